Background: an optimization exercise with open tools, aiming at small area. Do not read the settings as production practice.
At most, simulation tests tie the RTL to the original design; equivalence was not proved.
Runs are listed by start time; runs that overlapped did not see each other's results, and the first one shown may already differ from the original design.
Some runs may be left out. An edit can pass the tests and still lose a function that they never use.
Function not checked in runs 4, 5 and 23: the RTL went through the layout flow alone.
Power figures rest on the tool's default switching activity, not on a simulated workload.

$ cat design/flow/run.sh
#!/bin/bash
# synth_recipe.tcl (not shown) runs the flow's synth.tcl, then flattens the netlist and writes it again
# the make line also repeats each setting of config.mk as NAME=value (left out here)
make -C /OpenROAD-flow-scripts/flow DESIGN_CONFIG=/design/flow/config.mk WORK_HOME=/design/flow/orfs CLKGATE_MAP_FILE= SYNTH_SCRIPT=/design/flow/synth_recipe.tcl finish
$ cat design/flow/config.mk
export PLATFORM = sky130hd
export DESIGN_NAME = gauss_filter_top
export DESIGN_NICKNAME = gauss_filter_top
export VERILOG_FILES = /design/flow/design.v
export SDC_FILE = /design/flow/constraint.sdc
export NUM_CORES = 4
export LEC_CHECK = 0
export CAP_MARGIN = 20
export CORE_MARGIN = 2
export CORE_UTILIZATION = 40
export SLEW_MARGIN = 20
$ cat design/flow/constraint.sdc
create_clock -name core_clock -period 5.0 [get_ports {clk}]
set_input_delay 1.0000 -clock core_clock [delete_from_list [all_inputs] [get_ports {clk}]]
set_output_delay 1.0000 -clock core_clock [all_outputs]
set_load 0.01 [all_outputs]
$ cat design/flow/design.v
package gauss_pkg;
  typedef logic [8-1:0] pixel_t;
  typedef logic signed [18-1:0] coeff_t;
  typedef logic signed [8+18-1:0] product_t;
  typedef logic signed [48-1:0] sum_t;
endpackage
`timescale 1ns/100ps
module row_delay_line
#(
  parameter int DEPTH = 5                   
) (
  input  logic   clk,
  input  logic   rst,
  input  gauss_pkg::pixel_t din,                       
  output gauss_pkg::pixel_t dout                       
);
  gauss_pkg::pixel_t shreg [DEPTH];                    
  always_ff @(posedge clk) begin
    if (rst) begin
      for (int i = 0; i < DEPTH; i++) begin
        shreg[i] <= '0;                     
      end
    end else begin
      shreg[0] <= din;                      
      for (int i = 1; i < DEPTH; i++) begin
        shreg[i] <= shreg[i-1];             
      end
    end
  end
  assign dout = shreg[DEPTH-1];
endmodule
`timescale 1ns/100ps
module mac_tap
#(
  parameter gauss_pkg::coeff_t COEF = '0               
) (
  input  logic   clk,
  input  logic   rst,
  input  gauss_pkg::pixel_t pix,                       
  input  gauss_pkg::sum_t   sum_in,                    
  output gauss_pkg::sum_t   sum_out                    
);
  localparam gauss_pkg::product_t COEF_EXT = gauss_pkg::product_t'(COEF);
  gauss_pkg::pixel_t   pix_q;                          
  gauss_pkg::product_t pix_ext;                        
  gauss_pkg::product_t prod_q;                         
  gauss_pkg::sum_t     sum_q;                          
  assign pix_ext = gauss_pkg::product_t'(pix_q);       
  always_ff @(posedge clk) begin
    if (rst) begin
      pix_q <= '0;
    end else begin
      pix_q <= pix;
    end
  end
  always_ff @(posedge clk) begin
    if (rst) begin
      prod_q <= '0;
    end else begin
      prod_q <= pix_ext * COEF_EXT;         
    end
  end
  always_ff @(posedge clk) begin
    if (rst) begin
      sum_q <= '0;
    end else begin
      sum_q <= sum_in + gauss_pkg::sum_t'(prod_q);     
    end
  end
  assign sum_out = sum_q;                   
endmodule
`timescale 1ns/100ps
module mac_chain
(
  input  logic   clk,
  input  logic   rst,
  input  gauss_pkg::pixel_t row_a,                     
  input  gauss_pkg::pixel_t row_b,                     
  input  gauss_pkg::pixel_t row_c,
  input  gauss_pkg::pixel_t row_d,
  input  gauss_pkg::pixel_t row_e,
  output gauss_pkg::sum_t   sum                        
);
  localparam logic [25*18-1:0] KERNEL = { 
  18'sh001E0, 18'sh00780, 18'sh00D20, 18'sh00780, 18'sh001E0, 
  18'sh00780, 18'sh01E01, 18'sh030C3, 18'sh01E01, 18'sh00780, 
  18'sh00D20, 18'sh030C3, 18'sh04CE4, 18'sh030C3, 18'sh00D20, 
  18'sh00780, 18'sh01E01, 18'sh030C3, 18'sh01E01, 18'sh00780, 
  18'sh001E0, 18'sh00780, 18'sh00D20, 18'sh00780, 18'sh001E0  
};
  gauss_pkg::pixel_t rows [5];              
  gauss_pkg::sum_t   casc [25+1];              
  assign rows[0] = row_a;
  assign rows[1] = row_b;
  assign rows[2] = row_c;
  assign rows[3] = row_d;
  assign rows[4] = row_e;
  assign casc[0] = '0;                      
  for (genvar r = 0; r < 5; r++) begin : g_row
    for (genvar j = 0; j < 5; j++) begin : g_col
      localparam int K = r * 5 + j;    
      mac_tap #(
        .COEF    (gauss_pkg::coeff_t'(KERNEL[(25-1-K)*18 +: 18]))
      ) u_tap (
        .clk     (clk),
        .rst     (rst),
        .pix     (rows[r]),
        .sum_in  (casc[K]),
        .sum_out (casc[K+1])
      );
    end
  end
  assign sum = casc[25];
endmodule
`timescale 1ns/100ps
module gauss_filter_top
(
  input  logic   clk,
  input  logic   rst,
  input  gauss_pkg::pixel_t pa,                        
  input  gauss_pkg::pixel_t pb,                        
  input  gauss_pkg::pixel_t pc,
  input  gauss_pkg::pixel_t pd,
  input  gauss_pkg::pixel_t pe,
  output gauss_pkg::pixel_t p_out                      
);
  gauss_pkg::pixel_t pb_dly;                           
  gauss_pkg::pixel_t pc_dly;                           
  gauss_pkg::pixel_t pd_dly;                           
  gauss_pkg::pixel_t pe_dly;                           
  gauss_pkg::sum_t   full_sum;                         
  row_delay_line #(.DEPTH(1 * 5)) u_dly_b (
    .clk  (clk),
    .rst  (rst),
    .din  (pb),
    .dout (pb_dly)
  );
  row_delay_line #(.DEPTH(2 * 5)) u_dly_c (
    .clk  (clk),
    .rst  (rst),
    .din  (pc),
    .dout (pc_dly)
  );
  row_delay_line #(.DEPTH(3 * 5)) u_dly_d (
    .clk  (clk),
    .rst  (rst),
    .din  (pd),
    .dout (pd_dly)
  );
  row_delay_line #(.DEPTH(4 * 5)) u_dly_e (
    .clk  (clk),
    .rst  (rst),
    .din  (pe),
    .dout (pe_dly)
  );
  mac_chain u_chain (
    .clk   (clk),
    .rst   (rst),
    .row_a (pa),
    .row_b (pb_dly),
    .row_c (pc_dly),
    .row_d (pd_dly),
    .row_e (pe_dly),
    .sum   (full_sum)
  );
  assign p_out = full_sum[(17 - 0) +: 8];
endmodule
==> summary.md, run 1 <==
| Metric | Value |
|---|---|
| Outcome | `no timing/DRC/antenna violations` |
| Synth Instances | `6052` |
| Worst-path cell chain | `fa_1 -> inv_1 -> fa_1 -> fa_1 -> fa_1 -> inv_1 -> ha_1 -> o21a_1 -> o21ai_0 -> a21o_1 -> a21oi_1 -> o41ai_1 -> o21ai_0 -> xnor2_1 -> nor2_1` |
| CTS tree | `built` |
| WP data required | `5.64 ns` |
| Die area | `148100 um^2` |
| PwrDens | `324.1 nW/um^2` |
| WP data arrival | `5.21 ns` |
| Vias in the first global route | `39209` |
| Bufs on Longest Clock Path | `3` |
| Worst Path Buf+Inv | `2` |
| Core area | `143800 um^2` |
| Period minus WS final | `4.567 ns` |
| Post-Syn Area | `58000 um^2` |
| Final Cycle Share | `0.9133` |
| Via/cell ratio | `4.861` |
| Critical path type | `reg2reg` |
| Top Usage Layer GRT | `met2` |
| Hold WC Path Type | `reg2reg` |
| Met3 usage | `0.02682` |
| Synth top area cells | `dfxtp_1, ha_1, nor2b_1, fa_1, nor2_1` |
| Number of remaining DRC errors | `0` |
| Rows | `139` |
| Sequential Power Share | `0.457` |
| Grt ovf | `0` |
| Sw frac | `0.2335` |
| I/O pins | `50` |
| Cell taking the most area after synthesis | `dfxtp_1` |
| Most frequent cells in the layout | `dfxtp_1, ha_1, nor2b_1` |
| DP Wirelength | `87200 um` |
| Crit end category | `flip-flop` |
| Slew Viols, Final | `0` |
| Fin util | `0.4537` |
| Total Wirelength | `116700 um` |
| Skew-Pair Late Insertion Delay | `0.78 ns` |
| Crit start category | `flip-flop` |
| Avg WL per Cell | `14.38 um` |
| Pin count of the biggest net entering global routing | `153` |
| Static Leakage | `29.98 nW` |
| Fin. Hold Viols | `0` |
| Design area | `65260 um^2` |
| CTS Buf Count | `135` |
| Register area | `23340 um^2` |
| Yosys top cell area share | `0.4025` |
| Synth warn | `19` |
| Filler instances | `13556` |
| CTS HTree Levels | `4` |
| Comb pwr share | `0.061` |
| Area grow syn2layout | `12.52%` |
| Post-synth EDFFs | `0` |
| Total GRT Usage | `0.1602` |
| Cell-internal power | `16.21 mW` |
| Initial Utilization | `0.4032` |
| Worst-path clk slew | `0.06 ns` |
| Peak Freq | `219.0 MHz` |
| Nets | `7009` |
| Maxcap violations | `0` |
| I/O Buffers | `49` |
| Syn nets | `6953` |
| Grt met1 use | `0.2028` |
| Post-synth top flop | `dfxtp_1` |
| Final setup violation count | `0` |
| Routability congestion estimate | `0.8595` |
| Starting DRC count in detailed routing | `1624` |
| Clock sinks | `1166` |
| Worst-path maximum fanout | `7` |
| DP Area | `60560 um^2` |
| Chip width | `384.8 um` |
| Peak VDD IR | `0.2856 mV` |
| Syn_area_per_cell | `9.583 um^2` |
| Placed cell count | `7874` |
| Post-synth ARST share | `0` |
| Slowest stage delay, CP | `0.55 ns` |
| Number of synthesized register bits | `1166` |
| RSZ-0062 raised after global routing | `false` |
| First-pass GRT wire length | `194200 um` |
| Postcts setup bufs | `0` |
| Worst-Margin Slew | `0.8392 ns` |
| Antenna fix cells | `0` |
| Clock power frac | `0.483` |
| Sequential area share after synthesis | `0.4025` |
| Resize count post-CTS | `0` |
| Slowest-stage cell, CP | `fa_1` |
| Setup Skew | `0.04226 ns` |
| Most common cell after layout, fill and taps aside | `dfxtp_1` |
| Share of cells above drive strength 1 | `0.05053` |
| Sw power | `4.939 mW` |
| Hold_buf cts | `0` |
| Fin cells | `8117` |
| Slew margin rel. | `0.4346` |
| Met2 GRT Util | `0.2720` |
| Cell variety after synth | `91` |
| Antenna Nets Post-Route | `0` |
| Drt pass-1 iters | `5` |
| Vias | `39453` |
| Multi-input logic area | `32540 um^2` |
| CP most frequent cell | `fa_1` |
| CP top delay family | `adder cells` |
| Initial antenna violation count | `0` |
| Die height | `384.8 um` |
| Root buffer cell | `clkbuf_16` |
| Total Neg Setup Slack | `0 ns` |
## sequential cells by signal, indices dropped and copies added (netlist names)
signal	count
u_chain.g_row.g_col.u_tap.pix_q	40
u_dly_e.shreg	160
u_dly_b.shreg	40
u_dly_d.shreg	120
u_dly_c.shreg	80
u_chain.g_row.g_col.u_tap.sum_q	525
u_chain.g_row.g_col.u_tap.prod_q	201
## final timing paths
path | from | slack [ns] | cells past startpoint | end
max | u_chain.g_row[2].g_col[0].u_tap.pix_q[6]$_SDFF_PP0_ | 0.43 | 15 | u_chain.g_row[2].g_col[2].u_tap.prod_q[21]$_SDFF_PP0_
min | u_dly_c.shreg[3][2]$_SDFF_PP0_ | 0.42 | 1 | u_dly_c.shreg[4][2]$_SDFF_PP0_
max reg2reg | u_chain.g_row[2].g_col[0].u_tap.pix_q[6]$_SDFF_PP0_ | 0.43 | 15 | u_chain.g_row[2].g_col[2].u_tap.prod_q[21]$_SDFF_PP0_
min reg2reg | u_dly_c.shreg[3][2]$_SDFF_PP0_ | 0.42 | 1 | u_dly_c.shreg[4][2]$_SDFF_PP0_
## through the flow
stage | hold slack [ns] | total power, mW | setup WS (ns)
after floorplan | 0.4138 | 10.84 | 0.8112
final | 0.4205 | 21.15 | 0.4334
after CTS | 0.4232 | 21.49 | 0.4155
after detailed placement | 0.4204 | 11.16 | 0.4427
after global routing | 0.4348 | 22.06 | 0.1016
after global placement | 0.4169 | 11.14 | 0.4191
## layer usage
layer,vias up,share of wire
met5,-,0
met2,479,0.47
met4,0,0.033
met1,18260,0.47
met3,221,0.034
li1,20493,-
## synth_stat cells, drive strengths merged, types with 34 or more instances
master / instances
nand2b: 46
fa: 138
a21o: 134
ha: 721
xnor2: 225
o21bai: 68
nor2: 645
xor2: 196
a211oi: 40
dfxtp: 1166
o21a: 59
inv: 409
o21ai: 228
nor3: 134
clkbuf: 145
and3: 40
nor2b: 660
nand2: 182
a21oi: 350
nand3: 81
a31oi: 34
or3: 56
## logic make-up (layout without fill, tap and decap cells)
| family | count (synthesis) | in the layout | share of synthesized area |
|---|---|---|---|
| buffers and inverters | 562 | 724 | 0.03642 |
| muxes | 20 | 20 | 0.003797 |
| DFF | 1166 | 1166 | 0.4025 |
| AOI/OAI and AO/OA | 1072 | 1072 | 0.1185 |
| and+or+nand+nor | 1952 | 1952 | 0.1721 |
| adders and majority gates | 859 | 859 | 0.2032 |
| xor gates and xnor gates | 421 | 421 | 0.06358 |
## power groups by stage
stage / registers [mW] / logic, mW / clock network (mW)
floorplan: 9.80 / 1.03 / 0
global placement: 9.87 / 1.27 / 0
detailed placement: 9.87 / 1.29 / 0
CTS: 9.66 / 1.30 / 10.5
global route: 9.68 / 1.47 / 10.9
finish: 9.66 / 1.28 / 10.2
## cell type report
type	count	area share
Inverter	409	0.02353
Tap cell	1903	0.03649
Timing Repair Buffer	72	0.01158
Clock inverter	64	0.01480
Sequential cell	1166	0.3577
Clock buffer	179	0.05723
Multi-Input combinational cell	4324	0.4987
==> run 2: changes to the inputs <==
==> design/flow/design.v (replaced) <==
package gauss_pkg;
  typedef logic [8-1:0] pixel_t;
  typedef logic signed [18-1:0] coeff_t;
  typedef logic signed [8+18-1:0] product_t;
  typedef logic signed [48-1:0] sum_t;
endpackage
`timescale 1ns/100ps
module gauss_filter_top
(
  input  logic   clk,
  input  logic   rst,
  input  gauss_pkg::pixel_t pa,
  input  gauss_pkg::pixel_t pb,
  input  gauss_pkg::pixel_t pc,
  input  gauss_pkg::pixel_t pd,
  input  gauss_pkg::pixel_t pe,
  output gauss_pkg::pixel_t p_out
);
  localparam int ODLY = 21;                 
  logic [8:0] x04, x13;
  logic [7:0] x2;
  always_ff @(posedge clk) begin
    if (rst) begin
      x04 <= '0;
      x13 <= '0;
      x2  <= '0;
    end else begin
      x04 <= {1'b0, pa} + {1'b0, pe};
      x13 <= {1'b0, pb} + {1'b0, pd};
      x2  <= pc;
    end
  end
  logic [12:0] v0;
  logic [14:0] v1;
  logic [15:0] v2;
  logic [10:0] q1;
  logic [11:0] q2;
  assign v0 = 13'(x04) + 13'({x13, 2'b00}) + 13'({x2, 3'b000}) - 13'(x2);
  assign v1 = 15'({v0, 2'b00}) - 15'({x2, 1'b0});
  assign v2 = 16'(7 * x04) + 16'(26 * x13) + 16'(41 * x2);
  assign q1 = 11'(x13) + 11'(3 * x2);
  assign q2 = 12'(3 * x13) + 12'({x2, 2'b00});
  logic [12:0] r1;
  logic [14:0] r2p;
  logic [10:0] r2q;
  logic [15:0] r3p;
  logic [11:0] r3q;
  logic [15:0] r4p;
  logic [7:0]  r4q;                         
  logic [12:0] r4q_full;
  assign r4q_full = 13'(r3q) + 13'(q1);
  always_ff @(posedge clk) begin
    if (rst) begin
      r1  <= '0;
      r2p <= '0;
      r2q <= '0;
      r3p <= '0;
      r3q <= '0;
      r4p <= '0;
      r4q <= '0;
    end else begin
      r1  <= v0;
      r2p <= 15'(r1) + v1;
      r2q <= q1;
      r3p <= 16'(r2p) + v2;
      r3q <= 12'(r2q) + q2;
      r4p <= r3p + 16'(v1);
      r4q <= r4q_full[12:5];
    end
  end
  logic [16:0] pfull;
  logic [19:0] tsum;
  assign pfull = 17'(r4p) + 17'(v0);
  assign tsum  = {pfull[15:0], 4'b0000} - 20'(pfull) + 20'(r4q);
  logic [7:0] dly [ODLY+1];
  always_ff @(posedge clk) begin
    dly[0] <= tsum[19:12];
    for (int i = 1; i <= ODLY; i++) begin
      dly[i] <= dly[i-1];
    end
  end
  logic [4:0] since_rst;
  always_ff @(posedge clk) begin
    if (rst) begin
      since_rst <= '0;
    end else if (since_rst != 5'd23) begin
      since_rst <= since_rst + 5'd1;
    end
  end
  assign p_out = (since_rst == 5'd23) ? dly[ODLY] : '0;
endmodule
==> run 2 against run 1 <==
Compared with the run above: clock skew shrank 0.013 ns; largest cell class unchanged; via count shrank 74%; register-to-register slack lost 1.2 ns; the layout now fails its checks (setup timing).
==> summary.md, run 2 <==
| Metric | Value |
|---|---|
| R2R Path End | `dly[0][6]$_DFF_P_ (was u_chain.g_row[2].g_col[2].u_tap.prod_q[21]$_SDFF_PP0_)` |
| Filler instances | `3383 (was 13556)` |
| Rows | `71 (was 139)` |
| Fin util | `0.5250 (was 0.4537)` |
| Root buffer cell | `clkbuf_16 (unchanged)` |
| Regs by FF count | `dly: 176 flops, r3p: 16 flops, r4p: 16 flops (was u_chain.g_row.g_col.u_tap.sum_q: 525 flops, u_chain.g_row.g_col.u_tap.prod_q: 201 flops, u_dly_e.shreg: 160 flops)` |
| Clock sinks | `298 (was 1166)` |
| Routability congestion estimate | `0.8131 (was 0.8595)` |
| Synth Instances | `1454 (was 6052)` |
| I/O Buffers | `49 (unchanged)` |
| Crit start category | `flip-flop (unchanged)` |
| Initial antenna violation count | `1 (was 0)` |
| Setup Skew | `0.02881 ns (was 0.04226 ns)` |
| Peak Freq | `172.5 MHz (was 219.0 MHz)` |
| HP Start | `dly[1][0]$_DFF_P_ (was u_dly_c.shreg[3][2]$_SDFF_PP0_)` |
| Cell taking the most area after synthesis | `dfxtp_1 (unchanged)` |
| Reg2reg start | `x04[4]$_SDFF_PP0_ (was u_chain.g_row[2].g_col[0].u_tap.pix_q[6]$_SDFF_PP0_)` |
| Period minus WS final | `5.797 ns (was 4.567 ns)` |
| Post-synth ARST share | `0 (unchanged)` |
| Final Cycle Share | `1.159 (was 0.9133)` |
| Drt pass-1 iters | `4 (was 5)` |
| Largest reg by FF count | `dly (was u_chain.g_row.g_col.u_tap.sum_q)` |
| Max FFs per register | `176 (was 525)` |
| Total GRT Usage | `0.1633 (was 0.1602)` |
| Worst Path Buf+Inv | `4 (was 2)` |
| CTS HTree Levels | `1 (was 4)` |
| Skew-Pair Late Insertion Delay | `0.59 ns (was 0.78 ns)` |
| Hold WC Path Type | `reg2reg (unchanged)` |
| Total Wirelength | `31770 um (was 116700 um)` |
| Slowest-stage cell, CP | `fa_1 (unchanged)` |
| WP data arrival | `6.25 ns (was 5.21 ns)` |
| Antenna Nets Post-Route | `0 (unchanged)` |
| Number of remaining DRC errors | `0 (unchanged)` |
| Cell variety after synth | `59 (was 91)` |
| Worst-Margin Slew | `0.7759 ns (was 0.8392 ns)` |
| Final setup violation count | `13 (was 0)` |
| WP data required | `5.45 ns (was 5.64 ns)` |
| Fraction of synthesized area in multiplexers | `0.003975 (was 0.003797)` |
| Area grow syn2layout | `28.82% (was 12.52%)` |
| Grt ovf | `0 (unchanged)` |
| Chip width | `200.4 um (was 384.8 um)` |
| Slowest stage delay, CP | `0.53 ns (was 0.55 ns)` |
| Yosys top cell area share | `0.3868 (was 0.4025)` |
| Worst-path clk slew | `0.06 ns (about the same)` |
| Layout Check Fails | `setup timing` |
| RSZ-0062 raised after global routing | `true (was false)` |
| Outcome | `complete, but fails checks (was no timing/DRC/antenna violations)` |
| Hold path depth | `0 (was 1)` |
| Most frequent cell after synthesis | `dfxtp_1 (unchanged)` |
| Syn_area_per_cell | `10.61 um^2 (was 9.583 um^2)` |
| Simple-Gate Fraction of Synth Area | `0.09622 (was 0.1721)` |
| I/O pins | `50 (unchanged)` |
| Worst-path maximum fanout | `4 (was 7)` |
| Post-synth EDFFs | `0 (unchanged)` |
| CTS tree | `built (unchanged)` |
| Largest family of logic cells by synthesized area | `adder cells (unchanged)` |
| Most frequent cells in the layout | `dfxtp_1, buf_4, inv_1 (was dfxtp_1, ha_1, nor2b_1)` |
| Crit end category | `flip-flop (unchanged)` |
| DP Wirelength | `24480 um (was 87200 um)` |
| List of most frequent post-synthesis cells | `dfxtp_1, ha_1, inv_1, nor2_1, fa_1 (was dfxtp_1, ha_1, nor2b_1, nor2_1, inv_1)` |
| Bufs on Longest Clock Path | `3 (unchanged)` |
| Post-synth top flop | `dfxtp_1 (unchanged)` |
| Number of synthesized register bits | `298 (was 1166)` |
| Post-Syn Area | `15420 um^2 (was 58000 um^2)` |
| Via/cell ratio | `4.581 (was 4.861)` |
| Slew margin rel. | `0.4827 (was 0.4346)` |
| Fin worst setup slack | `-0.7970 ns (was 0.4334 ns)` |
| Most common cell after layout, fill and taps aside | `dfxtp_1 (unchanged)` |
| Synth warn | `2 (was 19)` |
| Critical path type | `reg2reg (unchanged)` |
| Area share of xor/xnor cells in the synthesized design | `0.06571 (was 0.06358)` |
| Compound-Gate Fraction of Synth Area | `0.08965 (was 0.1185)` |
| Antenna fix cells | `0 (unchanged)` |
| Die height | `200.4 um (was 384.8 um)` |
| Syn nets | `1809 (was 6953)` |
| Slew Viols, Final | `0 (unchanged)` |
| Avg WL per Cell | `14.05 um (was 14.38 um)` |
| Adder-Cell Fraction of Synth Area | `0.3050 (was 0.2032)` |
| First-pass GRT wire length | `53300 um (was 194200 um)` |
| Nets | `2083 (was 7009)` |
| CTS Buf Count | `30 (was 135)` |
| Initial Utilization | `0.4075 (was 0.4032)` |
| Sequential area share after synthesis | `0.3868 (was 0.4025)` |
| Worst R2R Path Depth | `27 (was 15)` |
| Register-to-Register Setup Slack | `-0.80 ns (was 0.43 ns)` |
| Starting DRC count in detailed routing | `366 (was 1624)` |
| Maxcap violations | `0 (unchanged)` |
| Die area | `40140 um^2 (was 148100 um^2)` |
| CP top delay family | `compound AO/OA/AOI/OAI gates (was adder cells)` |
| Synth top area cells | `dfxtp_1, ha_1, fa_1, inv_1, xnor2_1 (was dfxtp_1, ha_1, nor2b_1, fa_1, nor2_1)` |
| Pin count of the biggest net entering global routing | `68 (was 153)` |
| Core area | `37840 um^2 (was 143800 um^2)` |
| Vias in the first global route | `10918 (was 39209)` |
| Hold_buf cts | `0 (unchanged)` |
| Fin. Hold Viols | `0 (unchanged)` |
| Worst Hold Path EP | `dly[2][0]$_DFF_P_ (was u_dly_c.shreg[4][2]$_SDFF_PP0_)` |
| Vias | `10357 (was 39453)` |
| Share of cells above drive strength 1 | `0.2291 (was 0.05053)` |
run 2: cell types whose count changed after synthesis, moves of 105 or more:
cell      before  now
a21oi_1      341   71
xnor2_1      225   70
inv_1        409  201
nand2_1      182   29
a21o_1       134   29
dfxtp_1     1166  298
nor2b_1      659   65
o21ai_0      194   35
clkbuf_1     145   15
xor2_1       196   42
nor2_1       645  107
ha_1         721  208
nor3_1       134   22
run 2: timing repair:
item                       CTS  global route
pin swaps                   71            42
setup endpoints to repair   24            25
setup buffers               15             9
gates resized for setup     68            56
run 2: kinds of logic (layout without fill, tap and decap cells):
kind of cell / count (synthesis) / count (layout)
adders and majority gates: 313 / 313
DFF: 298 / 298
and+or+nand+nor: 293 / 293
buffers and inverters: 216 / 512
AOI/OAI and AO/OA: 214 / 214
xor gates and xnor gates: 114 / 114
muxes: 6 / 6
run 2: worst register-to-register path, delay by kind of cell, from the launching register on:
kind,cells,cell delay [ns]
buffers and inverters,4,0.35
XOR/XNOR,3,0.51
adder cells (fa/ha/maj),5,1.71
AND/OR/NAND/NOR,4,0.87
flip-flops,1,0.33
multiplexers,1,0.07
AO/OA/AOI/OAI,10,1.83
run 2: metal layers:
layer  vias to the layer above  track usage  part of all wire  routed length, um
met3                        32      0.02018             0.027                846
met1                      4943       0.2250              0.50              15760
li1                       5300            -                 -                  -
met2                        82       0.2724              0.46              14600
met4                         0      0.04153             0.018                565
met5                         -            0                 0                  0
run 2: worst max path at each step:
stage	from	end	slack (ns)	cells after the start
after global routing	x04[4]$_SDFF_PP0_	dly[0][6]$_DFF_P_	-1.08	27
after floorplan	x2[3]$_SDFF_PP0_	dly[0][7]$_DFF_P_	-0.83	27
after CTS	x04[5]$_SDFF_PP0_	dly[0][6]$_DFF_P_	-0.86	27
after detailed placement	x2[3]$_SDFF_PP0_	dly[0][6]$_DFF_P_	-0.96	23
final	x04[4]$_SDFF_PP0_	dly[0][6]$_DFF_P_	-0.80	27
after global placement	x2[3]$_SDFF_PP0_	dly[0][7]$_DFF_P_	-0.88	25
run 2: metrics by stage:
stage          cell area (um^2)  instances  hold slack [ns]  TNS [ns]  setup WS (ns)
3_5_place_dp              18080       2183           0.3121    -8.057        -0.9607
4_1_cts                   19520       2252           0.3135    -5.797        -0.8636
3_3_place_gp              18080       2183           0.3098    -6.979        -0.8752
2_1_floorplan             15630       1454           0.3096    -2.998        -0.8291
5_1_grt                   19870       2261           0.3267    -8.859         -1.084
6_report                  19870       2261           0.3028    -5.328        -0.7970
run 2: final cells by class:
cell class,instances,area (um^2),share of cell area
Timing Repair Buffer,257,2098,0.1056
Inverter,201,754.5,0.03798
Tap cell,511,639.4,0.03218
Clock buffer,43,849.6,0.04276
Multi-Input combinational cell,940,9394,0.4729
Clock inverter,11,132.6,0.006676
Sequential cell,298,5998,0.3019
Power of run 2 is not shown: default switching activity piles up to over one toggle a cycle in this logic, so the estimate is an artifact.
==> run 3: changes to the inputs <==
==> design/flow/design.v (replaced) <==
package gauss_pkg;
  typedef logic [8-1:0] pixel_t;
  typedef logic signed [18-1:0] coeff_t;
  typedef logic signed [8+18-1:0] product_t;
  typedef logic signed [48-1:0] sum_t;
endpackage
`timescale 1ns/100ps
module gauss_filter_top
(
  input  logic   clk,
  input  logic   rst,
  input  gauss_pkg::pixel_t pa,
  input  gauss_pkg::pixel_t pb,
  input  gauss_pkg::pixel_t pc,
  input  gauss_pkg::pixel_t pd,
  input  gauss_pkg::pixel_t pe,
  output gauss_pkg::pixel_t p_out
);
  logic s0;
  logic c1;
  logic s2;
  logic c3;
  logic s4;
  logic c5;
  logic s6;
  logic c7;
  logic s8;
  logic c9;
  logic s10;
  logic c11;
  logic s12;
  logic c13;
  logic s14;
  logic c15;
  logic s16;
  logic c17;
  logic s18;
  logic c19;
  logic s20;
  logic c21;
  logic s22;
  logic c23;
  logic s24;
  logic c25;
  logic s26;
  logic c27;
  logic s28;
  logic c29;
  logic s30;
  logic c31;
  logic s32;
  logic c33;
  logic s34;
  logic c35;
  logic s36;
  logic c37;
  logic s38;
  logic c39;
  logic s40;
  logic c41;
  logic s42;
  logic c43;
  logic s44;
  logic c45;
  logic s46;
  logic c47;
  logic s48;
  logic c49;
  logic s50;
  logic c51;
  logic s52;
  logic c53;
  logic s54;
  logic c55;
  logic s56;
  logic c57;
  logic s58;
  logic c59;
  logic s60;
  logic c61;
  logic s62;
  logic c63;
  logic s64;
  logic c65;
  logic s66;
  logic c67;
  logic s68;
  logic c69;
  logic s70;
  logic c71;
  logic s72;
  logic c73;
  logic s74;
  logic c75;
  logic s76;
  logic c77;
  logic s78;
  logic c79;
  logic s80;
  logic c81;
  logic s82;
  logic c83;
  logic s84;
  logic c85;
  logic [13:0] xv0;
  logic [13:0] xv0_d;
  logic xv0_c9;
  logic s86;
  logic c87;
  logic s88;
  logic c89;
  logic s90;
  logic c91;
  logic s92;
  logic c93;
  logic s94;
  logic c95;
  logic s96;
  logic c97;
  logic s98;
  logic c99;
  logic s100;
  logic c101;
  logic [8:0] xb;
  logic [8:0] xb_d;
  logic [7:0] xc;
  logic [7:0] xc_d;
  logic [13:0] r1;
  logic [13:0] r1_d;
  logic r1_c9;
  logic s102;
  logic c103;
  logic s104;
  logic c105;
  logic s106;
  logic c107;
  logic s108;
  logic c109;
  logic s110;
  logic c111;
  logic s112;
  logic c113;
  logic s114;
  logic c115;
  logic s116;
  logic c117;
  logic s118;
  logic c119;
  logic s120;
  logic c121;
  logic s122;
  logic c123;
  logic s124;
  logic c125;
  logic s126;
  logic c127;
  logic s128;
  logic c129;
  logic s130;
  logic c131;
  logic s132;
  logic c133;
  logic s134;
  logic c135;
  logic s136;
  logic c137;
  logic s138;
  logic c139;
  logic s140;
  logic c141;
  logic s142;
  logic c143;
  logic s144;
  logic c145;
  logic s146;
  logic c147;
  logic s148;
  logic c149;
  logic s150;
  logic c151;
  logic s152;
  logic c153;
  logic s154;
  logic c155;
  logic s156;
  logic c157;
  logic s158;
  logic c159;
  logic s160;
  logic c161;
  logic s162;
  logic c163;
  logic [15:0] r2p;
  logic [15:0] r2p_d;
  logic r2p_c12;
  logic s164;
  logic c165;
  logic s166;
  logic c167;
  logic s168;
  logic c169;
  logic s170;
  logic c171;
  logic s172;
  logic c173;
  logic s174;
  logic c175;
  logic s176;
  logic c177;
  logic s178;
  logic c179;
  logic s180;
  logic c181;
  logic s182;
  logic c183;
  logic s184;
  logic c185;
  logic s186;
  logic c187;
  logic s188;
  logic c189;
  logic s190;
  logic c191;
  logic s192;
  logic c193;
  logic s194;
  logic c195;
  logic s196;
  logic c197;
  logic s198;
  logic c199;
  logic s200;
  logic c201;
  logic s202;
  logic c203;
  logic [10:0] r2q;
  logic [10:0] r2q_d;
  logic s204;
  logic c205;
  logic s206;
  logic c207;
  logic s208;
  logic c209;
  logic s210;
  logic c211;
  logic s212;
  logic c213;
  logic s214;
  logic c215;
  logic s216;
  logic c217;
  logic s218;
  logic c219;
  logic s220;
  logic c221;
  logic s222;
  logic c223;
  logic s224;
  logic c225;
  logic s226;
  logic c227;
  logic s228;
  logic c229;
  logic s230;
  logic c231;
  logic s232;
  logic c233;
  logic s234;
  logic c235;
  logic s236;
  logic c237;
  logic s238;
  logic c239;
  logic s240;
  logic c241;
  logic s242;
  logic c243;
  logic s244;
  logic c245;
  logic s246;
  logic c247;
  logic s248;
  logic c249;
  logic s250;
  logic c251;
  logic s252;
  logic c253;
  logic s254;
  logic c255;
  logic s256;
  logic c257;
  logic s258;
  logic c259;
  logic s260;
  logic c261;
  logic s262;
  logic c263;
  logic s264;
  logic c265;
  logic s266;
  logic c267;
  logic s268;
  logic c269;
  logic s270;
  logic c271;
  logic s272;
  logic c273;
  logic s274;
  logic c275;
  logic s276;
  logic c277;
  logic s278;
  logic c279;
  logic s280;
  logic c281;
  logic s282;
  logic c283;
  logic s284;
  logic c285;
  logic s286;
  logic c287;
  logic s288;
  logic c289;
  logic s290;
  logic c291;
  logic s292;
  logic c293;
  logic s294;
  logic c295;
  logic s296;
  logic c297;
  logic s298;
  logic c299;
  logic s300;
  logic c301;
  logic s302;
  logic c303;
  logic s304;
  logic c305;
  logic s306;
  logic c307;
  logic s308;
  logic c309;
  logic s310;
  logic c311;
  logic [16:0] r3p;
  logic [16:0] r3p_d;
  logic r3p_c10;
  logic s312;
  logic c313;
  logic s314;
  logic c315;
  logic s316;
  logic c317;
  logic s318;
  logic c319;
  logic s320;
  logic c321;
  logic s322;
  logic c323;
  logic s324;
  logic c325;
  logic s326;
  logic c327;
  logic s328;
  logic c329;
  logic s330;
  logic c331;
  logic s332;
  logic c333;
  logic s334;
  logic c335;
  logic s336;
  logic c337;
  logic s338;
  logic c339;
  logic s340;
  logic c341;
  logic s342;
  logic c343;
  logic s344;
  logic c345;
  logic s346;
  logic c347;
  logic s348;
  logic c349;
  logic s350;
  logic c351;
  logic s352;
  logic c353;
  logic s354;
  logic c355;
  logic s356;
  logic c357;
  logic s358;
  logic c359;
  logic s360;
  logic c361;
  logic s362;
  logic c363;
  logic s364;
  logic c365;
  logic s366;
  logic c367;
  logic s368;
  logic c369;
  logic s370;
  logic c371;
  logic [12:0] r3q;
  logic [12:0] r3q_d;
  logic r3q_c11;
  logic s372;
  logic c373;
  logic s374;
  logic c375;
  logic s376;
  logic c377;
  logic s378;
  logic c379;
  logic s380;
  logic c381;
  logic s382;
  logic c383;
  logic s384;
  logic c385;
  logic s386;
  logic c387;
  logic s388;
  logic c389;
  logic s390;
  logic c391;
  logic s392;
  logic c393;
  logic s394;
  logic c395;
  logic s396;
  logic c397;
  logic s398;
  logic c399;
  logic s400;
  logic c401;
  logic s402;
  logic c403;
  logic s404;
  logic c405;
  logic s406;
  logic c407;
  logic s408;
  logic c409;
  logic s410;
  logic c411;
  logic s412;
  logic c413;
  logic s414;
  logic c415;
  logic s416;
  logic c417;
  logic s418;
  logic c419;
  logic s420;
  logic c421;
  logic s422;
  logic c423;
  logic s424;
  logic c425;
  logic s426;
  logic c427;
  logic s428;
  logic c429;
  logic s430;
  logic c431;
  logic s432;
  logic c433;
  logic s434;
  logic c435;
  logic [16:0] r4p;
  logic [16:0] r4p_d;
  logic r4p_c12;
  logic s436;
  logic c437;
  logic s438;
  logic c439;
  logic s440;
  logic c441;
  logic s442;
  logic c443;
  logic s444;
  logic c445;
  logic s446;
  logic c447;
  logic s448;
  logic c449;
  logic s450;
  logic c451;
  logic s452;
  logic c453;
  logic s454;
  logic c455;
  logic s456;
  logic c457;
  logic s458;
  logic c459;
  logic s460;
  logic c461;
  logic s462;
  logic c463;
  logic s464;
  logic c465;
  logic s466;
  logic c467;
  logic s468;
  logic c469;
  logic s470;
  logic c471;
  logic s472;
  logic c473;
  logic s474;
  logic c475;
  logic s476;
  logic c477;
  logic s478;
  logic c479;
  logic s480;
  logic c481;
  logic s482;
  logic c483;
  logic s484;
  logic c485;
  logic s486;
  logic c487;
  logic s488;
  logic c489;
  logic s490;
  logic c491;
  logic s492;
  logic c493;
  logic s494;
  logic c495;
  logic s496;
  logic c497;
  logic s498;
  logic c499;
  logic s500;
  logic c501;
  logic s502;
  logic c503;
  logic [8:0] r4q;
  logic [8:0] r4q_d;
  logic r4q_c5;
  logic s504;
  logic c505;
  logic s506;
  logic c507;
  logic s508;
  logic c509;
  logic s510;
  logic c511;
  logic s512;
  logic c513;
  logic s514;
  logic c515;
  logic s516;
  logic c517;
  logic s518;
  logic c519;
  logic s520;
  logic c521;
  logic s522;
  logic c523;
  logic s524;
  logic c525;
  logic s526;
  logic c527;
  logic s528;
  logic c529;
  logic s530;
  logic c531;
  logic s532;
  logic c533;
  logic s534;
  logic c535;
  logic s536;
  logic c537;
  logic s538;
  logic c539;
  logic s540;
  logic c541;
  logic s542;
  logic c543;
  logic s544;
  logic c545;
  logic s546;
  logic c547;
  logic s548;
  logic c549;
  logic s550;
  logic c551;
  logic s552;
  logic c553;
  logic s554;
  logic c555;
  logic s556;
  logic c557;
  logic s558;
  logic c559;
  logic s560;
  logic c561;
  logic s562;
  logic c563;
  logic s564;
  logic c565;
  logic s566;
  logic c567;
  logic s568;
  logic c569;
  logic s570;
  logic c571;
  logic s572;
  logic c573;
  logic s574;
  logic c575;
  logic s576;
  logic c577;
  logic s578;
  logic c579;
  logic s580;
  logic c581;
  logic s582;
  logic c583;
  logic s584;
  logic c585;
  logic s586;
  logic c587;
  logic s588;
  logic c589;
  logic s590;
  logic c591;
  logic s592;
  logic c593;
  logic s594;
  logic c595;
  logic s596;
  logic c597;
  logic s598;
  logic c599;
  logic s600;
  logic c601;
  logic s602;
  logic c603;
  logic s604;
  logic c605;
  logic s606;
  logic c607;
  logic s608;
  logic c609;
  logic s610;
  logic c611;
  logic s612;
  logic c613;
  logic s614;
  logic c615;
  logic s616;
  logic c617;
  logic s618;
  logic c619;
  logic s620;
  logic c621;
  logic x622;
  logic s623;
  logic c624;
  logic s625;
  logic c626;
  logic s627;
  logic c628;
  logic p629;
  logic s630;
  logic c631;
  logic s632;
  logic c633;
  logic s634;
  logic c635;
  logic [7:0] f1;
  logic [7:0] f1_d;
  logic f1_c3;
  logic f1_c0;
  logic f1_g1;
  logic f1_p2;
  logic ci636;
  logic s637;
  logic c638;
  logic s639;
  logic c640;
  logic s641;
  logic c642;
  logic s643;
  logic c644;
  logic s645;
  logic c646;
  logic s647;
  logic c648;
  logic s649;
  logic c650;
  logic s651;
  logic c652;
  logic [7:0] res;
  assign s0 = 1'b1 ^ pa[0] ^ pe[0];
  assign c1 = (1'b1 & pa[0]) | (1'b1 & pe[0]) | (pa[0] & pe[0]);
  assign s2 = pa[1] ^ pe[1] ^ ~pc[1];
  assign c3 = (pa[1] & pe[1]) | (pa[1] & ~pc[1]) | (pe[1] & ~pc[1]);
  assign s4 = pa[2] ^ pe[2] ^ pb[0];
  assign c5 = (pa[2] & pe[2]) | (pa[2] & pb[0]) | (pe[2] & pb[0]);
  assign s6 = pd[0] ^ ~pc[2] ^ c3;
  assign c7 = (pd[0] & ~pc[2]) | (pd[0] & c3) | (~pc[2] & c3);
  assign s8 = pa[3] ^ pe[3] ^ pb[1];
  assign c9 = (pa[3] & pe[3]) | (pa[3] & pb[1]) | (pe[3] & pb[1]);
  assign s10 = pd[1] ^ ~pc[3] ^ pc[0];
  assign c11 = (pd[1] & ~pc[3]) | (pd[1] & pc[0]) | (~pc[3] & pc[0]);
  assign s12 = c5 ^ s8 ^ s10;
  assign c13 = (c5 & s8) | (c5 & s10) | (s8 & s10);
  assign s14 = pa[4] ^ pe[4] ^ pb[2];
  assign c15 = (pa[4] & pe[4]) | (pa[4] & pb[2]) | (pe[4] & pb[2]);
  assign s16 = pd[2] ^ ~pc[4] ^ pc[1];
  assign c17 = (pd[2] & ~pc[4]) | (pd[2] & pc[1]) | (~pc[4] & pc[1]);
  assign s18 = c9 ^ c11 ^ s14;
  assign c19 = (c9 & c11) | (c9 & s14) | (c11 & s14);
  assign s20 = s16 ^ c13 ^ s18;
  assign c21 = (s16 & c13) | (s16 & s18) | (c13 & s18);
  assign s22 = pa[5] ^ pe[5] ^ pb[3];
  assign c23 = (pa[5] & pe[5]) | (pa[5] & pb[3]) | (pe[5] & pb[3]);
  assign s24 = pd[3] ^ ~pc[5] ^ pc[2];
  assign c25 = (pd[3] & ~pc[5]) | (pd[3] & pc[2]) | (~pc[5] & pc[2]);
  assign s26 = c15 ^ c17 ^ s22;
  assign c27 = (c15 & c17) | (c15 & s22) | (c17 & s22);
  assign s28 = s24 ^ c19 ^ s26;
  assign c29 = (s24 & c19) | (s24 & s26) | (c19 & s26);
  assign s30 = pa[6] ^ pe[6] ^ pb[4];
  assign c31 = (pa[6] & pe[6]) | (pa[6] & pb[4]) | (pe[6] & pb[4]);
  assign s32 = pd[4] ^ ~pc[6] ^ pc[3];
  assign c33 = (pd[4] & ~pc[6]) | (pd[4] & pc[3]) | (~pc[6] & pc[3]);
  assign s34 = c23 ^ c25 ^ s30;
  assign c35 = (c23 & c25) | (c23 & s30) | (c25 & s30);
  assign s36 = s32 ^ c27 ^ s34;
  assign c37 = (s32 & c27) | (s32 & s34) | (c27 & s34);
  assign s38 = pa[7] ^ pe[7] ^ pb[5];
  assign c39 = (pa[7] & pe[7]) | (pa[7] & pb[5]) | (pe[7] & pb[5]);
  assign s40 = pd[5] ^ ~pc[7] ^ pc[4];
  assign c41 = (pd[5] & ~pc[7]) | (pd[5] & pc[4]) | (~pc[7] & pc[4]);
  assign s42 = c31 ^ c33 ^ s38;
  assign c43 = (c31 & c33) | (c31 & s38) | (c33 & s38);
  assign s44 = s40 ^ c35 ^ s42;
  assign c45 = (s40 & c35) | (s40 & s42) | (c35 & s42);
  assign s46 = 1'b1 ^ pb[6] ^ pd[6];
  assign c47 = (1'b1 & pb[6]) | (1'b1 & pd[6]) | (pb[6] & pd[6]);
  assign s48 = pc[5] ^ c39 ^ c41;
  assign c49 = (pc[5] & c39) | (pc[5] & c41) | (c39 & c41);
  assign s50 = s46 ^ c43 ^ s48;
  assign c51 = (s46 & c43) | (s46 & s48) | (c43 & s48);
  assign s52 = 1'b1 ^ pb[7] ^ pd[7];
  assign c53 = (1'b1 & pb[7]) | (1'b1 & pd[7]) | (pb[7] & pd[7]);
  assign s54 = pc[6] ^ c47 ^ s52;
  assign c55 = (pc[6] & c47) | (pc[6] & s52) | (c47 & s52);
  assign s56 = c49 ^ s54 ^ c51;
  assign c57 = (c49 & s54) | (c49 & c51) | (s54 & c51);
  assign s58 = 1'b1 ^ pc[7] ^ c53;
  assign c59 = (1'b1 & pc[7]) | (1'b1 & c53) | (pc[7] & c53);
  assign s60 = c55 ^ s58 ^ c57;
  assign c61 = (c55 & s58) | (c55 & c57) | (s58 & c57);
  assign s62 = 1'b1 ^ c59 ^ c61;
  assign c63 = (1'b1 & c59) | (1'b1 & c61) | (c59 & c61);
  assign s64 = ~pc[0] ^ s0;
  assign c65 = ~pc[0] & s0;
  assign s66 = c1 ^ s2 ^ c65;
  assign c67 = (c1 & s2) | (c1 & c65) | (s2 & c65);
  assign s68 = s4 ^ s6 ^ c67;
  assign c69 = (s4 & s6) | (s4 & c67) | (s6 & c67);
  assign s70 = c7 ^ s12 ^ c69;
  assign c71 = (c7 & s12) | (c7 & c69) | (s12 & c69);
  assign s72 = s20 ^ c71;
  assign c73 = s20 & c71;
  assign s74 = c21 ^ s28 ^ c73;
  assign c75 = (c21 & s28) | (c21 & c73) | (s28 & c73);
  assign s76 = c29 ^ s36 ^ c75;
  assign c77 = (c29 & s36) | (c29 & c75) | (s36 & c75);
  assign s78 = c37 ^ s44 ^ c77;
  assign c79 = (c37 & s44) | (c37 & c77) | (s44 & c77);
  assign s80 = c45 ^ s50 ^ c79;
  assign c81 = (c45 & s50) | (c45 & c79) | (s50 & c79);
  assign s82 = 1'b1 ^ c63;
  assign c83 = 1'b1 & c63;
  assign s84 = 1'b1 ^ c83;
  assign c85 = 1'b1 & c83;
  assign xv0_d[0] = s64;
  assign xv0_d[1] = s66;
  assign xv0_d[2] = s68;
  assign xv0_d[3] = s70;
  assign xv0_d[4] = s72;
  assign xv0_d[5] = s74;
  assign xv0_d[6] = s76;
  assign xv0_d[7] = s78;
  assign xv0_d[8] = s80;
  assign xv0_d[9] = s56;
  assign xv0_d[10] = s60;
  assign xv0_d[11] = s62;
  assign xv0_d[12] = s82;
  assign xv0_d[13] = s84;
  assign s86 = pb[0] ^ pd[0];
  assign c87 = pb[0] & pd[0];
  assign s88 = pb[1] ^ pd[1] ^ c87;
  assign c89 = (pb[1] & pd[1]) | (pb[1] & c87) | (pd[1] & c87);
  assign s90 = pb[2] ^ pd[2] ^ c89;
  assign c91 = (pb[2] & pd[2]) | (pb[2] & c89) | (pd[2] & c89);
  assign s92 = pb[3] ^ pd[3] ^ c91;
  assign c93 = (pb[3] & pd[3]) | (pb[3] & c91) | (pd[3] & c91);
  assign s94 = pb[4] ^ pd[4] ^ c93;
  assign c95 = (pb[4] & pd[4]) | (pb[4] & c93) | (pd[4] & c93);
  assign s96 = pb[5] ^ pd[5] ^ c95;
  assign c97 = (pb[5] & pd[5]) | (pb[5] & c95) | (pd[5] & c95);
  assign s98 = pb[6] ^ pd[6] ^ c97;
  assign c99 = (pb[6] & pd[6]) | (pb[6] & c97) | (pd[6] & c97);
  assign s100 = pb[7] ^ pd[7] ^ c99;
  assign c101 = (pb[7] & pd[7]) | (pb[7] & c99) | (pd[7] & c99);
  assign xb_d[0] = s86;
  assign xb_d[1] = s88;
  assign xb_d[2] = s90;
  assign xb_d[3] = s92;
  assign xb_d[4] = s94;
  assign xb_d[5] = s96;
  assign xb_d[6] = s98;
  assign xb_d[7] = s100;
  assign xb_d[8] = c101;
  assign xc_d[0] = pc[0];
  assign xc_d[1] = pc[1];
  assign xc_d[2] = pc[2];
  assign xc_d[3] = pc[3];
  assign xc_d[4] = pc[4];
  assign xc_d[5] = pc[5];
  assign xc_d[6] = pc[6];
  assign xc_d[7] = pc[7];
  assign r1_d[0] = xv0[0];
  assign r1_d[1] = xv0[1];
  assign r1_d[2] = xv0[2];
  assign r1_d[3] = xv0[3];
  assign r1_d[4] = xv0[4];
  assign r1_d[5] = xv0[5];
  assign r1_d[6] = xv0[6];
  assign r1_d[7] = xv0[7];
  assign r1_d[8] = xv0[8];
  assign r1_d[9] = xv0[9];
  assign r1_d[10] = xv0[10];
  assign r1_d[11] = xv0[11];
  assign r1_d[12] = xv0[12];
  assign r1_d[13] = xv0[13];
  assign s102 = 1'b1 ^ r1[1] ^ ~xc[0];
  assign c103 = (1'b1 & r1[1]) | (1'b1 & ~xc[0]) | (r1[1] & ~xc[0]);
  assign s104 = r1[2] ^ xv0[0] ^ ~xc[1];
  assign c105 = (r1[2] & xv0[0]) | (r1[2] & ~xc[1]) | (xv0[0] & ~xc[1]);
  assign s106 = r1[3] ^ xv0[1] ^ ~xc[2];
  assign c107 = (r1[3] & xv0[1]) | (r1[3] & ~xc[2]) | (xv0[1] & ~xc[2]);
  assign s108 = r1[4] ^ xv0[2] ^ ~xc[3];
  assign c109 = (r1[4] & xv0[2]) | (r1[4] & ~xc[3]) | (xv0[2] & ~xc[3]);
  assign s110 = r1[5] ^ xv0[3] ^ ~xc[4];
  assign c111 = (r1[5] & xv0[3]) | (r1[5] & ~xc[4]) | (xv0[3] & ~xc[4]);
  assign s112 = r1[6] ^ xv0[4] ^ ~xc[5];
  assign c113 = (r1[6] & xv0[4]) | (r1[6] & ~xc[5]) | (xv0[4] & ~xc[5]);
  assign s114 = r1[7] ^ xv0[5] ^ ~xc[6];
  assign c115 = (r1[7] & xv0[5]) | (r1[7] & ~xc[6]) | (xv0[5] & ~xc[6]);
  assign s116 = r1[8] ^ xv0[6] ^ ~xc[7];
  assign c117 = (r1[8] & xv0[6]) | (r1[8] & ~xc[7]) | (xv0[6] & ~xc[7]);
  assign s118 = 1'b1 ^ r1[9] ^ r1_c9;
  assign c119 = (1'b1 & r1[9]) | (1'b1 & r1_c9) | (r1[9] & r1_c9);
  assign s120 = xv0[7] ^ c117 ^ s118;
  assign c121 = (xv0[7] & c117) | (xv0[7] & s118) | (c117 & s118);
  assign s122 = 1'b1 ^ r1[10] ^ xv0[8];
  assign c123 = (1'b1 & r1[10]) | (1'b1 & xv0[8]) | (r1[10] & xv0[8]);
  assign s124 = c119 ^ s122 ^ c121;
  assign c125 = (c119 & s122) | (c119 & c121) | (s122 & c121);
  assign s126 = 1'b1 ^ r1[11] ^ xv0[9];
  assign c127 = (1'b1 & r1[11]) | (1'b1 & xv0[9]) | (r1[11] & xv0[9]);
  assign s128 = xv0_c9 ^ c123 ^ s126;
  assign c129 = (xv0_c9 & c123) | (xv0_c9 & s126) | (c123 & s126);
  assign s130 = 1'b1 ^ r1[12] ^ xv0[10];
  assign c131 = (1'b1 & r1[12]) | (1'b1 & xv0[10]) | (r1[12] & xv0[10]);
  assign s132 = c127 ^ s130 ^ c129;
  assign c133 = (c127 & s130) | (c127 & c129) | (s130 & c129);
  assign s134 = ~r1[13] ^ xv0[11] ^ c131;
  assign c135 = (~r1[13] & xv0[11]) | (~r1[13] & c131) | (xv0[11] & c131);
  assign s136 = 1'b1 ^ xv0[12] ^ c135;
  assign c137 = (1'b1 & xv0[12]) | (1'b1 & c135) | (xv0[12] & c135);
  assign s138 = c103 ^ s104;
  assign c139 = c103 & s104;
  assign s140 = c105 ^ s106 ^ c139;
  assign c141 = (c105 & s106) | (c105 & c139) | (s106 & c139);
  assign s142 = c107 ^ s108 ^ c141;
  assign c143 = (c107 & s108) | (c107 & c141) | (s108 & c141);
  assign s144 = c109 ^ s110 ^ c143;
  assign c145 = (c109 & s110) | (c109 & c143) | (s110 & c143);
  assign s146 = c111 ^ s112 ^ c145;
  assign c147 = (c111 & s112) | (c111 & c145) | (s112 & c145);
  assign s148 = c113 ^ s114 ^ c147;
  assign c149 = (c113 & s114) | (c113 & c147) | (s114 & c147);
  assign s150 = c115 ^ s116 ^ c149;
  assign c151 = (c115 & s116) | (c115 & c149) | (s116 & c149);
  assign s152 = s120 ^ c151;
  assign c153 = s120 & c151;
  assign s154 = s124 ^ c153;
  assign c155 = s124 & c153;
  assign s156 = c125 ^ s128 ^ c155;
  assign c157 = (c125 & s128) | (c125 & c155) | (s128 & c155);
  assign s158 = c133 ^ s134;
  assign c159 = c133 & s134;
  assign s160 = s136 ^ c159;
  assign c161 = s136 & c159;
  assign s162 = ~xv0[13] ^ c137 ^ c161;
  assign c163 = (~xv0[13] & c137) | (~xv0[13] & c161) | (c137 & c161);
  assign r2p_d[0] = r1[0];
  assign r2p_d[1] = s102;
  assign r2p_d[2] = s138;
  assign r2p_d[3] = s140;
  assign r2p_d[4] = s142;
  assign r2p_d[5] = s144;
  assign r2p_d[6] = s146;
  assign r2p_d[7] = s148;
  assign r2p_d[8] = s150;
  assign r2p_d[9] = s152;
  assign r2p_d[10] = s154;
  assign r2p_d[11] = s156;
  assign r2p_d[12] = s132;
  assign r2p_d[13] = s158;
  assign r2p_d[14] = s160;
  assign r2p_d[15] = s162;
  assign s164 = 1'b1 ^ xb[0] ^ ~xc[0];
  assign c165 = (1'b1 & xb[0]) | (1'b1 & ~xc[0]) | (xb[0] & ~xc[0]);
  assign s166 = xb[1] ^ ~xc[1] ^ c165;
  assign c167 = (xb[1] & ~xc[1]) | (xb[1] & c165) | (~xc[1] & c165);
  assign s168 = xb[2] ^ ~xc[2] ^ xc[0];
  assign c169 = (xb[2] & ~xc[2]) | (xb[2] & xc[0]) | (~xc[2] & xc[0]);
  assign s170 = xb[3] ^ ~xc[3] ^ xc[1];
  assign c171 = (xb[3] & ~xc[3]) | (xb[3] & xc[1]) | (~xc[3] & xc[1]);
  assign s172 = xb[4] ^ ~xc[4] ^ xc[2];
  assign c173 = (xb[4] & ~xc[4]) | (xb[4] & xc[2]) | (~xc[4] & xc[2]);
  assign s174 = xb[5] ^ ~xc[5] ^ xc[3];
  assign c175 = (xb[5] & ~xc[5]) | (xb[5] & xc[3]) | (~xc[5] & xc[3]);
  assign s176 = xb[6] ^ ~xc[6] ^ xc[4];
  assign c177 = (xb[6] & ~xc[6]) | (xb[6] & xc[4]) | (~xc[6] & xc[4]);
  assign s178 = xb[7] ^ ~xc[7] ^ xc[5];
  assign c179 = (xb[7] & ~xc[7]) | (xb[7] & xc[5]) | (~xc[7] & xc[5]);
  assign s180 = 1'b1 ^ xb[8] ^ xc[6];
  assign c181 = (1'b1 & xb[8]) | (1'b1 & xc[6]) | (xb[8] & xc[6]);
  assign s182 = 1'b1 ^ xc[7] ^ c181;
  assign c183 = (1'b1 & xc[7]) | (1'b1 & c181) | (xc[7] & c181);
  assign s184 = c167 ^ s168;
  assign c185 = c167 & s168;
  assign s186 = c169 ^ s170 ^ c185;
  assign c187 = (c169 & s170) | (c169 & c185) | (s170 & c185);
  assign s188 = c171 ^ s172 ^ c187;
  assign c189 = (c171 & s172) | (c171 & c187) | (s172 & c187);
  assign s190 = c173 ^ s174 ^ c189;
  assign c191 = (c173 & s174) | (c173 & c189) | (s174 & c189);
  assign s192 = c175 ^ s176 ^ c191;
  assign c193 = (c175 & s176) | (c175 & c191) | (s176 & c191);
  assign s194 = c177 ^ s178 ^ c193;
  assign c195 = (c177 & s178) | (c177 & c193) | (s178 & c193);
  assign s196 = c179 ^ s180 ^ c195;
  assign c197 = (c179 & s180) | (c179 & c195) | (s180 & c195);
  assign s198 = s182 ^ c197;
  assign c199 = s182 & c197;
  assign s200 = 1'b1 ^ c183 ^ c199;
  assign c201 = (1'b1 & c183) | (1'b1 & c199) | (c183 & c199);
  assign s202 = 1'b1 ^ c201;
  assign c203 = 1'b1 & c201;
  assign r2q_d[0] = s164;
  assign r2q_d[1] = s166;
  assign r2q_d[2] = s184;
  assign r2q_d[3] = s186;
  assign r2q_d[4] = s188;
  assign r2q_d[5] = s190;
  assign r2q_d[6] = s192;
  assign r2q_d[7] = s194;
  assign r2q_d[8] = s196;
  assign r2q_d[9] = s198;
  assign r2q_d[10] = s200;
  assign s204 = 1'b1 ^ r2p[0] ^ ~xv0[0];
  assign c205 = (1'b1 & r2p[0]) | (1'b1 & ~xv0[0]) | (r2p[0] & ~xv0[0]);
  assign s206 = 1'b1 ^ r2p[1] ^ ~xv0[1];
  assign c207 = (1'b1 & r2p[1]) | (1'b1 & ~xv0[1]) | (r2p[1] & ~xv0[1]);
  assign s208 = ~xb[0] ^ c205 ^ s206;
  assign c209 = (~xb[0] & c205) | (~xb[0] & s206) | (c205 & s206);
  assign s210 = r2p[2] ^ ~xv0[2] ^ ~xb[1];
  assign c211 = (r2p[2] & ~xv0[2]) | (r2p[2] & ~xb[1]) | (~xv0[2] & ~xb[1]);
  assign s212 = c207 ^ s210 ^ c209;
  assign c213 = (c207 & s210) | (c207 & c209) | (s210 & c209);
  assign s214 = 1'b1 ^ r2p[3] ^ ~xv0[3];
  assign c215 = (1'b1 & r2p[3]) | (1'b1 & ~xv0[3]) | (r2p[3] & ~xv0[3]);
  assign s216 = xv0[0] ^ ~xb[2] ^ ~xc[0];
  assign c217 = (xv0[0] & ~xb[2]) | (xv0[0] & ~xc[0]) | (~xb[2] & ~xc[0]);
  assign s218 = c211 ^ s214 ^ s216;
  assign c219 = (c211 & s214) | (c211 & s216) | (s214 & s216);
  assign s220 = r2p[4] ^ ~xv0[4] ^ xv0[1];
  assign c221 = (r2p[4] & ~xv0[4]) | (r2p[4] & xv0[1]) | (~xv0[4] & xv0[1]);
  assign s222 = ~xb[3] ^ ~xc[1] ^ c215;
  assign c223 = (~xb[3] & ~xc[1]) | (~xb[3] & c215) | (~xc[1] & c215);
  assign s224 = c217 ^ s220 ^ c219;
  assign c225 = (c217 & s220) | (c217 & c219) | (s220 & c219);
  assign s226 = r2p[5] ^ ~xv0[5] ^ xv0[2];
  assign c227 = (r2p[5] & ~xv0[5]) | (r2p[5] & xv0[2]) | (~xv0[5] & xv0[2]);
  assign s228 = ~xb[4] ^ ~xc[2] ^ c221;
  assign c229 = (~xb[4] & ~xc[2]) | (~xb[4] & c221) | (~xc[2] & c221);
  assign s230 = s226 ^ c223 ^ s228;
  assign c231 = (s226 & c223) | (s226 & s228) | (c223 & s228);
  assign s232 = r2p[6] ^ ~xv0[6] ^ xv0[3];
  assign c233 = (r2p[6] & ~xv0[6]) | (r2p[6] & xv0[3]) | (~xv0[6] & xv0[3]);
  assign s234 = ~xb[5] ^ ~xc[3] ^ c227;
  assign c235 = (~xb[5] & ~xc[3]) | (~xb[5] & c227) | (~xc[3] & c227);
  assign s236 = s232 ^ c229 ^ s234;
  assign c237 = (s232 & c229) | (s232 & s234) | (c229 & s234);
  assign s238 = r2p[7] ^ ~xv0[7] ^ xv0[4];
  assign c239 = (r2p[7] & ~xv0[7]) | (r2p[7] & xv0[4]) | (~xv0[7] & xv0[4]);
  assign s240 = ~xb[6] ^ ~xc[4] ^ c233;
  assign c241 = (~xb[6] & ~xc[4]) | (~xb[6] & c233) | (~xc[4] & c233);
  assign s242 = s238 ^ c235 ^ s240;
  assign c243 = (s238 & c235) | (s238 & s240) | (c235 & s240);
  assign s244 = r2p[8] ^ ~xv0[8] ^ xv0[5];
  assign c245 = (r2p[8] & ~xv0[8]) | (r2p[8] & xv0[5]) | (~xv0[8] & xv0[5]);
  assign s246 = ~xb[7] ^ ~xc[5] ^ c239;
  assign c247 = (~xb[7] & ~xc[5]) | (~xb[7] & c239) | (~xc[5] & c239);
  assign s248 = s244 ^ c241 ^ s246;
  assign c249 = (s244 & c241) | (s244 & s246) | (c241 & s246);
  assign s250 = 1'b1 ^ r2p[9] ^ ~xv0[9];
  assign c251 = (1'b1 & r2p[9]) | (1'b1 & ~xv0[9]) | (r2p[9] & ~xv0[9]);
  assign s252 = ~xv0_c9 ^ xv0[6] ^ ~xb[8];
  assign c253 = (~xv0_c9 & xv0[6]) | (~xv0_c9 & ~xb[8]) | (xv0[6] & ~xb[8]);
  assign s254 = ~xc[6] ^ c245 ^ s250;
  assign c255 = (~xc[6] & c245) | (~xc[6] & s250) | (c245 & s250);
  assign s256 = s252 ^ c247 ^ s254;
  assign c257 = (s252 & c247) | (s252 & s254) | (c247 & s254);
  assign s258 = r2p[10] ^ ~xv0[10] ^ xv0[7];
  assign c259 = (r2p[10] & ~xv0[10]) | (r2p[10] & xv0[7]) | (~xv0[10] & xv0[7]);
  assign s260 = ~xc[7] ^ c251 ^ c253;
  assign c261 = (~xc[7] & c251) | (~xc[7] & c253) | (c251 & c253);
  assign s262 = s258 ^ c255 ^ s260;
  assign c263 = (s258 & c255) | (s258 & s260) | (c255 & s260);
  assign s264 = r2p[11] ^ ~xv0[11] ^ xv0[8];
  assign c265 = (r2p[11] & ~xv0[11]) | (r2p[11] & xv0[8]) | (~xv0[11] & xv0[8]);
  assign s266 = c259 ^ s264 ^ c261;
  assign c267 = (c259 & s264) | (c259 & c261) | (s264 & c261);
  assign s268 = 1'b1 ^ r2p[12] ^ r2p_c12;
  assign c269 = (1'b1 & r2p[12]) | (1'b1 & r2p_c12) | (r2p[12] & r2p_c12);
  assign s270 = ~xv0[12] ^ xv0[9] ^ xv0_c9;
  assign c271 = (~xv0[12] & xv0[9]) | (~xv0[12] & xv0_c9) | (xv0[9] & xv0_c9);
  assign s272 = c265 ^ s268 ^ s270;
  assign c273 = (c265 & s268) | (c265 & s270) | (s268 & s270);
  assign s274 = r2p[13] ^ xv0[13] ^ xv0[10];
  assign c275 = (r2p[13] & xv0[13]) | (r2p[13] & xv0[10]) | (xv0[13] & xv0[10]);
  assign s276 = c269 ^ c271 ^ s274;
  assign c277 = (c269 & c271) | (c269 & s274) | (c271 & s274);
  assign s278 = 1'b1 ^ r2p[14] ^ xv0[11];
  assign c279 = (1'b1 & r2p[14]) | (1'b1 & xv0[11]) | (r2p[14] & xv0[11]);
  assign s280 = c275 ^ s278 ^ c277;
  assign c281 = (c275 & s278) | (c275 & c277) | (s278 & c277);
  assign s282 = ~r2p[15] ^ xv0[12] ^ c279;
  assign c283 = (~r2p[15] & xv0[12]) | (~r2p[15] & c279) | (xv0[12] & c279);
  assign s284 = c213 ^ s218;
  assign c285 = c213 & s218;
  assign s286 = s222 ^ s224 ^ c285;
  assign c287 = (s222 & s224) | (s222 & c285) | (s224 & c285);
  assign s288 = c225 ^ s230 ^ c287;
  assign c289 = (c225 & s230) | (c225 & c287) | (s230 & c287);
  assign s290 = c231 ^ s236 ^ c289;
  assign c291 = (c231 & s236) | (c231 & c289) | (s236 & c289);
  assign s292 = c237 ^ s242 ^ c291;
  assign c293 = (c237 & s242) | (c237 & c291) | (s242 & c291);
  assign s294 = c243 ^ s248 ^ c293;
  assign c295 = (c243 & s248) | (c243 & c293) | (s248 & c293);
  assign s296 = c249 ^ s256 ^ c295;
  assign c297 = (c249 & s256) | (c249 & c295) | (s256 & c295);
  assign s298 = c257 ^ s262;
  assign c299 = c257 & s262;
  assign s300 = c263 ^ s266 ^ c299;
  assign c301 = (c263 & s266) | (c263 & c299) | (s266 & c299);
  assign s302 = c267 ^ s272 ^ c301;
  assign c303 = (c267 & s272) | (c267 & c301) | (s272 & c301);
  assign s304 = c273 ^ s276 ^ c303;
  assign c305 = (c273 & s276) | (c273 & c303) | (s276 & c303);
  assign s306 = s280 ^ c305;
  assign c307 = s280 & c305;
  assign s308 = c281 ^ s282 ^ c307;
  assign c309 = (c281 & s282) | (c281 & c307) | (s282 & c307);
  assign s310 = ~xv0[13] ^ c283 ^ c309;
  assign c311 = (~xv0[13] & c283) | (~xv0[13] & c309) | (c283 & c309);
  assign r3p_d[0] = s204;
  assign r3p_d[1] = s208;
  assign r3p_d[2] = s212;
  assign r3p_d[3] = s284;
  assign r3p_d[4] = s286;
  assign r3p_d[5] = s288;
  assign r3p_d[6] = s290;
  assign r3p_d[7] = s292;
  assign r3p_d[8] = s294;
  assign r3p_d[9] = s296;
  assign r3p_d[10] = s298;
  assign r3p_d[11] = s300;
  assign r3p_d[12] = s302;
  assign r3p_d[13] = s304;
  assign r3p_d[14] = s306;
  assign r3p_d[15] = s308;
  assign r3p_d[16] = s310;
  assign s312 = 1'b1 ^ r2q[0] ^ ~xb[0];
  assign c313 = (1'b1 & r2q[0]) | (1'b1 & ~xb[0]) | (r2q[0] & ~xb[0]);
  assign s314 = r2q[1] ^ ~xb[1] ^ c313;
  assign c315 = (r2q[1] & ~xb[1]) | (r2q[1] & c313) | (~xb[1] & c313);
  assign s316 = r2q[2] ^ ~xb[2] ^ xb[0];
  assign c317 = (r2q[2] & ~xb[2]) | (r2q[2] & xb[0]) | (~xb[2] & xb[0]);
  assign s318 = xc[0] ^ s316 ^ c315;
  assign c319 = (xc[0] & s316) | (xc[0] & c315) | (s316 & c315);
  assign s320 = r2q[3] ^ ~xb[3] ^ xb[1];
  assign c321 = (r2q[3] & ~xb[3]) | (r2q[3] & xb[1]) | (~xb[3] & xb[1]);
  assign s322 = xc[1] ^ c317 ^ s320;
  assign c323 = (xc[1] & c317) | (xc[1] & s320) | (c317 & s320);
  assign s324 = r2q[4] ^ ~xb[4] ^ xb[2];
  assign c325 = (r2q[4] & ~xb[4]) | (r2q[4] & xb[2]) | (~xb[4] & xb[2]);
  assign s326 = xc[2] ^ c321 ^ s324;
  assign c327 = (xc[2] & c321) | (xc[2] & s324) | (c321 & s324);
  assign s328 = r2q[5] ^ ~xb[5] ^ xb[3];
  assign c329 = (r2q[5] & ~xb[5]) | (r2q[5] & xb[3]) | (~xb[5] & xb[3]);
  assign s330 = xc[3] ^ c325 ^ s328;
  assign c331 = (xc[3] & c325) | (xc[3] & s328) | (c325 & s328);
  assign s332 = r2q[6] ^ ~xb[6] ^ xb[4];
  assign c333 = (r2q[6] & ~xb[6]) | (r2q[6] & xb[4]) | (~xb[6] & xb[4]);
  assign s334 = xc[4] ^ c329 ^ s332;
  assign c335 = (xc[4] & c329) | (xc[4] & s332) | (c329 & s332);
  assign s336 = r2q[7] ^ ~xb[7] ^ xb[5];
  assign c337 = (r2q[7] & ~xb[7]) | (r2q[7] & xb[5]) | (~xb[7] & xb[5]);
  assign s338 = xc[5] ^ c333 ^ s336;
  assign c339 = (xc[5] & c333) | (xc[5] & s336) | (c333 & s336);
  assign s340 = r2q[8] ^ ~xb[8] ^ xb[6];
  assign c341 = (r2q[8] & ~xb[8]) | (r2q[8] & xb[6]) | (~xb[8] & xb[6]);
  assign s342 = xc[6] ^ c337 ^ s340;
  assign c343 = (xc[6] & c337) | (xc[6] & s340) | (c337 & s340);
  assign s344 = 1'b1 ^ r2q[9] ^ xb[7];
  assign c345 = (1'b1 & r2q[9]) | (1'b1 & xb[7]) | (r2q[9] & xb[7]);
  assign s346 = xc[7] ^ c341 ^ s344;
  assign c347 = (xc[7] & c341) | (xc[7] & s344) | (c341 & s344);
  assign s348 = 1'b1 ^ r2q[10] ^ xb[8];
  assign c349 = (1'b1 & r2q[10]) | (1'b1 & xb[8]) | (r2q[10] & xb[8]);
  assign s350 = c345 ^ s348 ^ c347;
  assign c351 = (c345 & s348) | (c345 & c347) | (s348 & c347);
  assign s352 = 1'b1 ^ c349 ^ c351;
  assign c353 = (1'b1 & c349) | (1'b1 & c351) | (c349 & c351);
  assign s354 = c319 ^ s322;
  assign c355 = c319 & s322;
  assign s356 = c323 ^ s326 ^ c355;
  assign c357 = (c323 & s326) | (c323 & c355) | (s326 & c355);
  assign s358 = c327 ^ s330 ^ c357;
  assign c359 = (c327 & s330) | (c327 & c357) | (s330 & c357);
  assign s360 = c331 ^ s334 ^ c359;
  assign c361 = (c331 & s334) | (c331 & c359) | (s334 & c359);
  assign s362 = c335 ^ s338 ^ c361;
  assign c363 = (c335 & s338) | (c335 & c361) | (s338 & c361);
  assign s364 = c339 ^ s342 ^ c363;
  assign c365 = (c339 & s342) | (c339 & c363) | (s342 & c363);
  assign s366 = c343 ^ s346 ^ c365;
  assign c367 = (c343 & s346) | (c343 & c365) | (s346 & c365);
  assign s368 = s350 ^ c367;
  assign c369 = s350 & c367;
  assign s370 = 1'b1 ^ c353;
  assign c371 = 1'b1 & c353;
  assign r3q_d[0] = s312;
  assign r3q_d[1] = s314;
  assign r3q_d[2] = s318;
  assign r3q_d[3] = s354;
  assign r3q_d[4] = s356;
  assign r3q_d[5] = s358;
  assign r3q_d[6] = s360;
  assign r3q_d[7] = s362;
  assign r3q_d[8] = s364;
  assign r3q_d[9] = s366;
  assign r3q_d[10] = s368;
  assign r3q_d[11] = s352;
  assign r3q_d[12] = s370;
  assign s372 = 1'b1 ^ r3p[1] ^ ~xc[0];
  assign c373 = (1'b1 & r3p[1]) | (1'b1 & ~xc[0]) | (r3p[1] & ~xc[0]);
  assign s374 = r3p[2] ^ xv0[0] ^ ~xc[1];
  assign c375 = (r3p[2] & xv0[0]) | (r3p[2] & ~xc[1]) | (xv0[0] & ~xc[1]);
  assign s376 = r3p[3] ^ xv0[1] ^ ~xc[2];
  assign c377 = (r3p[3] & xv0[1]) | (r3p[3] & ~xc[2]) | (xv0[1] & ~xc[2]);
  assign s378 = r3p[4] ^ xv0[2] ^ ~xc[3];
  assign c379 = (r3p[4] & xv0[2]) | (r3p[4] & ~xc[3]) | (xv0[2] & ~xc[3]);
  assign s380 = r3p[5] ^ xv0[3] ^ ~xc[4];
  assign c381 = (r3p[5] & xv0[3]) | (r3p[5] & ~xc[4]) | (xv0[3] & ~xc[4]);
  assign s382 = r3p[6] ^ xv0[4] ^ ~xc[5];
  assign c383 = (r3p[6] & xv0[4]) | (r3p[6] & ~xc[5]) | (xv0[4] & ~xc[5]);
  assign s384 = r3p[7] ^ xv0[5] ^ ~xc[6];
  assign c385 = (r3p[7] & xv0[5]) | (r3p[7] & ~xc[6]) | (xv0[5] & ~xc[6]);
  assign s386 = r3p[8] ^ xv0[6] ^ ~xc[7];
  assign c387 = (r3p[8] & xv0[6]) | (r3p[8] & ~xc[7]) | (xv0[6] & ~xc[7]);
  assign s388 = 1'b1 ^ r3p[9] ^ xv0[7];
  assign c389 = (1'b1 & r3p[9]) | (1'b1 & xv0[7]) | (r3p[9] & xv0[7]);
  assign s390 = 1'b1 ^ r3p[10] ^ r3p_c10;
  assign c391 = (1'b1 & r3p[10]) | (1'b1 & r3p_c10) | (r3p[10] & r3p_c10);
  assign s392 = xv0[8] ^ c389 ^ s390;
  assign c393 = (xv0[8] & c389) | (xv0[8] & s390) | (c389 & s390);
  assign s394 = 1'b1 ^ r3p[11] ^ xv0[9];
  assign c395 = (1'b1 & r3p[11]) | (1'b1 & xv0[9]) | (r3p[11] & xv0[9]);
  assign s396 = xv0_c9 ^ c391 ^ s394;
  assign c397 = (xv0_c9 & c391) | (xv0_c9 & s394) | (c391 & s394);
  assign s398 = 1'b1 ^ r3p[12] ^ xv0[10];
  assign c399 = (1'b1 & r3p[12]) | (1'b1 & xv0[10]) | (r3p[12] & xv0[10]);
  assign s400 = c395 ^ s398 ^ c397;
  assign c401 = (c395 & s398) | (c395 & c397) | (s398 & c397);
  assign s402 = 1'b1 ^ r3p[13] ^ xv0[11];
  assign c403 = (1'b1 & r3p[13]) | (1'b1 & xv0[11]) | (r3p[13] & xv0[11]);
  assign s404 = c399 ^ s402 ^ c401;
  assign c405 = (c399 & s402) | (c399 & c401) | (s402 & c401);
  assign s406 = 1'b1 ^ r3p[14] ^ xv0[12];
  assign c407 = (1'b1 & r3p[14]) | (1'b1 & xv0[12]) | (r3p[14] & xv0[12]);
  assign s408 = c403 ^ s406 ^ c405;
  assign c409 = (c403 & s406) | (c403 & c405) | (s406 & c405);
  assign s410 = r3p[15] ^ ~xv0[13] ^ c407;
  assign c411 = (r3p[15] & ~xv0[13]) | (r3p[15] & c407) | (~xv0[13] & c407);
  assign s412 = c373 ^ s374;
  assign c413 = c373 & s374;
  assign s414 = c375 ^ s376 ^ c413;
  assign c415 = (c375 & s376) | (c375 & c413) | (s376 & c413);
  assign s416 = c377 ^ s378 ^ c415;
  assign c417 = (c377 & s378) | (c377 & c415) | (s378 & c415);
  assign s418 = c379 ^ s380 ^ c417;
  assign c419 = (c379 & s380) | (c379 & c417) | (s380 & c417);
  assign s420 = c381 ^ s382 ^ c419;
  assign c421 = (c381 & s382) | (c381 & c419) | (s382 & c419);
  assign s422 = c383 ^ s384 ^ c421;
  assign c423 = (c383 & s384) | (c383 & c421) | (s384 & c421);
  assign s424 = c385 ^ s386 ^ c423;
  assign c425 = (c385 & s386) | (c385 & c423) | (s386 & c423);
  assign s426 = c387 ^ s388 ^ c425;
  assign c427 = (c387 & s388) | (c387 & c425) | (s388 & c425);
  assign s428 = s392 ^ c427;
  assign c429 = s392 & c427;
  assign s430 = c393 ^ s396 ^ c429;
  assign c431 = (c393 & s396) | (c393 & c429) | (s396 & c429);
  assign s432 = c409 ^ s410;
  assign c433 = c409 & s410;
  assign s434 = ~r3p[16] ^ c411 ^ c433;
  assign c435 = (~r3p[16] & c411) | (~r3p[16] & c433) | (c411 & c433);
  assign r4p_d[0] = r3p[0];
  assign r4p_d[1] = s372;
  assign r4p_d[2] = s412;
  assign r4p_d[3] = s414;
  assign r4p_d[4] = s416;
  assign r4p_d[5] = s418;
  assign r4p_d[6] = s420;
  assign r4p_d[7] = s422;
  assign r4p_d[8] = s424;
  assign r4p_d[9] = s426;
  assign r4p_d[10] = s428;
  assign r4p_d[11] = s430;
  assign r4p_d[12] = s400;
  assign r4p_d[13] = s404;
  assign r4p_d[14] = s408;
  assign r4p_d[15] = s432;
  assign r4p_d[16] = s434;
  assign s436 = 1'b1 ^ r3q[0] ^ xb[0];
  assign c437 = (1'b1 & r3q[0]) | (1'b1 & xb[0]) | (r3q[0] & xb[0]);
  assign s438 = r3q[1] ^ xb[1] ^ ~xc[1];
  assign c439 = (r3q[1] & xb[1]) | (r3q[1] & ~xc[1]) | (xb[1] & ~xc[1]);
  assign s440 = r3q[2] ^ xb[2] ^ ~xc[2];
  assign c441 = (r3q[2] & xb[2]) | (r3q[2] & ~xc[2]) | (xb[2] & ~xc[2]);
  assign s442 = xc[0] ^ c439 ^ s440;
  assign c443 = (xc[0] & c439) | (xc[0] & s440) | (c439 & s440);
  assign s444 = r3q[3] ^ xb[3] ^ ~xc[3];
  assign c445 = (r3q[3] & xb[3]) | (r3q[3] & ~xc[3]) | (xb[3] & ~xc[3]);
  assign s446 = xc[1] ^ c441 ^ s444;
  assign c447 = (xc[1] & c441) | (xc[1] & s444) | (c441 & s444);
  assign s448 = r3q[4] ^ xb[4] ^ ~xc[4];
  assign c449 = (r3q[4] & xb[4]) | (r3q[4] & ~xc[4]) | (xb[4] & ~xc[4]);
  assign s450 = xc[2] ^ c445 ^ s448;
  assign c451 = (xc[2] & c445) | (xc[2] & s448) | (c445 & s448);
  assign s452 = r3q[5] ^ xb[5] ^ ~xc[5];
  assign c453 = (r3q[5] & xb[5]) | (r3q[5] & ~xc[5]) | (xb[5] & ~xc[5]);
  assign s454 = xc[3] ^ c449 ^ s452;
  assign c455 = (xc[3] & c449) | (xc[3] & s452) | (c449 & s452);
  assign s456 = r3q[6] ^ xb[6] ^ ~xc[6];
  assign c457 = (r3q[6] & xb[6]) | (r3q[6] & ~xc[6]) | (xb[6] & ~xc[6]);
  assign s458 = xc[4] ^ c453 ^ s456;
  assign c459 = (xc[4] & c453) | (xc[4] & s456) | (c453 & s456);
  assign s460 = r3q[7] ^ xb[7] ^ ~xc[7];
  assign c461 = (r3q[7] & xb[7]) | (r3q[7] & ~xc[7]) | (xb[7] & ~xc[7]);
  assign s462 = xc[5] ^ c457 ^ s460;
  assign c463 = (xc[5] & c457) | (xc[5] & s460) | (c457 & s460);
  assign s464 = 1'b1 ^ r3q[8] ^ xb[8];
  assign c465 = (1'b1 & r3q[8]) | (1'b1 & xb[8]) | (r3q[8] & xb[8]);
  assign s466 = xc[6] ^ c461 ^ s464;
  assign c467 = (xc[6] & c461) | (xc[6] & s464) | (c461 & s464);
  assign s468 = 1'b1 ^ r3q[9] ^ xc[7];
  assign c469 = (1'b1 & r3q[9]) | (1'b1 & xc[7]) | (r3q[9] & xc[7]);
  assign s470 = c465 ^ s468 ^ c467;
  assign c471 = (c465 & s468) | (c465 & c467) | (s468 & c467);
  assign s472 = 1'b1 ^ r3q[10] ^ c469;
  assign c473 = (1'b1 & r3q[10]) | (1'b1 & c469) | (r3q[10] & c469);
  assign s474 = 1'b1 ^ r3q[11] ^ r3q_c11;
  assign c475 = (1'b1 & r3q[11]) | (1'b1 & r3q_c11) | (r3q[11] & r3q_c11);
  assign s476 = ~xc[0] ^ s436;
  assign c477 = ~xc[0] & s436;
  assign s478 = c437 ^ s438 ^ c477;
  assign c479 = (c437 & s438) | (c437 & c477) | (s438 & c477);
  assign s480 = s442 ^ c479;
  assign c481 = s442 & c479;
  assign s482 = c443 ^ s446 ^ c481;
  assign c483 = (c443 & s446) | (c443 & c481) | (s446 & c481);
  assign s484 = c447 ^ s450 ^ c483;
  assign c485 = (c447 & s450) | (c447 & c483) | (s450 & c483);
  assign s486 = c451 ^ s454 ^ c485;
  assign c487 = (c451 & s454) | (c451 & c485) | (s454 & c485);
  assign s488 = c455 ^ s458 ^ c487;
  assign c489 = (c455 & s458) | (c455 & c487) | (s458 & c487);
  assign s490 = c459 ^ s462 ^ c489;
  assign c491 = (c459 & s462) | (c459 & c489) | (s462 & c489);
  assign s492 = c463 ^ s466 ^ c491;
  assign c493 = (c463 & s466) | (c463 & c491) | (s466 & c491);
  assign s494 = s470 ^ c493;
  assign c495 = s470 & c493;
  assign s496 = c471 ^ s472;
  assign c497 = c471 & s472;
  assign s498 = c473 ^ s474 ^ c497;
  assign c499 = (c473 & s474) | (c473 & c497) | (s474 & c497);
  assign s500 = ~r3q[12] ^ c475 ^ c499;
  assign c501 = (~r3q[12] & c475) | (~r3q[12] & c499) | (c475 & c499);
  assign s502 = 1'b1 ^ c501;
  assign c503 = 1'b1 & c501;
  assign r4q_d[0] = s486;
  assign r4q_d[1] = s488;
  assign r4q_d[2] = s490;
  assign r4q_d[3] = s492;
  assign r4q_d[4] = s494;
  assign r4q_d[5] = s496;
  assign r4q_d[6] = s498;
  assign r4q_d[7] = s500;
  assign r4q_d[8] = s502;
  assign s504 = ~r4p[0] ^ ~xv0[0] ^ r4q[0];
  assign c505 = (~r4p[0] & ~xv0[0]) | (~r4p[0] & r4q[0]) | (~xv0[0] & r4q[0]);
  assign s506 = 1'b1 ^ ~r4p[1] ^ ~xv0[1];
  assign c507 = (1'b1 & ~r4p[1]) | (1'b1 & ~xv0[1]) | (~r4p[1] & ~xv0[1]);
  assign s508 = r4q[1] ^ c505 ^ s506;
  assign c509 = (r4q[1] & c505) | (r4q[1] & s506) | (c505 & s506);
  assign s510 = ~r4p[2] ^ ~xv0[2] ^ r4q[2];
  assign c511 = (~r4p[2] & ~xv0[2]) | (~r4p[2] & r4q[2]) | (~xv0[2] & r4q[2]);
  assign s512 = c507 ^ s510 ^ c509;
  assign c513 = (c507 & s510) | (c507 & c509) | (s510 & c509);
  assign s514 = ~r4p[3] ^ ~xv0[3] ^ r4q[3];
  assign c515 = (~r4p[3] & ~xv0[3]) | (~r4p[3] & r4q[3]) | (~xv0[3] & r4q[3]);
  assign s516 = c511 ^ s514 ^ c513;
  assign c517 = (c511 & s514) | (c511 & c513) | (s514 & c513);
  assign s518 = ~r4p[4] ^ r4p[0] ^ ~xv0[4];
  assign c519 = (~r4p[4] & r4p[0]) | (~r4p[4] & ~xv0[4]) | (r4p[0] & ~xv0[4]);
  assign s520 = xv0[0] ^ r4q[4] ^ c515;
  assign c521 = (xv0[0] & r4q[4]) | (xv0[0] & c515) | (r4q[4] & c515);
  assign s522 = s518 ^ s520 ^ c517;
  assign c523 = (s518 & s520) | (s518 & c517) | (s520 & c517);
  assign s524 = ~r4p[5] ^ r4p[1] ^ ~xv0[5];
  assign c525 = (~r4p[5] & r4p[1]) | (~r4p[5] & ~xv0[5]) | (r4p[1] & ~xv0[5]);
  assign s526 = xv0[1] ^ r4q[5] ^ r4q_c5;
  assign c527 = (xv0[1] & r4q[5]) | (xv0[1] & r4q_c5) | (r4q[5] & r4q_c5);
  assign s528 = c519 ^ s524 ^ s526;
  assign c529 = (c519 & s524) | (c519 & s526) | (s524 & s526);
  assign s530 = c521 ^ s528 ^ c523;
  assign c531 = (c521 & s528) | (c521 & c523) | (s528 & c523);
  assign s532 = ~r4p[6] ^ r4p[2] ^ ~xv0[6];
  assign c533 = (~r4p[6] & r4p[2]) | (~r4p[6] & ~xv0[6]) | (r4p[2] & ~xv0[6]);
  assign s534 = xv0[2] ^ r4q[6] ^ c525;
  assign c535 = (xv0[2] & r4q[6]) | (xv0[2] & c525) | (r4q[6] & c525);
  assign s536 = c527 ^ s532 ^ c529;
  assign c537 = (c527 & s532) | (c527 & c529) | (s532 & c529);
  assign s538 = s534 ^ s536 ^ c531;
  assign c539 = (s534 & s536) | (s534 & c531) | (s536 & c531);
  assign s540 = ~r4p[7] ^ r4p[3] ^ ~xv0[7];
  assign c541 = (~r4p[7] & r4p[3]) | (~r4p[7] & ~xv0[7]) | (r4p[3] & ~xv0[7]);
  assign s542 = xv0[3] ^ r4q[7] ^ c533;
  assign c543 = (xv0[3] & r4q[7]) | (xv0[3] & c533) | (r4q[7] & c533);
  assign s544 = s540 ^ c535 ^ s542;
  assign c545 = (s540 & c535) | (s540 & s542) | (c535 & s542);
  assign s546 = c537 ^ s544 ^ c539;
  assign c547 = (c537 & s544) | (c537 & c539) | (s544 & c539);
  assign s548 = 1'b1 ^ ~r4p[8] ^ r4p[4];
  assign c549 = (1'b1 & ~r4p[8]) | (1'b1 & r4p[4]) | (~r4p[8] & r4p[4]);
  assign s550 = ~xv0[8] ^ xv0[4] ^ ~r4q[8];
  assign c551 = (~xv0[8] & xv0[4]) | (~xv0[8] & ~r4q[8]) | (xv0[4] & ~r4q[8]);
  assign s552 = c541 ^ s548 ^ s550;
  assign c553 = (c541 & s548) | (c541 & s550) | (s548 & s550);
  assign s554 = c543 ^ s552 ^ c545;
  assign c555 = (c543 & s552) | (c543 & c545) | (s552 & c545);
  assign s556 = ~r4p[9] ^ r4p[5] ^ ~xv0[9];
  assign c557 = (~r4p[9] & r4p[5]) | (~r4p[9] & ~xv0[9]) | (r4p[5] & ~xv0[9]);
  assign s558 = ~xv0_c9 ^ xv0[5] ^ c549;
  assign c559 = (~xv0_c9 & xv0[5]) | (~xv0_c9 & c549) | (xv0[5] & c549);
  assign s560 = c551 ^ s556 ^ c553;
  assign c561 = (c551 & s556) | (c551 & c553) | (s556 & c553);
  assign s562 = s558 ^ s560 ^ c555;
  assign c563 = (s558 & s560) | (s558 & c555) | (s560 & c555);
  assign s564 = 1'b1 ^ ~r4p[10] ^ r4p[6];
  assign c565 = (1'b1 & ~r4p[10]) | (1'b1 & r4p[6]) | (~r4p[10] & r4p[6]);
  assign s566 = ~xv0[10] ^ xv0[6] ^ c557;
  assign c567 = (~xv0[10] & xv0[6]) | (~xv0[10] & c557) | (xv0[6] & c557);
  assign s568 = s564 ^ c559 ^ s566;
  assign c569 = (s564 & c559) | (s564 & s566) | (c559 & s566);
  assign s570 = c561 ^ s568 ^ c563;
  assign c571 = (c561 & s568) | (c561 & c563) | (s568 & c563);
  assign s572 = 1'b1 ^ ~r4p[11] ^ r4p[7];
  assign c573 = (1'b1 & ~r4p[11]) | (1'b1 & r4p[7]) | (~r4p[11] & r4p[7]);
  assign s574 = ~xv0[11] ^ xv0[7] ^ c565;
  assign c575 = (~xv0[11] & xv0[7]) | (~xv0[11] & c565) | (xv0[7] & c565);
  assign s576 = s572 ^ c567 ^ s574;
  assign c577 = (s572 & c567) | (s572 & s574) | (c567 & s574);
  assign s578 = c569 ^ s576 ^ c571;
  assign c579 = (c569 & s576) | (c569 & c571) | (s576 & c571);
  assign s580 = ~r4p[12] ^ ~r4p_c12 ^ r4p[8];
  assign c581 = (~r4p[12] & ~r4p_c12) | (~r4p[12] & r4p[8]) | (~r4p_c12 & r4p[8]);
  assign s582 = ~xv0[12] ^ xv0[8] ^ c573;
  assign c583 = (~xv0[12] & xv0[8]) | (~xv0[12] & c573) | (xv0[8] & c573);
  assign s584 = s580 ^ c575 ^ s582;
  assign c585 = (s580 & c575) | (s580 & s582) | (c575 & s582);
  assign s586 = c577 ^ s584 ^ c579;
  assign c587 = (c577 & s584) | (c577 & c579) | (s584 & c579);
  assign s588 = ~r4p[13] ^ r4p[9] ^ xv0[13];
  assign c589 = (~r4p[13] & r4p[9]) | (~r4p[13] & xv0[13]) | (r4p[9] & xv0[13]);
  assign s590 = xv0[9] ^ xv0_c9 ^ c581;
  assign c591 = (xv0[9] & xv0_c9) | (xv0[9] & c581) | (xv0_c9 & c581);
  assign s592 = s588 ^ c583 ^ s590;
  assign c593 = (s588 & c583) | (s588 & s590) | (c583 & s590);
  assign s594 = c585 ^ s592 ^ c587;
  assign c595 = (c585 & s592) | (c585 & c587) | (s592 & c587);
  assign s596 = 1'b1 ^ ~r4p[14] ^ r4p[10];
  assign c597 = (1'b1 & ~r4p[14]) | (1'b1 & r4p[10]) | (~r4p[14] & r4p[10]);
  assign s598 = xv0[10] ^ c589 ^ s596;
  assign c599 = (xv0[10] & c589) | (xv0[10] & s596) | (c589 & s596);
  assign s600 = c591 ^ s598 ^ c593;
  assign c601 = (c591 & s598) | (c591 & c593) | (s598 & c593);
  assign s602 = 1'b1 ^ ~r4p[15] ^ r4p[11];
  assign c603 = (1'b1 & ~r4p[15]) | (1'b1 & r4p[11]) | (~r4p[15] & r4p[11]);
  assign s604 = xv0[11] ^ c597 ^ s602;
  assign c605 = (xv0[11] & c597) | (xv0[11] & s602) | (c597 & s602);
  assign s606 = c599 ^ s604 ^ c601;
  assign c607 = (c599 & s604) | (c599 & c601) | (s604 & c601);
  assign s608 = r4p[16] ^ r4p[12] ^ r4p_c12;
  assign c609 = (r4p[16] & r4p[12]) | (r4p[16] & r4p_c12) | (r4p[12] & r4p_c12);
  assign s610 = xv0[12] ^ c603 ^ s608;
  assign c611 = (xv0[12] & c603) | (xv0[12] & s608) | (c603 & s608);
  assign s612 = c605 ^ s610 ^ c607;
  assign c613 = (c605 & s610) | (c605 & c607) | (s610 & c607);
  assign s614 = r4p[13] ^ ~xv0[13] ^ c609;
  assign c615 = (r4p[13] & ~xv0[13]) | (r4p[13] & c609) | (~xv0[13] & c609);
  assign s616 = c611 ^ s614 ^ c613;
  assign c617 = (c611 & s614) | (c611 & c613) | (s614 & c613);
  assign s618 = 1'b1 ^ r4p[14] ^ c615;
  assign c619 = (1'b1 & r4p[14]) | (1'b1 & c615) | (r4p[14] & c615);
  assign s620 = 1'b1 ^ r4p[15] ^ c619;
  assign c621 = (1'b1 & r4p[15]) | (1'b1 & c619) | (r4p[15] & c619);
  assign x622 = c547 ^ s554;
  assign s623 = c547 ^ s554;
  assign c624 = c547 & s554;
  assign s625 = s562 ^ c624;
  assign c626 = s562 & c624;
  assign s627 = s570 ^ c626;
  assign c628 = s570 & c626;
  assign p629 = s578;
  assign s630 = c595 ^ s600;
  assign c631 = c595 & s600;
  assign s632 = c617 ^ s618;
  assign c633 = c617 & s618;
  assign s634 = s620 ^ c633;
  assign c635 = s620 & c633;
  assign f1_d[0] = s586;
  assign f1_d[1] = s594;
  assign f1_d[2] = s630;
  assign f1_d[3] = s606;
  assign f1_d[4] = s612;
  assign f1_d[5] = s616;
  assign f1_d[6] = s632;
  assign f1_d[7] = s634;
  assign ci636 = (f1_g1 | (f1_p2 & f1_c0));
  assign s637 = f1[0] ^ ci636;
  assign c638 = f1[0] & ci636;
  assign s639 = f1[1] ^ c638;
  assign c640 = f1[1] & c638;
  assign s641 = f1[2] ^ c640;
  assign c642 = f1[2] & c640;
  assign s643 = f1[3] ^ f1_c3 ^ c642;
  assign c644 = (f1[3] & f1_c3) | (f1[3] & c642) | (f1_c3 & c642);
  assign s645 = f1[4] ^ c644;
  assign c646 = f1[4] & c644;
  assign s647 = f1[5] ^ c646;
  assign c648 = f1[5] & c646;
  assign s649 = f1[6] ^ c648;
  assign c650 = f1[6] & c648;
  assign s651 = f1[7] ^ c650;
  assign c652 = f1[7] & c650;
  assign res[0] = s637;
  assign res[1] = s639;
  assign res[2] = s641;
  assign res[3] = s643;
  assign res[4] = s645;
  assign res[5] = s647;
  assign res[6] = s649;
  assign res[7] = s651;
  always_ff @(posedge clk) begin
    if (rst) begin
      xv0 <= '0;
      xv0_c9 <= '0;
      xb <= '0;
      xc <= '0;
      r1 <= '0;
      r1_c9 <= '0;
      r2p <= '0;
      r2p_c12 <= '0;
      r2q <= '0;
      r3p <= '0;
      r3p_c10 <= '0;
      r3q <= '0;
      r3q_c11 <= '0;
    end else begin
      xv0 <= xv0_d;
      xv0_c9 <= c81;
      xb <= xb_d;
      xc <= xc_d;
      r1 <= r1_d;
      r1_c9 <= xv0_c9;
      r2p <= r2p_d;
      r2p_c12 <= c157;
      r2q <= r2q_d;
      r3p <= r3p_d;
      r3p_c10 <= c297;
      r3q <= r3q_d;
      r3q_c11 <= c369;
    end
  end
  always_ff @(posedge clk) begin
    r4p <= r4p_d;
    r4p_c12 <= c431;
    r4q <= r4q_d;
    r4q_c5 <= c495;
    f1 <= f1_d;
    f1_c3 <= c631;
    f1_c0 <= c628;
    f1_g1 <= 1'b0;
    f1_p2 <= p629;
  end
  localparam int ODLY = 20;
  logic [7:0] dly [ODLY+1];
  always_ff @(posedge clk) begin
    dly[0] <= res;
    for (int i = 1; i <= ODLY; i++) begin
      dly[i] <= dly[i-1];
    end
  end
  logic [4:0] since_rst;
  always_ff @(posedge clk) begin
    if (rst) begin
      since_rst <= '0;
    end else if (since_rst != 5'd23) begin
      since_rst <= since_rst + 5'd1;
    end
  end
  assign p_out = (since_rst == 5'd23) ? dly[ODLY] : '0;
endmodule
==> run 3 against run 2 <==
Compared with the run above: the run now finishes clean; clock skew is 0.016 ns lower; hold slack better by 0.022 ns; cell count is 24% lower; non-clock buffer count is 186 lower; maximum frequency is 22% higher; flip-flop and latch count is 19 higher; critical path type is now in2reg.
==> summary.md, run 3 <==
| Metric | Value |
|---|---|
| Cell variety after synth | `28 (was 59)` |
| Die height | `191.9 um (was 200.4 um)` |
| Cell taking the most area after synthesis | `dfxtp_1 (unchanged)` |
| Worst-Margin Slew | `0.8461 ns (was 0.7759 ns)` |
| Share of cells above drive strength 1 | `0.06270 (was 0.2291)` |
| Post-synth EDFFs | `0 (unchanged)` |
| Skew-Pair Late Insertion Delay | `0.56 ns (was 0.59 ns)` |
| Post-synth ARST share | `0 (unchanged)` |
| Synth top area cells | `dfxtp_1, fa_1, inv_1, ha_1, nor2b_1 (was dfxtp_1, ha_1, fa_1, inv_1, xnor2_1)` |
| Root buffer cell | `clkbuf_16 (unchanged)` |
| Starting DRC count in detailed routing | `204 (was 366)` |
| Maxcap violations | `0 (unchanged)` |
| Via/cell ratio | `4.038 (was 4.581)` |
| RSZ-0062 raised after global routing | `false (was true)` |
| WP data arrival | `5.17 ns (was 6.25 ns)` |
| Syn_area_per_cell | `12.33 um^2 (was 10.61 um^2)` |
| Fin. Hold Viols | `0 (unchanged)` |
| Resize count post-CTS | `0 (was 68)` |
| Hold path depth | `0 (unchanged)` |
| Initial antenna violation count | `0 (was 1)` |
| Postcts setup bufs | `0 (was 15)` |
| Final hold slack | `0.3245 ns (was 0.3028 ns)` |
| Syn nets | `1486 (was 1809)` |
| DP Wirelength | `16210 um (was 24480 um)` |
| Most common cell after layout, fill and taps aside | `inv_1 (was dfxtp_1)` |
| Max FFs per register | `168 (was 176)` |
| WP data required | `5.42 ns (was 5.45 ns)` |
| Yosys top cell area share | `0.4495 (was 0.3868)` |
| Synth warn | `2 (unchanged)` |
| Core area | `34630 um^2 (was 37840 um^2)` |
| Vias in the first global route | `7659 (was 10918)` |
| Total Neg Setup Slack | `0 ns (was -5.328 ns)` |
| Vias | `6926 (was 10357)` |
| Pre-CTS setup slack | `-0.3712 ns (was -0.9607 ns)` |
| Synth Instances | `1145 (was 1454)` |
| Number of synthesized register bits | `317 (was 298)` |
| Slew margin rel. | `0.4360 (was 0.4827)` |
| Bufs on Longest Clock Path | `3 (unchanged)` |
| Die area | `36810 um^2 (was 40140 um^2)` |
| Post-synth top flop | `dfxtp_1 (unchanged)` |
| CP most frequent cell | `fa_1` |
| Peak Freq | `210.6 MHz (was 172.5 MHz)` |
| Critical path type | `in2reg (was reg2reg)` |
| Worst-path clk slew | `0.06 ns (about the same)` |
| Slowest-stage cell, CP | `fa_1 (unchanged)` |
| Final setup violation count | `0 (was 13)` |
| Chip width | `191.9 um (was 200.4 um)` |
| Worst Hold Path EP | `dly[10][5]$_DFF_P_ (was dly[2][0]$_DFF_P_)` |
| Hold_buf cts | `0 (unchanged)` |
| Sequential area share after synthesis | `0.4495 (was 0.3868)` |
| Multi-input logic area | `6390 um^2 (was 9394 um^2)` |
| Reg2reg start | `xc[1]$_SDFF_PP0_ (was x04[4]$_SDFF_PP0_)` |
| Worst-path maximum fanout | `1 (was 4)` |
| Drt pass-1 iters | `5 (was 4)` |
| List of most frequent post-synthesis cells | `inv_1, dfxtp_1, fa_1, ha_1, nor2b_1 (was dfxtp_1, ha_1, inv_1, nor2_1, fa_1)` |
| Crit start category | `primary input (was flip-flop)` |
| Regs by FF count | `dly: 168 flops, r3p: 17 flops, r4p: 17 flops (was dly: 176 flops, r3p: 16 flops, r4p: 16 flops)` |
| I/O pins | `50 (unchanged)` |
| Total GRT Usage | `0.1280 (was 0.1633)` |
| Setup Skew | `0.01298 ns (was 0.02881 ns)` |
| Rows | `68 (was 71)` |
| Hold WC Path Type | `reg2reg (unchanged)` |
| Final Cycle Share | `0.9497 (was 1.159)` |
| Largest reg by FF count | `dly (unchanged)` |
| Crit end category | `flip-flop (unchanged)` |
| Worst-path cell chain | `clkdlybuf4s50_1 -> inv_1 -> fa_1 -> inv_1 -> fa_1 -> fa_1 -> fa_1 -> ha_1 -> fa_1 -> fa_1 -> fa_1 -> fa_1 -> nor2b_1` |
| Post-Syn Area | `14120 um^2 (was 15420 um^2)` |
| Fin util | `0.4731 (was 0.5250)` |
| CTS tree | `built (unchanged)` |
| Most frequent cells in the layout | `inv_1, dfxtp_1, fa_1 (was dfxtp_1, buf_4, inv_1)` |
| Grt ovf | `0 (unchanged)` |
| Total Wirelength | `20530 um (was 31770 um)` |
| I/O Buffers | `49 (unchanged)` |
| Initial Utilization | `0.4077 (was 0.4075)` |
| Slowest stage delay, CP | `0.52 ns (was 0.53 ns)` |
| CTS Buf Count | `31 (was 30)` |
| Slew Viols, Final | `0 (unchanged)` |
| Register-to-Register Setup Slack | `0.31 ns (was -0.80 ns)` |
| Period minus WS final | `4.749 ns (was 5.797 ns)` |
| CTS HTree Levels | `1 (unchanged)` |
| Pin count of the biggest net entering global routing | `111 (was 68)` |
| Antenna Nets Post-Route | `0 (unchanged)` |
| Outcome | `no timing/DRC/antenna violations (was complete, but fails checks)` |
| Fin worst setup slack | `0.2513 ns (was -0.7970 ns)` |
| Avg WL per Cell | `11.97 um (was 14.05 um)` |
| HP Start | `dly[9][5]$_DFF_P_ (was dly[1][0]$_DFF_P_)` |
| Register area | `6346 um^2 (was 5998 um^2)` |
| Number of remaining DRC errors | `0 (unchanged)` |
| Antenna fix cells | `0 (unchanged)` |
| Most frequent cell after synthesis | `inv_1 (was dfxtp_1)` |
| First-pass GRT wire length | `37120 um (was 53300 um)` |
| R2R Path End | `r2p[11]$_SDFF_PP0_ (was dly[0][6]$_DFF_P_)` |
| Nets | `1577 (was 2083)` |
| Area grow syn2layout | `16.05% (was 28.82%)` |
| Clock sinks | `317 (was 298)` |
| Filler instances | `3102 (was 3383)` |
| Routability congestion estimate | `0.7693 (was 0.8131)` |
| Worst R2R Path Depth | `13 (was 27)` |
==> run 3: cell types whose count changed after synthesis, moves of 19 or more <==
cell | before | now
a21oi_1 | 71 | 1
fa_1 | 105 | 225
nand2_1 | 29 | 4
ha_1 | 208 | 74
o21bai_1 | 20 | 0
dfxtp_1 | 298 | 317
xnor2_1 | 70 | 9
a21o_1 | 29 | 0
nor3_1 | 22 | 1
o21ai_0 | 35 | 1
nor2_1 | 107 | 44
xor2_1 | 42 | 5
inv_1 | 201 | 355
==> run 3: per-stage QoR <==
stage | cells | cell area [um^2]
finish | 1715 | 16380
global route | 1715 | 16380
CTS | 1715 | 16380
detailed placement | 1658 | 15290
global placement | 1658 | 15290
floorplan | 1145 | 14120
==> run 3: layer usage <==
layer | global-route usage | part of all wire
met1 | 0.1720 | 0.47
met2 | 0.2147 | 0.47
met3 | 0.02357 | 0.035
met4 | 0.03077 | 0.021
met5 | 0 | 0
==> run 3: worst max-delay path: cells and delay by family <==
kind / cells / cell delay (ns)
and+or+nand+nor: 1 / 0.13
buffers and inverters: 3 / 0.56
adders and majority gates: 9 / 3.46
==> run 3: worst max-delay path by stage <==
stage          depth (start not counted)               from                 to
2_1_floorplan                         12              pa[1]  xv0[8]$_SDFF_PP0_
3_3_place_gp                          13              pa[1]  xv0[8]$_SDFF_PP0_
3_5_place_dp                          13              pa[1]  xv0[8]$_SDFF_PP0_
4_1_cts                               13              pa[1]  xv0[8]$_SDFF_PP0_
5_1_grt                               14  xv0[1]$_SDFF_PP0_    r4p[11]$_DFF_P_
6_report                              13              pa[1]  xv0[8]$_SDFF_PP0_
==> run 3: cell type report <==
type | instances | share of cell area
clock buffer | 36 | 0.04911
sequential | 317 | 0.3874
clock inverter | 21 | 0.01734
multi-input combinational | 460 | 0.3900
tap | 455 | 0.03475
timing repair buffer | 71 | 0.04009
inverter | 355 | 0.08134
==> run 3: logic make-up after synthesis <==
| logic type | count (synthesis) | share of synthesized area |
|---|---|---|
| simple gates | 130 | 0.04919 |
| xor+xnor | 14 | 0.008686 |
| mux | 1 | 0.0007091 |
| buf+inv | 368 | 0.09785 |
| fa+ha+maj | 301 | 0.3862 |
| compound gates | 14 | 0.007799 |
| flops | 317 | 0.4495 |
Power of run 3 is not shown: the default activity estimate is doubtful for this run.
## Run 4: large edit since run 3, in outline
design/flow/design.v: 1562 -> 1295 lines; modules unchanged: 0
  gauss_filter_top: edited, 1555 -> 1280 lines, shown in part
  gauss_fa: new, 4 lines
  gauss_ha: new, 4 lines
==> module gauss_filter_top as of run 4, first 124 of 1280 lines <==
module gauss_filter_top
(
  input  logic   clk,
  input  logic   rst,
  input  gauss_pkg::pixel_t pa,
  input  gauss_pkg::pixel_t pb,
  input  gauss_pkg::pixel_t pc,
  input  gauss_pkg::pixel_t pd,
  input  gauss_pkg::pixel_t pe,
  output gauss_pkg::pixel_t p_out
);
  logic s0;
  logic c1;
  logic s2;
  logic c3;
  logic s4;
  logic c5;
  logic s6;
  logic c7;
  logic s8;
  logic c9;
  logic s10;
  logic c11;
  logic s12;
  logic c13;
  logic s14;
  logic c15;
  logic s16;
  logic c17;
  logic s18;
  logic c19;
  logic s20;
  logic c21;
  logic s22;
  logic c23;
  logic s24;
  logic c25;
  logic s26;
  logic c27;
  logic s28;
  logic c29;
  logic s30;
  logic c31;
  logic s32;
  logic c33;
  logic s34;
  logic c35;
  logic s36;
  logic c37;
  logic s38;
  logic c39;
  logic s40;
  logic c41;
  logic s42;
  logic c43;
  logic s44;
  logic c45;
  logic s46;
  logic c47;
  logic s48;
  logic c49;
  logic s50;
  logic c51;
  logic s52;
  logic c53;
  logic s54;
  logic c55;
  logic s56;
  logic c57;
  logic s58;
  logic c59;
  logic s60;
  logic c61;
  logic s62;
  logic c63;
  logic s64;
  logic c65;
  logic s66;
  logic c67;
  logic s68;
  logic c69;
  logic s70;
  logic c71;
  logic s72;
  logic c73;
  logic s74;
  logic c75;
  logic s76;
  logic c77;
  logic s78;
  logic c79;
  logic s80;
  logic c81;
  logic s82;
  logic c83;
  logic s84;
  logic c85;
  logic [13:0] xv0;
  logic [13:0] xv0_d;
  logic xv0_c9;
  logic s86;
  logic c87;
  logic s88;
  logic c89;
  logic s90;
  logic c91;
  logic s92;
  logic c93;
  logic s94;
  logic c95;
  logic s96;
  logic c97;
  logic s98;
  logic c99;
  logic s100;
  logic c101;
  logic [8:0] xb;
  logic [8:0] xb_d;
  logic [7:0] xc;
  logic [7:0] xc_d;
  logic [13:0] r1;
  logic [13:0] r1_d;
  logic r1_c9;
  logic s102;
==> module gauss_fa as of run 4 <==
module gauss_fa (input logic a, b, ci, output logic s, co);
  assign s  = a ^ b ^ ci;
  assign co = (a & b) | (a & ci) | (b & ci);
endmodule
==> module gauss_ha as of run 4 <==
module gauss_ha (input logic a, b, output logic s, co);
  assign s  = a ^ b;
  assign co = a & b;
endmodule
--- a/design/flow/config.mk
+++ b/design/flow/config.mk
@@ -11 +11,2 @@
 export SLEW_MARGIN = 20
+export SYNTH_HIERARCHICAL = 1
==> run 4 against run 3 <==
Compared with the run above: count of clock-buffer cells in the layout up 12; wire length down 3.1%; still clean; flip-flop and latch count unchanged; setup slack worse by 0.0081 ns; critical path depth down 1; critical endpoint unchanged; non-clock buffer count up 14; die area down 3.5%.
==> summary.md, run 4 <==
| Metric | Value |
|---|---|
| Outcome | `no timing/DRC/antenna violations (unchanged)` |
| Syn_area_per_cell | `14.37 um^2 (was 12.33 um^2)` |
| Largest reg by FF count | `dly (unchanged)` |
| Via/cell ratio | `4.058 (was 4.038)` |
| Initial antenna violation count | `0 (unchanged)` |
| RSZ-0062 raised after global routing | `false (unchanged)` |
| Final Cycle Share | `0.9513 (was 0.9497)` |
| Clock sinks | `317 (unchanged)` |
| Yosys top cell area share | `0.4664 (was 0.4495)` |
| Chip width | `188.4 um (was 191.9 um)` |
| Skew-Pair Late Insertion Delay | `0.52 ns (was 0.56 ns)` |
| Filler instances | `2970 (was 3102)` |
| Synth warn | `8 (was 2)` |
| Antenna fix cells | `0 (unchanged)` |
| WP data required | `5.39 ns (was 5.42 ns)` |
| Nets | `1417 (was 1577)` |
| Post-synth EDFFs | `0 (unchanged)` |
| Resize count post-CTS | `0 (unchanged)` |
| Fin cells | `1530 (was 1715)` |
| CTS HTree Levels | `2 (was 1)` |
| Drt pass-1 iters | `4 (was 5)` |
| Rows | `67 (was 68)` |
| Slew Viols, Final | `0 (unchanged)` |
| Largest family of logic cells by synthesized area | `adder cells (unchanged)` |
| Vias in the first global route | `7322 (was 7659)` |
| Most common cell after layout, fill and taps aside | `dfxtp_1 (was inv_1)` |
| Core area | `33530 um^2 (was 34630 um^2)` |
| Adder-Cell Fraction of Synth Area | `0.4258 (was 0.3862)` |
| Die height | `188.4 um (was 191.9 um)` |
| Postcts setup bufs | `0 (unchanged)` |
| Worst-Margin Slew | `0.9267 ns (was 0.8461 ns)` |
| Slowest-stage cell, CP | `clkdlybuf4s50_1 (was fa_1)` |
| Crit end category | `flip-flop (unchanged)` |
| Regs by FF count | `dly: 168 flops, r3p: 17 flops, r4p: 17 flops (unchanged)` |
| Routability congestion estimate | `0.7646 (was 0.7693)` |
| Die area | `35510 um^2 (was 36810 um^2)` |
| Starting DRC count in detailed routing | `118 (was 204)` |
| CP most frequent cell | `fa_1 (unchanged)` |
| I/O Buffers | `49 (unchanged)` |
| Bufs on Longest Clock Path | `3 (unchanged)` |
| CTS tree | `built (unchanged)` |
| Synth Instances | `947 (was 1145)` |
| Vias | `6208 (was 6926)` |
| Slowest stage delay, CP | `0.47 ns (was 0.52 ns)` |
| Fraction of synthesized area in multiplexers | `0.0007357 (was 0.0007090)` |
| Hold WC Path Type | `reg2reg (unchanged)` |
| Share of cells above drive strength 1 | `0.08965 (was 0.06270)` |
| Area share of xor/xnor cells in the synthesized design | `0.003770 (was 0.008686)` |
| Cell variety after synth | `24 (was 28)` |
| Most frequent cells in the layout | `dfxtp_1, fa_1, inv_1 (was inv_1, dfxtp_1, fa_1)` |
| Sequential area share after synthesis | `0.4664 (was 0.4495)` |
| First-pass GRT wire length | `35950 um (was 37120 um)` |
| Area grow syn2layout | `17.51% (was 16.05%)` |
| Crit start category | `primary input (unchanged)` |
| Max FFs per register | `168 (unchanged)` |
| Setup Skew | `0.01643 ns (was 0.01298 ns)` |
| WP data arrival | `5.14 ns (was 5.17 ns)` |
| Number of remaining DRC errors | `0 (unchanged)` |
| Initial Utilization | `0.4057 (was 0.4077)` |
| Placed cell count | `1467 (was 1658)` |
| Syn nets | `1308 (was 1486)` |
| Worst R2R Path Depth | `11 (was 13)` |
| Antenna Nets Post-Route | `0 (unchanged)` |
| Post-synth ARST share | `0 (unchanged)` |
| Post-synth top flop | `dfxtp_1 (unchanged)` |
| Fin. Hold Viols | `0 (unchanged)` |
| Maxcap violations | `0 (unchanged)` |
| Hold path depth | `0 (unchanged)` |
| Total Wirelength | `19900 um (was 20530 um)` |
| Number of synthesized register bits | `317 (unchanged)` |
| Slew margin rel. | `0.3822 (was 0.4360)` |
| Compound-Gate Fraction of Synth Area | `0.001012 (was 0.007799)` |
| CTS Buf Count | `35 (was 31)` |
| Grt ovf | `0 (unchanged)` |
| Most frequent cell after synthesis | `dfxtp_1 (was inv_1)` |
| Cell taking the most area after synthesis | `dfxtp_1 (unchanged)` |
| Root buffer cell | `clkbuf_16 (unchanged)` |
| Multi-input logic area | `6565 um^2 (was 6390 um^2)` |
| Total GRT Usage | `0.1283 (was 0.1280)` |
| Period minus WS final | `4.757 ns (was 4.749 ns)` |
| Register area | `6346 um^2 (unchanged)` |
| Worst-path clk slew | `0.06 ns (about the same)` |
| Worst-path maximum fanout | `2 (was 1)` |
| Synth top area cells | `dfxtp_1, fa_1, ha_1, inv_1, nor2b_1 (was dfxtp_1, fa_1, inv_1, ha_1, nor2b_1)` |
| Final setup violation count | `0 (unchanged)` |
| Hold_buf cts | `0 (unchanged)` |
| Critical path type | `in2reg (unchanged)` |
| I/O pins | `50 (unchanged)` |
| Simple-Gate Fraction of Synth Area | `0.05122 (was 0.04919)` |
| Pin count of the biggest net entering global routing | `82 (was 111)` |
| Post-Syn Area | `13610 um^2 (was 14120 um^2)` |
| List of most frequent post-synthesis cells | `dfxtp_1, fa_1, inv_1, ha_1, nor2b_1 (was inv_1, dfxtp_1, fa_1, ha_1, nor2b_1)` |
| Avg WL per Cell | `13.00 um (was 11.97 um)` |
| DP Wirelength | `15780 um (was 16210 um)` |
| Peak Freq | `210.2 MHz (was 210.6 MHz)` |
| Worst-path cell chain | `clkdlybuf4s50_1 -> inv_1 -> fa_1 -> fa_1 -> fa_1 -> fa_1 -> ha_1 -> fa_1 -> fa_1 -> fa_1 -> fa_1 -> nor2b_1 (was clkdlybuf4s50_1 -> inv_1 -> fa_1 -> inv_1 -> fa_1 -> fa_1 -> fa_1 -> ha_1 -> fa_1 -> fa_1 -> fa_1 -> fa_1 -> nor2b_1)` |
run 4: worst paths after layout:
check,start,to,slack (ns)
max,pc[1],xv0[8]$_SDFF_PP0_,0.24
min,dly[3][0]$_DFF_P_,dly[4][0]$_DFF_P_,0.31
max reg2reg,xv0[0]$_SDFF_PP0_,r4p[11]$_DFF_P_,0.33
min reg2reg,dly[3][0]$_DFF_P_,dly[4][0]$_DFF_P_,0.31
run 4: cells by family (layout without fill, tap and decap cells):
| kind of cell | Yosys count | in the layout |
|---|---|---|
| AND/OR/NAND/NOR | 122 | 122 |
| buffers and inverters | 181 | 316 |
| XOR/XNOR | 5 | 5 |
| AO/OA/AOI/OAI | 2 | 2 |
| flip-flops | 317 | 317 |
| multiplexers | 1 | 1 |
| adder cells (fa/ha/maj) | 319 | 319 |
run 4: layer usage:
layer  GRT usage  wire, um  up-vias
li1            -         -     2985
met1      0.1666      9064     3135
met2      0.2200      9809       53
met3     0.02030       490       35
met4     0.04297       532        0
met5           0         0        -
run 4: worst max-delay path, delay by kind of cell:
family,cells,cell delay [ns]
buffers and inverters,2,0.55
adders and majority gates,9,3.47
and+or+nand+nor,1,0.13
run 4: per-stage QoR:
step                setup TNS [ns]  hold WS [ns]  instance area [um^2]  setup slack (ns)    util
finish                           0        0.3125                 15990            0.2433  0.4768
floorplan                        0        0.3096                 13610            0.3674       -
CTS                              0        0.3139                 15990            0.2071  0.4768
detailed placement         -0.5656        0.3121                 14860           -0.3203  0.4432
global placement           -0.4659        0.3101                 14860           -0.2674  0.4432
global route                     0        0.3157                 15990           0.09312  0.4768
run 4: final cells by class:
type,instances,area share
clock buffer,48,0.06284
clock inverter,15,0.007669
inverter,168,0.03944
multi-input combinational,449,0.4106
sequential,317,0.3969
tap,448,0.03506
timing repair buffer,85,0.04743
run 4: modules after synthesis (local to each module, per instance):
module | times used | cells inside | flip-flops and latches
gauss_ha | 35 | 1 | 0
gauss_filter_top | 1 | 672 | 317
gauss_fa | 240 | 1 | 0
Power of run 4 is not shown: the default activity estimate is doubtful for this run.
==> run 5: changes to the inputs <==
--- a/design/flow/config.mk
+++ b/design/flow/config.mk
@@ -10,2 +10,4 @@
 export CORE_UTILIZATION = 40
+export CTS_BUF_LIST = sky130_fd_sc_hd__clkbuf_4 sky130_fd_sc_hd__clkbuf_8
+export CTS_CLUSTER_SIZE = 30
 export SLEW_MARGIN = 20
==> run 5 against run 4 <==
Compared with the run above: die area unchanged; register-to-register slack got worse by 0.03 ns; design area decreased by 0.26%; utilization decreased by 0.12 points; via count increased by 0.87%; non-clock buffer count unchanged; sequential share of layout area increased by 0.10 points; setup slack improved by 0.055 ns; cell count increased by 1.8%; global-route usage increased by 0.078 points; critical path type unchanged.
==> summary.md, run 5 <==
| Metric | Value |
|---|---|
| Skew-Pair Late Insertion Delay | `0.59 ns (was 0.52 ns)` |
| Worst R2R Path Depth | `12 (was 11)` |
| Most frequent cell after synthesis | `dfxtp_1 (unchanged)` |
| Clock sinks | `317 (unchanged)` |
| Share of cells above drive strength 1 | `0.1163 (was 0.08965)` |
| Setup Skew | `0.04452 ns (was 0.01643 ns)` |
| R2R Path End | `r2p[11]$_SDFF_PP0_ (was r4p[11]$_DFF_P_)` |
| Number of synthesized register bits | `317 (unchanged)` |
| Vias | `6262 (was 6208)` |
| Total GRT Usage | `0.1291 (was 0.1283)` |
| Slew Viols, Final | `0 (unchanged)` |
| Postcts setup bufs | `0 (unchanged)` |
| Worst-path maximum fanout | `2 (unchanged)` |
| Total Wirelength | `19980 um (was 19900 um)` |
| Cell taking the most area after synthesis | `dfxtp_1 (unchanged)` |
| Most common cell after layout, fill and taps aside | `dfxtp_1 (unchanged)` |
| Worst-Margin Slew | `0.9333 ns (was 0.9267 ns)` |
| Grt ovf | `0 (unchanged)` |
| Crit end category | `flip-flop (unchanged)` |
| Initial Utilization | `0.4057 (unchanged)` |
| Drt pass-1 iters | `4 (unchanged)` |
| WP data arrival | `5.14 ns (about the same)` |
| Post-synth top flop | `dfxtp_1 (unchanged)` |
| Core area | `33530 um^2 (unchanged)` |
| Cell variety after synth | `24 (unchanged)` |
| Bufs on Longest Clock Path | `3 (unchanged)` |
| Area grow syn2layout | `17.21% (was 17.51%)` |
| Pin count of the biggest net entering global routing | `82 (unchanged)` |
| Resize count post-CTS | `0 (unchanged)` |
| I/O Buffers | `49 (unchanged)` |
| Final setup violation count | `0 (unchanged)` |
| Yosys top cell area share | `0.4664 (unchanged)` |
| Initial antenna violation count | `0 (unchanged)` |
| Outcome | `no timing/DRC/antenna violations (unchanged)` |
| RSZ-0062 raised after global routing | `false (unchanged)` |
| Antenna fix cells | `0 (unchanged)` |
| CTS Buf Count | `52 (was 35)` |
| Worst-path clk slew | `0.06 ns (about the same)` |
| DP Wirelength | `15780 um (unchanged)` |
| Most frequent cells in the layout | `dfxtp_1, fa_1, inv_1 (unchanged)` |
| Avg WL per Cell | `12.83 um (was 13.00 um)` |
| Regs by FF count | `dly: 168 flops, r3p: 17 flops, r4p: 17 flops (unchanged)` |
| Routability congestion estimate | `0.7646 (unchanged)` |
| Die area | `35510 um^2 (unchanged)` |
| Post-synth ARST share | `0 (unchanged)` |
| Worst Hold Path EP | `dly[11][6]$_DFF_P_ (was dly[4][0]$_DFF_P_)` |
| First-pass GRT wire length | `36200 um (was 35950 um)` |
| Crit path from | `pc[1] (unchanged)` |
| HP Start | `dly[10][6]$_DFF_P_ (was dly[3][0]$_DFF_P_)` |
| Root buffer cell | `clkbuf_8 (was clkbuf_16)` |
| Via/cell ratio | `4.022 (was 4.058)` |
| Synth Instances | `947 (unchanged)` |
| Syn_area_per_cell | `14.37 um^2 (unchanged)` |
| Synth top area cells | `dfxtp_1, fa_1, ha_1, inv_1, nor2b_1 (unchanged)` |
| Number of remaining DRC errors | `0 (unchanged)` |
| Antenna Nets Post-Route | `0 (unchanged)` |
| Fin. Hold Viols | `0 (unchanged)` |
| Maxcap violations | `0 (unchanged)` |
| CTS HTree Levels | `2 (unchanged)` |
| Final Cycle Share | `0.9403 (was 0.9513)` |
| Starting DRC count in detailed routing | `122 (was 118)` |
| Crit start category | `primary input (unchanged)` |
| List of most frequent post-synthesis cells | `dfxtp_1, fa_1, inv_1, ha_1, nor2b_1 (unchanged)` |
| Nets | `1434 (was 1417)` |
| Chip width | `188.4 um (unchanged)` |
| Pre-CTS setup slack | `-0.3203 ns (unchanged)` |
| Syn nets | `1308 (unchanged)` |
| Peak Freq | `212.7 MHz (was 210.2 MHz)` |
| Post-synth EDFFs | `0 (unchanged)` |
| Post-Syn Area | `13610 um^2 (unchanged)` |
| I/O pins | `50 (unchanged)` |
| Die height | `188.4 um (unchanged)` |
| Sequential area share after synthesis | `0.4664 (unchanged)` |
| Hold WC Path Type | `reg2reg (unchanged)` |
| Register-to-Register Setup Slack | `0.30 ns (was 0.33 ns)` |
| Critical path type | `in2reg (unchanged)` |
| Fin worst setup slack | `0.2987 ns (was 0.2433 ns)` |
| Max FFs per register | `168 (unchanged)` |
| CTS tree | `built (unchanged)` |
| Period minus WS final | `4.701 ns (was 4.757 ns)` |
| Hold_buf cts | `0 (unchanged)` |
| WP data required | `5.44 ns (was 5.39 ns)` |
| Slew margin rel. | `0.3778 (was 0.3822)` |
| Synth warn | `8 (unchanged)` |
| Reg2reg start | `xv0[0]$_SDFF_PP0_ (unchanged)` |
| Hold path depth | `0 (unchanged)` |
| Rows | `67 (unchanged)` |
| Vias in the first global route | `7395 (was 7322)` |
| Largest reg by FF count | `dly (unchanged)` |
-- run 5: Yosys stat by module, one instance, submodules excluded --
module / flip-flops and latches / cell area, um^2
gauss_ha: 0 / 12.51
gauss_filter_top: 317 / 8363
gauss_fa: 0 / 20.02
-- run 5: cell families (layout without fill, tap and decap cells) --
group	after synthesis	after routing	share of synthesized area
XOR/XNOR	5	5	0.003771
buffers and inverters	181	343	0.05104
AND/OR/NAND/NOR	122	122	0.05122
AO/OA/AOI/OAI	2	2	0.001012
multiplexers	1	1	0.0007357
flip-flops	317	317	0.4664
adder cells (fa/ha/maj)	319	319	0.4258
-- run 5: worst max-delay path: stages --
cell and delay [ns]:
clkdlybuf4s50_1 0.47, inv_1 0.08, fa_1 0.39, fa_1 0.47
fa_1 0.42, fa_1 0.37, ha_1 0.21, fa_1 0.38
fa_1 0.39, fa_1 0.40, fa_1 0.43, nor2b_1 0.13
-- run 5: how the worst max path moves through the flow --
stage | endpoint | cells after the start
after floorplan | xv0[8]$_SDFF_PP0_ | 10
after global placement | xv0[8]$_SDFF_PP0_ | 12
after detailed placement | xv0[8]$_SDFF_PP0_ | 12
after CTS | r4p[11]$_DFF_P_ | 11
after global routing | r4p[11]$_DFF_P_ | 11
final | xv0[8]$_SDFF_PP0_ | 12
-- run 5: metrics by stage --
| step | area [um^2] | hold slack, ns | cells | util | setup TNS (ns) |
|---|---|---|---|---|---|
| 6_report | 15950 | 0.3087 | 1557 | 0.4756 | 0 |
| 3_3_place_gp | 14860 | 0.3101 | 1467 | 0.4432 | -0.4659 |
| 2_1_floorplan | 13610 | 0.3096 | 947 | - | 0 |
| 3_5_place_dp | 14860 | 0.3121 | 1467 | 0.4432 | -0.5656 |
| 4_1_cts | 15950 | 0.3046 | 1557 | 0.4756 | 0 |
| 5_1_grt | 15950 | 0.3084 | 1557 | 0.4756 | 0 |
-- run 5: routing by layer --
layer  global-route usage  share of wire  up-vias
met2               0.2191           0.49       63
met1               0.1661           0.45     3146
met5                    0              0        -
met4              0.04267          0.022        0
li1                     -              -     3019
met3              0.02589          0.032       34
-- run 5: cell type report --
type	count	area (um^2)
flip-flops and latches	317	6346
multi-input cells	449	6565
clock inverters	12	93.84
fillers	2997	17590
clock buffers	78	992.2
inverters	168	630.6
repair buffers	85	758.2
well taps	448	560.5
Power of run 5 is not shown: the default activity estimate is doubtful for this run.
--- run 6: outline of the changes from run 5 ---
design/flow/design.v: 1295 -> 1264 lines; modules unchanged: 2
  gauss_filter_top: edited, 1280 -> 1243 lines, shown in part
  gauss_xnor: new, 3 lines
  gauss_or: new, 3 lines
==> module gauss_filter_top, changes in run 6, first 117 of 1663 lines <==
@@ -91,27 +91,22 @@
   logic c79;
-  logic s80;
-  logic c81;
-  logic s82;
-  logic c83;
-  logic s84;
-  logic c85;
-  logic [13:0] xv0;
-  logic [13:0] xv0_d;
+  logic [12:0] xv0;
+  logic [12:0] xv0_d;
   logic xv0_c9;
-  logic s86;
-  logic c87;
-  logic s88;
-  logic c89;
-  logic s90;
-  logic c91;
-  logic s92;
-  logic c93;
-  logic s94;
-  logic c95;
-  logic s96;
-  logic c97;
-  logic s98;
-  logic c99;
-  logic s100;
-  logic c101;
+  logic sg80;
+  logic s81;
+  logic c82;
+  logic s83;
+  logic c84;
+  logic s85;
+  logic c86;
+  logic s87;
+  logic c88;
+  logic s89;
+  logic c90;
+  logic s91;
+  logic c92;
+  logic s93;
+  logic c94;
+  logic s95;
+  logic c96;
   logic [8:0] xb;
@@ -120,51 +115,60 @@
   logic [7:0] xc_d;
-  logic [13:0] r1;
-  logic [13:0] r1_d;
+  logic [12:0] r1;
+  logic [12:0] r1_d;
   logic r1_c9;
-  logic s102;
-  logic c103;
-  logic s104;
-  logic c105;
-  logic s106;
-  logic c107;
-  logic s108;
-  logic c109;
-  logic s110;
-  logic c111;
-  logic s112;
-  logic c113;
-  logic s114;
-  logic c115;
-  logic s116;
-  logic c117;
-  logic s118;
-  logic c119;
-  logic s120;
-  logic c121;
-  logic s122;
-  logic c123;
-  logic s124;
-  logic c125;
-  logic s126;
-  logic c127;
-  logic s128;
-  logic c129;
-  logic s130;
-  logic c131;
-  logic s132;
-  logic c133;
-  logic s134;
-  logic c135;
-  logic s136;
-  logic c137;
-  logic s138;
-  logic c139;
-  logic s140;
-  logic c141;
-  logic s142;
-  logic c143;
-  logic s144;
-  logic c145;
-  logic s146;
-  logic c147;
+  logic r1_c13;
+  logic s97;
+  logic c98;
+  logic s99;
+  logic c100;
+  logic s101;
+  logic c102;
+  logic s103;
+  logic c104;
+  logic s105;
+  logic c106;
+  logic s107;
+  logic c108;
+  logic s109;
+  logic c110;
+  logic s111;
+  logic c112;
==> module gauss_xnor as of run 6 <==
module gauss_xnor (input logic a, b, output logic o);
  assign o = ~(a ^ b);
endmodule
==> module gauss_or as of run 6 <==
module gauss_or (input logic a, b, output logic o);
  assign o = a | b;
endmodule
--- a/design/flow/config.mk
+++ b/design/flow/config.mk
@@ -10,4 +10,5 @@
 export CORE_UTILIZATION = 40
-export CTS_BUF_LIST = sky130_fd_sc_hd__clkbuf_4 sky130_fd_sc_hd__clkbuf_8
-export CTS_CLUSTER_SIZE = 30
+export CTS_BUF_LIST = sky130_fd_sc_hd__clkbuf_8
+export CTS_CLUSTER_DIAMETER = 60
+export CTS_CLUSTER_SIZE = 16
 export SLEW_MARGIN = 20
==> run 6 against run 5 <==
Compared with the run above: clock skew fell by 0.031 ns; non-clock buffer count shrank 12; synthesized cell count is 11% lower; count of clock-buffer cells in the layout fell by 52; utilization down 2.2 points; design area decreased by 7.9%; critical path type is now reg2reg; sequential share of layout area is 2.9 points higher; still clean on timing, DRC and antenna.
==> summary.md, run 6 <==
| Metric | Value |
|---|---|
| Vias | `5774 (was 6262)` |
| Number of remaining DRC errors | `0 (unchanged)` |
| Hold_buf cts | `0 (unchanged)` |
| WP data required | `5.45 ns (was 5.44 ns)` |
| Register area | `6266 um^2 (was 6346 um^2)` |
| Core area | `32370 um^2 (was 33530 um^2)` |
| Most common cell after layout, fill and taps aside | `dfxtp_1 (unchanged)` |
| Placed cell count | `1344 (was 1467)` |
| Antenna fix cells | `0 (unchanged)` |
| Post-synth top flop | `dfxtp_1 (unchanged)` |
| Die area | `34130 um^2 (was 35510 um^2)` |
| Critical path type | `reg2reg (was in2reg)` |
| Synth Instances | `842 (was 947)` |
| Post-Syn Area | `13070 um^2 (was 13610 um^2)` |
| Resize count post-CTS | `0 (unchanged)` |
| Hold WC Path Type | `reg2reg (unchanged)` |
| Crit path from | `xc[1]$_SDFF_PP0_ (was pc[1])` |
| Nets | `1262 (was 1434)` |
| Register-to-Register Setup Slack | `0.29 ns (was 0.30 ns)` |
| Pin count of the biggest net entering global routing | `44 (was 82)` |
| Synth top area cells | `dfxtp_1, fa_1, ha_1, or2_2, nor2b_1 (was dfxtp_1, fa_1, ha_1, inv_1, nor2b_1)` |
| Grt ovf | `0 (unchanged)` |
| Cell taking the most area after synthesis | `dfxtp_1 (unchanged)` |
| Most frequent cell after synthesis | `dfxtp_1 (unchanged)` |
| Cell variety after synth | `26 (was 24)` |
| Number of synthesized register bits | `313 (was 317)` |
| Largest reg by FF count | `dly (unchanged)` |
| Yosys top cell area share | `0.4796 (was 0.4664)` |
| Syn_area_per_cell | `15.52 um^2 (was 14.37 um^2)` |
| CTS Buf Count | `25 (was 52)` |
| R2R Path End | `r2p[11]$_SDFF_PP0_ (unchanged)` |
| Sequential area share after synthesis | `0.4796 (was 0.4664)` |
| DP Area | `14220 um^2 (was 14860 um^2)` |
| Routability congestion estimate | `0.7454 (was 0.7646)` |
| Outcome | `no timing/DRC/antenna violations (unchanged)` |
| DP Wirelength | `16130 um (was 15780 um)` |
| Starting DRC count in detailed routing | `143 (was 122)` |
| Total Neg Setup Slack | `0 ns (unchanged)` |
| Final setup violation count | `0 (unchanged)` |
| Chip width | `184.7 um (was 188.4 um)` |
| Peak Freq | `212.4 MHz (was 212.7 MHz)` |
| Postcts setup bufs | `0 (unchanged)` |
| Post-synth EDFFs | `0 (unchanged)` |
| Slew Viols, Final | `0 (unchanged)` |
| Vias in the first global route | `6757 (was 7395)` |
| Setup Skew | `0.01302 ns (was 0.04452 ns)` |
| Clock sinks | `313 (was 317)` |
| Post-synth ARST share | `0 (unchanged)` |
| Fin. Hold Viols | `0 (unchanged)` |
| Initial antenna violation count | `0 (unchanged)` |
| Total GRT Usage | `0.1351 (was 0.1291)` |
| Via/cell ratio | `4.187 (was 4.022)` |
| Worst-path maximum fanout | `2 (unchanged)` |
| Skew-Pair Late Insertion Delay | `0.57 ns (was 0.59 ns)` |
| Drt pass-1 iters | `4 (unchanged)` |
| Root buffer cell | `clkbuf_8 (unchanged)` |
| List of most frequent post-synthesis cells | `dfxtp_1, fa_1, inv_1, ha_1, or2_2 (was dfxtp_1, fa_1, inv_1, ha_1, nor2b_1)` |
| Filler instances | `2969 (was 2997)` |
| Regs by FF count | `dly: 168 flops, r3p: 16 flops, r4p: 16 flops (was dly: 168 flops, r3p: 17 flops, r4p: 17 flops)` |
| Antenna Nets Post-Route | `0 (unchanged)` |
| I/O Buffers | `49 (unchanged)` |
| Worst R2R Path Depth | `13 (was 12)` |
| Final Cycle Share | `0.9416 (was 0.9403)` |
| Crit end category | `flip-flop (unchanged)` |
| Fin cells | `1379 (was 1557)` |
| I/O pins | `50 (unchanged)` |
| Initial Utilization | `0.4036 (was 0.4057)` |
| Worst-path clk slew | `0.10 ns (was 0.06 ns)` |
| Slew margin rel. | `0.6793 (was 0.3778)` |
| Multi-input logic area | `6519 um^2 (was 6565 um^2)` |
| Worst-Margin Slew | `0.4810 ns (was 0.9333 ns)` |
| First-pass GRT wire length | `35380 um (was 36200 um)` |
| Maxcap violations | `0 (unchanged)` |
| Area grow syn2layout | `12.41% (was 17.21%)` |
| RSZ-0062 raised after global routing | `false (unchanged)` |
| Critical Path End | `r2p[11]$_SDFF_PP0_ (was xv0[8]$_SDFF_PP0_)` |
| Share of cells above drive strength 1 | `0.1174 (was 0.1163)` |
| Most frequent cells in the layout | `dfxtp_1, fa_1, inv_1 (unchanged)` |
| Avg WL per Cell | `14.65 um (was 12.83 um)` |
| CTS tree | `built (unchanged)` |
| Synth warn | `8 (unchanged)` |
| Reg2reg start | `xc[1]$_SDFF_PP0_ (was xv0[0]$_SDFF_PP0_)` |
| Bufs on Longest Clock Path | `3 (unchanged)` |
| Design area | `14690 um^2 (was 15950 um^2)` |
| Crit start category | `flip-flop (was primary input)` |
| Rows | `66 (was 67)` |
| CTS HTree Levels | `1 (was 2)` |
| Die height | `184.7 um (was 188.4 um)` |
| Total Wirelength | `20200 um (was 19980 um)` |
| Period minus WS final | `4.708 ns (was 4.701 ns)` |
| Max FFs per register | `168 (unchanged)` |
| WP data arrival | `5.16 ns (was 5.14 ns)` |
| Syn nets | `1175 (was 1308)` |
-- run 6: cell types whose count changed after synthesis, moves of 4 or more --
cell / change
and2b_1: -6
dfxtp_1: -4
ha_1: -28
inv_1: -111
nor2_1: -13
nor2b_1: -33
or2_1: +17
or2_2: +49
xnor2_1: +19
-- run 6: stage by stage --
stage          utilization  hold WS [ns]  setup WS (ns)
6_report            0.4537        0.3288         0.2921
5_1_grt             0.4537        0.3321        0.09443
4_1_cts             0.4537        0.3305         0.2187
3_5_place_dp        0.4392        0.3121        -0.1988
3_3_place_gp        0.4392        0.3097        -0.1206
2_1_floorplan            -        0.3096         0.2825
-- run 6: worst min-delay path by stage --
stage | start | slack, ns | end | cells past startpoint
floorplan | dly[9][0]$_DFF_P_ | 0.31 | dly[10][0]$_DFF_P_ | 0
global placement | dly[12][5]$_DFF_P_ | 0.31 | dly[13][5]$_DFF_P_ | 0
detailed placement | dly[9][4]$_DFF_P_ | 0.31 | dly[10][4]$_DFF_P_ | 0
CTS | dly[10][4]$_DFF_P_ | 0.33 | dly[11][4]$_DFF_P_ | 0
global route | dly[10][4]$_DFF_P_ | 0.33 | dly[11][4]$_DFF_P_ | 0
finish | dly[10][4]$_DFF_P_ | 0.33 | dly[11][4]$_DFF_P_ | 0
-- run 6: area by class of cell --
cell class,count,share of cell area
Tap cell,442,0.03765
Inverter,57,0.01457
Sequential cell,313,0.4266
Multi-Input combinational cell,459,0.4438
Timing Repair Buffer,73,0.04532
Clock buffer,26,0.02436
Clock inverter,9,0.007667
-- run 6: cells by family (layout without fill, tap and decap cells) --
group                    count (synthesis)  count (layout)  share of synthesized area
flip-flops                             313             313                     0.4796
adder cells (fa/ha/maj)                291             291                     0.4165
AND/OR/NAND/NOR                        142             142                    0.06454
buffers and inverters                   70             165                    0.02155
XOR/XNOR                                23              23                    0.01599
AO/OA/AOI/OAI                            2               2                   0.001054
multiplexers                             1               1                  0.0007661
-- run 6: worst max-delay path: stages (launching register included) --
cell,delay (ns)
dfxtp_1,0.36
inv_1,0.07
fa_1,0.43
ha_1,0.23
fa_1,0.40
fa_1,0.40
fa_1,0.40
fa_1,0.39
fa_1,0.39
fa_1,0.40
fa_1,0.38
ha_1,0.20
fa_1,0.42
nor2b_1,0.13
-- run 6: Yosys stat by module (local to each module, per instance) --
module | copies in the design | cells inside | cell area, um^2
gauss_xnor | 20 | 1 | 8.758
gauss_fa | 240 | 1 | 20.02
gauss_filter_top | 1 | 516 | 7361
gauss_or | 16 | 1 | 6.256
gauss_ha | 50 | 1 | 12.51
-- run 6: metal layers --
layer	vias to the layer above	GRT usage	wire length (um)
met4	0	0.02857	396
met2	63	0.2284	9786
met1	3002	0.1859	9390
met3	21	0.01956	624
li1	2688	-	-
met5	-	0	0
Power of run 6 is not shown: the default activity estimate is doubtful for this run.
==> run 7: changes to the inputs <==
--- a/design/flow/config.mk
+++ b/design/flow/config.mk
@@ -9,3 +9,3 @@
 export CORE_MARGIN = 2
-export CORE_UTILIZATION = 40
+export CORE_UTILIZATION = 60
 export CTS_BUF_LIST = sky130_fd_sc_hd__clkbuf_8
==> run 7 against run 6 <==
Compared with the run above: non-clock buffer count decreased by 3; via count increased by 0.73%; still clean; first-iteration DRC count increased by 15%; die area decreased by 33%; count of clock-buffer cells in the layout increased by 1; critical path depth unchanged; synthesized cell count unchanged; area after synthesis unchanged; global-route usage increased by 6.5 points; critical endpoint unchanged; flip-flop and latch count unchanged.
==> summary.md, run 7 <==
| Metric | Value |
|---|---|
| Worst-path clk slew | `0.10 ns (about the same)` |
| Initial Utilization | `0.6157 (was 0.4036)` |
| CTS Buf Count | `26 (was 25)` |
| Sequential area share after synthesis | `0.4796 (unchanged)` |
| Peak Freq | `211.0 MHz (was 212.4 MHz)` |
| Regs by FF count | `dly: 168 flops, r3p: 16 flops, r4p: 16 flops (unchanged)` |
| Die height | `151.6 um (was 184.7 um)` |
| Bufs on Longest Clock Path | `3 (unchanged)` |
| Pin count of the biggest net entering global routing | `72 (was 44)` |
| Core area | `21220 um^2 (was 32370 um^2)` |
| Filler instances | `1554 (was 2969)` |
| Hold WC Path Type | `reg2reg (unchanged)` |
| Initial antenna violation count | `0 (unchanged)` |
| DP Area | `13990 um^2 (was 14220 um^2)` |
| Postcts setup bufs | `0 (unchanged)` |
| CTS tree | `built (unchanged)` |
| Max FFs per register | `168 (unchanged)` |
| Root buffer cell | `clkbuf_8 (unchanged)` |
| CP top delay family | `adder cells (unchanged)` |
| Synth top area cells | `dfxtp_1, fa_1, ha_1, or2_2, nor2b_1 (unchanged)` |
| Number of remaining DRC errors | `0 (unchanged)` |
| Worst Path Buf+Inv | `1 (unchanged)` |
| Vias in the first global route | `6956 (was 6757)` |
| Crit path from | `xc[1]$_SDFF_PP0_ (unchanged)` |
| Worst-path maximum fanout | `2 (unchanged)` |
| RSZ-0062 raised after global routing | `false (unchanged)` |
| Critical path type | `reg2reg (unchanged)` |
| Antenna Nets Post-Route | `0 (unchanged)` |
| Grt ovf | `0 (unchanged)` |
| Outcome | `no timing/DRC/antenna violations (unchanged)` |
| Post-synth EDFFs | `0 (unchanged)` |
| Final setup violation count | `0 (unchanged)` |
| WP data arrival | `5.18 ns (was 5.16 ns)` |
| Slowest-stage cell, CP | `fa_1 (unchanged)` |
| Post-synth top flop | `dfxtp_1 (unchanged)` |
| Slew Viols, Final | `0 (unchanged)` |
| Largest reg by FF count | `dly (unchanged)` |
| Clock sinks | `313 (unchanged)` |
| Skew-Pair Late Insertion Delay | `0.57 ns (about the same)` |
| Starting DRC count in detailed routing | `164 (was 143)` |
| DP Wirelength | `16100 um (was 16130 um)` |
| Rows | `53 (was 66)` |
| Syn nets | `1175 (unchanged)` |
| Pre-CTS setup slack | `-0.1962 ns (was -0.1988 ns)` |
| HP Start | `dly[13][6]$_DFF_P_ (was dly[10][4]$_DFF_P_)` |
| Crit start category | `flip-flop (unchanged)` |
| Reg2reg start | `xc[1]$_SDFF_PP0_ (unchanged)` |
| Post-synth ARST share | `0 (unchanged)` |
| Slew margin rel. | `0.5359 (was 0.6793)` |
| Most frequent cell after synthesis | `dfxtp_1 (unchanged)` |
| Cell variety after synth | `26 (unchanged)` |
| Number of synthesized register bits | `313 (unchanged)` |
| Slowest stage delay, CP | `0.44 ns (was 0.43 ns)` |
| Final Cycle Share | `0.9478 (was 0.9416)` |
| Synth Instances | `842 (unchanged)` |
| Antenna fix cells | `0 (unchanged)` |
| Multi-input logic area | `6519 um^2 (unchanged)` |
| Fin worst setup slack | `0.2611 ns (was 0.2921 ns)` |
| Setup Skew | `0.02364 ns (was 0.01302 ns)` |
| Register area | `6266 um^2 (unchanged)` |
| Hold_buf cts | `0 (unchanged)` |
| Crit end category | `flip-flop (unchanged)` |
| Area grow syn2layout | `10.53% (was 12.41%)` |
| Avg WL per Cell | `16.54 um (was 14.65 um)` |
| Maxcap violations | `0 (unchanged)` |
| WP data required | `5.44 ns (was 5.45 ns)` |
| Via/cell ratio | `4.811 (was 4.187)` |
| Cell taking the most area after synthesis | `dfxtp_1 (unchanged)` |
| List of most frequent post-synthesis cells | `dfxtp_1, fa_1, inv_1, ha_1, or2_2 (unchanged)` |
| Period minus WS final | `4.739 ns (was 4.708 ns)` |
| Vias | `5816 (was 5774)` |
| CTS HTree Levels | `1 (unchanged)` |
| Drt pass-1 iters | `4 (unchanged)` |
| Share of cells above drive strength 1 | `0.1156 (was 0.1174)` |
| I/O Buffers | `49 (unchanged)` |
| Yosys top cell area share | `0.4796 (unchanged)` |
| First-pass GRT wire length | `34910 um (was 35380 um)` |
| Routability congestion estimate | `0.8360 (was 0.7454)` |
| Total Wirelength | `20000 um (was 20200 um)` |
| Worst-Margin Slew | `0.6961 ns (was 0.4810 ns)` |
| Synth warn | `8 (unchanged)` |
| Worst-path cell chain | `inv_1 -> fa_1 -> ha_1 -> fa_1 -> fa_1 -> fa_1 -> fa_1 -> fa_1 -> fa_1 -> fa_1 -> ha_1 -> fa_1 -> nor2b_1 (unchanged)` |
| Post-Syn Area | `13070 um^2 (unchanged)` |
| CP most frequent cell | `fa_1 (unchanged)` |
| Design area | `14440 um^2 (was 14690 um^2)` |
| Chip width | `151.6 um (was 184.7 um)` |
| Syn_area_per_cell | `15.52 um^2 (unchanged)` |
| Nets | `1260 (was 1262)` |
| Total GRT Usage | `0.1996 (was 0.1351)` |
| Die area | `22970 um^2 (was 34130 um^2)` |
| Fin. Hold Viols | `0 (unchanged)` |
| Most frequent cells in the layout | `dfxtp_1, fa_1, inv_1 (unchanged)` |
| Resize count post-CTS | `0 (unchanged)` |
| Total Neg Setup Slack | `0 ns (unchanged)` |
| Most common cell after layout, fill and taps aside | `dfxtp_1 (unchanged)` |
| I/O pins | `50 (unchanged)` |
## run 7: worst reg2reg max path, stage by stage (launching register included)
cell     delay (ns)
dfxtp_1        0.35
inv_1          0.07
fa_1           0.44
ha_1           0.23
fa_1           0.39
fa_1           0.40
fa_1           0.40
fa_1           0.40
fa_1           0.39
fa_1           0.39
fa_1           0.39
ha_1           0.21
fa_1           0.42
nor2b_1        0.14
## run 7: stage by stage
stage	util	cells	hold slack (ns)
after global routing	0.6806	1209	0.3309
after CTS	0.6806	1209	0.3284
final	0.6806	1209	0.3127
after detailed placement	0.6592	1174	0.3121
after floorplan	-	842	0.3096
after global placement	0.6591	1174	0.3099
## run 7: layer usage
metal,up-vias,wire [um],GRT usage
met5,-,0,0
met4,0,475,0.05231
met3,39,558,0.02874
met2,79,10180,0.3493
met1,3001,8782,0.2651
li1,2697,-,-
## run 7: path summary, 6_finish.rpt
path                                            to  slack, ns  cells after the start
worst max-delay path            r2p[11]$_SDFF_PP0_       0.26                     13
worst max register to register  r2p[11]$_SDFF_PP0_       0.26                     13
worst min register to register  dly[14][6]$_DFF_P_       0.31                      0
worst min-delay path            dly[14][6]$_DFF_P_       0.31                      0
## run 7: cell type report
class,instances,share of cell area
clock buffer,27,0.02573
clock inverter,8,0.005718
inverter,57,0.01481
multi-input combinational,459,0.4514
sequential,313,0.4339
tap,275,0.02382
timing repair buffer,70,0.04470
## run 7: cells by family (layout without fill, tap and decap cells)
family | count (synthesis) | after routing | synth area share
AOI/OAI and AO/OA | 2 | 2 | 0.001054
xor gates and xnor gates | 23 | 23 | 0.01599
adders and majority gates | 291 | 291 | 0.4165
buffers and inverters | 70 | 162 | 0.02155
DFF | 313 | 313 | 0.4796
muxes | 1 | 1 | 0.0007661
and+or+nand+nor | 142 | 142 | 0.06454
## run 7: modules after synthesis, one instance, submodules excluded
module / area, um^2 / cells
gauss_fa: 20.02 / 1
gauss_filter_top: 7361 / 516
gauss_ha: 12.51 / 1
gauss_or: 6.256 / 1
gauss_xnor: 8.758 / 1
Power of run 7 is not shown: the default activity estimate is doubtful for this run.
==> run 8: changes to the inputs <==
--- a/design/flow/config.mk
+++ b/design/flow/config.mk
@@ -9,3 +9,3 @@
 export CORE_MARGIN = 2
-export CORE_UTILIZATION = 60
+export CORE_UTILIZATION = 55
 export CTS_BUF_LIST = sky130_fd_sc_hd__clkbuf_8
@@ -13,2 +13,3 @@
 export CTS_CLUSTER_SIZE = 16
+export PLACE_DENSITY = 0.7
 export SLEW_MARGIN = 20
==> run 8 against run 7 <==
Compared with the run above: still clean on timing, DRC and antenna; cell count grew 3.1%; sequential share of layout area is essentially flat; non-clock buffer count shrank 2; utilization shrank 6.4 points; flip-flop and latch count is the same; largest cell class unchanged.
==> summary.md, run 8 <==
| Metric | Value |
|---|---|
| Die area | `25010 um^2 (was 22970 um^2)` |
| Number of synthesized register bits | `313 (unchanged)` |
| Fin cells | `1247 (was 1209)` |
| Worst-path maximum fanout | `2 (unchanged)` |
| Peak Freq | `209.4 MHz (was 211.0 MHz)` |
| Largest reg by FF count | `dly (unchanged)` |
| Multi-input logic area | `6519 um^2 (unchanged)` |
| Slew Viols, Final | `0 (unchanged)` |
| Starting DRC count in detailed routing | `190 (was 164)` |
| CTS Buf Count | `24 (was 26)` |
| Fraction of synthesized area in multiplexers | `0.0007661 (unchanged)` |
| Outcome | `no timing/DRC/antenna violations (unchanged)` |
| Cell variety after synth | `26 (unchanged)` |
| Drt pass-1 iters | `4 (unchanged)` |
| Final Cycle Share | `0.9549 (was 0.9478)` |
| Yosys top cell area share | `0.4796 (unchanged)` |
| First-pass GRT wire length | `35890 um (was 34910 um)` |
| Via/cell ratio | `4.668 (was 4.811)` |
| Compound-Gate Fraction of Synth Area | `0.001053 (unchanged)` |
| Most frequent cell after synthesis | `dfxtp_1 (unchanged)` |
| Fin. Hold Viols | `0 (unchanged)` |
| List of most frequent post-synthesis cells | `dfxtp_1, fa_1, inv_1, ha_1, or2_2 (unchanged)` |
| Pin count of the biggest net entering global routing | `72 (unchanged)` |
| Vias in the first global route | `7095 (was 6956)` |
| Synth Instances | `842 (unchanged)` |
| Synth top area cells | `dfxtp_1, fa_1, ha_1, or2_2, nor2b_1 (unchanged)` |
| Maxcap violations | `0 (unchanged)` |
| Routability congestion estimate | `0.8030 (was 0.8360)` |
| Worst-path clk slew | `0.10 ns (about the same)` |
| WP data required | `5.44 ns (about the same)` |
| Die height | `158.1 um (was 151.6 um)` |
| RSZ-0062 raised after global routing | `false (unchanged)` |
| Syn_area_per_cell | `15.52 um^2 (unchanged)` |
| Initial Utilization | `0.5583 (was 0.6157)` |
| Root buffer cell | `clkbuf_8 (unchanged)` |
| Regs by FF count | `dly: 168 flops, r3p: 16 flops, r4p: 16 flops (unchanged)` |
| Final setup violation count | `0 (unchanged)` |
| Core area | `23400 um^2 (was 21220 um^2)` |
| Total Wirelength | `20300 um (was 20000 um)` |
| Crit end category | `flip-flop (unchanged)` |
| Total Neg Setup Slack | `0 ns (unchanged)` |
| Total GRT Usage | `0.1870 (was 0.1996)` |
| Sequential area share after synthesis | `0.4796 (unchanged)` |
| Top Usage Layer GRT | `met2 (unchanged)` |
| Share of cells above drive strength 1 | `0.1088 (was 0.1156)` |
| Critical path type | `reg2reg (unchanged)` |
| Met2 GRT Util | `0.3360 (was 0.3493)` |
| Register area | `6266 um^2 (unchanged)` |
| Vias | `5821 (was 5816)` |
| CTS HTree Levels | `1 (unchanged)` |
| Post-synth ARST share | `0 (unchanged)` |
| Hold WC Path Type | `reg2reg (unchanged)` |
| Number of remaining DRC errors | `0 (unchanged)` |
| Initial antenna violation count | `0 (unchanged)` |
| Bufs on Longest Clock Path | `3 (unchanged)` |
| DP Wirelength | `16620 um (was 16100 um)` |
| Syn nets | `1175 (unchanged)` |
| Postcts setup bufs | `0 (unchanged)` |
| Antenna Nets Post-Route | `0 (unchanged)` |
| Grt met1 use | `0.2444 (was 0.2651)` |
| Cell taking the most area after synthesis | `dfxtp_1 (unchanged)` |
| Worst-Margin Slew | `0.6653 ns (was 0.6961 ns)` |
| Largest family of logic cells by synthesized area | `adder cells (unchanged)` |
| Resize count post-CTS | `0 (unchanged)` |
| Simple-Gate Fraction of Synth Area | `0.06454 (unchanged)` |
| Placed cell count | `1216 (was 1174)` |
| Most frequent cells in the layout | `dfxtp_1, fa_1, inv_1 (unchanged)` |
| Final hold slack | `0.3195 ns (was 0.3127 ns)` |
| Nets | `1256 (was 1260)` |
| Hold_buf cts | `0 (unchanged)` |
| Avg WL per Cell | `16.28 um (was 16.54 um)` |
| Clock sinks | `313 (unchanged)` |
| Synth warn | `8 (unchanged)` |
| Met3 usage | `0.02874 (about the same)` |
| Post-Syn Area | `13070 um^2 (unchanged)` |
| Area grow syn2layout | `10.42% (was 10.53%)` |
| Most common cell after layout, fill and taps aside | `dfxtp_1 (unchanged)` |
| Post-synth EDFFs | `0 (unchanged)` |
| Post-synth top flop | `dfxtp_1 (unchanged)` |
| Crit start category | `flip-flop (unchanged)` |
| Filler instances | `1834 (was 1554)` |
| Antenna fix cells | `0 (unchanged)` |
| Slew margin rel. | `0.5565 (was 0.5359)` |
| Skew-Pair Late Insertion Delay | `0.56 ns (was 0.57 ns)` |
| Adder-Cell Fraction of Synth Area | `0.4165 (unchanged)` |
| Grt ovf | `0 (unchanged)` |
| WP data arrival | `5.22 ns (was 5.18 ns)` |
| I/O Buffers | `49 (unchanged)` |
| CTS tree | `built (unchanged)` |
| Chip width | `158.1 um (was 151.6 um)` |
| Setup Skew | `0.01898 ns (was 0.02364 ns)` |
| Period minus WS final | `4.775 ns (was 4.739 ns)` |
| Rows | `56 (was 53)` |
| I/O pins | `50 (unchanged)` |
| Area share of xor/xnor cells in the synthesized design | `0.01599 (unchanged)` |
| Register-to-Register Setup Slack | `0.23 ns (was 0.26 ns)` |
| Max FFs per register | `168 (unchanged)` |
## run 8: cell counts after synthesis
No cell type changed its count.
## run 8: worst paths after layout
check / from / endpoint / cells past startpoint
hold reg to reg: dly[7][6]$_DFF_P_ / dly[8][6]$_DFF_P_ / 0
setup reg to reg: xc[1]$_SDFF_PP0_ / r2p[11]$_SDFF_PP0_ / 13
hold / removal: dly[7][6]$_DFF_P_ / dly[8][6]$_DFF_P_ / 0
setup / recovery: xc[1]$_SDFF_PP0_ / r2p[11]$_SDFF_PP0_ / 13
## run 8: per-stage QoR
step	instance area [um^2]	setup slack (ns)	util
4_1_cts	14430	0.1750	0.6164
2_1_floorplan	13070	0.2825	-
6_report	14430	0.2253	0.6165
3_5_place_dp	14030	-0.2312	0.5993
5_1_grt	14430	0.1070	0.6165
3_3_place_gp	14030	-0.1045	0.5993
## run 8: layout make-up
cell class / count / share of cell area
Tap cell: 319 / 0.02766
Multi-Input combinational cell: 459 / 0.4518
Sequential cell: 313 / 0.4343
Clock inverter: 7 / 0.004770
Clock buffer: 24 / 0.02289
Timing Repair Buffer: 68 / 0.04371
Inverter: 57 / 0.01483
## run 8: cells by family after synthesis
| group | after synthesis |
|---|---|
| AO/OA/AOI/OAI | 2 |
| XOR/XNOR | 23 |
| adder cells (fa/ha/maj) | 291 |
| buffers and inverters | 70 |
| flip-flops | 313 |
| multiplexers | 1 |
| AND/OR/NAND/NOR | 142 |
## run 8: routing by layer
layer	up-vias	share of wire
li1	2678	-
met1	3048	0.43
met2	69	0.52
met3	26	0.030
met4	0	0.016
met5	-	0
## run 8: modules after synthesis (local to each module, per instance)
module | cell area (um^2) | flip-flops and latches | cells
gauss_fa | 20.02 | 0 | 1
gauss_filter_top | 7361 | 313 | 516
gauss_ha | 12.51 | 0 | 1
gauss_or | 6.256 | 0 | 1
gauss_xnor | 8.758 | 0 | 1
## run 8: critical path, cell delays in order, from the launching register on
cell,delay [ns]
dfxtp_1,0.35
inv_1,0.07
fa_1,0.46
ha_1,0.23
fa_1,0.39
fa_1,0.40
fa_1,0.40
fa_1,0.40
fa_1,0.39
fa_1,0.40
fa_1,0.39
ha_1,0.21
fa_1,0.44
nor2b_1,0.14
Power of run 8 is not shown: the default activity estimate is doubtful for this run.
==> run 9: changes to the inputs <==
--- a/design/flow/config.mk
+++ b/design/flow/config.mk
@@ -9,3 +9,3 @@
 export CORE_MARGIN = 2
-export CORE_UTILIZATION = 55
+export CORE_UTILIZATION = 70
 export CTS_BUF_LIST = sky130_fd_sc_hd__clkbuf_8
@@ -13,3 +13,3 @@
 export CTS_CLUSTER_SIZE = 16
-export PLACE_DENSITY = 0.7
+export PLACE_DENSITY = 0.8
 export SLEW_MARGIN = 20
==> run 9 against run 8 <==
Compared with the run above: cell count down 7.2%; flip-flop and latch count unchanged; critical path depth unchanged; utilization grew 17 points; synthesized cell count unchanged; sequential share of layout area rose by 0.32 points; die area shrank 21%; critical path type unchanged; wire length fell by 1.6%; global-route usage up 4.4 points; via count grew 2.0%; clock skew grew 0.0081 ns.
==> summary.md, run 9 <==
| Metric | Value |
|---|---|
| Outcome | `no timing/DRC/antenna violations (unchanged)` |
| Chip width | `140.6 um (was 158.1 um)` |
| CTS tree | `built (unchanged)` |
| Vias | `5937 (was 5821)` |
| CTS HTree Levels | `1 (unchanged)` |
| Share of cells above drive strength 1 | `0.1099 (was 0.1088)` |
| Peak Freq | `211.0 MHz (was 209.4 MHz)` |
| Die area | `19780 um^2 (was 25010 um^2)` |
| Nets | `1258 (was 1256)` |
| Pin count of the biggest net entering global routing | `69 (was 72)` |
| Final setup violation count | `0 (unchanged)` |
| Antenna fix cells | `0 (unchanged)` |
| Max FFs per register | `168 (unchanged)` |
| Avg WL per Cell | `17.26 um (was 16.28 um)` |
| Most frequent cells in the layout | `dfxtp_1, fa_1, inv_1 (unchanged)` |
| Critical path type | `reg2reg (unchanged)` |
| CTS Buf Count | `25 (was 24)` |
| Regs by FF count | `dly: 168 flops, r3p: 16 flops, r4p: 16 flops (unchanged)` |
| Slew Viols, Final | `0 (unchanged)` |
| First-pass GRT wire length | `35330 um (was 35890 um)` |
| WP data required | `5.42 ns (was 5.44 ns)` |
| Clock sinks | `313 (unchanged)` |
| Vias in the first global route | `7202 (was 7095)` |
| DP Wirelength | `15740 um (was 16620 um)` |
| Crit end category | `flip-flop (unchanged)` |
| Simple-Gate Fraction of Synth Area | `0.06454 (unchanged)` |
| Cell taking the most area after synthesis | `dfxtp_1 (unchanged)` |
| Synth top area cells | `dfxtp_1, fa_1, ha_1, or2_2, nor2b_1 (unchanged)` |
| Worst-path clk slew | `0.10 ns (about the same)` |
| Skew-Pair Late Insertion Delay | `0.56 ns (about the same)` |
| Post-synth ARST share | `0 (unchanged)` |
| Placed cell count | `1127 (was 1216)` |
| Largest family of logic cells by synthesized area | `adder cells (unchanged)` |
| Post-Syn Area | `13070 um^2 (unchanged)` |
| Number of synthesized register bits | `313 (unchanged)` |
| Number of remaining DRC errors | `0 (unchanged)` |
| Hold_buf cts | `0 (unchanged)` |
| I/O pins | `50 (unchanged)` |
| Bufs on Longest Clock Path | `3 (unchanged)` |
| Drt pass-1 iters | `4 (unchanged)` |
| I/O Buffers | `49 (unchanged)` |
| Total GRT Usage | `0.2306 (was 0.1870)` |
| Cell variety after synth | `26 (unchanged)` |
| Fin. Hold Viols | `0 (unchanged)` |
| Root buffer cell | `clkbuf_8 (unchanged)` |
| Synth warn | `8 (unchanged)` |
| Most frequent cell after synthesis | `dfxtp_1 (unchanged)` |
| Grt ovf | `0 (unchanged)` |
| Adder-Cell Fraction of Synth Area | `0.4165 (unchanged)` |
| Fraction of synthesized area in multiplexers | `0.0007661 (unchanged)` |
| Most common cell after layout, fill and taps aside | `dfxtp_1 (unchanged)` |
| Initial Utilization | `0.7200 (was 0.5583)` |
| Largest reg by FF count | `dly (unchanged)` |
| Setup Skew | `0.02707 ns (was 0.01898 ns)` |
| Initial antenna violation count | `0 (unchanged)` |
| Fin worst setup slack | `0.2611 ns (was 0.2253 ns)` |
| Filler instances | `1016 (was 1834)` |
| Compound-Gate Fraction of Synth Area | `0.001053 (unchanged)` |
| Core area | `18150 um^2 (was 23400 um^2)` |
| Via/cell ratio | `5.131 (was 4.668)` |
| Period minus WS final | `4.739 ns (was 4.775 ns)` |
| Total Wirelength | `19970 um (was 20300 um)` |
| Area grow syn2layout | `9.623% (was 10.42%)` |
| Postcts setup bufs | `0 (unchanged)` |
| Final Cycle Share | `0.9478 (was 0.9549)` |
| Hold WC Path Type | `reg2reg (unchanged)` |
| Rows | `49 (was 56)` |
| Yosys top cell area share | `0.4796 (unchanged)` |
| Routability congestion estimate | `0.8554 (was 0.8030)` |
| RSZ-0062 raised after global routing | `false (unchanged)` |
| Post-synth top flop | `dfxtp_1 (unchanged)` |
| List of most frequent post-synthesis cells | `dfxtp_1, fa_1, inv_1, ha_1, or2_2 (unchanged)` |
| Sequential area share after synthesis | `0.4796 (unchanged)` |
| Worst-path maximum fanout | `2 (unchanged)` |
| Design area | `14320 um^2 (was 14430 um^2)` |
| Area share of xor/xnor cells in the synthesized design | `0.01599 (unchanged)` |
| Syn nets | `1175 (unchanged)` |
| Pre-CTS setup slack | `-0.2014 ns (was -0.2312 ns)` |
| Synth Instances | `842 (unchanged)` |
| Syn_area_per_cell | `15.52 um^2 (unchanged)` |
| Antenna Nets Post-Route | `0 (unchanged)` |
| DP Area | `13920 um^2 (was 14030 um^2)` |
| Starting DRC count in detailed routing | `174 (was 190)` |
| WP data arrival | `5.16 ns (was 5.22 ns)` |
| Worst-Margin Slew | `0.6692 ns (was 0.6653 ns)` |
| Maxcap violations | `0 (unchanged)` |
| Fin util | `0.7893 (was 0.6165)` |
| Crit start category | `flip-flop (unchanged)` |
| Slew margin rel. | `0.5539 (was 0.5565)` |
| Die height | `140.6 um (was 158.1 um)` |
| Resize count post-CTS | `0 (unchanged)` |
| Post-synth EDFFs | `0 (unchanged)` |
| Fin cells | `1157 (was 1247)` |
-- run 9: cell count changes in the layout (fill, tap and decap cells not counted), sizes merged --
cell / change
inv: -2
bufinv: -1
clkinvlp: +2
clkinv: -1
clkbuf: +1
buf: +1
-- run 9: area by class of cell --
type                       instances  area [um^2]  share of cell area
clock inverter                     5        58.81            0.004106
timing repair buffer              69        635.6             0.04437
sequential                       313         6266              0.4375
multi-input combinational        459         6519              0.4551
inverter                          57        214.0             0.01494
tap                              229        286.5             0.02000
clock buffer                      25        344.1             0.02402
-- run 9: worst paths after layout --
| kind | start | cells past startpoint | slack [ns] | endpoint |
|---|---|---|---|---|
| worst max-delay path | xc[1]$_SDFF_PP0_ | 13 | 0.26 | r2p[11]$_SDFF_PP0_ |
| worst min-delay path | dly[6][4]$_DFF_P_ | 0 | 0.33 | dly[7][4]$_DFF_P_ |
| worst max register to register | xc[1]$_SDFF_PP0_ | 13 | 0.26 | r2p[11]$_SDFF_PP0_ |
| worst min register to register | dly[6][4]$_DFF_P_ | 0 | 0.33 | dly[7][4]$_DFF_P_ |
-- run 9: logic make-up (layout without fill, tap and decap cells) --
family,Yosys count,in the layout
flops,313,313
fa+ha+maj,291,291
simple gates,142,142
buf+inv,70,156
xor+xnor,23,23
compound gates,2,2
mux,1,1
-- run 9: critical path: stages (launching register included) --
cell and delay, ns:
dfxtp_1 0.36, inv_1 0.07, fa_1 0.44, ha_1 0.23, fa_1 0.39, fa_1 0.40
fa_1 0.40, fa_1 0.40, fa_1 0.40, fa_1 0.39, fa_1 0.37, ha_1 0.20
fa_1 0.42, nor2b_1 0.13
-- run 9: per-layer routing --
metal | global-route usage | up-vias | part of all wire
met3 | 0.03601 | 43 | 0.028
met1 | 0.2952 | 3117 | 0.41
met4 | 0.06105 | 0 | 0.028
li1 | - | 2682 | -
met2 | 0.4162 | 95 | 0.54
met5 | 0 | - | 0
-- run 9: stage by stage --
stage / TNS (ns) / hold WS, ns
after floorplan: 0 / 0.3096
after CTS: 0 / 0.3204
after global placement: -0.07607 / 0.3097
final: 0 / 0.3256
after detailed placement: -0.4150 / 0.3121
after global routing: 0 / 0.3218
-- run 9: Yosys stat by module (local to each module, per instance) --
module            flops+latches  times used
gauss_ha                      0          50
gauss_or                      0          16
gauss_xnor                    0          20
gauss_fa                      0         240
gauss_filter_top            313           1
Power of run 9 is not shown: the default activity estimate is doubtful for this run.
==> run 10: changes to the inputs <==
--- a/design/flow/config.mk
+++ b/design/flow/config.mk
@@ -7,3 +7,3 @@
 export LEC_CHECK = 0
-export CAP_MARGIN = 20
+export CAP_MARGIN = 5
 export CORE_MARGIN = 2
@@ -13,4 +13,5 @@
 export CTS_CLUSTER_SIZE = 16
+export GPL_TIMING_DRIVEN = 0
 export PLACE_DENSITY = 0.8
-export SLEW_MARGIN = 20
+export SLEW_MARGIN = 5
 export SYNTH_HIERARCHICAL = 1
==> run 10 against run 9 <==
Compared with the run above: wire length rose by 2.4%; non-clock buffer count shrank 1; die area did not move; cell count down 0.35%; hold slack lost 0.0052 ns; maximum frequency fell by 2.2%; highest routed layer unchanged.
==> summary.md, run 10 <==
| Metric | Value |
|---|---|
| I/O Buffers | `48 (was 49)` |
| Cell taking the most area after synthesis | `dfxtp_1 (unchanged)` |
| Post-Syn Area | `13070 um^2 (unchanged)` |
| Antenna Nets Post-Route | `0 (unchanged)` |
| CTS HTree Levels | `1 (unchanged)` |
| Final Cycle Share | `0.9690 (was 0.9478)` |
| Most common cell after layout, fill and taps aside | `dfxtp_1 (unchanged)` |
| Hold_buf cts | `0 (unchanged)` |
| Syn nets | `1175 (unchanged)` |
| Avg WL per Cell | `17.74 um (was 17.26 um)` |
| DP Area | `13830 um^2 (was 13920 um^2)` |
| Outcome | `no timing/DRC/antenna violations (unchanged)` |
| CTS tree | `built (unchanged)` |
| Worst-Margin Slew | `0.9362 ns (was 0.6692 ns)` |
| Peak Freq | `206.4 MHz (was 211.0 MHz)` |
| Initial antenna violation count | `0 (unchanged)` |
| Skew-Pair Late Insertion Delay | `0.54 ns (was 0.56 ns)` |
| Slowest stage delay, CP | `0.44 ns (about the same)` |
| Core area | `18150 um^2 (unchanged)` |
| Filler instances | `1063 (was 1016)` |
| Via/cell ratio | `5.100 (was 5.131)` |
| Slowest-stage cell, CP | `fa_1 (unchanged)` |
| Post-synth top flop | `dfxtp_1 (unchanged)` |
| Hold path depth | `0 (unchanged)` |
| Final hold slack | `0.3204 ns (was 0.3256 ns)` |
| Grt ovf | `0 (unchanged)` |
| Vias | `5880 (was 5937)` |
| Pre-CTS setup slack | `-0.2595 ns (was -0.2014 ns)` |
| Vias in the first global route | `7024 (was 7202)` |
| Worst-path clk slew | `0.10 ns (about the same)` |
| Die height | `140.6 um (unchanged)` |
| Crit start category | `flip-flop (unchanged)` |
| WP data required | `5.39 ns (was 5.42 ns)` |
| Regs by FF count | `dly: 168 flops, r3p: 16 flops, r4p: 16 flops (unchanged)` |
| Total GRT Usage | `0.2341 (was 0.2306)` |
| Most frequent cell after synthesis | `dfxtp_1 (unchanged)` |
| Hold WC Path Type | `reg2reg (unchanged)` |
| Yosys top cell area share | `0.4796 (unchanged)` |
| DP Wirelength | `16620 um (was 15740 um)` |
| Maxcap violations | `0 (unchanged)` |
| Worst R2R Path Depth | `13 (unchanged)` |
| Crit end category | `flip-flop (unchanged)` |
| Number of remaining DRC errors | `0 (unchanged)` |
| Number of synthesized register bits | `313 (unchanged)` |
| Rows | `49 (unchanged)` |
| List of most frequent post-synthesis cells | `dfxtp_1, fa_1, inv_1, ha_1, or2_2 (unchanged)` |
| WP data arrival | `5.24 ns (was 5.16 ns)` |
| Antenna fix cells | `0 (unchanged)` |
| Bufs on Longest Clock Path | `3 (unchanged)` |
| Clock sinks | `313 (unchanged)` |
| Synth warn | `8 (unchanged)` |
| Syn_area_per_cell | `15.52 um^2 (unchanged)` |
| CP most frequent cell | `fa_1 (unchanged)` |
| Fin worst setup slack | `0.1549 ns (was 0.2611 ns)` |
| Cell variety after synth | `26 (unchanged)` |
| Most frequent cells in the layout | `dfxtp_1, fa_1, inv_1 (unchanged)` |
| Final setup violation count | `0 (unchanged)` |
| Die area | `19780 um^2 (unchanged)` |
| Total Wirelength | `20450 um (was 19970 um)` |
| Worst-path cell chain | `clkinvlp_4 -> fa_1 -> ha_1 -> fa_1 -> fa_1 -> fa_1 -> fa_1 -> fa_1 -> fa_1 -> fa_1 -> ha_1 -> fa_1 -> nor2b_1 (was inv_1 -> fa_1 -> ha_1 -> fa_1 -> fa_1 -> fa_1 -> fa_1 -> fa_1 -> fa_1 -> fa_1 -> ha_1 -> fa_1 -> nor2b_1)` |
| Drt pass-1 iters | `4 (unchanged)` |
| Nets | `1255 (was 1258)` |
| CTS Buf Count | `23 (was 25)` |
| Share of cells above drive strength 1 | `0.1061 (was 0.1099)` |
| Setup Skew | `0.02123 ns (was 0.02707 ns)` |
| Root buffer cell | `clkbuf_8 (unchanged)` |
| Slew Viols, Final | `0 (unchanged)` |
| Chip width | `140.6 um (unchanged)` |
| Worst-path maximum fanout | `3 (was 2)` |
| Post-synth ARST share | `0 (unchanged)` |
| Fin. Hold Viols | `0 (unchanged)` |
| Critical path type | `reg2reg (unchanged)` |
| Max FFs per register | `168 (unchanged)` |
| Routability congestion estimate | `0.8211 (was 0.8554)` |
| Post-synth EDFFs | `0 (unchanged)` |
| Total Neg Setup Slack | `0 ns (unchanged)` |
| First-pass GRT wire length | `35340 um (was 35330 um)` |
| Synth top area cells | `dfxtp_1, fa_1, ha_1, or2_2, nor2b_1 (unchanged)` |
| Initial Utilization | `0.7200 (unchanged)` |
| Area grow syn2layout | `9.020% (was 9.623%)` |
| Design area | `14240 um^2 (was 14320 um^2)` |
| Starting DRC count in detailed routing | `198 (was 174)` |
| Period minus WS final | `4.845 ns (was 4.739 ns)` |
| Sequential area share after synthesis | `0.4796 (unchanged)` |
| I/O pins | `50 (unchanged)` |
| Pin count of the biggest net entering global routing | `17 (was 69)` |
| Synth Instances | `842 (unchanged)` |
| Slew margin rel. | `0.3758 (was 0.5539)` |
| Largest reg by FF count | `dly (unchanged)` |
run 10: area by class of cell:
| class | count | area [um^2] | share of cell area |
|---|---|---|---|
| plain buffers | 13 | 67.56 | 0.004743 |
| clock buffers | 23 | 316.6 | 0.02222 |
| clock inverters | 4 | 21.27 | 0.001493 |
| inverters | 57 | 225.2 | 0.01581 |
| multi-input cells | 459 | 6519 | 0.4576 |
| flip-flops and latches | 313 | 6276 | 0.4406 |
| well taps | 229 | 286.5 | 0.02011 |
| repair buffers | 55 | 533.0 | 0.03742 |
run 10: stage by stage:
step,util,cells
4_1_cts,0.7817,1147
3_5_place_dp,0.7623,1119
6_report,0.7850,1153
5_1_grt,0.7850,1153
3_3_place_gp,0.7623,1119
2_1_floorplan,-,842
run 10: timing repair:
item	CTS	global route
setup buffers	1	6
endpoints found under the setup margin	3	3
resized for setup	4	6
run 10: path summary, 6_finish.rpt:
| kind | from | to | slack (ns) |
|---|---|---|---|
| max | xc[1]$_SDFF_PP0_ | r2p[11]$_SDFF_PP0_ | 0.15 |
| min | dly[10][4]$_DFF_P_ | dly[11][4]$_DFF_P_ | 0.32 |
| max reg2reg | xc[1]$_SDFF_PP0_ | r2p[11]$_SDFF_PP0_ | 0.15 |
| min reg2reg | dly[10][4]$_DFF_P_ | dly[11][4]$_DFF_P_ | 0.32 |
run 10: critical path: cells and delay by family, from the launching register on:
kind / cells / cell delay, ns
adder cells (fa/ha/maj): 11 / 4.05
buffers and inverters: 1 / 0.10
flip-flops: 1 / 0.39
AND/OR/NAND/NOR: 1 / 0.14
run 10: metal layers:
metal	global-route usage	up-vias	share of wire
met5	0	-	0
met4	0.05263	0	0.023
met1	0.3154	3078	0.42
li1	-	2676	-
met3	0.04144	37	0.031
met2	0.4069	89	0.52
run 10: per-module statistics from Yosys (local to each module, per instance):
module / cells / times used / flops+latches
gauss_filter_top: 516 / 1 / 313
gauss_fa: 1 / 240 / 0
gauss_ha: 1 / 50 / 0
gauss_xnor: 1 / 20 / 0
gauss_or: 1 / 16 / 0
run 10: cell families (layout without fill, tap and decap cells):
| family | after synthesis | count (layout) | synth area share |
|---|---|---|---|
| multiplexers | 1 | 1 | 0.0007661 |
| AND/OR/NAND/NOR | 142 | 142 | 0.06454 |
| buffers and inverters | 70 | 152 | 0.02155 |
| XOR/XNOR | 23 | 23 | 0.01599 |
| AO/OA/AOI/OAI | 2 | 2 | 0.001054 |
| flip-flops | 313 | 313 | 0.4796 |
| adder cells (fa/ha/maj) | 291 | 291 | 0.4165 |
Power of run 10 is not shown: the default activity estimate is doubtful for this run.
==> run 11: changes to the inputs <==
--- a/design/flow/config.mk
+++ b/design/flow/config.mk
@@ -7,3 +7,3 @@
 export LEC_CHECK = 0
-export CAP_MARGIN = 5
+export CAP_MARGIN = 20
 export CORE_MARGIN = 2
@@ -15,3 +15,3 @@
 export PLACE_DENSITY = 0.8
-export SLEW_MARGIN = 5
+export SLEW_MARGIN = 20
 export SYNTH_HIERARCHICAL = 1
==> run 11 against run 10 <==
Compared with the run above: synthesized cell count did not move; sequential share of layout area did not move; cell count did not move; register-to-register slack barely moved; area after synthesis did not move; non-clock buffer count did not move; highest routed layer unchanged.
==> summary.md, run 11 <==
| Metric | Value |
|---|---|
| Starting DRC count in detailed routing | `198 (unchanged)` |
| Setup Skew | `0.02123 ns (unchanged)` |
| Max FFs per register | `168 (unchanged)` |
| Rows | `49 (unchanged)` |
| Initial antenna violation count | `0 (unchanged)` |
| Number of remaining DRC errors | `0 (unchanged)` |
| Final setup violation count | `0 (unchanged)` |
| Share of cells above drive strength 1 | `0.1061 (unchanged)` |
| CTS Buf Count | `23 (unchanged)` |
| Most frequent cell after synthesis | `dfxtp_1 (unchanged)` |
| Slew margin rel. | `0.3758 (unchanged)` |
| Routability congestion estimate | `0.8211 (unchanged)` |
| Regs by FF count | `dly: 168 flops, r3p: 16 flops, r4p: 16 flops (unchanged)` |
| Synth top area cells | `dfxtp_1, fa_1, ha_1, or2_2, nor2b_1 (unchanged)` |
| Synth Instances | `842 (unchanged)` |
| CTS tree | `built (unchanged)` |
| Area grow syn2layout | `9.020% (unchanged)` |
| CP most frequent cell | `fa_1 (unchanged)` |
| Most common cell after layout, fill and taps aside | `dfxtp_1 (unchanged)` |
| Fin worst setup slack | `0.1549 ns (unchanged)` |
| Post-synth ARST share | `0 (unchanged)` |
| Most frequent cells in the layout | `dfxtp_1, fa_1, inv_1 (unchanged)` |
| Worst-Margin Slew | `0.9362 ns (unchanged)` |
| First-pass GRT wire length | `35340 um (unchanged)` |
| Chip width | `140.6 um (unchanged)` |
| Die area | `19780 um^2 (unchanged)` |
| List of most frequent post-synthesis cells | `dfxtp_1, fa_1, inv_1, ha_1, or2_2 (unchanged)` |
| Cell variety after synth | `26 (unchanged)` |
| Antenna fix cells | `0 (unchanged)` |
| Fin util | `0.7850 (unchanged)` |
| Pin count of the biggest net entering global routing | `17 (unchanged)` |
| WP data arrival | `5.24 ns (about the same)` |
| Total Wirelength | `20450 um (unchanged)` |
| Crit end category | `flip-flop (unchanged)` |
| Slowest stage delay, CP | `0.44 ns (about the same)` |
| Bufs on Longest Clock Path | `3 (unchanged)` |
| Post-Syn Area | `13070 um^2 (unchanged)` |
| Critical path type | `reg2reg (unchanged)` |
| Yosys top cell area share | `0.4796 (unchanged)` |
| Via/cell ratio | `5.100 (unchanged)` |
| Metal3 WL | `642 um (unchanged)` |
| Multi-input logic area | `6519 um^2 (unchanged)` |
| Met1 Wirelength | `8630 um (unchanged)` |
| Skew-Pair Late Insertion Delay | `0.54 ns (about the same)` |
| Root buffer cell | `clkbuf_8 (unchanged)` |
| Hold WC Path Type | `reg2reg (unchanged)` |
| Syn nets | `1175 (unchanged)` |
| Slowest-stage cell, CP | `fa_1 (unchanged)` |
| Grt ovf | `0 (unchanged)` |
| Filler instances | `1063 (unchanged)` |
| Worst-path maximum fanout | `3 (unchanged)` |
| Vias in the first global route | `7024 (unchanged)` |
| Die height | `140.6 um (unchanged)` |
| Initial Utilization | `0.7200 (unchanged)` |
| Final hold slack | `0.3204 ns (unchanged)` |
| Final Cycle Share | `0.9690 (unchanged)` |
| Placed cell count | `1119 (unchanged)` |
| Clock sinks | `313 (unchanged)` |
| Total GRT Usage | `0.2341 (unchanged)` |
| DR top layer | `met4 (unchanged)` |
| Core area | `18150 um^2 (unchanged)` |
| Sequential area share after synthesis | `0.4796 (unchanged)` |
| CTS HTree Levels | `1 (unchanged)` |
| Post-synth EDFFs | `0 (unchanged)` |
| Outcome | `no timing/DRC/antenna violations (unchanged)` |
| Cell taking the most area after synthesis | `dfxtp_1 (unchanged)` |
| Avg WL per Cell | `17.74 um (unchanged)` |
| Fin cells | `1153 (unchanged)` |
| Number of synthesized register bits | `313 (unchanged)` |
| Synth warn | `8 (unchanged)` |
| Syn_area_per_cell | `15.52 um^2 (unchanged)` |
| Vias | `5880 (unchanged)` |
| Antenna Nets Post-Route | `0 (unchanged)` |
| WP data required | `5.39 ns (about the same)` |
| Register area | `6276 um^2 (unchanged)` |
| Maxcap violations | `0 (unchanged)` |
| Slew Viols, Final | `0 (unchanged)` |
| Worst-path clk slew | `0.10 ns (about the same)` |
| Period minus WS final | `4.845 ns (unchanged)` |
| Hold_buf cts | `0 (unchanged)` |
| Fin. Hold Viols | `0 (unchanged)` |
| Pre-CTS setup slack | `-0.2595 ns (unchanged)` |
| DP Wirelength | `16620 um (unchanged)` |
| Nets | `1255 (unchanged)` |
| Met2 wire len | `10710 um (unchanged)` |
| Worst-path cell chain | `clkinvlp_4 -> fa_1 -> ha_1 -> fa_1 -> fa_1 -> fa_1 -> fa_1 -> fa_1 -> fa_1 -> fa_1 -> ha_1 -> fa_1 -> nor2b_1 (unchanged)` |
| I/O pins | `50 (unchanged)` |
| Crit start category | `flip-flop (unchanged)` |
| Peak Freq | `206.4 MHz (unchanged)` |
| Largest reg by FF count | `dly (unchanged)` |
| I/O Buffers | `48 (unchanged)` |
| Drt pass-1 iters | `4 (unchanged)` |
| Post-synth top flop | `dfxtp_1 (unchanged)` |
[run 11: final cells by class]
class | count | share of cell area
multi-input combinational | 459 | 0.4576
sequential | 313 | 0.4406
timing repair buffer | 55 | 0.03742
clock buffer | 23 | 0.02222
tap | 229 | 0.02011
inverter | 57 | 0.01581
buffer | 13 | 0.004743
clock inverter | 4 | 0.001493
[run 11: per-module statistics from Yosys (local to each module, per instance)]
module            cells  area [um^2]  flip-flops and latches  copies in the design
gauss_filter_top    516         7361                     313                     1
gauss_fa              1        20.02                       0                   240
gauss_ha              1        12.51                       0                    50
gauss_xnor            1        8.758                       0                    20
gauss_or              1        6.256                       0                    16
[run 11: per-stage QoR]
| stage | setup TNS [ns] | instance area, um^2 |
|---|---|---|
| 6_report | 0 | 14240 |
| 5_1_grt | -0.006695 | 14240 |
| 4_1_cts | 0 | 14190 |
| 3_5_place_dp | -0.6994 | 13830 |
| 3_3_place_gp | -0.4706 | 13830 |
| 2_1_floorplan | 0 | 13070 |
[run 11: kinds of logic after synthesis]
| kind of cell | Yosys count | synth area share |
|---|---|---|
| DFF | 313 | 0.4796 |
| buffers and inverters | 70 | 0.02155 |
| muxes | 1 | 0.0007661 |
| and+or+nand+nor | 142 | 0.06454 |
| adders and majority gates | 291 | 0.4165 |
| xor gates and xnor gates | 23 | 0.01599 |
| AOI/OAI and AO/OA | 2 | 0.001054 |
[run 11: critical path: cells and delay by family, from the launching register on]
family                     cells  cell delay [ns]
adders and majority gates     11             4.05
buffers and inverters          1             0.10
DFF                            1             0.39
and+or+nand+nor                1             0.14
[run 11: final timing paths]
kind	endpoint	slack [ns]	startpoint	cells past startpoint
worst max-delay path	r2p[11]$_SDFF_PP0_	0.15	xc[1]$_SDFF_PP0_	13
worst min-delay path	dly[11][4]$_DFF_P_	0.32	dly[10][4]$_DFF_P_	0
worst max register to register	r2p[11]$_SDFF_PP0_	0.15	xc[1]$_SDFF_PP0_	13
worst min register to register	dly[11][4]$_DFF_P_	0.32	dly[10][4]$_DFF_P_	0
[run 11: per-layer routing]
layer	vias to the layer above	track usage
li1	2676	-
met1	3078	0.3154
met2	89	0.4069
met3	37	0.04144
met4	0	0.05263
met5	-	0
[run 11: timing repair]
action / CTS / global route
endpoints found under the hold margin: 0 / 0
resized for setup: 4 / 6
setup buffers: 1 / 6
endpoints found under the setup margin: 3 / 3
Power of run 11 is not shown: the default activity estimate is doubtful for this run.
## Run 12: large edit since run 11, in outline
design/flow/design.v: 1264 -> 1168 lines; modules unchanged: 4
  gauss_filter_top: edited, 1243 -> 1147 lines, shown in part
==> module gauss_filter_top, changes in run 12, first 121 of 1639 lines <==
@@ -63,4 +63,4 @@
   logic c51;
-  logic s52;
-  logic c53;
+  logic o52;
+  logic o53;
   logic s54;
@@ -94,19 +94,18 @@
   logic xv0_c9;
-  logic sg80;
-  logic s81;
-  logic c82;
-  logic s83;
-  logic c84;
-  logic s85;
-  logic c86;
-  logic s87;
-  logic c88;
-  logic s89;
-  logic c90;
-  logic s91;
-  logic c92;
-  logic s93;
-  logic c94;
-  logic s95;
-  logic c96;
+  logic s80;
+  logic c81;
+  logic s82;
+  logic c83;
+  logic s84;
+  logic c85;
+  logic s86;
+  logic c87;
+  logic s88;
+  logic c89;
+  logic s90;
+  logic c91;
+  logic s92;
+  logic c93;
+  logic s94;
+  logic c95;
   logic [8:0] xb;
@@ -118,57 +117,57 @@
   logic r1_c9;
-  logic r1_c13;
-  logic s97;
-  logic c98;
-  logic s99;
-  logic c100;
-  logic s101;
-  logic c102;
-  logic s103;
-  logic c104;
-  logic s105;
-  logic c106;
-  logic s107;
-  logic c108;
-  logic s109;
-  logic c110;
-  logic s111;
-  logic c112;
-  logic s113;
-  logic c114;
-  logic s115;
-  logic c116;
-  logic s117;
-  logic c118;
-  logic s119;
-  logic c120;
-  logic s121;
-  logic c122;
-  logic s123;
-  logic c124;
-  logic s125;
-  logic c126;
-  logic s127;
-  logic c128;
-  logic s129;
-  logic c130;
-  logic s131;
-  logic c132;
-  logic s133;
-  logic c134;
-  logic s135;
-  logic c136;
-  logic s137;
-  logic c138;
-  logic s139;
-  logic c140;
-  logic s141;
-  logic c142;
-  logic s143;
-  logic c144;
-  logic o145;
-  logic o146;
+  logic s96;
+  logic c97;
+  logic s98;
+  logic c99;
+  logic s100;
+  logic c101;
+  logic s102;
+  logic c103;
+  logic s104;
+  logic c105;
+  logic s106;
+  logic c107;
+  logic s108;
+  logic c109;
+  logic s110;
+  logic c111;
+  logic s112;
+  logic c113;
+  logic s114;
+  logic c115;
+  logic s116;
+  logic c117;
+  logic s118;
+  logic c119;
+  logic s120;
==> run 12 against run 11 <==
Compared with the run above: still clean; utilization decreased by 0.62 points; sequential share of layout area up 0.88 points; design area down 1.8%; area after synthesis is 2.1% lower; non-clock buffer count rose by 2; cell count shrank 2.6%; count of clock-buffer cells in the layout unchanged; critical path type unchanged; critical endpoint is now r4p[12]$_DFF_P_.
==> summary.md, run 12 <==
| Metric | Value |
|---|---|
| Routability congestion estimate | `0.8385 (was 0.8211)` |
| Nets | `1218 (was 1255)` |
| Register-to-Register Setup Slack | `0.18 ns (was 0.15 ns)` |
| Worst R2R Path Depth | `13 (unchanged)` |
| Vias in the first global route | `6927 (was 7024)` |
| Fin. Hold Viols | `0 (unchanged)` |
| Hold path depth | `0 (unchanged)` |
| CTS HTree Levels | `1 (unchanged)` |
| DP Wirelength | `16040 um (was 16620 um)` |
| Fin worst setup slack | `0.1787 ns (was 0.1549 ns)` |
| Slew margin rel. | `0.4417 (was 0.3758)` |
| Post-synth EDFFs | `0 (unchanged)` |
| Die area | `19370 um^2 (was 19780 um^2)` |
| Yosys top cell area share | `0.4900 (was 0.4796)` |
| Post-Syn Area | `12790 um^2 (was 13070 um^2)` |
| Worst-path maximum fanout | `4 (was 3)` |
| Rows | `49 (unchanged)` |
| R2R Path End | `r4p[12]$_DFF_P_ (was r2p[11]$_SDFF_PP0_)` |
| Number of remaining DRC errors | `0 (unchanged)` |
| Reg2reg start | `xc[1]$_SDFF_PP0_ (unchanged)` |
| I/O pins | `50 (unchanged)` |
| First-pass GRT wire length | `34520 um (was 35340 um)` |
| Most frequent cells in the layout | `dfxtp_1, fa_1, inv_1 (unchanged)` |
| Core area | `17960 um^2 (was 18150 um^2)` |
| Crit start category | `flip-flop (unchanged)` |
| RSZ-0062 raised after global routing | `false` |
| Die height | `139.2 um (was 140.6 um)` |
| Pin count of the biggest net entering global routing | `17 (unchanged)` |
| Critical path type | `reg2reg (unchanged)` |
| Hold_buf cts | `0 (unchanged)` |
| Total GRT Usage | `0.2322 (was 0.2341)` |
| Worst-path clk slew | `0.11 ns (was 0.10 ns)` |
| Antenna fix cells | `0 (unchanged)` |
| Area grow syn2layout | `9.393% (was 9.020%)` |
| Setup Skew | `0.01860 ns (was 0.02123 ns)` |
| Max FFs per register | `168 (unchanged)` |
| HP Start | `dly[14][6]$_DFF_P_ (was dly[10][4]$_DFF_P_)` |
| Pre-CTS setup slack | `-0.2005 ns (was -0.2595 ns)` |
| Most common cell after layout, fill and taps aside | `dfxtp_1 (unchanged)` |
| Syn nets | `1136 (was 1175)` |
| Period minus WS final | `4.821 ns (was 4.845 ns)` |
| Bufs on Longest Clock Path | `3 (unchanged)` |
| Root buffer cell | `clkbuf_8 (unchanged)` |
| Most frequent cell after synthesis | `dfxtp_1 (unchanged)` |
| Number of synthesized register bits | `313 (unchanged)` |
| WP data arrival | `5.26 ns (was 5.24 ns)` |
| Clock sinks | `313 (unchanged)` |
| Cell taking the most area after synthesis | `dfxtp_1 (unchanged)` |
| Skew-Pair Late Insertion Delay | `0.55 ns (was 0.54 ns)` |
| Synth top area cells | `dfxtp_1, fa_1, ha_1, or2_2, nor2b_1 (unchanged)` |
| List of most frequent post-synthesis cells | `dfxtp_1, fa_1, inv_1, or2_2, ha_1 (was dfxtp_1, fa_1, inv_1, ha_1, or2_2)` |
| Avg WL per Cell | `17.85 um (was 17.74 um)` |
| Grt ovf | `0 (unchanged)` |
| Slew Viols, Final | `0 (unchanged)` |
| Chip width | `139.2 um (was 140.6 um)` |
| Drt pass-1 iters | `4 (unchanged)` |
| Peak Freq | `207.4 MHz (was 206.4 MHz)` |
| Worst-Margin Slew | `0.8374 ns (was 0.9362 ns)` |
| Initial Utilization | `0.7119 (was 0.7200)` |
| Crit end category | `flip-flop (unchanged)` |
| CTS Buf Count | `23 (unchanged)` |
| Fin cells | `1123 (was 1153)` |
| Hold WC Path Type | `reg2reg (unchanged)` |
| Cell variety after synth | `22 (was 26)` |
| CTS tree | `built (unchanged)` |
| Sequential area share after synthesis | `0.4900 (was 0.4796)` |
| Maxcap violations | `0 (unchanged)` |
| Final hold slack | `0.3183 ns (was 0.3204 ns)` |
| Syn_area_per_cell | `15.75 um^2 (was 15.52 um^2)` |
| Final Cycle Share | `0.9643 (was 0.9690)` |
| WP data required | `5.44 ns (was 5.39 ns)` |
| Starting DRC count in detailed routing | `124 (was 198)` |
| I/O Buffers | `48 (unchanged)` |
| Worst Hold Path EP | `dly[15][6]$_DFF_P_ (was dly[11][4]$_DFF_P_)` |
| Share of cells above drive strength 1 | `0.1152 (was 0.1061)` |
| Post-synth ARST share | `0 (unchanged)` |
| Total Wirelength | `20040 um (was 20450 um)` |
| Final setup violation count | `0 (unchanged)` |
| Initial antenna violation count | `0 (unchanged)` |
| Synth Instances | `812 (was 842)` |
| Largest reg by FF count | `dly (unchanged)` |
| Regs by FF count | `dly: 168 flops, r4p: 17 flops, r3p: 16 flops (was dly: 168 flops, r3p: 16 flops, r4p: 16 flops)` |
| Placed cell count | `1089 (was 1119)` |
| Vias | `5687 (was 5880)` |
| Via/cell ratio | `5.064 (was 5.100)` |
| Post-synth top flop | `dfxtp_1 (unchanged)` |
| Synth warn | `8 (unchanged)` |
| Outcome | `no timing/DRC/antenna violations (unchanged)` |
| Antenna Nets Post-Route | `0 (unchanged)` |
run 12: cell count changes after synthesis, sizes merged, moves of 2 or more:
cell and change:
ha -4, nor2 -2, fa -5, xnor2 -9, nand4 -2, or2 -6
run 12: layout make-up:
type                    count  area, um^2
flip-flops and latches    313        6287
multi-input cells         428        6222
fillers                  1062        3974
repair buffers             57       548.0
clock buffers              23       316.6
well taps                 229       286.5
inverters                  58       225.2
plain buffers              13       87.58
clock inverters             2       16.27
run 12: how the worst max path moves through the flow:
stage	startpoint	end	slack, ns	depth (start not counted)
after floorplan	xc[1]$_SDFF_PP0_	r4p[12]$_DFF_P_	0.25	13
after global placement	pc[1]	xv0[8]$_SDFF_PP0_	-0.17	12
after detailed placement	xv0[1]$_SDFF_PP1_	r3p[11]$_SDFF_PP0_	-0.20	14
after CTS	xv0[1]$_SDFF_PP1_	r3p[11]$_SDFF_PP0_	0.01	14
after global routing	xc[1]$_SDFF_PP0_	r4p[12]$_DFF_P_	0.02	13
final	xc[1]$_SDFF_PP0_	r4p[12]$_DFF_P_	0.18	13
run 12: what timing repair did:
| item | 4_1_cts | 5_1_grt |
|---|---|---|
| endpoints found under the hold margin | 0 | 0 |
| setup buffers | 1 | 8 |
| gates resized for setup | 8 | 9 |
| endpoints found under the setup margin | 4 | 4 |
run 12: worst max-delay path: stages (launching register included):
cell,delay [ns]
dfxtp_4,0.40
clkinvlp_4,0.12
fa_1,0.45
ha_1,0.23
fa_1,0.39
fa_2,0.35
fa_1,0.38
fa_1,0.38
fa_1,0.39
fa_1,0.39
ha_1,0.21
ha_1,0.21
fa_1,0.39
fa_1,0.43
run 12: per-layer routing:
layer | up-vias | global-route usage | wire length [um]
li1 | 2575 | - | -
met1 | 2972 | 0.3098 | 8375
met2 | 90 | 0.3988 | 10430
met3 | 50 | 0.03384 | 576
met4 | 0 | 0.07974 | 662
met5 | - | 0 | 0
run 12: per-module statistics from Yosys, one instance, submodules excluded:
module	flops+latches	cell area [um^2]	copies in the design	cells
gauss_fa	0	20.02	235	1
gauss_ha	0	12.51	46	1
gauss_filter_top	313	7350	1	510
gauss_or	0	6.256	10	1
gauss_xnor	0	8.758	11	1
run 12: logic make-up after synthesis:
logic type / Yosys count / share of synthesized area
AND/OR/NAND/NOR: 129 / 0.06027
multiplexers: 1 / 0.0007827
AO/OA/AOI/OAI: 2 / 0.001077
flip-flops: 313 / 0.4900
XOR/XNOR: 14 / 0.01018
adder cells (fa/ha/maj): 282 / 0.4139
buffers and inverters: 71 / 0.02387
run 12: through the flow:
| stage | instance area, um^2 | setup TNS [ns] | util |
|---|---|---|---|
| after floorplan | 12790 | 0 | - |
| after global placement | 13560 | -0.6313 | 0.7546 |
| after detailed placement | 13560 | -0.9428 | 0.7546 |
| after CTS | 13910 | 0 | 0.7743 |
| after global routing | 13990 | 0 | 0.7788 |
| final | 13990 | 0 | 0.7788 |
Power of run 12 is not shown: the default activity estimate is doubtful for this run.
==> run 13: changes to the inputs <==
==> design/flow/flow/run.sh (new file) <==
#!/bin/bash
cp standard.sh standard_copy.txt
export BUFFER_PORTS_ARGS="-buffer_cell sky130_fd_sc_hd__buf_1"
bash standard.sh finish > standard_flow.log 2>&1
==> design/flow/standard.sh (new file) <==
#!/bin/bash
# synth_recipe.tcl (not shown) runs the flow's synth.tcl, then flattens the netlist and writes it again
# the make line also repeats each setting of config.mk as NAME=value (left out here)
make -C /OpenROAD-flow-scripts/flow DESIGN_CONFIG=/design/flow/config.mk WORK_HOME=/design/flow/orfs CLKGATE_MAP_FILE= SYNTH_SCRIPT=/design/flow/synth_recipe.tcl "${@:-finish}"
removed: design/flow/run.sh
==> run 13 against run 12 <==
Compared with the run above: maximum frequency fell by 0.19%; first-iteration DRC count up 76%; global-route usage about the same; via count rose by 0.77%; register-to-register slack about the same; die area stayed put; count of clock-buffer cells in the layout up 3; critical endpoint unchanged; highest routed layer unchanged.
==> summary.md, run 13 <==
| Metric | Value |
|---|---|
| Outcome | `no timing/DRC/antenna violations (unchanged)` |
| Fin cells | `1125 (was 1123)` |
| Post-synth ARST share | `0 (unchanged)` |
| Hold WC Path Type | `reg2reg (unchanged)` |
| Sequential area share after synthesis | `0.4900 (unchanged)` |
| Final hold slack | `0.3249 ns (was 0.3183 ns)` |
| Grt ovf | `0 (unchanged)` |
| Syn nets | `1136 (unchanged)` |
| Fin. Hold Viols | `0 (unchanged)` |
| Synth warn | `8 (unchanged)` |
| Slew margin rel. | `0.4194 (was 0.4417)` |
| CTS tree | `built (unchanged)` |
| Most common cell after layout, fill and taps aside | `dfxtp_1 (unchanged)` |
| Fin worst setup slack | `0.1697 ns (was 0.1787 ns)` |
| Slowest stage delay, CP | `0.44 ns (was 0.45 ns)` |
| Design area | `13740 um^2 (was 13990 um^2)` |
| Core area | `17960 um^2 (unchanged)` |
| Bufs on Longest Clock Path | `3 (unchanged)` |
| WP data required | `5.43 ns (was 5.44 ns)` |
| DP Area | `13260 um^2 (was 13560 um^2)` |
| Crit start category | `flip-flop (unchanged)` |
| Placed cell count | `1089 (unchanged)` |
| Initial antenna violation count | `0 (unchanged)` |
| Final setup violation count | `0 (unchanged)` |
| Hold_buf cts | `0 (unchanged)` |
| Die height | `139.2 um (unchanged)` |
| Worst-path clk slew | `0.10 ns (was 0.11 ns)` |
| Antenna fix cells | `0 (unchanged)` |
| Number of remaining DRC errors | `0 (unchanged)` |
| Slowest-stage cell, CP | `fa_1 (unchanged)` |
| Most frequent cell after synthesis | `dfxtp_1 (unchanged)` |
| Total GRT Usage | `0.2322 (about the same)` |
| Rows | `49 (unchanged)` |
| Worst-Margin Slew | `0.8709 ns (was 0.8374 ns)` |
| Critical path type | `reg2reg (unchanged)` |
| Slew Viols, Final | `0 (unchanged)` |
| Crit end category | `flip-flop (unchanged)` |
| Clock sinks | `313 (unchanged)` |
| List of most frequent post-synthesis cells | `dfxtp_1, fa_1, inv_1, or2_2, ha_1 (unchanged)` |
| Share of cells above drive strength 1 | `0.1172 (was 0.1152)` |
| Initial Utilization | `0.7119 (unchanged)` |
| Post-Syn Area | `12790 um^2 (unchanged)` |
| Pin count of the biggest net entering global routing | `17 (unchanged)` |
| Most frequent cells in the layout | `dfxtp_1, fa_1, inv_1 (unchanged)` |
| Synth Instances | `812 (unchanged)` |
| Worst-path maximum fanout | `5 (was 4)` |
| Vias | `5731 (was 5687)` |
| Antenna Nets Post-Route | `0 (unchanged)` |
| CTS Buf Count | `24 (was 23)` |
| Drt pass-1 iters | `4 (unchanged)` |
| RSZ-0062 raised after global routing | `false (unchanged)` |
| Total Wirelength | `20020 um (was 20040 um)` |
| Die area | `19370 um^2 (unchanged)` |
| Root buffer cell | `clkbuf_8 (unchanged)` |
| Chip width | `139.2 um (unchanged)` |
| I/O pins | `50 (unchanged)` |
| I/O Buffers | `48 (unchanged)` |
| Post-synth top flop | `dfxtp_1 (unchanged)` |
| Yosys top cell area share | `0.4900 (unchanged)` |
| CP most frequent cell | `fa_1 (unchanged)` |
| Avg WL per Cell | `17.80 um (was 17.85 um)` |
| Regs by FF count | `dly: 168 flops, r4p: 17 flops, r3p: 16 flops (unchanged)` |
| Area grow syn2layout | `7.446% (was 9.393%)` |
| Nets | `1216 (was 1218)` |
| CTS HTree Levels | `1 (unchanged)` |
| Starting DRC count in detailed routing | `218 (was 124)` |
| Via/cell ratio | `5.094 (was 5.064)` |
| Worst-path cell chain | `inv_4 -> fa_1 -> ha_1 -> fa_1 -> fa_1 -> fa_2 -> fa_1 -> fa_1 -> fa_1 -> ha_1 -> ha_1 -> fa_1 -> fa_1 (was clkinvlp_4 -> fa_1 -> ha_1 -> fa_1 -> fa_2 -> fa_1 -> fa_1 -> fa_1 -> fa_1 -> ha_1 -> ha_1 -> fa_1 -> fa_1)` |
| Largest reg by FF count | `dly (unchanged)` |
| Peak Freq | `207.0 MHz (was 207.4 MHz)` |
| Post-synth EDFFs | `0 (unchanged)` |
| Routability congestion estimate | `0.8184 (was 0.8385)` |
| First-pass GRT wire length | `34780 um (was 34520 um)` |
| Number of synthesized register bits | `313 (unchanged)` |
| Max FFs per register | `168 (unchanged)` |
| Cell variety after synth | `22 (unchanged)` |
| Maxcap violations | `0 (unchanged)` |
| Skew-Pair Late Insertion Delay | `0.54 ns (was 0.55 ns)` |
| Synth top area cells | `dfxtp_1, fa_1, ha_1, or2_2, nor2b_1 (unchanged)` |
| Pre-CTS setup slack | `-0.1594 ns (was -0.2005 ns)` |
| DP Wirelength | `15850 um (was 16040 um)` |
| Syn_area_per_cell | `15.75 um^2 (unchanged)` |
| Cell taking the most area after synthesis | `dfxtp_1 (unchanged)` |
| Setup Skew | `0.01690 ns (was 0.01860 ns)` |
| Vias in the first global route | `6941 (was 6927)` |
| Final Cycle Share | `0.9661 (was 0.9643)` |
| Period minus WS final | `4.830 ns (was 4.821 ns)` |
| WP data arrival | `5.26 ns (about the same)` |
run 13: layer usage:
metal  up-vias  global-route usage  wire length [um]
met5         -                   0                 0
met1      3000              0.3046              8133
met4         0             0.06858               648
met2       105              0.4058             10470
met3        52             0.03902               772
li1       2574                   -                 -
run 13: path summary, 6_finish.rpt:
check	slack (ns)	cells past startpoint	from	end
worst max register to register	0.17	13	xc[1]$_SDFF_PP0_	r4p[12]$_DFF_P_
worst min register to register	0.32	0	dly[4][0]$_DFF_P_	dly[5][0]$_DFF_P_
worst min-delay path	0.32	0	dly[4][0]$_DFF_P_	dly[5][0]$_DFF_P_
worst max-delay path	0.17	13	xc[1]$_SDFF_PP0_	r4p[12]$_DFF_P_
run 13: timing repair:
item,CTS,global route
setup buffers,0,6
gates cloned,0,0
setup endpoints to repair,4,4
resized for setup,5,12
run 13: Yosys stat by module, one instance, submodules excluded:
module	cell area (um^2)	cells inside	copies in the design	flops+latches
gauss_filter_top	7350	510	1	313
gauss_fa	20.02	1	235	0
gauss_ha	12.51	1	46	0
gauss_xnor	8.758	1	11	0
gauss_or	6.256	1	10	0
run 13: cell type report:
cell class | count | area [um^2]
tap | 229 | 286.5
timing repair buffer | 54 | 225.2
clock buffer | 26 | 357.8
buffer | 13 | 87.58
fill | 1058 | 4223
multi-input combinational | 428 | 6220
clock inverter | 4 | 53.80
sequential | 313 | 6286
inverter | 58 | 224.0
run 13: worst max-delay path: cells and delay by family, from the launching register on:
kind,cells,cell delay [ns]
buffers and inverters,1,0.12
flip-flops,1,0.39
adder cells (fa/ha/maj),12,4.18
run 13: metrics by stage:
step	utilization	setup TNS, ns
after global placement	0.7379	-0.1903
final	0.7649	0
after CTS	0.7611	0
after floorplan	-	0
after detailed placement	0.7379	-0.4192
after global routing	0.7649	0
run 13: logic make-up (layout without fill, tap and decap cells):
logic type | Yosys count | in the layout | share of synthesized area
xor gates and xnor gates | 14 | 14 | 0.01018
DFF | 313 | 313 | 0.4900
and+or+nand+nor | 129 | 129 | 0.06027
buffers and inverters | 71 | 155 | 0.02387
adders and majority gates | 282 | 282 | 0.4139
AOI/OAI and AO/OA | 2 | 2 | 0.001077
muxes | 1 | 1 | 0.0007827
Power of run 13 is not shown: the default activity estimate is doubtful for this run.
==> run 14: changes to the inputs <==
--- a/design/flow/design.v
+++ b/design/flow/design.v
@@ -18,2 +18,3 @@
 );
+  logic rst_d;                              
   logic s0;
@@ -760,3 +761,3 @@
   gauss_fa u_s142 (.a(xv0[11]), .b(c117), .ci(c141), .s(s142), .co(c143));
-  gauss_ha u_s144 (.a(xv0[12]), .b(c143), .s(s144), .co(c145));
+  assign s144 = xv0[12] ^ c143;
   assign r2p_d[0] = r1[0];
@@ -856,4 +857,2 @@
   gauss_ha u_s278 (.a(c251), .b(o252), .s(s278), .co(c279));
-  gauss_xnor u_o280 (.a(o253), .b(c279), .o(o280));
-  gauss_or u_o281 (.a(o253), .b(c279), .o(o281));
   assign r3p_d[0] = s254;
@@ -979,7 +978,7 @@
   gauss_fa u_s423 (.a(r3q[9]), .b(xc[7]), .ci(c420), .s(s423), .co(c424));
-  gauss_ha u_s425 (.a(~xc[0]), .b(o389), .s(s425), .co(c426));
-  gauss_ha u_s427 (.a(s393), .b(c426), .s(s427), .co(c428));
-  gauss_fa u_s429 (.a(c394), .b(s397), .ci(c428), .s(s429), .co(c430));
-  gauss_fa u_s431 (.a(c398), .b(s401), .ci(c430), .s(s431), .co(c432));
-  gauss_fa u_s433 (.a(c402), .b(s405), .ci(c432), .s(s433), .co(c434));
+  assign c426 = ~xc[0] & o389;
+  assign c428 = s393 & c426;
+  gauss_maj u_s429 (.a(c394), .b(s397), .ci(c428), .o(c430));
+  gauss_maj u_s431 (.a(c398), .b(s401), .ci(c430), .o(c432));
+  gauss_maj u_s433 (.a(c402), .b(s405), .ci(c432), .o(c434));
   gauss_fa u_s435 (.a(c406), .b(s409), .ci(c434), .s(s435), .co(c436));
@@ -991,3 +990,3 @@
   gauss_fa u_s447 (.a(r3q[11]), .b(r3q_c11), .ci(c446), .s(s447), .co(c448));
-  gauss_ha u_s449 (.a(r3q[12]), .b(c448), .s(s449), .co(c450));
+  assign s449 = r3q[12] ^ c448;
   assign r4q_d[0] = s435;
@@ -1000,13 +999,13 @@
   assign r4q_d[7] = s449;
-  gauss_fa u_s451 (.a(r4q[0]), .b(~r4p[0]), .ci(~xv0[0]), .s(s451), .co(c452));
+  gauss_maj u_s451 (.a(r4q[0]), .b(~r4p[0]), .ci(~xv0[0]), .o(c452));
   gauss_xnor u_o453 (.a(r4q[1]), .b(~r4p[1]), .o(o453));
   gauss_or u_o454 (.a(r4q[1]), .b(~r4p[1]), .o(o454));
-  gauss_fa u_s455 (.a(~xv0[1]), .b(o453), .ci(c452), .s(s455), .co(c456));
+  gauss_maj u_s455 (.a(~xv0[1]), .b(o453), .ci(c452), .o(c456));
   gauss_fa u_s457 (.a(r4q[2]), .b(~r4p[2]), .ci(~xv0[2]), .s(s457), .co(c458));
-  gauss_fa u_s459 (.a(o454), .b(s457), .ci(c456), .s(s459), .co(c460));
+  gauss_maj u_s459 (.a(o454), .b(s457), .ci(c456), .o(c460));
   gauss_fa u_s461 (.a(r4q[3]), .b(~r4p[3]), .ci(~xv0[3]), .s(s461), .co(c462));
-  gauss_fa u_s463 (.a(c458), .b(s461), .ci(c460), .s(s463), .co(c464));
+  gauss_maj u_s463 (.a(c458), .b(s461), .ci(c460), .o(c464));
   gauss_fa u_s465 (.a(r4p[0]), .b(xv0[0]), .ci(r4q[4]), .s(s465), .co(c466));
   gauss_fa u_s467 (.a(~r4p[4]), .b(~xv0[4]), .ci(s465), .s(s467), .co(c468));
-  gauss_fa u_s469 (.a(c462), .b(s467), .ci(c464), .s(s469), .co(c470));
+  gauss_maj u_s469 (.a(c462), .b(s467), .ci(c464), .o(c470));
   gauss_fa u_s471 (.a(r4p[1]), .b(xv0[1]), .ci(r4q[5]), .s(s471), .co(c472));
@@ -1014,3 +1013,3 @@
   gauss_fa u_s475 (.a(c466), .b(s471), .ci(s473), .s(s475), .co(c476));
-  gauss_fa u_s477 (.a(c468), .b(s475), .ci(c470), .s(s477), .co(c478));
+  gauss_maj u_s477 (.a(c468), .b(s475), .ci(c470), .o(c478));
   gauss_fa u_s479 (.a(r4p[2]), .b(xv0[2]), .ci(r4q[6]), .s(s479), .co(c480));
@@ -1018,3 +1017,3 @@
   gauss_fa u_s483 (.a(s479), .b(c474), .ci(s481), .s(s483), .co(c484));
-  gauss_fa u_s485 (.a(c476), .b(s483), .ci(c478), .s(s485), .co(c486));
+  gauss_maj u_s485 (.a(c476), .b(s483), .ci(c478), .o(c486));
   gauss_xnor u_o487 (.a(r4p[3]), .b(xv0[3]), .o(o487));
@@ -1054,9 +1053,9 @@
   assign x547 = c486 ^ s493;
-  gauss_ha u_s548 (.a(c486), .b(s493), .s(s548), .co(c549));
+  assign c549 = c486 & s493;
   assign x550 = c494 ^ s499;
-  gauss_fa u_s551 (.a(c494), .b(s499), .ci(c549), .s(s551), .co(c552));
+  gauss_maj u_s551 (.a(c494), .b(s499), .ci(c549), .o(c552));
   assign x553 = c500 ^ s505;
-  gauss_fa u_s554 (.a(c500), .b(s505), .ci(c552), .s(s554), .co(c555));
+  gauss_maj u_s554 (.a(c500), .b(s505), .ci(c552), .o(c555));
   assign x556 = c506 ^ s511;
-  gauss_fa u_s557 (.a(c506), .b(s511), .ci(c555), .s(s557), .co(c558));
+  gauss_maj u_s557 (.a(c506), .b(s511), .ci(c555), .o(c558));
   assign p559 = s517;
@@ -1086,3 +1085,3 @@
   gauss_ha u_s589 (.a(f1[6]), .b(c588), .s(s589), .co(c590));
-  gauss_ha u_s591 (.a(f1[7]), .b(c590), .s(s591), .co(c592));
+  assign s591 = f1[7] ^ c590;
   assign res[0] = s577;
@@ -1101,11 +1100,4 @@
       xc <= 8'd0;
-      r1 <= 13'd767;
-      r1_c9 <= 1'd0;
-      r2p <= 15'd4345;
-      r2p_c11 <= 1'd0;
-      r2q <= 11'd255;
       r3p <= 16'd5095;
       r3p_c12 <= 1'd0;
-      r3q <= 13'd2814;
-      r3q_c11 <= 1'd0;
     end else begin
@@ -1115,9 +1107,15 @@
       xc <= xc_d;
-      r1 <= r1_d;
-      r1_c9 <= xv0_c9;
-      r2p <= r2p_d;
-      r2p_c11 <= c137;
-      r2q <= r2q_d;
       r3p <= r3p_d;
       r3p_c12 <= c277;
+    end
+  end
+  always_ff @(posedge clk) begin
+    if (rst | rst_d) begin
+      r2p <= 15'd4345;
+      r2p_c11 <= 1'd0;
+      r3q <= 13'd2814;
+      r3q_c11 <= 1'd0;
+    end else begin
+      r2p <= r2p_d;
+      r2p_c11 <= c137;
       r3q <= r3q_d;
@@ -1127,2 +1125,5 @@
   always_ff @(posedge clk) begin
+    r1 <= r1_d;
+    r1_c9 <= xv0_c9;
+    r2q <= r2q_d;
     r4p <= r4p_d;
@@ -1136,2 +1137,5 @@
   end
+  always_ff @(posedge clk) begin
+    rst_d <= rst;
+  end
   localparam int ODLY = 20;
@@ -1162,2 +1166,5 @@
 endmodule
+module gauss_maj (input logic a, b, ci, output logic o);
+  assign o = (a & b) | (a & ci) | (b & ci);
+endmodule
 module gauss_xnor (input logic a, b, output logic o);
--- a/design/flow/config.mk
+++ b/design/flow/config.mk
@@ -10,5 +10,5 @@
 export CORE_UTILIZATION = 70
-export CTS_BUF_LIST = sky130_fd_sc_hd__clkbuf_8
-export CTS_CLUSTER_DIAMETER = 60
-export CTS_CLUSTER_SIZE = 16
+export CTS_BUF_LIST = sky130_fd_sc_hd__clkbuf_4 sky130_fd_sc_hd__clkbuf_8
+export CTS_CLUSTER_DIAMETER = 50
+export CTS_CLUSTER_SIZE = 12
 export GPL_TIMING_DRIVEN = 0
==> run 14 against run 13 <==
Compared with the run above: via count fell by 2.0%; register-to-register slack worse by 0.02 ns; area after synthesis is 2.4% lower; wire length down 1.3%; synthesized cell count is 3.3% lower; setup slack worse by 0.020 ns; design area down 1.4%; critical path type unchanged; critical endpoint is now r3p[11]$_SDFF_PP0_.
==> summary.md, run 14 <==
| Metric | Value |
|---|---|
| Outcome | `no timing/DRC/antenna violations (unchanged)` |
| Syn nets | `1090 (was 1136)` |
| Hold_buf cts | `0 (unchanged)` |
| Most frequent cell after synthesis | `dfxtp_1 (unchanged)` |
| Antenna Nets Post-Route | `0 (unchanged)` |
| Number of synthesized register bits | `314 (was 313)` |
| Grt ovf | `0 (unchanged)` |
| Die area | `18910 um^2 (was 19370 um^2)` |
| Chip width | `137.5 um (was 139.2 um)` |
| R2R Path End | `r3p[11]$_SDFF_PP0_ (was r4p[12]$_DFF_P_)` |
| Slowest stage delay, CP | `0.51 ns (was 0.44 ns)` |
| Filler instances | `1004 (was 1058)` |
| Yosys top cell area share | `0.5038 (was 0.4900)` |
| Setup Skew | `0.02799 ns (was 0.01690 ns)` |
| Crit end category | `flip-flop (unchanged)` |
| Number of remaining DRC errors | `0 (unchanged)` |
| CTS HTree Levels | `1 (unchanged)` |
| Nets | `1180 (was 1216)` |
| Slowest-stage cell, CP | `fa_1 (unchanged)` |
| Largest reg by FF count | `dly (unchanged)` |
| Cell taking the most area after synthesis | `dfxtp_1 (unchanged)` |
| Regs by FF count | `dly: 168 flops, r4p: 17 flops, r3p: 16 flops (unchanged)` |
| Bufs on Longest Clock Path | `3 (unchanged)` |
| Vias | `5618 (was 5731)` |
| Worst-path cell chain | `inv_1 -> fa_1 -> fa_1 -> fa_1 -> ha_1 -> fa_1 -> fa_1 -> fa_1 -> fa_1 -> ha_1 -> fa_1 -> ha_1 -> nor2b_1 (was inv_4 -> fa_1 -> ha_1 -> fa_1 -> fa_1 -> fa_2 -> fa_1 -> fa_1 -> fa_1 -> ha_1 -> ha_1 -> fa_1 -> fa_1)` |
| Worst Path Buf+Inv | `1 (unchanged)` |
| Slew Viols, Final | `0 (unchanged)` |
| Vias in the first global route | `6741 (was 6941)` |
| Crit path from | `xv0[3]$_SDFF_PP1_ (was xc[1]$_SDFF_PP0_)` |
| Via/cell ratio | `5.075 (was 5.094)` |
| Post-synth top flop | `dfxtp_1 (unchanged)` |
| Final Cycle Share | `0.9700 (was 0.9661)` |
| Levels on crit path | `13 (unchanged)` |
| Area grow syn2layout | `8.604% (was 7.446%)` |
| CP top delay family | `adder cells (unchanged)` |
| Root buffer cell | `clkbuf_8 (unchanged)` |
| Initial antenna violation count | `0 (unchanged)` |
| Share of cells above drive strength 1 | `0.1067 (was 0.1172)` |
| Worst-Margin Slew | `0.7472 ns (was 0.8709 ns)` |
| Post-Syn Area | `12480 um^2 (was 12790 um^2)` |
| Post-synth ARST share | `0 (unchanged)` |
| Post-synth EDFFs | `0 (unchanged)` |
| CTS tree | `built (unchanged)` |
| Multi-input logic area | `5928 um^2 (was 6220 um^2)` |
| Routability congestion estimate | `0.8310 (was 0.8184)` |
| Max FFs per register | `168 (unchanged)` |
| Slew margin rel. | `0.5019 (was 0.4194)` |
| Worst R2R Path Depth | `13 (unchanged)` |
| Cell variety after synth | `25 (was 22)` |
| Fin. Hold Viols | `0 (unchanged)` |
| Register-to-Register Setup Slack | `0.15 ns (was 0.17 ns)` |
| Peak Freq | `206.2 MHz (was 207.0 MHz)` |
| Most frequent cells in the layout | `dfxtp_1, fa_1, inv_1 (unchanged)` |
| Skew-Pair Late Insertion Delay | `0.60 ns (was 0.54 ns)` |
| Crit start category | `flip-flop (unchanged)` |
| Core area | `17360 um^2 (was 17960 um^2)` |
| Total GRT Usage | `0.2399 (was 0.2322)` |
| List of most frequent post-synthesis cells | `dfxtp_1, fa_1, inv_1, ha_1, and2_1 (was dfxtp_1, fa_1, inv_1, or2_2, ha_1)` |
| Syn_area_per_cell | `15.89 um^2 (was 15.75 um^2)` |
| Starting DRC count in detailed routing | `140 (was 218)` |
| WP data required | `5.44 ns (was 5.43 ns)` |
| Worst-path maximum fanout | `7 (was 5)` |
| Register area | `6304 um^2 (was 6286 um^2)` |
| Fin worst setup slack | `0.1501 ns (was 0.1697 ns)` |
| Period minus WS final | `4.850 ns (was 4.830 ns)` |
| Die height | `137.5 um (was 139.2 um)` |
| Synth warn | `8 (unchanged)` |
| Total Wirelength | `19750 um (was 20020 um)` |
| CP most frequent cell | `fa_1 (unchanged)` |
| I/O Buffers | `49 (was 48)` |
| Maxcap violations | `0 (unchanged)` |
| Pre-CTS setup slack | `-0.1477 ns (was -0.1594 ns)` |
| RSZ-0062 raised after global routing | `false (unchanged)` |
| Pin count of the biggest net entering global routing | `17 (unchanged)` |
| Critical Path End | `r3p[11]$_SDFF_PP0_ (was r4p[12]$_DFF_P_)` |
| Worst-path clk slew | `0.08 ns (was 0.10 ns)` |
| WP data arrival | `5.29 ns (was 5.26 ns)` |
| Clock sinks | `314 (was 313)` |
| Hold WC Path Type | `reg2reg (unchanged)` |
| Initial Utilization | `0.7189 (was 0.7119)` |
| CTS Buf Count | `31 (was 24)` |
| Rows | `48 (was 49)` |
| Sequential area share after synthesis | `0.5038 (was 0.4900)` |
| Most common cell after layout, fill and taps aside | `dfxtp_1 (unchanged)` |
| I/O pins | `50 (unchanged)` |
| Synth Instances | `785 (was 812)` |
| Synth top area cells | `dfxtp_1, fa_1, ha_1, inv_1, maj3_2 (was dfxtp_1, fa_1, ha_1, or2_2, nor2b_1)` |
| Avg WL per Cell | `17.84 um (was 17.80 um)` |
| Critical path type | `reg2reg (unchanged)` |
| Reg2reg start | `xv0[3]$_SDFF_PP1_ (was xc[1]$_SDFF_PP0_)` |
| Drt pass-1 iters | `4 (unchanged)` |
| DP Wirelength | `15670 um (was 15850 um)` |
| First-pass GRT wire length | `33890 um (was 34780 um)` |
| Final setup violation count | `0 (unchanged)` |
-- run 14: cell types whose count changed after synthesis, moves of 2 or more --
cell	previous run	this run
or3_1	0	15
buf_6	5	1
maj3_2	0	13
and2_1	9	23
fa_1	235	222
nor2_1	16	12
ha_1	47	41
or2_1	12	10
or2_2	48	18
nor2b_1	39	22
xor2_1	2	4
-- run 14: what timing repair did --
item                                    in CTS  in global routing
cloned                                       0                  0
gates resized for setup                      7                  7
setup buffers                                1                  7
endpoints found under the setup margin       4                  4
-- run 14: area by class of cell --
type                    instances  area share
well taps                     225     0.02078
multi-input cells             403      0.4375
clock buffers                  34     0.03361
inverters                      58     0.01662
repair buffers                 57     0.01801
diodes                          1   0.0001847
clock inverters                 5    0.004617
plain buffers                  10    0.003509
flip-flops and latches        314      0.4652
-- run 14: cell families after synthesis --
kind of cell	after synthesis	synth area share
flops	314	0.5038
fa+ha+maj	276	0.4090
simple gates	107	0.05144
buf+inv	68	0.02126
xor+xnor	17	0.01254
compound gates	2	0.001104
mux	1	0.0008023
-- run 14: modules after synthesis, one instance, submodules excluded --
module | cells | flops+latches | times used
gauss_filter_top | 489 | 314 | 1
gauss_fa | 1 | 0 | 222
gauss_ha | 1 | 0 | 40
gauss_maj | 1 | 0 | 13
gauss_xnor | 1 | 0 | 11
gauss_or | 1 | 0 | 10
-- run 14: how the worst min path moves through the flow --
stage / from / to / slack (ns) / cells past startpoint
final: dly[4][0]$_DFF_P_ / dly[5][0]$_DFF_P_ / 0.31 / 0
after global routing: dly[1][0]$_DFF_P_ / dly[2][0]$_DFF_P_ / 0.33 / 0
after CTS: dly[4][0]$_DFF_P_ / dly[5][0]$_DFF_P_ / 0.32 / 0
after detailed placement: dly[13][4]$_DFF_P_ / dly[14][4]$_DFF_P_ / 0.31 / 0
after global placement: dly[4][3]$_DFF_P_ / dly[5][3]$_DFF_P_ / 0.31 / 0
after floorplan: dly[9][0]$_DFF_P_ / dly[10][0]$_DFF_P_ / 0.31 / 0
-- run 14: layer usage --
layer / routed length [um] / track usage
met5: 0 / 0
met4: 475 / 0.06816
met3: 789 / 0.04121
met2: 10160 / 0.4110
met1: 8323 / 0.3208
-- run 14: through the flow --
stage	hold WS (ns)	TNS [ns]	cell area [um^2]	util	std cells
CTS	0.3174	0	13480	0.7767	1099
detailed placement	0.3121	-0.3512	12940	0.7457	1059
global route	0.3260	0	13550	0.7806	1106
floorplan	0.3096	0	12480	-	785
finish	0.3075	0	13550	0.7807	1107
global placement	0.3095	-0.1203	12940	0.7457	1059
Power of run 14 is not shown: the default activity estimate is doubtful for this run.
==> run 15: changes to the inputs <==
--- a/design/flow/config.mk
+++ b/design/flow/config.mk
@@ -10,5 +10,5 @@
 export CORE_UTILIZATION = 70
-export CTS_BUF_LIST = sky130_fd_sc_hd__clkbuf_4 sky130_fd_sc_hd__clkbuf_8
+export CTS_BUF_LIST = sky130_fd_sc_hd__clkbuf_4
 export CTS_CLUSTER_DIAMETER = 50
-export CTS_CLUSTER_SIZE = 12
+export CTS_CLUSTER_SIZE = 10
 export GPL_TIMING_DRIVEN = 0
==> run 15 against run 14 <==
Compared with the run above: still clean on timing, DRC and antenna; global-route usage up 0.36 points; flip-flop and latch count unchanged; via count up 0.37%; hold slack worse by 0.020 ns; critical path depth unchanged; utilization down 0.82 points; cell count up 0.36%; wire length up 0.38%; sequential share of layout area up 0.54 points; largest cell class unchanged.
==> summary.md, run 15 <==
| Metric | Value |
|---|---|
| Outcome | `no timing/DRC/antenna violations (unchanged)` |
| Reg2reg start | `xc[1]$_SDFF_PP0_ (was xv0[3]$_SDFF_PP1_)` |
| Pin count of the biggest net entering global routing | `12 (was 17)` |
| Syn nets | `1090 (unchanged)` |
| Synth Instances | `785 (unchanged)` |
| Slew Viols, Final | `0 (unchanged)` |
| First-pass GRT wire length | `33990 um (was 33890 um)` |
| CTS HTree Levels | `2 (was 1)` |
| Grt ovf | `0 (unchanged)` |
| Chip width | `137.5 um (unchanged)` |
| Vias in the first global route | `6865 (was 6741)` |
| Regs by FF count | `dly: 168 flops, r4p: 17 flops, r3p: 16 flops (unchanged)` |
| Setup Skew | `0.04858 ns (was 0.02799 ns)` |
| Cell taking the most area after synthesis | `dfxtp_1 (unchanged)` |
| Initial Utilization | `0.7189 (unchanged)` |
| Routability congestion estimate | `0.8310 (unchanged)` |
| Slew margin rel. | `0.5078 (was 0.5019)` |
| Avg WL per Cell | `17.85 um (was 17.84 um)` |
| Core area | `17360 um^2 (unchanged)` |
| CTS Buf Count | `37 (was 31)` |
| Worst-Margin Slew | `0.7383 ns (was 0.7472 ns)` |
| CTS tree | `built (unchanged)` |
| Rows | `48 (unchanged)` |
| Fin. Hold Viols | `0 (unchanged)` |
| Yosys top cell area share | `0.5038 (unchanged)` |
| Initial antenna violation count | `1 (was 0)` |
| Most common cell after layout, fill and taps aside | `dfxtp_1 (unchanged)` |
| Post-synth EDFFs | `0 (unchanged)` |
| Period minus WS final | `4.836 ns (was 4.850 ns)` |
| Maxcap violations | `0 (unchanged)` |
| Clock sinks | `314 (unchanged)` |
| Skew-Pair Late Insertion Delay | `0.66 ns (was 0.60 ns)` |
| I/O pins | `50 (unchanged)` |
| Die area | `18910 um^2 (unchanged)` |
| Total Wirelength | `19830 um (was 19750 um)` |
| Hold_buf cts | `0 (unchanged)` |
| Critical path type | `reg2reg (unchanged)` |
| Crit end category | `flip-flop (unchanged)` |
| Fin cells | `1111 (was 1107)` |
| Total GRT Usage | `0.2435 (was 0.2399)` |
| Drt pass-1 iters | `6 (was 4)` |
| Fin worst setup slack | `0.1644 ns (was 0.1501 ns)` |
| Multi-input logic area | `5928 um^2 (unchanged)` |
| Via/cell ratio | `5.076 (was 5.075)` |
| Number of remaining DRC errors | `0 (unchanged)` |
| Die height | `137.5 um (unchanged)` |
| Root buffer cell | `clkbuf_4 (was clkbuf_8)` |
| Syn_area_per_cell | `15.89 um^2 (unchanged)` |
| Nets | `1186 (was 1180)` |
| Cell variety after synth | `25 (unchanged)` |
| Synth warn | `8 (unchanged)` |
| Bufs on Longest Clock Path | `3 (unchanged)` |
| Post-synth top flop | `dfxtp_1 (unchanged)` |
| Hold WC Path Type | `reg2reg (unchanged)` |
| Synth top area cells | `dfxtp_1, fa_1, ha_1, inv_1, maj3_2 (unchanged)` |
| Post-Syn Area | `12480 um^2 (unchanged)` |
| Placed cell count | `1059 (unchanged)` |
| I/O Buffers | `49 (unchanged)` |
| Final Cycle Share | `0.9671 (was 0.9700)` |
| Sequential area share after synthesis | `0.5038 (unchanged)` |
| Worst R2R Path Depth | `13 (unchanged)` |
| Share of cells above drive strength 1 | `0.1119 (was 0.1067)` |
| WP data arrival | `5.35 ns (was 5.29 ns)` |
| Crit path from | `xc[1]$_SDFF_PP0_ (was xv0[3]$_SDFF_PP1_)` |
| R2R Path End | `r4p[12]$_DFF_P_ (was r3p[11]$_SDFF_PP0_)` |
| Number of synthesized register bits | `314 (unchanged)` |
| Antenna Nets Post-Route | `0 (unchanged)` |
| Final setup violation count | `0 (unchanged)` |
| Max FFs per register | `168 (unchanged)` |
| Peak Freq | `206.8 MHz (was 206.2 MHz)` |
| Largest reg by FF count | `dly (unchanged)` |
| Crit start category | `flip-flop (unchanged)` |
| Starting DRC count in detailed routing | `195 (was 140)` |
| Post-synth ARST share | `0 (unchanged)` |
| Vias | `5639 (was 5618)` |
| Critical Path End | `r4p[12]$_DFF_P_ (was r3p[11]$_SDFF_PP0_)` |
| Pre-CTS setup slack | `-0.1477 ns (unchanged)` |
| Worst-path clk slew | `0.11 ns (was 0.08 ns)` |
| Register area | `6310 um^2 (was 6304 um^2)` |
| List of most frequent post-synthesis cells | `dfxtp_1, fa_1, inv_1, ha_1, and2_1 (unchanged)` |
| Filler instances | `1020 (was 1004)` |
| DP Wirelength | `15670 um (unchanged)` |
| WP data required | `5.52 ns (was 5.44 ns)` |
| Area grow syn2layout | `7.461% (was 8.604%)` |
| Worst-path maximum fanout | `2 (was 7)` |
| Most frequent cell after synthesis | `dfxtp_1 (unchanged)` |
| Most frequent cells in the layout | `dfxtp_1, fa_1, inv_1 (unchanged)` |
| Fin util | `0.7725 (was 0.7807)` |
| Register-to-Register Setup Slack | `0.16 ns (was 0.15 ns)` |
run 15: how the worst min path moves through the flow:
stage | start | end | slack [ns] | cells after the start
global route | dly[5][1]$_DFF_P_ | dly[6][1]$_DFF_P_ | 0.31 | 0
finish | dly[2][0]$_DFF_P_ | dly[3][0]$_DFF_P_ | 0.29 | 0
detailed placement | dly[13][4]$_DFF_P_ | dly[14][4]$_DFF_P_ | 0.31 | 0
global placement | dly[4][3]$_DFF_P_ | dly[5][3]$_DFF_P_ | 0.31 | 0
CTS | dly[2][0]$_DFF_P_ | dly[3][0]$_DFF_P_ | 0.32 | 0
floorplan | dly[9][0]$_DFF_P_ | dly[10][0]$_DFF_P_ | 0.31 | 0
run 15: layout make-up:
cell class,count,share of cell area
Antenna cell,1,0.0001866
Clock inverter,4,0.005692
Inverter,58,0.01680
Timing Repair Buffer,57,0.01820
Sequential cell,314,0.4706
Buffer,10,0.003546
Clock buffer,39,0.02184
Multi-Input combinational cell,403,0.4421
Tap cell,225,0.02100
run 15: per-layer routing:
layer	wire [um]	track usage	vias to the layer above	part of all wire
met5	0	0	-	0
met4	539	0.09221	0	0.027
met3	763	0.04709	41	0.038
met2	10260	0.4093	102	0.52
met1	8263	0.3186	2913	0.42
li1	-	-	2583	-
run 15: kinds of logic after synthesis:
family,share of synthesized area
buffers and inverters,0.02126
xor gates and xnor gates,0.01254
adders and majority gates,0.4090
DFF,0.5038
and+or+nand+nor,0.05144
AOI/OAI and AO/OA,0.001104
muxes,0.0008023
run 15: critical path: stages (launching register included):
cell	delay, ns
dfxtp_4	0.37
clkinvlp_4	0.12
fa_1	0.45
ha_1	0.22
fa_1	0.38
fa_1	0.39
fa_1	0.40
fa_1	0.38
fa_1	0.40
fa_1	0.40
ha_1	0.22
ha_1	0.20
fa_1	0.38
fa_1	0.42
run 15: Yosys stat by module (local to each module, per instance):
| module | cells | copies in the design | cell area [um^2] | flops+latches |
|---|---|---|---|---|
| gauss_filter_top | 489 | 1 | 7227 | 314 |
| gauss_or | 1 | 10 | 6.256 | 0 |
| gauss_ha | 1 | 40 | 12.51 | 0 |
| gauss_maj | 1 | 13 | 11.26 | 0 |
| gauss_xnor | 1 | 11 | 8.758 | 0 |
| gauss_fa | 1 | 222 | 20.02 | 0 |
run 15: what timing repair did:
item                       in CTS  in global routing
resized for setup               5                 12
setup endpoints to repair       4                  4
setup buffers                   1                  7
run 15: stage by stage:
stage                     setup TNS, ns  area, um^2  hold slack, ns
after global placement          -0.1203       12940          0.3095
after global routing          -0.003603       13410          0.3070
after CTS                             0       13330          0.3153
after floorplan                       0       12480          0.3096
after detailed placement        -0.3512       12940          0.3121
final                                 0       13410          0.2878
Power of run 15 is not shown: the default activity estimate is doubtful for this run.
==> run 16: changes to the inputs <==
--- a/design/flow/config.mk
+++ b/design/flow/config.mk
@@ -10,5 +10,5 @@
 export CORE_UTILIZATION = 70
-export CTS_BUF_LIST = sky130_fd_sc_hd__clkbuf_4
-export CTS_CLUSTER_DIAMETER = 50
-export CTS_CLUSTER_SIZE = 10
+export CTS_BUF_LIST = sky130_fd_sc_hd__clkbuf_8
+export CTS_CLUSTER_DIAMETER = 70
+export CTS_CLUSTER_SIZE = 20
 export GPL_TIMING_DRIVEN = 0
==> run 16 against run 15 <==
Compared with the run above: maximum frequency is 0.25% lower; synthesized cell count stayed put; critical path depth stayed put; clock skew is 0.030 ns lower; die area stayed put; hold slack better by 0.035 ns; flip-flop and latch count stayed put; non-clock buffer count is 3 lower.
==> summary.md, run 16 <==
| Metric | Value |
|---|---|
| Rows | `48 (unchanged)` |
| Slew margin rel. | `0.4972 (was 0.5078)` |
| Crit start category | `flip-flop (unchanged)` |
| Die area | `18910 um^2 (unchanged)` |
| Outcome | `no timing/DRC/antenna violations (unchanged)` |
| Skew-Pair Late Insertion Delay | `0.53 ns (was 0.66 ns)` |
| Period minus WS final | `4.848 ns (was 4.836 ns)` |
| Largest family of logic cells by synthesized area | `adder cells (unchanged)` |
| Most frequent cell after synthesis | `dfxtp_1 (unchanged)` |
| Area share of xor/xnor cells in the synthesized design | `0.01254 (unchanged)` |
| Slew Viols, Final | `0 (unchanged)` |
| Nets | `1165 (was 1186)` |
| First-pass GRT wire length | `33290 um (was 33990 um)` |
| Register-to-Register Setup Slack | `0.15 ns (was 0.16 ns)` |
| CTS tree | `built (unchanged)` |
| Final setup violation count | `0 (unchanged)` |
| Initial antenna violation count | `0 (was 1)` |
| Total Neg Setup Slack | `0 ns (unchanged)` |
| HP Start | `dly[0][0]$_DFF_P_ (was dly[2][0]$_DFF_P_)` |
| Hold path depth | `0 (unchanged)` |
| Worst-path maximum fanout | `2 (unchanged)` |
| DP Wirelength | `15670 um (unchanged)` |
| Worst-path cell chain | `clkinvlp_4 -> fa_1 -> ha_1 -> fa_1 -> fa_1 -> fa_1 -> fa_1 -> fa_1 -> fa_1 -> ha_1 -> ha_1 -> fa_2 -> fa_1 (was clkinvlp_4 -> fa_1 -> ha_1 -> fa_1 -> fa_1 -> fa_1 -> fa_1 -> fa_1 -> fa_1 -> ha_1 -> ha_1 -> fa_1 -> fa_1)` |
| WP data required | `5.42 ns (was 5.52 ns)` |
| Vias | `5546 (was 5639)` |
| Simple-Gate Fraction of Synth Area | `0.05144 (unchanged)` |
| CP most frequent cell | `fa_1 (unchanged)` |
| Share of cells above drive strength 1 | `0.08585 (was 0.1119)` |
| Worst R2R Path Depth | `13 (unchanged)` |
| Hold WC Path Type | `reg2reg (unchanged)` |
| Clock sinks | `314 (unchanged)` |
| Antenna Nets Post-Route | `0 (unchanged)` |
| Fin. Hold Viols | `0 (unchanged)` |
| Routability congestion estimate | `0.8310 (unchanged)` |
| WP data arrival | `5.27 ns (was 5.35 ns)` |
| Post-synth ARST share | `0 (unchanged)` |
| Post-synth top flop | `dfxtp_1 (unchanged)` |
| Fin cells | `1089 (was 1111)` |
| Regs by FF count | `dly: 168 flops, r4p: 17 flops, r3p: 16 flops (unchanged)` |
| I/O Buffers | `49 (unchanged)` |
| Worst Hold Path EP | `dly[1][0]$_DFF_P_ (was dly[3][0]$_DFF_P_)` |
| Final Cycle Share | `0.9696 (was 0.9671)` |
| Max FFs per register | `168 (unchanged)` |
| Hold_buf cts | `0 (unchanged)` |
| Initial Utilization | `0.7189 (unchanged)` |
| Number of synthesized register bits | `314 (unchanged)` |
| Root buffer cell | `clkbuf_8 (was clkbuf_4)` |
| Slowest stage delay, CP | `0.45 ns (about the same)` |
| Cell taking the most area after synthesis | `dfxtp_1 (unchanged)` |
| Bufs on Longest Clock Path | `3 (unchanged)` |
| Syn_area_per_cell | `15.89 um^2 (unchanged)` |
| Final hold slack | `0.3232 ns (was 0.2878 ns)` |
| Via/cell ratio | `5.093 (was 5.076)` |
| Worst-path clk slew | `0.13 ns (was 0.11 ns)` |
| Die height | `137.5 um (unchanged)` |
| Area grow syn2layout | `6.649% (was 7.461%)` |
| Drt pass-1 iters | `4 (was 6)` |
| RSZ-0062 raised after global routing | `false` |
| Critical path type | `reg2reg (unchanged)` |
| Post-synth EDFFs | `0 (unchanged)` |
| Cell variety after synth | `25 (unchanged)` |
| Yosys top cell area share | `0.5038 (unchanged)` |
| Largest reg by FF count | `dly (unchanged)` |
| Total GRT Usage | `0.2359 (was 0.2435)` |
| Slowest-stage cell, CP | `fa_1 (unchanged)` |
| Vias in the first global route | `6642 (was 6865)` |
| Setup Skew | `0.01848 ns (was 0.04858 ns)` |
| Total Wirelength | `19390 um (was 19830 um)` |
| Grt ovf | `0 (unchanged)` |
| Pin count of the biggest net entering global routing | `21 (was 12)` |
| Core area | `17360 um^2 (unchanged)` |
| Compound-Gate Fraction of Synth Area | `0.001103 (unchanged)` |
| Placed cell count | `1059 (unchanged)` |
| Peak Freq | `206.3 MHz (was 206.8 MHz)` |
| Synth warn | `8 (unchanged)` |
| R2R Path End | `r4p[12]$_DFF_P_ (unchanged)` |
| CTS HTree Levels | `1 (was 2)` |
| Most frequent cells in the layout | `dfxtp_1, fa_1, inv_1 (unchanged)` |
| I/O pins | `50 (unchanged)` |
| Syn nets | `1090 (unchanged)` |
| Avg WL per Cell | `17.81 um (was 17.85 um)` |
| Number of remaining DRC errors | `0 (unchanged)` |
| Worst-Margin Slew | `0.7543 ns (was 0.7383 ns)` |
| Fraction of synthesized area in multiplexers | `0.0008022 (unchanged)` |
| Adder-Cell Fraction of Synth Area | `0.4090 (unchanged)` |
| Reg2reg start | `xc[1]$_SDFF_PP0_ (unchanged)` |
| Post-Syn Area | `12480 um^2 (unchanged)` |
| Sequential area share after synthesis | `0.5038 (unchanged)` |
| Crit end category | `flip-flop (unchanged)` |
| List of most frequent post-synthesis cells | `dfxtp_1, fa_1, inv_1, ha_1, and2_1 (unchanged)` |
| CTS Buf Count | `19 (was 37)` |
| Synth Instances | `785 (unchanged)` |
| Maxcap violations | `0 (unchanged)` |
| Starting DRC count in detailed routing | `173 (was 195)` |
| Most common cell after layout, fill and taps aside | `dfxtp_1 (unchanged)` |
| Synth top area cells | `dfxtp_1, fa_1, ha_1, inv_1, maj3_2 (unchanged)` |
| Chip width | `137.5 um (unchanged)` |
-- run 16: cell counts after synthesis --
Identical to the previous run, type by type.
-- run 16: metal layers --
metal / vias up / track usage / routed length, um
met1: 2895 / 0.3205 / 8284
met4: 0 / 0.06243 / 552
met5: - / 0 / 0
li1: 2524 / - / -
met2: 87 / 0.4022 / 9911
met3: 40 / 0.03900 / 644
-- run 16: per-module statistics from Yosys, one instance, submodules excluded --
module	times used	flip-flops and latches	cells inside	cell area, um^2
gauss_filter_top	1	314	489	7227
gauss_ha	40	0	1	12.51
gauss_maj	13	0	1	11.26
gauss_xnor	11	0	1	8.758
gauss_fa	222	0	1	20.02
gauss_or	10	0	1	6.256
-- run 16: worst max-delay path, delay by kind of cell, from the launching register on --
family / cells / cell delay (ns)
fa+ha+maj: 12 / 4.22
buf+inv: 1 / 0.12
flops: 1 / 0.38
-- run 16: cell families after synthesis --
group	Yosys count
and+or+nand+nor	107
DFF	314
xor gates and xnor gates	17
muxes	1
buffers and inverters	68
AOI/OAI and AO/OA	2
adders and majority gates	276
-- run 16: worst max-delay path by stage --
stage                           start            endpoint  slack [ns]  cells past startpoint
detailed placement   xc[1]$_SDFF_PP0_     r4p[12]$_DFF_P_       -0.15                     13
global placement     xc[1]$_SDFF_PP0_     r4p[12]$_DFF_P_       -0.07                     13
CTS                 xv0[1]$_SDFF_PP1_  r3p[11]$_SDFF_PP0_        0.03                     14
floorplan            xc[1]$_SDFF_PP0_     r4p[12]$_DFF_P_        0.25                     13
global route        xv0[4]$_SDFF_PP1_  r3p[11]$_SDFF_PP0_       0.007                     12
finish               xc[1]$_SDFF_PP0_     r4p[12]$_DFF_P_        0.15                     13
-- run 16: what timing repair did --
action | in CTS | in global routing
gates cloned | 0 | 0
setup endpoints to repair | 4 | 3
resized for setup | 10 | 5
setup buffers | 2 | 3
-- run 16: final cells by class --
cell class | instances | area, um^2
inverter | 58 | 225.2
sequential | 314 | 6306
clock inverter | 3 | 16.27
clock buffer | 20 | 275.3
buffer | 10 | 47.55
timing repair buffer | 54 | 221.5
tap | 225 | 281.5
fill | 1037 | 4050
multi-input combinational | 403 | 5928
antenna | 2 | 5.005
-- run 16: per-stage QoR --
stage	worst slack, ns	cell area, um^2	utilization
global route	0.006720	13300	0.7664
detailed placement	-0.1477	12940	0.7457
finish	0.1521	13310	0.7667
global placement	-0.07159	12940	0.7457
floorplan	0.2499	12480	-
CTS	0.02830	13270	0.7645
Power of run 16 is not shown: the default activity estimate is doubtful for this run.
==> run 17: changes to the inputs <==
--- a/design/flow/config.mk
+++ b/design/flow/config.mk
@@ -10,5 +10,5 @@
 export CORE_UTILIZATION = 70
-export CTS_BUF_LIST = sky130_fd_sc_hd__clkbuf_8
-export CTS_CLUSTER_DIAMETER = 70
-export CTS_CLUSTER_SIZE = 20
+export CTS_BUF_LIST = sky130_fd_sc_hd__clkbuf_16
+export CTS_CLUSTER_DIAMETER = 80
+export CTS_CLUSTER_SIZE = 30
 export GPL_TIMING_DRIVEN = 0
==> run 17 against run 16 <==
Compared with the run above: still clean on timing, DRC and antenna; maximum frequency grew 0.65%; cell count shrank 0.37%; flip-flop and latch count is the same; register-to-register slack gained 0.03 ns; clock skew shrank 0.0019 ns; design area grew 0.98%; setup slack gained 0.032 ns; count of clock-buffer cells in the layout shrank 5; hold slack gained 0.0040 ns; via count shrank 0.11%; critical path depth is the same; non-clock buffer count grew 3; critical path type unchanged.
==> summary.md, run 17 <==
| Metric | Value |
|---|---|
| Die height | `137.5 um (unchanged)` |
| Period minus WS final | `4.816 ns (was 4.848 ns)` |
| Met3 usage | `0.03863 (was 0.03900)` |
| Yosys top cell area share | `0.5038 (unchanged)` |
| Skew-Pair Late Insertion Delay | `0.49 ns (was 0.53 ns)` |
| Crit end category | `flip-flop (unchanged)` |
| Crit start category | `flip-flop (unchanged)` |
| List of most frequent post-synthesis cells | `dfxtp_1, fa_1, inv_1, ha_1, and2_1 (unchanged)` |
| Rows | `48 (unchanged)` |
| Reg2reg start | `xc[1]$_SDFF_PP0_ (unchanged)` |
| Drt pass-1 iters | `4 (unchanged)` |
| Crit path from | `xc[1]$_SDFF_PP0_ (unchanged)` |
| Post-synth top flop | `dfxtp_1 (unchanged)` |
| Final Cycle Share | `0.9633 (was 0.9696)` |
| Worst R2R Path Depth | `13 (unchanged)` |
| Antenna Nets Post-Route | `0 (unchanged)` |
| Synth warn | `8 (unchanged)` |
| HP Start | `dly[8][0]$_DFF_P_ (was dly[0][0]$_DFF_P_)` |
| Post-synth EDFFs | `0 (unchanged)` |
| Worst-Margin Slew | `0.7794 ns (was 0.7543 ns)` |
| R2R Path End | `r4p[12]$_DFF_P_ (unchanged)` |
| Cell variety after synth | `25 (unchanged)` |
| Grt ovf | `0 (unchanged)` |
| Initial antenna violation count | `0 (unchanged)` |
| Number of synthesized register bits | `314 (unchanged)` |
| Antenna fix cells | `0 (was 2)` |
| RSZ-0062 raised after global routing | `false (unchanged)` |
| Total Wirelength | `19900 um (was 19390 um)` |
| Clock sinks | `314 (unchanged)` |
| Outcome | `no timing/DRC/antenna violations (unchanged)` |
| Final setup violation count | `0 (unchanged)` |
| Routability congestion estimate | `0.8310 (unchanged)` |
| Avg WL per Cell | `18.34 um (was 17.81 um)` |
| CP most frequent cell | `fa_1 (unchanged)` |
| CTS Buf Count | `14 (was 19)` |
| DP Wirelength | `15670 um (unchanged)` |
| CTS HTree Levels | `1 (unchanged)` |
| Cell taking the most area after synthesis | `dfxtp_1 (unchanged)` |
| Regs by FF count | `dly: 168 flops, r4p: 17 flops, r3p: 16 flops (unchanged)` |
| Setup Skew | `0.01663 ns (was 0.01848 ns)` |
| Grt met1 use | `0.3241 (was 0.3205)` |
| Vias | `5540 (was 5546)` |
| Root buffer cell | `clkbuf_16 (was clkbuf_8)` |
| Post-synth ARST share | `0 (unchanged)` |
| Maxcap violations | `0 (unchanged)` |
| WP data required | `5.37 ns (was 5.42 ns)` |
| Number of remaining DRC errors | `0 (unchanged)` |
| Slew margin rel. | `0.4804 (was 0.4972)` |
| Final hold slack | `0.3272 ns (was 0.3232 ns)` |
| Nets | `1163 (was 1165)` |
| Most frequent cell after synthesis | `dfxtp_1 (unchanged)` |
| Worst-path clk slew | `0.11 ns (was 0.13 ns)` |
| Bufs on Longest Clock Path | `3 (unchanged)` |
| Slowest-stage cell, CP | `fa_1 (unchanged)` |
| Post-Syn Area | `12480 um^2 (unchanged)` |
| Fin. Hold Viols | `0 (unchanged)` |
| WP data arrival | `5.19 ns (was 5.27 ns)` |
| Synth Instances | `785 (unchanged)` |
| Core area | `17360 um^2 (unchanged)` |
| Pin count of the biggest net entering global routing | `31 (was 21)` |
| Share of cells above drive strength 1 | `0.08605 (was 0.08585)` |
| Slowest stage delay, CP | `0.45 ns (about the same)` |
| Syn nets | `1090 (unchanged)` |
| Register-to-Register Setup Slack | `0.18 ns (was 0.15 ns)` |
| Total GRT Usage | `0.2397 (was 0.2359)` |
| Slew Viols, Final | `0 (unchanged)` |
| Vias in the first global route | `6582 (was 6642)` |
| Worst-path maximum fanout | `2 (unchanged)` |
| Hold WC Path Type | `reg2reg (unchanged)` |
| Die area | `18910 um^2 (unchanged)` |
| I/O pins | `50 (unchanged)` |
| Max FFs per register | `168 (unchanged)` |
| Critical path type | `reg2reg (unchanged)` |
| Initial Utilization | `0.7189 (unchanged)` |
| Hold path depth | `0 (unchanged)` |
| Chip width | `137.5 um (unchanged)` |
| Peak Freq | `207.6 MHz (was 206.3 MHz)` |
| CTS tree | `built (unchanged)` |
| Top Usage Layer GRT | `met2 (unchanged)` |
| Hold_buf cts | `0 (unchanged)` |
| Largest reg by FF count | `dly (unchanged)` |
| I/O Buffers | `49 (unchanged)` |
| Sequential area share after synthesis | `0.5038 (unchanged)` |
| Most frequent cells in the layout | `dfxtp_1, fa_1, inv_1 (unchanged)` |
| Area grow syn2layout | `7.691% (was 6.649%)` |
| Syn_area_per_cell | `15.89 um^2 (unchanged)` |
| Met2 GRT Util | `0.4143 (was 0.4022)` |
| Via/cell ratio | `5.106 (was 5.093)` |
| Most common cell after layout, fill and taps aside | `dfxtp_1 (unchanged)` |
| Worst-path cell chain | `clkinvlp_4 -> fa_1 -> ha_1 -> fa_1 -> fa_1 -> fa_2 -> fa_1 -> fa_1 -> fa_1 -> ha_1 -> ha_1 -> fa_1 -> fa_1 (was clkinvlp_4 -> fa_1 -> ha_1 -> fa_1 -> fa_1 -> fa_1 -> fa_1 -> fa_1 -> fa_1 -> ha_1 -> ha_1 -> fa_2 -> fa_1)` |
| Critical Path End | `r4p[12]$_DFF_P_ (unchanged)` |
| Starting DRC count in detailed routing | `202 (was 173)` |
| First-pass GRT wire length | `33720 um (was 33290 um)` |
| Synth top area cells | `dfxtp_1, fa_1, ha_1, inv_1, maj3_2 (unchanged)` |
## run 17: cell counts after synthesis
Identical to the previous run, type by type.
## run 17: cell families (layout without fill, tap and decap cells)
kind of cell / after synthesis / after routing / share of synthesized area
buffers and inverters: 68 / 143 / 0.02126
AND/OR/NAND/NOR: 107 / 107 / 0.05144
flip-flops: 314 / 314 / 0.5038
adder cells (fa/ha/maj): 276 / 276 / 0.4090
AO/OA/AOI/OAI: 2 / 2 / 0.001104
multiplexers: 1 / 1 / 0.0008023
XOR/XNOR: 17 / 17 / 0.01254
## run 17: layout make-up
type	count	area [um^2]
Sequential cell	314	6310
Inverter	58	225.2
Fill cell	1008	3920
Clock inverter	3	22.52
Timing Repair Buffer	57	244.0
Buffer	10	47.55
Multi-Input combinational cell	403	5931
Clock buffer	15	375.4
Tap cell	225	281.5
## run 17: timing repair
item                                    4_1_cts  5_1_grt
gates resized for setup                       7       11
endpoints found under the setup margin        4        4
setup buffers                                 1        7
## run 17: per-module statistics from Yosys (local to each module, per instance)
module	area, um^2	cells	flip-flops and latches	times used
gauss_fa	20.02	1	0	222
gauss_filter_top	7227	489	314	1
gauss_ha	12.51	1	0	40
gauss_maj	11.26	1	0	13
gauss_or	6.256	1	0	10
gauss_xnor	8.758	1	0	11
## run 17: worst min-delay path by stage
| stage | end |
|---|---|
| 5_1_grt | dly[12][5]$_DFF_P_ |
| 2_1_floorplan | dly[10][0]$_DFF_P_ |
| 6_report | dly[9][0]$_DFF_P_ |
| 3_3_place_gp | dly[5][3]$_DFF_P_ |
| 4_1_cts | dly[5][0]$_DFF_P_ |
| 3_5_place_dp | dly[14][4]$_DFF_P_ |
## run 17: critical path, delay by kind of cell, from the launching register on
kind | cells | cell delay (ns)
fa+ha+maj | 12 | 4.19
buf+inv | 1 | 0.12
flops | 1 | 0.38
## run 17: metal layers
| layer | wire length, um | vias up |
|---|---|---|
| met4 | 481 | 0 |
| met3 | 626 | 42 |
| li1 | - | 2522 |
| met5 | 0 | - |
| met1 | 8459 | 2891 |
| met2 | 10340 | 85 |
## run 17: per-stage QoR
step	instances	setup WS (ns)	cell area, um^2	utilization	setup TNS [ns]
2_1_floorplan	785	0.2499	12480	-	0
3_3_place_gp	1059	-0.07159	12940	0.7457	-0.1203
3_5_place_dp	1059	-0.1477	12940	0.7457	-0.3512
4_1_cts	1078	0.005157	13360	0.7698	0
5_1_grt	1085	0.01808	13440	0.7741	0
6_report	1085	0.1836	13440	0.7741	0
Power of run 17 is not shown: the default activity estimate is doubtful for this run.
==> run 18: changes to the inputs <==
==> design/flow/run.sh (new file) <==
#!/bin/bash
# synth_recipe.tcl (not shown) runs the flow's synth.tcl, then flattens the netlist and writes it again
# the make line also repeats each setting of config.mk as NAME=value (left out here)
make -C /OpenROAD-flow-scripts/flow DESIGN_CONFIG=/design/flow/config.mk WORK_HOME=/design/flow/orfs CLKGATE_MAP_FILE= SYNTH_SCRIPT=/design/flow/synth_recipe.tcl finish
--- a/design/flow/config.mk
+++ b/design/flow/config.mk
@@ -10,5 +10,5 @@
 export CORE_UTILIZATION = 70
-export CTS_BUF_LIST = sky130_fd_sc_hd__clkbuf_16
-export CTS_CLUSTER_DIAMETER = 80
-export CTS_CLUSTER_SIZE = 30
+export CTS_BUF_LIST = sky130_fd_sc_hd__clkbuf_8
+export CTS_CLUSTER_DIAMETER = 60
+export CTS_CLUSTER_SIZE = 16
 export GPL_TIMING_DRIVEN = 0
removed: design/flow/flow/run.sh
removed: design/flow/standard.sh
==> run 18 against run 17 <==
Compared with the run above: critical path type unchanged; synthesized cell count unchanged; flip-flop and latch count unchanged; via count increased by 0.69%; highest routed layer unchanged; critical path depth unchanged; design area increased by 2.2%.
==> summary.md, run 18 <==
| Metric | Value |
|---|---|
| Max FFs per register | `168 (unchanged)` |
| Most frequent cell after synthesis | `dfxtp_1 (unchanged)` |
| Largest reg by FF count | `dly (unchanged)` |
| Initial Utilization | `0.7189 (unchanged)` |
| Cell variety after synth | `25 (unchanged)` |
| CTS Buf Count | `24 (was 14)` |
| WP data arrival | `5.27 ns (was 5.19 ns)` |
| Number of synthesized register bits | `314 (unchanged)` |
| Chip width | `137.5 um (unchanged)` |
| Slew margin rel. | `0.4962 (was 0.4804)` |
| Number of remaining DRC errors | `0 (unchanged)` |
| Post-synth ARST share | `0 (unchanged)` |
| Total GRT Usage | `0.2336 (was 0.2397)` |
| Worst-path clk slew | `0.10 ns (was 0.11 ns)` |
| Nets | `1175 (was 1163)` |
| Critical path type | `reg2reg (unchanged)` |
| Worst Path Buf+Inv | `1 (unchanged)` |
| Avg WL per Cell | `17.78 um (was 18.34 um)` |
| Most frequent cells in the layout | `dfxtp_1, fa_1, inv_1 (unchanged)` |
| Vias | `5578 (was 5540)` |
| Hold_buf cts | `0 (unchanged)` |
| Crit start category | `flip-flop (unchanged)` |
| Peak Freq | `205.8 MHz (was 207.6 MHz)` |
| Worst-path cell chain | `inv_1 -> fa_1 -> fa_1 -> fa_1 -> ha_1 -> fa_1 -> fa_1 -> fa_1 -> fa_1 -> ha_1 -> fa_1 -> ha_1 -> nor2b_1 (was clkinvlp_4 -> fa_1 -> ha_1 -> fa_1 -> fa_1 -> fa_2 -> fa_1 -> fa_1 -> fa_1 -> ha_1 -> ha_1 -> fa_1 -> fa_1)` |
| Fin. Hold Viols | `0 (unchanged)` |
| Syn_area_per_cell | `15.89 um^2 (unchanged)` |
| CTS tree | `built (unchanged)` |
| Register-to-Register Setup Slack | `0.14 ns (was 0.18 ns)` |
| Post-synth top flop | `dfxtp_1 (unchanged)` |
| Slew Viols, Final | `0 (unchanged)` |
| WP data required | `5.41 ns (was 5.37 ns)` |
| Grt ovf | `0 (unchanged)` |
| CP most frequent cell | `fa_1 (unchanged)` |
| Hold WC Path Type | `reg2reg (unchanged)` |
| DP Wirelength | `15710 um (was 15670 um)` |
| Period minus WS final | `4.860 ns (was 4.816 ns)` |
| Slowest-stage cell, CP | `fa_1 (unchanged)` |
| Routability congestion estimate | `0.8242 (was 0.8310)` |
| Bufs on Longest Clock Path | `3 (unchanged)` |
| Pin count of the biggest net entering global routing | `17 (was 31)` |
| Starting DRC count in detailed routing | `224 (was 202)` |
| Sequential area share after synthesis | `0.5038 (unchanged)` |
| Final Cycle Share | `0.9719 (was 0.9633)` |
| Drt pass-1 iters | `4 (unchanged)` |
| DP Area | `13250 um^2 (was 12940 um^2)` |
| Vias in the first global route | `6487 (was 6582)` |
| Slowest stage delay, CP | `0.51 ns (was 0.45 ns)` |
| Crit end category | `flip-flop (unchanged)` |
| Die area | `18910 um^2 (unchanged)` |
| Most common cell after layout, fill and taps aside | `dfxtp_1 (unchanged)` |
| I/O pins | `50 (unchanged)` |
| First-pass GRT wire length | `32820 um (was 33720 um)` |
| Design area | `13730 um^2 (was 13440 um^2)` |
| Worst-path maximum fanout | `7 (was 2)` |
| Area grow syn2layout | `10.02% (was 7.691%)` |
| Clock sinks | `314 (unchanged)` |
| CP top delay family | `adder cells (unchanged)` |
| Maxcap violations | `0 (unchanged)` |
| Outcome | `no timing/DRC/antenna violations (unchanged)` |
| Final setup violation count | `0 (unchanged)` |
| Share of cells above drive strength 1 | `0.09851 (was 0.08605)` |
| Die height | `137.5 um (unchanged)` |
| Total Wirelength | `19540 um (was 19900 um)` |
| Syn nets | `1090 (unchanged)` |
| Yosys top cell area share | `0.5038 (unchanged)` |
| Synth Instances | `785 (unchanged)` |
| Cell taking the most area after synthesis | `dfxtp_1 (unchanged)` |
| Fin worst setup slack | `0.1403 ns (was 0.1836 ns)` |
| Pre-CTS setup slack | `-0.2354 ns (was -0.1477 ns)` |
| Antenna Nets Post-Route | `0 (unchanged)` |
| Core area | `17360 um^2 (unchanged)` |
| List of most frequent post-synthesis cells | `dfxtp_1, fa_1, inv_1, ha_1, and2_1 (unchanged)` |
| Synth warn | `8 (unchanged)` |
| Post-Syn Area | `12480 um^2 (unchanged)` |
| Worst-Margin Slew | `0.7557 ns (was 0.7794 ns)` |
| Setup Skew | `0.01411 ns (was 0.01663 ns)` |
| Post-synth EDFFs | `0 (unchanged)` |
| Rows | `48 (unchanged)` |
| Via/cell ratio | `5.076 (was 5.106)` |
| Skew-Pair Late Insertion Delay | `0.54 ns (was 0.49 ns)` |
| Initial antenna violation count | `0 (unchanged)` |
| Root buffer cell | `clkbuf_8 (was clkbuf_16)` |
| Synth top area cells | `dfxtp_1, fa_1, ha_1, inv_1, maj3_2 (unchanged)` |
| Regs by FF count | `dly: 168 flops, r4p: 17 flops, r3p: 16 flops (unchanged)` |
| I/O Buffers | `49 (unchanged)` |
| CTS HTree Levels | `1 (unchanged)` |
## run 18: cell counts after synthesis
No cell type changed its count.
## run 18: worst register-to-register path, cell delays in order (launching register included)
cell,delay (ns)
dfxtp_2,0.46
inv_1,0.12
fa_1,0.39
fa_1,0.51
fa_1,0.44
ha_1,0.25
fa_1,0.40
fa_1,0.40
fa_1,0.40
fa_1,0.38
ha_1,0.21
fa_1,0.38
ha_1,0.27
nor2b_1,0.13
## run 18: worst paths after layout
kind / depth (start not counted) / end / start
setup reg to reg: 13 / r3p[11]$_SDFF_PP0_ / xv0[3]$_SDFF_PP1_
setup / recovery: 13 / r3p[11]$_SDFF_PP0_ / xv0[3]$_SDFF_PP1_
hold / removal: 0 / dly[15][5]$_DFF_P_ / dly[14][5]$_DFF_P_
hold reg to reg: 0 / dly[15][5]$_DFF_P_ / dly[14][5]$_DFF_P_
## run 18: logic make-up after synthesis
family	synth area share
XOR/XNOR	0.01254
buffers and inverters	0.02126
AND/OR/NAND/NOR	0.05144
multiplexers	0.0008023
adder cells (fa/ha/maj)	0.4090
AO/OA/AOI/OAI	0.001104
flip-flops	0.5038
## run 18: final cells by class
cell class	instances	area [um^2]
diodes	1	2.502
plain buffers	10	47.55
clock buffers	24	330.3
clock inverters	5	40.04
fillers	961	3630
inverters	58	225.2
multi-input cells	403	5931
flip-flops and latches	314	6304
well taps	225	281.5
repair buffers	59	565.5
## run 18: what timing repair did
action	in CTS	in global routing
endpoints found under the hold margin	0	0
cloned	0	0
endpoints found under the setup margin	5	4
resized for setup	9	6
setup buffers	1	9
## run 18: modules after synthesis (local to each module, per instance)
module	cells	copies in the design	area (um^2)
gauss_fa	1	222	20.02
gauss_filter_top	489	1	7227
gauss_ha	1	40	12.51
gauss_maj	1	13	11.26
gauss_or	1	10	6.256
gauss_xnor	1	11	8.758
## run 18: per-stage QoR
step                utilization  hold slack, ns  setup TNS (ns)  instances
floorplan                     -          0.3096               0        785
global placement         0.7633          0.3097         -0.5505       1059
detailed placement       0.7633          0.3121         -0.8268       1059
CTS                      0.7860          0.3143        -0.01035       1089
global route             0.7907          0.3261       -0.003005       1098
finish                   0.7909          0.3176               0       1099
## run 18: metal layers
metal,global-route usage,vias up,part of all wire
met4,0.04926,0,0.016
met3,0.03164,27,0.027
met2,0.4066,72,0.52
met5,0,-,0
li1,-,2544,-
met1,0.3199,2935,0.44
Power of run 18 is not shown: the default activity estimate is doubtful for this run.
==> run 19: changes to the inputs <==
==> design/flow/flow/run.sh (new file) <==
#!/bin/bash
cp standard.sh standard_copy.txt
export BUFFER_PORTS_ARGS="-buffer_cell sky130_fd_sc_hd__buf_1"
bash standard.sh finish > standard_flow.log 2>&1
==> design/flow/standard.sh (new file) <==
#!/bin/bash
# synth_recipe.tcl (not shown) runs the flow's synth.tcl, then flattens the netlist and writes it again
# the make line also repeats each setting of config.mk as NAME=value (left out here)
make -C /OpenROAD-flow-scripts/flow DESIGN_CONFIG=/design/flow/config.mk WORK_HOME=/design/flow/orfs CLKGATE_MAP_FILE= SYNTH_SCRIPT=/design/flow/synth_recipe.tcl "${@:-finish}"
removed: design/flow/run.sh
==> run 19 against run 18 <==
Compared with the run above: critical path depth unchanged; hold slack gained 0.0097 ns; utilization fell by 1.9 points; area after synthesis stayed put; wire length is essentially flat; maximum frequency rose by 0.49%; design area is 2.4% lower; via count is 0.41% higher; die area unchanged; non-clock buffer count down 2; global-route usage rose by 0.49 points; synthesized cell count did not move.
==> summary.md, run 19 <==
| Metric | Value |
|---|---|
| Fin. Hold Viols | `0 (unchanged)` |
| Post-synth EDFFs | `0 (unchanged)` |
| Largest reg by FF count | `dly (unchanged)` |
| Design area | `13390 um^2 (was 13730 um^2)` |
| Yosys top cell area share | `0.5038 (unchanged)` |
| Crit start category | `flip-flop (unchanged)` |
| Chip width | `137.5 um (unchanged)` |
| Crit end category | `flip-flop (unchanged)` |
| Grt ovf | `0 (unchanged)` |
| First-pass GRT wire length | `33620 um (was 32820 um)` |
| Number of remaining DRC errors | `0 (unchanged)` |
| Initial Utilization | `0.7189 (unchanged)` |
| Routability congestion estimate | `0.8310 (was 0.8242)` |
| Total Neg Setup Slack | `0 ns (unchanged)` |
| Initial antenna violation count | `0 (unchanged)` |
| I/O Buffers | `49 (unchanged)` |
| Bufs on Longest Clock Path | `3 (unchanged)` |
| Synth Instances | `785 (unchanged)` |
| Sequential area share after synthesis | `0.5038 (unchanged)` |
| Peak Freq | `206.8 MHz (was 205.8 MHz)` |
| Die area | `18910 um^2 (unchanged)` |
| Vias | `5601 (was 5578)` |
| Cell taking the most area after synthesis | `dfxtp_1 (unchanged)` |
| Met2 GRT Util | `0.4063 (was 0.4066)` |
| Synth top area cells | `dfxtp_1, fa_1, ha_1, inv_1, maj3_2 (unchanged)` |
| Levels on crit path | `13 (unchanged)` |
| I/O pins | `50 (unchanged)` |
| Worst Path Buf+Inv | `1 (unchanged)` |
| Avg WL per Cell | `17.83 um (was 17.78 um)` |
| Critical path type | `reg2reg (unchanged)` |
| Final Cycle Share | `0.9672 (was 0.9719)` |
| Slew margin rel. | `0.4941 (was 0.4962)` |
| Met3 usage | `0.04194 (was 0.03164)` |
| Worst-path clk slew | `0.11 ns (was 0.10 ns)` |
| Core area | `17360 um^2 (unchanged)` |
| CTS tree | `built (unchanged)` |
| Area grow syn2layout | `7.351% (was 10.02%)` |
| Setup Skew | `0.02903 ns (was 0.01411 ns)` |
| Antenna fix cells | `0 (was 1)` |
| CP top delay family | `adder cells (unchanged)` |
| Root buffer cell | `clkbuf_8 (unchanged)` |
| Worst R2R Path Depth | `13 (unchanged)` |
| Most frequent cells in the layout | `dfxtp_1, fa_1, inv_1 (unchanged)` |
| Slew Viols, Final | `0 (unchanged)` |
| Most common cell after layout, fill and taps aside | `dfxtp_1 (unchanged)` |
| Vias in the first global route | `6691 (was 6487)` |
| Final setup violation count | `0 (unchanged)` |
| Synth warn | `8 (unchanged)` |
| Slowest-stage cell, CP | `fa_1 (unchanged)` |
| Worst-path cell chain | `inv_1 -> fa_1 -> fa_1 -> fa_1 -> ha_1 -> fa_1 -> fa_1 -> fa_1 -> fa_1 -> ha_1 -> fa_1 -> ha_1 -> nor2b_1 (unchanged)` |
| Post-Syn Area | `12480 um^2 (unchanged)` |
| Syn_area_per_cell | `15.89 um^2 (unchanged)` |
| Die height | `137.5 um (unchanged)` |
| Skew-Pair Late Insertion Delay | `0.56 ns (was 0.54 ns)` |
| List of most frequent post-synthesis cells | `dfxtp_1, fa_1, inv_1, ha_1, and2_1 (unchanged)` |
| Worst-Margin Slew | `0.7588 ns (was 0.7557 ns)` |
| Rows | `48 (unchanged)` |
| CTS Buf Count | `23 (was 24)` |
| DP Wirelength | `15670 um (was 15710 um)` |
| Post-synth ARST share | `0 (unchanged)` |
| Grt met1 use | `0.3208 (was 0.3199)` |
| Syn nets | `1090 (unchanged)` |
| WP data required | `5.43 ns (was 5.41 ns)` |
| DP Area | `12940 um^2 (was 13250 um^2)` |
| Pin count of the biggest net entering global routing | `17 (unchanged)` |
| Worst-path maximum fanout | `7 (unchanged)` |
| CTS HTree Levels | `1 (unchanged)` |
| Hold path depth | `0 (unchanged)` |
| Nets | `1172 (was 1175)` |
| Cell variety after synth | `25 (unchanged)` |
| Final hold slack | `0.3273 ns (was 0.3176 ns)` |
| Total GRT Usage | `0.2385 (was 0.2336)` |
| WP data arrival | `5.27 ns (about the same)` |
| Drt pass-1 iters | `4 (unchanged)` |
| Top Usage Layer GRT | `met2 (unchanged)` |
| Max FFs per register | `168 (unchanged)` |
| Antenna Nets Post-Route | `0 (unchanged)` |
| Number of synthesized register bits | `314 (unchanged)` |
| Share of cells above drive strength 1 | `0.09425 (was 0.09851)` |
| Period minus WS final | `4.836 ns (was 4.860 ns)` |
| Maxcap violations | `0 (unchanged)` |
| Slowest stage delay, CP | `0.51 ns (about the same)` |
| Total Wirelength | `19520 um (was 19540 um)` |
| Starting DRC count in detailed routing | `159 (was 224)` |
| Clock sinks | `314 (unchanged)` |
| Post-synth top flop | `dfxtp_1 (unchanged)` |
| Via/cell ratio | `5.115 (was 5.076)` |
| CP most frequent cell | `fa_1 (unchanged)` |
| Hold WC Path Type | `reg2reg (unchanged)` |
| Outcome | `no timing/DRC/antenna violations (unchanged)` |
| Regs by FF count | `dly: 168 flops, r4p: 17 flops, r3p: 16 flops (unchanged)` |
| Most frequent cell after synthesis | `dfxtp_1 (unchanged)` |
| Hold_buf cts | `0 (unchanged)` |
==> run 19: kinds of logic (layout without fill, tap and decap cells) <==
family                   Yosys count  in the layout  synth area share
XOR/XNOR                          17             17           0.01254
flip-flops                       314            314            0.5038
buffers and inverters             68            153           0.02126
adder cells (fa/ha/maj)          276            276            0.4090
AND/OR/NAND/NOR                  107            107           0.05144
AO/OA/AOI/OAI                      2              2          0.001104
multiplexers                       1              1         0.0008023
==> run 19: timing repair <==
item	in CTS	in global routing
gates cloned	0	0
gates resized for setup	6	9
pin swaps	0	0
setup buffers	1	7
endpoints found under the hold margin	0	0
setup endpoints to repair	4	4
==> run 19: through the flow <==
stage               utilization  cells  worst slack, ns
global route             0.7717   1095       -0.0008034
CTS                      0.7676   1088         0.003612
finish                   0.7717   1095           0.1639
floorplan                     -    785           0.2499
global placement         0.7457   1059         -0.07159
detailed placement       0.7457   1059          -0.1477
==> run 19: worst paths after layout <==
kind / from / slack (ns) / endpoint
setup / recovery: xv0[3]$_SDFF_PP1_ / 0.16 / r3p[11]$_SDFF_PP0_
hold / removal: dly[4][0]$_DFF_P_ / 0.33 / dly[5][0]$_DFF_P_
setup reg to reg: xv0[3]$_SDFF_PP1_ / 0.16 / r3p[11]$_SDFF_PP0_
hold reg to reg: dly[4][0]$_DFF_P_ / 0.33 / dly[5][0]$_DFF_P_
==> run 19: Yosys stat by module, one instance, submodules excluded <==
| module | cells | cell area (um^2) | times used | flip-flops and latches |
|---|---|---|---|---|
| gauss_maj | 1 | 11.26 | 13 | 0 |
| gauss_fa | 1 | 20.02 | 222 | 0 |
| gauss_xnor | 1 | 8.758 | 11 | 0 |
| gauss_or | 1 | 6.256 | 10 | 0 |
| gauss_filter_top | 489 | 7227 | 1 | 314 |
| gauss_ha | 1 | 12.51 | 40 | 0 |
==> run 19: cell type report <==
class / count / area (um^2)
Buffer: 10 / 47.55
Clock buffer: 25 / 344.1
Clock inverter: 3 / 18.77
Fill cell: 1022 / 3963
Inverter: 58 / 225.2
Multi-Input combinational cell: 403 / 5928
Sequential cell: 314 / 6305
Tap cell: 225 / 281.5
Timing Repair Buffer: 57 / 244.0
==> run 19: worst reg2reg max path: cells and delay by family, from the launching register on <==
kind / cells / cell delay, ns
adder cells (fa/ha/maj): 11 / 3.98
flip-flops: 1 / 0.47
buffers and inverters: 1 / 0.13
AND/OR/NAND/NOR: 1 / 0.12
==> run 19: metal layers <==
layer	vias up	wire length [um]
met5	-	0
met4	0	423
met3	30	791
met2	94	9977
met1	2938	8331
li1	2539	-
Power of run 19 is not shown: the default activity estimate is doubtful for this run.
==> run 20: changes to the inputs <==
==> design/flow/flow/run.sh (replaced) <==
#!/bin/bash
cp standard.sh standard_copy.txt
export BUFFER_PORTS_ARGS="-buffer_cell sky130_fd_sc_hd__buf_1"
export CTS_ARGS="-sink_clustering_enable -repair_clock_nets -dont_use_dummy_load -buf_list sky130_fd_sc_hd__clkbuf_8 -sink_clustering_size 16 -sink_clustering_max_diameter 60"
bash standard.sh finish > standard_flow.log 2>&1
==> run 20 against run 19 <==
Compared with the run above: setup slack improved by 0.0056 ns; critical endpoint is now r4p[12]$_DFF_P_; highest routed layer unchanged; die area did not move; utilization fell by 0.28 points; via count fell by 0.18%; wire length fell by 0.75%; non-clock buffer count did not move.
==> summary.md, run 20 <==
| Metric | Value |
|---|---|
| Pin count of the biggest net entering global routing | `17 (unchanged)` |
| CTS tree | `built (unchanged)` |
| Regs by FF count | `dly: 168 flops, r4p: 17 flops, r3p: 16 flops (unchanged)` |
| Largest reg by FF count | `dly (unchanged)` |
| Critical path type | `reg2reg (unchanged)` |
| Avg WL per Cell | `17.76 um (was 17.83 um)` |
| Peak Freq | `207.0 MHz (was 206.8 MHz)` |
| Antenna Nets Post-Route | `0 (unchanged)` |
| Crit path from | `xc[1]$_SDFF_PP0_ (was xv0[3]$_SDFF_PP1_)` |
| Number of synthesized register bits | `314 (unchanged)` |
| DP Wirelength | `15670 um (unchanged)` |
| Worst-path cell chain | `clkinvlp_4 -> fa_1 -> ha_1 -> fa_1 -> fa_1 -> fa_1 -> fa_1 -> fa_1 -> fa_1 -> ha_1 -> ha_1 -> fa_1 -> fa_1 (was inv_1 -> fa_1 -> fa_1 -> fa_1 -> ha_1 -> fa_1 -> fa_1 -> fa_1 -> fa_1 -> ha_1 -> fa_1 -> ha_1 -> nor2b_1)` |
| Starting DRC count in detailed routing | `146 (was 159)` |
| Most frequent cell after synthesis | `dfxtp_1 (unchanged)` |
| Worst Hold Path EP | `dly[5][0]$_DFF_P_ (unchanged)` |
| Setup Skew | `0.02535 ns (was 0.02903 ns)` |
| Post-synth top flop | `dfxtp_1 (unchanged)` |
| Rows | `48 (unchanged)` |
| Post-Syn Area | `12480 um^2 (unchanged)` |
| HP Start | `dly[4][0]$_DFF_P_ (unchanged)` |
| Routability congestion estimate | `0.8310 (unchanged)` |
| Post-synth ARST share | `0 (unchanged)` |
| Syn_area_per_cell | `15.89 um^2 (unchanged)` |
| CTS Buf Count | `23 (unchanged)` |
| Period minus WS final | `4.831 ns (was 4.836 ns)` |
| Vias in the first global route | `6686 (was 6691)` |
| Synth warn | `8 (unchanged)` |
| Worst-path clk slew | `0.10 ns (was 0.11 ns)` |
| Number of remaining DRC errors | `0 (unchanged)` |
| Fin. Hold Viols | `0 (unchanged)` |
| Area grow syn2layout | `6.959% (was 7.351%)` |
| Most frequent cells in the layout | `dfxtp_1, fa_1, inv_1 (unchanged)` |
| Root buffer cell | `clkbuf_8 (unchanged)` |
| Outcome | `no timing/DRC/antenna violations (unchanged)` |
| WP data required | `5.43 ns (about the same)` |
| Multi-input logic area | `5926 um^2 (was 5928 um^2)` |
| Crit end category | `flip-flop (unchanged)` |
| Design area | `13350 um^2 (was 13390 um^2)` |
| RSZ-0062 raised after global routing | `false` |
| Chip width | `137.5 um (unchanged)` |
| Register area | `6302 um^2 (was 6305 um^2)` |
| R2R Path End | `r4p[12]$_DFF_P_ (was r3p[11]$_SDFF_PP0_)` |
| Worst Path Buf+Inv | `1 (unchanged)` |
| Die area | `18910 um^2 (unchanged)` |
| Initial antenna violation count | `0 (unchanged)` |
| Clock sinks | `314 (unchanged)` |
| Slew Viols, Final | `0 (unchanged)` |
| Hold WC Path Type | `reg2reg (unchanged)` |
| Via/cell ratio | `5.125 (was 5.115)` |
| Yosys top cell area share | `0.5038 (unchanged)` |
| Hold path depth | `0 (unchanged)` |
| Slew margin rel. | `0.4959 (was 0.4941)` |
| Cell taking the most area after synthesis | `dfxtp_1 (unchanged)` |
| Cell variety after synth | `25 (unchanged)` |
| Worst-Margin Slew | `0.7562 ns (was 0.7588 ns)` |
| Maxcap violations | `0 (unchanged)` |
| Synth top area cells | `dfxtp_1, fa_1, ha_1, inv_1, maj3_2 (unchanged)` |
| Synth Instances | `785 (unchanged)` |
| Nets | `1172 (unchanged)` |
| Reg2reg start | `xc[1]$_SDFF_PP0_ (was xv0[3]$_SDFF_PP1_)` |
| Grt ovf | `0 (unchanged)` |
| Skew-Pair Late Insertion Delay | `0.54 ns (was 0.56 ns)` |
| First-pass GRT wire length | `33500 um (was 33620 um)` |
| I/O pins | `50 (unchanged)` |
| Drt pass-1 iters | `4 (unchanged)` |
| Slowest-stage cell, CP | `fa_1 (unchanged)` |
| Final setup violation count | `0 (unchanged)` |
| Filler instances | `1029 (was 1022)` |
| Sequential area share after synthesis | `0.5038 (unchanged)` |
| CP most frequent cell | `fa_1 (unchanged)` |
| Fin cells | `1091 (was 1095)` |
| Worst R2R Path Depth | `13 (unchanged)` |
| Total Wirelength | `19380 um (was 19520 um)` |
| Most common cell after layout, fill and taps aside | `dfxtp_1 (unchanged)` |
| Die height | `137.5 um (unchanged)` |
| I/O Buffers | `49 (unchanged)` |
| Placed cell count | `1059 (unchanged)` |
| Share of cells above drive strength 1 | `0.09017 (was 0.09425)` |
| Worst-path maximum fanout | `2 (was 7)` |
| Crit start category | `flip-flop (unchanged)` |
| Post-synth EDFFs | `0 (unchanged)` |
| List of most frequent post-synthesis cells | `dfxtp_1, fa_1, inv_1, ha_1, and2_1 (unchanged)` |
| Initial Utilization | `0.7189 (unchanged)` |
| CP top delay family | `adder cells (unchanged)` |
| Total GRT Usage | `0.2374 (was 0.2385)` |
| Final Cycle Share | `0.9661 (was 0.9672)` |
| Syn nets | `1090 (unchanged)` |
| Register-to-Register Setup Slack | `0.17 ns (was 0.16 ns)` |
| DP Area | `12940 um^2 (unchanged)` |
| Bufs on Longest Clock Path | `3 (unchanged)` |
| Final hold slack | `0.3273 ns (about the same)` |
| CTS HTree Levels | `1 (unchanged)` |
| Max FFs per register | `168 (unchanged)` |
| Core area | `17360 um^2 (unchanged)` |
| Vias | `5591 (was 5601)` |
| Slowest stage delay, CP | `0.45 ns (was 0.51 ns)` |
| WP data arrival | `5.26 ns (was 5.27 ns)` |
run 20: kinds of logic after synthesis:
group                    Yosys count  synth area share
flip-flops                       314            0.5038
multiplexers                       1         0.0008023
buffers and inverters             68           0.02126
AO/OA/AOI/OAI                      2          0.001104
AND/OR/NAND/NOR                  107           0.05144
adder cells (fa/ha/maj)          276            0.4090
XOR/XNOR                          17           0.01254
run 20: worst register-to-register path: cells and delay by family (launching register included):
kind,cells,cell delay [ns]
buffers and inverters,1,0.13
flip-flops,1,0.37
adder cells (fa/ha/maj),12,4.25
run 20: per-module statistics from Yosys, one instance, submodules excluded:
module            copies in the design  area (um^2)  flops+latches  cells
gauss_filter_top                     1         7227            314    489
gauss_fa                           222        20.02              0      1
gauss_ha                            40        12.51              0      1
gauss_maj                           13        11.26              0      1
gauss_xnor                          11        8.758              0      1
gauss_or                            10        6.256              0      1
run 20: cell type report:
| cell class | instances | share of cell area |
|---|---|---|
| well taps | 225 | 0.02110 |
| flip-flops and latches | 314 | 0.4722 |
| clock buffers | 23 | 0.02372 |
| plain buffers | 10 | 0.003563 |
| inverters | 58 | 0.01688 |
| repair buffers | 57 | 0.01828 |
| multi-input cells | 403 | 0.4440 |
| diodes | 1 | 0.0001875 |
run 20: layer usage:
| metal | up-vias | wire, um | track usage | share of wire |
|---|---|---|---|---|
| li1 | 2538 | - | - | - |
| met1 | 2919 | 8195 | 0.3205 | 0.42 |
| met2 | 93 | 9854 | 0.4008 | 0.51 |
| met3 | 41 | 779 | 0.03974 | 0.040 |
| met4 | 0 | 548 | 0.07446 | 0.028 |
| met5 | - | 0 | 0 | 0 |
run 20: worst max path at each step:
| stage | endpoint | slack, ns | cells after the start |
|---|---|---|---|
| floorplan | r4p[12]$_DFF_P_ | 0.25 | 13 |
| global placement | r4p[12]$_DFF_P_ | -0.07 | 13 |
| detailed placement | r4p[12]$_DFF_P_ | -0.15 | 13 |
| CTS | r4p[12]$_DFF_P_ | 0.02 | 12 |
| global route | r3p[11]$_SDFF_PP0_ | 0.002 | 14 |
| finish | r4p[12]$_DFF_P_ | 0.17 | 13 |
run 20: metrics by stage:
| step | setup TNS (ns) | util | setup slack, ns |
|---|---|---|---|
| after floorplan | 0 | - | 0.2499 |
| after global placement | -0.1203 | 0.7457 | -0.07159 |
| final | 0 | 0.7689 | 0.1695 |
| after global routing | 0 | 0.7687 | 0.002481 |
| after detailed placement | -0.3512 | 0.7457 | -0.1477 |
| after CTS | 0 | 0.7649 | 0.02444 |
run 20: repair_timing:
action | in CTS | in global routing
gates cloned | 0 | 0
hold buffers | 0 | 0
gates resized for setup | 5 | 8
setup buffers | 1 | 7
setup endpoints to repair | 4 | 4
Power of run 20 is not shown: the default activity estimate is doubtful for this run.
==> run 21: changes to the inputs <==
--- a/design/flow/design.v
+++ b/design/flow/design.v
@@ -480,6 +480,9 @@
   logic c436;
+  logic [7:0] r4q;
+  logic [7:0] r4q_d;
+  logic r4q_c5;
   logic s437;
   logic c438;
-  logic s439;
-  logic c440;
+  logic o439;
+  logic o440;
   logic s441;
@@ -494,9 +497,6 @@
   logic c450;
-  logic [7:0] r4q;
-  logic [7:0] r4q_d;
-  logic r4q_c5;
   logic s451;
   logic c452;
-  logic o453;
-  logic o454;
+  logic s453;
+  logic c454;
   logic s455;
@@ -519,4 +519,4 @@
   logic c472;
-  logic s473;
-  logic c474;
+  logic o473;
+  logic o474;
   logic s475;
@@ -533,4 +533,4 @@
   logic c486;
-  logic o487;
-  logic o488;
+  logic s487;
+  logic c488;
   logic s489;
@@ -539,4 +539,4 @@
   logic c492;
-  logic s493;
-  logic c494;
+  logic o493;
+  logic o494;
   logic s495;
@@ -551,6 +551,6 @@
   logic c504;
-  logic s505;
-  logic c506;
-  logic o507;
-  logic o508;
+  logic o505;
+  logic o506;
+  logic s507;
+  logic c508;
   logic s509;
@@ -565,4 +565,4 @@
   logic c518;
-  logic o519;
-  logic o520;
+  logic s519;
+  logic c520;
   logic s521;
@@ -577,47 +577,33 @@
   logic c530;
-  logic s531;
-  logic c532;
-  logic s533;
-  logic c534;
-  logic s535;
-  logic c536;
+  logic o531;
+  logic o532;
+  logic x533;
+  logic s534;
+  logic c535;
+  logic x536;
   logic s537;
   logic c538;
-  logic s539;
-  logic c540;
-  logic s541;
-  logic c542;
+  logic x539;
+  logic s540;
+  logic c541;
+  logic x542;
   logic s543;
   logic c544;
-  logic o545;
-  logic o546;
-  logic x547;
+  logic p545;
+  logic s546;
+  logic c547;
   logic s548;
   logic c549;
-  logic x550;
-  logic s551;
-  logic c552;
-  logic x553;
+  logic s550;
+  logic c551;
+  logic s552;
+  logic c553;
   logic s554;
   logic c555;
-  logic x556;
-  logic s557;
-  logic c558;
-  logic p559;
+  logic s556;
+  logic c557;
+  logic s558;
+  logic c559;
   logic s560;
   logic c561;
-  logic s562;
-  logic c563;
-  logic s564;
-  logic c565;
-  logic s566;
-  logic c567;
-  logic s568;
-  logic c569;
-  logic s570;
-  logic c571;
-  logic s572;
-  logic c573;
-  logic s574;
-  logic c575;
   logic [7:0] f1;
@@ -627,19 +613,19 @@
   logic f1_p2;
-  logic ci576;
+  logic ci562;
+  logic s563;
+  logic c564;
+  logic s565;
+  logic c566;
+  logic s567;
+  logic c568;
+  logic s569;
+  logic c570;
+  logic s571;
+  logic c572;
+  logic s573;
+  logic c574;
+  logic s575;
+  logic c576;
   logic s577;
   logic c578;
-  logic s579;
-  logic c580;
-  logic s581;
-  logic c582;
-  logic s583;
-  logic c584;
-  logic s585;
-  logic c586;
-  logic s587;
-  logic c588;
-  logic s589;
-  logic c590;
-  logic s591;
-  logic c592;
   logic [7:0] res;
@@ -963,133 +949,126 @@
   gauss_fa u_s393 (.a(~xc[1]), .b(o391), .ci(o390), .s(s393), .co(c394));
-  gauss_fa u_s395 (.a(r3q[2]), .b(xb[2]), .ci(xc[0]), .s(s395), .co(c396));
-  gauss_fa u_s397 (.a(~xc[2]), .b(o392), .ci(s395), .s(s397), .co(c398));
-  gauss_fa u_s399 (.a(r3q[3]), .b(xb[3]), .ci(xc[1]), .s(s399), .co(c400));
-  gauss_fa u_s401 (.a(~xc[3]), .b(c396), .ci(s399), .s(s401), .co(c402));
-  gauss_fa u_s403 (.a(r3q[4]), .b(xb[4]), .ci(xc[2]), .s(s403), .co(c404));
-  gauss_fa u_s405 (.a(~xc[4]), .b(c400), .ci(s403), .s(s405), .co(c406));
-  gauss_fa u_s407 (.a(r3q[5]), .b(xb[5]), .ci(xc[3]), .s(s407), .co(c408));
-  gauss_fa u_s409 (.a(~xc[5]), .b(c404), .ci(s407), .s(s409), .co(c410));
-  gauss_fa u_s411 (.a(r3q[6]), .b(xb[6]), .ci(xc[4]), .s(s411), .co(c412));
-  gauss_fa u_s413 (.a(~xc[6]), .b(c408), .ci(s411), .s(s413), .co(c414));
-  gauss_fa u_s415 (.a(r3q[7]), .b(xb[7]), .ci(xc[5]), .s(s415), .co(c416));
-  gauss_fa u_s417 (.a(~xc[7]), .b(c412), .ci(s415), .s(s417), .co(c418));
-  gauss_fa u_s419 (.a(r3q[8]), .b(xb[8]), .ci(xc[6]), .s(s419), .co(c420));
-  gauss_fa u_s421 (.a(c416), .b(s419), .ci(c418), .s(s421), .co(c422));
-  gauss_fa u_s423 (.a(r3q[9]), .b(xc[7]), .ci(c420), .s(s423), .co(c424));
-  assign c426 = ~xc[0] & o389;
-  assign c428 = s393 & c426;
-  gauss_maj u_s429 (.a(c394), .b(s397), .ci(c428), .o(c430));
-  gauss_maj u_s431 (.a(c398), .b(s401), .ci(c430), .o(c432));
-  gauss_maj u_s433 (.a(c402), .b(s405), .ci(c432), .o(c434));
-  gauss_fa u_s435 (.a(c406), .b(s409), .ci(c434), .s(s435), .co(c436));
-  gauss_fa u_s437 (.a(c410), .b(s413), .ci(c436), .s(s437), .co(c438));
-  gauss_fa u_s439 (.a(c414), .b(s417), .ci(c438), .s(s439), .co(c440));
-  gauss_ha u_s441 (.a(s421), .b(c440), .s(s441), .co(c442));
-  gauss_fa u_s443 (.a(c422), .b(s423), .ci(c442), .s(s443), .co(c444));
-  gauss_ha u_s445 (.a(r3q[10]), .b(c424), .s(s445), .co(c446));
-  gauss_fa u_s447 (.a(r3q[11]), .b(r3q_c11), .ci(c446), .s(s447), .co(c448));
-  assign s449 = r3q[12] ^ c448;
-  assign r4q_d[0] = s435;
-  assign r4q_d[1] = s437;
-  assign r4q_d[2] = s439;
-  assign r4q_d[3] = s441;
-  assign r4q_d[4] = s443;
-  assign r4q_d[5] = s445;
-  assign r4q_d[6] = s447;
-  assign r4q_d[7] = s449;
-  gauss_maj u_s451 (.a(r4q[0]), .b(~r4p[0]), .ci(~xv0[0]), .o(c452));
-  gauss_xnor u_o453 (.a(r4q[1]), .b(~r4p[1]), .o(o453));
-  gauss_or u_o454 (.a(r4q[1]), .b(~r4p[1]), .o(o454));
-  gauss_maj u_s455 (.a(~xv0[1]), .b(o453), .ci(c452), .o(c456));
-  gauss_fa u_s457 (.a(r4q[2]), .b(~r4p[2]), .ci(~xv0[2]), .s(s457), .co(c458));
-  gauss_maj u_s459 (.a(o454), .b(s457), .ci(c456), .o(c460));
-  gauss_fa u_s461 (.a(r4q[3]), .b(~r4p[3]), .ci(~xv0[3]), .s(s461), .co(c462));
-  gauss_maj u_s463 (.a(c458), .b(s461), .ci(c460), .o(c464));
-  gauss_fa u_s465 (.a(r4p[0]), .b(xv0[0]), .ci(r4q[4]), .s(s465), .co(c466));
-  gauss_fa u_s467 (.a(~r4p[4]), .b(~xv0[4]), .ci(s465), .s(s467), .co(c468));
-  gauss_maj u_s469 (.a(c462), .b(s467), .ci(c464), .o(c470));
-  gauss_fa u_s471 (.a(r4p[1]), .b(xv0[1]), .ci(r4q[5]), .s(s471), .co(c472));
-  gauss_fa u_s473 (.a(r4q_c5), .b(~r4p[5]), .ci(~xv0[5]), .s(s473), .co(c474));
-  gauss_fa u_s475 (.a(c466), .b(s471), .ci(s473), .s(s475), .co(c476));
-  gauss_maj u_s477 (.a(c468), .b(s475), .ci(c470), .o(c478));
-  gauss_fa u_s479 (.a(r4p[2]), .b(xv0[2]), .ci(r4q[6]), .s(s479), .co(c480));
-  gauss_fa u_s481 (.a(~r4p[6]), .b(~xv0[6]), .ci(c472), .s(s481), .co(c482));
-  gauss_fa u_s483 (.a(s479), .b(c474), .ci(s481), .s(s483), .co(c484));
-  gauss_maj u_s485 (.a(c476), .b(s483), .ci(c478), .o(c486));
-  gauss_xnor u_o487 (.a(r4p[3]), .b(xv0[3]), .o(o487));
-  gauss_or u_o488 (.a(r4p[3]), .b(xv0[3]), .o(o488));
-  gauss_fa u_s489 (.a(r4q[7]), .b(~r4p[7]), .ci(~xv0[7]), .s(s489), .co(c490));
-  gauss_fa u_s491 (.a(o487), .b(c480), .ci(s489), .s(s491), .co(c492));
-  gauss_fa u_s493 (.a(c482), .b(s491), .ci(c484), .s(s493), .co(c494));
-  gauss_fa u_s495 (.a(r4p[4]), .b(xv0[4]), .ci(~r4p[8]), .s(s495), .co(c496));
-  gauss_fa u_s497 (.a(~xv0[8]), .b(o488), .ci(c490), .s(s497), .co(c498));
-  gauss_fa u_s499 (.a(s495), .b(c492), .ci(s497), .s(s499), .co(c500));
-  gauss_fa u_s501 (.a(r4p[5]), .b(xv0[5]), .ci(~r4p[9]), .s(s501), .co(c502));
-  gauss_fa u_s503 (.a(~xv0[9]), .b(~xv0_c9), .ci(c496), .s(s503), .co(c504));
-  gauss_fa u_s505 (.a(s501), .b(c498), .ci(s503), .s(s505), .co(c506));
-  gauss_xnor u_o507 (.a(r4p[6]), .b(xv0[6]), .o(o507));
-  gauss_or u_o508 (.a(r4p[6]), .b(xv0[6]), .o(o508));
-  gauss_fa u_s509 (.a(~r4p[10]), .b(~xv0[10]), .ci(o507), .s(s509), .co(c510));
-  gauss_fa u_s511 (.a(c502), .b(s509), .ci(c504), .s(s511), .co(c512));
-  gauss_fa u_s513 (.a(r4p[7]), .b(xv0[7]), .ci(~r4p[11]), .s(s513), .co(c514));
-  gauss_fa u_s515 (.a(~xv0[11]), .b(o508), .ci(s513), .s(s515), .co(c516));
-  gauss_fa u_s517 (.a(c510), .b(s515), .ci(c512), .s(s517), .co(c518));
-  gauss_xnor u_o519 (.a(r4p[8]), .b(xv0[8]), .o(o519));
-  gauss_or u_o520 (.a(r4p[8]), .b(xv0[8]), .o(o520));
-  gauss_fa u_s521 (.a(~r4p[12]), .b(~xv0[12]), .ci(o519), .s(s521), .co(c522));
-  gauss_fa u_s523 (.a(c514), .b(s521), .ci(c516), .s(s523), .co(c524));
-  gauss_fa u_s525 (.a(r4p[9]), .b(xv0[9]), .ci(xv0_c9), .s(s525), .co(c526));
-  gauss_fa u_s527 (.a(~r4p[13]), .b(~r4p_c13), .ci(o520), .s(s527), .co(c528));
-  gauss_fa u_s529 (.a(s525), .b(c522), .ci(s527), .s(s529), .co(c530));
-  gauss_fa u_s531 (.a(r4p[10]), .b(xv0[10]), .ci(~r4p[14]), .s(s531), .co(c532));
-  gauss_fa u_s533 (.a(c526), .b(s531), .ci(c528), .s(s533), .co(c534));
-  gauss_fa u_s535 (.a(r4p[11]), .b(xv0[11]), .ci(~r4p[15]), .s(s535), .co(c536));
-  gauss_fa u_s537 (.a(c532), .b(s535), .ci(c534), .s(s537), .co(c538));
-  gauss_fa u_s539 (.a(r4p[12]), .b(xv0[12]), .ci(~r4p[16]), .s(s539), .co(c540));
-  gauss_fa u_s541 (.a(c536), .b(s539), .ci(c538), .s(s541), .co(c542));
-  gauss_fa u_s543 (.a(r4p[13]), .b(r4p_c13), .ci(c540), .s(s543), .co(c544));
-  gauss_xnor u_o545 (.a(r4p[14]), .b(c544), .o(o545));
-  gauss_or u_o546 (.a(r4p[14]), .b(c544), .o(o546));
-  assign x547 = c486 ^ s493;
-  assign c549 = c486 & s493;
-  assign x550 = c494 ^ s499;
-  gauss_maj u_s551 (.a(c494), .b(s499), .ci(c549), .o(c552));
-  assign x553 = c500 ^ s505;
-  gauss_maj u_s554 (.a(c500), .b(s505), .ci(c552), .o(c555));
-  assign x556 = c506 ^ s511;
-  gauss_maj u_s557 (.a(c506), .b(s511), .ci(c555), .o(c558));
-  assign p559 = s517;
-  gauss_ha u_s560 (.a(c518), .b(s523), .s(s560), .co(c561));
-  gauss_fa u_s562 (.a(c524), .b(s529), .ci(c561), .s(s562), .co(c563));
-  gauss_fa u_s564 (.a(c530), .b(s533), .ci(c563), .s(s564), .co(c565));
-  gauss_ha u_s566 (.a(s537), .b(c565), .s(s566), .co(c567));
-  gauss_ha u_s568 (.a(s541), .b(c567), .s(s568), .co(c569));
-  gauss_fa u_s570 (.a(c542), .b(s543), .ci(c569), .s(s570), .co(c571));
-  gauss_ha u_s572 (.a(o545), .b(c571), .s(s572), .co(c573));
-  gauss_fa u_s574 (.a(r4p[15]), .b(o546), .ci(c573), .s(s574), .co(c575));
-  assign f1_d[0] = s560;
-  assign f1_d[1] = s562;
-  assign f1_d[2] = s564;
-  assign f1_d[3] = s566;
-  assign f1_d[4] = s568;
-  assign f1_d[5] = s570;
-  assign f1_d[6] = s572;
-  assign f1_d[7] = s574;
-  assign ci576 = (f1_g1 | (f1_p2 & f1_c0));
-  gauss_ha u_s577 (.a(f1[0]), .b(ci576), .s(s577), .co(c578));
-  gauss_ha u_s579 (.a(f1[1]), .b(c578), .s(s579), .co(c580));
-  gauss_ha u_s581 (.a(f1[2]), .b(c580), .s(s581), .co(c582));
-  gauss_ha u_s583 (.a(f1[3]), .b(c582), .s(s583), .co(c584));
-  gauss_ha u_s585 (.a(f1[4]), .b(c584), .s(s585), .co(c586));
-  gauss_ha u_s587 (.a(f1[5]), .b(c586), .s(s587), .co(c588));
-  gauss_ha u_s589 (.a(f1[6]), .b(c588), .s(s589), .co(c590));
-  assign s591 = f1[7] ^ c590;
-  assign res[0] = s577;
-  assign res[1] = s579;
-  assign res[2] = s581;
-  assign res[3] = s583;
-  assign res[4] = s585;
-  assign res[5] = s587;
-  assign res[6] = s589;
-  assign res[7] = s591;
+  gauss_fa u_s395 (.a(r3q[2]), .b(o392), .ci(s146), .s(s395), .co(c396));
+  gauss_fa u_s397 (.a(r3q[3]), .b(c147), .ci(s148), .s(s397), .co(c398));
+  gauss_fa u_s399 (.a(r3q[4]), .b(c149), .ci(s150), .s(s399), .co(c400));
+  gauss_fa u_s401 (.a(r3q[5]), .b(c151), .ci(s152), .s(s401), .co(c402));
+  gauss_fa u_s403 (.a(r3q[6]), .b(c153), .ci(s154), .s(s403), .co(c404));
+  gauss_fa u_s405 (.a(r3q[7]), .b(c155), .ci(s156), .s(s405), .co(c406));
+  gauss_fa u_s407 (.a(r3q[8]), .b(s158), .ci(c406), .s(s407), .co(c408));
+  gauss_fa u_s409 (.a(r3q[9]), .b(xc[7]), .ci(c159), .s(s409), .co(c410));
+  assign c412 = ~xc[0] & o389;
+  assign c414 = s393 & c412;
+  gauss_maj u_s415 (.a(c394), .b(s395), .ci(c414), .o(c416));
+  gauss_maj u_s417 (.a(c396), .b(s397), .ci(c416), .o(c418));
+  gauss_maj u_s419 (.a(c398), .b(s399), .ci(c418), .o(c420));
+  gauss_fa u_s421 (.a(c400), .b(s401), .ci(c420), .s(s421), .co(c422));
+  gauss_fa u_s423 (.a(c402), .b(s403), .ci(c422), .s(s423), .co(c424));
+  gauss_fa u_s425 (.a(c404), .b(s405), .ci(c424), .s(s425), .co(c426));
+  gauss_ha u_s427 (.a(s407), .b(c426), .s(s427), .co(c428));
+  gauss_fa u_s429 (.a(c408), .b(s409), .ci(c428), .s(s429), .co(c430));
+  gauss_ha u_s431 (.a(r3q[10]), .b(c410), .s(s431), .co(c432));
+  gauss_fa u_s433 (.a(r3q[11]), .b(r3q_c11), .ci(c432), .s(s433), .co(c434));
+  assign s435 = r3q[12] ^ c434;
+  assign r4q_d[0] = s421;
+  assign r4q_d[1] = s423;
+  assign r4q_d[2] = s425;
+  assign r4q_d[3] = s427;
+  assign r4q_d[4] = s429;
+  assign r4q_d[5] = s431;
+  assign r4q_d[6] = s433;
+  assign r4q_d[7] = s435;
+  gauss_maj u_s437 (.a(r4q[0]), .b(~r4p[0]), .ci(~xv0[0]), .o(c438));
+  gauss_xnor u_o439 (.a(r4q[1]), .b(~r4p[1]), .o(o439));
+  gauss_or u_o440 (.a(r4q[1]), .b(~r4p[1]), .o(o440));
+  gauss_maj u_s441 (.a(~xv0[1]), .b(o439), .ci(c438), .o(c442));
+  gauss_fa u_s443 (.a(r4q[2]), .b(~r4p[2]), .ci(~xv0[2]), .s(s443), .co(c444));
+  gauss_maj u_s445 (.a(o440), .b(s443), .ci(c442), .o(c446));
+  gauss_fa u_s447 (.a(r4q[3]), .b(~r4p[3]), .ci(~xv0[3]), .s(s447), .co(c448));
+  gauss_maj u_s449 (.a(c444), .b(s447), .ci(c446), .o(c450));
+  gauss_fa u_s451 (.a(r4p[0]), .b(xv0[0]), .ci(r4q[4]), .s(s451), .co(c452));
+  gauss_fa u_s453 (.a(~r4p[4]), .b(~xv0[4]), .ci(s451), .s(s453), .co(c454));
+  gauss_maj u_s455 (.a(c448), .b(s453), .ci(c450), .o(c456));
+  gauss_fa u_s457 (.a(r4p[1]), .b(xv0[1]), .ci(r4q[5]), .s(s457), .co(c458));
+  gauss_fa u_s459 (.a(r4q_c5), .b(~r4p[5]), .ci(~xv0[5]), .s(s459), .co(c460));
+  gauss_fa u_s461 (.a(c452), .b(s457), .ci(s459), .s(s461), .co(c462));
+  gauss_maj u_s463 (.a(c454), .b(s461), .ci(c456), .o(c464));
+  gauss_fa u_s465 (.a(r4p[2]), .b(xv0[2]), .ci(r4q[6]), .s(s465), .co(c466));
+  gauss_fa u_s467 (.a(~r4p[6]), .b(~xv0[6]), .ci(c458), .s(s467), .co(c468));
+  gauss_fa u_s469 (.a(s465), .b(c460), .ci(s467), .s(s469), .co(c470));
+  gauss_maj u_s471 (.a(c462), .b(s469), .ci(c464), .o(c472));
+  gauss_xnor u_o473 (.a(r4p[3]), .b(xv0[3]), .o(o473));
+  gauss_or u_o474 (.a(r4p[3]), .b(xv0[3]), .o(o474));
+  gauss_fa u_s475 (.a(r4q[7]), .b(~r4p[7]), .ci(~xv0[7]), .s(s475), .co(c476));
+  gauss_fa u_s477 (.a(o473), .b(c466), .ci(s475), .s(s477), .co(c478));
+  gauss_fa u_s479 (.a(c468), .b(s477), .ci(c470), .s(s479), .co(c480));
+  gauss_fa u_s481 (.a(r4p[4]), .b(xv0[4]), .ci(~r4p[8]), .s(s481), .co(c482));
+  gauss_fa u_s483 (.a(~xv0[8]), .b(o474), .ci(c476), .s(s483), .co(c484));
+  gauss_fa u_s485 (.a(s481), .b(c478), .ci(s483), .s(s485), .co(c486));
+  gauss_fa u_s487 (.a(r4p[5]), .b(xv0[5]), .ci(~r4p[9]), .s(s487), .co(c488));
+  gauss_fa u_s489 (.a(~xv0[9]), .b(~xv0_c9), .ci(c482), .s(s489), .co(c490));
+  gauss_fa u_s491 (.a(s487), .b(c484), .ci(s489), .s(s491), .co(c492));
+  gauss_xnor u_o493 (.a(r4p[6]), .b(xv0[6]), .o(o493));
+  gauss_or u_o494 (.a(r4p[6]), .b(xv0[6]), .o(o494));
+  gauss_fa u_s495 (.a(~r4p[10]), .b(~xv0[10]), .ci(o493), .s(s495), .co(c496));
+  gauss_fa u_s497 (.a(c488), .b(s495), .ci(c490), .s(s497), .co(c498));
+  gauss_fa u_s499 (.a(r4p[7]), .b(xv0[7]), .ci(~r4p[11]), .s(s499), .co(c500));
+  gauss_fa u_s501 (.a(~xv0[11]), .b(o494), .ci(s499), .s(s501), .co(c502));
+  gauss_fa u_s503 (.a(c496), .b(s501), .ci(c498), .s(s503), .co(c504));
+  gauss_xnor u_o505 (.a(r4p[8]), .b(xv0[8]), .o(o505));
+  gauss_or u_o506 (.a(r4p[8]), .b(xv0[8]), .o(o506));
+  gauss_fa u_s507 (.a(~r4p[12]), .b(~xv0[12]), .ci(o505), .s(s507), .co(c508));
+  gauss_fa u_s509 (.a(c500), .b(s507), .ci(c502), .s(s509), .co(c510));
+  gauss_fa u_s511 (.a(r4p[9]), .b(xv0[9]), .ci(xv0_c9), .s(s511), .co(c512));
+  gauss_fa u_s513 (.a(~r4p[13]), .b(~r4p_c13), .ci(o506), .s(s513), .co(c514));
+  gauss_fa u_s515 (.a(s511), .b(c508), .ci(s513), .s(s515), .co(c516));
+  gauss_fa u_s517 (.a(r4p[10]), .b(xv0[10]), .ci(~r4p[14]), .s(s517), .co(c518));
+  gauss_fa u_s519 (.a(c512), .b(s517), .ci(c514), .s(s519), .co(c520));
+  gauss_fa u_s521 (.a(r4p[11]), .b(xv0[11]), .ci(~r4p[15]), .s(s521), .co(c522));
+  gauss_fa u_s523 (.a(c518), .b(s521), .ci(c520), .s(s523), .co(c524));
+  gauss_fa u_s525 (.a(r4p[12]), .b(xv0[12]), .ci(~r4p[16]), .s(s525), .co(c526));
+  gauss_fa u_s527 (.a(c522), .b(s525), .ci(c524), .s(s527), .co(c528));
+  gauss_fa u_s529 (.a(r4p[13]), .b(r4p_c13), .ci(c526), .s(s529), .co(c530));
+  gauss_xnor u_o531 (.a(r4p[14]), .b(c530), .o(o531));
+  gauss_or u_o532 (.a(r4p[14]), .b(c530), .o(o532));
+  assign x533 = c472 ^ s479;
+  assign c535 = c472 & s479;
+  assign x536 = c480 ^ s485;
+  gauss_maj u_s537 (.a(c480), .b(s485), .ci(c535), .o(c538));
+  assign x539 = c486 ^ s491;
+  gauss_maj u_s540 (.a(c486), .b(s491), .ci(c538), .o(c541));
+  assign x542 = c492 ^ s497;
+  gauss_maj u_s543 (.a(c492), .b(s497), .ci(c541), .o(c544));
+  assign p545 = s503;
+  gauss_ha u_s546 (.a(c504), .b(s509), .s(s546), .co(c547));
+  gauss_fa u_s548 (.a(c510), .b(s515), .ci(c547), .s(s548), .co(c549));
+  gauss_fa u_s550 (.a(c516), .b(s519), .ci(c549), .s(s550), .co(c551));
+  gauss_ha u_s552 (.a(s523), .b(c551), .s(s552), .co(c553));
+  gauss_ha u_s554 (.a(s527), .b(c553), .s(s554), .co(c555));
+  gauss_fa u_s556 (.a(c528), .b(s529), .ci(c555), .s(s556), .co(c557));
+  gauss_ha u_s558 (.a(o531), .b(c557), .s(s558), .co(c559));
+  gauss_fa u_s560 (.a(r4p[15]), .b(o532), .ci(c559), .s(s560), .co(c561));
+  assign f1_d[0] = s546;
+  assign f1_d[1] = s548;
+  assign f1_d[2] = s550;
+  assign f1_d[3] = s552;
+  assign f1_d[4] = s554;
+  assign f1_d[5] = s556;
+  assign f1_d[6] = s558;
+  assign f1_d[7] = s560;
+  assign ci562 = (f1_g1 | (f1_p2 & f1_c0));
+  gauss_ha u_s563 (.a(f1[0]), .b(ci562), .s(s563), .co(c564));
+  gauss_ha u_s565 (.a(f1[1]), .b(c564), .s(s565), .co(c566));
+  gauss_ha u_s567 (.a(f1[2]), .b(c566), .s(s567), .co(c568));
+  gauss_ha u_s569 (.a(f1[3]), .b(c568), .s(s569), .co(c570));
+  gauss_ha u_s571 (.a(f1[4]), .b(c570), .s(s571), .co(c572));
+  gauss_ha u_s573 (.a(f1[5]), .b(c572), .s(s573), .co(c574));
+  gauss_ha u_s575 (.a(f1[6]), .b(c574), .s(s575), .co(c576));
+  assign s577 = f1[7] ^ c576;
+  assign res[0] = s563;
+  assign res[1] = s565;
+  assign res[2] = s567;
+  assign res[3] = s569;
+  assign res[4] = s571;
+  assign res[5] = s573;
+  assign res[6] = s575;
+  assign res[7] = s577;
   always_ff @(posedge clk) begin
@@ -1131,7 +1110,7 @@
     r4q <= r4q_d;
-    r4q_c5 <= c444;
+    r4q_c5 <= c430;
     f1 <= f1_d;
-    f1_c0 <= c558;
+    f1_c0 <= c544;
     f1_g1 <= 1'b0;
-    f1_p2 <= p559;
+    f1_p2 <= p545;
   end
--- a/design/flow/flow/run.sh
+++ b/design/flow/flow/run.sh
@@ -4,2 +4,3 @@
 export CTS_ARGS="-sink_clustering_enable -repair_clock_nets -dont_use_dummy_load -buf_list sky130_fd_sc_hd__clkbuf_8 -sink_clustering_size 16 -sink_clustering_max_diameter 60"
+export RECOVER_POWER=50
 bash standard.sh finish > standard_flow.log 2>&1
==> run 21 against run 20 <==
Compared with the run above: clock skew up 0.025 ns; utilization fell by 0.50 points; area after synthesis is 1.1% lower; global-route usage is 0.35 points lower; synthesized cell count is 0.89% lower; wire length down 3.8%; die area is 1.1% lower; first-iteration DRC count up 27%; flip-flop and latch count is the same; sequential share of layout area grew 0.67 points; critical endpoint is now r3p[11]$_SDFF_PP0_; highest routed layer unchanged.
==> summary.md, run 21 <==
| Metric | Value |
|---|---|
| Core area | `17240 um^2 (was 17360 um^2)` |
| Fin cells | `1078 (was 1091)` |
| Slew Viols, Final | `0 (unchanged)` |
| Outcome | `no timing/DRC/antenna violations (unchanged)` |
| Critical path type | `reg2reg (unchanged)` |
| Synth warn | `8 (unchanged)` |
| Avg WL per Cell | `17.29 um (was 17.76 um)` |
| Rows | `48 (unchanged)` |
| Syn_area_per_cell | `15.86 um^2 (was 15.89 um^2)` |
| Most common cell after layout, fill and taps aside | `dfxtp_1 (unchanged)` |
| Worst R2R Path Depth | `13 (unchanged)` |
| Worst-path clk slew | `0.11 ns (was 0.10 ns)` |
| List of most frequent post-synthesis cells | `dfxtp_1, fa_1, inv_1, ha_1, and2_1 (unchanged)` |
| Antenna fix cells | `0 (was 1)` |
| Vias in the first global route | `6655 (was 6686)` |
| I/O Buffers | `49 (unchanged)` |
| CTS Buf Count | `23 (unchanged)` |
| Final setup violation count | `0 (unchanged)` |
| Crit start category | `flip-flop (unchanged)` |
| Share of cells above drive strength 1 | `0.08441 (was 0.09017)` |
| Post-synth top flop | `dfxtp_1 (unchanged)` |
| Pre-CTS setup slack | `-0.09106 ns (was -0.1477 ns)` |
| Starting DRC count in detailed routing | `186 (was 146)` |
| I/O pins | `50 (unchanged)` |
| Met3 usage | `0.04074 (was 0.03974)` |
| Routability congestion estimate | `0.8232 (was 0.8310)` |
| Pin count of the biggest net entering global routing | `17 (unchanged)` |
| First-pass GRT wire length | `32820 um (was 33500 um)` |
| Chip width | `136.8 um (was 137.5 um)` |
| Setup Skew | `0.05071 ns (was 0.02535 ns)` |
| R2R Path End | `r3p[11]$_SDFF_PP0_ (was r4p[12]$_DFF_P_)` |
| WP data arrival | `5.21 ns (was 5.26 ns)` |
| Grt met1 use | `0.3044 (was 0.3205)` |
| Number of remaining DRC errors | `0 (unchanged)` |
| Total Wirelength | `18640 um (was 19380 um)` |
| Area grow syn2layout | `6.734% (was 6.959%)` |
| Fin. Hold Viols | `0 (unchanged)` |
| Die height | `136.8 um (was 137.5 um)` |
| Via/cell ratio | `5.029 (was 5.125)` |
| CP most frequent cell | `fa_1 (unchanged)` |
| Antenna Nets Post-Route | `0 (unchanged)` |
| CTS tree | `built (unchanged)` |
| Post-synth ARST share | `0 (unchanged)` |
| Top Usage Layer GRT | `met2 (unchanged)` |
| Worst Hold Path EP | `dly[9][3]$_DFF_P_ (was dly[5][0]$_DFF_P_)` |
| Maxcap violations | `0 (unchanged)` |
| Placed cell count | `1052 (was 1059)` |
| Vias | `5421 (was 5591)` |
| Post-synth EDFFs | `0 (unchanged)` |
| Max FFs per register | `168 (unchanged)` |
| Sequential area share after synthesis | `0.5095 (was 0.5038)` |
| Initial Utilization | `0.7157 (was 0.7189)` |
| WP data required | `5.39 ns (was 5.43 ns)` |
| Largest reg by FF count | `dly (unchanged)` |
| Final Cycle Share | `0.9657 (was 0.9661)` |
| Met2 GRT Util | `0.4136 (was 0.4008)` |
| Crit path from | `xv0[2]$_SDFF_PP1_ (was xc[1]$_SDFF_PP0_)` |
| Bufs on Longest Clock Path | `3 (unchanged)` |
| Design area | `13170 um^2 (was 13350 um^2)` |
| Reg2reg start | `xv0[2]$_SDFF_PP1_ (was xc[1]$_SDFF_PP0_)` |
| Initial antenna violation count | `0 (unchanged)` |
| Peak Freq | `207.1 MHz (was 207.0 MHz)` |
| Register-to-Register Setup Slack | `0.17 ns (about the same)` |
| RSZ-0062 raised after global routing | `false (unchanged)` |
| CTS HTree Levels | `1 (unchanged)` |
| Most frequent cell after synthesis | `dfxtp_1 (unchanged)` |
| Die area | `18700 um^2 (was 18910 um^2)` |
| Period minus WS final | `4.828 ns (was 4.831 ns)` |
| Nets | `1153 (was 1172)` |
| Regs by FF count | `dly: 168 flops, r4p: 17 flops, r3p: 16 flops (unchanged)` |
| Yosys top cell area share | `0.5095 (was 0.5038)` |
| DP Area | `12800 um^2 (was 12940 um^2)` |
| Cell variety after synth | `25 (unchanged)` |
| Number of synthesized register bits | `314 (unchanged)` |
| Crit end category | `flip-flop (unchanged)` |
| Skew-Pair Late Insertion Delay | `0.55 ns (was 0.54 ns)` |
| Hold path depth | `0 (unchanged)` |
| Total GRT Usage | `0.2339 (was 0.2374)` |
| Worst-path maximum fanout | `6 (was 2)` |
| Root buffer cell | `clkbuf_8 (unchanged)` |
| Cell taking the most area after synthesis | `dfxtp_1 (unchanged)` |
| Grt ovf | `0 (unchanged)` |
| Filler instances | `1056 (was 1029)` |
| Synth Instances | `778 (was 785)` |
| Hold WC Path Type | `reg2reg (unchanged)` |
| Slowest stage delay, CP | `0.48 ns (was 0.45 ns)` |
| Slowest-stage cell, CP | `dfxtp_2 (was fa_1)` |
| Worst-path cell chain | `inv_1 -> fa_1 -> fa_1 -> fa_1 -> ha_1 -> fa_1 -> fa_1 -> fa_1 -> fa_1 -> ha_1 -> fa_1 -> ha_1 -> nor2b_1 (was clkinvlp_4 -> fa_1 -> ha_1 -> fa_1 -> fa_1 -> fa_1 -> fa_1 -> fa_1 -> fa_1 -> ha_1 -> ha_1 -> fa_1 -> fa_1)` |
| HP Start | `dly[8][3]$_DFF_P_ (was dly[4][0]$_DFF_P_)` |
| Fin worst setup slack | `0.1716 ns (was 0.1695 ns)` |
| Slew margin rel. | `0.5153 (was 0.4959)` |
| DP Wirelength | `15110 um (was 15670 um)` |
| Syn nets | `1076 (was 1090)` |
| Worst-Margin Slew | `0.7270 ns (was 0.7562 ns)` |
| Synth top area cells | `dfxtp_1, fa_1, ha_1, inv_1, maj3_2 (unchanged)` |
| Most frequent cells in the layout | `dfxtp_1, fa_1, inv_1 (unchanged)` |
| Clock sinks | `314 (unchanged)` |
| Post-Syn Area | `12340 um^2 (was 12480 um^2)` |
| Drt pass-1 iters | `4 (unchanged)` |
-- run 21: cell types whose count changed in the layout (fill, tap and decap cells not counted), sizes merged --
cell / delta
buf: -5
inv: +1
diode: -1
fa: -7
clkinvlp: -1
-- run 21: kinds of logic (layout without fill, tap and decap cells) --
kind of cell / after synthesis / in the layout / share of synthesized area
adder cells (fa/ha/maj): 269 / 269 / 0.4023
multiplexers: 1 / 1 / 0.0008114
flip-flops: 314 / 314 / 0.5095
AO/OA/AOI/OAI: 2 / 2 / 0.001116
buffers and inverters: 68 / 143 / 0.02150
AND/OR/NAND/NOR: 107 / 107 / 0.05203
XOR/XNOR: 17 / 17 / 0.01268
-- run 21: layer usage --
metal	part of all wire	up-vias
met3	0.037	31
met5	0	-
met2	0.52	84
met4	0.021	0
li1	-	2502
met1	0.42	2804
-- run 21: how the worst max path moves through the flow --
stage | to | slack [ns] | depth (start not counted)
2_1_floorplan | r4p[12]$_DFF_P_ | 0.28 | 13
3_3_place_gp | r3p[11]$_SDFF_PP0_ | -0.05 | 14
3_5_place_dp | r3p[11]$_SDFF_PP0_ | -0.09 | 14
4_1_cts | r3p[11]$_SDFF_PP0_ | 0.01 | 14
5_1_grt | r3p[11]$_SDFF_PP0_ | 0.0008 | 14
6_report | r3p[11]$_SDFF_PP0_ | 0.17 | 13
-- run 21: per-stage QoR --
step / TNS (ns) / hold WS (ns) / utilization
after floorplan: 0 / 0.3096 / -
after global placement: -0.07381 / 0.3095 / 0.7427
after detailed placement: -0.1364 / 0.3121 / 0.7427
after CTS: 0 / 0.2992 / 0.7621
after global routing: 0 / 0.3126 / 0.7639
final: 0 / 0.3081 / 0.7639
-- run 21: layout make-up --
cell class	instances	area, um^2	area share
Clock buffer	23	316.6	0.02404
Timing Repair Buffer	52	206.4	0.01568
Multi-Input combinational cell	396	5788	0.4396
Sequential cell	314	6306	0.4789
Tap cell	225	281.5	0.02138
Buffer	10	47.55	0.003611
Inverter	58	221.5	0.01682
-- run 21: Yosys stat by module, one instance, submodules excluded --
module / flops+latches / cells
gauss_maj: 0 / 1
gauss_ha: 0 / 1
gauss_or: 0 / 1
gauss_filter_top: 314 / 489
gauss_xnor: 0 / 1
gauss_fa: 0 / 1
-- run 21: worst max-delay path: cells and delay by family, from the launching register on --
family / cells / cell delay [ns]
buf+inv: 1 / 0.14
fa+ha+maj: 11 / 3.92
flops: 1 / 0.48
simple gates: 1 / 0.13
-- run 21: repair_timing --
item                                    4_1_cts  5_1_grt
gates resized for setup                       6        8
setup buffers                                 1        2
hold buffers                                  0        0
endpoints found under the setup margin        4        3
gates cloned                                  0        0
Power of run 21 is not shown: the default activity estimate is doubtful for this run.
==> run 22: changes to the inputs <==
--- a/design/flow/flow/run.sh
+++ b/design/flow/flow/run.sh
@@ -4,3 +4,2 @@
 export CTS_ARGS="-sink_clustering_enable -repair_clock_nets -dont_use_dummy_load -buf_list sky130_fd_sc_hd__clkbuf_8 -sink_clustering_size 16 -sink_clustering_max_diameter 60"
-export RECOVER_POWER=50
 bash standard.sh finish > standard_flow.log 2>&1
==> run 22 against run 21 <==
Compared with the run above: still clean; global-route usage unchanged; die area unchanged; clock skew unchanged; setup slack unchanged; flip-flop and latch count unchanged; critical endpoint unchanged.
==> summary.md, run 22 <==
| Metric | Value |
|---|---|
| Post-Syn Area | `12340 um^2 (unchanged)` |
| Hold WC Path Type | `reg2reg (unchanged)` |
| Skew-Pair Late Insertion Delay | `0.55 ns (about the same)` |
| DP Wirelength | `15110 um (unchanged)` |
| Final setup violation count | `0 (unchanged)` |
| Synth warn | `8 (unchanged)` |
| Drt pass-1 iters | `4 (unchanged)` |
| Fin util | `0.7639 (unchanged)` |
| Routability congestion estimate | `0.8232 (unchanged)` |
| Crit end category | `flip-flop (unchanged)` |
| Bufs on Longest Clock Path | `3 (unchanged)` |
| CTS Buf Count | `23 (unchanged)` |
| Peak Freq | `207.1 MHz (unchanged)` |
| Total GRT Usage | `0.2339 (unchanged)` |
| Register-to-Register Setup Slack | `0.17 ns (about the same)` |
| Crit start category | `flip-flop (unchanged)` |
| Vias in the first global route | `6655 (unchanged)` |
| Worst Path Buf+Inv | `1 (unchanged)` |
| Yosys top cell area share | `0.5095 (unchanged)` |
| RSZ-0062 raised after global routing | `false (unchanged)` |
| First-pass GRT wire length | `32820 um (unchanged)` |
| Fin worst setup slack | `0.1716 ns (unchanged)` |
| Rows | `48 (unchanged)` |
| Worst Hold Path EP | `dly[9][3]$_DFF_P_ (unchanged)` |
| Hold path depth | `0 (unchanged)` |
| Slew margin rel. | `0.5153 (unchanged)` |
| Synth top area cells | `dfxtp_1, fa_1, ha_1, inv_1, maj3_2 (unchanged)` |
| Number of remaining DRC errors | `0 (unchanged)` |
| Starting DRC count in detailed routing | `186 (unchanged)` |
| Critical path type | `reg2reg (unchanged)` |
| Max FFs per register | `168 (unchanged)` |
| CP top delay family | `adder cells (unchanged)` |
| Fin. Hold Viols | `0 (unchanged)` |
| Pre-CTS setup slack | `-0.09106 ns (unchanged)` |
| Slowest stage delay, CP | `0.48 ns (about the same)` |
| Via/cell ratio | `5.029 (unchanged)` |
| Post-synth ARST share | `0 (unchanged)` |
| Most frequent cell after synthesis | `dfxtp_1 (unchanged)` |
| Most frequent cells in the layout | `dfxtp_1, fa_1, inv_1 (unchanged)` |
| HP Start | `dly[8][3]$_DFF_P_ (unchanged)` |
| Antenna Nets Post-Route | `0 (unchanged)` |
| Core area | `17240 um^2 (unchanged)` |
| Chip width | `136.8 um (unchanged)` |
| Syn_area_per_cell | `15.86 um^2 (unchanged)` |
| CP most frequent cell | `fa_1 (unchanged)` |
| Sequential area share after synthesis | `0.5095 (unchanged)` |
| I/O Buffers | `49 (unchanged)` |
| WP data arrival | `5.21 ns (about the same)` |
| Number of synthesized register bits | `314 (unchanged)` |
| Area grow syn2layout | `6.734% (unchanged)` |
| Maxcap violations | `0 (unchanged)` |
| Post-synth top flop | `dfxtp_1 (unchanged)` |
| Die height | `136.8 um (unchanged)` |
| Pin count of the biggest net entering global routing | `17 (unchanged)` |
| Largest reg by FF count | `dly (unchanged)` |
| Root buffer cell | `clkbuf_8 (unchanged)` |
| Total Wirelength | `18640 um (unchanged)` |
| WP data required | `5.39 ns (about the same)` |
| Initial Utilization | `0.7157 (unchanged)` |
| Worst-path cell chain | `inv_1 -> fa_1 -> fa_1 -> fa_1 -> ha_1 -> fa_1 -> fa_1 -> fa_1 -> fa_1 -> ha_1 -> fa_1 -> ha_1 -> nor2b_1 (unchanged)` |
| Vias | `5421 (unchanged)` |
| Outcome | `no timing/DRC/antenna violations (unchanged)` |
| Grt ovf | `0 (unchanged)` |
| Post-synth EDFFs | `0 (unchanged)` |
| CTS tree | `built (unchanged)` |
| List of most frequent post-synthesis cells | `dfxtp_1, fa_1, inv_1, ha_1, and2_1 (unchanged)` |
| Syn nets | `1076 (unchanged)` |
| Hold_buf cts | `0 (unchanged)` |
| I/O pins | `50 (unchanged)` |
| Clock sinks | `314 (unchanged)` |
| Most common cell after layout, fill and taps aside | `dfxtp_1 (unchanged)` |
| Setup Skew | `0.05071 ns (unchanged)` |
| Worst-path clk slew | `0.11 ns (about the same)` |
| Worst-Margin Slew | `0.7270 ns (unchanged)` |
| Worst-path maximum fanout | `6 (unchanged)` |
| Fin cells | `1078 (unchanged)` |
| Avg WL per Cell | `17.29 um (unchanged)` |
| Die area | `18700 um^2 (unchanged)` |
| Levels on crit path | `13 (unchanged)` |
| Worst R2R Path Depth | `13 (unchanged)` |
| Slowest-stage cell, CP | `dfxtp_2 (unchanged)` |
| Final Cycle Share | `0.9657 (unchanged)` |
| CTS HTree Levels | `1 (unchanged)` |
| Reg2reg start | `xv0[2]$_SDFF_PP1_ (unchanged)` |
| Antenna fix cells | `0 (unchanged)` |
| Cell variety after synth | `25 (unchanged)` |
| Share of cells above drive strength 1 | `0.08441 (unchanged)` |
| R2R Path End | `r3p[11]$_SDFF_PP0_ (unchanged)` |
| Period minus WS final | `4.828 ns (unchanged)` |
| Cell taking the most area after synthesis | `dfxtp_1 (unchanged)` |
| Nets | `1153 (unchanged)` |
| Regs by FF count | `dly: 168 flops, r4p: 17 flops, r3p: 16 flops (unchanged)` |
| Slew Viols, Final | `0 (unchanged)` |
| Placed cell count | `1052 (unchanged)` |
| Initial antenna violation count | `0 (unchanged)` |
| Synth Instances | `778 (unchanged)` |
[run 22: modules after synthesis, one instance, submodules excluded]
module	flip-flops and latches	cell area [um^2]
gauss_fa	0	20.02
gauss_maj	0	11.26
gauss_or	0	6.256
gauss_xnor	0	8.758
gauss_ha	0	12.51
gauss_filter_top	314	7227
[run 22: logic make-up (layout without fill, tap and decap cells)]
group                      after synthesis  in the layout  share of synthesized area
and+or+nand+nor                        107            107                    0.05203
adders and majority gates              269            269                     0.4023
AOI/OAI and AO/OA                        2              2                   0.001116
xor gates and xnor gates                17             17                    0.01268
muxes                                    1              1                  0.0008114
buffers and inverters                   68            143                    0.02150
DFF                                    314            314                     0.5095
[run 22: metal layers]
layer  global-route usage  wire length [um]  vias up
li1                     -                 -     2502
met1               0.3044              7784     2804
met2               0.4136              9772       84
met3              0.04074               683       31
met4              0.05556               400        0
met5                    0                 0        -
[run 22: final cells by class]
cell class                 instances  area, um^2
multi-input combinational        396        5788
timing repair buffer              52       206.4
buffer                            10       47.55
clock buffer                      23       316.6
fill                            1056        4069
sequential                       314        6306
tap                              225       281.5
inverter                          58       221.5
[run 22: worst max path at each step]
stage                 startpoint                  to  slack [ns]
3_3_place_gp   xv0[1]$_SDFF_PP1_  r3p[11]$_SDFF_PP0_       -0.05
6_report       xv0[2]$_SDFF_PP1_  r3p[11]$_SDFF_PP0_        0.17
4_1_cts        xv0[1]$_SDFF_PP1_  r3p[11]$_SDFF_PP0_        0.01
2_1_floorplan   xc[1]$_SDFF_PP0_     r4p[12]$_DFF_P_        0.28
5_1_grt        xv0[1]$_SDFF_PP1_  r3p[11]$_SDFF_PP0_      0.0008
3_5_place_dp   xv0[1]$_SDFF_PP1_  r3p[11]$_SDFF_PP0_       -0.09
[run 22: what timing repair did]
item	4_1_cts	5_1_grt
gates resized for setup	6	8
endpoints found under the setup margin	4	3
setup buffers	1	2
pin swaps	0	0
[run 22: stage by stage]
step | instance area, um^2 | TNS [ns] | hold slack, ns
CTS | 13140 | 0 | 0.2992
global route | 13170 | 0 | 0.3126
finish | 13170 | 0 | 0.3081
floorplan | 12340 | 0 | 0.3096
global placement | 12800 | -0.07381 | 0.3095
detailed placement | 12800 | -0.1364 | 0.3121
Power of run 22 is not shown: the default activity estimate is doubtful for this run.
==> run 23: changes to the inputs <==
==> design/flow/design.v (replaced) <==
package gauss_pkg;
  typedef logic [8-1:0] pixel_t;
  typedef logic signed [18-1:0] coeff_t;
  typedef logic signed [8+18-1:0] product_t;
  typedef logic signed [48-1:0] sum_t;
endpackage
`timescale 1ns/100ps
module gauss_filter_top
(
  input  logic   clk,
  input  logic   rst,
  input  gauss_pkg::pixel_t pa,
  input  gauss_pkg::pixel_t pb,
  input  gauss_pkg::pixel_t pc,
  input  gauss_pkg::pixel_t pd,
  input  gauss_pkg::pixel_t pe,
  output gauss_pkg::pixel_t p_out
);
  logic rst_d;                              
  logic s0;
  logic c1;
  logic s2;
  logic c3;
  logic s4;
  logic c5;
  logic s6;
  logic c7;
  logic s8;
  logic c9;
  logic s10;
  logic c11;
  logic s12;
  logic c13;
  logic s14;
  logic c15;
  logic s16;
  logic c17;
  logic s18;
  logic c19;
  logic s20;
  logic c21;
  logic s22;
  logic c23;
  logic s24;
  logic c25;
  logic s26;
  logic c27;
  logic s28;
  logic c29;
  logic s30;
  logic c31;
  logic s32;
  logic c33;
  logic s34;
  logic c35;
  logic s36;
  logic c37;
  logic s38;
  logic c39;
  logic s40;
  logic c41;
  logic s42;
  logic c43;
  logic s44;
  logic c45;
  logic s46;
  logic c47;
  logic s48;
  logic c49;
  logic s50;
  logic c51;
  logic o52;
  logic o53;
  logic s54;
  logic c55;
  logic s56;
  logic c57;
  logic s58;
  logic c59;
  logic s60;
  logic c61;
  logic s62;
  logic c63;
  logic s64;
  logic c65;
  logic s66;
  logic c67;
  logic s68;
  logic c69;
  logic s70;
  logic c71;
  logic s72;
  logic c73;
  logic s74;
  logic c75;
  logic s76;
  logic c77;
  logic s78;
  logic c79;
  logic [12:0] xv0;
  logic [12:0] xv0_d;
  logic xv0_c9;
  logic s80;
  logic c81;
  logic s82;
  logic c83;
  logic s84;
  logic c85;
  logic s86;
  logic c87;
  logic s88;
  logic c89;
  logic s90;
  logic c91;
  logic s92;
  logic c93;
  logic s94;
  logic c95;
  logic [8:0] xb;
  logic [8:0] xb_d;
  logic [7:0] xc;
  logic [7:0] xc_d;
  logic [12:0] r1;
  logic [12:0] r1_d;
  logic r1_c9;
  logic s96;
  logic c97;
  logic s98;
  logic c99;
  logic s100;
  logic c101;
  logic s102;
  logic c103;
  logic s104;
  logic c105;
  logic s106;
  logic c107;
  logic s108;
  logic c109;
  logic s110;
  logic c111;
  logic s112;
  logic c113;
  logic s114;
  logic c115;
  logic s116;
  logic c117;
  logic s118;
  logic c119;
  logic s120;
  logic c121;
  logic s122;
  logic c123;
  logic s124;
  logic c125;
  logic s126;
  logic c127;
  logic s128;
  logic c129;
  logic s130;
  logic c131;
  logic s132;
  logic c133;
  logic s134;
  logic c135;
  logic s136;
  logic c137;
  logic s138;
  logic c139;
  logic s140;
  logic c141;
  logic s142;
  logic c143;
  logic [14:0] r2p;
  logic [14:0] r2p_d;
  logic r2p_c12;
  logic s144;
  logic c145;
  logic s146;
  logic c147;
  logic s148;
  logic c149;
  logic s150;
  logic c151;
  logic s152;
  logic c153;
  logic s154;
  logic c155;
  logic s156;
  logic c157;
  logic s158;
  logic c159;
  logic s160;
  logic c161;
  logic s162;
  logic c163;
  logic s164;
  logic c165;
  logic s166;
  logic c167;
  logic s168;
  logic c169;
  logic s170;
  logic c171;
  logic s172;
  logic c173;
  logic s174;
  logic c175;
  logic s176;
  logic c177;
  logic [10:0] r2q;
  logic [10:0] r2q_d;
  logic s178;
  logic c179;
  logic s180;
  logic c181;
  logic s182;
  logic c183;
  logic s184;
  logic c185;
  logic s186;
  logic c187;
  logic s188;
  logic c189;
  logic s190;
  logic c191;
  logic s192;
  logic c193;
  logic s194;
  logic c195;
  logic s196;
  logic c197;
  logic s198;
  logic c199;
  logic s200;
  logic c201;
  logic s202;
  logic c203;
  logic s204;
  logic c205;
  logic s206;
  logic c207;
  logic s208;
  logic c209;
  logic s210;
  logic c211;
  logic s212;
  logic c213;
  logic s214;
  logic c215;
  logic s216;
  logic c217;
  logic s218;
  logic c219;
  logic s220;
  logic c221;
  logic s222;
  logic c223;
  logic s224;
  logic c225;
  logic s226;
  logic c227;
  logic s228;
  logic c229;
  logic s230;
  logic c231;
  logic s232;
  logic c233;
  logic s234;
  logic c235;
  logic s236;
  logic c237;
  logic s238;
  logic c239;
  logic s240;
  logic c241;
  logic s242;
  logic c243;
  logic o244;
  logic o245;
  logic s246;
  logic c247;
  logic o248;
  logic o249;
  logic s250;
  logic c251;
  logic s252;
  logic c253;
  logic s254;
  logic c255;
  logic s256;
  logic c257;
  logic s258;
  logic c259;
  logic s260;
  logic c261;
  logic s262;
  logic c263;
  logic s264;
  logic c265;
  logic s266;
  logic c267;
  logic s268;
  logic c269;
  logic s270;
  logic c271;
  logic s272;
  logic c273;
  logic s274;
  logic c275;
  logic o276;
  logic o277;
  logic [15:0] r3p;
  logic [15:0] r3p_d;
  logic r3p_c12;
  logic s278;
  logic c279;
  logic s280;
  logic c281;
  logic s282;
  logic c283;
  logic s284;
  logic c285;
  logic s286;
  logic c287;
  logic s288;
  logic c289;
  logic s290;
  logic c291;
  logic s292;
  logic c293;
  logic s294;
  logic c295;
  logic s296;
  logic c297;
  logic s298;
  logic c299;
  logic s300;
  logic c301;
  logic s302;
  logic c303;
  logic o304;
  logic o305;
  logic s306;
  logic c307;
  logic o308;
  logic o309;
  logic s310;
  logic c311;
  logic o312;
  logic o313;
  logic s314;
  logic c315;
  logic s316;
  logic c317;
  logic s318;
  logic c319;
  logic s320;
  logic c321;
  logic s322;
  logic c323;
  logic s324;
  logic c325;
  logic s326;
  logic c327;
  logic s328;
  logic c329;
  logic s330;
  logic c331;
  logic s332;
  logic c333;
  logic s334;
  logic c335;
  logic s336;
  logic c337;
  logic o338;
  logic o339;
  logic [11:0] r3q;
  logic [11:0] r3q_d;
  logic s340;
  logic c341;
  logic s342;
  logic c343;
  logic s344;
  logic c345;
  logic s346;
  logic c347;
  logic s348;
  logic c349;
  logic s350;
  logic c351;
  logic s352;
  logic c353;
  logic s354;
  logic c355;
  logic s356;
  logic c357;
  logic s358;
  logic c359;
  logic s360;
  logic c361;
  logic s362;
  logic c363;
  logic s364;
  logic c365;
  logic o366;
  logic o367;
  logic s368;
  logic c369;
  logic s370;
  logic c371;
  logic s372;
  logic c373;
  logic s374;
  logic c375;
  logic s376;
  logic c377;
  logic s378;
  logic c379;
  logic s380;
  logic c381;
  logic s382;
  logic c383;
  logic s384;
  logic c385;
  logic s386;
  logic c387;
  logic s388;
  logic c389;
  logic s390;
  logic c391;
  logic [16:0] r4p;
  logic [16:0] r4p_d;
  logic r4p_c13;
  logic o392;
  logic o393;
  logic o394;
  logic o395;
  logic s396;
  logic c397;
  logic s398;
  logic c399;
  logic s400;
  logic c401;
  logic s402;
  logic c403;
  logic s404;
  logic c405;
  logic s406;
  logic c407;
  logic s408;
  logic c409;
  logic s410;
  logic c411;
  logic s412;
  logic c413;
  logic s414;
  logic c415;
  logic s416;
  logic c417;
  logic s418;
  logic c419;
  logic s420;
  logic c421;
  logic s422;
  logic c423;
  logic s424;
  logic c425;
  logic s426;
  logic c427;
  logic s428;
  logic c429;
  logic s430;
  logic c431;
  logic s432;
  logic c433;
  logic s434;
  logic c435;
  logic n436;
  logic [7:0] r4q;
  logic [7:0] r4q_d;
  logic r4q_c6;
  logic s437;
  logic c438;
  logic o439;
  logic o440;
  logic s441;
  logic c442;
  logic s443;
  logic c444;
  logic s445;
  logic c446;
  logic s447;
  logic c448;
  logic s449;
  logic c450;
  logic o451;
  logic o452;
  logic s453;
  logic c454;
  logic s455;
  logic c456;
  logic s457;
  logic c458;
  logic s459;
  logic c460;
  logic s461;
  logic c462;
  logic s463;
  logic c464;
  logic s465;
  logic c466;
  logic s467;
  logic c468;
  logic s469;
  logic c470;
  logic o471;
  logic o472;
  logic s473;
  logic c474;
  logic s475;
  logic c476;
  logic s477;
  logic c478;
  logic s479;
  logic c480;
  logic s481;
  logic c482;
  logic s483;
  logic c484;
  logic s485;
  logic c486;
  logic s487;
  logic c488;
  logic s489;
  logic c490;
  logic o491;
  logic o492;
  logic s493;
  logic c494;
  logic s495;
  logic c496;
  logic s497;
  logic c498;
  logic s499;
  logic c500;
  logic s501;
  logic c502;
  logic o503;
  logic o504;
  logic s505;
  logic c506;
  logic s507;
  logic c508;
  logic s509;
  logic c510;
  logic s511;
  logic c512;
  logic s513;
  logic c514;
  logic s515;
  logic c516;
  logic s517;
  logic c518;
  logic s519;
  logic c520;
  logic s521;
  logic c522;
  logic s523;
  logic c524;
  logic s525;
  logic c526;
  logic s527;
  logic c528;
  logic o529;
  logic o530;
  logic x531;
  logic s532;
  logic c533;
  logic x534;
  logic s535;
  logic c536;
  logic s537;
  logic c538;
  logic x539;
  logic s540;
  logic c541;
  logic x542;
  logic s543;
  logic c544;
  logic x545;
  logic s546;
  logic c547;
  logic x548;
  logic s549;
  logic c550;
  logic s551;
  logic c552;
  logic s553;
  logic c554;
  logic s555;
  logic c556;
  logic s557;
  logic c558;
  logic s559;
  logic c560;
  logic s561;
  logic c562;
  logic s563;
  logic c564;
  logic s565;
  logic c566;
  logic s567;
  logic c568;
  logic [7:0] f1;
  logic [7:0] f1_d;
  logic f1_c0;
  logic ci569;
  logic s570;
  logic c571;
  logic s572;
  logic c573;
  logic s574;
  logic c575;
  logic s576;
  logic c577;
  logic s578;
  logic c579;
  logic s580;
  logic c581;
  logic s582;
  logic c583;
  logic s584;
  logic c585;
  logic [7:0] res;
  gauss_fa u_s0 (.a(pa[0]), .b(pe[0]), .ci(~pc[0]), .s(s0), .co(c1));
  gauss_fa u_s2 (.a(pa[1]), .b(pe[1]), .ci(~pc[1]), .s(s2), .co(c3));
  gauss_fa u_s4 (.a(pa[2]), .b(pe[2]), .ci(pb[0]), .s(s4), .co(c5));
  gauss_fa u_s6 (.a(pd[0]), .b(~pc[2]), .ci(c3), .s(s6), .co(c7));
  gauss_fa u_s8 (.a(pa[3]), .b(pe[3]), .ci(pb[1]), .s(s8), .co(c9));
  gauss_fa u_s10 (.a(pd[1]), .b(pc[0]), .ci(~pc[3]), .s(s10), .co(c11));
  gauss_fa u_s12 (.a(c5), .b(s8), .ci(s10), .s(s12), .co(c13));
  gauss_fa u_s14 (.a(pa[4]), .b(pe[4]), .ci(pb[2]), .s(s14), .co(c15));
  gauss_fa u_s16 (.a(pd[2]), .b(pc[1]), .ci(~pc[4]), .s(s16), .co(c17));
  gauss_fa u_s18 (.a(c9), .b(c11), .ci(s14), .s(s18), .co(c19));
  gauss_fa u_s20 (.a(s16), .b(s18), .ci(c13), .s(s20), .co(c21));
  gauss_fa u_s22 (.a(pa[5]), .b(pe[5]), .ci(pb[3]), .s(s22), .co(c23));
  gauss_fa u_s24 (.a(pd[3]), .b(pc[2]), .ci(~pc[5]), .s(s24), .co(c25));
  gauss_fa u_s26 (.a(c15), .b(c17), .ci(s22), .s(s26), .co(c27));
  gauss_fa u_s28 (.a(s24), .b(c19), .ci(s26), .s(s28), .co(c29));
  gauss_fa u_s30 (.a(pa[6]), .b(pe[6]), .ci(pb[4]), .s(s30), .co(c31));
  gauss_fa u_s32 (.a(pd[4]), .b(pc[3]), .ci(~pc[6]), .s(s32), .co(c33));
  gauss_fa u_s34 (.a(c23), .b(c25), .ci(s30), .s(s34), .co(c35));
  gauss_fa u_s36 (.a(s32), .b(c27), .ci(s34), .s(s36), .co(c37));
  gauss_fa u_s38 (.a(pa[7]), .b(pe[7]), .ci(pb[5]), .s(s38), .co(c39));
  gauss_fa u_s40 (.a(pd[5]), .b(pc[4]), .ci(~pc[7]), .s(s40), .co(c41));
  gauss_fa u_s42 (.a(c31), .b(c33), .ci(s38), .s(s42), .co(c43));
  gauss_fa u_s44 (.a(s40), .b(c35), .ci(s42), .s(s44), .co(c45));
  gauss_fa u_s46 (.a(pb[6]), .b(pd[6]), .ci(pc[5]), .s(s46), .co(c47));
  gauss_fa u_s48 (.a(c39), .b(c41), .ci(s46), .s(s48), .co(c49));
  gauss_fa u_s50 (.a(c43), .b(s48), .ci(c45), .s(s50), .co(c51));
  gauss_xnor u_o52 (.a(pb[7]), .b(pd[7]), .o(o52));
  gauss_or u_o53 (.a(pb[7]), .b(pd[7]), .o(o53));
  gauss_fa u_s54 (.a(pc[6]), .b(o52), .ci(c47), .s(s54), .co(c55));
  gauss_fa u_s56 (.a(c49), .b(s54), .ci(c51), .s(s56), .co(c57));
  gauss_fa u_s58 (.a(pc[7]), .b(o53), .ci(c55), .s(s58), .co(c59));
  gauss_ha u_s60 (.a(c1), .b(s2), .s(s60), .co(c61));
  gauss_fa u_s62 (.a(s4), .b(s6), .ci(c61), .s(s62), .co(c63));
  gauss_fa u_s64 (.a(c7), .b(s12), .ci(c63), .s(s64), .co(c65));
  gauss_ha u_s66 (.a(s20), .b(c65), .s(s66), .co(c67));
  gauss_fa u_s68 (.a(c21), .b(s28), .ci(c67), .s(s68), .co(c69));
  gauss_fa u_s70 (.a(c29), .b(s36), .ci(c69), .s(s70), .co(c71));
  gauss_fa u_s72 (.a(c37), .b(s44), .ci(c71), .s(s72), .co(c73));
  gauss_ha u_s74 (.a(s50), .b(c73), .s(s74), .co(c75));
  gauss_ha u_s76 (.a(c57), .b(s58), .s(s76), .co(c77));
  gauss_ha u_s78 (.a(c59), .b(c77), .s(s78), .co(c79));
  assign xv0_d[0] = s0;
  assign xv0_d[1] = s60;
  assign xv0_d[2] = s62;
  assign xv0_d[3] = s64;
  assign xv0_d[4] = s66;
  assign xv0_d[5] = s68;
  assign xv0_d[6] = s70;
  assign xv0_d[7] = s72;
  assign xv0_d[8] = s74;
  assign xv0_d[9] = s56;
  assign xv0_d[10] = s76;
  assign xv0_d[11] = s78;
  assign xv0_d[12] = c79;
  gauss_ha u_s80 (.a(pb[0]), .b(pd[0]), .s(s80), .co(c81));
  gauss_fa u_s82 (.a(pb[1]), .b(pd[1]), .ci(c81), .s(s82), .co(c83));
  gauss_fa u_s84 (.a(pb[2]), .b(pd[2]), .ci(c83), .s(s84), .co(c85));
  gauss_fa u_s86 (.a(pb[3]), .b(pd[3]), .ci(c85), .s(s86), .co(c87));
  gauss_fa u_s88 (.a(pb[4]), .b(pd[4]), .ci(c87), .s(s88), .co(c89));
  gauss_fa u_s90 (.a(pb[5]), .b(pd[5]), .ci(c89), .s(s90), .co(c91));
  gauss_fa u_s92 (.a(pb[6]), .b(pd[6]), .ci(c91), .s(s92), .co(c93));
  gauss_fa u_s94 (.a(pb[7]), .b(pd[7]), .ci(c93), .s(s94), .co(c95));
  assign xb_d[0] = s80;
  assign xb_d[1] = s82;
  assign xb_d[2] = s84;
  assign xb_d[3] = s86;
  assign xb_d[4] = s88;
  assign xb_d[5] = s90;
  assign xb_d[6] = s92;
  assign xb_d[7] = s94;
  assign xb_d[8] = c95;
  assign xc_d[0] = pc[0];
  assign xc_d[1] = pc[1];
  assign xc_d[2] = pc[2];
  assign xc_d[3] = pc[3];
  assign xc_d[4] = pc[4];
  assign xc_d[5] = pc[5];
  assign xc_d[6] = pc[6];
  assign xc_d[7] = pc[7];
  assign r1_d[0] = xv0[0];
  assign r1_d[1] = xv0[1];
  assign r1_d[2] = xv0[2];
  assign r1_d[3] = xv0[3];
  assign r1_d[4] = xv0[4];
  assign r1_d[5] = xv0[5];
  assign r1_d[6] = xv0[6];
  assign r1_d[7] = xv0[7];
  assign r1_d[8] = xv0[8];
  assign r1_d[9] = xv0[9];
  assign r1_d[10] = xv0[10];
  assign r1_d[11] = xv0[11];
  assign r1_d[12] = xv0[12];
  gauss_fa u_s96 (.a(r1[2]), .b(xv0[0]), .ci(~xc[1]), .s(s96), .co(c97));
  gauss_fa u_s98 (.a(r1[3]), .b(xv0[1]), .ci(~xc[2]), .s(s98), .co(c99));
  gauss_fa u_s100 (.a(r1[4]), .b(xv0[2]), .ci(~xc[3]), .s(s100), .co(c101));
  gauss_fa u_s102 (.a(r1[5]), .b(xv0[3]), .ci(~xc[4]), .s(s102), .co(c103));
  gauss_fa u_s104 (.a(r1[6]), .b(xv0[4]), .ci(~xc[5]), .s(s104), .co(c105));
  gauss_fa u_s106 (.a(r1[7]), .b(xv0[5]), .ci(~xc[6]), .s(s106), .co(c107));
  gauss_fa u_s108 (.a(r1[8]), .b(xv0[6]), .ci(~xc[7]), .s(s108), .co(c109));
  gauss_fa u_s110 (.a(r1[9]), .b(r1_c9), .ci(xv0[7]), .s(s110), .co(c111));
  gauss_fa u_s112 (.a(r1[10]), .b(xv0[8]), .ci(c111), .s(s112), .co(c113));
  gauss_fa u_s114 (.a(r1[11]), .b(xv0[9]), .ci(xv0_c9), .s(s114), .co(c115));
  gauss_fa u_s116 (.a(r1[12]), .b(xv0[10]), .ci(c115), .s(s116), .co(c117));
  gauss_ha u_s118 (.a(r1[1]), .b(~xc[0]), .s(s118), .co(c119));
  gauss_ha u_s120 (.a(s96), .b(c119), .s(s120), .co(c121));
  gauss_fa u_s122 (.a(c97), .b(s98), .ci(c121), .s(s122), .co(c123));
  gauss_fa u_s124 (.a(c99), .b(s100), .ci(c123), .s(s124), .co(c125));
  gauss_fa u_s126 (.a(c101), .b(s102), .ci(c125), .s(s126), .co(c127));
  gauss_fa u_s128 (.a(c103), .b(s104), .ci(c127), .s(s128), .co(c129));
  gauss_fa u_s130 (.a(c105), .b(s106), .ci(c129), .s(s130), .co(c131));
  gauss_fa u_s132 (.a(c107), .b(s108), .ci(c131), .s(s132), .co(c133));
  gauss_fa u_s134 (.a(c109), .b(s110), .ci(c133), .s(s134), .co(c135));
  gauss_ha u_s136 (.a(s112), .b(c135), .s(s136), .co(c137));
  gauss_fa u_s138 (.a(c113), .b(s114), .ci(c137), .s(s138), .co(c139));
  gauss_ha u_s140 (.a(xv0[11]), .b(c117), .s(s140), .co(c141));
  assign s142 = xv0[12] ^ c141;
  assign r2p_d[0] = r1[0];
  assign r2p_d[1] = s118;
  assign r2p_d[2] = s120;
  assign r2p_d[3] = s122;
  assign r2p_d[4] = s124;
  assign r2p_d[5] = s126;
  assign r2p_d[6] = s128;
  assign r2p_d[7] = s130;
  assign r2p_d[8] = s132;
  assign r2p_d[9] = s134;
  assign r2p_d[10] = s136;
  assign r2p_d[11] = s138;
  assign r2p_d[12] = s116;
  assign r2p_d[13] = s140;
  assign r2p_d[14] = s142;
  gauss_fa u_s144 (.a(xb[2]), .b(xc[0]), .ci(~xc[2]), .s(s144), .co(c145));
  gauss_fa u_s146 (.a(xb[3]), .b(xc[1]), .ci(~xc[3]), .s(s146), .co(c147));
  gauss_fa u_s148 (.a(xb[4]), .b(xc[2]), .ci(~xc[4]), .s(s148), .co(c149));
  gauss_fa u_s150 (.a(xb[5]), .b(xc[3]), .ci(~xc[5]), .s(s150), .co(c151));
  gauss_fa u_s152 (.a(xb[6]), .b(xc[4]), .ci(~xc[6]), .s(s152), .co(c153));
  gauss_fa u_s154 (.a(xb[7]), .b(xc[5]), .ci(~xc[7]), .s(s154), .co(c155));
  gauss_fa u_s156 (.a(xb[8]), .b(xc[6]), .ci(c155), .s(s156), .co(c157));
  gauss_ha u_s158 (.a(xb[0]), .b(~xc[0]), .s(s158), .co(c159));
  gauss_fa u_s160 (.a(xb[1]), .b(~xc[1]), .ci(c159), .s(s160), .co(c161));
  gauss_ha u_s162 (.a(s144), .b(c161), .s(s162), .co(c163));
  gauss_fa u_s164 (.a(c145), .b(s146), .ci(c163), .s(s164), .co(c165));
  gauss_fa u_s166 (.a(c147), .b(s148), .ci(c165), .s(s166), .co(c167));
  gauss_fa u_s168 (.a(c149), .b(s150), .ci(c167), .s(s168), .co(c169));
  gauss_fa u_s170 (.a(c151), .b(s152), .ci(c169), .s(s170), .co(c171));
  gauss_fa u_s172 (.a(c153), .b(s154), .ci(c171), .s(s172), .co(c173));
  gauss_ha u_s174 (.a(s156), .b(c173), .s(s174), .co(c175));
  gauss_fa u_s176 (.a(xc[7]), .b(c157), .ci(c175), .s(s176), .co(c177));
  assign r2q_d[0] = s158;
  assign r2q_d[1] = s160;
  assign r2q_d[2] = s162;
  assign r2q_d[3] = s164;
  assign r2q_d[4] = s166;
  assign r2q_d[5] = s168;
  assign r2q_d[6] = s170;
  assign r2q_d[7] = s172;
  assign r2q_d[8] = s174;
  assign r2q_d[9] = s176;
  assign r2q_d[10] = c177;
  gauss_fa u_s178 (.a(r2p[1]), .b(~xv0[1]), .ci(~xb[0]), .s(s178), .co(c179));
  gauss_fa u_s180 (.a(r2p[2]), .b(~xv0[2]), .ci(~xb[1]), .s(s180), .co(c181));
  gauss_fa u_s182 (.a(r2p[3]), .b(xv0[0]), .ci(~xv0[3]), .s(s182), .co(c183));
  gauss_fa u_s184 (.a(~xb[2]), .b(~xc[0]), .ci(c181), .s(s184), .co(c185));
  gauss_fa u_s186 (.a(r2p[4]), .b(xv0[1]), .ci(~xv0[4]), .s(s186), .co(c187));
  gauss_fa u_s188 (.a(~xb[3]), .b(~xc[1]), .ci(c183), .s(s188), .co(c189));
  gauss_fa u_s190 (.a(s186), .b(c185), .ci(s188), .s(s190), .co(c191));
  gauss_fa u_s192 (.a(r2p[5]), .b(xv0[2]), .ci(~xv0[5]), .s(s192), .co(c193));
  gauss_fa u_s194 (.a(~xb[4]), .b(~xc[2]), .ci(c187), .s(s194), .co(c195));
  gauss_fa u_s196 (.a(s192), .b(c189), .ci(s194), .s(s196), .co(c197));
  gauss_fa u_s198 (.a(r2p[6]), .b(xv0[3]), .ci(~xv0[6]), .s(s198), .co(c199));
  gauss_fa u_s200 (.a(~xb[5]), .b(~xc[3]), .ci(c193), .s(s200), .co(c201));
  gauss_fa u_s202 (.a(s198), .b(c195), .ci(s200), .s(s202), .co(c203));
  gauss_fa u_s204 (.a(r2p[7]), .b(xv0[4]), .ci(~xv0[7]), .s(s204), .co(c205));
  gauss_fa u_s206 (.a(~xb[6]), .b(~xc[4]), .ci(c199), .s(s206), .co(c207));
  gauss_fa u_s208 (.a(s204), .b(c201), .ci(s206), .s(s208), .co(c209));
  gauss_fa u_s210 (.a(r2p[8]), .b(xv0[5]), .ci(~xv0[8]), .s(s210), .co(c211));
  gauss_fa u_s212 (.a(~xb[7]), .b(~xc[5]), .ci(c205), .s(s212), .co(c213));
  gauss_fa u_s214 (.a(s210), .b(c207), .ci(s212), .s(s214), .co(c215));
  gauss_fa u_s216 (.a(r2p[9]), .b(xv0[6]), .ci(~xv0[9]), .s(s216), .co(c217));
  gauss_fa u_s218 (.a(~xv0_c9), .b(~xb[8]), .ci(~xc[6]), .s(s218), .co(c219));
  gauss_fa u_s220 (.a(c211), .b(s216), .ci(s218), .s(s220), .co(c221));
  gauss_fa u_s222 (.a(c213), .b(s220), .ci(c215), .s(s222), .co(c223));
  gauss_fa u_s224 (.a(r2p[10]), .b(xv0[7]), .ci(~xv0[10]), .s(s224), .co(c225));
  gauss_fa u_s226 (.a(~xc[7]), .b(c217), .ci(c219), .s(s226), .co(c227));
  gauss_fa u_s228 (.a(s224), .b(c221), .ci(s226), .s(s228), .co(c229));
  gauss_fa u_s230 (.a(r2p[11]), .b(xv0[8]), .ci(~xv0[11]), .s(s230), .co(c231));
  gauss_fa u_s232 (.a(c225), .b(s230), .ci(c227), .s(s232), .co(c233));
  gauss_fa u_s234 (.a(r2p[12]), .b(r2p_c12), .ci(xv0[9]), .s(s234), .co(c235));
  gauss_fa u_s236 (.a(xv0_c9), .b(~xv0[12]), .ci(c231), .s(s236), .co(c237));
  gauss_fa u_s238 (.a(s234), .b(s236), .ci(c233), .s(s238), .co(c239));
  gauss_fa u_s240 (.a(r2p[13]), .b(xv0[10]), .ci(c235), .s(s240), .co(c241));
  gauss_fa u_s242 (.a(c237), .b(s240), .ci(c239), .s(s242), .co(c243));
  gauss_xnor u_o244 (.a(r2p[14]), .b(xv0[11]), .o(o244));
  gauss_or u_o245 (.a(r2p[14]), .b(xv0[11]), .o(o245));
  gauss_fa u_s246 (.a(o244), .b(c241), .ci(c243), .s(s246), .co(c247));
  gauss_xnor u_o248 (.a(xv0[12]), .b(o245), .o(o248));
  gauss_or u_o249 (.a(xv0[12]), .b(o245), .o(o249));
  gauss_ha u_s250 (.a(r2p[0]), .b(~xv0[0]), .s(s250), .co(c251));
  gauss_ha u_s252 (.a(s178), .b(c251), .s(s252), .co(c253));
  gauss_fa u_s254 (.a(c179), .b(s180), .ci(c253), .s(s254), .co(c255));
  gauss_fa u_s256 (.a(s182), .b(s184), .ci(c255), .s(s256), .co(c257));
  gauss_ha u_s258 (.a(s190), .b(c257), .s(s258), .co(c259));
  gauss_fa u_s260 (.a(c191), .b(s196), .ci(c259), .s(s260), .co(c261));
  gauss_fa u_s262 (.a(c197), .b(s202), .ci(c261), .s(s262), .co(c263));
  gauss_fa u_s264 (.a(c203), .b(s208), .ci(c263), .s(s264), .co(c265));
  gauss_fa u_s266 (.a(c209), .b(s214), .ci(c265), .s(s266), .co(c267));
  gauss_ha u_s268 (.a(s222), .b(c267), .s(s268), .co(c269));
  gauss_fa u_s270 (.a(c223), .b(s228), .ci(c269), .s(s270), .co(c271));
  gauss_fa u_s272 (.a(c229), .b(s232), .ci(c271), .s(s272), .co(c273));
  gauss_ha u_s274 (.a(c247), .b(o248), .s(s274), .co(c275));
  assign r3p_d[0] = s250;
  assign r3p_d[1] = s252;
  assign r3p_d[2] = s254;
  assign r3p_d[3] = s256;
  assign r3p_d[4] = s258;
  assign r3p_d[5] = s260;
  assign r3p_d[6] = s262;
  assign r3p_d[7] = s264;
  assign r3p_d[8] = s266;
  assign r3p_d[9] = s268;
  assign r3p_d[10] = s270;
  assign r3p_d[11] = s272;
  assign r3p_d[12] = s238;
  assign r3p_d[13] = s242;
  assign r3p_d[14] = s246;
  assign r3p_d[15] = s274;
  gauss_fa u_s278 (.a(r2q[2]), .b(xb[0]), .ci(xc[0]), .s(s278), .co(c279));
  gauss_fa u_s280 (.a(r2q[3]), .b(xb[1]), .ci(xc[1]), .s(s280), .co(c281));
  gauss_fa u_s282 (.a(~xb[3]), .b(c279), .ci(s280), .s(s282), .co(c283));
  gauss_fa u_s284 (.a(r2q[4]), .b(xb[2]), .ci(xc[2]), .s(s284), .co(c285));
  gauss_fa u_s286 (.a(~xb[4]), .b(c281), .ci(s284), .s(s286), .co(c287));
  gauss_fa u_s288 (.a(r2q[5]), .b(xb[3]), .ci(xc[3]), .s(s288), .co(c289));
  gauss_fa u_s290 (.a(~xb[5]), .b(c285), .ci(s288), .s(s290), .co(c291));
  gauss_fa u_s292 (.a(r2q[6]), .b(xb[4]), .ci(xc[4]), .s(s292), .co(c293));
  gauss_fa u_s294 (.a(~xb[6]), .b(c289), .ci(s292), .s(s294), .co(c295));
  gauss_fa u_s296 (.a(r2q[7]), .b(xb[5]), .ci(xc[5]), .s(s296), .co(c297));
  gauss_fa u_s298 (.a(~xb[7]), .b(c293), .ci(s296), .s(s298), .co(c299));
  gauss_fa u_s300 (.a(r2q[8]), .b(xb[6]), .ci(xc[6]), .s(s300), .co(c301));
  gauss_fa u_s302 (.a(~xb[8]), .b(c297), .ci(s300), .s(s302), .co(c303));
  gauss_xnor u_o304 (.a(r2q[9]), .b(xb[7]), .o(o304));
  gauss_or u_o305 (.a(r2q[9]), .b(xb[7]), .o(o305));
  gauss_fa u_s306 (.a(xc[7]), .b(o304), .ci(c301), .s(s306), .co(c307));
  gauss_xnor u_o308 (.a(r2q[10]), .b(xb[8]), .o(o308));
  gauss_or u_o309 (.a(r2q[10]), .b(xb[8]), .o(o309));
  gauss_fa u_s310 (.a(o308), .b(o305), .ci(c307), .s(s310), .co(c311));
  gauss_xnor u_o312 (.a(o309), .b(c311), .o(o312));
  gauss_or u_o313 (.a(o309), .b(c311), .o(o313));
  gauss_ha u_s314 (.a(r2q[0]), .b(~xb[0]), .s(s314), .co(c315));
  gauss_fa u_s316 (.a(r2q[1]), .b(~xb[1]), .ci(c315), .s(s316), .co(c317));
  gauss_fa u_s318 (.a(~xb[2]), .b(s278), .ci(c317), .s(s318), .co(c319));
  gauss_ha u_s320 (.a(s282), .b(c319), .s(s320), .co(c321));
  gauss_fa u_s322 (.a(c283), .b(s286), .ci(c321), .s(s322), .co(c323));
  gauss_fa u_s324 (.a(c287), .b(s290), .ci(c323), .s(s324), .co(c325));
  gauss_fa u_s326 (.a(c291), .b(s294), .ci(c325), .s(s326), .co(c327));
  gauss_fa u_s328 (.a(c295), .b(s298), .ci(c327), .s(s328), .co(c329));
  gauss_fa u_s330 (.a(c299), .b(s302), .ci(c329), .s(s330), .co(c331));
  gauss_fa u_s332 (.a(c303), .b(s306), .ci(c331), .s(s332), .co(c333));
  gauss_ha u_s334 (.a(s310), .b(c333), .s(s334), .co(c335));
  gauss_ha u_s336 (.a(o312), .b(c335), .s(s336), .co(c337));
  assign r3q_d[0] = s314;
  assign r3q_d[1] = s316;
  assign r3q_d[2] = s318;
  assign r3q_d[3] = s320;
  assign r3q_d[4] = s322;
  assign r3q_d[5] = s324;
  assign r3q_d[6] = s326;
  assign r3q_d[7] = s328;
  assign r3q_d[8] = s330;
  assign r3q_d[9] = s332;
  assign r3q_d[10] = s334;
  assign r3q_d[11] = s336;
  gauss_fa u_s340 (.a(r3p[2]), .b(xv0[0]), .ci(~xc[1]), .s(s340), .co(c341));
  gauss_fa u_s342 (.a(r3p[3]), .b(xv0[1]), .ci(~xc[2]), .s(s342), .co(c343));
  gauss_fa u_s344 (.a(r3p[4]), .b(xv0[2]), .ci(~xc[3]), .s(s344), .co(c345));
  gauss_fa u_s346 (.a(r3p[5]), .b(xv0[3]), .ci(~xc[4]), .s(s346), .co(c347));
  gauss_fa u_s348 (.a(r3p[6]), .b(xv0[4]), .ci(~xc[5]), .s(s348), .co(c349));
  gauss_fa u_s350 (.a(r3p[7]), .b(xv0[5]), .ci(~xc[6]), .s(s350), .co(c351));
  gauss_fa u_s352 (.a(r3p[8]), .b(xv0[6]), .ci(~xc[7]), .s(s352), .co(c353));
  gauss_fa u_s354 (.a(r3p[9]), .b(xv0[7]), .ci(c353), .s(s354), .co(c355));
  gauss_fa u_s356 (.a(r3p[10]), .b(xv0[8]), .ci(c355), .s(s356), .co(c357));
  gauss_fa u_s358 (.a(r3p[11]), .b(xv0[9]), .ci(xv0_c9), .s(s358), .co(c359));
  gauss_fa u_s360 (.a(r3p[12]), .b(r3p_c12), .ci(xv0[10]), .s(s360), .co(c361));
  gauss_fa u_s362 (.a(r3p[13]), .b(xv0[11]), .ci(c361), .s(s362), .co(c363));
  gauss_fa u_s364 (.a(r3p[14]), .b(xv0[12]), .ci(c363), .s(s364), .co(c365));
  gauss_xnor u_o366 (.a(r3p[15]), .b(c365), .o(o366));
  gauss_or u_o367 (.a(r3p[15]), .b(c365), .o(o367));
  gauss_ha u_s368 (.a(r3p[1]), .b(~xc[0]), .s(s368), .co(c369));
  gauss_ha u_s370 (.a(s340), .b(c369), .s(s370), .co(c371));
  gauss_fa u_s372 (.a(c341), .b(s342), .ci(c371), .s(s372), .co(c373));
  gauss_fa u_s374 (.a(c343), .b(s344), .ci(c373), .s(s374), .co(c375));
  gauss_fa u_s376 (.a(c345), .b(s346), .ci(c375), .s(s376), .co(c377));
  gauss_fa u_s378 (.a(c347), .b(s348), .ci(c377), .s(s378), .co(c379));
  gauss_fa u_s380 (.a(c349), .b(s350), .ci(c379), .s(s380), .co(c381));
  gauss_fa u_s382 (.a(c351), .b(s352), .ci(c381), .s(s382), .co(c383));
  gauss_ha u_s384 (.a(s354), .b(c383), .s(s384), .co(c385));
  gauss_ha u_s386 (.a(s356), .b(c385), .s(s386), .co(c387));
  gauss_fa u_s388 (.a(c357), .b(s358), .ci(c387), .s(s388), .co(c389));
  gauss_fa u_s390 (.a(c359), .b(s360), .ci(c389), .s(s390), .co(c391));
  assign r4p_d[0] = r3p[0];
  assign r4p_d[1] = s368;
  assign r4p_d[2] = s370;
  assign r4p_d[3] = s372;
  assign r4p_d[4] = s374;
  assign r4p_d[5] = s376;
  assign r4p_d[6] = s378;
  assign r4p_d[7] = s380;
  assign r4p_d[8] = s382;
  assign r4p_d[9] = s384;
  assign r4p_d[10] = s386;
  assign r4p_d[11] = s388;
  assign r4p_d[12] = s390;
  assign r4p_d[13] = s362;
  assign r4p_d[14] = s364;
  assign r4p_d[15] = o366;
  assign r4p_d[16] = o367;
  gauss_xnor u_o392 (.a(r3q[0]), .b(xb[0]), .o(o392));
  gauss_or u_o393 (.a(r3q[0]), .b(xb[0]), .o(o393));
  gauss_xnor u_o394 (.a(r3q[1]), .b(xb[1]), .o(o394));
  gauss_or u_o395 (.a(r3q[1]), .b(xb[1]), .o(o395));
  gauss_fa u_s396 (.a(~xc[1]), .b(o394), .ci(o393), .s(s396), .co(c397));
  gauss_fa u_s398 (.a(r3q[2]), .b(o395), .ci(s144), .s(s398), .co(c399));
  gauss_fa u_s400 (.a(r3q[3]), .b(c145), .ci(s146), .s(s400), .co(c401));
  gauss_fa u_s402 (.a(r3q[4]), .b(c147), .ci(s148), .s(s402), .co(c403));
  gauss_fa u_s404 (.a(r3q[5]), .b(c149), .ci(s150), .s(s404), .co(c405));
  gauss_fa u_s406 (.a(r3q[6]), .b(c151), .ci(s152), .s(s406), .co(c407));
  gauss_fa u_s408 (.a(r3q[7]), .b(c153), .ci(s154), .s(s408), .co(c409));
  gauss_fa u_s410 (.a(r3q[8]), .b(s156), .ci(c409), .s(s410), .co(c411));
  gauss_fa u_s412 (.a(r3q[9]), .b(xc[7]), .ci(c157), .s(s412), .co(c413));
  assign c415 = ~xc[0] & o392;
  assign c417 = s396 & c415;
  gauss_maj u_s418 (.a(c397), .b(s398), .ci(c417), .o(c419));
  gauss_maj u_s420 (.a(c399), .b(s400), .ci(c419), .o(c421));
  gauss_maj u_s422 (.a(c401), .b(s402), .ci(c421), .o(c423));
  gauss_fa u_s424 (.a(c403), .b(s404), .ci(c423), .s(s424), .co(c425));
  gauss_fa u_s426 (.a(c405), .b(s406), .ci(c425), .s(s426), .co(c427));
  gauss_fa u_s428 (.a(c407), .b(s408), .ci(c427), .s(s428), .co(c429));
  gauss_ha u_s430 (.a(s410), .b(c429), .s(s430), .co(c431));
  gauss_fa u_s432 (.a(c411), .b(s412), .ci(c431), .s(s432), .co(c433));
  gauss_fa u_s434 (.a(r3q[10]), .b(c413), .ci(c433), .s(s434), .co(c435));
  assign n436 = ~r3q[11];
  assign r4q_d[0] = s424;
  assign r4q_d[1] = s426;
  assign r4q_d[2] = s428;
  assign r4q_d[3] = s430;
  assign r4q_d[4] = s432;
  assign r4q_d[5] = s434;
  assign r4q_d[6] = n436;
  assign r4q_d[7] = r3q[11];
  gauss_maj u_s437 (.a(r4q[0]), .b(~r4p[0]), .ci(~xv0[0]), .o(c438));
  gauss_xnor u_o439 (.a(r4q[1]), .b(~r4p[1]), .o(o439));
  gauss_or u_o440 (.a(r4q[1]), .b(~r4p[1]), .o(o440));
  gauss_maj u_s441 (.a(~xv0[1]), .b(o439), .ci(c438), .o(c442));
  gauss_fa u_s443 (.a(r4q[2]), .b(~r4p[2]), .ci(~xv0[2]), .s(s443), .co(c444));
  gauss_maj u_s445 (.a(o440), .b(s443), .ci(c442), .o(c446));
  gauss_fa u_s447 (.a(r4q[3]), .b(~r4p[3]), .ci(~xv0[3]), .s(s447), .co(c448));
  gauss_maj u_s449 (.a(c444), .b(s447), .ci(c446), .o(c450));
  gauss_xnor u_o451 (.a(r4p[0]), .b(xv0[0]), .o(o451));
  gauss_or u_o452 (.a(r4p[0]), .b(xv0[0]), .o(o452));
  gauss_fa u_s453 (.a(r4q[4]), .b(~r4p[4]), .ci(~xv0[4]), .s(s453), .co(c454));
  gauss_fa u_s455 (.a(o451), .b(c448), .ci(s453), .s(s455), .co(c456));
  gauss_fa u_s457 (.a(r4p[1]), .b(xv0[1]), .ci(r4q[5]), .s(s457), .co(c458));
  gauss_fa u_s459 (.a(~r4p[5]), .b(~xv0[5]), .ci(o452), .s(s459), .co(c460));
  gauss_fa u_s461 (.a(s457), .b(c454), .ci(s459), .s(s461), .co(c462));
  gauss_fa u_s463 (.a(r4p[2]), .b(xv0[2]), .ci(r4q[6]), .s(s463), .co(c464));
  gauss_fa u_s465 (.a(r4q_c6), .b(~r4p[6]), .ci(~xv0[6]), .s(s465), .co(c466));
  gauss_fa u_s467 (.a(c458), .b(s463), .ci(s465), .s(s467), .co(c468));
  gauss_fa u_s469 (.a(c460), .b(s467), .ci(c462), .s(s469), .co(c470));
  gauss_xnor u_o471 (.a(r4p[3]), .b(xv0[3]), .o(o471));
  gauss_or u_o472 (.a(r4p[3]), .b(xv0[3]), .o(o472));
  gauss_fa u_s473 (.a(r4q[7]), .b(~r4p[7]), .ci(~xv0[7]), .s(s473), .co(c474));
  gauss_fa u_s475 (.a(o471), .b(c464), .ci(c466), .s(s475), .co(c476));
  gauss_fa u_s477 (.a(s473), .b(c468), .ci(s475), .s(s477), .co(c478));
  gauss_fa u_s479 (.a(r4p[4]), .b(xv0[4]), .ci(~r4p[8]), .s(s479), .co(c480));
  gauss_fa u_s481 (.a(~xv0[8]), .b(o472), .ci(c474), .s(s481), .co(c482));
  gauss_fa u_s483 (.a(s479), .b(c476), .ci(s481), .s(s483), .co(c484));
  gauss_fa u_s485 (.a(r4p[5]), .b(xv0[5]), .ci(~r4p[9]), .s(s485), .co(c486));
  gauss_fa u_s487 (.a(~xv0[9]), .b(~xv0_c9), .ci(c480), .s(s487), .co(c488));
  gauss_fa u_s489 (.a(s485), .b(c482), .ci(s487), .s(s489), .co(c490));
  gauss_xnor u_o491 (.a(r4p[6]), .b(xv0[6]), .o(o491));
  gauss_or u_o492 (.a(r4p[6]), .b(xv0[6]), .o(o492));
  gauss_fa u_s493 (.a(~r4p[10]), .b(~xv0[10]), .ci(o491), .s(s493), .co(c494));
  gauss_fa u_s495 (.a(c486), .b(s493), .ci(c488), .s(s495), .co(c496));
  gauss_fa u_s497 (.a(r4p[7]), .b(xv0[7]), .ci(~r4p[11]), .s(s497), .co(c498));
  gauss_fa u_s499 (.a(~xv0[11]), .b(o492), .ci(s497), .s(s499), .co(c500));
  gauss_fa u_s501 (.a(c494), .b(s499), .ci(c496), .s(s501), .co(c502));
  gauss_xnor u_o503 (.a(r4p[8]), .b(xv0[8]), .o(o503));
  gauss_or u_o504 (.a(r4p[8]), .b(xv0[8]), .o(o504));
  gauss_fa u_s505 (.a(~r4p[12]), .b(~xv0[12]), .ci(o503), .s(s505), .co(c506));
  gauss_fa u_s507 (.a(c498), .b(s505), .ci(c500), .s(s507), .co(c508));
  gauss_fa u_s509 (.a(r4p[9]), .b(xv0[9]), .ci(xv0_c9), .s(s509), .co(c510));
  gauss_fa u_s511 (.a(~r4p[13]), .b(~r4p_c13), .ci(o504), .s(s511), .co(c512));
  gauss_fa u_s513 (.a(s509), .b(c506), .ci(s511), .s(s513), .co(c514));
  gauss_fa u_s515 (.a(r4p[10]), .b(xv0[10]), .ci(~r4p[14]), .s(s515), .co(c516));
  gauss_fa u_s517 (.a(c510), .b(s515), .ci(c512), .s(s517), .co(c518));
  gauss_fa u_s519 (.a(r4p[11]), .b(xv0[11]), .ci(~r4p[15]), .s(s519), .co(c520));
  gauss_fa u_s521 (.a(c516), .b(s519), .ci(c518), .s(s521), .co(c522));
  gauss_fa u_s523 (.a(r4p[12]), .b(xv0[12]), .ci(~r4p[16]), .s(s523), .co(c524));
  gauss_fa u_s525 (.a(c520), .b(s523), .ci(c522), .s(s525), .co(c526));
  gauss_fa u_s527 (.a(r4p[13]), .b(r4p_c13), .ci(c524), .s(s527), .co(c528));
  gauss_xnor u_o529 (.a(r4p[14]), .b(c528), .o(o529));
  gauss_or u_o530 (.a(r4p[14]), .b(c528), .o(o530));
  assign x531 = c450 ^ s455;
  assign c533 = c450 & s455;
  assign x534 = c456 ^ s461;
  gauss_maj u_s535 (.a(c456), .b(s461), .ci(c533), .o(c536));
  assign c538 = s469 & c536;
  assign x539 = c470 ^ s477;
  gauss_maj u_s540 (.a(c470), .b(s477), .ci(c538), .o(c541));
  assign x542 = c478 ^ s483;
  gauss_maj u_s543 (.a(c478), .b(s483), .ci(c541), .o(c544));
  assign x545 = c484 ^ s489;
  gauss_maj u_s546 (.a(c484), .b(s489), .ci(c544), .o(c547));
  assign x548 = c490 ^ s495;
  gauss_maj u_s549 (.a(c490), .b(s495), .ci(c547), .o(c550));
  assign c552 = s501 & c550;
  gauss_ha u_s553 (.a(c502), .b(s507), .s(s553), .co(c554));
  gauss_fa u_s555 (.a(c508), .b(s513), .ci(c554), .s(s555), .co(c556));
  gauss_fa u_s557 (.a(c514), .b(s517), .ci(c556), .s(s557), .co(c558));
  gauss_ha u_s559 (.a(s521), .b(c558), .s(s559), .co(c560));
  gauss_ha u_s561 (.a(s525), .b(c560), .s(s561), .co(c562));
  gauss_fa u_s563 (.a(c526), .b(s527), .ci(c562), .s(s563), .co(c564));
  gauss_ha u_s565 (.a(o529), .b(c564), .s(s565), .co(c566));
  gauss_fa u_s567 (.a(r4p[15]), .b(o530), .ci(c566), .s(s567), .co(c568));
  assign f1_d[0] = s553;
  assign f1_d[1] = s555;
  assign f1_d[2] = s557;
  assign f1_d[3] = s559;
  assign f1_d[4] = s561;
  assign f1_d[5] = s563;
  assign f1_d[6] = s565;
  assign f1_d[7] = s567;
  assign ci569 = f1_c0;
  gauss_ha u_s570 (.a(f1[0]), .b(ci569), .s(s570), .co(c571));
  gauss_ha u_s572 (.a(f1[1]), .b(c571), .s(s572), .co(c573));
  gauss_ha u_s574 (.a(f1[2]), .b(c573), .s(s574), .co(c575));
  gauss_ha u_s576 (.a(f1[3]), .b(c575), .s(s576), .co(c577));
  gauss_ha u_s578 (.a(f1[4]), .b(c577), .s(s578), .co(c579));
  gauss_ha u_s580 (.a(f1[5]), .b(c579), .s(s580), .co(c581));
  gauss_ha u_s582 (.a(f1[6]), .b(c581), .s(s582), .co(c583));
  assign s584 = f1[7] ^ c583;
  assign res[0] = s570;
  assign res[1] = s572;
  assign res[2] = s574;
  assign res[3] = s576;
  assign res[4] = s578;
  assign res[5] = s580;
  assign res[6] = s582;
  assign res[7] = s584;
  always_ff @(posedge clk) begin
    if (rst) begin
      xv0 <= 13'd767;
      xv0_c9 <= 1'd0;
      xb <= 9'd0;
      xc <= 8'd0;
      r3p <= 16'd5095;
      r3p_c12 <= 1'd0;
    end else begin
      xv0 <= xv0_d;
      xv0_c9 <= c75;
      xb <= xb_d;
      xc <= xc_d;
      r3p <= r3p_d;
      r3p_c12 <= c273;
    end
  end
  always_ff @(posedge clk) begin
    if (rst | rst_d) begin
      r2p <= 15'd4345;
      r2p_c12 <= 1'd0;
      r3q <= 12'd254;
    end else begin
      r2p <= r2p_d;
      r2p_c12 <= c139;
      r3q <= r3q_d;
    end
  end
  always_ff @(posedge clk) begin
    r1 <= r1_d;
    r1_c9 <= xv0_c9;
    r2q <= r2q_d;
    r4p <= r4p_d;
    r4p_c13 <= c391;
    r4q <= r4q_d;
    r4q_c6 <= c435;
    f1 <= f1_d;
    f1_c0 <= c552;
  end
  always_ff @(posedge clk) begin
    rst_d <= rst;
  end
  localparam int ODLY = 20;
  logic [7:0] dly [ODLY+1];
  always_ff @(posedge clk) begin
    dly[0] <= res;
    for (int i = 1; i <= ODLY; i++) begin
      dly[i] <= dly[i-1];
    end
  end
  logic [4:0] since_rst;
  always_ff @(posedge clk) begin
    if (rst) begin
      since_rst <= '0;
    end else if (since_rst != 5'd23) begin
      since_rst <= since_rst + 5'd1;
    end
  end
  assign p_out = (since_rst == 5'd23) ? dly[ODLY] : '0;
endmodule
module gauss_fa (input logic a, b, ci, output logic s, co);
  assign s  = a ^ b ^ ci;
  assign co = (a & b) | (a & ci) | (b & ci);
endmodule
module gauss_ha (input logic a, b, output logic s, co);
  assign s  = a ^ b;
  assign co = a & b;
endmodule
module gauss_maj (input logic a, b, ci, output logic o);
  assign o = (a & b) | (a & ci) | (b & ci);
endmodule
module gauss_xnor (input logic a, b, output logic o);
  assign o = ~(a ^ b);
endmodule
module gauss_or (input logic a, b, output logic o);
  assign o = a | b;
endmodule
==> run 23 against run 22 <==
Compared with the run above: critical path type unchanged; critical endpoint unchanged; still clean on timing, DRC and antenna; wire length fell by 2.4%; first-iteration DRC count fell by 29%; via count rose by 1.0%.
==> summary.md, run 23 <==
| Metric | Value |
|---|---|
| Synth top area cells | `dfxtp_1, fa_1, ha_1, inv_1, and2_1 (was dfxtp_1, fa_1, ha_1, inv_1, maj3_2)` |
| Vias | `5477 (was 5421)` |
| Post-Syn Area | `12290 um^2 (was 12340 um^2)` |
| R2R Path End | `r3p[11]$_SDFF_PP0_ (unchanged)` |
| Final hold slack | `0.3047 ns (was 0.3081 ns)` |
| First-pass GRT wire length | `31880 um (was 32820 um)` |
| Sequential area share after synthesis | `0.5067 (was 0.5095)` |
| Setup Skew | `0.04891 ns (was 0.05071 ns)` |
| Met2 GRT Util | `0.3867 (was 0.4136)` |
| Area share of xor/xnor cells in the synthesized design | `0.01487 (was 0.01268)` |
| Fin. Hold Viols | `0 (unchanged)` |
| Largest reg by FF count | `dly (unchanged)` |
| Initial Utilization | `0.7129 (was 0.7157)` |
| Post-synth ARST share | `0 (unchanged)` |
| Design area | `13170 um^2 (about the same)` |
| Initial antenna violation count | `0 (unchanged)` |
| Antenna fix cells | `0 (unchanged)` |
| Final setup violation count | `0 (unchanged)` |
| CP most frequent cell | `fa_1 (unchanged)` |
| Root buffer cell | `clkbuf_8 (unchanged)` |
| Most frequent cell after synthesis | `dfxtp_1 (unchanged)` |
| RSZ-0062 raised after global routing | `false (unchanged)` |
| Crit end category | `flip-flop (unchanged)` |
| Hold WC Path Type | `reg2reg (unchanged)` |
| Worst-path maximum fanout | `3 (was 6)` |
| DP Wirelength | `14530 um (was 15110 um)` |
| Yosys top cell area share | `0.5067 (was 0.5095)` |
| Share of cells above drive strength 1 | `0.09779 (was 0.08441)` |
| Number of remaining DRC errors | `0 (unchanged)` |
| I/O Buffers | `49 (unchanged)` |
| Filler instances | `1014 (was 1056)` |
| Synth Instances | `778 (unchanged)` |
| Slowest-stage cell, CP | `fa_1 (was dfxtp_2)` |
| Worst-path cell chain | `inv_2 -> fa_1 -> ha_1 -> fa_1 -> fa_1 -> ha_1 -> fa_1 -> fa_1 -> fa_2 -> fa_2 -> ha_1 -> fa_1 -> fa_1 -> nor2b_1 (was inv_1 -> fa_1 -> fa_1 -> fa_1 -> ha_1 -> fa_1 -> fa_1 -> fa_1 -> fa_1 -> ha_1 -> fa_1 -> ha_1 -> nor2b_1)` |
| Bufs on Longest Clock Path | `3 (unchanged)` |
| Clock sinks | `311 (was 314)` |
| Adder-Cell Fraction of Synth Area | `0.4010 (was 0.4023)` |
| Met3 usage | `0.03741 (was 0.04074)` |
| Syn nets | `1074 (was 1076)` |
| Total Wirelength | `18190 um (was 18640 um)` |
| Core area | `17240 um^2 (unchanged)` |
| Top Usage Layer GRT | `met2 (unchanged)` |
| WP data arrival | `5.25 ns (was 5.21 ns)` |
| Period minus WS final | `4.849 ns (was 4.828 ns)` |
| Reg2reg start | `xb[0]$_SDFF_PP0_ (was xv0[2]$_SDFF_PP1_)` |
| Fraction of synthesized area in multiplexers | `0.0008146 (was 0.0008114)` |
| Crit path from | `xb[0]$_SDFF_PP0_ (was xv0[2]$_SDFF_PP1_)` |
| Grt ovf | `0 (unchanged)` |
| Skew-Pair Late Insertion Delay | `0.55 ns (about the same)` |
| Area grow syn2layout | `7.209% (was 6.734%)` |
| Cell variety after synth | `26 (was 25)` |
| Worst R2R Path Depth | `14 (was 13)` |
| Number of synthesized register bits | `311 (was 314)` |
| Worst-Margin Slew | `0.7295 ns (was 0.7270 ns)` |
| Avg WL per Cell | `16.78 um (was 17.29 um)` |
| Most frequent cells in the layout | `dfxtp_1, fa_1, inv_1 (unchanged)` |
| CTS tree | `built (unchanged)` |
| Total GRT Usage | `0.2251 (was 0.2339)` |
| Crit start category | `flip-flop (unchanged)` |
| Rows | `48 (unchanged)` |
| DP Area | `12750 um^2 (was 12800 um^2)` |
| Simple-Gate Fraction of Synth Area | `0.05376 (was 0.05203)` |
| Chip width | `136.5 um (was 136.8 um)` |
| Pin count of the biggest net entering global routing | `17 (unchanged)` |
| Post-synth top flop | `dfxtp_1 (unchanged)` |
| Most common cell after layout, fill and taps aside | `dfxtp_1 (unchanged)` |
| Vias in the first global route | `6586 (was 6655)` |
| Routability congestion estimate | `0.8516 (was 0.8232)` |
| Outcome | `no timing/DRC/antenna violations (unchanged)` |
| Worst-path clk slew | `0.11 ns (about the same)` |
| Syn_area_per_cell | `15.79 um^2 (was 15.86 um^2)` |
| Post-synth EDFFs | `0 (unchanged)` |
| I/O pins | `50 (unchanged)` |
| Nets | `1157 (was 1153)` |
| Final Cycle Share | `0.9698 (was 0.9657)` |
| Die area | `18630 um^2 (was 18700 um^2)` |
| CTS HTree Levels | `1 (unchanged)` |
| Drt pass-1 iters | `4 (unchanged)` |
| Max FFs per register | `168 (unchanged)` |
| Slew margin rel. | `0.5136 (was 0.5153)` |
| Fin util | `0.7643 (was 0.7639)` |
| WP data required | `5.40 ns (was 5.39 ns)` |
| Peak Freq | `206.2 MHz (was 207.1 MHz)` |
| Slew Viols, Final | `0 (unchanged)` |
| Register-to-Register Setup Slack | `0.15 ns (was 0.17 ns)` |
| Die height | `136.5 um (was 136.8 um)` |
| Maxcap violations | `0 (unchanged)` |
| Antenna Nets Post-Route | `0 (unchanged)` |
| Slowest stage delay, CP | `0.45 ns (was 0.48 ns)` |
| Synth warn | `8 (unchanged)` |
| Critical Path End | `r3p[11]$_SDFF_PP0_ (unchanged)` |
| Regs by FF count | `dly: 168 flops, r4p: 17 flops, r3p: 16 flops (unchanged)` |
| Largest family of logic cells by synthesized area | `adder cells (unchanged)` |
| Grt met1 use | `0.3061 (was 0.3044)` |
| Critical path type | `reg2reg (unchanged)` |
| Hold path depth | `0 (unchanged)` |
| Cell taking the most area after synthesis | `dfxtp_1 (unchanged)` |
| Compound-Gate Fraction of Synth Area | `0.001120 (was 0.001116)` |
| Via/cell ratio | `5.053 (was 5.029)` |
| CTS Buf Count | `23 (unchanged)` |
| List of most frequent post-synthesis cells | `dfxtp_1, fa_1, inv_1, ha_1, and2_1 (unchanged)` |
| Starting DRC count in detailed routing | `132 (was 186)` |
-- run 23: cell types whose count changed after synthesis, moves of 2 or more --
| cell | previous run | this run |
|---|---|---|
| ha_1 | 41 | 39 |
| clkbuf_1 | 7 | 5 |
| xnor2_1 | 12 | 16 |
| or2_1 | 10 | 13 |
| dfxtp_1 | 314 | 311 |
-- run 23: cell type report --
type                            count  area, um^2  area share
Sequential cell                   311        6251      0.4745
Timing Repair Buffer               58       251.5     0.01909
Tap cell                          225       281.5     0.02137
Multi-Input combinational cell    399        5802      0.4404
Buffer                             10       50.05    0.003799
Inverter                           58       221.5     0.01681
Clock buffer                       23       316.6     0.02403
-- run 23: modules after synthesis (local to each module, per instance) --
module,flip-flops and latches,cells
gauss_ha,0,1
gauss_xnor,0,1
gauss_or,0,1
gauss_fa,0,1
gauss_filter_top,311,485
gauss_maj,0,1
-- run 23: routing by layer --
layer / vias to the layer above / wire, um / part of all wire
met5: - / 0 / 0
met4: 0 / 372 / 0.020
met2: 78 / 9124 / 0.50
met1: 2850 / 8043 / 0.44
met3: 35 / 646 / 0.036
li1: 2514 / - / -
-- run 23: worst max-delay path, delay by kind of cell (launching register included) --
family	cells	cell delay, ns
flops	1	0.38
simple gates	1	0.15
fa+ha+maj	12	4.16
buf+inv	1	0.05
-- run 23: logic make-up after synthesis --
logic type / count (synthesis)
buffers and inverters: 68
AO/OA/AOI/OAI: 2
AND/OR/NAND/NOR: 110
multiplexers: 1
adder cells (fa/ha/maj): 266
XOR/XNOR: 20
flip-flops: 311
-- run 23: metrics by stage --
step | setup TNS (ns) | setup slack (ns) | cells
CTS | 0 | 0.004542 | 1078
detailed placement | -0.5888 | -0.2861 | 1052
finish | 0 | 0.1511 | 1084
global route | 0 | 0.004145 | 1084
floorplan | 0 | 0.1024 | 778
global placement | -0.4013 | -0.2182 | 1052
-- run 23: how the worst min path moves through the flow --
| stage | to | slack (ns) | start |
|---|---|---|---|
| 2_1_floorplan | dly[10][0]$_DFF_P_ | 0.31 | dly[9][0]$_DFF_P_ |
| 3_3_place_gp | dly[5][7]$_DFF_P_ | 0.31 | dly[4][7]$_DFF_P_ |
| 3_5_place_dp | dly[15][4]$_DFF_P_ | 0.31 | dly[14][4]$_DFF_P_ |
| 4_1_cts | dly[6][0]$_DFF_P_ | 0.32 | dly[5][0]$_DFF_P_ |
| 5_1_grt | dly[6][0]$_DFF_P_ | 0.32 | dly[5][0]$_DFF_P_ |
| 6_report | dly[6][0]$_DFF_P_ | 0.30 | dly[5][0]$_DFF_P_ |
-- run 23: timing repair --
item / CTS / global route
setup buffers: 3 / 6
gates resized for setup: 13 / 8
setup endpoints to repair: 4 / 6
hold buffers: 0 / 0
Power of run 23 is not shown: the default activity estimate is doubtful for this run.
==> run 24: changes to the inputs <==
==> design/flow/design.v: back to that of run 21 <==
--- a/design/flow/config.mk
+++ b/design/flow/config.mk
@@ -9,3 +9,3 @@
 export CORE_MARGIN = 2
-export CORE_UTILIZATION = 70
+export CORE_UTILIZATION = 75
 export CTS_BUF_LIST = sky130_fd_sc_hd__clkbuf_8
@@ -14,3 +14,3 @@
 export GPL_TIMING_DRIVEN = 0
-export PLACE_DENSITY = 0.8
+export PLACE_DENSITY = 0.9
 export SLEW_MARGIN = 20
==> run 24 against run 23 <==
Compared with the run above: count of clock-buffer cells in the layout did not move; still clean; setup slack got worse by 0.028 ns; synthesized cell count unchanged; area after synthesis rose by 0.40%; non-clock buffer count down 6; wire length is 19% higher; register-to-register slack got worse by 0.03 ns.
==> summary.md, run 24 <==
| Metric | Value |
|---|---|
| Area grow syn2layout | `6.724% (was 7.209%)` |
| Synth warn | `8 (unchanged)` |
| Synth top area cells | `dfxtp_1, fa_1, ha_1, inv_1, maj3_2 (was dfxtp_1, fa_1, ha_1, inv_1, and2_1)` |
| Fin. Hold Viols | `0 (unchanged)` |
| Period minus WS final | `4.877 ns (was 4.849 ns)` |
| Sequential area share after synthesis | `0.5095 (was 0.5067)` |
| Hold path depth | `0 (unchanged)` |
| Worst-path maximum fanout | `3 (unchanged)` |
| Peak Freq | `205.0 MHz (was 206.2 MHz)` |
| Initial Utilization | `0.7710 (was 0.7129)` |
| Crit end category | `flip-flop (unchanged)` |
| Most frequent cells in the layout | `dfxtp_1, fa_1, inv_1 (unchanged)` |
| Drt pass-1 iters | `4 (unchanged)` |
| WP data required | `5.42 ns (was 5.40 ns)` |
| Antenna Nets Post-Route | `0 (unchanged)` |
| Slowest-stage cell, CP | `fa_1 (unchanged)` |
| Number of remaining DRC errors | `0 (unchanged)` |
| Die height | `132.3 um (was 136.5 um)` |
| DP Wirelength | `16290 um (was 14530 um)` |
| Worst Path Buf+Inv | `1 (unchanged)` |
| CP top delay family | `adder cells (unchanged)` |
| Avg WL per Cell | `20.22 um (was 16.78 um)` |
| Final hold slack | `0.3192 ns (was 0.3047 ns)` |
| Worst R2R Path Depth | `13 (was 14)` |
| Levels on crit path | `13 (was 14)` |
| Slew margin rel. | `0.4615 (was 0.5136)` |
| Number of synthesized register bits | `314 (was 311)` |
| CP most frequent cell | `fa_1 (unchanged)` |
| Total GRT Usage | `0.2723 (was 0.2251)` |
| Grt ovf | `0 (unchanged)` |
| Most common cell after layout, fill and taps aside | `dfxtp_1 (unchanged)` |
| List of most frequent post-synthesis cells | `dfxtp_1, fa_1, inv_1, ha_1, and2_1 (unchanged)` |
| Skew-Pair Late Insertion Delay | `0.54 ns (was 0.55 ns)` |
| Regs by FF count | `dly: 168 flops, r4p: 17 flops, r3p: 16 flops (unchanged)` |
| Worst-path cell chain | `clkinvlp_4 -> fa_1 -> ha_1 -> fa_1 -> fa_2 -> fa_2 -> fa_1 -> fa_1 -> fa_1 -> ha_1 -> ha_1 -> fa_1 -> fa_1 (was inv_2 -> fa_1 -> ha_1 -> fa_1 -> fa_1 -> ha_1 -> fa_1 -> fa_1 -> fa_2 -> fa_2 -> ha_1 -> fa_1 -> fa_1 -> nor2b_1)` |
| CTS HTree Levels | `1 (unchanged)` |
| Final Cycle Share | `0.9754 (was 0.9698)` |
| Cell variety after synth | `25 (was 26)` |
| Placed cell count | `1043 (was 1052)` |
| I/O Buffers | `49 (unchanged)` |
| WP data arrival | `5.30 ns (was 5.25 ns)` |
| Bufs on Longest Clock Path | `3 (unchanged)` |
| Root buffer cell | `clkbuf_8 (unchanged)` |
| Crit start category | `flip-flop (unchanged)` |
| Hold_buf cts | `0 (unchanged)` |
| Yosys top cell area share | `0.5095 (was 0.5067)` |
| Fin util | `0.8229 (was 0.7643)` |
| Vias in the first global route | `6857 (was 6586)` |
| Via/cell ratio | `5.363 (was 5.053)` |
| Routability congestion estimate | `0.8556 (was 0.8516)` |
| Slowest stage delay, CP | `0.45 ns (about the same)` |
| Initial antenna violation count | `0 (unchanged)` |
| Cell taking the most area after synthesis | `dfxtp_1 (unchanged)` |
| Post-synth ARST share | `0 (unchanged)` |
| Outcome | `no timing/DRC/antenna violations (unchanged)` |
| Final setup violation count | `0 (unchanged)` |
| Clock sinks | `314 (was 311)` |
| Register-to-Register Setup Slack | `0.12 ns (was 0.15 ns)` |
| Worst-Margin Slew | `0.8077 ns (was 0.7295 ns)` |
| Maxcap violations | `0 (unchanged)` |
| CTS tree | `built (unchanged)` |
| Slew Viols, Final | `0 (unchanged)` |
| Setup Skew | `0.02749 ns (was 0.04891 ns)` |
| Hold WC Path Type | `reg2reg (unchanged)` |
| Pin count of the biggest net entering global routing | `17 (unchanged)` |
| Largest reg by FF count | `dly (unchanged)` |
| Most frequent cell after synthesis | `dfxtp_1 (unchanged)` |
| Synth Instances | `778 (unchanged)` |
| First-pass GRT wire length | `35870 um (was 31880 um)` |
| Share of cells above drive strength 1 | `0.08910 (was 0.09779)` |
| Syn nets | `1076 (was 1074)` |
| Total Wirelength | `21620 um (was 18190 um)` |
| Post-synth EDFFs | `0 (unchanged)` |
| Syn_area_per_cell | `15.86 um^2 (was 15.79 um^2)` |
| I/O pins | `50 (unchanged)` |
| Worst-path clk slew | `0.11 ns (about the same)` |
| Critical path type | `reg2reg (unchanged)` |
| Max FFs per register | `168 (unchanged)` |
| Die area | `17490 um^2 (was 18630 um^2)` |
| Rows | `46 (was 48)` |
| Core area | `16000 um^2 (was 17240 um^2)` |
| CTS Buf Count | `23 (unchanged)` |
| Fin cells | `1069 (was 1084)` |
| Chip width | `132.3 um (was 136.5 um)` |
| Vias | `5733 (was 5477)` |
| RSZ-0062 raised after global routing | `false (unchanged)` |
| Starting DRC count in detailed routing | `184 (was 132)` |
| Post-synth top flop | `dfxtp_1 (unchanged)` |
| Nets | `1153 (was 1157)` |
| Post-Syn Area | `12340 um^2 (was 12290 um^2)` |
| Antenna fix cells | `0 (unchanged)` |
## run 24: cell families after synthesis
group           after synthesis  synth area share
mux                           1         0.0008114
buf+inv                      68           0.02150
xor+xnor                     17           0.01268
fa+ha+maj                   269            0.4023
compound gates                2          0.001116
flops                       314            0.5095
simple gates                107           0.05203
## run 24: repair_timing
action / in CTS / in global routing
cloned: 0 / 0
pin swaps: 0 / 0
setup buffers: 1 / 2
resized for setup: 9 / 10
endpoints found under the setup margin: 5 / 4
## run 24: per-module statistics from Yosys (local to each module, per instance)
module / times used / cells / cell area, um^2
gauss_or: 10 / 1 / 6.256
gauss_filter_top: 1 / 489 / 7227
gauss_ha: 40 / 1 / 12.51
gauss_fa: 215 / 1 / 20.02
gauss_xnor: 11 / 1 / 8.758
gauss_maj: 13 / 1 / 11.26
## run 24: path summary, 6_finish.rpt
path	startpoint	end
max reg2reg	xc[1]$_SDFF_PP0_	r4p[12]$_DFF_P_
min	dly[9][0]$_DFF_P_	dly[10][0]$_DFF_P_
min reg2reg	dly[9][0]$_DFF_P_	dly[10][0]$_DFF_P_
max	xc[1]$_SDFF_PP0_	r4p[12]$_DFF_P_
## run 24: metrics by stage
step                TNS [ns]  worst slack, ns  instance area, um^2
floorplan                  0           0.2777                12340
global placement    -0.04147         -0.02972                12790
detailed placement   -0.3468          -0.1512                12790
CTS                        0          0.01758                13130
global route               0          0.02675                13170
finish                     0           0.1231                13170
## run 24: area by class of cell
type	instances	area (um^2)
tap	216	270.3
inverter	58	221.5
multi-input combinational	396	5796
sequential	314	6309
clock buffer	23	316.6
buffer	10	47.55
fill	825	2834
timing repair buffer	52	206.4
## run 24: metal layers
layer  vias to the layer above  track usage  wire length (um)
met1                      3011       0.3345              8375
met3                        68      0.05152               899
met4                         0       0.1004               777
met5                         -            0                 0
met2                       150       0.4852             11570
li1                       2504            -                 -
Power of run 24 is not shown: the default activity estimate is doubtful for this run.
==> run 25: changes to the inputs <==
--- a/design/flow/config.mk
+++ b/design/flow/config.mk
@@ -9,3 +9,3 @@
 export CORE_MARGIN = 2
-export CORE_UTILIZATION = 75
+export CORE_UTILIZATION = 80
 export CTS_BUF_LIST = sky130_fd_sc_hd__clkbuf_8
@@ -14,3 +14,3 @@
 export GPL_TIMING_DRIVEN = 0
-export PLACE_DENSITY = 0.9
+export PLACE_DENSITY = 0.85
 export SLEW_MARGIN = 20
==> run 25 against run 24 <==
Compared with the run above: area after synthesis did not move; hold slack better by 0.0051 ns; clock skew rose by 0.025 ns; setup slack better by 0.0072 ns; synthesized cell count did not move; highest routed layer unchanged; critical path depth did not move; still clean; via count shrank 0.51%; non-clock buffer count increased by 1; register-to-register slack about the same; cell count down 2.5%.
==> summary.md, run 25 <==
| Metric | Value |
|---|---|
| Initial Utilization | `0.8145 (was 0.7710)` |
| Crit start category | `flip-flop (unchanged)` |
| Critical path type | `reg2reg (unchanged)` |
| Area grow syn2layout | `6.450% (was 6.724%)` |
| Cell taking the most area after synthesis | `dfxtp_1 (unchanged)` |
| Adder-Cell Fraction of Synth Area | `0.4023 (unchanged)` |
| I/O Buffers | `49 (unchanged)` |
| Reg2reg start | `xc[1]$_SDFF_PP0_ (unchanged)` |
| Yosys top cell area share | `0.5095 (unchanged)` |
| CTS HTree Levels | `1 (unchanged)` |
| Peak Freq | `205.4 MHz (was 205.0 MHz)` |
| Number of remaining DRC errors | `0 (unchanged)` |
| Chip width | `128.2 um (was 132.3 um)` |
| Sequential area share after synthesis | `0.5095 (unchanged)` |
| Routability congestion estimate | `0.8413 (was 0.8556)` |
| Final Cycle Share | `0.9739 (was 0.9754)` |
| Worst-path maximum fanout | `5 (was 3)` |
| Post-synth EDFFs | `0 (unchanged)` |
| Synth warn | `8 (unchanged)` |
| Die area | `16430 um^2 (was 17490 um^2)` |
| Drt pass-1 iters | `5 (was 4)` |
| Total Wirelength | `21390 um (was 21620 um)` |
| Crit end category | `flip-flop (unchanged)` |
| Avg WL per Cell | `20.53 um (was 20.22 um)` |
| Maxcap violations | `0 (unchanged)` |
| Number of synthesized register bits | `314 (unchanged)` |
| Worst-path clk slew | `0.11 ns (about the same)` |
| CTS Buf Count | `23 (unchanged)` |
| Largest reg by FF count | `dly (unchanged)` |
| Via/cell ratio | `5.474 (was 5.363)` |
| Area share of xor/xnor cells in the synthesized design | `0.01268 (unchanged)` |
| Multi-input logic area | `5791 um^2 (was 5796 um^2)` |
| Core area | `15150 um^2 (was 16000 um^2)` |
| Most frequent cell after synthesis | `dfxtp_1 (unchanged)` |
| Die height | `128.2 um (was 132.3 um)` |
| Hold path depth | `0 (unchanged)` |
| Final hold slack | `0.3243 ns (was 0.3192 ns)` |
| Synth Instances | `778 (unchanged)` |
| Bufs on Longest Clock Path | `3 (unchanged)` |
| Slew margin rel. | `0.4466 (was 0.4615)` |
| Outcome | `no timing/DRC/antenna violations (unchanged)` |
| Simple-Gate Fraction of Synth Area | `0.05203 (unchanged)` |
| Post-synth ARST share | `0 (unchanged)` |
| Initial antenna violation count | `0 (unchanged)` |
| Setup Skew | `0.05221 ns (was 0.02749 ns)` |
| Worst R2R Path Depth | `13 (unchanged)` |
| Regs by FF count | `dly: 168 flops, r4p: 17 flops, r3p: 16 flops (unchanged)` |
| List of most frequent post-synthesis cells | `dfxtp_1, fa_1, inv_1, ha_1, and2_1 (unchanged)` |
| Post-synth top flop | `dfxtp_1 (unchanged)` |
| Final setup violation count | `0 (unchanged)` |
| Fraction of synthesized area in multiplexers | `0.0008114 (unchanged)` |
| Compound-Gate Fraction of Synth Area | `0.001116 (unchanged)` |
| Clock sinks | `314 (unchanged)` |
| Filler instances | `628 (was 825)` |
| Vias in the first global route | `7068 (was 6857)` |
| CTS tree | `built (unchanged)` |
| Synth top area cells | `dfxtp_1, fa_1, ha_1, inv_1, maj3_2 (unchanged)` |
| Period minus WS final | `4.870 ns (was 4.877 ns)` |
| Slew Viols, Final | `0 (unchanged)` |
| R2R Path End | `r4p[12]$_DFF_P_ (unchanged)` |
| DP Wirelength | `16230 um (was 16290 um)` |
| Hold WC Path Type | `reg2reg (unchanged)` |
| HP Start | `dly[12][7]$_DFF_P_ (was dly[9][0]$_DFF_P_)` |
| Root buffer cell | `clkbuf_8 (unchanged)` |
| Most frequent cells in the layout | `dfxtp_1, fa_1, inv_1 (unchanged)` |
| Total GRT Usage | `0.2941 (was 0.2723)` |
| Fin worst setup slack | `0.1304 ns (was 0.1231 ns)` |
| Fin. Hold Viols | `0 (unchanged)` |
| Pin count of the biggest net entering global routing | `17 (unchanged)` |
| Skew-Pair Late Insertion Delay | `0.54 ns (about the same)` |
| WP data required | `5.41 ns (was 5.42 ns)` |
| Register area | `6309 um^2 (unchanged)` |
| Antenna fix cells | `0 (unchanged)` |
| Max FFs per register | `168 (unchanged)` |
| Share of cells above drive strength 1 | `0.08782 (was 0.08910)` |
| Vias | `5704 (was 5733)` |
| Grt ovf | `0 (unchanged)` |
| Cell variety after synth | `25 (unchanged)` |
| I/O pins | `50 (unchanged)` |
| Syn nets | `1076 (unchanged)` |
| Most common cell after layout, fill and taps aside | `dfxtp_1 (unchanged)` |
| First-pass GRT wire length | `35820 um (was 35870 um)` |
| WP data arrival | `5.28 ns (was 5.30 ns)` |
| Worst-Margin Slew | `0.8301 ns (was 0.8077 ns)` |
| Syn_area_per_cell | `15.86 um^2 (unchanged)` |
| Largest family of logic cells by synthesized area | `adder cells (unchanged)` |
| Pre-CTS setup slack | `-0.1560 ns (was -0.1512 ns)` |
| Nets | `1154 (was 1153)` |
| Register-to-Register Setup Slack | `0.13 ns (was 0.12 ns)` |
| Antenna Nets Post-Route | `0 (unchanged)` |
| Rows | `45 (was 46)` |
| Hold_buf cts | `0 (unchanged)` |
| Worst Hold Path EP | `dly[13][7]$_DFF_P_ (was dly[10][0]$_DFF_P_)` |
| Starting DRC count in detailed routing | `254 (was 184)` |
| Post-Syn Area | `12340 um^2 (unchanged)` |
run 25: cell counts after synthesis:
No cell type changed its count.
run 25: cells by family after synthesis:
family                     count (synthesis)
AOI/OAI and AO/OA                          2
xor gates and xnor gates                  17
adders and majority gates                269
buffers and inverters                     68
DFF                                      314
muxes                                      1
and+or+nand+nor                          107
run 25: layout make-up:
cell class	count	share of cell area
flip-flops and latches	314	0.4804
inverters	58	0.01677
multi-input cells	396	0.4409
well taps	188	0.01791
plain buffers	10	0.003620
clock buffers	23	0.02410
repair buffers	53	0.01629
run 25: through the flow:
| step | std cells | util | instance area, um^2 | setup TNS (ns) |
|---|---|---|---|---|
| 6_report | 1042 | 0.8671 | 13130 | 0 |
| 3_5_place_dp | 1015 | 0.8422 | 12760 | -0.3853 |
| 5_1_grt | 1042 | 0.8671 | 13130 | -0.002126 |
| 4_1_cts | 1038 | 0.8634 | 13080 | 0 |
| 3_3_place_gp | 1015 | 0.8422 | 12760 | -0.04901 |
| 2_1_floorplan | 778 | - | 12340 | 0 |
run 25: routing by layer:
layer | up-vias | track usage | routed length, um
met4 | 0 | 0.1241 | 846
met3 | 65 | 0.04967 | 872
li1 | 2501 | - | -
met1 | 2976 | 0.3649 | 8075
met2 | 162 | 0.5172 | 11590
met5 | - | 0 | 0
run 25: critical path, stage by stage, from the launching register on:
cell     delay (ns)
dfxtp_4        0.38
inv_4          0.12
fa_1           0.45
ha_1           0.25
fa_1           0.39
fa_1           0.40
fa_2           0.35
fa_1           0.39
fa_1           0.41
fa_1           0.38
ha_1           0.21
ha_1           0.20
fa_1           0.39
fa_1           0.45
run 25: modules after synthesis (local to each module, per instance):
module / times used / cells inside
gauss_fa: 215 / 1
gauss_filter_top: 1 / 489
gauss_or: 10 / 1
gauss_xnor: 11 / 1
gauss_ha: 40 / 1
gauss_maj: 13 / 1
run 25: worst max path at each step:
stage	start	to	slack [ns]	depth (start not counted)
after floorplan	xc[1]$_SDFF_PP0_	r4p[12]$_DFF_P_	0.28	13
after global placement	xv0[1]$_SDFF_PP1_	r3p[11]$_SDFF_PP0_	-0.03	14
after detailed placement	xv0[1]$_SDFF_PP1_	r3p[11]$_SDFF_PP0_	-0.16	14
after CTS	xv0[2]$_SDFF_PP1_	r3p[11]$_SDFF_PP0_	0.03	13
after global routing	xc[1]$_SDFF_PP0_	r4p[12]$_DFF_P_	-0.002	13
final	xc[1]$_SDFF_PP0_	r4p[12]$_DFF_P_	0.13	13
run 25: timing repair:
action,CTS,global route
resized for setup,5,13
setup buffers,0,4
gates cloned,0,0
endpoints found under the setup margin,4,4
Power of run 25 is not shown: the default activity estimate is doubtful for this run.
==> run 26: changes to the inputs <==
--- a/design/flow/config.mk
+++ b/design/flow/config.mk
@@ -9,3 +9,3 @@
 export CORE_MARGIN = 2
-export CORE_UTILIZATION = 80
+export CORE_UTILIZATION = 70
 export CTS_BUF_LIST = sky130_fd_sc_hd__clkbuf_8
@@ -13,4 +13,5 @@
 export CTS_CLUSTER_SIZE = 16
+export GPL_ROUTABILITY_DRIVEN = 0
 export GPL_TIMING_DRIVEN = 0
-export PLACE_DENSITY = 0.85
+export PLACE_DENSITY = 0.8
 export SLEW_MARGIN = 20
==> run 26 against run 25 <==
Compared with the run above: still clean on timing, DRC and antenna; critical path depth did not move; wire length fell by 13%; die area rose by 14%.
==> summary.md, run 26 <==
| Metric | Value |
|---|---|
| Outcome | `no timing/DRC/antenna violations (unchanged)` |
| Fin. Hold Viols | `0 (unchanged)` |
| Core area | `17240 um^2 (was 15150 um^2)` |
| Slew margin rel. | `0.5153 (was 0.4466)` |
| Post-synth EDFFs | `0 (unchanged)` |
| Synth Instances | `778 (unchanged)` |
| Most frequent cell after synthesis | `dfxtp_1 (unchanged)` |
| DP Area | `12800 um^2 (was 12760 um^2)` |
| Design area | `13170 um^2 (was 13130 um^2)` |
| Final setup violation count | `0 (unchanged)` |
| Clock sinks | `314 (unchanged)` |
| Total GRT Usage | `0.2339 (was 0.2941)` |
| Slew Viols, Final | `0 (unchanged)` |
| Fin worst setup slack | `0.1716 ns (was 0.1304 ns)` |
| Crit start category | `flip-flop (unchanged)` |
| Avg WL per Cell | `17.29 um (was 20.53 um)` |
| Vias in the first global route | `6655 (was 7068)` |
| Worst-Margin Slew | `0.7270 ns (was 0.8301 ns)` |
| Post-synth top flop | `dfxtp_1 (unchanged)` |
| Regs by FF count | `dly: 168 flops, r4p: 17 flops, r3p: 16 flops (unchanged)` |
| CP top delay family | `adder cells (unchanged)` |
| Pin count of the biggest net entering global routing | `17 (unchanged)` |
| Total Wirelength | `18640 um (was 21390 um)` |
| Antenna Nets Post-Route | `0 (unchanged)` |
| Vias | `5421 (was 5704)` |
| Starting DRC count in detailed routing | `186 (was 254)` |
| Area grow syn2layout | `6.734% (was 6.450%)` |
| Synth top area cells | `dfxtp_1, fa_1, ha_1, inv_1, maj3_2 (unchanged)` |
| CTS Buf Count | `23 (unchanged)` |
| Synth warn | `8 (unchanged)` |
| Worst-path clk slew | `0.11 ns (about the same)` |
| Syn_area_per_cell | `15.86 um^2 (unchanged)` |
| Bufs on Longest Clock Path | `3 (unchanged)` |
| Period minus WS final | `4.828 ns (was 4.870 ns)` |
| Nets | `1153 (was 1154)` |
| Syn nets | `1076 (unchanged)` |
| Skew-Pair Late Insertion Delay | `0.55 ns (was 0.54 ns)` |
| Share of cells above drive strength 1 | `0.08441 (was 0.08782)` |
| RSZ-0062 raised after global routing | `false` |
| Yosys top cell area share | `0.5095 (unchanged)` |
| Initial Utilization | `0.7157 (was 0.8145)` |
| Slowest-stage cell, CP | `dfxtp_2 (was fa_1)` |
| Post-Syn Area | `12340 um^2 (unchanged)` |
| DP Wirelength | `15110 um (was 16230 um)` |
| Worst-path cell chain | `inv_1 -> fa_1 -> fa_1 -> fa_1 -> ha_1 -> fa_1 -> fa_1 -> fa_1 -> fa_1 -> ha_1 -> fa_1 -> ha_1 -> nor2b_1 (was inv_4 -> fa_1 -> ha_1 -> fa_1 -> fa_1 -> fa_2 -> fa_1 -> fa_1 -> fa_1 -> ha_1 -> ha_1 -> fa_1 -> fa_1)` |
| Peak Freq | `207.1 MHz (was 205.4 MHz)` |
| Most frequent cells in the layout | `dfxtp_1, fa_1, inv_1 (unchanged)` |
| Critical path type | `reg2reg (unchanged)` |
| Sequential area share after synthesis | `0.5095 (unchanged)` |
| Post-synth ARST share | `0 (unchanged)` |
| CP most frequent cell | `fa_1 (unchanged)` |
| Chip width | `136.8 um (was 128.2 um)` |
| Root buffer cell | `clkbuf_8 (unchanged)` |
| Initial antenna violation count | `0 (unchanged)` |
| List of most frequent post-synthesis cells | `dfxtp_1, fa_1, inv_1, ha_1, and2_1 (unchanged)` |
| Drt pass-1 iters | `4 (was 5)` |
| WP data required | `5.39 ns (was 5.41 ns)` |
| Worst-path maximum fanout | `6 (was 5)` |
| Max FFs per register | `168 (unchanged)` |
| Die height | `136.8 um (was 128.2 um)` |
| Die area | `18700 um^2 (was 16430 um^2)` |
| Cell taking the most area after synthesis | `dfxtp_1 (unchanged)` |
| Number of synthesized register bits | `314 (unchanged)` |
| Largest reg by FF count | `dly (unchanged)` |
| First-pass GRT wire length | `32820 um (was 35820 um)` |
| Number of remaining DRC errors | `0 (unchanged)` |
| Pre-CTS setup slack | `-0.09106 ns (was -0.1560 ns)` |
| Cell variety after synth | `25 (unchanged)` |
| Hold WC Path Type | `reg2reg (unchanged)` |
| Worst Path Buf+Inv | `1 (unchanged)` |
| Crit end category | `flip-flop (unchanged)` |
| Final Cycle Share | `0.9657 (was 0.9739)` |
| WP data arrival | `5.21 ns (was 5.28 ns)` |
| Setup Skew | `0.05071 ns (was 0.05221 ns)` |
| I/O Buffers | `49 (unchanged)` |
| CTS HTree Levels | `1 (unchanged)` |
| CTS tree | `built (unchanged)` |
| Slowest stage delay, CP | `0.48 ns (was 0.45 ns)` |
| I/O pins | `50 (unchanged)` |
| Maxcap violations | `0 (unchanged)` |
| Most common cell after layout, fill and taps aside | `dfxtp_1 (unchanged)` |
| Total Neg Setup Slack | `0 ns (unchanged)` |
| Rows | `48 (was 45)` |
| Antenna fix cells | `0 (unchanged)` |
| Grt ovf | `0 (unchanged)` |
| Via/cell ratio | `5.029 (was 5.474)` |
-- run 26: layout make-up --
| cell class | count | area, um^2 |
|---|---|---|
| buffer | 10 | 47.55 |
| tap | 225 | 281.5 |
| multi-input combinational | 396 | 5788 |
| timing repair buffer | 52 | 206.4 |
| fill | 1056 | 4069 |
| sequential | 314 | 6306 |
| inverter | 58 | 221.5 |
| clock buffer | 23 | 316.6 |
-- run 26: layer usage --
layer | global-route usage | part of all wire | wire, um
met1 | 0.3044 | 0.42 | 7784
met2 | 0.4136 | 0.52 | 9772
met3 | 0.04074 | 0.037 | 683
met4 | 0.05556 | 0.021 | 400
met5 | 0 | 0 | 0
-- run 26: modules after synthesis, one instance, submodules excluded --
module	flops+latches	area (um^2)	cells	times used
gauss_fa	0	20.02	1	215
gauss_ha	0	12.51	1	40
gauss_or	0	6.256	1	10
gauss_filter_top	314	7227	489	1
gauss_maj	0	11.26	1	13
gauss_xnor	0	8.758	1	11
-- run 26: cell families (layout without fill, tap and decap cells) --
| group | count (synthesis) | count (layout) | synth area share |
|---|---|---|---|
| xor+xnor | 17 | 17 | 0.01268 |
| fa+ha+maj | 269 | 269 | 0.4023 |
| compound gates | 2 | 2 | 0.001116 |
| flops | 314 | 314 | 0.5095 |
| mux | 1 | 1 | 0.0008114 |
| buf+inv | 68 | 143 | 0.02150 |
| simple gates | 107 | 107 | 0.05203 |
-- run 26: final timing paths --
path	endpoint	cells past startpoint	slack, ns	from
setup / recovery	r3p[11]$_SDFF_PP0_	13	0.17	xv0[2]$_SDFF_PP1_
hold / removal	dly[9][3]$_DFF_P_	0	0.31	dly[8][3]$_DFF_P_
setup reg to reg	r3p[11]$_SDFF_PP0_	13	0.17	xv0[2]$_SDFF_PP1_
hold reg to reg	dly[9][3]$_DFF_P_	0	0.31	dly[8][3]$_DFF_P_
-- run 26: timing repair --
item,4_1_cts,5_1_grt
hold buffers,0,0
resized for setup,6,8
setup buffers,1,2
endpoints found under the setup margin,4,3
-- run 26: through the flow --
step                      hold slack (ns)  cells  utilization
after floorplan                    0.3096    778            -
after global placement             0.3095   1052       0.7427
after detailed placement           0.3121   1052       0.7427
after CTS                          0.2992   1076       0.7621
after global routing               0.3126   1078       0.7639
final                              0.3081   1078       0.7639
Power of run 26 is not shown: the default activity estimate is doubtful for this run.
==> run 27: changes to the inputs <==
--- a/design/flow/config.mk
+++ b/design/flow/config.mk
@@ -9,3 +9,3 @@
 export CORE_MARGIN = 2
-export CORE_UTILIZATION = 70
+export CORE_UTILIZATION = 60
 export CTS_BUF_LIST = sky130_fd_sc_hd__clkbuf_8
@@ -13,5 +13,4 @@
 export CTS_CLUSTER_SIZE = 16
-export GPL_ROUTABILITY_DRIVEN = 0
 export GPL_TIMING_DRIVEN = 0
-export PLACE_DENSITY = 0.8
+export PLACE_DENSITY = 0.7
 export SLEW_MARGIN = 20
==> run 27 against run 26 <==
Compared with the run above: still clean; count of clock-buffer cells in the layout is 1 higher; register-to-register slack is essentially flat; maximum frequency about the same; global-route usage decreased by 3.9 points; clock skew is 0.00070 ns lower; hold slack better by 0.0073 ns; die area grew 16%; critical path depth decreased by 1; via count rose by 0.70%; design area increased by 0.48%; cell count increased by 4.3%; wire length down 0.89%; critical endpoint is now r4p[12]$_DFF_P_.
==> summary.md, run 27 <==
| Metric | Value |
|---|---|
| Largest family of logic cells by synthesized area | `adder cells (unchanged)` |
| Vias in the first global route | `6573 (was 6655)` |
| Worst-path maximum fanout | `4 (was 6)` |
| Fin. Hold Viols | `0 (unchanged)` |
| WP data arrival | `5.27 ns (was 5.21 ns)` |
| DP Wirelength | `14800 um (was 15110 um)` |
| Grt ovf | `0 (unchanged)` |
| Initial Utilization | `0.6097 (was 0.7157)` |
| Cell taking the most area after synthesis | `dfxtp_1 (unchanged)` |
| Simple-Gate Fraction of Synth Area | `0.05203 (unchanged)` |
| Area share of xor/xnor cells in the synthesized design | `0.01268 (unchanged)` |
| Drt pass-1 iters | `4 (unchanged)` |
| Initial antenna violation count | `0 (unchanged)` |
| Antenna fix cells | `0 (unchanged)` |
| CTS Buf Count | `24 (was 23)` |
| Total Wirelength | `18480 um (was 18640 um)` |
| Syn_area_per_cell | `15.86 um^2 (unchanged)` |
| Nets | `1154 (was 1153)` |
| Avg WL per Cell | `16.44 um (was 17.29 um)` |
| CTS HTree Levels | `1 (unchanged)` |
| Period minus WS final | `4.824 ns (was 4.828 ns)` |
| Worst-Margin Slew | `0.7958 ns (was 0.7270 ns)` |
| Cell variety after synth | `25 (unchanged)` |
| Fraction of synthesized area in multiplexers | `0.0008114 (unchanged)` |
| Number of remaining DRC errors | `0 (unchanged)` |
| Adder-Cell Fraction of Synth Area | `0.4023 (unchanged)` |
| RSZ-0062 raised after global routing | `false (unchanged)` |
| Die height | `147.4 um (was 136.8 um)` |
| Final Cycle Share | `0.9649 (was 0.9657)` |
| Area grow syn2layout | `7.241% (was 6.734%)` |
| Post-Syn Area | `12340 um^2 (unchanged)` |
| Critical path type | `reg2reg (unchanged)` |
| Crit start category | `flip-flop (unchanged)` |
| Worst-path clk slew | `0.10 ns (was 0.11 ns)` |
| Post-synth ARST share | `0 (unchanged)` |
| Hold WC Path Type | `reg2reg (unchanged)` |
| Vias | `5459 (was 5421)` |
| Core area | `20230 um^2 (was 17240 um^2)` |
| Design area | `13230 um^2 (was 13170 um^2)` |
| CP most frequent cell | `fa_1 (unchanged)` |
| Clock sinks | `314 (unchanged)` |
| Root buffer cell | `clkbuf_8 (unchanged)` |
| Slowest stage delay, CP | `0.49 ns (was 0.48 ns)` |
| Slowest-stage cell, CP | `fa_1 (was dfxtp_2)` |
| Share of cells above drive strength 1 | `0.08431 (was 0.08441)` |
| Skew-Pair Late Insertion Delay | `0.55 ns (about the same)` |
| Rows | `52 (was 48)` |
| Slew Viols, Final | `0 (unchanged)` |
| I/O Buffers | `49 (unchanged)` |
| Hold_buf cts | `0 (unchanged)` |
| Total GRT Usage | `0.1950 (was 0.2339)` |
| Post-synth top flop | `dfxtp_1 (unchanged)` |
| Final setup violation count | `0 (unchanged)` |
| Worst R2R Path Depth | `12 (was 13)` |
| Slew margin rel. | `0.4695 (was 0.5153)` |
| Sequential area share after synthesis | `0.5095 (unchanged)` |
| List of most frequent post-synthesis cells | `dfxtp_1, fa_1, inv_1, ha_1, and2_1 (unchanged)` |
| Regs by FF count | `dly: 168 flops, r4p: 17 flops, r3p: 16 flops (unchanged)` |
| Antenna Nets Post-Route | `0 (unchanged)` |
| Setup Skew | `0.05002 ns (was 0.05071 ns)` |
| WP data required | `5.44 ns (was 5.39 ns)` |
| Most frequent cell after synthesis | `dfxtp_1 (unchanged)` |
| Bufs on Longest Clock Path | `3 (unchanged)` |
| Synth Instances | `778 (unchanged)` |
| Syn nets | `1076 (unchanged)` |
| Fin cells | `1124 (was 1078)` |
| Hold path depth | `0 (unchanged)` |
| Largest reg by FF count | `dly (unchanged)` |
| Peak Freq | `207.3 MHz (was 207.1 MHz)` |
| Synth warn | `8 (unchanged)` |
| Most common cell after layout, fill and taps aside | `dfxtp_1 (unchanged)` |
| Die area | `21720 um^2 (was 18700 um^2)` |
| Yosys top cell area share | `0.5095 (unchanged)` |
| Maxcap violations | `0 (unchanged)` |
| Outcome | `no timing/DRC/antenna violations (unchanged)` |
| Most frequent cells in the layout | `dfxtp_1, fa_1, inv_1 (unchanged)` |
| DP Area | `12860 um^2 (was 12800 um^2)` |
| Routability congestion estimate | `0.7907` |
| Starting DRC count in detailed routing | `169 (was 186)` |
| First-pass GRT wire length | `33000 um (was 32820 um)` |
| Chip width | `147.4 um (was 136.8 um)` |
| Max FFs per register | `168 (unchanged)` |
| Post-synth EDFFs | `0 (unchanged)` |
| Compound-Gate Fraction of Synth Area | `0.001116 (unchanged)` |
| Placed cell count | `1097 (was 1052)` |
| Fin util | `0.6538 (was 0.7639)` |
| CTS tree | `built (unchanged)` |
| Pin count of the biggest net entering global routing | `17 (unchanged)` |
| I/O pins | `50 (unchanged)` |
| Crit end category | `flip-flop (unchanged)` |
| Worst-path cell chain | `inv_1 -> fa_1 -> fa_1 -> fa_1 -> fa_1 -> fa_1 -> fa_1 -> fa_1 -> ha_1 -> ha_1 -> fa_1 -> fa_1 (was inv_1 -> fa_1 -> fa_1 -> fa_1 -> ha_1 -> fa_1 -> fa_1 -> fa_1 -> fa_1 -> ha_1 -> fa_1 -> ha_1 -> nor2b_1)` |
| Via/cell ratio | `4.857 (was 5.029)` |
| Number of synthesized register bits | `314 (unchanged)` |
| Synth top area cells | `dfxtp_1, fa_1, ha_1, inv_1, maj3_2 (unchanged)` |
[run 27: area by class of cell]
cell class                 count  area (um^2)
clock buffer                  24        330.3
buffer                        10        47.55
tap                          270        337.8
multi-input combinational    396         5788
timing repair buffer          52        206.4
fill                        1478         7004
inverter                      58        220.2
sequential                   314         6300
[run 27: worst max-delay path, delay by kind of cell, from the launching register on]
family / cells / cell delay (ns)
flops: 1 / 0.37
fa+ha+maj: 11 / 4.08
buf+inv: 1 / 0.27
[run 27: kinds of logic after synthesis]
kind of cell	count (synthesis)
AO/OA/AOI/OAI	2
XOR/XNOR	17
flip-flops	314
buffers and inverters	68
adder cells (fa/ha/maj)	269
multiplexers	1
AND/OR/NAND/NOR	107
[run 27: worst paths after layout]
path                      from                end  slack, ns
max           xc[2]$_SDFF_PP0_    r4p[12]$_DFF_P_       0.18
min          dly[8][0]$_DFF_P_  dly[9][0]$_DFF_P_       0.32
max reg2reg   xc[2]$_SDFF_PP0_    r4p[12]$_DFF_P_       0.18
min reg2reg  dly[8][0]$_DFF_P_  dly[9][0]$_DFF_P_       0.32
[run 27: repair_timing]
action                                  CTS  global route
endpoints found under the setup margin    4             5
resized for setup                         2            10
setup buffers                             0             3
[run 27: stage by stage]
| step | setup TNS, ns | worst slack [ns] | hold slack (ns) |
|---|---|---|---|
| final | 0 | 0.1756 | 0.3154 |
| after global routing | 0 | 0.01685 | 0.3140 |
| after CTS | 0 | 0.009582 | 0.3148 |
| after detailed placement | -0.2921 | -0.1096 | 0.3121 |
| after global placement | -0.1161 | -0.07438 | 0.3095 |
| after floorplan | 0 | 0.2777 | 0.3096 |
[run 27: modules after synthesis, one instance, submodules excluded]
| module | cell area [um^2] | copies in the design |
|---|---|---|
| gauss_filter_top | 7227 | 1 |
| gauss_xnor | 8.758 | 11 |
| gauss_ha | 12.51 | 40 |
| gauss_or | 6.256 | 10 |
| gauss_maj | 11.26 | 13 |
| gauss_fa | 20.02 | 215 |
[run 27: per-layer routing]
layer  routed length [um]  GRT usage
met1                 8168     0.2687
met5                    0          0
met2                 9220     0.3313
met4                  341    0.04856
met3                  746    0.03025
Power of run 27 is not shown: the default activity estimate is doubtful for this run.
==> run 28: changes to the inputs <==
==> design/flow/run.sh (new file) <==
#!/bin/bash
# synth_recipe.tcl (not shown) runs the flow's synth.tcl, then flattens the netlist and writes it again
# the make line also repeats each setting of config.mk as NAME=value (left out here)
make -C /OpenROAD-flow-scripts/flow DESIGN_CONFIG=/design/flow/config.mk WORK_HOME=/design/flow/orfs CLKGATE_MAP_FILE= SYNTH_SCRIPT=/design/flow/synth_recipe.tcl finish
--- a/design/flow/config.mk
+++ b/design/flow/config.mk
@@ -9,3 +9,3 @@
 export CORE_MARGIN = 2
-export CORE_UTILIZATION = 60
+export CORE_UTILIZATION = 70
 export CTS_BUF_LIST = sky130_fd_sc_hd__clkbuf_8
@@ -14,3 +14,3 @@
 export GPL_TIMING_DRIVEN = 0
-export PLACE_DENSITY = 0.7
+export PLACE_DENSITY = 0.8
 export SLEW_MARGIN = 20
removed: design/flow/flow/run.sh
removed: design/flow/standard.sh
==> run 28 against run 27 <==
Compared with the run above: setup slack worse by 0.0045 ns; count of clock-buffer cells in the layout stayed put; wire length is 3.6% higher; still clean on timing, DRC and antenna; first-iteration DRC count is 15% higher; global-route usage is 4.3 points higher; sequential share of layout area is 0.94 points lower; hold slack better by 0.0094 ns.
==> summary.md, run 28 <==
| Metric | Value |
|---|---|
| Outcome | `no timing/DRC/antenna violations (unchanged)` |
| Reg2reg start | `xc[1]$_SDFF_PP0_ (was xc[2]$_SDFF_PP0_)` |
| Area grow syn2layout | `9.514% (was 7.241%)` |
| Worst-path maximum fanout | `3 (was 4)` |
| Critical path type | `reg2reg (unchanged)` |
| List of most frequent post-synthesis cells | `dfxtp_1, fa_1, inv_1, ha_1, and2_1 (unchanged)` |
| Synth Instances | `778 (unchanged)` |
| Placed cell count | `1052 (was 1097)` |
| Die area | `18700 um^2 (was 21720 um^2)` |
| Most frequent cells in the layout | `dfxtp_1, fa_1, inv_1 (unchanged)` |
| Vias in the first global route | `6479 (was 6573)` |
| CTS tree | `built (unchanged)` |
| Hold WC Path Type | `reg2reg (unchanged)` |
| Routability congestion estimate | `0.8127 (was 0.7907)` |
| Slowest-stage cell, CP | `fa_1 (unchanged)` |
| Period minus WS final | `4.829 ns (was 4.824 ns)` |
| CP top delay family | `adder cells (unchanged)` |
| Cell taking the most area after synthesis | `dfxtp_1 (unchanged)` |
| Regs by FF count | `dly: 168 flops, r4p: 17 flops, r3p: 16 flops (unchanged)` |
| Post-synth ARST share | `0 (unchanged)` |
| HP Start | `dly[14][3]$_DFF_P_ (was dly[8][0]$_DFF_P_)` |
| Yosys top cell area share | `0.5095 (unchanged)` |
| I/O Buffers | `49 (unchanged)` |
| Core area | `17240 um^2 (was 20230 um^2)` |
| Sequential area share after synthesis | `0.5095 (unchanged)` |
| Final Cycle Share | `0.9658 (was 0.9649)` |
| Rows | `48 (was 52)` |
| Design area | `13510 um^2 (was 13230 um^2)` |
| Initial Utilization | `0.7157 (was 0.6097)` |
| Worst-path clk slew | `0.10 ns (about the same)` |
| Pin count of the biggest net entering global routing | `17 (unchanged)` |
| Number of synthesized register bits | `314 (unchanged)` |
| RSZ-0062 raised after global routing | `false (unchanged)` |
| Post-synth EDFFs | `0 (unchanged)` |
| Slowest stage delay, CP | `0.44 ns (was 0.49 ns)` |
| Worst-Margin Slew | `0.7141 ns (was 0.7958 ns)` |
| Clock sinks | `314 (unchanged)` |
| Worst-path cell chain | `clkinvlp_4 -> fa_1 -> ha_1 -> fa_1 -> fa_1 -> fa_1 -> fa_1 -> fa_2 -> fa_1 -> ha_1 -> ha_1 -> fa_1 -> fa_1 (was inv_1 -> fa_1 -> fa_1 -> fa_1 -> fa_1 -> fa_1 -> fa_1 -> fa_1 -> ha_1 -> ha_1 -> fa_1 -> fa_1)` |
| Syn_area_per_cell | `15.86 um^2 (unchanged)` |
| Most common cell after layout, fill and taps aside | `dfxtp_1 (unchanged)` |
| Most frequent cell after synthesis | `dfxtp_1 (unchanged)` |
| Post-synth top flop | `dfxtp_1 (unchanged)` |
| Antenna Nets Post-Route | `0 (unchanged)` |
| Synth warn | `8 (unchanged)` |
| Max FFs per register | `168 (unchanged)` |
| Antenna fix cells | `0 (unchanged)` |
| Total GRT Usage | `0.2383 (was 0.1950)` |
| Chip width | `136.8 um (was 147.4 um)` |
| Maxcap violations | `0 (unchanged)` |
| Grt ovf | `0 (unchanged)` |
| I/O pins | `50 (unchanged)` |
| Synth top area cells | `dfxtp_1, fa_1, ha_1, inv_1, maj3_2 (unchanged)` |
| DP Wirelength | `15570 um (was 14800 um)` |
| CTS HTree Levels | `1 (unchanged)` |
| Initial antenna violation count | `0 (unchanged)` |
| CP most frequent cell | `fa_1 (unchanged)` |
| Die height | `136.8 um (was 147.4 um)` |
| Via/cell ratio | `5.045 (was 4.857)` |
| Setup Skew | `0.008563 ns (was 0.05002 ns)` |
| Worst Path Buf+Inv | `1 (unchanged)` |
| Final setup violation count | `0 (unchanged)` |
| Avg WL per Cell | `17.68 um (was 16.44 um)` |
| Crit end category | `flip-flop (unchanged)` |
| Drt pass-1 iters | `4 (unchanged)` |
| Fin cells | `1082 (was 1124)` |
| Post-Syn Area | `12340 um^2 (unchanged)` |
| Skew-Pair Late Insertion Delay | `0.55 ns (about the same)` |
| WP data required | `5.43 ns (was 5.44 ns)` |
| Bufs on Longest Clock Path | `3 (unchanged)` |
| Root buffer cell | `clkbuf_8 (unchanged)` |
| WP data arrival | `5.26 ns (was 5.27 ns)` |
| Nets | `1153 (was 1154)` |
| Crit path from | `xc[1]$_SDFF_PP0_ (was xc[2]$_SDFF_PP0_)` |
| Vias | `5459 (unchanged)` |
| Fin. Hold Viols | `0 (unchanged)` |
| DP Area | `13110 um^2 (was 12860 um^2)` |
| Crit start category | `flip-flop (unchanged)` |
| Total Wirelength | `19130 um (was 18480 um)` |
| Slew Viols, Final | `0 (unchanged)` |
| Cell variety after synth | `25 (unchanged)` |
| Share of cells above drive strength 1 | `0.08985 (was 0.08431)` |
| CTS Buf Count | `23 (was 24)` |
| Syn nets | `1076 (unchanged)` |
| Slew margin rel. | `0.5239 (was 0.4695)` |
| Hold_buf cts | `0 (unchanged)` |
| Largest reg by FF count | `dly (unchanged)` |
| Peak Freq | `207.1 MHz (was 207.3 MHz)` |
| Number of remaining DRC errors | `0 (unchanged)` |
| Starting DRC count in detailed routing | `195 (was 169)` |
| First-pass GRT wire length | `33200 um (was 33000 um)` |
-- run 28: what timing repair did --
action | in CTS | in global routing
endpoints found under the setup margin | 4 | 3
resized for setup | 5 | 11
pin swaps | 0 | 0
setup buffers | 1 | 2
endpoints found under the hold margin | 0 | 0
-- run 28: path summary, 6_finish.rpt --
path / end / slack [ns] / cells after the start
worst max-delay path: r4p[12]$_DFF_P_ / 0.17 / 13
worst min-delay path: dly[15][3]$_DFF_P_ / 0.32 / 0
worst max register to register: r4p[12]$_DFF_P_ / 0.17 / 13
worst min register to register: dly[15][3]$_DFF_P_ / 0.32 / 0
-- run 28: worst reg2reg max path, delay by kind of cell, from the launching register on --
kind	cells	cell delay (ns)
buffers and inverters	1	0.13
adders and majority gates	12	4.20
DFF	1	0.39
-- run 28: routing by layer --
layer  global-route usage  share of wire  vias to the layer above
met5                    0              0                        -
met4              0.06713          0.022                        0
met3              0.04333          0.038                       33
met2               0.4172           0.53                       90
met1               0.3078           0.41                     2831
li1                     -              -                     2505
-- run 28: cell families (layout without fill, tap and decap cells) --
logic type | count (synthesis) | in the layout | synth area share
AOI/OAI and AO/OA | 2 | 2 | 0.001116
xor gates and xnor gates | 17 | 17 | 0.01268
adders and majority gates | 269 | 269 | 0.4023
buffers and inverters | 68 | 147 | 0.02150
DFF | 314 | 314 | 0.5095
muxes | 1 | 1 | 0.0008114
and+or+nand+nor | 107 | 107 | 0.05203
-- run 28: cell type report --
type | count | area, um^2
buffer | 10 | 47.55
clock buffer | 24 | 330.3
clock inverter | 3 | 20.02
fill | 939 | 3726
inverter | 58 | 221.5
multi-input combinational | 396 | 5791
sequential | 314 | 6306
tap | 225 | 281.5
timing repair buffer | 52 | 513.0
-- run 28: stage by stage --
| stage | util | setup TNS, ns | setup WS (ns) | hold WS, ns |
|---|---|---|---|---|
| 2_1_floorplan | - | 0 | 0.2777 | 0.3096 |
| 3_3_place_gp | 0.7605 | -0.4881 | -0.2274 | 0.3095 |
| 3_5_place_dp | 0.7605 | -0.6555 | -0.2281 | 0.3121 |
| 4_1_cts | 0.7818 | 0 | 0.04357 | 0.3272 |
| 5_1_grt | 0.7838 | 0 | 0.03212 | 0.3306 |
| 6_report | 0.7838 | 0 | 0.1711 | 0.3248 |
-- run 28: Yosys stat by module (local to each module, per instance) --
module | times used | area (um^2)
gauss_filter_top | 1 | 7227
gauss_fa | 215 | 20.02
gauss_ha | 40 | 12.51
gauss_maj | 13 | 11.26
gauss_xnor | 11 | 8.758
gauss_or | 10 | 6.256
Power of run 28 is not shown: the default activity estimate is doubtful for this run.
==> run 29: changes to the inputs <==
==> design/flow/design.v (replaced) <==
package gauss_pkg;
  typedef logic [8-1:0] pixel_t;
  typedef logic signed [18-1:0] coeff_t;
  typedef logic signed [8+18-1:0] product_t;
  typedef logic signed [48-1:0] sum_t;
endpackage
`timescale 1ns/100ps
module gauss_filter_top
(
  input  logic   clk,
  input  logic   rst,
  input  gauss_pkg::pixel_t pa,
  input  gauss_pkg::pixel_t pb,
  input  gauss_pkg::pixel_t pc,
  input  gauss_pkg::pixel_t pd,
  input  gauss_pkg::pixel_t pe,
  output gauss_pkg::pixel_t p_out
);
  logic rst_d;                              
  logic s0;
  logic c1;
  logic s2;
  logic c3;
  logic s4;
  logic c5;
  logic s6;
  logic c7;
  logic s8;
  logic c9;
  logic s10;
  logic c11;
  logic s12;
  logic c13;
  logic s14;
  logic c15;
  logic s16;
  logic c17;
  logic s18;
  logic c19;
  logic s20;
  logic c21;
  logic s22;
  logic c23;
  logic s24;
  logic c25;
  logic s26;
  logic c27;
  logic s28;
  logic c29;
  logic s30;
  logic c31;
  logic s32;
  logic c33;
  logic s34;
  logic c35;
  logic s36;
  logic c37;
  logic s38;
  logic c39;
  logic s40;
  logic c41;
  logic s42;
  logic c43;
  logic s44;
  logic c45;
  logic s46;
  logic c47;
  logic s48;
  logic c49;
  logic s50;
  logic c51;
  logic s52;
  logic c53;
  logic s54;
  logic c55;
  logic s56;
  logic c57;
  logic s58;
  logic c59;
  logic s60;
  logic c61;
  logic s62;
  logic c63;
  logic s64;
  logic c65;
  logic s66;
  logic c67;
  logic s68;
  logic c69;
  logic s70;
  logic c71;
  logic s72;
  logic c73;
  logic s74;
  logic c75;
  logic s76;
  logic c77;
  logic s78;
  logic c79;
  logic [12:0] xv0;
  logic [12:0] xv0_d;
  logic s80;
  logic c81;
  logic s82;
  logic c83;
  logic s84;
  logic c85;
  logic s86;
  logic c87;
  logic s88;
  logic c89;
  logic s90;
  logic c91;
  logic s92;
  logic c93;
  logic s94;
  logic c95;
  logic [8:0] xb;
  logic [8:0] xb_d;
  logic [7:0] xc;
  logic [7:0] xc_d;
  logic [12:0] r1;
  logic [12:0] r1_d;
  logic s96;
  logic c97;
  logic s98;
  logic c99;
  logic s100;
  logic c101;
  logic s102;
  logic c103;
  logic s104;
  logic c105;
  logic s106;
  logic c107;
  logic s108;
  logic c109;
  logic o110;
  logic o111;
  logic s112;
  logic c113;
  logic s114;
  logic c115;
  logic s116;
  logic c117;
  logic s118;
  logic c119;
  logic s120;
  logic c121;
  logic s122;
  logic c123;
  logic s124;
  logic c125;
  logic s126;
  logic c127;
  logic s128;
  logic c129;
  logic s130;
  logic c131;
  logic s132;
  logic c133;
  logic s134;
  logic c135;
  logic s136;
  logic c137;
  logic s138;
  logic c139;
  logic s140;
  logic c141;
  logic [14:0] r2p;
  logic [14:0] r2p_d;
  logic r2p_c11;
  logic s142;
  logic c143;
  logic s144;
  logic c145;
  logic s146;
  logic c147;
  logic s148;
  logic c149;
  logic s150;
  logic c151;
  logic s152;
  logic c153;
  logic s154;
  logic c155;
  logic s156;
  logic c157;
  logic s158;
  logic c159;
  logic s160;
  logic c161;
  logic s162;
  logic c163;
  logic s164;
  logic c165;
  logic s166;
  logic c167;
  logic s168;
  logic c169;
  logic s170;
  logic c171;
  logic s172;
  logic c173;
  logic s174;
  logic c175;
  logic [10:0] r2q;
  logic [10:0] r2q_d;
  logic s176;
  logic c177;
  logic s178;
  logic c179;
  logic s180;
  logic c181;
  logic s182;
  logic c183;
  logic s184;
  logic c185;
  logic s186;
  logic c187;
  logic s188;
  logic c189;
  logic s190;
  logic c191;
  logic s192;
  logic c193;
  logic s194;
  logic c195;
  logic s196;
  logic c197;
  logic s198;
  logic c199;
  logic s200;
  logic c201;
  logic s202;
  logic c203;
  logic s204;
  logic c205;
  logic s206;
  logic c207;
  logic s208;
  logic c209;
  logic s210;
  logic c211;
  logic s212;
  logic c213;
  logic s214;
  logic c215;
  logic s216;
  logic c217;
  logic s218;
  logic c219;
  logic s220;
  logic c221;
  logic s222;
  logic c223;
  logic s224;
  logic c225;
  logic s226;
  logic c227;
  logic s228;
  logic c229;
  logic s230;
  logic c231;
  logic s232;
  logic c233;
  logic s234;
  logic c235;
  logic s236;
  logic c237;
  logic s238;
  logic c239;
  logic s240;
  logic c241;
  logic s242;
  logic c243;
  logic s244;
  logic c245;
  logic s246;
  logic c247;
  logic s248;
  logic c249;
  logic s250;
  logic c251;
  logic s252;
  logic c253;
  logic s254;
  logic c255;
  logic s256;
  logic c257;
  logic s258;
  logic c259;
  logic s260;
  logic c261;
  logic s262;
  logic c263;
  logic s264;
  logic c265;
  logic s266;
  logic c267;
  logic s268;
  logic c269;
  logic [15:0] r3p;
  logic [15:0] r3p_d;
  logic r3p_c11;
  logic s270;
  logic c271;
  logic s272;
  logic c273;
  logic s274;
  logic c275;
  logic s276;
  logic c277;
  logic s278;
  logic c279;
  logic s280;
  logic c281;
  logic s282;
  logic c283;
  logic s284;
  logic c285;
  logic s286;
  logic c287;
  logic s288;
  logic c289;
  logic s290;
  logic c291;
  logic s292;
  logic c293;
  logic s294;
  logic c295;
  logic s296;
  logic c297;
  logic s298;
  logic c299;
  logic s300;
  logic c301;
  logic s302;
  logic c303;
  logic s304;
  logic c305;
  logic s306;
  logic c307;
  logic s308;
  logic c309;
  logic s310;
  logic c311;
  logic s312;
  logic c313;
  logic s314;
  logic c315;
  logic s316;
  logic c317;
  logic s318;
  logic c319;
  logic s320;
  logic c321;
  logic s322;
  logic c323;
  logic n324;
  logic [12:0] r3q;
  logic [12:0] r3q_d;
  logic r3q_c11;
  logic s325;
  logic c326;
  logic s327;
  logic c328;
  logic s329;
  logic c330;
  logic s331;
  logic c332;
  logic s333;
  logic c334;
  logic s335;
  logic c336;
  logic s337;
  logic c338;
  logic s339;
  logic c340;
  logic o341;
  logic o342;
  logic o343;
  logic o344;
  logic s345;
  logic c346;
  logic s347;
  logic c348;
  logic s349;
  logic c350;
  logic s351;
  logic c352;
  logic s353;
  logic c354;
  logic s355;
  logic c356;
  logic s357;
  logic c358;
  logic s359;
  logic c360;
  logic s361;
  logic c362;
  logic s363;
  logic c364;
  logic s365;
  logic c366;
  logic s367;
  logic c368;
  logic s369;
  logic c370;
  logic s371;
  logic c372;
  logic s373;
  logic c374;
  logic s375;
  logic c376;
  logic s377;
  logic c378;
  logic [16:0] r4p;
  logic [16:0] r4p_d;
  logic r4p_c13;
  logic o379;
  logic o380;
  logic o381;
  logic o382;
  logic s383;
  logic c384;
  logic s385;
  logic c386;
  logic s387;
  logic c388;
  logic s389;
  logic c390;
  logic s391;
  logic c392;
  logic s393;
  logic c394;
  logic s395;
  logic c396;
  logic s397;
  logic c398;
  logic s399;
  logic c400;
  logic s401;
  logic c402;
  logic s403;
  logic c404;
  logic s405;
  logic c406;
  logic s407;
  logic c408;
  logic s409;
  logic c410;
  logic s411;
  logic c412;
  logic s413;
  logic c414;
  logic s415;
  logic c416;
  logic s417;
  logic c418;
  logic s419;
  logic c420;
  logic s421;
  logic c422;
  logic s423;
  logic c424;
  logic s425;
  logic c426;
  logic [7:0] r4q;
  logic [7:0] r4q_d;
  logic r4q_c5;
  logic s427;
  logic c428;
  logic o429;
  logic o430;
  logic s431;
  logic c432;
  logic s433;
  logic c434;
  logic s435;
  logic c436;
  logic s437;
  logic c438;
  logic s439;
  logic c440;
  logic s441;
  logic c442;
  logic s443;
  logic c444;
  logic s445;
  logic c446;
  logic s447;
  logic c448;
  logic s449;
  logic c450;
  logic s451;
  logic c452;
  logic s453;
  logic c454;
  logic s455;
  logic c456;
  logic s457;
  logic c458;
  logic s459;
  logic c460;
  logic s461;
  logic c462;
  logic o463;
  logic o464;
  logic s465;
  logic c466;
  logic s467;
  logic c468;
  logic s469;
  logic c470;
  logic s471;
  logic c472;
  logic s473;
  logic c474;
  logic s475;
  logic c476;
  logic s477;
  logic c478;
  logic s479;
  logic c480;
  logic s481;
  logic c482;
  logic s483;
  logic c484;
  logic s485;
  logic c486;
  logic s487;
  logic c488;
  logic s489;
  logic c490;
  logic s491;
  logic c492;
  logic s493;
  logic c494;
  logic s495;
  logic c496;
  logic s497;
  logic c498;
  logic s499;
  logic c500;
  logic o501;
  logic o502;
  logic s503;
  logic c504;
  logic s505;
  logic c506;
  logic s507;
  logic c508;
  logic s509;
  logic c510;
  logic s511;
  logic c512;
  logic s513;
  logic c514;
  logic o515;
  logic o516;
  logic s517;
  logic c518;
  logic s519;
  logic c520;
  logic x521;
  logic s522;
  logic c523;
  logic x524;
  logic s525;
  logic c526;
  logic s527;
  logic c528;
  logic s529;
  logic c530;
  logic s531;
  logic c532;
  logic s533;
  logic c534;
  logic s535;
  logic c536;
  logic s537;
  logic c538;
  logic s539;
  logic c540;
  logic s541;
  logic c542;
  logic s543;
  logic c544;
  logic o545;
  logic o546;
  logic [7:0] f1;
  logic [7:0] f1_d;
  logic f1_c5;
  logic f1_c0;
  logic ci547;
  logic s548;
  logic c549;
  logic s550;
  logic c551;
  logic s552;
  logic c553;
  logic s554;
  logic c555;
  logic s556;
  logic c557;
  logic s558;
  logic c559;
  logic s560;
  logic c561;
  logic s562;
  logic c563;
  logic [7:0] res;
  gauss_fa u_s0 (.a(pa[0]), .b(pe[0]), .ci(~pc[0]), .s(s0), .co(c1));
  gauss_fa u_s2 (.a(pa[1]), .b(pe[1]), .ci(~pc[1]), .s(s2), .co(c3));
  gauss_fa u_s4 (.a(pa[2]), .b(pe[2]), .ci(pb[0]), .s(s4), .co(c5));
  gauss_fa u_s6 (.a(pd[0]), .b(~pc[2]), .ci(s4), .s(s6), .co(c7));
  gauss_fa u_s8 (.a(pa[3]), .b(pe[3]), .ci(pb[1]), .s(s8), .co(c9));
  gauss_fa u_s10 (.a(pd[1]), .b(pc[0]), .ci(~pc[3]), .s(s10), .co(c11));
  gauss_fa u_s12 (.a(c5), .b(s8), .ci(s10), .s(s12), .co(c13));
  gauss_fa u_s14 (.a(pa[4]), .b(pe[4]), .ci(pb[2]), .s(s14), .co(c15));
  gauss_fa u_s16 (.a(pd[2]), .b(pc[1]), .ci(~pc[4]), .s(s16), .co(c17));
  gauss_fa u_s18 (.a(c9), .b(s14), .ci(c11), .s(s18), .co(c19));
  gauss_fa u_s20 (.a(s16), .b(c13), .ci(s18), .s(s20), .co(c21));
  gauss_fa u_s22 (.a(pa[5]), .b(pe[5]), .ci(pb[3]), .s(s22), .co(c23));
  gauss_fa u_s24 (.a(pd[3]), .b(pc[2]), .ci(~pc[5]), .s(s24), .co(c25));
  gauss_fa u_s26 (.a(c15), .b(s22), .ci(c17), .s(s26), .co(c27));
  gauss_fa u_s28 (.a(s24), .b(c19), .ci(s26), .s(s28), .co(c29));
  gauss_fa u_s30 (.a(pa[6]), .b(pe[6]), .ci(pb[4]), .s(s30), .co(c31));
  gauss_fa u_s32 (.a(pd[4]), .b(pc[3]), .ci(~pc[6]), .s(s32), .co(c33));
  gauss_fa u_s34 (.a(c23), .b(s30), .ci(c25), .s(s34), .co(c35));
  gauss_fa u_s36 (.a(s32), .b(c27), .ci(s34), .s(s36), .co(c37));
  gauss_fa u_s38 (.a(pa[7]), .b(pe[7]), .ci(pb[5]), .s(s38), .co(c39));
  gauss_fa u_s40 (.a(pd[5]), .b(pc[4]), .ci(~pc[7]), .s(s40), .co(c41));
  gauss_fa u_s42 (.a(c31), .b(s38), .ci(c33), .s(s42), .co(c43));
  gauss_fa u_s44 (.a(s40), .b(c35), .ci(s42), .s(s44), .co(c45));
  gauss_fa u_s46 (.a(pb[6]), .b(pd[6]), .ci(pc[5]), .s(s46), .co(c47));
  gauss_fa u_s48 (.a(c39), .b(s46), .ci(c41), .s(s48), .co(c49));
  gauss_fa u_s50 (.a(c43), .b(s48), .ci(c45), .s(s50), .co(c51));
  gauss_fa u_s52 (.a(pb[7]), .b(pd[7]), .ci(pc[6]), .s(s52), .co(c53));
  gauss_fa u_s54 (.a(c47), .b(s52), .ci(c49), .s(s54), .co(c55));
  gauss_fa u_s56 (.a(pc[7]), .b(c53), .ci(c55), .s(s56), .co(c57));
  gauss_ha u_s58 (.a(c1), .b(s2), .s(s58), .co(c59));
  gauss_fa u_s60 (.a(c3), .b(s6), .ci(c59), .s(s60), .co(c61));
  gauss_fa u_s62 (.a(c7), .b(s12), .ci(c61), .s(s62), .co(c63));
  gauss_ha u_s64 (.a(s20), .b(c63), .s(s64), .co(c65));
  gauss_fa u_s66 (.a(c21), .b(s28), .ci(c65), .s(s66), .co(c67));
  gauss_fa u_s68 (.a(c29), .b(s36), .ci(c67), .s(s68), .co(c69));
  gauss_fa u_s70 (.a(c37), .b(s44), .ci(c69), .s(s70), .co(c71));
  gauss_ha u_s72 (.a(s50), .b(c71), .s(s72), .co(c73));
  gauss_fa u_s74 (.a(c51), .b(s54), .ci(c73), .s(s74), .co(c75));
  gauss_ha u_s76 (.a(s56), .b(c75), .s(s76), .co(c77));
  gauss_ha u_s78 (.a(c57), .b(c77), .s(s78), .co(c79));
  assign xv0_d[0] = s0;
  assign xv0_d[1] = s58;
  assign xv0_d[2] = s60;
  assign xv0_d[3] = s62;
  assign xv0_d[4] = s64;
  assign xv0_d[5] = s66;
  assign xv0_d[6] = s68;
  assign xv0_d[7] = s70;
  assign xv0_d[8] = s72;
  assign xv0_d[9] = s74;
  assign xv0_d[10] = s76;
  assign xv0_d[11] = s78;
  assign xv0_d[12] = c79;
  gauss_ha u_s80 (.a(pb[0]), .b(pd[0]), .s(s80), .co(c81));
  gauss_fa u_s82 (.a(pb[1]), .b(pd[1]), .ci(c81), .s(s82), .co(c83));
  gauss_fa u_s84 (.a(pb[2]), .b(pd[2]), .ci(c83), .s(s84), .co(c85));
  gauss_fa u_s86 (.a(pb[3]), .b(pd[3]), .ci(c85), .s(s86), .co(c87));
  gauss_fa u_s88 (.a(pb[4]), .b(pd[4]), .ci(c87), .s(s88), .co(c89));
  gauss_fa u_s90 (.a(pb[5]), .b(pd[5]), .ci(c89), .s(s90), .co(c91));
  gauss_fa u_s92 (.a(pb[6]), .b(pd[6]), .ci(c91), .s(s92), .co(c93));
  gauss_fa u_s94 (.a(pb[7]), .b(pd[7]), .ci(c93), .s(s94), .co(c95));
  assign xb_d[0] = s80;
  assign xb_d[1] = s82;
  assign xb_d[2] = s84;
  assign xb_d[3] = s86;
  assign xb_d[4] = s88;
  assign xb_d[5] = s90;
  assign xb_d[6] = s92;
  assign xb_d[7] = s94;
  assign xb_d[8] = c95;
  assign xc_d[0] = pc[0];
  assign xc_d[1] = pc[1];
  assign xc_d[2] = pc[2];
  assign xc_d[3] = pc[3];
  assign xc_d[4] = pc[4];
  assign xc_d[5] = pc[5];
  assign xc_d[6] = pc[6];
  assign xc_d[7] = pc[7];
  assign r1_d[0] = xv0[0];
  assign r1_d[1] = xv0[1];
  assign r1_d[2] = xv0[2];
  assign r1_d[3] = xv0[3];
  assign r1_d[4] = xv0[4];
  assign r1_d[5] = xv0[5];
  assign r1_d[6] = xv0[6];
  assign r1_d[7] = xv0[7];
  assign r1_d[8] = xv0[8];
  assign r1_d[9] = xv0[9];
  assign r1_d[10] = xv0[10];
  assign r1_d[11] = xv0[11];
  assign r1_d[12] = xv0[12];
  gauss_fa u_s96 (.a(r1[2]), .b(xv0[0]), .ci(~xc[1]), .s(s96), .co(c97));
  gauss_fa u_s98 (.a(r1[3]), .b(xv0[1]), .ci(~xc[2]), .s(s98), .co(c99));
  gauss_fa u_s100 (.a(r1[4]), .b(xv0[2]), .ci(~xc[3]), .s(s100), .co(c101));
  gauss_fa u_s102 (.a(r1[5]), .b(xv0[3]), .ci(~xc[4]), .s(s102), .co(c103));
  gauss_fa u_s104 (.a(r1[6]), .b(xv0[4]), .ci(~xc[5]), .s(s104), .co(c105));
  gauss_fa u_s106 (.a(r1[7]), .b(xv0[5]), .ci(~xc[6]), .s(s106), .co(c107));
  gauss_fa u_s108 (.a(r1[8]), .b(xv0[6]), .ci(~xc[7]), .s(s108), .co(c109));
  gauss_xnor u_o110 (.a(r1[9]), .b(xv0[7]), .o(o110));
  gauss_or u_o111 (.a(r1[9]), .b(xv0[7]), .o(o111));
  gauss_fa u_s112 (.a(r1[10]), .b(xv0[8]), .ci(o111), .s(s112), .co(c113));
  gauss_fa u_s114 (.a(r1[11]), .b(xv0[9]), .ci(c113), .s(s114), .co(c115));
  gauss_fa u_s116 (.a(r1[12]), .b(xv0[10]), .ci(c115), .s(s116), .co(c117));
  gauss_ha u_s118 (.a(r1[1]), .b(~xc[0]), .s(s118), .co(c119));
  gauss_ha u_s120 (.a(s96), .b(c119), .s(s120), .co(c121));
  gauss_fa u_s122 (.a(c97), .b(s98), .ci(c121), .s(s122), .co(c123));
  gauss_fa u_s124 (.a(c99), .b(s100), .ci(c123), .s(s124), .co(c125));
  gauss_fa u_s126 (.a(c101), .b(s102), .ci(c125), .s(s126), .co(c127));
  gauss_fa u_s128 (.a(c103), .b(s104), .ci(c127), .s(s128), .co(c129));
  gauss_fa u_s130 (.a(c105), .b(s106), .ci(c129), .s(s130), .co(c131));
  gauss_fa u_s132 (.a(c107), .b(s108), .ci(c131), .s(s132), .co(c133));
  gauss_fa u_s134 (.a(c109), .b(o110), .ci(c133), .s(s134), .co(c135));
  gauss_ha u_s136 (.a(s112), .b(c135), .s(s136), .co(c137));
  gauss_ha u_s138 (.a(xv0[11]), .b(c117), .s(s138), .co(c139));
  assign s140 = xv0[12] ^ c139;
  assign r2p_d[0] = r1[0];
  assign r2p_d[1] = s118;
  assign r2p_d[2] = s120;
  assign r2p_d[3] = s122;
  assign r2p_d[4] = s124;
  assign r2p_d[5] = s126;
  assign r2p_d[6] = s128;
  assign r2p_d[7] = s130;
  assign r2p_d[8] = s132;
  assign r2p_d[9] = s134;
  assign r2p_d[10] = s136;
  assign r2p_d[11] = s114;
  assign r2p_d[12] = s116;
  assign r2p_d[13] = s138;
  assign r2p_d[14] = s140;
  gauss_fa u_s142 (.a(xb[2]), .b(xc[0]), .ci(~xc[2]), .s(s142), .co(c143));
  gauss_fa u_s144 (.a(xb[3]), .b(xc[1]), .ci(~xc[3]), .s(s144), .co(c145));
  gauss_fa u_s146 (.a(xb[4]), .b(xc[2]), .ci(~xc[4]), .s(s146), .co(c147));
  gauss_fa u_s148 (.a(xb[5]), .b(xc[3]), .ci(~xc[5]), .s(s148), .co(c149));
  gauss_fa u_s150 (.a(xb[6]), .b(xc[4]), .ci(~xc[6]), .s(s150), .co(c151));
  gauss_fa u_s152 (.a(xb[7]), .b(xc[5]), .ci(~xc[7]), .s(s152), .co(c153));
  gauss_fa u_s154 (.a(xb[8]), .b(xc[6]), .ci(c153), .s(s154), .co(c155));
  gauss_ha u_s156 (.a(xb[0]), .b(~xc[0]), .s(s156), .co(c157));
  gauss_fa u_s158 (.a(xb[1]), .b(~xc[1]), .ci(c157), .s(s158), .co(c159));
  gauss_ha u_s160 (.a(s142), .b(c159), .s(s160), .co(c161));
  gauss_fa u_s162 (.a(c143), .b(s144), .ci(c161), .s(s162), .co(c163));
  gauss_fa u_s164 (.a(c145), .b(s146), .ci(c163), .s(s164), .co(c165));
  gauss_fa u_s166 (.a(c147), .b(s148), .ci(c165), .s(s166), .co(c167));
  gauss_fa u_s168 (.a(c149), .b(s150), .ci(c167), .s(s168), .co(c169));
  gauss_fa u_s170 (.a(c151), .b(s152), .ci(c169), .s(s170), .co(c171));
  gauss_ha u_s172 (.a(s154), .b(c171), .s(s172), .co(c173));
  gauss_fa u_s174 (.a(xc[7]), .b(c155), .ci(c173), .s(s174), .co(c175));
  assign r2q_d[0] = s156;
  assign r2q_d[1] = s158;
  assign r2q_d[2] = s160;
  assign r2q_d[3] = s162;
  assign r2q_d[4] = s164;
  assign r2q_d[5] = s166;
  assign r2q_d[6] = s168;
  assign r2q_d[7] = s170;
  assign r2q_d[8] = s172;
  assign r2q_d[9] = s174;
  assign r2q_d[10] = c175;
  gauss_fa u_s176 (.a(r2p[1]), .b(~xv0[1]), .ci(~xb[0]), .s(s176), .co(c177));
  gauss_fa u_s178 (.a(r2p[2]), .b(~xv0[2]), .ci(~xb[1]), .s(s178), .co(c179));
  gauss_fa u_s180 (.a(r2p[3]), .b(xv0[0]), .ci(~xv0[3]), .s(s180), .co(c181));
  gauss_fa u_s182 (.a(~xb[2]), .b(~xc[0]), .ci(c179), .s(s182), .co(c183));
  gauss_fa u_s184 (.a(r2p[4]), .b(xv0[1]), .ci(~xv0[4]), .s(s184), .co(c185));
  gauss_fa u_s186 (.a(~xb[3]), .b(~xc[1]), .ci(c181), .s(s186), .co(c187));
  gauss_fa u_s188 (.a(s184), .b(c183), .ci(s186), .s(s188), .co(c189));
  gauss_fa u_s190 (.a(r2p[5]), .b(xv0[2]), .ci(~xv0[5]), .s(s190), .co(c191));
  gauss_fa u_s192 (.a(~xb[4]), .b(~xc[2]), .ci(c185), .s(s192), .co(c193));
  gauss_fa u_s194 (.a(s190), .b(c187), .ci(s192), .s(s194), .co(c195));
  gauss_fa u_s196 (.a(r2p[6]), .b(xv0[3]), .ci(~xv0[6]), .s(s196), .co(c197));
  gauss_fa u_s198 (.a(~xb[5]), .b(~xc[3]), .ci(c191), .s(s198), .co(c199));
  gauss_fa u_s200 (.a(s196), .b(c193), .ci(s198), .s(s200), .co(c201));
  gauss_fa u_s202 (.a(r2p[7]), .b(xv0[4]), .ci(~xv0[7]), .s(s202), .co(c203));
  gauss_fa u_s204 (.a(~xb[6]), .b(~xc[4]), .ci(c197), .s(s204), .co(c205));
  gauss_fa u_s206 (.a(s202), .b(c199), .ci(s204), .s(s206), .co(c207));
  gauss_fa u_s208 (.a(r2p[8]), .b(xv0[5]), .ci(~xv0[8]), .s(s208), .co(c209));
  gauss_fa u_s210 (.a(~xb[7]), .b(~xc[5]), .ci(c203), .s(s210), .co(c211));
  gauss_fa u_s212 (.a(s208), .b(c205), .ci(s210), .s(s212), .co(c213));
  gauss_fa u_s214 (.a(r2p[9]), .b(xv0[6]), .ci(~xv0[9]), .s(s214), .co(c215));
  gauss_fa u_s216 (.a(~xb[8]), .b(~xc[6]), .ci(c209), .s(s216), .co(c217));
  gauss_fa u_s218 (.a(s214), .b(c211), .ci(s216), .s(s218), .co(c219));
  gauss_fa u_s220 (.a(r2p[10]), .b(xv0[7]), .ci(~xv0[10]), .s(s220), .co(c221));
  gauss_fa u_s222 (.a(~xc[7]), .b(c215), .ci(s220), .s(s222), .co(c223));
  gauss_fa u_s224 (.a(c217), .b(s222), .ci(c219), .s(s224), .co(c225));
  gauss_fa u_s226 (.a(r2p[11]), .b(r2p_c11), .ci(xv0[8]), .s(s226), .co(c227));
  gauss_fa u_s228 (.a(~xv0[11]), .b(c221), .ci(s226), .s(s228), .co(c229));
  gauss_fa u_s230 (.a(c223), .b(s228), .ci(c225), .s(s230), .co(c231));
  gauss_fa u_s232 (.a(r2p[12]), .b(xv0[9]), .ci(~xv0[12]), .s(s232), .co(c233));
  gauss_fa u_s234 (.a(c227), .b(s232), .ci(c229), .s(s234), .co(c235));
  gauss_fa u_s236 (.a(r2p[13]), .b(xv0[10]), .ci(c233), .s(s236), .co(c237));
  gauss_fa u_s238 (.a(r2p[14]), .b(xv0[11]), .ci(c237), .s(s238), .co(c239));
  gauss_ha u_s240 (.a(r2p[0]), .b(~xv0[0]), .s(s240), .co(c241));
  gauss_ha u_s242 (.a(s176), .b(c241), .s(s242), .co(c243));
  gauss_fa u_s244 (.a(c177), .b(s178), .ci(c243), .s(s244), .co(c245));
  gauss_fa u_s246 (.a(s180), .b(s182), .ci(c245), .s(s246), .co(c247));
  gauss_ha u_s248 (.a(s188), .b(c247), .s(s248), .co(c249));
  gauss_fa u_s250 (.a(c189), .b(s194), .ci(c249), .s(s250), .co(c251));
  gauss_fa u_s252 (.a(c195), .b(s200), .ci(c251), .s(s252), .co(c253));
  gauss_fa u_s254 (.a(c201), .b(s206), .ci(c253), .s(s254), .co(c255));
  gauss_fa u_s256 (.a(c207), .b(s212), .ci(c255), .s(s256), .co(c257));
  gauss_fa u_s258 (.a(c213), .b(s218), .ci(c257), .s(s258), .co(c259));
  gauss_ha u_s260 (.a(s224), .b(c259), .s(s260), .co(c261));
  gauss_ha u_s262 (.a(c231), .b(s234), .s(s262), .co(c263));
  gauss_fa u_s264 (.a(c235), .b(s236), .ci(c263), .s(s264), .co(c265));
  gauss_ha u_s266 (.a(s238), .b(c265), .s(s266), .co(c267));
  gauss_fa u_s268 (.a(xv0[12]), .b(c239), .ci(c267), .s(s268), .co(c269));
  assign r3p_d[0] = s240;
  assign r3p_d[1] = s242;
  assign r3p_d[2] = s244;
  assign r3p_d[3] = s246;
  assign r3p_d[4] = s248;
  assign r3p_d[5] = s250;
  assign r3p_d[6] = s252;
  assign r3p_d[7] = s254;
  assign r3p_d[8] = s256;
  assign r3p_d[9] = s258;
  assign r3p_d[10] = s260;
  assign r3p_d[11] = s230;
  assign r3p_d[12] = s262;
  assign r3p_d[13] = s264;
  assign r3p_d[14] = s266;
  assign r3p_d[15] = s268;
  gauss_fa u_s270 (.a(r2q[2]), .b(xb[0]), .ci(xc[0]), .s(s270), .co(c271));
  gauss_fa u_s272 (.a(r2q[3]), .b(xb[1]), .ci(xc[1]), .s(s272), .co(c273));
  gauss_fa u_s274 (.a(~xb[3]), .b(c271), .ci(s272), .s(s274), .co(c275));
  gauss_fa u_s276 (.a(r2q[4]), .b(xb[2]), .ci(xc[2]), .s(s276), .co(c277));
  gauss_fa u_s278 (.a(~xb[4]), .b(c273), .ci(s276), .s(s278), .co(c279));
  gauss_fa u_s280 (.a(r2q[5]), .b(xb[3]), .ci(xc[3]), .s(s280), .co(c281));
  gauss_fa u_s282 (.a(~xb[5]), .b(c277), .ci(s280), .s(s282), .co(c283));
  gauss_fa u_s284 (.a(r2q[6]), .b(xb[4]), .ci(xc[4]), .s(s284), .co(c285));
  gauss_fa u_s286 (.a(~xb[6]), .b(c281), .ci(s284), .s(s286), .co(c287));
  gauss_fa u_s288 (.a(r2q[7]), .b(xb[5]), .ci(xc[5]), .s(s288), .co(c289));
  gauss_fa u_s290 (.a(~xb[7]), .b(c285), .ci(s288), .s(s290), .co(c291));
  gauss_fa u_s292 (.a(r2q[8]), .b(xb[6]), .ci(xc[6]), .s(s292), .co(c293));
  gauss_fa u_s294 (.a(~xb[8]), .b(c289), .ci(s292), .s(s294), .co(c295));
  gauss_fa u_s296 (.a(r2q[9]), .b(xb[7]), .ci(xc[7]), .s(s296), .co(c297));
  gauss_fa u_s298 (.a(c293), .b(s296), .ci(c295), .s(s298), .co(c299));
  gauss_fa u_s300 (.a(r2q[10]), .b(xb[8]), .ci(c297), .s(s300), .co(c301));
  gauss_ha u_s302 (.a(r2q[0]), .b(~xb[0]), .s(s302), .co(c303));
  gauss_fa u_s304 (.a(r2q[1]), .b(~xb[1]), .ci(c303), .s(s304), .co(c305));
  gauss_fa u_s306 (.a(~xb[2]), .b(s270), .ci(c305), .s(s306), .co(c307));
  gauss_ha u_s308 (.a(s274), .b(c307), .s(s308), .co(c309));
  gauss_fa u_s310 (.a(c275), .b(s278), .ci(c309), .s(s310), .co(c311));
  gauss_fa u_s312 (.a(c279), .b(s282), .ci(c311), .s(s312), .co(c313));
  gauss_fa u_s314 (.a(c283), .b(s286), .ci(c313), .s(s314), .co(c315));
  gauss_fa u_s316 (.a(c287), .b(s290), .ci(c315), .s(s316), .co(c317));
  gauss_fa u_s318 (.a(c291), .b(s294), .ci(c317), .s(s318), .co(c319));
  gauss_ha u_s320 (.a(s298), .b(c319), .s(s320), .co(c321));
  gauss_fa u_s322 (.a(c299), .b(s300), .ci(c321), .s(s322), .co(c323));
  assign n324 = ~c301;
  assign r3q_d[0] = s302;
  assign r3q_d[1] = s304;
  assign r3q_d[2] = s306;
  assign r3q_d[3] = s308;
  assign r3q_d[4] = s310;
  assign r3q_d[5] = s312;
  assign r3q_d[6] = s314;
  assign r3q_d[7] = s316;
  assign r3q_d[8] = s318;
  assign r3q_d[9] = s320;
  assign r3q_d[10] = s322;
  assign r3q_d[11] = n324;
  assign r3q_d[12] = c301;
  gauss_fa u_s325 (.a(r3p[2]), .b(xv0[0]), .ci(~xc[1]), .s(s325), .co(c326));
  gauss_fa u_s327 (.a(r3p[3]), .b(xv0[1]), .ci(~xc[2]), .s(s327), .co(c328));
  gauss_fa u_s329 (.a(r3p[4]), .b(xv0[2]), .ci(~xc[3]), .s(s329), .co(c330));
  gauss_fa u_s331 (.a(r3p[5]), .b(xv0[3]), .ci(~xc[4]), .s(s331), .co(c332));
  gauss_fa u_s333 (.a(r3p[6]), .b(xv0[4]), .ci(~xc[5]), .s(s333), .co(c334));
  gauss_fa u_s335 (.a(r3p[7]), .b(xv0[5]), .ci(~xc[6]), .s(s335), .co(c336));
  gauss_fa u_s337 (.a(r3p[8]), .b(xv0[6]), .ci(~xc[7]), .s(s337), .co(c338));
  gauss_fa u_s339 (.a(r3p[9]), .b(xv0[7]), .ci(c338), .s(s339), .co(c340));
  gauss_xnor u_o341 (.a(r3p[10]), .b(xv0[8]), .o(o341));
  gauss_or u_o342 (.a(r3p[10]), .b(xv0[8]), .o(o342));
  gauss_xnor u_o343 (.a(r3p[11]), .b(r3p_c11), .o(o343));
  gauss_or u_o344 (.a(r3p[11]), .b(r3p_c11), .o(o344));
  gauss_fa u_s345 (.a(xv0[9]), .b(o343), .ci(o342), .s(s345), .co(c346));
  gauss_fa u_s347 (.a(r3p[12]), .b(xv0[10]), .ci(o344), .s(s347), .co(c348));
  gauss_fa u_s349 (.a(r3p[13]), .b(xv0[11]), .ci(c348), .s(s349), .co(c350));
  gauss_fa u_s351 (.a(r3p[14]), .b(xv0[12]), .ci(c350), .s(s351), .co(c352));
  gauss_ha u_s353 (.a(r3p[1]), .b(~xc[0]), .s(s353), .co(c354));
  gauss_ha u_s355 (.a(s325), .b(c354), .s(s355), .co(c356));
  gauss_fa u_s357 (.a(c326), .b(s327), .ci(c356), .s(s357), .co(c358));
  gauss_fa u_s359 (.a(c328), .b(s329), .ci(c358), .s(s359), .co(c360));
  gauss_fa u_s361 (.a(c330), .b(s331), .ci(c360), .s(s361), .co(c362));
  gauss_fa u_s363 (.a(c332), .b(s333), .ci(c362), .s(s363), .co(c364));
  gauss_fa u_s365 (.a(c334), .b(s335), .ci(c364), .s(s365), .co(c366));
  gauss_fa u_s367 (.a(c336), .b(s337), .ci(c366), .s(s367), .co(c368));
  gauss_ha u_s369 (.a(s339), .b(c368), .s(s369), .co(c370));
  gauss_fa u_s371 (.a(c340), .b(o341), .ci(c370), .s(s371), .co(c372));
  gauss_ha u_s373 (.a(s345), .b(c372), .s(s373), .co(c374));
  gauss_fa u_s375 (.a(c346), .b(s347), .ci(c374), .s(s375), .co(c376));
  gauss_ha u_s377 (.a(r3p[15]), .b(c352), .s(s377), .co(c378));
  assign r4p_d[0] = r3p[0];
  assign r4p_d[1] = s353;
  assign r4p_d[2] = s355;
  assign r4p_d[3] = s357;
  assign r4p_d[4] = s359;
  assign r4p_d[5] = s361;
  assign r4p_d[6] = s363;
  assign r4p_d[7] = s365;
  assign r4p_d[8] = s367;
  assign r4p_d[9] = s369;
  assign r4p_d[10] = s371;
  assign r4p_d[11] = s373;
  assign r4p_d[12] = s375;
  assign r4p_d[13] = s349;
  assign r4p_d[14] = s351;
  assign r4p_d[15] = s377;
  assign r4p_d[16] = c378;
  gauss_xnor u_o379 (.a(r3q[0]), .b(xb[0]), .o(o379));
  gauss_or u_o380 (.a(r3q[0]), .b(xb[0]), .o(o380));
  gauss_xnor u_o381 (.a(r3q[1]), .b(xb[1]), .o(o381));
  gauss_or u_o382 (.a(r3q[1]), .b(xb[1]), .o(o382));
  gauss_fa u_s383 (.a(~xc[1]), .b(o381), .ci(o380), .s(s383), .co(c384));
  gauss_fa u_s385 (.a(r3q[2]), .b(o382), .ci(s142), .s(s385), .co(c386));
  gauss_fa u_s387 (.a(r3q[3]), .b(c143), .ci(s144), .s(s387), .co(c388));
  gauss_fa u_s389 (.a(r3q[4]), .b(c145), .ci(s146), .s(s389), .co(c390));
  gauss_fa u_s391 (.a(r3q[5]), .b(c147), .ci(s148), .s(s391), .co(c392));
  gauss_fa u_s393 (.a(r3q[6]), .b(c149), .ci(s150), .s(s393), .co(c394));
  gauss_fa u_s395 (.a(r3q[7]), .b(c151), .ci(s152), .s(s395), .co(c396));
  gauss_fa u_s397 (.a(r3q[8]), .b(s154), .ci(c396), .s(s397), .co(c398));
  gauss_fa u_s399 (.a(r3q[9]), .b(xc[7]), .ci(c155), .s(s399), .co(c400));
  assign c402 = ~xc[0] & o379;
  assign c404 = s383 & c402;
  gauss_maj u_s405 (.a(c384), .b(s385), .ci(c404), .o(c406));
  gauss_maj u_s407 (.a(c386), .b(s387), .ci(c406), .o(c408));
  gauss_maj u_s409 (.a(c388), .b(s389), .ci(c408), .o(c410));
  gauss_fa u_s411 (.a(c390), .b(s391), .ci(c410), .s(s411), .co(c412));
  gauss_fa u_s413 (.a(c392), .b(s393), .ci(c412), .s(s413), .co(c414));
  gauss_fa u_s415 (.a(c394), .b(s395), .ci(c414), .s(s415), .co(c416));
  gauss_ha u_s417 (.a(s397), .b(c416), .s(s417), .co(c418));
  gauss_fa u_s419 (.a(c398), .b(s399), .ci(c418), .s(s419), .co(c420));
  gauss_ha u_s421 (.a(r3q[10]), .b(c400), .s(s421), .co(c422));
  gauss_fa u_s423 (.a(r3q[11]), .b(r3q_c11), .ci(c422), .s(s423), .co(c424));
  assign s425 = r3q[12] ^ c424;
  assign r4q_d[0] = s411;
  assign r4q_d[1] = s413;
  assign r4q_d[2] = s415;
  assign r4q_d[3] = s417;
  assign r4q_d[4] = s419;
  assign r4q_d[5] = s421;
  assign r4q_d[6] = s423;
  assign r4q_d[7] = s425;
  gauss_maj u_s427 (.a(r4q[0]), .b(~r4p[0]), .ci(~xv0[0]), .o(c428));
  gauss_xnor u_o429 (.a(r4q[1]), .b(~r4p[1]), .o(o429));
  gauss_or u_o430 (.a(r4q[1]), .b(~r4p[1]), .o(o430));
  gauss_maj u_s431 (.a(~xv0[1]), .b(o429), .ci(c428), .o(c432));
  gauss_fa u_s433 (.a(r4q[2]), .b(~r4p[2]), .ci(~xv0[2]), .s(s433), .co(c434));
  gauss_maj u_s435 (.a(o430), .b(s433), .ci(c432), .o(c436));
  gauss_fa u_s437 (.a(r4q[3]), .b(~r4p[3]), .ci(~xv0[3]), .s(s437), .co(c438));
  gauss_maj u_s439 (.a(c434), .b(s437), .ci(c436), .o(c440));
  gauss_fa u_s441 (.a(r4p[0]), .b(xv0[0]), .ci(r4q[4]), .s(s441), .co(c442));
  gauss_fa u_s443 (.a(~r4p[4]), .b(~xv0[4]), .ci(s441), .s(s443), .co(c444));
  gauss_maj u_s445 (.a(c438), .b(s443), .ci(c440), .o(c446));
  gauss_fa u_s447 (.a(r4p[1]), .b(xv0[1]), .ci(r4q[5]), .s(s447), .co(c448));
  gauss_fa u_s449 (.a(r4q_c5), .b(~r4p[5]), .ci(~xv0[5]), .s(s449), .co(c450));
  gauss_fa u_s451 (.a(c442), .b(s447), .ci(s449), .s(s451), .co(c452));
  gauss_maj u_s453 (.a(c444), .b(s451), .ci(c446), .o(c454));
  gauss_fa u_s455 (.a(r4p[2]), .b(xv0[2]), .ci(r4q[6]), .s(s455), .co(c456));
  gauss_fa u_s457 (.a(~r4p[6]), .b(~xv0[6]), .ci(c448), .s(s457), .co(c458));
  gauss_fa u_s459 (.a(s455), .b(c450), .ci(s457), .s(s459), .co(c460));
  gauss_maj u_s461 (.a(c452), .b(s459), .ci(c454), .o(c462));
  gauss_xnor u_o463 (.a(r4p[3]), .b(xv0[3]), .o(o463));
  gauss_or u_o464 (.a(r4p[3]), .b(xv0[3]), .o(o464));
  gauss_fa u_s465 (.a(r4q[7]), .b(~r4p[7]), .ci(~xv0[7]), .s(s465), .co(c466));
  gauss_fa u_s467 (.a(o463), .b(c456), .ci(s465), .s(s467), .co(c468));
  gauss_fa u_s469 (.a(c458), .b(s467), .ci(c460), .s(s469), .co(c470));
  gauss_fa u_s471 (.a(r4p[4]), .b(xv0[4]), .ci(~r4p[8]), .s(s471), .co(c472));
  gauss_fa u_s473 (.a(~xv0[8]), .b(o464), .ci(c466), .s(s473), .co(c474));
  gauss_fa u_s475 (.a(s471), .b(c468), .ci(s473), .s(s475), .co(c476));
  gauss_fa u_s477 (.a(r4p[5]), .b(xv0[5]), .ci(~r4p[9]), .s(s477), .co(c478));
  gauss_fa u_s479 (.a(~xv0[9]), .b(c472), .ci(s477), .s(s479), .co(c480));
  gauss_fa u_s481 (.a(c474), .b(s479), .ci(c476), .s(s481), .co(c482));
  gauss_fa u_s483 (.a(r4p[6]), .b(xv0[6]), .ci(~r4p[10]), .s(s483), .co(c484));
  gauss_fa u_s485 (.a(~xv0[10]), .b(c478), .ci(s483), .s(s485), .co(c486));
  gauss_fa u_s487 (.a(c480), .b(s485), .ci(c482), .s(s487), .co(c488));
  gauss_fa u_s489 (.a(r4p[7]), .b(xv0[7]), .ci(~r4p[11]), .s(s489), .co(c490));
  gauss_fa u_s491 (.a(~xv0[11]), .b(c484), .ci(s489), .s(s491), .co(c492));
  gauss_fa u_s493 (.a(c486), .b(s491), .ci(c488), .s(s493), .co(c494));
  gauss_fa u_s495 (.a(r4p[8]), .b(xv0[8]), .ci(~r4p[12]), .s(s495), .co(c496));
  gauss_fa u_s497 (.a(~xv0[12]), .b(c490), .ci(s495), .s(s497), .co(c498));
  gauss_fa u_s499 (.a(c492), .b(s497), .ci(c494), .s(s499), .co(c500));
  gauss_xnor u_o501 (.a(r4p[9]), .b(xv0[9]), .o(o501));
  gauss_or u_o502 (.a(r4p[9]), .b(xv0[9]), .o(o502));
  gauss_fa u_s503 (.a(~r4p[13]), .b(~r4p_c13), .ci(o501), .s(s503), .co(c504));
  gauss_fa u_s505 (.a(c496), .b(s503), .ci(c498), .s(s505), .co(c506));
  gauss_fa u_s507 (.a(r4p[10]), .b(xv0[10]), .ci(~r4p[14]), .s(s507), .co(c508));
  gauss_fa u_s509 (.a(o502), .b(s507), .ci(c504), .s(s509), .co(c510));
  gauss_fa u_s511 (.a(r4p[11]), .b(xv0[11]), .ci(~r4p[15]), .s(s511), .co(c512));
  gauss_fa u_s513 (.a(c508), .b(s511), .ci(c510), .s(s513), .co(c514));
  gauss_xnor u_o515 (.a(r4p[12]), .b(xv0[12]), .o(o515));
  gauss_or u_o516 (.a(r4p[12]), .b(xv0[12]), .o(o516));
  gauss_fa u_s517 (.a(~r4p[16]), .b(o515), .ci(c512), .s(s517), .co(c518));
  gauss_fa u_s519 (.a(r4p[13]), .b(r4p_c13), .ci(o516), .s(s519), .co(c520));
  assign x521 = c462 ^ s469;
  assign c523 = c462 & s469;
  assign x524 = c470 ^ s475;
  gauss_maj u_s525 (.a(c470), .b(s475), .ci(c523), .o(c526));
  assign c528 = s481 & c526;
  assign c530 = s487 & c528;
  assign c532 = s493 & c530;
  gauss_ha u_s533 (.a(c500), .b(s505), .s(s533), .co(c534));
  gauss_fa u_s535 (.a(c506), .b(s509), .ci(c534), .s(s535), .co(c536));
  gauss_ha u_s537 (.a(s513), .b(c536), .s(s537), .co(c538));
  gauss_fa u_s539 (.a(c514), .b(s517), .ci(c538), .s(s539), .co(c540));
  gauss_ha u_s541 (.a(c518), .b(s519), .s(s541), .co(c542));
  gauss_fa u_s543 (.a(r4p[14]), .b(c520), .ci(c542), .s(s543), .co(c544));
  gauss_xnor u_o545 (.a(r4p[15]), .b(c544), .o(o545));
  assign f1_d[0] = s499;
  assign f1_d[1] = s533;
  assign f1_d[2] = s535;
  assign f1_d[3] = s537;
  assign f1_d[4] = s539;
  assign f1_d[5] = s541;
  assign f1_d[6] = s543;
  assign f1_d[7] = o545;
  assign ci547 = f1_c0;
  gauss_ha u_s548 (.a(f1[0]), .b(ci547), .s(s548), .co(c549));
  gauss_ha u_s550 (.a(f1[1]), .b(c549), .s(s550), .co(c551));
  gauss_ha u_s552 (.a(f1[2]), .b(c551), .s(s552), .co(c553));
  gauss_ha u_s554 (.a(f1[3]), .b(c553), .s(s554), .co(c555));
  gauss_ha u_s556 (.a(f1[4]), .b(c555), .s(s556), .co(c557));
  gauss_fa u_s558 (.a(f1[5]), .b(f1_c5), .ci(c557), .s(s558), .co(c559));
  gauss_ha u_s560 (.a(f1[6]), .b(c559), .s(s560), .co(c561));
  assign s562 = f1[7] ^ c561;
  assign res[0] = s548;
  assign res[1] = s550;
  assign res[2] = s552;
  assign res[3] = s554;
  assign res[4] = s556;
  assign res[5] = s558;
  assign res[6] = s560;
  assign res[7] = s562;
  always_ff @(posedge clk) begin
    if (rst) begin
      xv0 <= 13'd255;
      xb <= 9'd0;
      xc <= 8'd0;
      r3p <= 16'd15335;
      r3p_c11 <= 1'd0;
    end else begin
      xv0 <= xv0_d;
      xb <= xb_d;
      xc <= xc_d;
      r3p <= r3p_d;
      r3p_c11 <= c261;
    end
  end
  always_ff @(posedge clk) begin
    if (rst | rst_d) begin
      r2p <= 15'd2297;
      r2p_c11 <= 1'd0;
      r3q <= 13'd2814;
      r3q_c11 <= 1'd0;
    end else begin
      r2p <= r2p_d;
      r2p_c11 <= c137;
      r3q <= r3q_d;
      r3q_c11 <= c323;
    end
  end
  always_ff @(posedge clk) begin
    r1 <= r1_d;
    r2q <= r2q_d;
    r4p <= r4p_d;
    r4p_c13 <= c376;
    r4q <= r4q_d;
    r4q_c5 <= c420;
    f1 <= f1_d;
    f1_c5 <= c540;
    f1_c0 <= c532;
  end
  always_ff @(posedge clk) begin
    rst_d <= rst;
  end
  localparam int ODLY = 20;
  logic [7:0] dly [ODLY+1];
  always_ff @(posedge clk) begin
    dly[0] <= res;
    for (int i = 1; i <= ODLY; i++) begin
      dly[i] <= dly[i-1];
    end
  end
  logic [4:0] since_rst;
  always_ff @(posedge clk) begin
    if (rst) begin
      since_rst <= '0;
    end else if (since_rst != 5'd23) begin
      since_rst <= since_rst + 5'd1;
    end
  end
  assign p_out = (since_rst == 5'd23) ? dly[ODLY] : '0;
endmodule
module gauss_fa (input logic a, b, ci, output logic s, co);
  assign s  = a ^ b ^ ci;
  assign co = (a & b) | (a & ci) | (b & ci);
endmodule
module gauss_ha (input logic a, b, output logic s, co);
  assign s  = a ^ b;
  assign co = a & b;
endmodule
module gauss_maj (input logic a, b, ci, output logic o);
  assign o = (a & b) | (a & ci) | (b & ci);
endmodule
module gauss_xnor (input logic a, b, output logic o);
  assign o = ~(a ^ b);
endmodule
module gauss_or (input logic a, b, output logic o);
  assign o = a | b;
endmodule
==> design/flow/flow/run.sh (new file) <==
#!/bin/bash
cp standard.sh standard_copy.txt
export BUFFER_PORTS_ARGS="-buffer_cell sky130_fd_sc_hd__buf_1"
export CTS_ARGS="-sink_clustering_enable -repair_clock_nets -dont_use_dummy_load -buf_list sky130_fd_sc_hd__clkbuf_8 -sink_clustering_size 16 -sink_clustering_max_diameter 60"
bash standard.sh finish > standard_flow.log 2>&1
==> design/flow/standard.sh (new file) <==
#!/bin/bash
# synth_recipe.tcl (not shown) runs the flow's synth.tcl, then flattens the netlist and writes it again
# the make line also repeats each setting of config.mk as NAME=value (left out here)
make -C /OpenROAD-flow-scripts/flow DESIGN_CONFIG=/design/flow/config.mk WORK_HOME=/design/flow/orfs CLKGATE_MAP_FILE= SYNTH_SCRIPT=/design/flow/synth_recipe.tcl "${@:-finish}"
removed: design/flow/run.sh
==> run 29 against run 28 <==
Compared with the run above: cell count down 1.7%; first-iteration DRC count up 3.6%; critical endpoint unchanged; via count down 1.3%; clock skew up 0.028 ns; area after synthesis down 1.4%; register-to-register slack about the same; count of clock-buffer cells in the layout unchanged; wire length down 1.7%; highest routed layer unchanged; synthesized cell count down 1.7%; largest cell class unchanged; flip-flop and latch count down 2; die area down 1.3%.
==> summary.md, run 29 <==
| Metric | Value |
|---|---|
| Skew-Pair Late Insertion Delay | `0.54 ns (was 0.55 ns)` |
| Setup Skew | `0.03697 ns (was 0.008563 ns)` |
| Synth top area cells | `dfxtp_1, fa_1, ha_1, inv_1, and2_1 (was dfxtp_1, fa_1, ha_1, inv_1, maj3_2)` |
| I/O pins | `50 (unchanged)` |
| Via/cell ratio | `5.063 (was 5.045)` |
| Worst-path clk slew | `0.09 ns (was 0.10 ns)` |
| Largest family of logic cells by synthesized area | `adder cells (unchanged)` |
| Share of cells above drive strength 1 | `0.08950 (was 0.08985)` |
| Pin count of the biggest net entering global routing | `17 (unchanged)` |
| Initial Utilization | `0.7110 (was 0.7157)` |
| Fraction of synthesized area in multiplexers | `0.0008225 (was 0.0008114)` |
| Die area | `18460 um^2 (was 18700 um^2)` |
| Cell taking the most area after synthesis | `dfxtp_1 (unchanged)` |
| Post-synth top flop | `dfxtp_1 (unchanged)` |
| Die height | `135.9 um (was 136.8 um)` |
| Routability congestion estimate | `0.8414 (was 0.8127)` |
| RSZ-0062 raised after global routing | `false (unchanged)` |
| Post-synth EDFFs | `0 (unchanged)` |
| Hold_buf cts | `0 (unchanged)` |
| Most frequent cells in the layout | `dfxtp_1, fa_1, inv_1 (unchanged)` |
| Outcome | `no timing/DRC/antenna violations (unchanged)` |
| Nets | `1133 (was 1153)` |
| Vias in the first global route | `6541 (was 6479)` |
| Slew Viols, Final | `0 (unchanged)` |
| Compound-Gate Fraction of Synth Area | `0.001131 (was 0.001116)` |
| Hold WC Path Type | `reg2reg (unchanged)` |
| CTS Buf Count | `24 (was 23)` |
| Pre-CTS setup slack | `-0.3515 ns (was -0.2281 ns)` |
| Drt pass-1 iters | `4 (unchanged)` |
| Syn_area_per_cell | `15.91 um^2 (was 15.86 um^2)` |
| Fin. Hold Viols | `0 (unchanged)` |
| First-pass GRT wire length | `32810 um (was 33200 um)` |
| Avg WL per Cell | `17.67 um (was 17.68 um)` |
| Chip width | `135.9 um (was 136.8 um)` |
| Final setup violation count | `0 (unchanged)` |
| Fin worst setup slack | `0.1740 ns (was 0.1711 ns)` |
| Syn nets | `1058 (was 1076)` |
| WP data arrival | `5.25 ns (was 5.26 ns)` |
| Number of synthesized register bits | `312 (was 314)` |
| Post-Syn Area | `12170 um^2 (was 12340 um^2)` |
| Final Cycle Share | `0.9652 (was 0.9658)` |
| Core area | `17120 um^2 (was 17240 um^2)` |
| Most frequent cell after synthesis | `dfxtp_1 (unchanged)` |
| Max FFs per register | `168 (unchanged)` |
| DP Wirelength | `15070 um (was 15570 um)` |
| Filler instances | `1065 (was 939)` |
| Initial antenna violation count | `0 (unchanged)` |
| Cell variety after synth | `27 (was 25)` |
| Grt ovf | `0 (unchanged)` |
| Number of remaining DRC errors | `0 (unchanged)` |
| Clock sinks | `312 (was 314)` |
| Crit end category | `flip-flop (unchanged)` |
| Worst-Margin Slew | `0.7931 ns (was 0.7141 ns)` |
| Bufs on Longest Clock Path | `3 (unchanged)` |
| Post-synth ARST share | `0 (unchanged)` |
| Most common cell after layout, fill and taps aside | `dfxtp_1 (unchanged)` |
| Adder-Cell Fraction of Synth Area | `0.3990 (was 0.4023)` |
| Area grow syn2layout | `6.786% (was 9.514%)` |
| Starting DRC count in detailed routing | `202 (was 195)` |
| Crit start category | `flip-flop (unchanged)` |
| Simple-Gate Fraction of Synth Area | `0.05192 (was 0.05203)` |
| Rows | `48 (unchanged)` |
| CTS tree | `built (unchanged)` |
| Critical path type | `reg2reg (unchanged)` |
| Root buffer cell | `clkbuf_8 (unchanged)` |
| Slew margin rel. | `0.4712 (was 0.5239)` |
| Vias | `5387 (was 5459)` |
| Yosys top cell area share | `0.5133 (was 0.5095)` |
| Total GRT Usage | `0.2380 (was 0.2383)` |
| CTS HTree Levels | `1 (unchanged)` |
| List of most frequent post-synthesis cells | `dfxtp_1, fa_1, inv_1, ha_1, and2_1 (unchanged)` |
| Total Wirelength | `18800 um (was 19130 um)` |
| Antenna Nets Post-Route | `0 (unchanged)` |
| Period minus WS final | `4.826 ns (was 4.829 ns)` |
| Worst-path maximum fanout | `4 (was 3)` |
| Synth warn | `8 (unchanged)` |
| Synth Instances | `765 (was 778)` |
| Maxcap violations | `0 (unchanged)` |
| WP data required | `5.43 ns (about the same)` |
| I/O Buffers | `49 (unchanged)` |
| Largest reg by FF count | `dly (unchanged)` |
| Sequential area share after synthesis | `0.5133 (was 0.5095)` |
| Area share of xor/xnor cells in the synthesized design | `0.01213 (was 0.01268)` |
| Regs by FF count | `dly: 168 flops, r4p: 17 flops, r3p: 16 flops (unchanged)` |
| Peak Freq | `207.2 MHz (was 207.1 MHz)` |
## run 29: changes by cell type after synthesis, moves of 2 or more
cell      change
fa_1          -3
clkbuf_1      -2
dfxtp_1       -2
ha_1          -2
maj3_2        -2
nor2b_1       -2
## run 29: critical path, stage by stage, from the launching register on
cell     delay (ns)
dfxtp_1        0.35
inv_1          0.25
fa_1           0.50
fa_1           0.43
fa_1           0.42
fa_1           0.39
fa_1           0.39
fa_1           0.39
fa_1           0.39
ha_1           0.21
fa_1           0.37
ha_1           0.21
fa_1           0.42
## run 29: final timing paths
check                     startpoint                 end  slack (ns)  depth (start not counted)
setup reg to reg    xc[2]$_SDFF_PP0_     r4p[12]$_DFF_P_        0.17                         12
setup / recovery    xc[2]$_SDFF_PP0_     r4p[12]$_DFF_P_        0.17                         12
hold / removal    dly[15][4]$_DFF_P_  dly[16][4]$_DFF_P_        0.33                          0
hold reg to reg   dly[15][4]$_DFF_P_  dly[16][4]$_DFF_P_        0.33                          0
## run 29: layout make-up
class                   count  area, um^2  area share
repair buffers             49       183.9     0.01415
clock buffers              24       330.3     0.02542
diodes                      1       2.502   0.0001926
inverters                  57       216.5     0.01666
multi-input cells         386        5677      0.4368
plain buffers              10       50.05    0.003851
well taps                 225       281.5     0.02166
flip-flops and latches    312        6254      0.4812
## run 29: per-module statistics from Yosys (local to each module, per instance)
module,flops+latches,cell area (um^2),copies in the design
gauss_xnor,0,8.758,10
gauss_fa,0,20.02,212
gauss_or,0,6.256,9
gauss_filter_top,312,7182,1
gauss_maj,0,11.26,11
gauss_ha,0,12.51,38
## run 29: per-layer routing
layer,up-vias,routed length [um],track usage
met5,-,0,0
met4,0,359,0.06539
met3,27,632,0.02983
met2,91,9923,0.4175
met1,2811,7889,0.3188
li1,2458,-,-
## run 29: cell families after synthesis
| family | count (synthesis) |
|---|---|
| adder cells (fa/ha/maj) | 262 |
| AND/OR/NAND/NOR | 105 |
| XOR/XNOR | 16 |
| AO/OA/AOI/OAI | 2 |
| flip-flops | 312 |
| buffers and inverters | 67 |
| multiplexers | 1 |
## run 29: per-stage QoR
stage / instances / hold slack [ns] / util / area, um^2 / setup TNS [ns]
finish: 1064 / 0.3263 / 0.7592 / 13000 / 0
global route: 1063 / 0.3271 / 0.7591 / 12990 / 0
CTS: 1063 / 0.3138 / 0.7585 / 12980 / 0
detailed placement: 1039 / 0.3121 / 0.7392 / 12650 / -0.8430
global placement: 1039 / 0.3095 / 0.7392 / 12650 / -0.6479
floorplan: 765 / 0.3096 / - / 12190 / -0.04279
## run 29: repair_timing
action                                  in CTS  in global routing
resized for setup                            1                  7
endpoints found under the setup margin       2                  5
pin swaps                                    0                  0
setup buffers                                0                  0
Power of run 29 is not shown: the default activity estimate is doubtful for this run.
==> run 30: changes to the inputs <==
--- a/design/flow/config.mk
+++ b/design/flow/config.mk
@@ -7,2 +7,3 @@
 export LEC_CHECK = 0
+export ABC_AREA = 1
 export CAP_MARGIN = 20
==> run 30 against run 29 <==
Compared with the run above: area after synthesis grew 3.6%; die area up 3.5%; cell count is 15% higher; clock skew is 0.027 ns higher; count of clock-buffer cells in the layout did not move; utilization fell by 0.56 points; sequential share of layout area is 1.6 points lower; first-iteration DRC count is 12% lower; setup slack better by 0.033 ns; synthesized cell count up 20%; flip-flop and latch count unchanged; maximum frequency is 0.68% higher.
==> summary.md, run 30 <==
| Metric | Value |
|---|---|
| Die area | `19090 um^2 (was 18460 um^2)` |
| Simple-Gate Fraction of Synth Area | `0.07783 (was 0.05192)` |
| Grt ovf | `0 (unchanged)` |
| Post-synth ARST share | `0 (unchanged)` |
| Final Cycle Share | `0.9586 (was 0.9652)` |
| Hold WC Path Type | `reg2reg (unchanged)` |
| Worst-path cell chain | `clkinvlp_4 -> fa_1 -> ha_1 -> fa_1 -> fa_2 -> fa_1 -> fa_2 -> fa_1 -> fa_1 -> ha_1 -> fa_1 -> ha_1 -> fa_1 (was inv_1 -> fa_1 -> fa_1 -> fa_1 -> fa_1 -> fa_1 -> fa_1 -> fa_1 -> ha_1 -> fa_1 -> ha_1 -> fa_1)` |
| Chip width | `138.2 um (was 135.9 um)` |
| HP Start | `dly[10][0]$_DFF_P_ (was dly[15][4]$_DFF_P_)` |
| Area share of xor/xnor cells in the synthesized design | `0.002085 (was 0.01213)` |
| Cell taking the most area after synthesis | `dfxtp_1 (unchanged)` |
| I/O Buffers | `49 (unchanged)` |
| Most frequent cells in the layout | `dfxtp_1, fa_1, inv_1 (unchanged)` |
| CP top delay family | `adder cells (unchanged)` |
| Worst-path maximum fanout | `3 (was 4)` |
| Drt pass-1 iters | `4 (unchanged)` |
| Antenna Nets Post-Route | `0 (unchanged)` |
| Post-Syn Area | `12600 um^2 (was 12170 um^2)` |
| Syn_area_per_cell | `13.76 um^2 (was 15.91 um^2)` |
| Synth warn | `8 (unchanged)` |
| CTS tree | `built (unchanged)` |
| Root buffer cell | `clkbuf_8 (unchanged)` |
| Hold_buf cts | `0 (unchanged)` |
| Via/cell ratio | `4.839 (was 5.063)` |
| Fin. Hold Viols | `0 (unchanged)` |
| Design area | `13450 um^2 (was 13000 um^2)` |
| Total Neg Setup Slack | `0 ns (unchanged)` |
| Slew Viols, Final | `0 (unchanged)` |
| Setup Skew | `0.06438 ns (was 0.03697 ns)` |
| Crit path from | `xc[1]$_SDFF_PP0_ (was xc[2]$_SDFF_PP0_)` |
| Most frequent cell after synthesis | `dfxtp_1 (unchanged)` |
| Nets | `1285 (was 1133)` |
| List of most frequent post-synthesis cells | `dfxtp_1, fa_1, inv_1, nand2_1, nor2_1 (was dfxtp_1, fa_1, inv_1, ha_1, and2_1)` |
| Reg2reg start | `xc[1]$_SDFF_PP0_ (was xc[2]$_SDFF_PP0_)` |
| Post-synth top flop | `dfxtp_1 (unchanged)` |
| Bufs on Longest Clock Path | `3 (unchanged)` |
| Number of synthesized register bits | `312 (unchanged)` |
| CTS Buf Count | `24 (unchanged)` |
| Largest family of logic cells by synthesized area | `adder cells (unchanged)` |
| Area grow syn2layout | `6.681% (was 6.786%)` |
| Max FFs per register | `168 (unchanged)` |
| Compound-Gate Fraction of Synth Area | `0.001191 (was 0.001131)` |
| Starting DRC count in detailed routing | `177 (was 202)` |
| Clock sinks | `312 (unchanged)` |
| Peak Freq | `208.6 MHz (was 207.2 MHz)` |
| Sequential area share after synthesis | `0.4956 (was 0.5133)` |
| Synth Instances | `916 (was 765)` |
| Total GRT Usage | `0.2156 (was 0.2380)` |
| Adder-Cell Fraction of Synth Area | `0.3755 (was 0.3990)` |
| Filler instances | `1111 (was 1065)` |
| Crit start category | `flip-flop (unchanged)` |
| Regs by FF count | `dly: 168 flops, r4p: 17 flops, r3p: 16 flops (unchanged)` |
| Slowest stage delay, CP | `0.46 ns (was 0.50 ns)` |
| Period minus WS final | `4.793 ns (was 4.826 ns)` |
| WP data required | `5.44 ns (was 5.43 ns)` |
| Share of cells above drive strength 1 | `0.08889 (was 0.08950)` |
| Fraction of synthesized area in multiplexers | `0 (was 0.0008225)` |
| Slew margin rel. | `0.5614 (was 0.4712)` |
| Most common cell after layout, fill and taps aside | `dfxtp_1 (unchanged)` |
| Largest reg by FF count | `dly (unchanged)` |
| Pin count of the biggest net entering global routing | `17 (unchanged)` |
| Routability congestion estimate | `0.8313 (was 0.8414)` |
| Initial antenna violation count | `0 (unchanged)` |
| Worst Path Buf+Inv | `1 (unchanged)` |
| WP data arrival | `5.23 ns (was 5.25 ns)` |
| Antenna fix cells | `0 (was 1)` |
| Final setup violation count | `0 (unchanged)` |
| I/O pins | `50 (unchanged)` |
| Worst-Margin Slew | `0.6580 ns (was 0.7931 ns)` |
| Avg WL per Cell | `15.02 um (was 17.67 um)` |
| Critical path type | `reg2reg (unchanged)` |
| Worst-path clk slew | `0.10 ns (was 0.09 ns)` |
| Skew-Pair Late Insertion Delay | `0.55 ns (was 0.54 ns)` |
| Number of remaining DRC errors | `0 (unchanged)` |
| Die height | `138.2 um (was 135.9 um)` |
| Outcome | `no timing/DRC/antenna violations (unchanged)` |
| Vias in the first global route | `6866 (was 6541)` |
| CP most frequent cell | `fa_1 (unchanged)` |
| DP Area | `13090 um^2 (was 12650 um^2)` |
| Maxcap violations | `0 (unchanged)` |
| Rows | `49 (was 48)` |
| Cell variety after synth | `22 (was 27)` |
| DP Wirelength | `14810 um (was 15070 um)` |
| Slowest-stage cell, CP | `fa_1 (unchanged)` |
| Vias | `5899 (was 5387)` |
| Core area | `17840 um^2 (was 17120 um^2)` |
| Post-synth EDFFs | `0 (unchanged)` |
| RSZ-0062 raised after global routing | `false (unchanged)` |
| Synth top area cells | `dfxtp_1, fa_1, inv_1, ha_1, nand2_1 (was dfxtp_1, fa_1, ha_1, inv_1, and2_1)` |
| CTS HTree Levels | `1 (unchanged)` |
| First-pass GRT wire length | `32640 um (was 32810 um)` |
| Syn nets | `1209 (was 1058)` |
| Total Wirelength | `18310 um (was 18800 um)` |
| Initial Utilization | `0.7064 (was 0.7110)` |
| Crit end category | `flip-flop (unchanged)` |
| Yosys top cell area share | `0.4956 (was 0.5133)` |
-- run 30: stage by stage --
stage,instances,utilization,worst slack [ns],hold WS (ns)
6_report,1219,0.7536,0.2068,0.3258
5_1_grt,1219,0.7536,0.03661,0.3210
4_1_cts,1219,0.7531,0.02935,0.3087
3_5_place_dp,1194,0.7338,-0.2727,0.3121
3_3_place_gp,1194,0.7338,-0.2433,0.3097
2_1_floorplan,916,-,0.002041,0.3096
-- run 30: cells by family (layout without fill, tap and decap cells) --
family,Yosys count,in the layout
fa+ha+maj,251,251
flops,312,312
compound gates,3,3
buf+inv,151,225
simple gates,196,196
xor+xnor,3,3
-- run 30: routing by layer --
layer  track usage  vias to the layer above  share of wire
met5             0                        -              0
li1              -                     2814              -
met3       0.02806                       36          0.029
met4       0.05478                        0          0.023
met1        0.2997                     2969           0.44
met2        0.3692                       80           0.51
-- run 30: final cells by class --
type | instances | area [um^2] | share of cell area
plain buffers | 8 | 66.31 | 0.004932
clock buffers | 24 | 330.3 | 0.02457
inverters | 143 | 540.5 | 0.04020
multi-input cells | 453 | 5777 | 0.4296
flip-flops and latches | 312 | 6254 | 0.4651
well taps | 229 | 286.5 | 0.02131
repair buffers | 50 | 191.4 | 0.01424
-- run 30: path summary, 6_finish.rpt --
path | end | slack [ns] | cells past startpoint
max | r4p[12]$_DFF_P_ | 0.21 | 13
min reg2reg | dly[11][0]$_DFF_P_ | 0.33 | 0
min | dly[11][0]$_DFF_P_ | 0.33 | 0
max reg2reg | r4p[12]$_DFF_P_ | 0.21 | 13
-- run 30: modules after synthesis, one instance, submodules excluded --
module	times used	cell area (um^2)	flip-flops and latches	cells inside
gauss_fa	212	20.02	0	1
gauss_or	9	11.26	0	3
gauss_maj	11	21.27	0	4
gauss_ha	38	12.51	0	1
gauss_filter_top	1	7361	312	545
gauss_xnor	10	18.77	0	5
-- run 30: what timing repair did --
action,in CTS,in global routing
endpoints found under the setup margin,2,7
setup buffers,1,0
gates resized for setup,3,5
hold endpoints to repair,0,0
-- run 30: worst reg2reg max path, cell delays in order (launching register included) --
cell        delay (ns)
dfxtp_4           0.39
clkinvlp_4        0.13
fa_1              0.46
ha_1              0.22
fa_1              0.39
fa_2              0.36
fa_1              0.42
fa_2              0.36
fa_1              0.38
fa_1              0.37
ha_1              0.20
fa_1              0.38
ha_1              0.21
fa_1              0.43
Power of run 30 is not shown: the default activity estimate is doubtful for this run.
==> run 31: changes to the inputs <==
==> design/flow/flow/run.sh (replaced) <==
#!/bin/bash
cp standard.sh standard_copy.txt
export BUFFER_PORTS_ARGS="-buffer_cell sky130_fd_sc_hd__buf_1"
export CTS_ARGS="-sink_clustering_enable -repair_clock_nets -dont_use_dummy_load -buf_list sky130_fd_sc_hd__clkbuf_8 -sink_clustering_size 20 -sink_clustering_max_diameter 55"
bash standard.sh finish > standard_flow.log 2>&1
--- a/design/flow/config.mk
+++ b/design/flow/config.mk
@@ -7,3 +7,2 @@
 export LEC_CHECK = 0
-export ABC_AREA = 1
 export CAP_MARGIN = 20
==> run 31 against run 30 <==
Compared with the run above: still clean on timing, DRC and antenna; wire length grew 1.1%; maximum frequency fell by 0.34%; utilization up 0.40 points; global-route usage is 1.8 points higher; critical endpoint unchanged.
==> summary.md, run 31 <==
| Metric | Value |
|---|---|
| Fraction of synthesized area in multiplexers | `0.0008225 (was 0)` |
| Worst Path Buf+Inv | `0 (was 1)` |
| RSZ-0062 raised after global routing | `false (unchanged)` |
| Routability congestion estimate | `0.8414 (was 0.8313)` |
| Number of synthesized register bits | `312 (unchanged)` |
| Post-synth ARST share | `0 (unchanged)` |
| Starting DRC count in detailed routing | `232 (was 177)` |
| Compound-Gate Fraction of Synth Area | `0.001131 (was 0.001191)` |
| Fin. Hold Viols | `0 (unchanged)` |
| Register area | `6254 um^2 (unchanged)` |
| List of most frequent post-synthesis cells | `dfxtp_1, fa_1, inv_1, ha_1, and2_1 (was dfxtp_1, fa_1, inv_1, nand2_1, nor2_1)` |
| WP data arrival | `5.22 ns (was 5.23 ns)` |
| Multi-input logic area | `5677 um^2 (was 5777 um^2)` |
| Largest family of logic cells by synthesized area | `adder cells (unchanged)` |
| Max FFs per register | `168 (unchanged)` |
| Critical path type | `reg2reg (unchanged)` |
| Slew margin rel. | `0.4717 (was 0.5614)` |
| CTS HTree Levels | `1 (unchanged)` |
| Adder-Cell Fraction of Synth Area | `0.3990 (was 0.3755)` |
| Syn nets | `1058 (was 1209)` |
| Synth Instances | `765 (was 916)` |
| Hold_buf cts | `0 (unchanged)` |
| Avg WL per Cell | `17.42 um (was 15.02 um)` |
| CP top delay family | `adder cells (unchanged)` |
| Worst-path clk slew | `0.11 ns (was 0.10 ns)` |
| Yosys top cell area share | `0.5133 (was 0.4956)` |
| Slowest-stage cell, CP | `dfxtp_2 (was fa_1)` |
| Final setup violation count | `0 (unchanged)` |
| Maxcap violations | `0 (unchanged)` |
| Initial Utilization | `0.7110 (was 0.7064)` |
| Period minus WS final | `4.810 ns (was 4.793 ns)` |
| Nets | `1131 (was 1285)` |
| Initial antenna violation count | `0 (unchanged)` |
| Skew-Pair Late Insertion Delay | `0.53 ns (was 0.55 ns)` |
| Most frequent cell after synthesis | `dfxtp_1 (unchanged)` |
| Worst-path cell chain | `fa_1 -> ha_1 -> fa_1 -> fa_1 -> fa_1 -> fa_1 -> fa_1 -> fa_1 -> ha_1 -> fa_1 -> ha_1 -> fa_1 (was clkinvlp_4 -> fa_1 -> ha_1 -> fa_1 -> fa_2 -> fa_1 -> fa_2 -> fa_1 -> fa_1 -> ha_1 -> fa_1 -> ha_1 -> fa_1)` |
| Die area | `18460 um^2 (was 19090 um^2)` |
| Clock sinks | `312 (unchanged)` |
| Regs by FF count | `dly: 168 flops, r4p: 17 flops, r3p: 16 flops (unchanged)` |
| Sequential area share after synthesis | `0.5133 (was 0.4956)` |
| Final Cycle Share | `0.9619 (was 0.9586)` |
| Postcts setup bufs | `0 (was 1)` |
| I/O pins | `50 (unchanged)` |
| Most frequent cells in the layout | `dfxtp_1, fa_1, inv_1 (unchanged)` |
| Vias | `5365 (was 5899)` |
| Register-to-Register Setup Slack | `0.19 ns (was 0.21 ns)` |
| Peak Freq | `207.9 MHz (was 208.6 MHz)` |
| Worst-path maximum fanout | `6 (was 3)` |
| Post-synth EDFFs | `0 (unchanged)` |
| Cell variety after synth | `27 (was 22)` |
| DP Wirelength | `15070 um (was 14810 um)` |
| Cell taking the most area after synthesis | `dfxtp_1 (unchanged)` |
| Root buffer cell | `clkbuf_8 (unchanged)` |
| Drt pass-1 iters | `4 (unchanged)` |
| Slowest stage delay, CP | `0.46 ns (about the same)` |
| Outcome | `no timing/DRC/antenna violations (unchanged)` |
| Antenna Nets Post-Route | `0 (unchanged)` |
| Synth top area cells | `dfxtp_1, fa_1, ha_1, inv_1, and2_1 (was dfxtp_1, fa_1, inv_1, ha_1, nand2_1)` |
| Filler instances | `1065 (was 1111)` |
| Grt ovf | `0 (unchanged)` |
| I/O Buffers | `49 (unchanged)` |
| Final hold slack | `0.2903 ns (was 0.3258 ns)` |
| CTS tree | `built (unchanged)` |
| Crit end category | `flip-flop (unchanged)` |
| Slew Viols, Final | `0 (unchanged)` |
| Fin util | `0.7576 (was 0.7536)` |
| Post-synth top flop | `dfxtp_1 (unchanged)` |
| Area share of xor/xnor cells in the synthesized design | `0.01213 (was 0.002085)` |
| Core area | `17120 um^2 (was 17840 um^2)` |
| Largest reg by FF count | `dly (unchanged)` |
| Worst-Margin Slew | `0.7925 ns (was 0.6580 ns)` |
| Pin count of the biggest net entering global routing | `21 (was 17)` |
| Die height | `135.9 um (was 138.2 um)` |
| Area grow syn2layout | `6.559% (was 6.681%)` |
| Number of remaining DRC errors | `0 (unchanged)` |
| Total Wirelength | `18500 um (was 18310 um)` |
| Rows | `48 (was 49)` |
| Crit start category | `flip-flop (unchanged)` |
| Share of cells above drive strength 1 | `0.08732 (was 0.08889)` |
| CTS Buf Count | `22 (was 24)` |
| CP most frequent cell | `fa_1 (unchanged)` |
| Vias in the first global route | `6492 (was 6866)` |
| WP data required | `5.41 ns (was 5.44 ns)` |
| Setup Skew | `0.04743 ns (was 0.06438 ns)` |
| Syn_area_per_cell | `15.91 um^2 (was 13.76 um^2)` |
| Simple-Gate Fraction of Synth Area | `0.05192 (was 0.07783)` |
| Synth warn | `8 (unchanged)` |
| Chip width | `135.9 um (was 138.2 um)` |
| Bufs on Longest Clock Path | `3 (unchanged)` |
| Design area | `12970 um^2 (was 13450 um^2)` |
| Post-Syn Area | `12170 um^2 (was 12600 um^2)` |
| DP Area | `12650 um^2 (was 13090 um^2)` |
| First-pass GRT wire length | `32350 um (was 32640 um)` |
| Total GRT Usage | `0.2337 (was 0.2156)` |
| Via/cell ratio | `5.052 (was 4.839)` |
| Hold WC Path Type | `reg2reg (unchanged)` |
| Most common cell after layout, fill and taps aside | `dfxtp_1 (unchanged)` |
==> run 31: kinds of logic (layout without fill, tap and decap cells) <==
family | after synthesis | count (layout)
AO/OA/AOI/OAI | 2 | 2
XOR/XNOR | 16 | 16
adder cells (fa/ha/maj) | 262 | 262
buffers and inverters | 67 | 138
flip-flops | 312 | 312
multiplexers | 1 | 1
other | 0 | 1
AND/OR/NAND/NOR | 105 | 105
==> run 31: through the flow <==
step	setup TNS (ns)	setup WS, ns	std cells
5_1_grt	0	0.02264	1061
2_1_floorplan	-0.04279	-0.04279	765
3_5_place_dp	-0.8430	-0.3515	1039
3_3_place_gp	-0.6479	-0.2953	1039
6_report	0	0.1903	1062
4_1_cts	0	0.002176	1061
==> run 31: worst paths after layout <==
check / start / end / cells after the start
setup / recovery: xv0[0]$_SDFF_PP1_ / r4p[12]$_DFF_P_ / 12
hold / removal: dly[10][0]$_DFF_P_ / dly[11][0]$_DFF_P_ / 0
setup reg to reg: xv0[0]$_SDFF_PP1_ / r4p[12]$_DFF_P_ / 12
hold reg to reg: dly[10][0]$_DFF_P_ / dly[11][0]$_DFF_P_ / 0
==> run 31: routing by layer <==
metal,routed length (um),global-route usage,up-vias
met4,256,0.05035,0
li1,-,-,2459
met2,9783,0.4147,79
met3,685,0.02871,21
met1,7779,0.3153,2806
met5,0,0,-
==> run 31: area by class of cell <==
class / count / share of cell area
Timing Repair Buffer: 49 / 0.01418
Tap cell: 225 / 0.02171
Buffer: 10 / 0.003860
Inverter: 57 / 0.01669
Multi-Input combinational cell: 386 / 0.4378
Sequential cell: 312 / 0.4822
Antenna cell: 1 / 0.0001930
Clock buffer: 22 / 0.02335
==> run 31: worst register-to-register path, delay by kind of cell, from the launching register on <==
| family | cells | cell delay (ns) |
|---|---|---|
| flops | 1 | 0.46 |
| fa+ha+maj | 12 | 4.23 |
==> run 31: Yosys stat by module (local to each module, per instance) <==
module	area, um^2	cells inside
gauss_fa	20.02	1
gauss_filter_top	7182	485
gauss_or	6.256	1
gauss_xnor	8.758	1
gauss_maj	11.26	1
gauss_ha	12.51	1
==> run 31: what timing repair did <==
item	CTS	global route
endpoints found under the setup margin	1	5
hold endpoints to repair	0	0
gates cloned	0	0
resized for setup	1	7
Power of run 31 is not shown: the default activity estimate is doubtful for this run.
==> run 32: changes to the inputs <==
==> design/flow/flow/run.sh (replaced) <==
#!/bin/bash
cp standard.sh standard_copy.txt
export BUFFER_PORTS_ARGS="-buffer_cell sky130_fd_sc_hd__buf_1"
export CTS_ARGS="-sink_clustering_enable -repair_clock_nets -dont_use_dummy_load -buf_list sky130_fd_sc_hd__clkbuf_8 -sink_clustering_size 18 -sink_clustering_max_diameter 50"
bash standard.sh finish > standard_flow.log 2>&1
==> run 32 against run 31 <==
Compared with the run above: wire length increased by 0.83%; design area increased by 0.32%; cell count increased by 0.28%; maximum frequency decreased by 0.19%; hold slack improved by 0.018 ns; register-to-register slack about the same; die area unchanged; flip-flop and latch count unchanged; count of clock-buffer cells in the layout increased by 3; utilization increased by 0.24 points; critical path type unchanged.
==> summary.md, run 32 <==
| Metric | Value |
|---|---|
| Share of cells above drive strength 1 | `0.09058 (was 0.08732)` |
| Root buffer cell | `clkbuf_8 (unchanged)` |
| Number of synthesized register bits | `312 (unchanged)` |
| Post-synth ARST share | `0 (unchanged)` |
| Die height | `135.9 um (unchanged)` |
| Regs by FF count | `dly: 168 flops, r4p: 17 flops, r3p: 16 flops (unchanged)` |
| DP Wirelength | `15070 um (unchanged)` |
| Core area | `17120 um^2 (unchanged)` |
| Skew-Pair Late Insertion Delay | `0.55 ns (was 0.53 ns)` |
| Fin cells | `1065 (was 1062)` |
| Rows | `48 (unchanged)` |
| Post-synth top flop | `dfxtp_1 (unchanged)` |
| Peak Freq | `207.5 MHz (was 207.9 MHz)` |
| Worst R2R Path Depth | `13 (was 12)` |
| Clock sinks | `312 (unchanged)` |
| Starting DRC count in detailed routing | `159 (was 232)` |
| Most common cell after layout, fill and taps aside | `dfxtp_1 (unchanged)` |
| Total Wirelength | `18660 um (was 18500 um)` |
| Setup Skew | `0.03769 ns (was 0.04743 ns)` |
| Period minus WS final | `4.819 ns (was 4.810 ns)` |
| Chip width | `135.9 um (unchanged)` |
| Number of remaining DRC errors | `0 (unchanged)` |
| Initial antenna violation count | `0 (unchanged)` |
| Cell variety after synth | `27 (unchanged)` |
| Critical path type | `reg2reg (unchanged)` |
| Bufs on Longest Clock Path | `3 (unchanged)` |
| Worst-path clk slew | `0.08 ns (was 0.11 ns)` |
| Register-to-Register Setup Slack | `0.18 ns (was 0.19 ns)` |
| Reg2reg start | `xc[1]$_SDFF_PP0_ (was xv0[0]$_SDFF_PP1_)` |
| List of most frequent post-synthesis cells | `dfxtp_1, fa_1, inv_1, ha_1, and2_1 (unchanged)` |
| RSZ-0062 raised after global routing | `false (unchanged)` |
| Worst-path cell chain | `inv_4 -> fa_1 -> ha_1 -> fa_1 -> fa_1 -> fa_1 -> fa_1 -> fa_1 -> fa_1 -> ha_1 -> fa_1 -> ha_1 -> fa_1 (was fa_1 -> ha_1 -> fa_1 -> fa_1 -> fa_1 -> fa_1 -> fa_1 -> fa_1 -> ha_1 -> fa_1 -> ha_1 -> fa_1)` |
| Crit end category | `flip-flop (unchanged)` |
| Pre-CTS setup slack | `-0.3515 ns (unchanged)` |
| Yosys top cell area share | `0.5133 (unchanged)` |
| Most frequent cells in the layout | `dfxtp_1, fa_1, inv_1 (unchanged)` |
| Sequential area share after synthesis | `0.5133 (unchanged)` |
| Syn_area_per_cell | `15.91 um^2 (unchanged)` |
| WP data required | `5.39 ns (was 5.41 ns)` |
| Worst Path Buf+Inv | `1 (was 0)` |
| Final setup violation count | `0 (unchanged)` |
| Synth warn | `8 (unchanged)` |
| Outcome | `no timing/DRC/antenna violations (unchanged)` |
| CTS HTree Levels | `1 (unchanged)` |
| Avg WL per Cell | `17.52 um (was 17.42 um)` |
| First-pass GRT wire length | `32510 um (was 32350 um)` |
| DR top layer | `met4 (unchanged)` |
| CP top delay family | `adder cells (unchanged)` |
| Crit start category | `flip-flop (unchanged)` |
| Met2 wire len | `9771 um (was 9783 um)` |
| Fin. Hold Viols | `0 (unchanged)` |
| CTS Buf Count | `25 (was 22)` |
| Hold_buf cts | `0 (unchanged)` |
| Cell taking the most area after synthesis | `dfxtp_1 (unchanged)` |
| Via/cell ratio | `5.036 (was 5.052)` |
| Fin worst setup slack | `0.1811 ns (was 0.1903 ns)` |
| HP Start | `dly[10][0]$_DFF_P_ (unchanged)` |
| R2R Path End | `r4p[12]$_DFF_P_ (unchanged)` |
| Maxcap violations | `0 (unchanged)` |
| Nets | `1134 (was 1131)` |
| Metal3 WL | `612 um (was 685 um)` |
| Slew Viols, Final | `0 (unchanged)` |
| Postcts setup bufs | `0 (unchanged)` |
| CP most frequent cell | `fa_1 (unchanged)` |
| Worst Hold Path EP | `dly[11][0]$_DFF_P_ (unchanged)` |
| Vias | `5363 (was 5365)` |
| Worst-path maximum fanout | `5 (was 6)` |
| Resize count post-CTS | `1 (unchanged)` |
| Hold path depth | `0 (unchanged)` |
| Antenna Nets Post-Route | `0 (unchanged)` |
| I/O Buffers | `49 (unchanged)` |
| Placed cell count | `1039 (unchanged)` |
| Slowest-stage cell, CP | `fa_1 (was dfxtp_2)` |
| Worst-Margin Slew | `0.8054 ns (was 0.7925 ns)` |
| Drt pass-1 iters | `4 (unchanged)` |
| WP data arrival | `5.21 ns (was 5.22 ns)` |
| Initial Utilization | `0.7110 (unchanged)` |
| Most frequent cell after synthesis | `dfxtp_1 (unchanged)` |
| Synth Instances | `765 (unchanged)` |
| Synth top area cells | `dfxtp_1, fa_1, ha_1, inv_1, and2_1 (unchanged)` |
| Die area | `18460 um^2 (unchanged)` |
| Grt ovf | `0 (unchanged)` |
| Pin count of the biggest net entering global routing | `19 (was 21)` |
| Total GRT Usage | `0.2365 (was 0.2337)` |
| Routability congestion estimate | `0.8414 (unchanged)` |
| Slowest stage delay, CP | `0.44 ns (was 0.46 ns)` |
| Vias in the first global route | `6547 (was 6492)` |
| Met1 Wirelength | `7840 um (was 7779 um)` |
| Area grow syn2layout | `6.899% (was 6.559%)` |
| Final Cycle Share | `0.9638 (was 0.9619)` |
| CTS tree | `built (unchanged)` |
| I/O pins | `50 (unchanged)` |
| Post-Syn Area | `12170 um^2 (unchanged)` |
| Syn nets | `1058 (unchanged)` |
| Hold WC Path Type | `reg2reg (unchanged)` |
| Slew margin rel. | `0.4630 (was 0.4717)` |
| Largest reg by FF count | `dly (unchanged)` |
| Max FFs per register | `168 (unchanged)` |
| Post-synth EDFFs | `0 (unchanged)` |
run 32: worst max path at each step:
| stage | from | end | cells past startpoint |
|---|---|---|---|
| floorplan | pb[0] | xv0[11]$_SDFF_PP0_ | 13 |
| global placement | pb[0] | xv0[11]$_SDFF_PP0_ | 14 |
| detailed placement | pb[0] | xv0[11]$_SDFF_PP0_ | 14 |
| CTS | xv0[0]$_SDFF_PP1_ | r4p[12]$_DFF_P_ | 12 |
| global route | xv0[1]$_SDFF_PP1_ | r3p[10]$_SDFF_PP0_ | 13 |
| finish | xc[1]$_SDFF_PP0_ | r4p[12]$_DFF_P_ | 13 |
run 32: area by class of cell:
| cell class | count | area (um^2) |
|---|---|---|
| repair buffers | 49 | 183.9 |
| fillers | 1048 | 4108 |
| plain buffers | 10 | 50.05 |
| multi-input cells | 386 | 5677 |
| clock buffers | 25 | 344.1 |
| diodes | 1 | 2.502 |
| inverters | 57 | 216.5 |
| well taps | 225 | 281.5 |
| flip-flops and latches | 312 | 6254 |
run 32: kinds of logic (layout without fill, tap and decap cells):
logic type / after synthesis / in the layout / share of synthesized area
AO/OA/AOI/OAI: 2 / 2 / 0.001132
XOR/XNOR: 16 / 16 / 0.01213
adder cells (fa/ha/maj): 262 / 262 / 0.3990
buffers and inverters: 67 / 141 / 0.02169
flip-flops: 312 / 312 / 0.5133
multiplexers: 1 / 1 / 0.0008226
other: 0 / 1 / 0
AND/OR/NAND/NOR: 105 / 105 / 0.05192
run 32: Yosys stat by module, one instance, submodules excluded:
module	flip-flops and latches	times used	cells inside
gauss_ha	0	38	1
gauss_filter_top	312	1	485
gauss_or	0	9	1
gauss_fa	0	212	1
gauss_maj	0	11	1
gauss_xnor	0	10	1
run 32: per-stage QoR:
step | area, um^2 | setup TNS (ns) | util | hold slack (ns)
floorplan | 12190 | -0.04279 | - | 0.3096
global placement | 12650 | -0.6479 | 0.7392 | 0.3095
detailed placement | 12650 | -0.8430 | 0.7392 | 0.3121
CTS | 13000 | 0 | 0.7593 | 0.3086
global route | 13010 | 0 | 0.7599 | 0.3042
finish | 13010 | 0 | 0.7600 | 0.3082
run 32: routing by layer:
metal	GRT usage	vias up
li1	-	2462
met1	0.3150	2796
met2	0.4127	75
met3	0.03095	30
met4	0.07118	0
met5	0	-
run 32: worst register-to-register path, stage by stage, from the launching register on:
cell	delay [ns]
dfxtp_2	0.39
inv_4	0.09
fa_1	0.44
ha_1	0.23
fa_1	0.39
fa_1	0.40
fa_1	0.39
fa_1	0.39
fa_1	0.39
fa_1	0.39
ha_1	0.21
fa_1	0.37
ha_1	0.21
fa_1	0.42
Power of run 32 is not shown: the default activity estimate is doubtful for this run.
==> run 33: changes to the inputs <==
==> design/flow/flow/run.sh (replaced) <==
#!/bin/bash
cp standard.sh standard_copy.txt
export BUFFER_PORTS_ARGS="-buffer_cell sky130_fd_sc_hd__buf_1"
export CTS_ARGS="-sink_clustering_enable -repair_clock_nets -dont_use_dummy_load -buf_list sky130_fd_sc_hd__clkbuf_8 -sink_clustering_size 18 -sink_clustering_max_diameter 60"
bash standard.sh finish > standard_flow.log 2>&1
==> run 33 against run 32 <==
Compared with the run above: critical path depth unchanged; first-iteration DRC count up 19%; utilization down 0.21 points; critical path type unchanged; die area unchanged; wire length down 1.1%; via count down 0.26%; synthesized cell count unchanged; sequential share of layout area up 0.15 points; global-route usage down 0.38 points; area after synthesis unchanged; setup slack worse by 0.022 ns.
==> summary.md, run 33 <==
| Metric | Value |
|---|---|
| Most common cell after layout, fill and taps aside | `dfxtp_1 (unchanged)` |
| WP data arrival | `5.22 ns (was 5.21 ns)` |
| Yosys top cell area share | `0.5133 (unchanged)` |
| Nets | `1131 (was 1134)` |
| Die height | `135.9 um (unchanged)` |
| Final setup violation count | `0 (unchanged)` |
| CTS HTree Levels | `1 (unchanged)` |
| Adder-Cell Fraction of Synth Area | `0.3990 (unchanged)` |
| Clock sinks | `312 (unchanged)` |
| Post-Syn Area | `12170 um^2 (unchanged)` |
| Crit end category | `flip-flop (unchanged)` |
| Worst-path maximum fanout | `5 (unchanged)` |
| List of most frequent post-synthesis cells | `dfxtp_1, fa_1, inv_1, ha_1, and2_1 (unchanged)` |
| Crit start category | `flip-flop (unchanged)` |
| Setup Skew | `0.05600 ns (was 0.03769 ns)` |
| Slew margin rel. | `0.4815 (was 0.4630)` |
| Outcome | `no timing/DRC/antenna violations (unchanged)` |
| Post-synth top flop | `dfxtp_1 (unchanged)` |
| Compound-Gate Fraction of Synth Area | `0.001131 (unchanged)` |
| Avg WL per Cell | `17.38 um (was 17.52 um)` |
| CTS tree | `built (unchanged)` |
| Largest family of logic cells by synthesized area | `adder cells (unchanged)` |
| RSZ-0062 raised after global routing | `false (unchanged)` |
| Synth top area cells | `dfxtp_1, fa_1, ha_1, inv_1, and2_1 (unchanged)` |
| Peak Freq | `206.6 MHz (was 207.5 MHz)` |
| Pin count of the biggest net entering global routing | `19 (unchanged)` |
| I/O Buffers | `49 (unchanged)` |
| Final Cycle Share | `0.9682 (was 0.9638)` |
| Final hold slack | `0.2961 ns (was 0.3082 ns)` |
| Rows | `48 (unchanged)` |
| Maxcap violations | `0 (unchanged)` |
| Die area | `18460 um^2 (unchanged)` |
| Skew-Pair Late Insertion Delay | `0.54 ns (was 0.55 ns)` |
| Max FFs per register | `168 (unchanged)` |
| First-pass GRT wire length | `32310 um (was 32510 um)` |
| Chip width | `135.9 um (unchanged)` |
| Worst-path clk slew | `0.10 ns (was 0.08 ns)` |
| Total GRT Usage | `0.2326 (was 0.2365)` |
| Vias | `5349 (was 5363)` |
| Routability congestion estimate | `0.8414 (unchanged)` |
| Largest reg by FF count | `dly (unchanged)` |
| Area grow syn2layout | `6.601% (was 6.899%)` |
| Sequential area share after synthesis | `0.5133 (unchanged)` |
| WP data required | `5.38 ns (was 5.39 ns)` |
| CP most frequent cell | `fa_1 (unchanged)` |
| Worst-path cell chain | `inv_6 -> fa_1 -> ha_1 -> fa_1 -> fa_1 -> fa_1 -> fa_1 -> fa_1 -> fa_1 -> ha_1 -> fa_1 -> ha_1 -> fa_1 (was inv_4 -> fa_1 -> ha_1 -> fa_1 -> fa_1 -> fa_1 -> fa_1 -> fa_1 -> fa_1 -> ha_1 -> fa_1 -> ha_1 -> fa_1)` |
| Initial antenna violation count | `0 (unchanged)` |
| Register area | `6256 um^2 (was 6254 um^2)` |
| Fin. Hold Viols | `0 (unchanged)` |
| Filler instances | `1068 (was 1048)` |
| I/O pins | `50 (unchanged)` |
| Cell taking the most area after synthesis | `dfxtp_1 (unchanged)` |
| Drt pass-1 iters | `4 (unchanged)` |
| Initial Utilization | `0.7110 (unchanged)` |
| Area share of xor/xnor cells in the synthesized design | `0.01213 (unchanged)` |
| Root buffer cell | `clkbuf_8 (unchanged)` |
| Post-synth EDFFs | `0 (unchanged)` |
| Most frequent cell after synthesis | `dfxtp_1 (unchanged)` |
| Number of synthesized register bits | `312 (unchanged)` |
| Critical path type | `reg2reg (unchanged)` |
| Hold WC Path Type | `reg2reg (unchanged)` |
| Simple-Gate Fraction of Synth Area | `0.05192 (unchanged)` |
| CTS Buf Count | `22 (was 25)` |
| Most frequent cells in the layout | `dfxtp_1, fa_1, inv_1 (unchanged)` |
| Antenna Nets Post-Route | `0 (unchanged)` |
| Slew Viols, Final | `0 (unchanged)` |
| Vias in the first global route | `6476 (was 6547)` |
| Synth warn | `8 (unchanged)` |
| Postcts setup bufs | `0 (unchanged)` |
| Post-synth ARST share | `0 (unchanged)` |
| Regs by FF count | `dly: 168 flops, r4p: 17 flops, r3p: 16 flops (unchanged)` |
| Cell variety after synth | `27 (unchanged)` |
| Worst-Margin Slew | `0.7778 ns (was 0.8054 ns)` |
| Core area | `17120 um^2 (unchanged)` |
| Starting DRC count in detailed routing | `190 (was 159)` |
| Bufs on Longest Clock Path | `3 (unchanged)` |
| DP Wirelength | `15070 um (unchanged)` |
| Fraction of synthesized area in multiplexers | `0.0008225 (unchanged)` |
| Via/cell ratio | `5.037 (was 5.036)` |
| Period minus WS final | `4.841 ns (was 4.819 ns)` |
| Slowest stage delay, CP | `0.42 ns (was 0.44 ns)` |
| Grt ovf | `0 (unchanged)` |
| Multi-input logic area | `5677 um^2 (unchanged)` |
| Share of cells above drive strength 1 | `0.08852 (was 0.09058)` |
| Slowest-stage cell, CP | `fa_1 (unchanged)` |
| Syn nets | `1058 (unchanged)` |
| Total Wirelength | `18460 um (was 18660 um)` |
| Number of remaining DRC errors | `0 (unchanged)` |
| Synth Instances | `765 (unchanged)` |
| Syn_area_per_cell | `15.91 um^2 (unchanged)` |
## run 33: through the flow
stage / setup TNS (ns) / worst slack, ns / instances / util / cell area, um^2
final: 0 / 0.1591 / 1062 / 0.7579 / 12970
after global placement: -0.6479 / -0.2953 / 1039 / 0.7392 / 12650
after global routing: 0 / 0.003190 / 1061 / 0.7577 / 12970
after floorplan: -0.04279 / -0.04279 / 765 / - / 12190
after CTS: 0 / 0.0007305 / 1061 / 0.7569 / 12960
after detailed placement: -0.8430 / -0.3515 / 1039 / 0.7392 / 12650
## run 33: what timing repair did
item	4_1_cts	5_1_grt
setup endpoints to repair	2	7
hold buffers	0	0
resized for setup	2	9
## run 33: kinds of logic (layout without fill, tap and decap cells)
family,Yosys count,after routing
xor+xnor,16,16
other cells,0,1
mux,1,1
simple gates,105,105
flops,312,312
fa+ha+maj,262,262
compound gates,2,2
buf+inv,67,138
## run 33: per-layer routing
| layer | share of wire | up-vias | global-route usage |
|---|---|---|---|
| met5 | 0 | - | 0 |
| met4 | 0.016 | 0 | 0.04225 |
| met3 | 0.034 | 24 | 0.03244 |
| met2 | 0.52 | 97 | 0.4097 |
| met1 | 0.43 | 2773 | 0.3179 |
| li1 | - | 2455 | - |
## run 33: modules after synthesis (local to each module, per instance)
| module | copies in the design | flip-flops and latches | area [um^2] | cells |
|---|---|---|---|---|
| gauss_xnor | 10 | 0 | 8.758 | 1 |
| gauss_ha | 38 | 0 | 12.51 | 1 |
| gauss_or | 9 | 0 | 6.256 | 1 |
| gauss_fa | 212 | 0 | 20.02 | 1 |
| gauss_filter_top | 1 | 312 | 7182 | 485 |
| gauss_maj | 11 | 0 | 11.26 | 1 |
## run 33: area by class of cell
class | instances | area share
Sequential cell | 312 | 0.4823
Multi-Input combinational cell | 386 | 0.4376
Clock buffer | 22 | 0.02334
Tap cell | 225 | 0.02170
Inverter | 57 | 0.01688
Timing Repair Buffer | 49 | 0.01418
Buffer | 10 | 0.003858
Antenna cell | 1 | 0.0001929
## run 33: final timing paths
| kind | startpoint | end | slack [ns] | depth (start not counted) |
|---|---|---|---|---|
| max | xc[1]$_SDFF_PP0_ | r4p[12]$_DFF_P_ | 0.16 | 13 |
| min | dly[6][2]$_DFF_P_ | dly[7][2]$_DFF_P_ | 0.30 | 0 |
| max reg2reg | xc[1]$_SDFF_PP0_ | r4p[12]$_DFF_P_ | 0.16 | 13 |
| min reg2reg | dly[6][2]$_DFF_P_ | dly[7][2]$_DFF_P_ | 0.30 | 0 |
## run 33: worst max-delay path: cells and delay by family, from the launching register on
family	cells	cell delay [ns]
fa+ha+maj	12	4.20
buf+inv	1	0.10
flops	1	0.38
Power of run 33 is not shown: the default activity estimate is doubtful for this run.

re-timing with driven ports:
In the flow no input, the clock included, has a driving cell. The finished layouts below were timed again as built, in two steps. Step 1 sets driving cells, clkbuf_16 on the clock port and buf_2 on the other inputs (assumed; they add their load-dependent delay and slew). Step 2, shift: input delay + t, output delay - t, t = (earliest + latest rising clock arrival at the registers) / 2. This alone moves slack from input paths to output paths. Slacks: ideal ports / drivers / drivers and shift; pairs: ideal ports / drivers.
| run | shift t [ns] | setup WS [ns] | clock arrival spread, ns | worst register clock-pin slew, ns | worst slew at a driven data input, ns |
|---|---|---|---|---|---|
| run 1 | 0.829 | 0.433 / 0.433 / 0.433 | 0.042 / 0.043 | 0.06 / 0.06 | 0.05 |
| run 2 | 0.631 | -0.797 / -0.797 / -0.797 | 0.032 / 0.032 | 0.06 / 0.06 | 0.05 |
| run 3 | 0.609 | 0.251 / 0.275 / -0.334 | 0.014 / 0.014 | 0.07 / 0.07 | 0.04 |
| run 4 | 0.560 | 0.243 / 0.268 / -0.292 | 0.018 / 0.017 | 0.06 / 0.06 | 0.04 |
| run 5 | 0.614 | 0.299 / 0.301 / -0.296 | 0.044 / 0.044 | 0.06 / 0.06 | 0.04 |
| run 6 | 0.602 | 0.292 / 0.292 / -0.143 | 0.017 / 0.016 | 0.10 / 0.10 | 0.05 |
| run 7 | 0.595 | 0.261 / 0.261 / -0.190 | 0.026 / 0.026 | 0.10 / 0.10 | 0.05 |
| run 8 | 0.586 | 0.225 / 0.225 / -0.181 | 0.023 / 0.022 | 0.10 / 0.10 | 0.05 |
| run 9 | 0.591 | 0.261 / 0.261 / -0.207 | 0.028 / 0.028 | 0.11 / 0.11 | 0.05 |
| run 10 | 0.570 | 0.155 / 0.155 / -0.255 | 0.025 / 0.025 | 0.10 / 0.10 | 0.04 |
| run 11 | 0.570 | 0.155 / 0.155 / -0.255 | 0.025 / 0.025 | 0.10 / 0.10 | 0.04 |
| run 12 | 0.585 | 0.179 / 0.179 / -0.195 | 0.018 / 0.019 | 0.11 / 0.11 | 0.05 |
| run 13 | 0.573 | 0.170 / 0.170 / 0.139 | 0.018 / 0.019 | 0.10 / 0.10 | 0.04 |
| run 14 | 0.621 | 0.150 / 0.150 / 0.063 | 0.029 / 0.029 | 0.08 / 0.08 | 0.04 |
| run 15 | 0.669 | 0.164 / 0.164 / 0.077 | 0.052 / 0.052 | 0.11 / 0.11 | 0.04 |
| run 16 | 0.561 | 0.152 / 0.152 / 0.070 | 0.021 / 0.022 | 0.13 / 0.13 | 0.04 |
| run 17 | 0.526 | 0.184 / 0.184 / 0.060 | 0.023 / 0.023 | 0.11 / 0.11 | 0.04 |
| run 18 | 0.577 | 0.140 / 0.140 / -0.215 | 0.018 / 0.018 | 0.10 / 0.10 | 0.04 |
| run 19 | 0.579 | 0.164 / 0.164 / 0.076 | 0.034 / 0.034 | 0.11 / 0.11 | 0.04 |
| run 20 | 0.561 | 0.169 / 0.169 / 0.059 | 0.026 / 0.027 | 0.11 / 0.11 | 0.04 |
| run 21 | 0.566 | 0.172 / 0.172 / 0.103 | 0.051 / 0.051 | 0.11 / 0.11 | 0.04 |
| run 22 | 0.566 | 0.172 / 0.172 / 0.103 | 0.051 / 0.051 | 0.11 / 0.11 | 0.04 |
| run 23 | 0.557 | 0.151 / 0.151 / 0.151 | 0.049 / 0.049 | 0.11 / 0.11 | 0.04 |
| run 24 | 0.562 | 0.123 / 0.123 / 0.068 | 0.031 / 0.032 | 0.11 / 0.11 | 0.04 |
| run 25 | 0.548 | 0.130 / 0.130 / 0.073 | 0.052 / 0.052 | 0.11 / 0.11 | 0.04 |
| run 26 | 0.566 | 0.172 / 0.172 / 0.103 | 0.051 / 0.051 | 0.11 / 0.11 | 0.04 |
| run 27 | 0.564 | 0.176 / 0.176 / 0.126 | 0.050 / 0.050 | 0.10 / 0.10 | 0.04 |
| run 28 | 0.585 | 0.171 / 0.171 / -0.194 | 0.013 / 0.013 | 0.10 / 0.10 | 0.04 |
| run 29 | 0.569 | 0.174 / 0.174 / -0.325 | 0.039 / 0.039 | 0.10 / 0.10 | 0.04 |
| run 30 | 0.550 | 0.207 / 0.207 / -0.234 | 0.065 / 0.064 | 0.10 / 0.10 | 0.04 |
| run 31 | 0.546 | 0.190 / 0.190 / -0.337 | 0.048 / 0.048 | 0.11 / 0.11 | 0.04 |
| run 32 | 0.575 | 0.181 / 0.181 / -0.320 | 0.040 / 0.040 | 0.10 / 0.10 | 0.04 |
| run 33 | 0.550 | 0.159 / 0.159 / -0.348 | 0.057 / 0.056 | 0.10 / 0.10 | 0.04 |
Met with ideal ports but missed after step 2: setup timing in 17 of these runs. The setup slack of run 5, which loses most, moves by +0.002 ns with the drivers and by -0.595 ns with both steps.
